This is an optimization exercise on Yosys and OpenROAD, whose aim is small area and a short achievable clock period, not a production implementation.
RTL that was checked went through simulation tests only; none was proved equivalent to the original.
Runs are listed by start time; runs that overlapped did not see each other's results, and the first one shown may already differ from the original design.
Some runs may be left out. An edit can pass the tests and still lose a function that they never use.
For runs 2 to 4, only the layout was checked, not whether the RTL still works.

==> flow/design.v <==
package fft_pkg;
	localparam int FFT_POINTS = 16;
	localparam int FFT_STAGES = 4;
	localparam int SAMPLE_W = 20;
	localparam int TWIDDLE_W = 18;
	localparam int TWIDDLE_FRAC = 16;  
	typedef logic signed [SAMPLE_W-1:0] sample_t;
	typedef logic signed [TWIDDLE_W-1:0] twiddle_t;
	typedef logic [3:0] index_t;
	typedef enum logic [1:0]
	{
		stage_idle,
		stage_busy,
		stage_flush
	} stage_state_t;
	function automatic twiddle_t twiddle_cos(input logic [2:0] k);
		case (k)
			3'd0: twiddle_cos = 18'sd65536;
			3'd1: twiddle_cos = 18'sd60547;
			3'd2: twiddle_cos = 18'sd46341;
			3'd3: twiddle_cos = 18'sd25080;
			3'd4: twiddle_cos = 18'sd0;
			3'd5: twiddle_cos = -18'sd25080;
			3'd6: twiddle_cos = -18'sd46341;
			default: twiddle_cos = -18'sd60547;
		endcase
	endfunction
	function automatic twiddle_t twiddle_sin(input logic [2:0] k);  
		case (k)
			3'd0: twiddle_sin = 18'sd0;
			3'd1: twiddle_sin = -18'sd25080;
			3'd2: twiddle_sin = -18'sd46341;
			3'd3: twiddle_sin = -18'sd60547;
			3'd4: twiddle_sin = -18'sd65536;
			3'd5: twiddle_sin = -18'sd60547;
			3'd6: twiddle_sin = -18'sd46341;
			default: twiddle_sin = -18'sd25080;
		endcase
	endfunction
endpackage
`timescale 1ns/1ps
module frame_bank (
	input logic clk,
	input logic reset,
	input logic wr_en,
	input fft_pkg::index_t wr_addr_a,
	input fft_pkg::index_t wr_addr_b,
	input fft_pkg::sample_t wr_real_a,
	input fft_pkg::sample_t wr_imag_a,
	input fft_pkg::sample_t wr_real_b,
	input fft_pkg::sample_t wr_imag_b,
	input logic wr_done,
	input fft_pkg::index_t rd_addr_a,
	input fft_pkg::index_t rd_addr_b,
	input logic rd_release,
	output fft_pkg::sample_t rd_real_a,
	output fft_pkg::sample_t rd_imag_a,
	output fft_pkg::sample_t rd_real_b,
	output fft_pkg::sample_t rd_imag_b,
	output logic frame_ready,
	output logic wr_bank_full
);
	fft_pkg::sample_t bank_real [0:1][0:fft_pkg::FFT_POINTS-1];
	fft_pkg::sample_t bank_imag [0:1][0:fft_pkg::FFT_POINTS-1];
	logic wr_bank, rd_bank;
	logic [1:0] full;
	assign frame_ready = full[rd_bank];
	assign wr_bank_full = full[wr_bank];
	always_ff @(posedge clk)
	begin
		if (wr_en)
		begin
			bank_real[wr_bank][wr_addr_b] <= wr_real_b;
			bank_imag[wr_bank][wr_addr_b] <= wr_imag_b;
			bank_real[wr_bank][wr_addr_a] <= wr_real_a;  
			bank_imag[wr_bank][wr_addr_a] <= wr_imag_a;
		end
		rd_real_a <= bank_real[rd_bank][rd_addr_a];
		rd_imag_a <= bank_imag[rd_bank][rd_addr_a];
		rd_real_b <= bank_real[rd_bank][rd_addr_b];
		rd_imag_b <= bank_imag[rd_bank][rd_addr_b];
	end
	always_ff @(posedge clk or posedge reset)
	begin
		if (reset)
		begin
			wr_bank <= 1'b0;
			rd_bank <= 1'b0;
			full <= '0;
		end
		else
		begin
			if (wr_done)
			begin
				full[wr_bank] <= 1'b1;
				wr_bank <= ~wr_bank;
			end
			if (rd_release)
			begin
				full[rd_bank] <= 1'b0;
				rd_bank <= ~rd_bank;
			end
		end
	end
endmodule
`timescale 1ns/1ps
module butterfly (
	input logic clk,
	input logic in_valid,
	input fft_pkg::sample_t a_real,
	input fft_pkg::sample_t a_imag,
	input fft_pkg::sample_t b_real,
	input fft_pkg::sample_t b_imag,
	input fft_pkg::twiddle_t w_cos,
	input fft_pkg::twiddle_t w_sin,
	output fft_pkg::sample_t sum_real,
	output fft_pkg::sample_t sum_imag,
	output fft_pkg::sample_t diff_real,
	output fft_pkg::sample_t diff_imag,
	output logic out_valid
);
	logic signed [fft_pkg::SAMPLE_W+fft_pkg::TWIDDLE_W:0] prod_real, prod_imag;
	logic signed [fft_pkg::SAMPLE_W+1:0] t_real, t_imag;
	logic signed [fft_pkg::SAMPLE_W+2:0] sum_r, sum_i, diff_r, diff_i;
	fft_pkg::sample_t a_real_d, a_imag_d;
	logic mul_valid;
	always_comb
	begin
		prod_real = b_real * w_cos - b_imag * w_sin;
		prod_imag = b_real * w_sin + b_imag * w_cos;
		sum_r = a_real_d + t_real;
		sum_i = a_imag_d + t_imag;
		diff_r = a_real_d - t_real;
		diff_i = a_imag_d - t_imag;
	end
	always_ff @(posedge clk)
	begin
		mul_valid <= in_valid;
		a_real_d <= a_real;
		a_imag_d <= a_imag;
		t_real <= prod_real[fft_pkg::TWIDDLE_FRAC +: fft_pkg::SAMPLE_W+2];  
		t_imag <= prod_imag[fft_pkg::TWIDDLE_FRAC +: fft_pkg::SAMPLE_W+2];
		out_valid <= mul_valid;
		sum_real <= sum_r[fft_pkg::SAMPLE_W:1];  
		sum_imag <= sum_i[fft_pkg::SAMPLE_W:1];
		diff_real <= diff_r[fft_pkg::SAMPLE_W:1];
		diff_imag <= diff_i[fft_pkg::SAMPLE_W:1];
	end
endmodule
`timescale 1ns/1ps
module fft_stage #(
	parameter int STAGE_INDEX = 0
)
(
	input logic clk,
	input logic reset,
	input logic up_ready,
	input fft_pkg::sample_t up_real_a,
	input fft_pkg::sample_t up_imag_a,
	input fft_pkg::sample_t up_real_b,
	input fft_pkg::sample_t up_imag_b,
	output fft_pkg::index_t up_addr_a,
	output fft_pkg::index_t up_addr_b,
	output logic up_release,
	input fft_pkg::index_t rd_addr_a,
	input fft_pkg::index_t rd_addr_b,
	input logic rd_release,
	output fft_pkg::sample_t rd_real_a,
	output fft_pkg::sample_t rd_imag_a,
	output fft_pkg::sample_t rd_real_b,
	output fft_pkg::sample_t rd_imag_b,
	output logic frame_ready
);
	fft_pkg::stage_state_t state;
	logic [2:0] bf_count;
	logic [2:0] tw_idx;
	logic [2:0] last_pipe;
	logic start, issue, wr_bank_full, wr_done;
	logic bf_valid, bf_out_valid;
	fft_pkg::index_t pos;
	fft_pkg::index_t addr_a_pipe [0:2];
	fft_pkg::index_t addr_b_pipe [0:2];
	fft_pkg::twiddle_t w_cos, w_sin;
	fft_pkg::sample_t sum_real, sum_imag, diff_real, diff_imag;
	assign start = (state == fft_pkg::stage_idle) && up_ready && !wr_bank_full;
	assign issue = start || (state == fft_pkg::stage_busy);
	assign wr_done = bf_out_valid && last_pipe[2];
	assign up_release = wr_done;
	always_comb
	begin
		pos = {1'b0, bf_count} & fft_pkg::index_t'((1 << STAGE_INDEX) - 1);
		up_addr_a = fft_pkg::index_t'(({1'b0, bf_count} >> STAGE_INDEX) << (STAGE_INDEX + 1)) | pos;
		up_addr_b = up_addr_a | fft_pkg::index_t'(1 << STAGE_INDEX);
		tw_idx = 3'(pos << (fft_pkg::FFT_STAGES - 1 - STAGE_INDEX));
	end
	always_ff @(posedge clk or posedge reset)
	begin
		if (reset)
		begin
			state <= fft_pkg::stage_idle;
			bf_count <= '0;
			bf_valid <= 1'b0;
			last_pipe <= '0;
		end
		else
		begin
			bf_valid <= issue;
			last_pipe <= {last_pipe[1:0], issue && (bf_count == 3'd7)};
			if (issue)
				bf_count <= bf_count + 3'd1;
			case (state)
				fft_pkg::stage_idle:
					if (start)
						state <= fft_pkg::stage_busy;
				fft_pkg::stage_busy:
					if (bf_count == 3'd7)
						state <= fft_pkg::stage_flush;
				fft_pkg::stage_flush:
					if (wr_done)
						state <= fft_pkg::stage_idle;
				default:
					state <= fft_pkg::stage_idle;
			endcase
		end
	end
	always_ff @(posedge clk)
	begin
		w_cos <= fft_pkg::twiddle_cos(tw_idx);
		w_sin <= fft_pkg::twiddle_sin(tw_idx);
		addr_a_pipe[0] <= up_addr_a;
		addr_b_pipe[0] <= up_addr_b;
		for (int i = 1; i < 3; i++)
		begin
			addr_a_pipe[i] <= addr_a_pipe[i-1];
			addr_b_pipe[i] <= addr_b_pipe[i-1];
		end
	end
	butterfly u_butterfly (
		.clk(clk),
		.in_valid(bf_valid),
		.a_real(up_real_a),
		.a_imag(up_imag_a),
		.b_real(up_real_b),
		.b_imag(up_imag_b),
		.w_cos(w_cos),
		.w_sin(w_sin),
		.sum_real(sum_real),
		.sum_imag(sum_imag),
		.diff_real(diff_real),
		.diff_imag(diff_imag),
		.out_valid(bf_out_valid)
	);
	frame_bank u_bank (
		.clk(clk),
		.reset(reset),
		.wr_en(bf_out_valid),
		.wr_addr_a(addr_a_pipe[2]),
		.wr_addr_b(addr_b_pipe[2]),
		.wr_real_a(sum_real),
		.wr_imag_a(sum_imag),
		.wr_real_b(diff_real),
		.wr_imag_b(diff_imag),
		.wr_done(wr_done),
		.rd_addr_a(rd_addr_a),
		.rd_addr_b(rd_addr_b),
		.rd_release(rd_release),
		.rd_real_a(rd_real_a),
		.rd_imag_a(rd_imag_a),
		.rd_real_b(rd_real_b),
		.rd_imag_b(rd_imag_b),
		.frame_ready(frame_ready),
		.wr_bank_full(wr_bank_full)
	);
endmodule
`timescale 1ns/1ps
module sample_loader (
	input logic clk,
	input logic reset,
	input fft_pkg::sample_t realin,
	input fft_pkg::sample_t imagin,
	input logic startin,
	input fft_pkg::index_t rd_addr_a,
	input fft_pkg::index_t rd_addr_b,
	input logic rd_release,
	output fft_pkg::sample_t rd_real_a,
	output fft_pkg::sample_t rd_imag_a,
	output fft_pkg::sample_t rd_real_b,
	output fft_pkg::sample_t rd_imag_b,
	output logic frame_ready
);
	fft_pkg::index_t count, wr_addr;
	logic capture, wr_done, wr_bank_full;
	assign capture = (count != '0) || (startin && !wr_bank_full);
	assign wr_done = capture && (count == 4'd15);
	assign wr_addr = {count[0], count[1], count[2], count[3]};  
	always_ff @(posedge clk or posedge reset)
	begin
		if (reset)
			count <= '0;
		else if (capture)
			count <= count + 4'd1;
	end
	frame_bank u_bank (
		.clk(clk),
		.reset(reset),
		.wr_en(capture),
		.wr_addr_a(wr_addr),
		.wr_addr_b(wr_addr),  
		.wr_real_a(realin),
		.wr_imag_a(imagin),
		.wr_real_b(realin),
		.wr_imag_b(imagin),
		.wr_done(wr_done),
		.rd_addr_a(rd_addr_a),
		.rd_addr_b(rd_addr_b),
		.rd_release(rd_release),
		.rd_real_a(rd_real_a),
		.rd_imag_a(rd_imag_a),
		.rd_real_b(rd_real_b),
		.rd_imag_b(rd_imag_b),
		.frame_ready(frame_ready),
		.wr_bank_full(wr_bank_full)
	);
endmodule
`timescale 1ns/1ps
module spectrum_unloader (
	input logic clk,
	input logic reset,
	input logic up_ready,
	input fft_pkg::sample_t up_real_a,
	input fft_pkg::sample_t up_imag_a,
	output fft_pkg::index_t up_addr_a,
	output logic up_release,
	output fft_pkg::sample_t realout,
	output fft_pkg::sample_t imagout,
	output logic startout
);
	fft_pkg::index_t bin;
	logic reading;
	logic out_valid;
	assign reading = (bin != '0) || up_ready;
	assign up_addr_a = bin;
	assign up_release = reading && (bin == 4'd15);
	always_ff @(posedge clk or posedge reset)
	begin
		if (reset)
		begin
			bin <= '0;
			out_valid <= 1'b0;
			startout <= 1'b0;
		end
		else
		begin
			if (reading)
				bin <= bin + 4'd1;
			out_valid <= reading;
			startout <= reading && (bin == '0);  
		end
	end
	assign realout = out_valid ? up_real_a : '0;
	assign imagout = out_valid ? up_imag_a : '0;
endmodule
`timescale 1ns/1ps
module fft16 (
	input logic clk,
	input logic reset,
	input fft_pkg::sample_t realin,
	input fft_pkg::sample_t imagin,
	input logic startin,
	output fft_pkg::sample_t realout,
	output fft_pkg::sample_t imagout,
	output logic startout
);
	fft_pkg::sample_t link_real_a [0:fft_pkg::FFT_STAGES];
	fft_pkg::sample_t link_imag_a [0:fft_pkg::FFT_STAGES];
	fft_pkg::sample_t link_real_b [0:fft_pkg::FFT_STAGES];
	fft_pkg::sample_t link_imag_b [0:fft_pkg::FFT_STAGES];
	fft_pkg::index_t link_addr_a [0:fft_pkg::FFT_STAGES];
	fft_pkg::index_t link_addr_b [0:fft_pkg::FFT_STAGES];
	logic link_ready [0:fft_pkg::FFT_STAGES];
	logic link_release [0:fft_pkg::FFT_STAGES];
	assign link_addr_b[fft_pkg::FFT_STAGES] = '0;  
	sample_loader u_loader (
		.clk(clk),
		.reset(reset),
		.realin(realin),
		.imagin(imagin),
		.startin(startin),
		.rd_addr_a(link_addr_a[0]),
		.rd_addr_b(link_addr_b[0]),
		.rd_release(link_release[0]),
		.rd_real_a(link_real_a[0]),
		.rd_imag_a(link_imag_a[0]),
		.rd_real_b(link_real_b[0]),
		.rd_imag_b(link_imag_b[0]),
		.frame_ready(link_ready[0])
	);
	genvar s;
	generate
		for (s = 0; s < fft_pkg::FFT_STAGES; s++)
		begin : g_stage
			fft_stage #(
				.STAGE_INDEX(s)
			) u_stage (
				.clk(clk),
				.reset(reset),
				.up_ready(link_ready[s]),
				.up_real_a(link_real_a[s]),
				.up_imag_a(link_imag_a[s]),
				.up_real_b(link_real_b[s]),
				.up_imag_b(link_imag_b[s]),
				.up_addr_a(link_addr_a[s]),
				.up_addr_b(link_addr_b[s]),
				.up_release(link_release[s]),
				.rd_addr_a(link_addr_a[s+1]),
				.rd_addr_b(link_addr_b[s+1]),
				.rd_release(link_release[s+1]),
				.rd_real_a(link_real_a[s+1]),
				.rd_imag_a(link_imag_a[s+1]),
				.rd_real_b(link_real_b[s+1]),
				.rd_imag_b(link_imag_b[s+1]),
				.frame_ready(link_ready[s+1])
			);
		end
	endgenerate
	spectrum_unloader u_unloader (
		.clk(clk),
		.reset(reset),
		.up_ready(link_ready[fft_pkg::FFT_STAGES]),
		.up_real_a(link_real_a[fft_pkg::FFT_STAGES]),
		.up_imag_a(link_imag_a[fft_pkg::FFT_STAGES]),
		.up_addr_a(link_addr_a[fft_pkg::FFT_STAGES]),
		.up_release(link_release[fft_pkg::FFT_STAGES]),
		.realout(realout),
		.imagout(imagout),
		.startout(startout)
	);
endmodule
==> flow/run.sh <==
#!/bin/bash
# synth_recipe.tcl (not shown) runs the flow's synth.tcl, then flattens the netlist and writes it again
# the make line also repeats each setting of config.mk as NAME=value (left out here)
make -C /OpenROAD-flow-scripts/flow DESIGN_CONFIG=/design/flow/config.mk WORK_HOME=/design/flow/orfs CLKGATE_MAP_FILE= SYNTH_SCRIPT=/design/flow/synth_recipe.tcl finish
==> flow/config.mk <==
export PLATFORM = sky130hd
export DESIGN_NAME = fft16
export DESIGN_NICKNAME = fft16
export VERILOG_FILES = /design/flow/design.v
export SDC_FILE = /design/flow/constraint.sdc
export NUM_CORES = 4
export LEC_CHECK = 0
export CAP_MARGIN = 20
export CORE_MARGIN = 2
export CORE_UTILIZATION = 40
export SLEW_MARGIN = 20
==> flow/constraint.sdc <==
create_clock -name core_clock -period 11.0 [get_ports {clk}]
set_input_delay 2.2000 -clock core_clock [delete_from_list [all_inputs] [get_ports {clk}]]
set_output_delay 2.2000 -clock core_clock [all_outputs]
set_load 0.01 [all_outputs]
==> out/summary.txt, run 1 <==
critical path depth: 26
kind of critical path: reg2reg
distinct cell type count after synthesis: 89
Worst setup SP type: flop
detailed-route via count: 191800
sequential fraction of the synthesis area: 0.5697
share of cells above drive strength 1: 0.1491
Arrival @ worst endpoint: 9.75 ns
Hold WC Path Type: reg2reg
CTS tree: done
IO Port Bufs: 83
Final Hold Fails: 0
Critical Path RT: 11.94 ns
Worst Reg-to-Reg Cells: 26
Max-slew headroom: 0.1592
commonest non-fill, non-tap cell in the layout: edfxtp_1
placed cell count: 35360
Setup Viol. Count Final: 0
max-cap check violation count: 0
#FFs+latches synth: 7548
vias in the first global route: 205900
most frequent cells in the layout: edfxtp_1 (6400), inv_1 (3927), fa_1 (2900)
number of filler cells placed in the layout: 82160
predominant post-synthesis flop cell: edfxtp_1
Initial Util: 0.4008
EDFF count, synth: 6400
kind of cell adding the most delay to the critical path: adder cells
Syn Nets: 27540
layout net count: 27890
CTS root buffer: clkbuf_16
Layout area overhead: 11.41%
max-slew violations: 0
Clock Tree Buf Depth: 5
setup repair after global routing missed its margin: false
global route overflow: 0
CTS-repair resized insts: 0
clock-pin slew on the worst setup and hold paths: 0.06 ns
worst r2r src: g_stage[3].u_stage.w_sin[6]$_SDFF_PP0_
Fin Setup TNS: 0 ns
vias per std cell: 5.170
first-pass iteration count of the detailed router: 6
Die Ht: 976.5 microns
Initial DRC Count: 15710
kind of end point of the critical path: flop
flop2flop setup slack: 2.19 ns
crit-path max cell delay: 0.82 ns
Rows: 357
min cycle time layout: 8.810 ns
ys async rst share: 0.008744
# IOs: 84
Skew-Pair Late Insertion Delay: 1.18 ns
Slew @ Worst Pin: 1.255 ns
crit path to: g_stage[3].u_stage.u_butterfly.t_imag[20]$_DFF_P_
Ys Warns: 34
DRT Wirelength: 957100 microns
Clock Sinks: 7548
period utilization: 0.8009
post-route ant nets: 0
CTS hold repair buffers: 0
Die ar.: 953500 sq um
worst path buffer plus inverter count: 6
Final Instance Count excl. Fillers: 37100
Syn Area/Cell: 16.28 sq um
RR Endpoint: g_stage[3].u_stage.u_butterfly.t_imag[20]$_DFF_P_
Max H-tree Level: 6
Worst Path Max Fanout: 22
Post-Syn Area: 378300 sq um
Placer Congestion: 0.8840
post-CTS setup buffer count: 0
CP most frequent cell: fa_1
core area: 943800 sq um
first-pass GRT wire length: 1415000 microns
largest net degree at the start of global routing: 134
clk_skew: 0.1494 ns
initial antenna violation count: 77
run status: timing/DRC/antenna clean
CTS Buf Count: 782
Tot GR Track Use: 0.2015
HPWL Detailed: 641100 microns
Post-route DRC: 0
slowest stage cell, crit path: dfxtp_2
wire per inst: 25.80 microns
Syn Inst Count: 23240
Die W: 976.5 microns
Worst Setup SP: g_stage[3].u_stage.w_sin[6]$_SDFF_PP0_
Peak Freq: 0.1135 GHz
-- area by class of cell --
class,instances,area [sq um],share of cell area
Sequential cell,7548,215600,0.5115
Timing Repair Buffer,437,3682,0.008737
Clock buffer,1082,22010,0.05221
Multi-Input combinational cell,10890,145500,0.3451
Inverter,3931,14760,0.03502
Tap cell,12570,15720,0.03730
Clock inverter,334,3445,0.008173
Antenna cell,316,790.8,0.001876
-- worst reg2reg max path, delay by kind of cell, from the launching register on --
family / cells / cell delay [ns]
adder cells (fa/ha/maj): 9 / 4.28
AND/OR/NAND/NOR: 6 / 1.78
buffers and inverters: 6 / 0.96
flip-flops: 1 / 0.82
AO/OA/AOI/OAI: 4 / 0.74
XOR/XNOR: 1 / 0.11
-- routing by layer --
layer  global-route usage  wire length (microns)  vias up
li1                     -                      -    82590
met3              0.02501                  45120     1220
met2               0.3530                 489600     5011
met4              0.06911                  35780       18
met5                    0                    142        -
met1               0.2602                 386400   103000
-- worst min-delay path by stage --
stage / start / endpoint / slack, ns / cells past startpoint
detailed placement: u_loader.u_bank.rd_real_a[1]$_DFF_P_ / g_stage[0].u_stage.u_butterfly.a_real_d[1]$_DFF_P_ / 0.31 / 0
finish: g_stage[0].u_stage.u_bank.rd_real_a[0]$_DFF_P_ / g_stage[1].u_stage.u_butterfly.a_real_d[0]$_DFF_P_ / 0.27 / 0
global placement: g_stage[0].u_stage.u_butterfly.mul_valid$_DFF_P_ / g_stage[0].u_stage.u_butterfly.out_valid$_DFF_P_ / 0.31 / 0
CTS: g_stage[0].u_stage.u_bank.rd_real_a[0]$_DFF_P_ / g_stage[1].u_stage.u_butterfly.a_real_d[0]$_DFF_P_ / 0.27 / 0
floorplan: g_stage[0].u_stage.addr_a_pipe[0][1]$_DFF_P_ / g_stage[0].u_stage.addr_b_pipe[1][1]$_DFF_P_ / 0.31 / 0
global route: g_stage[0].u_stage.u_bank.rd_real_a[0]$_DFF_P_ / g_stage[1].u_stage.u_butterfly.a_real_d[0]$_DFF_P_ / 0.27 / 0
-- cell usage after synthesis (13+ instances only) --
master	count	area (sq um)
a2111oi_0	13	113.9
edfxtp_1	6400	192200
buf_1	156	585.6
a31oi_1	33	206.5
nand3_1	65	325.3
xor2_1	124	1086
fa_1	2900	58060
o21a_1	40	300.3
a21o_1	71	533.0
and2_1	654	4091
nand3b_1	24	180.2
nor3_1	125	625.6
dfxtp_1	1082	21660
clkbuf_1	711	2669
nand2_1	975	3660
or2_2	19	118.9
o21bai_1	82	615.6
and3_1	38	237.7
inv_1	3929	14750
nor2b_1	139	869.6
xnor2_1	432	3784
o21ai_0	291	1456
nand2b_1	133	832.1
mux4_2	1760	39640
dfrtp_1	66	1652
a22oi_1	81	608.1
a21oi_1	364	1822
nor2_1	430	1614
ha_1	1358	16990
a221oi_1	91	797.0
or3_1	35	219.0
mux2i_1	249	2492
a211oi_1	21	157.7
mux2_2	128	1441
a211o_1	14	122.6
-- logic make-up (layout without fill, tap and decap cells) --
logic type	after synthesis	after routing	synth area share
flops	7548	7548	0.5697
buf+inv	4807	5784	0.04774
fa+ha+maj	4258	4258	0.1984
simple gates	2681	2681	0.03465
mux	2137	2137	0.1152
compound gates	1254	1254	0.02152
xor+xnor	556	556	0.01287
other cells	0	316	0
-- sequential cells by signal (all words and copies together), names as in the netlist, 83 cells and up --
register and cells:
u_loader.u_bank.bank_real 640, g_stage.u_stage.u_butterfly.t_real 83, g_stage.u_stage.u_bank.bank_real 2560, g_stage.u_stage.u_butterfly.t_imag 83, g_stage.u_stage.u_bank.bank_imag 2560, u_loader.u_bank.bank_imag 640
-- stage by stage --
step | setup WS [ns] | instance area (sq um) | utilization | hold slack [ns]
4_1_cts | 1.975 | 420700 | 0.4457 | 0.2697
3_3_place_gp | 2.087 | 395200 | 0.4187 | 0.3096
3_5_place_dp | 1.993 | 395200 | 0.4187 | 0.3121
2_1_floorplan | 3.286 | 378300 | - | 0.3096
6_report | 2.190 | 421500 | 0.4465 | 0.2694
5_1_grt | 1.649 | 421400 | 0.4465 | 0.2707
Power of run 1 is left out: the tool's default activity adds up to more than one toggle a clock period on the data nets, which glitch-free logic cannot reach.
==> run 2, diff against run 1 <==
==> flow/design.v (replaced) <==
package fft_pkg;
	localparam int SAMPLE_W = 20;
	typedef logic signed [SAMPLE_W-1:0] sample_t;
endpackage
`timescale 1ns/1ps
module frame_bank #(
	parameter int L = 1
)
(
	input logic clk,
	input logic sel,
	input logic signed [19:0] in_re,
	input logic signed [19:0] in_im,
	output logic signed [19:0] out_re,
	output logic signed [19:0] out_im
);
	logic signed [19:0] dl_re [0:L-1];
	logic signed [19:0] dl_im [0:L-1];
	assign out_re = sel ? in_re : dl_re[L-1];
	assign out_im = sel ? in_im : dl_im[L-1];
	always_ff @(posedge clk)
	begin
		dl_re[0] <= sel ? dl_re[L-1] : in_re;
		dl_im[0] <= sel ? dl_im[L-1] : in_im;
		for (int k = 1; k < L; k++)
		begin
			dl_re[k] <= dl_re[k-1];
			dl_im[k] <= dl_im[k-1];
		end
	end
endmodule
`timescale 1ns/1ps
module add_sk #(
	parameter int W = 21
)
(
	input logic [W-1:0] a,
	input logic [W-1:0] b,
	input logic ci,
	output logic [W-1:0] s
);
	logic [W-1:0] g [0:5];
	logic [W-1:0] p [0:5];
	logic [W-1:0] p0;
	always_comb
	begin
		p0 = a ^ b;
		g[0] = a & b;
		p[0] = p0;
		g[0][0] = g[0][0] | (p0[0] & ci);
		for (int l = 1; l <= 5; l++)
		begin
			g[l] = g[l-1];
			p[l] = p[l-1];
			for (int i = 0; i < W; i++)
				if ((i >> (l-1)) % 2 == 1)
				begin
					g[l][i] = g[l-1][i] | (p[l-1][i] & g[l-1][((i >> (l-1)) << (l-1)) - 1]);
					p[l][i] = p[l-1][i] & p[l-1][((i >> (l-1)) << (l-1)) - 1];
				end
		end
		s = p0 ^ {g[5][W-2:0], ci};
	end
endmodule
module butterfly (
	input logic signed [19:0] a,
	input logic signed [20:0] x,
	input logic c,
	output logic signed [19:0] sum,
	output logic signed [19:0] diff
);
	logic [20:0] s, d;
	add_sk #(.W(21)) u_sum (.a({a[19], a}), .b(x), .ci(c), .s(s));
	add_sk #(.W(21)) u_diff (.a({a[19], a}), .b(~x), .ci(~c), .s(d));
	assign sum = s[20:1];
	assign diff = d[20:1];
endmodule
`timescale 1ns/1ps
module fft_stage #(
	parameter int D = 1
)
(
	input logic clk,
	input logic f,
	input logic rot,
	input logic signed [19:0] raw_re,
	input logic signed [19:0] raw_im,
	input logic signed [20:0] x_re,
	input logic signed [20:0] x_im,
	input logic c_re,
	input logic c_im,
	output logic signed [19:0] out_re,
	output logic signed [19:0] out_im,
	output logic c_out
);
	logic signed [19:0] dl_re [0:D-1];
	logic signed [19:0] dl_im [0:D-1];
	logic signed [19:0] sum_re, sum_im, diff_re, diff_im;
	butterfly u_bf_re (.a(dl_re[D-1]), .x(x_re), .c(c_re), .sum(sum_re), .diff(diff_re));
	butterfly u_bf_im (.a(dl_im[D-1]), .x(x_im), .c(c_im), .sum(sum_im), .diff(diff_im));
	always_ff @(posedge clk)
	begin
		out_re <= f ? sum_re : rot ? dl_im[D-1] : dl_re[D-1];
		out_im <= f ? sum_im : rot ? ~dl_re[D-1] : dl_im[D-1];
		c_out <= !f && rot;
		dl_re[0] <= f ? diff_re : raw_re;
		dl_im[0] <= f ? diff_im : raw_im;
		for (int k = 1; k < D; k++)
		begin
			dl_re[k] <= dl_re[k-1];
			dl_im[k] <= dl_im[k-1];
		end
	end
endmodule
`timescale 1ns/1ps
module sample_loader #(
	parameter int OFF = 1
)
(
	input logic clk,
	input logic reset,
	input logic up_v,
	input logic [3:0] up_n,
	output logic v,
	output logic [3:0] n
);
	localparam logic [3:0] OFF_M1 = OFF - 1;
	always_ff @(posedge clk or posedge reset)
	begin
		if (reset)
			v <= 1'b0;
		else if (up_v && up_n == OFF_M1)
			v <= 1'b1;
		else if (n == 4'd15)
			v <= 1'b0;
	end
	always_ff @(posedge clk)
	begin
		if (up_v && up_n == OFF_M1)
			n <= 4'd0;
		else
			n <= n + 4'd1;
	end
endmodule
`timescale 1ns/1ps
module mul46341_tree (
	input logic signed [20:0] w,
	input logic [1:0] corr,
	output logic [20:0] hi_a,
	output logic [20:0] hi_b,
	output logic c16
);
	logic [36:0] k;
	always_comb
		case (corr)
			2'd0: k = 37'd48044723200;
			2'd1: k = 37'd48044769541;
			default: k = 37'd48044815882;
		endcase
	logic t_s1;
	logic t_c2;
	logic t_s3;
	logic t_c4;
	logic t_s5;
	logic t_c6;
	logic t_s7;
	logic t_c8;
	logic t_s9;
	logic t_c10;
	logic t_s11;
	logic t_c12;
	logic t_s13;
	logic t_c14;
	logic t_s15;
	logic t_c16;
	logic t_s17;
	logic t_c18;
	logic t_s19;
	logic t_c20;
	logic t_s21;
	logic t_c22;
	logic t_s23;
	logic t_c24;
	logic t_s25;
	logic t_c26;
	logic t_s27;
	logic t_c28;
	logic t_s29;
	logic t_c30;
	logic t_s31;
	logic t_c32;
	logic t_s33;
	logic t_c34;
	logic t_s35;
	logic t_c36;
	logic t_s37;
	logic t_c38;
	logic t_s39;
	logic t_c40;
	logic t_s41;
	logic t_c42;
	logic t_s43;
	logic t_c44;
	logic t_s45;
	logic t_c46;
	logic t_s47;
	logic t_c48;
	logic t_s49;
	logic t_c50;
	logic t_s51;
	logic t_c52;
	logic t_s53;
	logic t_c54;
	logic t_s55;
	logic t_c56;
	logic t_s57;
	logic t_c58;
	logic t_s59;
	logic t_c60;
	logic t_s61;
	logic t_c62;
	logic t_s63;
	logic t_c64;
	logic t_s65;
	logic t_c66;
	logic t_s67;
	logic t_c68;
	logic t_s69;
	logic t_c70;
	logic t_s71;
	logic t_c72;
	logic t_s73;
	logic t_c74;
	logic t_s75;
	logic t_c76;
	logic t_s77;
	logic t_c78;
	logic t_s79;
	logic t_c80;
	logic t_s81;
	logic t_c82;
	logic t_s83;
	logic t_c84;
	logic t_s85;
	logic t_c86;
	logic t_s87;
	logic t_c88;
	logic t_s89;
	logic t_c90;
	logic t_s91;
	logic t_c92;
	logic t_s93;
	logic t_c94;
	logic t_s95;
	logic t_c96;
	logic t_s97;
	logic t_c98;
	logic t_s99;
	logic t_c100;
	logic t_s101;
	logic t_c102;
	logic t_s103;
	logic t_c104;
	logic t_s105;
	logic t_c106;
	logic t_s107;
	logic t_c108;
	logic t_s109;
	logic t_c110;
	logic t_s111;
	logic t_c112;
	logic t_s113;
	logic t_c114;
	logic t_s115;
	logic t_c116;
	logic t_s117;
	logic t_c118;
	logic t_s119;
	logic t_c120;
	logic t_s121;
	logic t_c122;
	logic t_s123;
	logic t_c124;
	logic t_s125;
	logic t_c126;
	logic t_s127;
	logic t_c128;
	logic t_s129;
	logic t_c130;
	logic t_s131;
	logic t_c132;
	logic t_s133;
	logic t_c134;
	logic t_s135;
	logic t_c136;
	logic t_s137;
	logic t_c138;
	logic t_s139;
	logic t_c140;
	logic t_s141;
	logic t_c142;
	logic t_s143;
	logic t_c144;
	logic t_s145;
	logic t_c146;
	logic t_s147;
	logic t_c148;
	logic t_s149;
	logic t_c150;
	logic t_s151;
	logic t_c152;
	logic t_s153;
	logic t_c154;
	logic t_s155;
	logic t_c156;
	logic t_s157;
	logic t_c158;
	logic t_s159;
	logic t_c160;
	logic t_s161;
	logic t_c162;
	logic t_s163;
	logic t_c164;
	logic t_s165;
	logic t_c166;
	logic t_s167;
	logic t_c168;
	logic t_s169;
	logic t_c170;
	logic t_s171;
	logic t_c172;
	logic t_s173;
	logic t_c174;
	logic t_s175;
	logic t_c176;
	logic t_s177;
	logic t_c178;
	logic t_s179;
	logic t_c180;
	logic t_s181;
	logic t_c182;
	logic t_s183;
	logic t_c184;
	logic t_s185;
	logic t_c186;
	logic t_s187;
	logic t_c188;
	logic t_s189;
	logic t_c190;
	logic t_s191;
	logic t_c192;
	logic t_s193;
	logic t_c194;
	logic t_s195;
	logic t_c196;
	logic t_s197;
	logic t_c198;
	logic t_s199;
	logic t_c200;
	logic t_s201;
	logic t_c202;
	logic t_s203;
	logic t_c204;
	logic t_s205;
	logic t_c206;
	logic t_s207;
	logic t_c208;
	logic t_s209;
	logic t_c210;
	logic t_s211;
	logic t_c212;
	logic t_s213;
	logic t_c214;
	logic t_s215;
	logic t_c216;
	logic t_s217;
	logic t_c218;
	logic t_s219;
	logic t_c220;
	logic t_s221;
	logic t_c222;
	logic t_s223;
	logic t_c224;
	logic t_s225;
	logic t_c226;
	logic t_s227;
	logic t_c228;
	logic t_s229;
	logic t_c230;
	logic t_s231;
	logic t_c232;
	logic t_s233;
	logic t_c234;
	logic t_s235;
	logic t_c236;
	logic t_s237;
	logic t_c238;
	logic t_s239;
	logic t_c240;
	assign t_s1 = ~w[0] ^ ~w[3];
	assign t_c2 = ~w[0] & ~w[3];
	assign t_s3 = ~w[1] ^ ~w[4] ^ ~w[5];
	assign t_c4 = (~w[1] & ~w[4]) | (~w[1] & ~w[5]) | (~w[4] & ~w[5]);
	assign t_s5 = w[0] ^ ~w[2] ^ ~w[5];
	assign t_c6 = (w[0] & ~w[2]) | (w[0] & ~w[5]) | (~w[2] & ~w[5]);
	assign t_s7 = ~w[6] ^ w[8];
	assign t_c8 = ~w[6] & w[8];
	assign t_s9 = w[1] ^ ~w[3] ^ ~w[6];
	assign t_c10 = (w[1] & ~w[3]) | (w[1] & ~w[6]) | (~w[3] & ~w[6]);
	assign t_s11 = ~w[7] ^ w[9];
	assign t_c12 = ~w[7] & w[9];
	assign t_s13 = w[2] ^ ~w[4] ^ ~w[7];
	assign t_c14 = (w[2] & ~w[4]) | (w[2] & ~w[7]) | (~w[4] & ~w[7]);
	assign t_s15 = ~w[8] ^ w[10];
	assign t_c16 = ~w[8] & w[10];
	assign t_s17 = w[3] ^ ~w[5] ^ ~w[8];
	assign t_c18 = (w[3] & ~w[5]) | (w[3] & ~w[8]) | (~w[5] & ~w[8]);
	assign t_s19 = ~w[9] ^ w[11];
	assign t_c20 = ~w[9] & w[11];
	assign t_s21 = w[4] ^ ~w[6] ^ ~w[9];
	assign t_c22 = (w[4] & ~w[6]) | (w[4] & ~w[9]) | (~w[6] & ~w[9]);
	assign t_s23 = ~w[10] ^ w[12] ^ w[18];
	assign t_c24 = (~w[10] & w[12]) | (~w[10] & w[18]) | (w[12] & w[18]);
	assign t_s25 = w[5] ^ ~w[7] ^ ~w[10];
	assign t_c26 = (w[5] & ~w[7]) | (w[5] & ~w[10]) | (~w[7] & ~w[10]);
	assign t_s27 = ~w[11] ^ w[13];
	assign t_c28 = ~w[11] & w[13];
	assign t_s29 = w[6] ^ ~w[8] ^ ~w[11];
	assign t_c30 = (w[6] & ~w[8]) | (w[6] & ~w[11]) | (~w[8] & ~w[11]);
	assign t_s31 = w[7] ^ ~w[9];
	assign t_c32 = w[7] & ~w[9];
	assign t_s33 = w[8] ^ ~w[10];
	assign t_c34 = w[8] & ~w[10];
	assign t_s35 = w[9] ^ ~w[11];
	assign t_c36 = w[9] & ~w[11];
	assign t_s37 = w[10] ^ ~w[12];
	assign t_c38 = w[10] & ~w[12];
	assign t_s39 = w[11] ^ ~w[13];
	assign t_c40 = w[11] & ~w[13];
	assign t_s41 = ~w[0] ^ w[2];
	assign t_c42 = ~w[0] & w[2];
	assign t_s43 = ~w[0] ^ ~w[1] ^ w[3];
	assign t_c44 = (~w[0] & ~w[1]) | (~w[0] & w[3]) | (~w[1] & w[3]);
	assign t_s45 = w[9] ^ w[11];
	assign t_c46 = w[9] & w[11];
	assign t_s47 = ~w[1] ^ ~w[2] ^ w[4];
	assign t_c48 = (~w[1] & ~w[2]) | (~w[1] & w[4]) | (~w[2] & w[4]);
	assign t_s49 = w[10] ^ w[12] ^ k[12];
	assign t_c50 = (w[10] & w[12]) | (w[10] & k[12]) | (w[12] & k[12]);
	assign t_s51 = ~w[2] ^ ~w[3] ^ w[5];
	assign t_c52 = (~w[2] & ~w[3]) | (~w[2] & w[5]) | (~w[3] & w[5]);
	assign t_s53 = w[11] ^ w[13] ^ k[13];
	assign t_c54 = (w[11] & w[13]) | (w[11] & k[13]) | (w[13] & k[13]);
	assign t_s55 = t_s1 ^ ~w[4] ^ w[6];
	assign t_c56 = (t_s1 & ~w[4]) | (t_s1 & w[6]) | (~w[4] & w[6]);
	assign t_s57 = w[12] ^ w[14] ^ k[14];
	assign t_c58 = (w[12] & w[14]) | (w[12] & k[14]) | (w[14] & k[14]);
	assign t_s59 = t_c2 ^ t_s3 ^ w[7];
	assign t_c60 = (t_c2 & t_s3) | (t_c2 & w[7]) | (t_s3 & w[7]);
	assign t_s61 = w[13] ^ w[15] ^ k[15];
	assign t_c62 = (w[13] & w[15]) | (w[13] & k[15]) | (w[15] & k[15]);
	assign t_s63 = t_c4 ^ t_s5 ^ t_s7;
	assign t_c64 = (t_c4 & t_s5) | (t_c4 & t_s7) | (t_s5 & t_s7);
	assign t_s65 = w[14] ^ w[16] ^ k[16];
	assign t_c66 = (w[14] & w[16]) | (w[14] & k[16]) | (w[16] & k[16]);
	assign t_s67 = t_c6 ^ t_c8 ^ t_s9;
	assign t_c68 = (t_c6 & t_c8) | (t_c6 & t_s9) | (t_c8 & t_s9);
	assign t_s69 = t_s11 ^ w[15] ^ w[17];
	assign t_c70 = (t_s11 & w[15]) | (t_s11 & w[17]) | (w[15] & w[17]);
	assign t_s71 = t_c10 ^ t_c12 ^ t_s13;
	assign t_c72 = (t_c10 & t_c12) | (t_c10 & t_s13) | (t_c12 & t_s13);
	assign t_s73 = t_s15 ^ w[16] ^ w[18];
	assign t_c74 = (t_s15 & w[16]) | (t_s15 & w[18]) | (w[16] & w[18]);
	assign t_s75 = t_c14 ^ t_c16 ^ t_s17;
	assign t_c76 = (t_c14 & t_c16) | (t_c14 & t_s17) | (t_c16 & t_s17);
	assign t_s77 = t_s19 ^ w[17] ^ w[19];
	assign t_c78 = (t_s19 & w[17]) | (t_s19 & w[19]) | (w[17] & w[19]);
	assign t_s79 = t_c18 ^ t_c20 ^ t_s21;
	assign t_c80 = (t_c18 & t_c20) | (t_c18 & t_s21) | (t_c20 & t_s21);
	assign t_s81 = t_s23 ^ ~w[20] ^ k[20];
	assign t_c82 = (t_s23 & ~w[20]) | (t_s23 & k[20]) | (~w[20] & k[20]);
	assign t_s83 = t_c22 ^ t_c24 ^ t_s25;
	assign t_c84 = (t_c22 & t_c24) | (t_c22 & t_s25) | (t_c24 & t_s25);
	assign t_s85 = t_s27 ^ w[19] ^ k[21];
	assign t_c86 = (t_s27 & w[19]) | (t_s27 & k[21]) | (w[19] & k[21]);
	assign t_s87 = t_c26 ^ t_c28 ^ t_s29;
	assign t_c88 = (t_c26 & t_c28) | (t_c26 & t_s29) | (t_c28 & t_s29);
	assign t_s89 = ~w[12] ^ w[14] ^ ~w[20];
	assign t_c90 = (~w[12] & w[14]) | (~w[12] & ~w[20]) | (w[14] & ~w[20]);
	assign t_s91 = t_c30 ^ t_s31 ^ ~w[12];
	assign t_c92 = (t_c30 & t_s31) | (t_c30 & ~w[12]) | (t_s31 & ~w[12]);
	assign t_s93 = ~w[13] ^ w[15] ^ k[23];
	assign t_c94 = (~w[13] & w[15]) | (~w[13] & k[23]) | (w[15] & k[23]);
	assign t_s95 = t_c32 ^ t_s33 ^ ~w[13];
	assign t_c96 = (t_c32 & t_s33) | (t_c32 & ~w[13]) | (t_s33 & ~w[13]);
	assign t_s97 = ~w[14] ^ w[16] ^ k[24];
	assign t_c98 = (~w[14] & w[16]) | (~w[14] & k[24]) | (w[16] & k[24]);
	assign t_s99 = t_c34 ^ t_s35 ^ ~w[14];
	assign t_c100 = (t_c34 & t_s35) | (t_c34 & ~w[14]) | (t_s35 & ~w[14]);
	assign t_s101 = ~w[15] ^ w[17] ^ k[25];
	assign t_c102 = (~w[15] & w[17]) | (~w[15] & k[25]) | (w[17] & k[25]);
	assign t_s103 = t_c36 ^ t_s37 ^ ~w[15];
	assign t_c104 = (t_c36 & t_s37) | (t_c36 & ~w[15]) | (t_s37 & ~w[15]);
	assign t_s105 = ~w[16] ^ w[18] ^ k[26];
	assign t_c106 = (~w[16] & w[18]) | (~w[16] & k[26]) | (w[18] & k[26]);
	assign t_s107 = t_c38 ^ t_s39 ^ ~w[16];
	assign t_c108 = (t_c38 & t_s39) | (t_c38 & ~w[16]) | (t_s39 & ~w[16]);
	assign t_s109 = ~w[17] ^ w[19] ^ k[27];
	assign t_c110 = (~w[17] & w[19]) | (~w[17] & k[27]) | (w[19] & k[27]);
	assign t_s111 = t_c40 ^ w[12] ^ ~w[14];
	assign t_c112 = (t_c40 & w[12]) | (t_c40 & ~w[14]) | (w[12] & ~w[14]);
	assign t_s113 = ~w[17] ^ ~w[18] ^ ~w[20];
	assign t_c114 = (~w[17] & ~w[18]) | (~w[17] & ~w[20]) | (~w[18] & ~w[20]);
	assign t_s115 = w[13] ^ ~w[15] ^ ~w[18];
	assign t_c116 = (w[13] & ~w[15]) | (w[13] & ~w[18]) | (~w[15] & ~w[18]);
	assign t_s117 = ~w[19] ^ k[29];
	assign t_c118 = ~w[19] & k[29];
	assign t_s119 = w[14] ^ ~w[16] ^ ~w[19];
	assign t_c120 = (w[14] & ~w[16]) | (w[14] & ~w[19]) | (~w[16] & ~w[19]);
	assign t_s121 = w[0] ^ w[6];
	assign t_c122 = w[0] & w[6];
	assign t_s123 = w[1] ^ w[7] ^ w[9];
	assign t_c124 = (w[1] & w[7]) | (w[1] & w[9]) | (w[7] & w[9]);
	assign t_s125 = t_s41 ^ w[8] ^ w[10];
	assign t_c126 = (t_s41 & w[8]) | (t_s41 & w[10]) | (w[8] & w[10]);
	assign t_s127 = t_c42 ^ t_s43 ^ t_s45;
	assign t_c128 = (t_c42 & t_s43) | (t_c42 & t_s45) | (t_s43 & t_s45);
	assign t_s129 = t_c44 ^ t_c46 ^ t_s47;
	assign t_c130 = (t_c44 & t_c46) | (t_c44 & t_s47) | (t_c46 & t_s47);
	assign t_s131 = t_c48 ^ t_c50 ^ t_s51;
	assign t_c132 = (t_c48 & t_c50) | (t_c48 & t_s51) | (t_c50 & t_s51);
	assign t_s133 = t_c52 ^ t_c54 ^ t_s55;
	assign t_c134 = (t_c52 & t_c54) | (t_c52 & t_s55) | (t_c54 & t_s55);
	assign t_s135 = t_c56 ^ t_c58 ^ t_s59;
	assign t_c136 = (t_c56 & t_c58) | (t_c56 & t_s59) | (t_c58 & t_s59);
	assign t_s137 = t_c60 ^ t_c62 ^ t_s63;
	assign t_c138 = (t_c60 & t_c62) | (t_c60 & t_s63) | (t_c62 & t_s63);
	assign t_s139 = t_c64 ^ t_c66 ^ t_s67;
	assign t_c140 = (t_c64 & t_c66) | (t_c64 & t_s67) | (t_c66 & t_s67);
	assign t_s141 = t_c68 ^ t_c70 ^ t_s71;
	assign t_c142 = (t_c68 & t_c70) | (t_c68 & t_s71) | (t_c70 & t_s71);
	assign t_s143 = t_c72 ^ t_c74 ^ t_s75;
	assign t_c144 = (t_c72 & t_c74) | (t_c72 & t_s75) | (t_c74 & t_s75);
	assign t_s145 = t_c76 ^ t_c78 ^ t_s79;
	assign t_c146 = (t_c76 & t_c78) | (t_c76 & t_s79) | (t_c78 & t_s79);
	assign t_s147 = t_c80 ^ t_c82 ^ t_s83;
	assign t_c148 = (t_c80 & t_c82) | (t_c80 & t_s83) | (t_c82 & t_s83);
	assign t_s149 = t_c84 ^ t_c86 ^ t_s87;
	assign t_c150 = (t_c84 & t_c86) | (t_c84 & t_s87) | (t_c86 & t_s87);
	assign t_s151 = t_c88 ^ t_c90 ^ t_s91;
	assign t_c152 = (t_c88 & t_c90) | (t_c88 & t_s91) | (t_c90 & t_s91);
	assign t_s153 = t_c92 ^ t_c94 ^ t_s95;
	assign t_c154 = (t_c92 & t_c94) | (t_c92 & t_s95) | (t_c94 & t_s95);
	assign t_s155 = t_c96 ^ t_c98 ^ t_s99;
	assign t_c156 = (t_c96 & t_c98) | (t_c96 & t_s99) | (t_c98 & t_s99);
	assign t_s157 = t_c100 ^ t_c102 ^ t_s103;
	assign t_c158 = (t_c100 & t_c102) | (t_c100 & t_s103) | (t_c102 & t_s103);
	assign t_s159 = t_c104 ^ t_c106 ^ t_s107;
	assign t_c160 = (t_c104 & t_c106) | (t_c104 & t_s107) | (t_c106 & t_s107);
	assign t_s161 = t_c108 ^ t_c110 ^ t_s111;
	assign t_c162 = (t_c108 & t_c110) | (t_c108 & t_s111) | (t_c110 & t_s111);
	assign t_s163 = t_c112 ^ t_c114 ^ t_s115;
	assign t_c164 = (t_c112 & t_c114) | (t_c112 & t_s115) | (t_c114 & t_s115);
	assign t_s165 = t_c116 ^ t_c118 ^ t_s119;
	assign t_c166 = (t_c116 & t_c118) | (t_c116 & t_s119) | (t_c118 & t_s119);
	assign t_s167 = t_c120 ^ w[15] ^ ~w[17];
	assign t_c168 = (t_c120 & w[15]) | (t_c120 & ~w[17]) | (w[15] & ~w[17]);
	assign t_s169 = w[16] ^ ~w[18];
	assign t_c170 = w[16] & ~w[18];
	assign t_s171 = w[17] ^ ~w[19];
	assign t_c172 = w[17] & ~w[19];
	assign t_s173 = w[0] ^ w[2];
	assign t_c174 = w[0] & w[2];
	assign t_s175 = w[1] ^ w[3] ^ k[3];
	assign t_c176 = (w[1] & w[3]) | (w[1] & k[3]) | (w[3] & k[3]);
	assign t_s177 = w[2] ^ w[4];
	assign t_c178 = w[2] & w[4];
	assign t_s179 = w[3] ^ w[5];
	assign t_c180 = w[3] & w[5];
	assign t_s181 = w[4] ^ w[6];
	assign t_c182 = w[4] & w[6];
	assign t_s183 = w[5] ^ w[7];
	assign t_c184 = w[5] & w[7];
	assign t_s185 = t_s121 ^ w[8] ^ k[8];
	assign t_c186 = (t_s121 & w[8]) | (t_s121 & k[8]) | (w[8] & k[8]);
	assign t_s187 = t_c122 ^ t_s123 ^ k[9];
	assign t_c188 = (t_c122 & t_s123) | (t_c122 & k[9]) | (t_s123 & k[9]);
	assign t_s189 = t_c124 ^ t_s125 ^ k[10];
	assign t_c190 = (t_c124 & t_s125) | (t_c124 & k[10]) | (t_s125 & k[10]);
	assign t_s191 = t_c126 ^ t_s127 ^ k[11];
	assign t_c192 = (t_c126 & t_s127) | (t_c126 & k[11]) | (t_s127 & k[11]);
	assign t_s193 = t_c128 ^ t_s129 ^ t_s49;
	assign t_c194 = (t_c128 & t_s129) | (t_c128 & t_s49) | (t_s129 & t_s49);
	assign t_s195 = t_c130 ^ t_s131 ^ t_s53;
	assign t_c196 = (t_c130 & t_s131) | (t_c130 & t_s53) | (t_s131 & t_s53);
	assign t_s197 = t_c132 ^ t_s133 ^ t_s57;
	assign t_c198 = (t_c132 & t_s133) | (t_c132 & t_s57) | (t_s133 & t_s57);
	assign t_s199 = t_c134 ^ t_s135 ^ t_s61;
	assign t_c200 = (t_c134 & t_s135) | (t_c134 & t_s61) | (t_s135 & t_s61);
	assign t_s201 = t_c136 ^ t_s137 ^ t_s65;
	assign t_c202 = (t_c136 & t_s137) | (t_c136 & t_s65) | (t_s137 & t_s65);
	assign t_s203 = t_c138 ^ t_s139 ^ t_s69;
	assign t_c204 = (t_c138 & t_s139) | (t_c138 & t_s69) | (t_s139 & t_s69);
	assign t_s205 = t_c140 ^ t_s141 ^ t_s73;
	assign t_c206 = (t_c140 & t_s141) | (t_c140 & t_s73) | (t_s141 & t_s73);
	assign t_s207 = t_c142 ^ t_s143 ^ t_s77;
	assign t_c208 = (t_c142 & t_s143) | (t_c142 & t_s77) | (t_s143 & t_s77);
	assign t_s209 = t_c144 ^ t_s145 ^ t_s81;
	assign t_c210 = (t_c144 & t_s145) | (t_c144 & t_s81) | (t_s145 & t_s81);
	assign t_s211 = t_c146 ^ t_s147 ^ t_s85;
	assign t_c212 = (t_c146 & t_s147) | (t_c146 & t_s85) | (t_s147 & t_s85);
	assign t_s213 = t_c148 ^ t_s149 ^ t_s89;
	assign t_c214 = (t_c148 & t_s149) | (t_c148 & t_s89) | (t_s149 & t_s89);
	assign t_s215 = t_c150 ^ t_s151 ^ t_s93;
	assign t_c216 = (t_c150 & t_s151) | (t_c150 & t_s93) | (t_s151 & t_s93);
	assign t_s217 = t_c152 ^ t_s153 ^ t_s97;
	assign t_c218 = (t_c152 & t_s153) | (t_c152 & t_s97) | (t_s153 & t_s97);
	assign t_s219 = t_c154 ^ t_s155 ^ t_s101;
	assign t_c220 = (t_c154 & t_s155) | (t_c154 & t_s101) | (t_s155 & t_s101);
	assign t_s221 = t_c156 ^ t_s157 ^ t_s105;
	assign t_c222 = (t_c156 & t_s157) | (t_c156 & t_s105) | (t_s157 & t_s105);
	assign t_s223 = t_c158 ^ t_s159 ^ t_s109;
	assign t_c224 = (t_c158 & t_s159) | (t_c158 & t_s109) | (t_s159 & t_s109);
	assign t_s225 = t_c160 ^ t_s161 ^ t_s113;
	assign t_c226 = (t_c160 & t_s161) | (t_c160 & t_s113) | (t_s161 & t_s113);
	assign t_s227 = t_c162 ^ t_s163 ^ t_s117;
	assign t_c228 = (t_c162 & t_s163) | (t_c162 & t_s117) | (t_s163 & t_s117);
	assign t_s229 = t_c164 ^ t_s165 ^ w[20];
	assign t_c230 = (t_c164 & t_s165) | (t_c164 & w[20]) | (t_s165 & w[20]);
	assign t_s231 = t_c166 ^ t_s167 ^ w[20];
	assign t_c232 = (t_c166 & t_s167) | (t_c166 & w[20]) | (t_s167 & w[20]);
	assign t_s233 = t_c168 ^ t_s169 ^ k[32];
	assign t_c234 = (t_c168 & t_s169) | (t_c168 & k[32]) | (t_s169 & k[32]);
	assign t_s235 = t_c170 ^ t_s171 ^ k[33];
	assign t_c236 = (t_c170 & t_s171) | (t_c170 & k[33]) | (t_s171 & k[33]);
	assign t_s237 = t_c172 ^ w[18] ^ w[20];
	assign t_c238 = (t_c172 & w[18]) | (t_c172 & w[20]) | (w[18] & w[20]);
	assign t_s239 = w[19] ^ k[35];
	assign t_c240 = w[19] & k[35];
	logic [16:0] lo;
	assign lo = {1'b0, t_c198, t_c196, t_c194, t_c192, t_c190, t_c188, t_c186, t_c184, t_c182, t_c180, t_c178, t_c176, t_c174, t_s173, w[1], w[0]} + {1'b0, t_s199, t_s197, t_s195, t_s193, t_s191, t_s189, t_s187, t_s185, t_s183, t_s181, t_s179, t_s177, t_s175, k[2], k[1], k[0]};
	assign c16 = lo[16];
	assign hi_a = {t_c240, t_c238, t_c236, t_c234, t_c232, t_c230, t_c228, t_c226, t_c224, t_c222, t_c220, t_c218, t_c216, t_c214, t_c212, t_c210, t_c208, t_c206, t_c204, t_c202, t_c200};
	assign hi_b = {~w[20], t_s239, t_s237, t_s235, t_s233, t_s231, t_s229, t_s227, t_s225, t_s223, t_s221, t_s219, t_s217, t_s215, t_s213, t_s211, t_s209, t_s207, t_s205, t_s203, t_s201};
endmodule
module rot3_tree (
	input logic signed [20:0] u,
	input logic signed [19:0] v,
	input logic even,
	input logic su,
	input logic sv,
	output logic [20:0] hi_a,
	output logic [20:0] hi_b,
	output logic c16
);
	logic [36:0] k;
	always_comb
		case ({even, su, sv})
			3'b000: k = 37'd41463854089;
			3'b001: k = 37'd41463879169;
			3'b010: k = 37'd41463914636;
			3'b011: k = 37'd41463939716;
			3'b100: k = 37'd26297265160;
			3'b101: k = 37'd26297311501;
			3'b110: k = 37'd26297311501;
			3'b111: k = 37'd26297357842;
			default: k = 37'd0;
		endcase
	logic t_s1;
	logic t_c2;
	logic t_s3;
	logic t_c4;
	logic t_s5;
	logic t_c6;
	logic t_s7;
	logic t_c8;
	logic t_s9;
	logic t_c10;
	logic t_s11;
	logic t_c12;
	logic t_s13;
	logic t_c14;
	logic t_s15;
	logic t_c16;
	logic t_s17;
	logic t_c18;
	logic t_s19;
	logic t_c20;
	logic t_s21;
	logic t_c22;
	logic t_s23;
	logic t_c24;
	logic t_s25;
	logic t_c26;
	logic t_s27;
	logic t_c28;
	logic t_s29;
	logic t_c30;
	logic t_s31;
	logic t_c32;
	logic t_s33;
	logic t_c34;
	logic t_s35;
	logic t_c36;
	logic t_s37;
	logic t_c38;
	logic t_s39;
	logic t_c40;
	logic t_s41;
	logic t_c42;
	logic t_s43;
	logic t_c44;
	logic t_s45;
	logic t_c46;
	logic t_s47;
	logic t_c48;
	logic t_s49;
	logic t_c50;
	logic t_s51;
	logic t_c52;
	logic t_s53;
	logic t_c54;
	logic t_s55;
	logic t_c56;
	logic t_s57;
	logic t_c58;
	logic t_s59;
	logic t_c60;
	logic t_s61;
	logic t_c62;
	logic t_s63;
	logic t_c64;
	logic t_s65;
	logic t_c66;
	logic t_s67;
	logic t_c68;
	logic t_s69;
	logic t_c70;
	logic t_s71;
	logic t_c72;
	logic t_s73;
	logic t_c74;
	logic t_s75;
	logic t_c76;
	logic t_s77;
	logic t_c78;
	logic t_s79;
	logic t_c80;
	logic t_s81;
	logic t_c82;
	logic t_s83;
	logic t_c84;
	logic t_s85;
	logic t_c86;
	logic t_s87;
	logic t_c88;
	logic t_s89;
	logic t_c90;
	logic t_s91;
	logic t_c92;
	logic t_s93;
	logic t_c94;
	logic t_s95;
	logic t_c96;
	logic t_s97;
	logic t_c98;
	logic t_s99;
	logic t_c100;
	logic t_s101;
	logic t_c102;
	logic t_s103;
	logic t_c104;
	logic t_s105;
	logic t_c106;
	logic t_s107;
	logic t_c108;
	logic t_s109;
	logic t_c110;
	logic t_s111;
	logic t_c112;
	logic t_s113;
	logic t_c114;
	logic t_s115;
	logic t_c116;
	logic t_s117;
	logic t_c118;
	logic t_s119;
	logic t_c120;
	logic t_s121;
	logic t_c122;
	logic t_s123;
	logic t_c124;
	logic t_s125;
	logic t_c126;
	logic t_s127;
	logic t_c128;
	logic t_s129;
	logic t_c130;
	logic t_s131;
	logic t_c132;
	logic t_s133;
	logic t_c134;
	logic t_s135;
	logic t_c136;
	logic t_s137;
	logic t_c138;
	logic t_s139;
	logic t_c140;
	logic t_s141;
	logic t_c142;
	logic t_s143;
	logic t_c144;
	logic t_s145;
	logic t_c146;
	logic t_s147;
	logic t_c148;
	logic t_s149;
	logic t_c150;
	logic t_s151;
	logic t_c152;
	logic t_s153;
	logic t_c154;
	logic t_s155;
	logic t_c156;
	logic t_s157;
	logic t_c158;
	logic t_s159;
	logic t_c160;
	logic t_s161;
	logic t_c162;
	logic t_s163;
	logic t_c164;
	logic t_s165;
	logic t_c166;
	logic t_s167;
	logic t_c168;
	logic t_s169;
	logic t_c170;
	logic t_s171;
	logic t_c172;
	logic t_s173;
	logic t_c174;
	logic t_s175;
	logic t_c176;
	logic t_s177;
	logic t_c178;
	logic t_s179;
	logic t_c180;
	logic t_s181;
	logic t_c182;
	logic t_s183;
	logic t_c184;
	logic t_s185;
	logic t_c186;
	logic t_s187;
	logic t_c188;
	logic t_s189;
	logic t_c190;
	logic t_s191;
	logic t_c192;
	logic t_s193;
	logic t_c194;
	logic t_s195;
	logic t_c196;
	logic t_s197;
	logic t_c198;
	logic t_s199;
	logic t_c200;
	logic t_s201;
	logic t_c202;
	logic t_s203;
	logic t_c204;
	logic t_s205;
	logic t_c206;
	logic t_s207;
	logic t_c208;
	logic t_s209;
	logic t_c210;
	logic t_s211;
	logic t_c212;
	logic t_s213;
	logic t_c214;
	logic t_s215;
	logic t_c216;
	logic t_s217;
	logic t_c218;
	logic t_s219;
	logic t_c220;
	logic t_s221;
	logic t_c222;
	logic t_s223;
	logic t_c224;
	logic t_s225;
	logic t_c226;
	logic t_s227;
	logic t_c228;
	logic t_s229;
	logic t_c230;
	logic t_s231;
	logic t_c232;
	logic t_s233;
	logic t_c234;
	logic t_s235;
	logic t_c236;
	logic t_s237;
	logic t_c238;
	logic t_s239;
	logic t_c240;
	logic t_s241;
	logic t_c242;
	logic t_s243;
	logic t_c244;
	logic t_s245;
	logic t_c246;
	logic t_s247;
	logic t_c248;
	logic t_s249;
	logic t_c250;
	logic t_s251;
	logic t_c252;
	logic t_s253;
	logic t_c254;
	logic t_s255;
	logic t_c256;
	logic t_s257;
	logic t_c258;
	logic t_s259;
	logic t_c260;
	logic t_s261;
	logic t_c262;
	logic t_s263;
	logic t_c264;
	logic t_s265;
	logic t_c266;
	logic t_s267;
	logic t_c268;
	logic t_s269;
	logic t_c270;
	logic t_s271;
	logic t_c272;
	logic t_s273;
	logic t_c274;
	logic t_s275;
	logic t_c276;
	logic t_s277;
	logic t_c278;
	logic t_s279;
	logic t_c280;
	logic t_s281;
	logic t_c282;
	logic t_s283;
	logic t_c284;
	logic t_s285;
	logic t_c286;
	logic t_s287;
	logic t_c288;
	logic t_s289;
	logic t_c290;
	logic t_s291;
	logic t_c292;
	logic t_s293;
	logic t_c294;
	logic t_s295;
	logic t_c296;
	logic t_s297;
	logic t_c298;
	logic t_s299;
	logic t_c300;
	logic t_s301;
	logic t_c302;
	logic t_s303;
	logic t_c304;
	logic t_s305;
	logic t_c306;
	logic t_s307;
	logic t_c308;
	logic t_s309;
	logic t_c310;
	logic t_s311;
	logic t_c312;
	logic t_s313;
	logic t_c314;
	logic t_s315;
	logic t_c316;
	logic t_s317;
	logic t_c318;
	logic t_s319;
	logic t_c320;
	logic t_s321;
	logic t_c322;
	logic t_s323;
	logic t_c324;
	logic t_s325;
	logic t_c326;
	logic t_s327;
	logic t_c328;
	logic t_s329;
	logic t_c330;
	logic t_s331;
	logic t_c332;
	logic t_s333;
	logic t_c334;
	logic t_s335;
	logic t_c336;
	logic t_s337;
	logic t_c338;
	logic t_s339;
	logic t_c340;
	logic t_s341;
	logic t_c342;
	logic t_s343;
	logic t_c344;
	logic t_s345;
	logic t_c346;
	logic t_s347;
	logic t_c348;
	logic t_s349;
	logic t_c350;
	logic t_s351;
	logic t_c352;
	logic t_s353;
	logic t_c354;
	logic t_s355;
	logic t_c356;
	logic t_s357;
	logic t_c358;
	logic t_s359;
	logic t_c360;
	logic t_s361;
	logic t_c362;
	logic t_s363;
	logic t_c364;
	logic t_s365;
	logic t_c366;
	logic t_s367;
	logic t_c368;
	logic t_s369;
	logic t_c370;
	logic t_s371;
	logic t_c372;
	logic t_s373;
	logic t_c374;
	logic t_s375;
	logic t_c376;
	logic t_s377;
	logic t_c378;
	logic t_s379;
	logic t_c380;
	logic t_s381;
	logic t_c382;
	logic t_s383;
	logic t_c384;
	logic t_s385;
	logic t_c386;
	logic t_s387;
	logic t_c388;
	logic t_s389;
	logic t_c390;
	logic t_s391;
	logic t_c392;
	logic t_s393;
	logic t_c394;
	logic t_s395;
	logic t_c396;
	logic t_s397;
	logic t_c398;
	logic t_s399;
	logic t_c400;
	logic t_s401;
	logic t_c402;
	logic t_s403;
	logic t_c404;
	logic t_s405;
	logic t_c406;
	logic t_s407;
	logic t_c408;
	logic t_s409;
	logic t_c410;
	logic t_s411;
	logic t_c412;
	logic t_s413;
	logic t_c414;
	logic t_s415;
	logic t_c416;
	logic t_s417;
	logic t_c418;
	logic t_s419;
	logic t_c420;
	logic t_s421;
	logic t_c422;
	assign t_s1 = ~u[3] ^ u[11];
	assign t_c2 = ~u[3] & u[11];
	assign t_s3 = ~u[4] ^ u[12] ^ (even ? ~u[0] : ~u[2]);
	assign t_c4 = (~u[4] & u[12]) | (~u[4] & (even ? ~u[0] : ~u[2])) | (u[12] & (even ? ~u[0] : ~u[2]));
	assign t_s5 = ~u[5] ^ u[13] ^ (even ? ~u[1] : ~u[3]);
	assign t_c6 = (~u[5] & u[13]) | (~u[5] & (even ? ~u[1] : ~u[3])) | (u[13] & (even ? ~u[1] : ~u[3]));
	assign t_s7 = (even ? u[7] : u[8]) ^ (even ? u[15] : ~u[15]);
	assign t_c8 = (even ? u[7] : u[8]) & (even ? u[15] : ~u[15]);
	assign t_s9 = u[0] ^ ~u[6] ^ u[14];
	assign t_c10 = (u[0] & ~u[6]) | (u[0] & u[14]) | (~u[6] & u[14]);
	assign t_s11 = (even ? ~u[2] : ~u[4]) ^ (even ? u[8] : u[9]) ^ (even ? u[16] : ~u[16]);
	assign t_c12 = ((even ? ~u[2] : ~u[4]) & (even ? u[8] : u[9])) | ((even ? ~u[2] : ~u[4]) & (even ? u[16] : ~u[16])) | ((even ? u[8] : u[9]) & (even ? u[16] : ~u[16]));
	assign t_s13 = (even & ~u[5]) ^ v[1];
	assign t_c14 = (even & ~u[5]) & v[1];
	assign t_s15 = u[1] ^ ~u[7] ^ u[15];
	assign t_c16 = (u[1] & ~u[7]) | (u[1] & u[15]) | (~u[7] & u[15]);
	assign t_s17 = (even ? ~u[3] : ~u[5]) ^ (even ? u[9] : u[10]) ^ (even ? u[17] : ~u[17]);
	assign t_c18 = ((even ? ~u[3] : ~u[5]) & (even ? u[9] : u[10])) | ((even ? ~u[3] : ~u[5]) & (even ? u[17] : ~u[17])) | ((even ? u[9] : u[10]) & (even ? u[17] : ~u[17]));
	assign t_s19 = (even & ~u[6]) ^ v[2];
	assign t_c20 = (even & ~u[6]) & v[2];
	assign t_s21 = u[2] ^ ~u[8] ^ u[16];
	assign t_c22 = (u[2] & ~u[8]) | (u[2] & u[16]) | (~u[8] & u[16]);
	assign t_s23 = (even ? ~u[4] : ~u[6]) ^ (even ? u[10] : u[11]) ^ (even ? u[18] : ~u[18]);
	assign t_c24 = ((even ? ~u[4] : ~u[6]) & (even ? u[10] : u[11])) | ((even ? ~u[4] : ~u[6]) & (even ? u[18] : ~u[18])) | ((even ? u[10] : u[11]) & (even ? u[18] : ~u[18]));
	assign t_s25 = (even & ~u[7]) ^ v[3];
	assign t_c26 = (even & ~u[7]) & v[3];
	assign t_s27 = u[3] ^ ~u[9] ^ u[17];
	assign t_c28 = (u[3] & ~u[9]) | (u[3] & u[17]) | (~u[9] & u[17]);
	assign t_s29 = (even ? ~u[5] : ~u[7]) ^ (even ? u[11] : u[12]) ^ (even ? u[19] : ~u[19]);
	assign t_c30 = ((even ? ~u[5] : ~u[7]) & (even ? u[11] : u[12])) | ((even ? ~u[5] : ~u[7]) & (even ? u[19] : ~u[19])) | ((even ? u[11] : u[12]) & (even ? u[19] : ~u[19]));
	assign t_s31 = (even & ~u[8]) ^ v[4];
	assign t_c32 = (even & ~u[8]) & v[4];
	assign t_s33 = u[4] ^ ~u[10] ^ u[18];
	assign t_c34 = (u[4] & ~u[10]) | (u[4] & u[18]) | (~u[10] & u[18]);
	assign t_s35 = (even ? ~u[6] : ~u[8]) ^ (even ? u[12] : u[13]) ^ (even ? ~u[20] : u[20]);
	assign t_c36 = ((even ? ~u[6] : ~u[8]) & (even ? u[12] : u[13])) | ((even ? ~u[6] : ~u[8]) & (even ? ~u[20] : u[20])) | ((even ? u[12] : u[13]) & (even ? ~u[20] : u[20]));
	assign t_s37 = (even & ~u[9]) ^ v[5] ^ ~v[7];
	assign t_c38 = ((even & ~u[9]) & v[5]) | ((even & ~u[9]) & ~v[7]) | (v[5] & ~v[7]);
	assign t_s39 = u[5] ^ ~u[11] ^ u[19];
	assign t_c40 = (u[5] & ~u[11]) | (u[5] & u[19]) | (~u[11] & u[19]);
	assign t_s41 = (even ? ~u[7] : ~u[9]) ^ (even ? u[13] : u[14]) ^ (even & ~u[10]);
	assign t_c42 = ((even ? ~u[7] : ~u[9]) & (even ? u[13] : u[14])) | ((even ? ~u[7] : ~u[9]) & (even & ~u[10])) | ((even ? u[13] : u[14]) & (even & ~u[10]));
	assign t_s43 = v[6] ^ ~v[8];
	assign t_c44 = v[6] & ~v[8];
	assign t_s45 = u[6] ^ ~u[12] ^ ~u[20];
	assign t_c46 = (u[6] & ~u[12]) | (u[6] & ~u[20]) | (~u[12] & ~u[20]);
	assign t_s47 = (even ? ~u[8] : ~u[10]) ^ (even ? u[14] : u[15]) ^ (even & ~u[11]);
	assign t_c48 = ((even ? ~u[8] : ~u[10]) & (even ? u[14] : u[15])) | ((even ? ~u[8] : ~u[10]) & (even & ~u[11])) | ((even ? u[14] : u[15]) & (even & ~u[11]));
	assign t_s49 = v[7] ^ ~v[9];
	assign t_c50 = v[7] & ~v[9];
	assign t_s51 = u[7] ^ ~u[13] ^ (even ? ~u[9] : ~u[11]);
	assign t_c52 = (u[7] & ~u[13]) | (u[7] & (even ? ~u[9] : ~u[11])) | (~u[13] & (even ? ~u[9] : ~u[11]));
	assign t_s53 = u[8] ^ ~u[14];
	assign t_c54 = u[8] & ~u[14];
	assign t_s55 = u[9] ^ ~u[15];
	assign t_c56 = u[9] & ~u[15];
	assign t_s57 = u[10] ^ ~u[16];
	assign t_c58 = u[10] & ~u[16];
	assign t_s59 = u[11] ^ ~u[17];
	assign t_c60 = u[11] & ~u[17];
	assign t_s61 = u[12] ^ ~u[18];
	assign t_c62 = u[12] & ~u[18];
	assign t_s63 = ~u[0] ^ u[8];
	assign t_c64 = ~u[0] & u[8];
	assign t_s65 = ~u[1] ^ u[9] ^ (even ? u[3] : u[4]);
	assign t_c66 = (~u[1] & u[9]) | (~u[1] & (even ? u[3] : u[4])) | (u[9] & (even ? u[3] : u[4]));
	assign t_s67 = (even ? u[11] : ~u[11]) ^ (even & ~u[0]);
	assign t_c68 = (even ? u[11] : ~u[11]) & (even & ~u[0]);
	assign t_s69 = ~u[2] ^ u[10] ^ (~even & ~u[0]);
	assign t_c70 = (~u[2] & u[10]) | (~u[2] & (~even & ~u[0])) | (u[10] & (~even & ~u[0]));
	assign t_s71 = (even ? u[4] : u[5]) ^ (even ? u[12] : ~u[12]) ^ (even & ~u[1]);
	assign t_c72 = ((even ? u[4] : u[5]) & (even ? u[12] : ~u[12])) | ((even ? u[4] : u[5]) & (even & ~u[1])) | ((even ? u[12] : ~u[12]) & (even & ~u[1]));
	assign t_s73 = v[3] ^ ~v[9];
	assign t_c74 = v[3] & ~v[9];
	assign t_s75 = t_s1 ^ (~even & ~u[1]) ^ (even ? u[5] : u[6]);
	assign t_c76 = (t_s1 & (~even & ~u[1])) | (t_s1 & (even ? u[5] : u[6])) | ((~even & ~u[1]) & (even ? u[5] : u[6]));
	assign t_s77 = (even ? u[13] : ~u[13]) ^ (even & ~u[2]) ^ ~v[0];
	assign t_c78 = ((even ? u[13] : ~u[13]) & (even & ~u[2])) | ((even ? u[13] : ~u[13]) & ~v[0]) | ((even & ~u[2]) & ~v[0]);
	assign t_s79 = v[4] ^ ~v[10] ^ k[13];
	assign t_c80 = (v[4] & ~v[10]) | (v[4] & k[13]) | (~v[10] & k[13]);
	assign t_s81 = t_c2 ^ t_s3 ^ (even ? u[6] : u[7]);
	assign t_c82 = (t_c2 & t_s3) | (t_c2 & (even ? u[6] : u[7])) | (t_s3 & (even ? u[6] : u[7]));
	assign t_s83 = (even ? u[14] : ~u[14]) ^ (even & ~u[3]) ^ ~v[1];
	assign t_c84 = ((even ? u[14] : ~u[14]) & (even & ~u[3])) | ((even ? u[14] : ~u[14]) & ~v[1]) | ((even & ~u[3]) & ~v[1]);
	assign t_s85 = v[5] ^ ~v[11] ^ k[14];
	assign t_c86 = (v[5] & ~v[11]) | (v[5] & k[14]) | (~v[11] & k[14]);
	assign t_s87 = t_c4 ^ t_s5 ^ t_s7;
	assign t_c88 = (t_c4 & t_s5) | (t_c4 & t_s7) | (t_s5 & t_s7);
	assign t_s89 = (even & ~u[4]) ^ v[0] ^ ~v[2];
	assign t_c90 = ((even & ~u[4]) & v[0]) | ((even & ~u[4]) & ~v[2]) | (v[0] & ~v[2]);
	assign t_s91 = v[6] ^ ~v[12] ^ k[15];
	assign t_c92 = (v[6] & ~v[12]) | (v[6] & k[15]) | (~v[12] & k[15]);
	assign t_s93 = t_c6 ^ t_c8 ^ t_s9;
	assign t_c94 = (t_c6 & t_c8) | (t_c6 & t_s9) | (t_c8 & t_s9);
	assign t_s95 = t_s11 ^ t_s13 ^ ~v[3];
	assign t_c96 = (t_s11 & t_s13) | (t_s11 & ~v[3]) | (t_s13 & ~v[3]);
	assign t_s97 = v[7] ^ ~v[13] ^ k[16];
	assign t_c98 = (v[7] & ~v[13]) | (v[7] & k[16]) | (~v[13] & k[16]);
	assign t_s99 = t_c10 ^ t_c12 ^ t_c14;
	assign t_c100 = (t_c10 & t_c12) | (t_c10 & t_c14) | (t_c12 & t_c14);
	assign t_s101 = t_s15 ^ t_s17 ^ t_s19;
	assign t_c102 = (t_s15 & t_s17) | (t_s15 & t_s19) | (t_s17 & t_s19);
	assign t_s103 = ~v[4] ^ v[8] ^ ~v[14];
	assign t_c104 = (~v[4] & v[8]) | (~v[4] & ~v[14]) | (v[8] & ~v[14]);
	assign t_s105 = t_c16 ^ t_c18 ^ t_c20;
	assign t_c106 = (t_c16 & t_c18) | (t_c16 & t_c20) | (t_c18 & t_c20);
	assign t_s107 = t_s21 ^ t_s23 ^ t_s25;
	assign t_c108 = (t_s21 & t_s23) | (t_s21 & t_s25) | (t_s23 & t_s25);
	assign t_s109 = ~v[5] ^ v[9] ^ ~v[15];
	assign t_c110 = (~v[5] & v[9]) | (~v[5] & ~v[15]) | (v[9] & ~v[15]);
	assign t_s111 = t_c22 ^ t_c24 ^ t_c26;
	assign t_c112 = (t_c22 & t_c24) | (t_c22 & t_c26) | (t_c24 & t_c26);
	assign t_s113 = t_s27 ^ t_s29 ^ t_s31;
	assign t_c114 = (t_s27 & t_s29) | (t_s27 & t_s31) | (t_s29 & t_s31);
	assign t_s115 = ~v[6] ^ v[10] ^ ~v[16];
	assign t_c116 = (~v[6] & v[10]) | (~v[6] & ~v[16]) | (v[10] & ~v[16]);
	assign t_s117 = t_c28 ^ t_c30 ^ t_c32;
	assign t_c118 = (t_c28 & t_c30) | (t_c28 & t_c32) | (t_c30 & t_c32);
	assign t_s119 = t_s33 ^ t_s35 ^ t_s37;
	assign t_c120 = (t_s33 & t_s35) | (t_s33 & t_s37) | (t_s35 & t_s37);
	assign t_s121 = v[11] ^ ~v[17] ^ k[20];
	assign t_c122 = (v[11] & ~v[17]) | (v[11] & k[20]) | (~v[17] & k[20]);
	assign t_s123 = t_c34 ^ t_c36 ^ t_c38;
	assign t_c124 = (t_c34 & t_c36) | (t_c34 & t_c38) | (t_c36 & t_c38);
	assign t_s125 = t_s39 ^ t_s41 ^ t_s43;
	assign t_c126 = (t_s39 & t_s41) | (t_s39 & t_s43) | (t_s41 & t_s43);
	assign t_s127 = v[12] ^ ~v[18] ^ k[21];
	assign t_c128 = (v[12] & ~v[18]) | (v[12] & k[21]) | (~v[18] & k[21]);
	assign t_s129 = t_c40 ^ t_c42 ^ t_c44;
	assign t_c130 = (t_c40 & t_c42) | (t_c40 & t_c44) | (t_c42 & t_c44);
	assign t_s131 = t_s45 ^ t_s47 ^ t_s49;
	assign t_c132 = (t_s45 & t_s47) | (t_s45 & t_s49) | (t_s47 & t_s49);
	assign t_s133 = v[13] ^ v[19] ^ k[22];
	assign t_c134 = (v[13] & v[19]) | (v[13] & k[22]) | (v[19] & k[22]);
	assign t_s135 = t_c46 ^ t_c48 ^ t_c50;
	assign t_c136 = (t_c46 & t_c48) | (t_c46 & t_c50) | (t_c48 & t_c50);
	assign t_s137 = t_s51 ^ (even ? u[15] : u[16]) ^ (even & ~u[12]);
	assign t_c138 = (t_s51 & (even ? u[15] : u[16])) | (t_s51 & (even & ~u[12])) | ((even ? u[15] : u[16]) & (even & ~u[12]));
	assign t_s139 = v[8] ^ ~v[10] ^ v[14];
	assign t_c140 = (v[8] & ~v[10]) | (v[8] & v[14]) | (~v[10] & v[14]);
	assign t_s141 = t_c52 ^ t_s53 ^ (even ? ~u[10] : ~u[12]);
	assign t_c142 = (t_c52 & t_s53) | (t_c52 & (even ? ~u[10] : ~u[12])) | (t_s53 & (even ? ~u[10] : ~u[12]));
	assign t_s143 = (even ? u[16] : u[17]) ^ (even & ~u[13]) ^ v[9];
	assign t_c144 = ((even ? u[16] : u[17]) & (even & ~u[13])) | ((even ? u[16] : u[17]) & v[9]) | ((even & ~u[13]) & v[9]);
	assign t_s145 = ~v[11] ^ v[15] ^ k[24];
	assign t_c146 = (~v[11] & v[15]) | (~v[11] & k[24]) | (v[15] & k[24]);
	assign t_s147 = t_c54 ^ t_s55 ^ (even ? ~u[11] : ~u[13]);
	assign t_c148 = (t_c54 & t_s55) | (t_c54 & (even ? ~u[11] : ~u[13])) | (t_s55 & (even ? ~u[11] : ~u[13]));
	assign t_s149 = (even ? u[17] : u[18]) ^ (even & ~u[14]) ^ v[10];
	assign t_c150 = ((even ? u[17] : u[18]) & (even & ~u[14])) | ((even ? u[17] : u[18]) & v[10]) | ((even & ~u[14]) & v[10]);
	assign t_s151 = ~v[12] ^ v[16] ^ k[25];
	assign t_c152 = (~v[12] & v[16]) | (~v[12] & k[25]) | (v[16] & k[25]);
	assign t_s153 = t_c56 ^ t_s57 ^ (even ? ~u[12] : ~u[14]);
	assign t_c154 = (t_c56 & t_s57) | (t_c56 & (even ? ~u[12] : ~u[14])) | (t_s57 & (even ? ~u[12] : ~u[14]));
	assign t_s155 = (even ? u[18] : u[19]) ^ (even & ~u[15]) ^ v[11];
	assign t_c156 = ((even ? u[18] : u[19]) & (even & ~u[15])) | ((even ? u[18] : u[19]) & v[11]) | ((even & ~u[15]) & v[11]);
	assign t_s157 = ~v[13] ^ v[17] ^ k[26];
	assign t_c158 = (~v[13] & v[17]) | (~v[13] & k[26]) | (v[17] & k[26]);
	assign t_s159 = t_c58 ^ t_s59 ^ (even ? ~u[13] : ~u[15]);
	assign t_c160 = (t_c58 & t_s59) | (t_c58 & (even ? ~u[13] : ~u[15])) | (t_s59 & (even ? ~u[13] : ~u[15]));
	assign t_s161 = (even ? u[19] : ~u[20]) ^ (even & ~u[16]) ^ v[12];
	assign t_c162 = ((even ? u[19] : ~u[20]) & (even & ~u[16])) | ((even ? u[19] : ~u[20]) & v[12]) | ((even & ~u[16]) & v[12]);
	assign t_s163 = ~v[14] ^ v[18] ^ k[27];
	assign t_c164 = (~v[14] & v[18]) | (~v[14] & k[27]) | (v[18] & k[27]);
	assign t_s165 = t_c60 ^ t_s61 ^ (even ? ~u[14] : ~u[16]);
	assign t_c166 = (t_c60 & t_s61) | (t_c60 & (even ? ~u[14] : ~u[16])) | (t_s61 & (even ? ~u[14] : ~u[16]));
	assign t_s167 = (even & ~u[20]) ^ (even & ~u[17]) ^ v[13];
	assign t_c168 = ((even & ~u[20]) & (even & ~u[17])) | ((even & ~u[20]) & v[13]) | ((even & ~u[17]) & v[13]);
	assign t_s169 = ~v[15] ^ ~v[19] ^ k[28];
	assign t_c170 = (~v[15] & ~v[19]) | (~v[15] & k[28]) | (~v[19] & k[28]);
	assign t_s171 = t_c62 ^ u[13] ^ ~u[19];
	assign t_c172 = (t_c62 & u[13]) | (t_c62 & ~u[19]) | (u[13] & ~u[19]);
	assign t_s173 = (even ? ~u[15] : ~u[17]) ^ (even & ~u[18]) ^ v[14];
	assign t_c174 = ((even ? ~u[15] : ~u[17]) & (even & ~u[18])) | ((even ? ~u[15] : ~u[17]) & v[14]) | ((even & ~u[18]) & v[14]);
	assign t_s175 = ~v[16] ^ k[29];
	assign t_c176 = ~v[16] & k[29];
	assign t_s177 = u[14] ^ u[20] ^ (even ? ~u[16] : ~u[18]);
	assign t_c178 = (u[14] & u[20]) | (u[14] & (even ? ~u[16] : ~u[18])) | (u[20] & (even ? ~u[16] : ~u[18]));
	assign t_s179 = (even & ~u[19]) ^ v[15];
	assign t_c180 = (even & ~u[19]) & v[15];
	assign t_s181 = u[15] ^ (even ? ~u[17] : ~u[19]) ^ (even & u[20]);
	assign t_c182 = (u[15] & (even ? ~u[17] : ~u[19])) | (u[15] & (even & u[20])) | ((even ? ~u[17] : ~u[19]) & (even & u[20]));
	assign t_s183 = u[5] ^ (~even & u[0]);
	assign t_c184 = u[5] & (~even & u[0]);
	assign t_s185 = u[6] ^ (even ? u[0] : u[1]) ^ (even ? u[8] : ~u[8]);
	assign t_c186 = (u[6] & (even ? u[0] : u[1])) | (u[6] & (even ? u[8] : ~u[8])) | ((even ? u[0] : u[1]) & (even ? u[8] : ~u[8]));
	assign t_s187 = u[7] ^ (even ? u[1] : u[2]) ^ (even ? u[9] : ~u[9]);
	assign t_c188 = (u[7] & (even ? u[1] : u[2])) | (u[7] & (even ? u[9] : ~u[9])) | ((even ? u[1] : u[2]) & (even ? u[9] : ~u[9]));
	assign t_s189 = v[0] ^ ~v[6];
	assign t_c190 = v[0] & ~v[6];
	assign t_s191 = t_s63 ^ (even ? u[2] : u[3]) ^ (even ? u[10] : ~u[10]);
	assign t_c192 = (t_s63 & (even ? u[2] : u[3])) | (t_s63 & (even ? u[10] : ~u[10])) | ((even ? u[2] : u[3]) & (even ? u[10] : ~u[10]));
	assign t_s193 = v[1] ^ ~v[7] ^ k[10];
	assign t_c194 = (v[1] & ~v[7]) | (v[1] & k[10]) | (~v[7] & k[10]);
	assign t_s195 = t_c64 ^ t_s65 ^ t_s67;
	assign t_c196 = (t_c64 & t_s65) | (t_c64 & t_s67) | (t_s65 & t_s67);
	assign t_s197 = v[2] ^ ~v[8] ^ k[11];
	assign t_c198 = (v[2] & ~v[8]) | (v[2] & k[11]) | (~v[8] & k[11]);
	assign t_s199 = t_c66 ^ t_c68 ^ t_s69;
	assign t_c200 = (t_c66 & t_c68) | (t_c66 & t_s69) | (t_c68 & t_s69);
	assign t_s201 = t_s71 ^ t_s73 ^ k[12];
	assign t_c202 = (t_s71 & t_s73) | (t_s71 & k[12]) | (t_s73 & k[12]);
	assign t_s203 = t_c70 ^ t_c72 ^ t_c74;
	assign t_c204 = (t_c70 & t_c72) | (t_c70 & t_c74) | (t_c72 & t_c74);
	assign t_s205 = t_s75 ^ t_s77 ^ t_s79;
	assign t_c206 = (t_s75 & t_s77) | (t_s75 & t_s79) | (t_s77 & t_s79);
	assign t_s207 = t_c76 ^ t_c78 ^ t_c80;
	assign t_c208 = (t_c76 & t_c78) | (t_c76 & t_c80) | (t_c78 & t_c80);
	assign t_s209 = t_s81 ^ t_s83 ^ t_s85;
	assign t_c210 = (t_s81 & t_s83) | (t_s81 & t_s85) | (t_s83 & t_s85);
	assign t_s211 = t_c82 ^ t_c84 ^ t_c86;
	assign t_c212 = (t_c82 & t_c84) | (t_c82 & t_c86) | (t_c84 & t_c86);
	assign t_s213 = t_s87 ^ t_s89 ^ t_s91;
	assign t_c214 = (t_s87 & t_s89) | (t_s87 & t_s91) | (t_s89 & t_s91);
	assign t_s215 = t_c88 ^ t_c90 ^ t_c92;
	assign t_c216 = (t_c88 & t_c90) | (t_c88 & t_c92) | (t_c90 & t_c92);
	assign t_s217 = t_s93 ^ t_s95 ^ t_s97;
	assign t_c218 = (t_s93 & t_s95) | (t_s93 & t_s97) | (t_s95 & t_s97);
	assign t_s219 = t_c94 ^ t_c96 ^ t_c98;
	assign t_c220 = (t_c94 & t_c96) | (t_c94 & t_c98) | (t_c96 & t_c98);
	assign t_s221 = t_s99 ^ t_s101 ^ t_s103;
	assign t_c222 = (t_s99 & t_s101) | (t_s99 & t_s103) | (t_s101 & t_s103);
	assign t_s223 = t_c100 ^ t_c102 ^ t_c104;
	assign t_c224 = (t_c100 & t_c102) | (t_c100 & t_c104) | (t_c102 & t_c104);
	assign t_s225 = t_s105 ^ t_s107 ^ t_s109;
	assign t_c226 = (t_s105 & t_s107) | (t_s105 & t_s109) | (t_s107 & t_s109);
	assign t_s227 = t_c106 ^ t_c108 ^ t_c110;
	assign t_c228 = (t_c106 & t_c108) | (t_c106 & t_c110) | (t_c108 & t_c110);
	assign t_s229 = t_s111 ^ t_s113 ^ t_s115;
	assign t_c230 = (t_s111 & t_s113) | (t_s111 & t_s115) | (t_s113 & t_s115);
	assign t_s231 = t_c112 ^ t_c114 ^ t_c116;
	assign t_c232 = (t_c112 & t_c114) | (t_c112 & t_c116) | (t_c114 & t_c116);
	assign t_s233 = t_s117 ^ t_s119 ^ t_s121;
	assign t_c234 = (t_s117 & t_s119) | (t_s117 & t_s121) | (t_s119 & t_s121);
	assign t_s235 = t_c118 ^ t_c120 ^ t_c122;
	assign t_c236 = (t_c118 & t_c120) | (t_c118 & t_c122) | (t_c120 & t_c122);
	assign t_s237 = t_s123 ^ t_s125 ^ t_s127;
	assign t_c238 = (t_s123 & t_s125) | (t_s123 & t_s127) | (t_s125 & t_s127);
	assign t_s239 = t_c124 ^ t_c126 ^ t_c128;
	assign t_c240 = (t_c124 & t_c126) | (t_c124 & t_c128) | (t_c126 & t_c128);
	assign t_s241 = t_s129 ^ t_s131 ^ t_s133;
	assign t_c242 = (t_s129 & t_s131) | (t_s129 & t_s133) | (t_s131 & t_s133);
	assign t_s243 = t_c130 ^ t_c132 ^ t_c134;
	assign t_c244 = (t_c130 & t_c132) | (t_c130 & t_c134) | (t_c132 & t_c134);
	assign t_s245 = t_s135 ^ t_s137 ^ t_s139;
	assign t_c246 = (t_s135 & t_s137) | (t_s135 & t_s139) | (t_s137 & t_s139);
	assign t_s247 = t_c136 ^ t_c138 ^ t_c140;
	assign t_c248 = (t_c136 & t_c138) | (t_c136 & t_c140) | (t_c138 & t_c140);
	assign t_s249 = t_s141 ^ t_s143 ^ t_s145;
	assign t_c250 = (t_s141 & t_s143) | (t_s141 & t_s145) | (t_s143 & t_s145);
	assign t_s251 = t_c142 ^ t_c144 ^ t_c146;
	assign t_c252 = (t_c142 & t_c144) | (t_c142 & t_c146) | (t_c144 & t_c146);
	assign t_s253 = t_s147 ^ t_s149 ^ t_s151;
	assign t_c254 = (t_s147 & t_s149) | (t_s147 & t_s151) | (t_s149 & t_s151);
	assign t_s255 = t_c148 ^ t_c150 ^ t_c152;
	assign t_c256 = (t_c148 & t_c150) | (t_c148 & t_c152) | (t_c150 & t_c152);
	assign t_s257 = t_s153 ^ t_s155 ^ t_s157;
	assign t_c258 = (t_s153 & t_s155) | (t_s153 & t_s157) | (t_s155 & t_s157);
	assign t_s259 = t_c154 ^ t_c156 ^ t_c158;
	assign t_c260 = (t_c154 & t_c156) | (t_c154 & t_c158) | (t_c156 & t_c158);
	assign t_s261 = t_s159 ^ t_s161 ^ t_s163;
	assign t_c262 = (t_s159 & t_s161) | (t_s159 & t_s163) | (t_s161 & t_s163);
	assign t_s263 = t_c160 ^ t_c162 ^ t_c164;
	assign t_c264 = (t_c160 & t_c162) | (t_c160 & t_c164) | (t_c162 & t_c164);
	assign t_s265 = t_s165 ^ t_s167 ^ t_s169;
	assign t_c266 = (t_s165 & t_s167) | (t_s165 & t_s169) | (t_s167 & t_s169);
	assign t_s267 = t_c166 ^ t_c168 ^ t_c170;
	assign t_c268 = (t_c166 & t_c168) | (t_c166 & t_c170) | (t_c168 & t_c170);
	assign t_s269 = t_s171 ^ t_s173 ^ t_s175;
	assign t_c270 = (t_s171 & t_s173) | (t_s171 & t_s175) | (t_s173 & t_s175);
	assign t_s271 = t_c172 ^ t_c174 ^ t_c176;
	assign t_c272 = (t_c172 & t_c174) | (t_c172 & t_c176) | (t_c174 & t_c176);
	assign t_s273 = t_s177 ^ t_s179 ^ ~v[17];
	assign t_c274 = (t_s177 & t_s179) | (t_s177 & ~v[17]) | (t_s179 & ~v[17]);
	assign t_s275 = t_c178 ^ t_c180 ^ t_s181;
	assign t_c276 = (t_c178 & t_c180) | (t_c178 & t_s181) | (t_c180 & t_s181);
	assign t_s277 = v[16] ^ ~v[18] ^ k[31];
	assign t_c278 = (v[16] & ~v[18]) | (v[16] & k[31]) | (~v[18] & k[31]);
	assign t_s279 = t_c182 ^ u[16] ^ (even ? ~u[18] : u[20]);
	assign t_c280 = (t_c182 & u[16]) | (t_c182 & (even ? ~u[18] : u[20])) | (u[16] & (even ? ~u[18] : u[20]));
	assign t_s281 = v[17] ^ v[19] ^ k[32];
	assign t_c282 = (v[17] & v[19]) | (v[17] & k[32]) | (v[19] & k[32]);
	assign t_s283 = u[17] ^ (even & ~u[19]) ^ v[18];
	assign t_c284 = (u[17] & (even & ~u[19])) | (u[17] & v[18]) | ((even & ~u[19]) & v[18]);
	assign t_s285 = u[18] ^ (even & u[20]);
	assign t_c286 = u[18] & (even & u[20]);
	assign t_s287 = u[1] ^ (even ? u[3] : ~u[3]);
	assign t_c288 = u[1] & (even ? u[3] : ~u[3]);
	assign t_s289 = u[2] ^ (even ? u[4] : ~u[4]) ^ ~v[1];
	assign t_c290 = (u[2] & (even ? u[4] : ~u[4])) | (u[2] & ~v[1]) | ((even ? u[4] : ~u[4]) & ~v[1]);
	assign t_s291 = u[3] ^ (even ? u[5] : ~u[5]);
	assign t_c292 = u[3] & (even ? u[5] : ~u[5]);
	assign t_s293 = u[4] ^ (even ? u[6] : ~u[6]);
	assign t_c294 = u[4] & (even ? u[6] : ~u[6]);
	assign t_s295 = t_s183 ^ (even ? u[7] : ~u[7]) ^ ~v[4];
	assign t_c296 = (t_s183 & (even ? u[7] : ~u[7])) | (t_s183 & ~v[4]) | ((even ? u[7] : ~u[7]) & ~v[4]);
	assign t_s297 = t_c184 ^ t_s185 ^ ~v[5];
	assign t_c298 = (t_c184 & t_s185) | (t_c184 & ~v[5]) | (t_s185 & ~v[5]);
	assign t_s299 = t_c186 ^ t_s187 ^ t_s189;
	assign t_c300 = (t_c186 & t_s187) | (t_c186 & t_s189) | (t_s187 & t_s189);
	assign t_s301 = t_c188 ^ t_c190 ^ t_s191;
	assign t_c302 = (t_c188 & t_c190) | (t_c188 & t_s191) | (t_c190 & t_s191);
	assign t_s303 = t_c192 ^ t_c194 ^ t_s195;
	assign t_c304 = (t_c192 & t_c194) | (t_c192 & t_s195) | (t_c194 & t_s195);
	assign t_s305 = t_c196 ^ t_c198 ^ t_s199;
	assign t_c306 = (t_c196 & t_c198) | (t_c196 & t_s199) | (t_c198 & t_s199);
	assign t_s307 = t_c200 ^ t_c202 ^ t_s203;
	assign t_c308 = (t_c200 & t_c202) | (t_c200 & t_s203) | (t_c202 & t_s203);
	assign t_s309 = t_c204 ^ t_c206 ^ t_s207;
	assign t_c310 = (t_c204 & t_c206) | (t_c204 & t_s207) | (t_c206 & t_s207);
	assign t_s311 = t_c208 ^ t_c210 ^ t_s211;
	assign t_c312 = (t_c208 & t_c210) | (t_c208 & t_s211) | (t_c210 & t_s211);
	assign t_s313 = t_c212 ^ t_c214 ^ t_s215;
	assign t_c314 = (t_c212 & t_c214) | (t_c212 & t_s215) | (t_c214 & t_s215);
	assign t_s315 = t_c216 ^ t_c218 ^ t_s219;
	assign t_c316 = (t_c216 & t_c218) | (t_c216 & t_s219) | (t_c218 & t_s219);
	assign t_s317 = t_c220 ^ t_c222 ^ t_s223;
	assign t_c318 = (t_c220 & t_c222) | (t_c220 & t_s223) | (t_c222 & t_s223);
	assign t_s319 = t_c224 ^ t_c226 ^ t_s227;
	assign t_c320 = (t_c224 & t_c226) | (t_c224 & t_s227) | (t_c226 & t_s227);
	assign t_s321 = t_c228 ^ t_c230 ^ t_s231;
	assign t_c322 = (t_c228 & t_c230) | (t_c228 & t_s231) | (t_c230 & t_s231);
	assign t_s323 = t_c232 ^ t_c234 ^ t_s235;
	assign t_c324 = (t_c232 & t_c234) | (t_c232 & t_s235) | (t_c234 & t_s235);
	assign t_s325 = t_c236 ^ t_c238 ^ t_s239;
	assign t_c326 = (t_c236 & t_c238) | (t_c236 & t_s239) | (t_c238 & t_s239);
	assign t_s327 = t_c240 ^ t_c242 ^ t_s243;
	assign t_c328 = (t_c240 & t_c242) | (t_c240 & t_s243) | (t_c242 & t_s243);
	assign t_s329 = t_c244 ^ t_c246 ^ t_s247;
	assign t_c330 = (t_c244 & t_c246) | (t_c244 & t_s247) | (t_c246 & t_s247);
	assign t_s331 = t_c248 ^ t_c250 ^ t_s251;
	assign t_c332 = (t_c248 & t_c250) | (t_c248 & t_s251) | (t_c250 & t_s251);
	assign t_s333 = t_c252 ^ t_c254 ^ t_s255;
	assign t_c334 = (t_c252 & t_c254) | (t_c252 & t_s255) | (t_c254 & t_s255);
	assign t_s335 = t_c256 ^ t_c258 ^ t_s259;
	assign t_c336 = (t_c256 & t_c258) | (t_c256 & t_s259) | (t_c258 & t_s259);
	assign t_s337 = t_c260 ^ t_c262 ^ t_s263;
	assign t_c338 = (t_c260 & t_c262) | (t_c260 & t_s263) | (t_c262 & t_s263);
	assign t_s339 = t_c264 ^ t_c266 ^ t_s267;
	assign t_c340 = (t_c264 & t_c266) | (t_c264 & t_s267) | (t_c266 & t_s267);
	assign t_s341 = t_c268 ^ t_c270 ^ t_s271;
	assign t_c342 = (t_c268 & t_c270) | (t_c268 & t_s271) | (t_c270 & t_s271);
	assign t_s343 = t_c272 ^ t_c274 ^ t_s275;
	assign t_c344 = (t_c272 & t_c274) | (t_c272 & t_s275) | (t_c274 & t_s275);
	assign t_s345 = t_c276 ^ t_c278 ^ t_s279;
	assign t_c346 = (t_c276 & t_c278) | (t_c276 & t_s279) | (t_c278 & t_s279);
	assign t_s347 = t_c280 ^ t_c282 ^ t_s283;
	assign t_c348 = (t_c280 & t_c282) | (t_c280 & t_s283) | (t_c282 & t_s283);
	assign t_s349 = t_c284 ^ t_s285 ^ ~v[19];
	assign t_c350 = (t_c284 & t_s285) | (t_c284 & ~v[19]) | (t_s285 & ~v[19]);
	assign t_s351 = t_c286 ^ u[19];
	assign t_c352 = t_c286 & u[19];
	assign t_s353 = u[0] ^ (even ? u[2] : ~u[2]);
	assign t_c354 = u[0] & (even ? u[2] : ~u[2]);
	assign t_s355 = t_s287 ^ ~v[0] ^ k[3];
	assign t_c356 = (t_s287 & ~v[0]) | (t_s287 & k[3]) | (~v[0] & k[3]);
	assign t_s357 = t_c288 ^ t_s289 ^ k[4];
	assign t_c358 = (t_c288 & t_s289) | (t_c288 & k[4]) | (t_s289 & k[4]);
	assign t_s359 = t_c290 ^ t_s291 ^ ~v[2];
	assign t_c360 = (t_c290 & t_s291) | (t_c290 & ~v[2]) | (t_s291 & ~v[2]);
	assign t_s361 = t_c292 ^ t_s293 ^ ~v[3];
	assign t_c362 = (t_c292 & t_s293) | (t_c292 & ~v[3]) | (t_s293 & ~v[3]);
	assign t_s363 = t_c294 ^ t_s295 ^ k[7];
	assign t_c364 = (t_c294 & t_s295) | (t_c294 & k[7]) | (t_s295 & k[7]);
	assign t_s365 = t_c296 ^ t_s297 ^ k[8];
	assign t_c366 = (t_c296 & t_s297) | (t_c296 & k[8]) | (t_s297 & k[8]);
	assign t_s367 = t_c298 ^ t_s299 ^ k[9];
	assign t_c368 = (t_c298 & t_s299) | (t_c298 & k[9]) | (t_s299 & k[9]);
	assign t_s369 = t_c300 ^ t_s301 ^ t_s193;
	assign t_c370 = (t_c300 & t_s301) | (t_c300 & t_s193) | (t_s301 & t_s193);
	assign t_s371 = t_c302 ^ t_s303 ^ t_s197;
	assign t_c372 = (t_c302 & t_s303) | (t_c302 & t_s197) | (t_s303 & t_s197);
	assign t_s373 = t_c304 ^ t_s305 ^ t_s201;
	assign t_c374 = (t_c304 & t_s305) | (t_c304 & t_s201) | (t_s305 & t_s201);
	assign t_s375 = t_c306 ^ t_s307 ^ t_s205;
	assign t_c376 = (t_c306 & t_s307) | (t_c306 & t_s205) | (t_s307 & t_s205);
	assign t_s377 = t_c308 ^ t_s309 ^ t_s209;
	assign t_c378 = (t_c308 & t_s309) | (t_c308 & t_s209) | (t_s309 & t_s209);
	assign t_s379 = t_c310 ^ t_s311 ^ t_s213;
	assign t_c380 = (t_c310 & t_s311) | (t_c310 & t_s213) | (t_s311 & t_s213);
	assign t_s381 = t_c312 ^ t_s313 ^ t_s217;
	assign t_c382 = (t_c312 & t_s313) | (t_c312 & t_s217) | (t_s313 & t_s217);
	assign t_s383 = t_c314 ^ t_s315 ^ t_s221;
	assign t_c384 = (t_c314 & t_s315) | (t_c314 & t_s221) | (t_s315 & t_s221);
	assign t_s385 = t_c316 ^ t_s317 ^ t_s225;
	assign t_c386 = (t_c316 & t_s317) | (t_c316 & t_s225) | (t_s317 & t_s225);
	assign t_s387 = t_c318 ^ t_s319 ^ t_s229;
	assign t_c388 = (t_c318 & t_s319) | (t_c318 & t_s229) | (t_s319 & t_s229);
	assign t_s389 = t_c320 ^ t_s321 ^ t_s233;
	assign t_c390 = (t_c320 & t_s321) | (t_c320 & t_s233) | (t_s321 & t_s233);
	assign t_s391 = t_c322 ^ t_s323 ^ t_s237;
	assign t_c392 = (t_c322 & t_s323) | (t_c322 & t_s237) | (t_s323 & t_s237);
	assign t_s393 = t_c324 ^ t_s325 ^ t_s241;
	assign t_c394 = (t_c324 & t_s325) | (t_c324 & t_s241) | (t_s325 & t_s241);
	assign t_s395 = t_c326 ^ t_s327 ^ t_s245;
	assign t_c396 = (t_c326 & t_s327) | (t_c326 & t_s245) | (t_s327 & t_s245);
	assign t_s397 = t_c328 ^ t_s329 ^ t_s249;
	assign t_c398 = (t_c328 & t_s329) | (t_c328 & t_s249) | (t_s329 & t_s249);
	assign t_s399 = t_c330 ^ t_s331 ^ t_s253;
	assign t_c400 = (t_c330 & t_s331) | (t_c330 & t_s253) | (t_s331 & t_s253);
	assign t_s401 = t_c332 ^ t_s333 ^ t_s257;
	assign t_c402 = (t_c332 & t_s333) | (t_c332 & t_s257) | (t_s333 & t_s257);
	assign t_s403 = t_c334 ^ t_s335 ^ t_s261;
	assign t_c404 = (t_c334 & t_s335) | (t_c334 & t_s261) | (t_s335 & t_s261);
	assign t_s405 = t_c336 ^ t_s337 ^ t_s265;
	assign t_c406 = (t_c336 & t_s337) | (t_c336 & t_s265) | (t_s337 & t_s265);
	assign t_s407 = t_c338 ^ t_s339 ^ t_s269;
	assign t_c408 = (t_c338 & t_s339) | (t_c338 & t_s269) | (t_s339 & t_s269);
	assign t_s409 = t_c340 ^ t_s341 ^ t_s273;
	assign t_c410 = (t_c340 & t_s341) | (t_c340 & t_s273) | (t_s341 & t_s273);
	assign t_s411 = t_c342 ^ t_s343 ^ t_s277;
	assign t_c412 = (t_c342 & t_s343) | (t_c342 & t_s277) | (t_s343 & t_s277);
	assign t_s413 = t_c344 ^ t_s345 ^ t_s281;
	assign t_c414 = (t_c344 & t_s345) | (t_c344 & t_s281) | (t_s345 & t_s281);
	assign t_s415 = t_c346 ^ t_s347 ^ k[33];
	assign t_c416 = (t_c346 & t_s347) | (t_c346 & k[33]) | (t_s347 & k[33]);
	assign t_s417 = t_c348 ^ t_s349 ^ k[34];
	assign t_c418 = (t_c348 & t_s349) | (t_c348 & k[34]) | (t_s349 & k[34]);
	assign t_s419 = t_c350 ^ t_s351 ^ k[35];
	assign t_c420 = (t_c350 & t_s351) | (t_c350 & k[35]) | (t_s351 & k[35]);
	assign t_s421 = t_c352 ^ ~u[20];
	assign t_c422 = t_c352 & ~u[20];
	logic [16:0] lo;
	assign lo = {1'b0, t_c378, t_c376, t_c374, t_c372, t_c370, t_c368, t_c366, t_c364, t_c362, t_c360, t_c358, t_c356, t_c354, t_s353, (even ? u[1] : ~u[1]), (even ? u[0] : ~u[0])} + {1'b0, t_s379, t_s377, t_s375, t_s373, t_s371, t_s369, t_s367, t_s365, t_s363, t_s361, t_s359, t_s357, t_s355, k[2], k[1], k[0]};
	assign c16 = lo[16];
	assign hi_a = {t_c420, t_c418, t_c416, t_c414, t_c412, t_c410, t_c408, t_c406, t_c404, t_c402, t_c400, t_c398, t_c396, t_c394, t_c392, t_c390, t_c388, t_c386, t_c384, t_c382, t_c380};
	assign hi_b = {t_s421, t_s419, t_s417, t_s415, t_s413, t_s411, t_s409, t_s407, t_s405, t_s403, t_s401, t_s399, t_s397, t_s395, t_s393, t_s391, t_s389, t_s387, t_s385, t_s383, t_s381};
endmodule
`timescale 1ns/1ps
module fft16 (
	input logic clk,
	input logic reset,
	input fft_pkg::sample_t realin,
	input fft_pkg::sample_t imagin,
	input logic startin,
	output fft_pkg::sample_t realout,
	output fft_pkg::sample_t imagout,
	output logic startout
);
	logic va, vb8, vb, vc, vd, ve, ve1, vf, vg, vh, vi;
	logic [3:0] na, nb8, nb, nc, nd, ne, ne1, nf, ng, nh, ni;
	always_ff @(posedge clk)
	begin
		na <= startin ? 4'd0 : na + 4'd1;
		nb <= nb8;
		ne1 <= ne;
	end
	always_ff @(posedge clk or posedge reset)
	begin
		if (reset)
		begin
			va <= 1'b0;
			vb <= 1'b0;
			ve1 <= 1'b0;
		end
		else
		begin
			if (startin)
				va <= 1'b1;
			else if (na == 4'd15)
				va <= 1'b0;
			vb <= vb8;
			ve1 <= ve;
		end
	end
	sample_loader #(.OFF(8)) u_lb (.clk(clk), .reset(reset), .up_v(va), .up_n(na), .v(vb8), .n(nb8));    
	sample_loader #(.OFF(5)) u_lc (.clk(clk), .reset(reset), .up_v(vb), .up_n(nb), .v(vc), .n(nc));      
	sample_loader #(.OFF(3)) u_ld (.clk(clk), .reset(reset), .up_v(vc), .up_n(nc), .v(vd), .n(nd));      
	sample_loader #(.OFF(3)) u_le (.clk(clk), .reset(reset), .up_v(vd), .up_n(nd), .v(ve), .n(ne));      
	sample_loader #(.OFF(3)) u_lf (.clk(clk), .reset(reset), .up_v(ve1), .up_n(ne1), .v(vf), .n(nf));    
	sample_loader #(.OFF(2)) u_lg (.clk(clk), .reset(reset), .up_v(vf), .up_n(nf), .v(vg), .n(ng));      
	sample_loader #(.OFF(3)) u_lh (.clk(clk), .reset(reset), .up_v(vg), .up_n(ng), .v(vh), .n(nh));      
	sample_loader #(.OFF(7)) u_li (.clk(clk), .reset(reset), .up_v(vh), .up_n(nh), .v(vi), .n(ni));      
	logic signed [19:0] in_re, in_im;
	always_ff @(posedge clk)
	begin
		in_re <= realin;
		in_im <= imagin;
	end
	logic signed [19:0] s0_re, s0_im;
	logic s0_c;
	fft_stage #(.D(8)) u_s0 (
		.clk(clk), .f(va && na[3]), .rot(nb8[3] && nb8[2]),
		.raw_re(in_re), .raw_im(in_im),
		.x_re({in_re[19], in_re}), .x_im({in_im[19], in_im}), .c_re(1'b0), .c_im(1'b0),
		.out_re(s0_re), .out_im(s0_im), .c_out(s0_c)
	);
	logic signed [19:0] s1_re, s1_im;
	logic s1_c_unused;
	fft_stage #(.D(4)) u_s1 (
		.clk(clk), .f(vb && nb[2]), .rot(1'b0),
		.raw_re(s0_re), .raw_im(s0_im),
		.x_re({s0_re[19], s0_re}), .x_im({s0_im[19], s0_im}), .c_re(1'b0), .c_im(s0_c),
		.out_re(s1_re), .out_im(s1_im), .c_out(s1_c_unused)
	);
	logic r2_m6, r2_mul, r2_m4;
	logic [20:0] w_r, w_i;
	logic signed [20:0] r2w_r, r2w_i;
	logic signed [19:0] r2a_re, r2a_im, r2b_re, r2b_im;
	logic r2a_c, r2b_c, r2a_mul, r2b_mul, r2a_m6;
	logic [20:0] h_ra, h_rb, h_ia, h_ib, q_ra, q_rb, q_ia, q_ib;
	logic hc_r, hc_i, q_cr, q_ci;
	logic [20:0] t2_r, t2_i;
	logic signed [20:0] x2_re, x2_im;
	logic x2_c;
	assign r2_m6 = nc[2];
	assign r2_mul = nc[1] && nc[3];
	assign r2_m4 = nc[1] && !nc[3] && nc[2];
	add_sk #(.W(21)) u_w_r (.a({s1_im[19], s1_im}), .b(r2_m6 ? ~{s1_re[19], s1_re} : {s1_re[19], s1_re}), .ci(1'b0), .s(w_r));
	add_sk #(.W(21)) u_w_i (.a(r2_m6 ? ~{s1_im[19], s1_im} : {s1_im[19], s1_im}), .b(~{s1_re[19], s1_re}), .ci(1'b0), .s(w_i));
	always_ff @(posedge clk)
	begin
		r2w_r <= w_r;
		r2w_i <= w_i;
		r2a_re <= r2_m4 ? s1_im : s1_re;
		r2a_im <= r2_m4 ? ~s1_re : s1_im;
		r2a_c <= r2_m4;
		r2a_mul <= r2_mul;
		r2a_m6 <= r2_m6;
	end
	mul46341_tree u_t2r (.w(r2w_r), .corr({1'b0, r2a_m6}), .hi_a(h_ra), .hi_b(h_rb), .c16(hc_r));
	mul46341_tree u_t2i (.w(r2w_i), .corr(r2a_m6 ? 2'd2 : 2'd1), .hi_a(h_ia), .hi_b(h_ib), .c16(hc_i));
	always_ff @(posedge clk)
	begin
		q_ra <= h_ra;
		q_rb <= h_rb;
		q_cr <= hc_r;
		q_ia <= h_ia;
		q_ib <= h_ib;
		q_ci <= hc_i;
		r2b_re <= r2a_re;
		r2b_im <= r2a_im;
		r2b_c <= r2a_c;
		r2b_mul <= r2a_mul;
	end
	add_sk #(.W(21)) u_t2_r (.a(q_ra), .b(q_rb), .ci(q_cr), .s(t2_r));
	add_sk #(.W(21)) u_t2_i (.a(q_ia), .b(q_ib), .ci(q_ci), .s(t2_i));
	always_ff @(posedge clk)
	begin
		x2_re <= r2b_mul ? t2_r : {r2b_re[19], r2b_re};
		x2_im <= r2b_mul ? t2_i : {r2b_im[19], r2b_im};
		x2_c <= !r2b_mul && r2b_c;
	end
	logic signed [19:0] s2_re, s2_im;
	logic s2_c_unused;
	fft_stage #(.D(2)) u_s2 (
		.clk(clk), .f(vd && nd[1]), .rot(1'b0),
		.raw_re(x2_re[19:0]), .raw_im(x2_im[19:0]),
		.x_re(x2_re), .x_im(x2_im), .c_re(1'b0), .c_im(x2_c),
		.out_re(s2_re), .out_im(s2_im), .c_out(s2_c_unused)
	);
	logic ph1;
	logic [2:0] m3, p3;
	logic phase2, usel, su, sv, even;
	logic signed [19:0] src_re, src_im, u3, v3;
	logic [20:0] w3;
	logic signed [20:0] op_u;
	logic signed [19:0] op_v;
	logic op_even, op_su, op_sv;
	logic [20:0] h3a, h3b, q3a, q3b;
	logic h3c, q3c;
	logic [20:0] t3, tr_q;
	logic signed [19:0] r3a_re, r3a_im, r3b_re, r3b_im, r3c_re, r3c_im;
	logic r3b_c, r3c_c, r3b_mul, r3c_mul;
	logic signed [20:0] x3_re, x3_im;
	logic x3_c;
	assign ph1 = ve && ne[0] && (ne[3] || ne[2]);
	always_comb
	begin
		phase2 = !ph1;
		m3 = ph1 ? {ne[1], ne[2], ne[3]} : {ne1[1], ne1[2], ne1[3]};
		src_re = ph1 ? s2_re : r3a_re;
		src_im = ph1 ? s2_im : r3a_im;
		even = !m3[0];
		p3 = {m3[2], m3[1] & m3[0], 1'b1};  
		case ({p3[2:1], phase2})
			3'b000: begin usel = 1'b0; su = 1'b0; sv = 1'b0; end  
			3'b001: begin usel = 1'b1; su = 1'b0; sv = 1'b1; end  
			3'b010: begin usel = 1'b1; su = 1'b0; sv = 1'b0; end  
			3'b011: begin usel = 1'b0; su = 1'b1; sv = 1'b0; end  
			3'b100: begin usel = 1'b1; su = 1'b0; sv = 1'b1; end  
			3'b101: begin usel = 1'b0; su = 1'b1; sv = 1'b1; end  
			3'b110: begin usel = 1'b0; su = 1'b1; sv = 1'b0; end  
			default: begin usel = 1'b1; su = 1'b1; sv = 1'b1; end  
		endcase
		u3 = (usel ? src_im : src_re) ^ {20{su}};
		v3 = (usel ? src_re : src_im) ^ {20{sv}};
	end
	add_sk #(.W(21)) u_w3 (.a({u3[19], u3}), .b({v3[19], v3}), .ci(1'b0), .s(w3));
	always_ff @(posedge clk)
	begin
		op_u <= even ? w3 : {u3[19], u3};
		op_v <= even ? 20'd0 : v3;
		op_even <= even;
		op_su <= su;
		op_sv <= sv;
		r3a_re <= s2_re;
		r3a_im <= s2_im;
	end
	rot3_tree u_t3 (.u(op_u), .v(op_v), .even(op_even), .su(op_su), .sv(op_sv), .hi_a(h3a), .hi_b(h3b), .c16(h3c));
	always_ff @(posedge clk)
	begin
		q3a <= h3a;
		q3b <= h3b;
		q3c <= h3c;
		r3b_re <= (ne1[0] && !ne1[3] && !ne1[2] && ne1[1]) ? r3a_im : r3a_re;
		r3b_im <= (ne1[0] && !ne1[3] && !ne1[2] && ne1[1]) ? ~r3a_re : r3a_im;
		r3b_c <= ne1[0] && !ne1[3] && !ne1[2] && ne1[1];
		r3b_mul <= ve1 && ne1[0] && (ne1[3] || ne1[2]);
	end
	add_sk #(.W(21)) u_t3f (.a(q3a), .b(q3b), .ci(q3c), .s(t3));
	always_ff @(posedge clk)
	begin
		tr_q <= t3;
		r3c_re <= r3b_re;
		r3c_im <= r3b_im;
		r3c_c <= r3b_c;
		r3c_mul <= r3b_mul;
		x3_re <= r3c_mul ? tr_q : {r3c_re[19], r3c_re};
		x3_im <= r3c_mul ? t3 : {r3c_im[19], r3c_im};
		x3_c <= !r3c_mul && r3c_c;
	end
	logic signed [19:0] s3_re, s3_im;
	logic s3_c_unused;
	fft_stage #(.D(1)) u_s3 (
		.clk(clk), .f(vf && nf[0]), .rot(1'b0),
		.raw_re(x3_re[19:0]), .raw_im(x3_im[19:0]),
		.x_re(x3_re), .x_im(x3_im), .c_re(1'b0), .c_im(x3_c),
		.out_re(s3_re), .out_im(s3_im), .c_out(s3_c_unused)
	);
	logic signed [19:0] x12_re, x12_im, sw1_re, sw1_im, x03_re, x03_im;
	frame_bank #(.L(2)) u_x12 (
		.clk(clk), .sel(vg && ng[2] && !ng[1]),
		.in_re(s3_re), .in_im(s3_im), .out_re(x12_re), .out_im(x12_im)
	);
	always_ff @(posedge clk)
	begin
		sw1_re <= x12_re;
		sw1_im <= x12_im;
	end
	frame_bank #(.L(7)) u_x03 (
		.clk(clk), .sel(vh && nh[3] && !nh[0]),
		.in_re(sw1_re), .in_im(sw1_im), .out_re(x03_re), .out_im(x03_im)
	);
	always_ff @(posedge clk or posedge reset)
	begin
		if (reset)
		begin
			realout <= '0;
			imagout <= '0;
			startout <= 1'b0;
		end
		else
		begin
			realout <= vi ? x03_re : '0;
			imagout <= vi ? x03_im : '0;
			startout <= vi && ni == 4'd0;
		end
	end
endmodule
==> out/summary.txt, run 2 <==
CTS Buf Count: 175
Die Ht: 441.9 microns
initial antenna violation count: 0
Slew @ Worst Pin: 1.037 ns
CTS root buffer: clkbuf_16
RR Endpoint: op_u[17]$_DFF_P_
Hold Path Stages: 0
core area: 190400 sq um
Initial DRC Count: 2011
Peak Freq: 0.1662 GHz
#FFs+latches synth: 1839
CTS tree: done
first-pass iteration count of the detailed router: 5
detailed-route via count: 44920
Yosys top cell area share: 0.4663
setup repair after global routing missed its margin: false
most numerous cell in the Yosys netlist: dfxtp_1
Initial Util: 0.4029
multiplexer share of the synthesized area: 0.04040
Critical Path RT: 11.69 ns
max-cap check violation count: 0
Worst setup SP type: flop
kind of critical path: reg2reg
Regs by FF count: u_s0.dl_im (160), u_s0.dl_re (160)
CTS hold repair buffers: 0
HPWL Detailed: 116400 microns
Fin Setup TNS: 0 ns
Worst Hold End: u_s1.dl_im[2][11]$_DFF_P_
vias in the first global route: 46670
Setup Viol. Count Final: 0
flop2flop setup slack: 4.98 ns
Worst Setup SP: u_le.n[3]$_SDFF_PP0_
Rows: 160
clock-pin slew on the worst setup and hold paths: 0.06 ns
period utilization: 0.5471
largest family of logic cells by synthesized area: adder cells
Max-slew headroom: 0.3085
kind of end point of the critical path: flop
first-pass GRT wire length: 248700 microns
worst r2r src: u_le.n[3]$_SDFF_PP0_
number of filler cells placed in the layout: 17420
Worst Path Max Fanout: 45
clk_skew: 0.06085 ns
Arrival @ worst endpoint: 6.71 ns
vias per std cell: 4.596
largest net degree at the start of global routing: 101
run status: timing/DRC/antenna clean
post-synthesis compound-gate area fraction: 0.08617
CTS-repair resized insts: 0
Layout area overhead: 13.11%
share of cells above drive strength 1: 0.07781
commonest non-fill, non-tap cell in the layout: dfxtp_1
distinct cell type count after synthesis: 93
post-route ant nets: 0
Post-Syn Area: 76710 sq um
post-CTS setup buffer count: 0
Die ar.: 195300 sq um
fin util: 0.4558
Syn Inst Count: 7043
Die W: 441.9 microns
global route overflow: 0
wire per inst: 15.66 microns
predominant post-synthesis flop cell: dfxtp_1
Skew-Pair Late Insertion Delay: 0.83 ns
Syn Nets: 8144
Final Hold Fails: 0
most frequent cells in the layout: dfxtp_1 (1783), inv_1 (931), nand2_1 (655)
Worst Reg-to-Reg Cells: 21
Clock Sinks: 1839
Post-route DRC: 0
min cycle time layout: 6.018 ns
max-slew violations: 0
Ys Warns: 37
Tot GR Track Use: 0.1574
Hold WC Path Type: reg2reg
ys async rst share: 0.02828
layout net count: 8220
Syn Area/Cell: 10.89 sq um
sequential fraction of the synthesis area: 0.4833
Placer Congestion: 0.9031
top post-synthesis cells by area: dfxtp_1 (47%), fa_1 (12%), ha_1 (9.8%), inv_1 (4.6%), nand2_1 (3.2%)
IO Port Bufs: 83
post-synthesis simple-gate area fraction: 0.07132
Synth area leader: dfxtp_1
Clock Tree Buf Depth: 3
adder-cell share of the synthesized area: 0.2173
DRT Wirelength: 153100 microns
Max H-tree Level: 4
post-synthesis xor/xnor area fraction: 0.04544
# IOs: 84
worst min-delay path startpoint: u_s1.dl_im[1][11]$_DFF_P_
EDFF count, synth: 0
Post-synth top cells: dfxtp_1 (1787), inv_1 (932), nand2_1 (660)
==> run 2: per-stage QoR <==
step / std cells / hold WS (ns) / instance area, sq um / worst slack [ns]
2_1_floorplan: 7043 / 0.3096 / 76710 / 6.340
3_3_place_gp: 9453 / 0.3096 / 80130 / 5.041
3_5_place_dp: 9453 / 0.3121 / 80130 / 5.049
4_1_cts: 9772 / 0.2779 / 86760 / 5.010
5_1_grt: 9772 / 0.2846 / 86770 / 4.576
6_report: 9773 / 0.2804 / 86770 / 4.982
==> run 2: cell type report <==
cell class                      count  area [sq um]  area share
Antenna cell                        1         2.502  0.00002884
Clock buffer                      222          4786     0.05515
Inverter                          932          3498     0.04032
Multi-Input combinational cell   4064         35410      0.4080
Timing Repair Buffer              107          1011     0.01165
Tap cell                         2511          3142     0.03621
Sequential cell                  1839         37080      0.4273
Clock inverter                     97          1844     0.02125
==> run 2: worst max-delay path by stage <==
stage	endpoint	slack [ns]	depth (start not counted)
after floorplan	op_u[17]$_DFF_P_	6.34	21
after global placement	op_u[17]$_DFF_P_	5.04	21
after detailed placement	op_u[17]$_DFF_P_	5.05	21
after CTS	op_u[17]$_DFF_P_	5.01	21
after global routing	op_u[17]$_DFF_P_	4.58	21
final	op_u[17]$_DFF_P_	4.98	21
==> run 2: cell families (layout without fill, tap and decap cells) <==
kind of cell / after synthesis / after routing
muxes: 287 / 287
buffers and inverters: 1140 / 1358
adders and majority gates: 1058 / 1058
and+or+nand+nor: 1243 / 1243
xor gates and xnor gates: 398 / 398
other: 0 / 1
AOI/OAI and AO/OA: 1078 / 1078
DFF: 1839 / 1839
==> run 2: layer usage <==
metal	wire length, microns	vias to the layer above	global-route usage
met5	0	-	0
met4	4610	0	0.05602
met3	3958	251	0.02004
met2	74130	529	0.2744
met1	70350	21420	0.1996
li1	-	22720	-
==> run 2: worst max-delay path: stages, from the launching register on <==
cell       delay [ns]
dfxtp_1          0.38
o211ai_4         0.20
buf_4            0.60
nand3_1          0.19
o21a_1           0.20
xnor2_2          0.16
buf_4            0.55
mux2i_1          0.29
xor2_1           0.11
ha_1             0.24
fa_1             0.41
a21o_1           0.21
a21o_1           0.22
a2111oi_2        0.51
o211ai_1         0.20
a31oi_1          0.31
nor2b_1          0.09
o21ai_0          0.21
nand2b_1         0.11
fa_1             0.38
xnor2_1          0.13
o21ai_0          0.16
Power of run 2 is left out for the same reason.
==> run 3, diff against run 2 <==
==> flow/design.v (replaced) <==
package fft_pkg;
	localparam int SAMPLE_W = 20;
	typedef logic signed [SAMPLE_W-1:0] sample_t;
endpackage
`timescale 1ns/1ps
module frame_bank #(
	parameter int L = 1
)
(
	input logic clk,
	input logic sel,
	input logic signed [19:0] in_re,
	input logic signed [19:0] in_im,
	output logic signed [19:0] out_re,
	output logic signed [19:0] out_im
);
	logic signed [19:0] dl_re [0:L-1];
	logic signed [19:0] dl_im [0:L-1];
	assign out_re = sel ? in_re : dl_re[L-1];
	assign out_im = sel ? in_im : dl_im[L-1];
	always_ff @(posedge clk)
	begin
		dl_re[0] <= sel ? dl_re[L-1] : in_re;
		dl_im[0] <= sel ? dl_im[L-1] : in_im;
		for (int k = 1; k < L; k++)
		begin
			dl_re[k] <= dl_re[k-1];
			dl_im[k] <= dl_im[k-1];
		end
	end
endmodule
`timescale 1ns/1ps
module add_sk #(
	parameter int W = 21
)
(
	input logic [W-1:0] a,
	input logic [W-1:0] b,
	input logic ci,
	output logic [W-1:0] s
);
	logic [W-1:0] g [0:5];
	logic [W-1:0] p [0:5];
	logic [W-1:0] p0;
	always_comb
	begin
		p0 = a ^ b;
		g[0] = a & b;
		p[0] = p0;
		g[0][0] = g[0][0] | (p0[0] & ci);
		for (int l = 1; l <= 5; l++)
		begin
			g[l] = g[l-1];
			p[l] = p[l-1];
			for (int i = 0; i < W; i++)
				if ((i >> (l-1)) % 2 == 1)
				begin
					g[l][i] = g[l-1][i] | (p[l-1][i] & g[l-1][((i >> (l-1)) << (l-1)) - 1]);
					p[l][i] = p[l-1][i] & p[l-1][((i >> (l-1)) << (l-1)) - 1];
				end
		end
		s = p0 ^ {g[5][W-2:0], ci};
	end
endmodule
module butterfly (
	input logic signed [19:0] a,
	input logic signed [20:0] x,
	input logic c,
	output logic signed [19:0] sum,
	output logic signed [19:0] diff
);
	logic [20:0] s, d;
	add_sk #(.W(21)) u_sum (.a({a[19], a}), .b(x), .ci(c), .s(s));
	add_sk #(.W(21)) u_diff (.a({a[19], a}), .b(~x), .ci(~c), .s(d));
	assign sum = s[20:1];
	assign diff = d[20:1];
endmodule
module add_cs (
	input logic [20:0] a,
	input logic [20:0] b,
	input logic [15:0] la,
	input logic [15:0] lb,
	output logic [20:0] s
);
	logic [16:0] lo;
	logic [20:0] g [0:5];
	logic [20:0] p [0:5];
	logic [20:0] p0, s0, s1;
	assign lo = {1'b0, la} + {1'b0, lb};
	always_comb
	begin
		p0 = a ^ b;
		g[0] = a & b;
		p[0] = p0;
		for (int l = 1; l <= 5; l++)
		begin
			g[l] = g[l-1];
			p[l] = p[l-1];
			for (int i = 0; i < 21; i++)
				if ((i >> (l-1)) % 2 == 1)
				begin
					g[l][i] = g[l-1][i] | (p[l-1][i] & g[l-1][((i >> (l-1)) << (l-1)) - 1]);
					p[l][i] = p[l-1][i] & p[l-1][((i >> (l-1)) << (l-1)) - 1];
				end
		end
		s0 = p0 ^ {g[5][19:0], 1'b0};
		s1 = p0 ^ {g[5][19:0] | p[5][19:0], 1'b1};
		s = lo[16] ? s1 : s0;
	end
endmodule
`timescale 1ns/1ps
module fft_stage #(
	parameter int D = 1
)
(
	input logic clk,
	input logic f,
	input logic rot,
	input logic signed [19:0] raw_re,
	input logic signed [19:0] raw_im,
	input logic signed [20:0] x_re,
	input logic signed [20:0] x_im,
	input logic c_re,
	input logic c_im,
	output logic signed [19:0] out_re,
	output logic signed [19:0] out_im,
	output logic c_out
);
	logic signed [19:0] dl_re [0:D-1];
	logic signed [19:0] dl_im [0:D-1];
	logic signed [19:0] sum_re, sum_im, diff_re, diff_im;
	butterfly u_bf_re (.a(dl_re[D-1]), .x(x_re), .c(c_re), .sum(sum_re), .diff(diff_re));
	butterfly u_bf_im (.a(dl_im[D-1]), .x(x_im), .c(c_im), .sum(sum_im), .diff(diff_im));
	always_ff @(posedge clk)
	begin
		out_re <= f ? sum_re : rot ? dl_im[D-1] : dl_re[D-1];
		out_im <= f ? sum_im : rot ? ~dl_re[D-1] : dl_im[D-1];
		c_out <= !f && rot;
		dl_re[0] <= f ? diff_re : raw_re;
		dl_im[0] <= f ? diff_im : raw_im;
		for (int k = 1; k < D; k++)
		begin
			dl_re[k] <= dl_re[k-1];
			dl_im[k] <= dl_im[k-1];
		end
	end
endmodule
`timescale 1ns/1ps
module sample_loader #(
	parameter int OFF = 1
)
(
	input logic clk,
	input logic reset,
	input logic up_v,
	input logic [3:0] up_n,
	output logic v,
	output logic [3:0] n,
	output logic vx,
	output logic [3:0] nx
);
	localparam logic [3:0] OFF_M1 = OFF - 1;
	logic start;
	assign start = up_v && up_n == OFF_M1;
	assign vx = start || (v && n != 4'd15);
	assign nx = start ? 4'd0 : n + 4'd1;
	always_ff @(posedge clk or posedge reset)
	begin
		if (reset)
			v <= 1'b0;
		else
			v <= vx;
	end
	always_ff @(posedge clk)
		n <= nx;
endmodule
`timescale 1ns/1ps
module mul46341_tree (
	input logic signed [20:0] w,
	input logic [1:0] corr,
	output logic [20:0] hi_a,
	output logic [20:0] hi_b,
	output logic c16
);
	logic [36:0] k;
	always_comb
		case (corr)
			2'd0: k = 37'd48044723200;
			2'd1: k = 37'd48044769541;
			default: k = 37'd48044815882;
		endcase
	logic t_s1;
	logic t_c2;
	logic t_s3;
	logic t_c4;
	logic t_s5;
	logic t_c6;
	logic t_s7;
	logic t_c8;
	logic t_s9;
	logic t_c10;
	logic t_s11;
	logic t_c12;
	logic t_s13;
	logic t_c14;
	logic t_s15;
	logic t_c16;
	logic t_s17;
	logic t_c18;
	logic t_s19;
	logic t_c20;
	logic t_s21;
	logic t_c22;
	logic t_s23;
	logic t_c24;
	logic t_s25;
	logic t_c26;
	logic t_s27;
	logic t_c28;
	logic t_s29;
	logic t_c30;
	logic t_s31;
	logic t_c32;
	logic t_s33;
	logic t_c34;
	logic t_s35;
	logic t_c36;
	logic t_s37;
	logic t_c38;
	logic t_s39;
	logic t_c40;
	logic t_s41;
	logic t_c42;
	logic t_s43;
	logic t_c44;
	logic t_s45;
	logic t_c46;
	logic t_s47;
	logic t_c48;
	logic t_s49;
	logic t_c50;
	logic t_s51;
	logic t_c52;
	logic t_s53;
	logic t_c54;
	logic t_s55;
	logic t_c56;
	logic t_s57;
	logic t_c58;
	logic t_s59;
	logic t_c60;
	logic t_s61;
	logic t_c62;
	logic t_s63;
	logic t_c64;
	logic t_s65;
	logic t_c66;
	logic t_s67;
	logic t_c68;
	logic t_s69;
	logic t_c70;
	logic t_s71;
	logic t_c72;
	logic t_s73;
	logic t_c74;
	logic t_s75;
	logic t_c76;
	logic t_s77;
	logic t_c78;
	logic t_s79;
	logic t_c80;
	logic t_s81;
	logic t_c82;
	logic t_s83;
	logic t_c84;
	logic t_s85;
	logic t_c86;
	logic t_s87;
	logic t_c88;
	logic t_s89;
	logic t_c90;
	logic t_s91;
	logic t_c92;
	logic t_s93;
	logic t_c94;
	logic t_s95;
	logic t_c96;
	logic t_s97;
	logic t_c98;
	logic t_s99;
	logic t_c100;
	logic t_s101;
	logic t_c102;
	logic t_s103;
	logic t_c104;
	logic t_s105;
	logic t_c106;
	logic t_s107;
	logic t_c108;
	logic t_s109;
	logic t_c110;
	logic t_s111;
	logic t_c112;
	logic t_s113;
	logic t_c114;
	logic t_s115;
	logic t_c116;
	logic t_s117;
	logic t_c118;
	logic t_s119;
	logic t_c120;
	logic t_s121;
	logic t_c122;
	logic t_s123;
	logic t_c124;
	logic t_s125;
	logic t_c126;
	logic t_s127;
	logic t_c128;
	logic t_s129;
	logic t_c130;
	logic t_s131;
	logic t_c132;
	logic t_s133;
	logic t_c134;
	logic t_s135;
	logic t_c136;
	logic t_s137;
	logic t_c138;
	logic t_s139;
	logic t_c140;
	logic t_s141;
	logic t_c142;
	logic t_s143;
	logic t_c144;
	logic t_s145;
	logic t_c146;
	logic t_s147;
	logic t_c148;
	logic t_s149;
	logic t_c150;
	logic t_s151;
	logic t_c152;
	logic t_s153;
	logic t_c154;
	logic t_s155;
	logic t_c156;
	logic t_s157;
	logic t_c158;
	logic t_s159;
	logic t_c160;
	logic t_s161;
	logic t_c162;
	logic t_s163;
	logic t_c164;
	logic t_s165;
	logic t_c166;
	logic t_s167;
	logic t_c168;
	logic t_s169;
	logic t_c170;
	logic t_s171;
	logic t_c172;
	logic t_s173;
	logic t_c174;
	logic t_s175;
	logic t_c176;
	logic t_s177;
	logic t_c178;
	logic t_s179;
	logic t_c180;
	logic t_s181;
	logic t_c182;
	logic t_s183;
	logic t_c184;
	logic t_s185;
	logic t_c186;
	logic t_s187;
	logic t_c188;
	logic t_s189;
	logic t_c190;
	logic t_s191;
	logic t_c192;
	logic t_s193;
	logic t_c194;
	logic t_s195;
	logic t_c196;
	logic t_s197;
	logic t_c198;
	logic t_s199;
	logic t_c200;
	logic t_s201;
	logic t_c202;
	logic t_s203;
	logic t_c204;
	logic t_s205;
	logic t_c206;
	logic t_s207;
	logic t_c208;
	logic t_s209;
	logic t_c210;
	logic t_s211;
	logic t_c212;
	logic t_s213;
	logic t_c214;
	logic t_s215;
	logic t_c216;
	logic t_s217;
	logic t_c218;
	logic t_s219;
	logic t_c220;
	logic t_s221;
	logic t_c222;
	logic t_s223;
	logic t_c224;
	logic t_s225;
	logic t_c226;
	logic t_s227;
	logic t_c228;
	logic t_s229;
	logic t_c230;
	logic t_s231;
	logic t_c232;
	logic t_s233;
	logic t_c234;
	logic t_s235;
	logic t_c236;
	logic t_s237;
	logic t_c238;
	logic t_s239;
	logic t_c240;
	assign t_s1 = w[6] ^ w[12];
	assign t_c2 = w[6] & w[12];
	assign t_s3 = w[7] ^ w[13] ^ w[15];
	assign t_c4 = (w[7] & w[13]) | (w[7] & w[15]) | (w[13] & w[15]);
	assign t_s5 = w[0] ^ w[8] ^ w[14];
	assign t_c6 = (w[0] & w[8]) | (w[0] & w[14]) | (w[8] & w[14]);
	assign t_s7 = w[16] ^ ~w[2];
	assign t_c8 = w[16] & ~w[2];
	assign t_s9 = w[1] ^ w[9] ^ w[15];
	assign t_c10 = (w[1] & w[9]) | (w[1] & w[15]) | (w[9] & w[15]);
	assign t_s11 = w[17] ^ ~w[3];
	assign t_c12 = w[17] & ~w[3];
	assign t_s13 = w[2] ^ w[10] ^ w[16];
	assign t_c14 = (w[2] & w[10]) | (w[2] & w[16]) | (w[10] & w[16]);
	assign t_s15 = w[18] ^ ~w[4];
	assign t_c16 = w[18] & ~w[4];
	assign t_s17 = w[3] ^ w[11] ^ w[17];
	assign t_c18 = (w[3] & w[11]) | (w[3] & w[17]) | (w[11] & w[17]);
	assign t_s19 = w[19] ^ ~w[5];
	assign t_c20 = w[19] & ~w[5];
	assign t_s21 = w[4] ^ w[12] ^ w[18];
	assign t_c22 = (w[4] & w[12]) | (w[4] & w[18]) | (w[12] & w[18]);
	assign t_s23 = ~w[6] ^ ~w[9] ^ ~w[10];
	assign t_c24 = (~w[6] & ~w[9]) | (~w[6] & ~w[10]) | (~w[9] & ~w[10]);
	assign t_s25 = w[5] ^ w[13] ^ w[19];
	assign t_c26 = (w[5] & w[13]) | (w[5] & w[19]) | (w[13] & w[19]);
	assign t_s27 = ~w[7] ^ ~w[10];
	assign t_c28 = ~w[7] & ~w[10];
	assign t_s29 = w[6] ^ w[14] ^ ~w[8];
	assign t_c30 = (w[6] & w[14]) | (w[6] & ~w[8]) | (w[14] & ~w[8]);
	assign t_s31 = w[7] ^ w[15];
	assign t_c32 = w[7] & w[15];
	assign t_s33 = w[8] ^ w[16];
	assign t_c34 = w[8] & w[16];
	assign t_s35 = w[9] ^ w[17];
	assign t_c36 = w[9] & w[17];
	assign t_s37 = w[10] ^ w[18];
	assign t_c38 = w[10] & w[18];
	assign t_s39 = w[11] ^ w[19];
	assign t_c40 = w[11] & w[19];
	assign t_s41 = w[2] ^ w[8];
	assign t_c42 = w[2] & w[8];
	assign t_s43 = w[3] ^ w[9] ^ w[11];
	assign t_c44 = (w[3] & w[9]) | (w[3] & w[11]) | (w[9] & w[11]);
	assign t_s45 = ~w[0] ^ ~w[1];
	assign t_c46 = ~w[0] & ~w[1];
	assign t_s47 = w[4] ^ w[10] ^ w[12];
	assign t_c48 = (w[4] & w[10]) | (w[4] & w[12]) | (w[10] & w[12]);
	assign t_s49 = ~w[1] ^ ~w[2] ^ k[12];
	assign t_c50 = (~w[1] & ~w[2]) | (~w[1] & k[12]) | (~w[2] & k[12]);
	assign t_s51 = w[5] ^ w[11] ^ w[13];
	assign t_c52 = (w[5] & w[11]) | (w[5] & w[13]) | (w[11] & w[13]);
	assign t_s53 = ~w[2] ^ ~w[3] ^ k[13];
	assign t_c54 = (~w[2] & ~w[3]) | (~w[2] & k[13]) | (~w[3] & k[13]);
	assign t_s55 = w[14] ^ ~w[0] ^ ~w[3];
	assign t_c56 = (w[14] & ~w[0]) | (w[14] & ~w[3]) | (~w[0] & ~w[3]);
	assign t_s57 = ~w[4] ^ k[14] ^ t_s1;
	assign t_c58 = (~w[4] & k[14]) | (~w[4] & t_s1) | (k[14] & t_s1);
	assign t_s59 = ~w[1] ^ ~w[4] ^ ~w[5];
	assign t_c60 = (~w[1] & ~w[4]) | (~w[1] & ~w[5]) | (~w[4] & ~w[5]);
	assign t_s61 = k[15] ^ t_c2 ^ t_s3;
	assign t_c62 = (k[15] & t_c2) | (k[15] & t_s3) | (t_c2 & t_s3);
	assign t_s63 = ~w[5] ^ ~w[6] ^ k[16];
	assign t_c64 = (~w[5] & ~w[6]) | (~w[5] & k[16]) | (~w[6] & k[16]);
	assign t_s65 = t_c4 ^ t_s5 ^ t_s7;
	assign t_c66 = (t_c4 & t_s5) | (t_c4 & t_s7) | (t_s5 & t_s7);
	assign t_s67 = ~w[6] ^ ~w[7] ^ t_c6;
	assign t_c68 = (~w[6] & ~w[7]) | (~w[6] & t_c6) | (~w[7] & t_c6);
	assign t_s69 = t_s9 ^ t_c8 ^ t_s11;
	assign t_c70 = (t_s9 & t_c8) | (t_s9 & t_s11) | (t_c8 & t_s11);
	assign t_s71 = ~w[7] ^ ~w[8] ^ t_c10;
	assign t_c72 = (~w[7] & ~w[8]) | (~w[7] & t_c10) | (~w[8] & t_c10);
	assign t_s73 = t_s13 ^ t_c12 ^ t_s15;
	assign t_c74 = (t_s13 & t_c12) | (t_s13 & t_s15) | (t_c12 & t_s15);
	assign t_s75 = ~w[8] ^ ~w[9] ^ t_c14;
	assign t_c76 = (~w[8] & ~w[9]) | (~w[8] & t_c14) | (~w[9] & t_c14);
	assign t_s77 = t_s17 ^ t_c16 ^ t_s19;
	assign t_c78 = (t_s17 & t_c16) | (t_s17 & t_s19) | (t_c16 & t_s19);
	assign t_s79 = ~w[20] ^ k[20] ^ t_c18;
	assign t_c80 = (~w[20] & k[20]) | (~w[20] & t_c18) | (k[20] & t_c18);
	assign t_s81 = t_s21 ^ t_c20 ^ t_s23;
	assign t_c82 = (t_s21 & t_c20) | (t_s21 & t_s23) | (t_c20 & t_s23);
	assign t_s83 = ~w[11] ^ k[21] ^ t_c22;
	assign t_c84 = (~w[11] & k[21]) | (~w[11] & t_c22) | (k[21] & t_c22);
	assign t_s85 = t_s25 ^ t_c24 ^ t_s27;
	assign t_c86 = (t_s25 & t_c24) | (t_s25 & t_s27) | (t_c24 & t_s27);
	assign t_s87 = ~w[11] ^ ~w[12] ^ ~w[20];
	assign t_c88 = (~w[11] & ~w[12]) | (~w[11] & ~w[20]) | (~w[12] & ~w[20]);
	assign t_s89 = t_c26 ^ t_c28 ^ t_s29;
	assign t_c90 = (t_c26 & t_c28) | (t_c26 & t_s29) | (t_c28 & t_s29);
	assign t_s91 = ~w[9] ^ ~w[12] ^ ~w[13];
	assign t_c92 = (~w[9] & ~w[12]) | (~w[9] & ~w[13]) | (~w[12] & ~w[13]);
	assign t_s93 = k[23] ^ t_s31 ^ t_c30;
	assign t_c94 = (k[23] & t_s31) | (k[23] & t_c30) | (t_s31 & t_c30);
	assign t_s95 = ~w[10] ^ ~w[13] ^ ~w[14];
	assign t_c96 = (~w[10] & ~w[13]) | (~w[10] & ~w[14]) | (~w[13] & ~w[14]);
	assign t_s97 = k[24] ^ t_c32 ^ t_s33;
	assign t_c98 = (k[24] & t_c32) | (k[24] & t_s33) | (t_c32 & t_s33);
	assign t_s99 = ~w[11] ^ ~w[14] ^ ~w[15];
	assign t_c100 = (~w[11] & ~w[14]) | (~w[11] & ~w[15]) | (~w[14] & ~w[15]);
	assign t_s101 = k[25] ^ t_c34 ^ t_s35;
	assign t_c102 = (k[25] & t_c34) | (k[25] & t_s35) | (t_c34 & t_s35);
	assign t_s103 = ~w[12] ^ ~w[15] ^ ~w[16];
	assign t_c104 = (~w[12] & ~w[15]) | (~w[12] & ~w[16]) | (~w[15] & ~w[16]);
	assign t_s105 = k[26] ^ t_c36 ^ t_s37;
	assign t_c106 = (k[26] & t_c36) | (k[26] & t_s37) | (t_c36 & t_s37);
	assign t_s107 = ~w[13] ^ ~w[16] ^ ~w[17];
	assign t_c108 = (~w[13] & ~w[16]) | (~w[13] & ~w[17]) | (~w[16] & ~w[17]);
	assign t_s109 = k[27] ^ t_c38 ^ t_s39;
	assign t_c110 = (k[27] & t_c38) | (k[27] & t_s39) | (t_c38 & t_s39);
	assign t_s111 = w[12] ^ ~w[14] ^ ~w[17];
	assign t_c112 = (w[12] & ~w[14]) | (w[12] & ~w[17]) | (~w[14] & ~w[17]);
	assign t_s113 = ~w[18] ^ ~w[20] ^ t_c40;
	assign t_c114 = (~w[18] & ~w[20]) | (~w[18] & t_c40) | (~w[20] & t_c40);
	assign t_s115 = w[13] ^ ~w[15] ^ ~w[18];
	assign t_c116 = (w[13] & ~w[15]) | (w[13] & ~w[18]) | (~w[15] & ~w[18]);
	assign t_s117 = ~w[19] ^ k[29];
	assign t_c118 = ~w[19] & k[29];
	assign t_s119 = w[14] ^ w[20] ^ ~w[16];
	assign t_c120 = (w[14] & w[20]) | (w[14] & ~w[16]) | (w[20] & ~w[16]);
	assign t_s121 = w[0] ^ w[6];
	assign t_c122 = w[0] & w[6];
	assign t_s123 = w[1] ^ w[7] ^ w[9];
	assign t_c124 = (w[1] & w[7]) | (w[1] & w[9]) | (w[7] & w[9]);
	assign t_s125 = w[10] ^ ~w[0] ^ k[10];
	assign t_c126 = (w[10] & ~w[0]) | (w[10] & k[10]) | (~w[0] & k[10]);
	assign t_s127 = k[11] ^ t_c42 ^ t_s43;
	assign t_c128 = (k[11] & t_c42) | (k[11] & t_s43) | (t_c42 & t_s43);
	assign t_s129 = t_c44 ^ t_s47 ^ t_c46;
	assign t_c130 = (t_c44 & t_s47) | (t_c44 & t_c46) | (t_s47 & t_c46);
	assign t_s131 = t_c48 ^ t_s51 ^ t_c50;
	assign t_c132 = (t_c48 & t_s51) | (t_c48 & t_c50) | (t_s51 & t_c50);
	assign t_s133 = t_c52 ^ t_c54 ^ t_s55;
	assign t_c134 = (t_c52 & t_c54) | (t_c52 & t_s55) | (t_c54 & t_s55);
	assign t_s135 = t_c56 ^ t_s59 ^ t_c58;
	assign t_c136 = (t_c56 & t_s59) | (t_c56 & t_c58) | (t_s59 & t_c58);
	assign t_s137 = t_c60 ^ t_s63 ^ t_c62;
	assign t_c138 = (t_c60 & t_s63) | (t_c60 & t_c62) | (t_s63 & t_c62);
	assign t_s139 = t_c64 ^ t_s67 ^ t_c66;
	assign t_c140 = (t_c64 & t_s67) | (t_c64 & t_c66) | (t_s67 & t_c66);
	assign t_s141 = t_c68 ^ t_s71 ^ t_c70;
	assign t_c142 = (t_c68 & t_s71) | (t_c68 & t_c70) | (t_s71 & t_c70);
	assign t_s143 = t_c72 ^ t_s75 ^ t_c74;
	assign t_c144 = (t_c72 & t_s75) | (t_c72 & t_c74) | (t_s75 & t_c74);
	assign t_s145 = t_c76 ^ t_s79 ^ t_c78;
	assign t_c146 = (t_c76 & t_s79) | (t_c76 & t_c78) | (t_s79 & t_c78);
	assign t_s147 = t_c80 ^ t_s83 ^ t_c82;
	assign t_c148 = (t_c80 & t_s83) | (t_c80 & t_c82) | (t_s83 & t_c82);
	assign t_s149 = t_s87 ^ t_c84 ^ t_c86;
	assign t_c150 = (t_s87 & t_c84) | (t_s87 & t_c86) | (t_c84 & t_c86);
	assign t_s151 = t_c88 ^ t_s91 ^ t_c90;
	assign t_c152 = (t_c88 & t_s91) | (t_c88 & t_c90) | (t_s91 & t_c90);
	assign t_s153 = t_c92 ^ t_s95 ^ t_c94;
	assign t_c154 = (t_c92 & t_s95) | (t_c92 & t_c94) | (t_s95 & t_c94);
	assign t_s155 = t_c96 ^ t_s99 ^ t_c98;
	assign t_c156 = (t_c96 & t_s99) | (t_c96 & t_c98) | (t_s99 & t_c98);
	assign t_s157 = t_c100 ^ t_s103 ^ t_c102;
	assign t_c158 = (t_c100 & t_s103) | (t_c100 & t_c102) | (t_s103 & t_c102);
	assign t_s159 = t_c104 ^ t_s107 ^ t_c106;
	assign t_c160 = (t_c104 & t_s107) | (t_c104 & t_c106) | (t_s107 & t_c106);
	assign t_s161 = t_c108 ^ t_s111 ^ t_c110;
	assign t_c162 = (t_c108 & t_s111) | (t_c108 & t_c110) | (t_s111 & t_c110);
	assign t_s163 = t_c112 ^ t_s115 ^ t_s117;
	assign t_c164 = (t_c112 & t_s115) | (t_c112 & t_s117) | (t_s115 & t_s117);
	assign t_s165 = ~w[19] ^ t_c116 ^ t_c118;
	assign t_c166 = (~w[19] & t_c116) | (~w[19] & t_c118) | (t_c116 & t_c118);
	assign t_s167 = w[15] ^ w[20] ^ ~w[17];
	assign t_c168 = (w[15] & w[20]) | (w[15] & ~w[17]) | (w[20] & ~w[17]);
	assign t_s169 = w[16] ^ ~w[18];
	assign t_c170 = w[16] & ~w[18];
	assign t_s171 = w[17] ^ ~w[19];
	assign t_c172 = w[17] & ~w[19];
	assign t_s173 = w[0] ^ w[2];
	assign t_c174 = w[0] & w[2];
	assign t_s175 = w[1] ^ w[3] ^ k[3];
	assign t_c176 = (w[1] & w[3]) | (w[1] & k[3]) | (w[3] & k[3]);
	assign t_s177 = w[2] ^ w[4];
	assign t_c178 = w[2] & w[4];
	assign t_s179 = w[3] ^ w[5];
	assign t_c180 = w[3] & w[5];
	assign t_s181 = w[4] ^ w[6];
	assign t_c182 = w[4] & w[6];
	assign t_s183 = w[5] ^ w[7];
	assign t_c184 = w[5] & w[7];
	assign t_s185 = w[8] ^ k[8] ^ t_s121;
	assign t_c186 = (w[8] & k[8]) | (w[8] & t_s121) | (k[8] & t_s121);
	assign t_s187 = k[9] ^ t_c122 ^ t_s123;
	assign t_c188 = (k[9] & t_c122) | (k[9] & t_s123) | (t_c122 & t_s123);
	assign t_s189 = t_c124 ^ t_s41 ^ t_s125;
	assign t_c190 = (t_c124 & t_s41) | (t_c124 & t_s125) | (t_s41 & t_s125);
	assign t_s191 = t_s45 ^ t_c126 ^ t_s127;
	assign t_c192 = (t_s45 & t_c126) | (t_s45 & t_s127) | (t_c126 & t_s127);
	assign t_s193 = t_s49 ^ t_c128 ^ t_s129;
	assign t_c194 = (t_s49 & t_c128) | (t_s49 & t_s129) | (t_c128 & t_s129);
	assign t_s195 = t_s53 ^ t_c130 ^ t_s131;
	assign t_c196 = (t_s53 & t_c130) | (t_s53 & t_s131) | (t_c130 & t_s131);
	assign t_s197 = t_s57 ^ t_c132 ^ t_s133;
	assign t_c198 = (t_s57 & t_c132) | (t_s57 & t_s133) | (t_c132 & t_s133);
	assign t_s199 = t_s61 ^ t_c134 ^ t_s135;
	assign t_c200 = (t_s61 & t_c134) | (t_s61 & t_s135) | (t_c134 & t_s135);
	assign t_s201 = t_s65 ^ t_c136 ^ t_s137;
	assign t_c202 = (t_s65 & t_c136) | (t_s65 & t_s137) | (t_c136 & t_s137);
	assign t_s203 = t_s69 ^ t_c138 ^ t_s139;
	assign t_c204 = (t_s69 & t_c138) | (t_s69 & t_s139) | (t_c138 & t_s139);
	assign t_s205 = t_s73 ^ t_c140 ^ t_s141;
	assign t_c206 = (t_s73 & t_c140) | (t_s73 & t_s141) | (t_c140 & t_s141);
	assign t_s207 = t_s77 ^ t_c142 ^ t_s143;
	assign t_c208 = (t_s77 & t_c142) | (t_s77 & t_s143) | (t_c142 & t_s143);
	assign t_s209 = t_s81 ^ t_c144 ^ t_s145;
	assign t_c210 = (t_s81 & t_c144) | (t_s81 & t_s145) | (t_c144 & t_s145);
	assign t_s211 = t_s85 ^ t_c146 ^ t_s147;
	assign t_c212 = (t_s85 & t_c146) | (t_s85 & t_s147) | (t_c146 & t_s147);
	assign t_s213 = t_s89 ^ t_c148 ^ t_s149;
	assign t_c214 = (t_s89 & t_c148) | (t_s89 & t_s149) | (t_c148 & t_s149);
	assign t_s215 = t_s93 ^ t_c150 ^ t_s151;
	assign t_c216 = (t_s93 & t_c150) | (t_s93 & t_s151) | (t_c150 & t_s151);
	assign t_s217 = t_s97 ^ t_c152 ^ t_s153;
	assign t_c218 = (t_s97 & t_c152) | (t_s97 & t_s153) | (t_c152 & t_s153);
	assign t_s219 = t_s101 ^ t_c154 ^ t_s155;
	assign t_c220 = (t_s101 & t_c154) | (t_s101 & t_s155) | (t_c154 & t_s155);
	assign t_s221 = t_s105 ^ t_c156 ^ t_s157;
	assign t_c222 = (t_s105 & t_c156) | (t_s105 & t_s157) | (t_c156 & t_s157);
	assign t_s223 = t_s109 ^ t_c158 ^ t_s159;
	assign t_c224 = (t_s109 & t_c158) | (t_s109 & t_s159) | (t_c158 & t_s159);
	assign t_s225 = t_s113 ^ t_c160 ^ t_s161;
	assign t_c226 = (t_s113 & t_c160) | (t_s113 & t_s161) | (t_c160 & t_s161);
	assign t_s227 = t_c114 ^ t_s163 ^ t_c162;
	assign t_c228 = (t_c114 & t_s163) | (t_c114 & t_c162) | (t_s163 & t_c162);
	assign t_s229 = t_s119 ^ t_s165 ^ t_c164;
	assign t_c230 = (t_s119 & t_s165) | (t_s119 & t_c164) | (t_s165 & t_c164);
	assign t_s231 = t_c120 ^ t_s167 ^ t_c166;
	assign t_c232 = (t_c120 & t_s167) | (t_c120 & t_c166) | (t_s167 & t_c166);
	assign t_s233 = k[32] ^ t_c168 ^ t_s169;
	assign t_c234 = (k[32] & t_c168) | (k[32] & t_s169) | (t_c168 & t_s169);
	assign t_s235 = k[33] ^ t_c170 ^ t_s171;
	assign t_c236 = (k[33] & t_c170) | (k[33] & t_s171) | (t_c170 & t_s171);
	assign t_s237 = w[18] ^ w[20] ^ t_c172;
	assign t_c238 = (w[18] & w[20]) | (w[18] & t_c172) | (w[20] & t_c172);
	assign t_s239 = w[19] ^ k[35];
	assign t_c240 = w[19] & k[35];
	logic [16:0] lo;
	assign lo = {1'b0, t_c198, t_c196, t_c194, t_c192, t_c190, t_c188, t_c186, t_c184, t_c182, t_c180, t_c178, t_s177, t_c174, k[2], w[1], w[0]} + {1'b0, t_s199, t_s197, t_s195, t_s193, t_s191, t_s189, t_s187, t_s185, t_s183, t_s181, t_s179, t_c176, t_s175, t_s173, k[1], k[0]};
	assign c16 = lo[16];
	assign hi_a = {~w[20], t_s239, t_c236, t_c234, t_s233, t_s231, t_s229, t_c226, t_c224, t_c222, t_c220, t_c218, t_c216, t_c214, t_c212, t_c210, t_c208, t_c206, t_c204, t_c202, t_c200};
	assign hi_b = {t_c240, t_c238, t_s237, t_s235, t_c232, t_c230, t_c228, t_s227, t_s225, t_s223, t_s221, t_s219, t_s217, t_s215, t_s213, t_s211, t_s209, t_s207, t_s205, t_s203, t_s201};
endmodule
module rot3_tree (
	input logic signed [20:0] u,
	input logic signed [19:0] v,
	input logic even,
	input logic su,
	input logic sv,
	output logic [20:0] hi_a,
	output logic [20:0] hi_b,
	output logic [15:0] lo_a,
	output logic [15:0] lo_b
);
	logic [36:0] k;
	always_comb
		case ({even, su, sv})
			3'b000: k = 37'd41463854089;
			3'b001: k = 37'd41463879169;
			3'b010: k = 37'd41463914636;
			3'b011: k = 37'd41463939716;
			3'b100: k = 37'd26297265160;
			3'b101: k = 37'd26297311501;
			3'b110: k = 37'd26297311501;
			3'b111: k = 37'd26297357842;
			default: k = 37'd0;
		endcase
	logic t_s1;
	logic t_c2;
	logic t_s3;
	logic t_c4;
	logic t_s5;
	logic t_c6;
	logic t_s7;
	logic t_c8;
	logic t_s9;
	logic t_c10;
	logic t_s11;
	logic t_c12;
	logic t_s13;
	logic t_c14;
	logic t_s15;
	logic t_c16;
	logic t_s17;
	logic t_c18;
	logic t_s19;
	logic t_c20;
	logic t_s21;
	logic t_c22;
	logic t_s23;
	logic t_c24;
	logic t_s25;
	logic t_c26;
	logic t_s27;
	logic t_c28;
	logic t_s29;
	logic t_c30;
	logic t_s31;
	logic t_c32;
	logic t_s33;
	logic t_c34;
	logic t_s35;
	logic t_c36;
	logic t_s37;
	logic t_c38;
	logic t_s39;
	logic t_c40;
	logic t_s41;
	logic t_c42;
	logic t_s43;
	logic t_c44;
	logic t_s45;
	logic t_c46;
	logic t_s47;
	logic t_c48;
	logic t_s49;
	logic t_c50;
	logic t_s51;
	logic t_c52;
	logic t_s53;
	logic t_c54;
	logic t_s55;
	logic t_c56;
	logic t_s57;
	logic t_c58;
	logic t_s59;
	logic t_c60;
	logic t_s61;
	logic t_c62;
	logic t_s63;
	logic t_c64;
	logic t_s65;
	logic t_c66;
	logic t_s67;
	logic t_c68;
	logic t_s69;
	logic t_c70;
	logic t_s71;
	logic t_c72;
	logic t_s73;
	logic t_c74;
	logic t_s75;
	logic t_c76;
	logic t_s77;
	logic t_c78;
	logic t_s79;
	logic t_c80;
	logic t_s81;
	logic t_c82;
	logic t_s83;
	logic t_c84;
	logic t_s85;
	logic t_c86;
	logic t_s87;
	logic t_c88;
	logic t_s89;
	logic t_c90;
	logic t_s91;
	logic t_c92;
	logic t_s93;
	logic t_c94;
	logic t_s95;
	logic t_c96;
	logic t_s97;
	logic t_c98;
	logic t_s99;
	logic t_c100;
	logic t_s101;
	logic t_c102;
	logic t_s103;
	logic t_c104;
	logic t_s105;
	logic t_c106;
	logic t_s107;
	logic t_c108;
	logic t_s109;
	logic t_c110;
	logic t_s111;
	logic t_c112;
	logic t_s113;
	logic t_c114;
	logic t_s115;
	logic t_c116;
	logic t_s117;
	logic t_c118;
	logic t_s119;
	logic t_c120;
	logic t_s121;
	logic t_c122;
	logic t_s123;
	logic t_c124;
	logic t_s125;
	logic t_c126;
	logic t_s127;
	logic t_c128;
	logic t_s129;
	logic t_c130;
	logic t_s131;
	logic t_c132;
	logic t_s133;
	logic t_c134;
	logic t_s135;
	logic t_c136;
	logic t_s137;
	logic t_c138;
	logic t_s139;
	logic t_c140;
	logic t_s141;
	logic t_c142;
	logic t_s143;
	logic t_c144;
	logic t_s145;
	logic t_c146;
	logic t_s147;
	logic t_c148;
	logic t_s149;
	logic t_c150;
	logic t_s151;
	logic t_c152;
	logic t_s153;
	logic t_c154;
	logic t_s155;
	logic t_c156;
	logic t_s157;
	logic t_c158;
	logic t_s159;
	logic t_c160;
	logic t_s161;
	logic t_c162;
	logic t_s163;
	logic t_c164;
	logic t_s165;
	logic t_c166;
	logic t_s167;
	logic t_c168;
	logic t_s169;
	logic t_c170;
	logic t_s171;
	logic t_c172;
	logic t_s173;
	logic t_c174;
	logic t_s175;
	logic t_c176;
	logic t_s177;
	logic t_c178;
	logic t_s179;
	logic t_c180;
	logic t_s181;
	logic t_c182;
	logic t_s183;
	logic t_c184;
	logic t_s185;
	logic t_c186;
	logic t_s187;
	logic t_c188;
	logic t_s189;
	logic t_c190;
	logic t_s191;
	logic t_c192;
	logic t_s193;
	logic t_c194;
	logic t_s195;
	logic t_c196;
	logic t_s197;
	logic t_c198;
	logic t_s199;
	logic t_c200;
	logic t_s201;
	logic t_c202;
	logic t_s203;
	logic t_c204;
	logic t_s205;
	logic t_c206;
	logic t_s207;
	logic t_c208;
	logic t_s209;
	logic t_c210;
	logic t_s211;
	logic t_c212;
	logic t_s213;
	logic t_c214;
	logic t_s215;
	logic t_c216;
	logic t_s217;
	logic t_c218;
	logic t_s219;
	logic t_c220;
	logic t_s221;
	logic t_c222;
	logic t_s223;
	logic t_c224;
	logic t_s225;
	logic t_c226;
	logic t_s227;
	logic t_c228;
	logic t_s229;
	logic t_c230;
	logic t_s231;
	logic t_c232;
	logic t_s233;
	logic t_c234;
	logic t_s235;
	logic t_c236;
	logic t_s237;
	logic t_c238;
	logic t_s239;
	logic t_c240;
	logic t_s241;
	logic t_c242;
	logic t_s243;
	logic t_c244;
	logic t_s245;
	logic t_c246;
	logic t_s247;
	logic t_c248;
	logic t_s249;
	logic t_c250;
	logic t_s251;
	logic t_c252;
	logic t_s253;
	logic t_c254;
	logic t_s255;
	logic t_c256;
	logic t_s257;
	logic t_c258;
	logic t_s259;
	logic t_c260;
	logic t_s261;
	logic t_c262;
	logic t_s263;
	logic t_c264;
	logic t_s265;
	logic t_c266;
	logic t_s267;
	logic t_c268;
	logic t_s269;
	logic t_c270;
	logic t_s271;
	logic t_c272;
	logic t_s273;
	logic t_c274;
	logic t_s275;
	logic t_c276;
	logic t_s277;
	logic t_c278;
	logic t_s279;
	logic t_c280;
	logic t_s281;
	logic t_c282;
	logic t_s283;
	logic t_c284;
	logic t_s285;
	logic t_c286;
	logic t_s287;
	logic t_c288;
	logic t_s289;
	logic t_c290;
	logic t_s291;
	logic t_c292;
	logic t_s293;
	logic t_c294;
	logic t_s295;
	logic t_c296;
	logic t_s297;
	logic t_c298;
	logic t_s299;
	logic t_c300;
	logic t_s301;
	logic t_c302;
	logic t_s303;
	logic t_c304;
	logic t_s305;
	logic t_c306;
	logic t_s307;
	logic t_c308;
	logic t_s309;
	logic t_c310;
	logic t_s311;
	logic t_c312;
	logic t_s313;
	logic t_c314;
	logic t_s315;
	logic t_c316;
	logic t_s317;
	logic t_c318;
	logic t_s319;
	logic t_c320;
	logic t_s321;
	logic t_c322;
	logic t_s323;
	logic t_c324;
	logic t_s325;
	logic t_c326;
	logic t_s327;
	logic t_c328;
	logic t_s329;
	logic t_c330;
	logic t_s331;
	logic t_c332;
	logic t_s333;
	logic t_c334;
	logic t_s335;
	logic t_c336;
	logic t_s337;
	logic t_c338;
	logic t_s339;
	logic t_c340;
	logic t_s341;
	logic t_c342;
	logic t_s343;
	logic t_c344;
	logic t_s345;
	logic t_c346;
	logic t_s347;
	logic t_c348;
	logic t_s349;
	logic t_c350;
	logic t_s351;
	logic t_c352;
	logic t_s353;
	logic t_c354;
	logic t_s355;
	logic t_c356;
	logic t_s357;
	logic t_c358;
	logic t_s359;
	logic t_c360;
	logic t_s361;
	logic t_c362;
	logic t_s363;
	logic t_c364;
	logic t_s365;
	logic t_c366;
	logic t_s367;
	logic t_c368;
	logic t_s369;
	logic t_c370;
	logic t_s371;
	logic t_c372;
	logic t_s373;
	logic t_c374;
	logic t_s375;
	logic t_c376;
	logic t_s377;
	logic t_c378;
	logic t_s379;
	logic t_c380;
	logic t_s381;
	logic t_c382;
	logic t_s383;
	logic t_c384;
	logic t_s385;
	logic t_c386;
	logic t_s387;
	logic t_c388;
	logic t_s389;
	logic t_c390;
	logic t_s391;
	logic t_c392;
	logic t_s393;
	logic t_c394;
	logic t_s395;
	logic t_c396;
	logic t_s397;
	logic t_c398;
	logic t_s399;
	logic t_c400;
	logic t_s401;
	logic t_c402;
	logic t_s403;
	logic t_c404;
	logic t_s405;
	logic t_c406;
	logic t_s407;
	logic t_c408;
	logic t_s409;
	logic t_c410;
	logic t_s411;
	logic t_c412;
	logic t_s413;
	logic t_c414;
	logic t_s415;
	logic t_c416;
	logic t_s417;
	logic t_c418;
	logic t_s419;
	logic t_c420;
	logic t_s421;
	logic t_c422;
	assign t_s1 = u[11] ^ v[4];
	assign t_c2 = u[11] & v[4];
	assign t_s3 = u[12] ^ v[5] ^ ~u[4];
	assign t_c4 = (u[12] & v[5]) | (u[12] & ~u[4]) | (v[5] & ~u[4]);
	assign t_s5 = u[13] ^ v[0] ^ v[6];
	assign t_c6 = (u[13] & v[0]) | (u[13] & v[6]) | (v[0] & v[6]);
	assign t_s7 = ~u[5] ^ ~v[2];
	assign t_c8 = ~u[5] & ~v[2];
	assign t_s9 = u[0] ^ u[14] ^ v[1];
	assign t_c10 = (u[0] & u[14]) | (u[0] & v[1]) | (u[14] & v[1]);
	assign t_s11 = v[7] ^ ~u[6] ^ ~v[3];
	assign t_c12 = (v[7] & ~u[6]) | (v[7] & ~v[3]) | (~u[6] & ~v[3]);
	assign t_s13 = ~v[13] ^ k[16];
	assign t_c14 = ~v[13] & k[16];
	assign t_s15 = u[1] ^ u[15] ^ v[2];
	assign t_c16 = (u[1] & u[15]) | (u[1] & v[2]) | (u[15] & v[2]);
	assign t_s17 = v[8] ^ ~u[7] ^ ~v[4];
	assign t_c18 = (v[8] & ~u[7]) | (v[8] & ~v[4]) | (~u[7] & ~v[4]);
	assign t_s19 = ~v[14] ^ (even & ~u[6]);
	assign t_c20 = ~v[14] & (even & ~u[6]);
	assign t_s21 = u[2] ^ u[16] ^ v[3];
	assign t_c22 = (u[2] & u[16]) | (u[2] & v[3]) | (u[16] & v[3]);
	assign t_s23 = v[9] ^ ~u[8] ^ ~v[5];
	assign t_c24 = (v[9] & ~u[8]) | (v[9] & ~v[5]) | (~u[8] & ~v[5]);
	assign t_s25 = ~v[15] ^ (even & ~u[7]);
	assign t_c26 = ~v[15] & (even & ~u[7]);
	assign t_s27 = u[3] ^ u[17] ^ v[4];
	assign t_c28 = (u[3] & u[17]) | (u[3] & v[4]) | (u[17] & v[4]);
	assign t_s29 = v[10] ^ ~u[9] ^ ~v[6];
	assign t_c30 = (v[10] & ~u[9]) | (v[10] & ~v[6]) | (~u[9] & ~v[6]);
	assign t_s31 = ~v[16] ^ (even & ~u[8]);
	assign t_c32 = ~v[16] & (even & ~u[8]);
	assign t_s33 = u[4] ^ u[18] ^ v[5];
	assign t_c34 = (u[4] & u[18]) | (u[4] & v[5]) | (u[18] & v[5]);
	assign t_s35 = v[11] ^ ~u[10] ^ ~v[7];
	assign t_c36 = (v[11] & ~u[10]) | (v[11] & ~v[7]) | (~u[10] & ~v[7]);
	assign t_s37 = ~v[17] ^ k[20] ^ (even & ~u[9]);
	assign t_c38 = (~v[17] & k[20]) | (~v[17] & (even & ~u[9])) | (k[20] & (even & ~u[9]));
	assign t_s39 = u[5] ^ u[19] ^ v[6];
	assign t_c40 = (u[5] & u[19]) | (u[5] & v[6]) | (u[19] & v[6]);
	assign t_s41 = v[12] ^ ~u[11] ^ ~v[8];
	assign t_c42 = (v[12] & ~u[11]) | (v[12] & ~v[8]) | (~u[11] & ~v[8]);
	assign t_s43 = ~v[18] ^ k[21];
	assign t_c44 = ~v[18] & k[21];
	assign t_s45 = u[6] ^ v[7] ^ v[13];
	assign t_c46 = (u[6] & v[7]) | (u[6] & v[13]) | (v[7] & v[13]);
	assign t_s47 = v[19] ^ ~u[12] ^ ~u[20];
	assign t_c48 = (v[19] & ~u[12]) | (v[19] & ~u[20]) | (~u[12] & ~u[20]);
	assign t_s49 = ~v[9] ^ k[22];
	assign t_c50 = ~v[9] & k[22];
	assign t_s51 = u[7] ^ v[8] ^ v[14];
	assign t_c52 = (u[7] & v[8]) | (u[7] & v[14]) | (v[8] & v[14]);
	assign t_s53 = u[8] ^ v[9];
	assign t_c54 = u[8] & v[9];
	assign t_s55 = u[9] ^ v[10];
	assign t_c56 = u[9] & v[10];
	assign t_s57 = u[10] ^ v[11];
	assign t_c58 = u[10] & v[11];
	assign t_s59 = u[11] ^ v[12];
	assign t_c60 = u[11] & v[12];
	assign t_s61 = u[12] ^ v[13];
	assign t_c62 = u[12] & v[13];
	assign t_s63 = u[8] ^ v[1];
	assign t_c64 = u[8] & v[1];
	assign t_s65 = u[9] ^ v[2] ^ ~u[1];
	assign t_c66 = (u[9] & v[2]) | (u[9] & ~u[1]) | (v[2] & ~u[1]);
	assign t_s67 = ~v[8] ^ k[11];
	assign t_c68 = ~v[8] & k[11];
	assign t_s69 = u[10] ^ v[3] ^ ~u[2];
	assign t_c70 = (u[10] & v[3]) | (u[10] & ~u[2]) | (v[3] & ~u[2]);
	assign t_s71 = ~v[9] ^ k[12] ^ (~even & ~u[0]);
	assign t_c72 = (~v[9] & k[12]) | (~v[9] & (~even & ~u[0])) | (k[12] & (~even & ~u[0]));
	assign t_s73 = (even & ~u[1]) ^ (even ? u[4] : u[5]);
	assign t_c74 = (even & ~u[1]) & (even ? u[4] : u[5]);
	assign t_s75 = ~u[3] ^ ~v[0] ^ ~v[10];
	assign t_c76 = (~u[3] & ~v[0]) | (~u[3] & ~v[10]) | (~v[0] & ~v[10]);
	assign t_s77 = k[13] ^ t_s1 ^ (~even & ~u[1]);
	assign t_c78 = (k[13] & t_s1) | (k[13] & (~even & ~u[1])) | (t_s1 & (~even & ~u[1]));
	assign t_s79 = (even & ~u[2]) ^ (even ? u[5] : u[6]) ^ (even ? u[13] : ~u[13]);
	assign t_c80 = ((even & ~u[2]) & (even ? u[5] : u[6])) | ((even & ~u[2]) & (even ? u[13] : ~u[13])) | ((even ? u[5] : u[6]) & (even ? u[13] : ~u[13]));
	assign t_s81 = ~v[1] ^ ~v[11] ^ k[14];
	assign t_c82 = (~v[1] & ~v[11]) | (~v[1] & k[14]) | (~v[11] & k[14]);
	assign t_s83 = t_c2 ^ t_s3 ^ (even & ~u[3]);
	assign t_c84 = (t_c2 & t_s3) | (t_c2 & (even & ~u[3])) | (t_s3 & (even & ~u[3]));
	assign t_s85 = (even ? ~u[0] : ~u[2]) ^ (even ? u[6] : u[7]) ^ (even ? u[14] : ~u[14]);
	assign t_c86 = ((even ? ~u[0] : ~u[2]) & (even ? u[6] : u[7])) | ((even ? ~u[0] : ~u[2]) & (even ? u[14] : ~u[14])) | ((even ? u[6] : u[7]) & (even ? u[14] : ~u[14]));
	assign t_s87 = ~v[12] ^ k[15] ^ t_s5;
	assign t_c88 = (~v[12] & k[15]) | (~v[12] & t_s5) | (k[15] & t_s5);
	assign t_s89 = t_c4 ^ t_s7 ^ (even & ~u[4]);
	assign t_c90 = (t_c4 & t_s7) | (t_c4 & (even & ~u[4])) | (t_s7 & (even & ~u[4]));
	assign t_s91 = (even ? ~u[1] : ~u[3]) ^ (even ? u[7] : u[8]) ^ (even ? u[15] : ~u[15]);
	assign t_c92 = ((even ? ~u[1] : ~u[3]) & (even ? u[7] : u[8])) | ((even ? ~u[1] : ~u[3]) & (even ? u[15] : ~u[15])) | ((even ? u[7] : u[8]) & (even ? u[15] : ~u[15]));
	assign t_s93 = t_c6 ^ t_s9 ^ t_c8;
	assign t_c94 = (t_c6 & t_s9) | (t_c6 & t_c8) | (t_s9 & t_c8);
	assign t_s95 = t_s11 ^ t_s13 ^ (even & ~u[5]);
	assign t_c96 = (t_s11 & t_s13) | (t_s11 & (even & ~u[5])) | (t_s13 & (even & ~u[5]));
	assign t_s97 = (even ? ~u[2] : ~u[4]) ^ (even ? u[8] : u[9]) ^ (even ? u[16] : ~u[16]);
	assign t_c98 = ((even ? ~u[2] : ~u[4]) & (even ? u[8] : u[9])) | ((even ? ~u[2] : ~u[4]) & (even ? u[16] : ~u[16])) | ((even ? u[8] : u[9]) & (even ? u[16] : ~u[16]));
	assign t_s99 = t_c10 ^ t_s15 ^ t_c12;
	assign t_c100 = (t_c10 & t_s15) | (t_c10 & t_c12) | (t_s15 & t_c12);
	assign t_s101 = t_c14 ^ t_s17 ^ (even ? ~u[3] : ~u[5]);
	assign t_c102 = (t_c14 & t_s17) | (t_c14 & (even ? ~u[3] : ~u[5])) | (t_s17 & (even ? ~u[3] : ~u[5]));
	assign t_s103 = (even ? u[9] : u[10]) ^ (even ? u[17] : ~u[17]) ^ t_s19;
	assign t_c104 = ((even ? u[9] : u[10]) & (even ? u[17] : ~u[17])) | ((even ? u[9] : u[10]) & t_s19) | ((even ? u[17] : ~u[17]) & t_s19);
	assign t_s105 = t_c16 ^ t_s21 ^ t_c18;
	assign t_c106 = (t_c16 & t_s21) | (t_c16 & t_c18) | (t_s21 & t_c18);
	assign t_s107 = t_s23 ^ (even ? ~u[4] : ~u[6]) ^ (even ? u[10] : u[11]);
	assign t_c108 = (t_s23 & (even ? ~u[4] : ~u[6])) | (t_s23 & (even ? u[10] : u[11])) | ((even ? ~u[4] : ~u[6]) & (even ? u[10] : u[11]));
	assign t_s109 = (even ? u[18] : ~u[18]) ^ t_c20 ^ t_s25;
	assign t_c110 = ((even ? u[18] : ~u[18]) & t_c20) | ((even ? u[18] : ~u[18]) & t_s25) | (t_c20 & t_s25);
	assign t_s111 = t_c22 ^ t_s27 ^ t_c24;
	assign t_c112 = (t_c22 & t_s27) | (t_c22 & t_c24) | (t_s27 & t_c24);
	assign t_s113 = t_s29 ^ (even ? ~u[5] : ~u[7]) ^ (even ? u[11] : u[12]);
	assign t_c114 = (t_s29 & (even ? ~u[5] : ~u[7])) | (t_s29 & (even ? u[11] : u[12])) | ((even ? ~u[5] : ~u[7]) & (even ? u[11] : u[12]));
	assign t_s115 = (even ? u[19] : ~u[19]) ^ t_c26 ^ t_s31;
	assign t_c116 = ((even ? u[19] : ~u[19]) & t_c26) | ((even ? u[19] : ~u[19]) & t_s31) | (t_c26 & t_s31);
	assign t_s117 = t_c28 ^ t_s33 ^ t_c30;
	assign t_c118 = (t_c28 & t_s33) | (t_c28 & t_c30) | (t_s33 & t_c30);
	assign t_s119 = t_s35 ^ (even ? ~u[6] : ~u[8]) ^ (even ? u[12] : u[13]);
	assign t_c120 = (t_s35 & (even ? ~u[6] : ~u[8])) | (t_s35 & (even ? u[12] : u[13])) | ((even ? ~u[6] : ~u[8]) & (even ? u[12] : u[13]));
	assign t_s121 = (even ? ~u[20] : u[20]) ^ t_c32 ^ t_s37;
	assign t_c122 = ((even ? ~u[20] : u[20]) & t_c32) | ((even ? ~u[20] : u[20]) & t_s37) | (t_c32 & t_s37);
	assign t_s123 = t_c34 ^ t_s39 ^ t_c36;
	assign t_c124 = (t_c34 & t_s39) | (t_c34 & t_c36) | (t_s39 & t_c36);
	assign t_s125 = t_s41 ^ t_s43 ^ (even & ~u[10]);
	assign t_c126 = (t_s41 & t_s43) | (t_s41 & (even & ~u[10])) | (t_s43 & (even & ~u[10]));
	assign t_s127 = (even ? ~u[7] : ~u[9]) ^ (even ? u[13] : u[14]) ^ t_c38;
	assign t_c128 = ((even ? ~u[7] : ~u[9]) & (even ? u[13] : u[14])) | ((even ? ~u[7] : ~u[9]) & t_c38) | ((even ? u[13] : u[14]) & t_c38);
	assign t_s129 = t_c40 ^ t_s45 ^ t_c42;
	assign t_c130 = (t_c40 & t_s45) | (t_c40 & t_c42) | (t_s45 & t_c42);
	assign t_s131 = t_c44 ^ t_s47 ^ t_s49;
	assign t_c132 = (t_c44 & t_s47) | (t_c44 & t_s49) | (t_s47 & t_s49);
	assign t_s133 = (even & ~u[11]) ^ (even ? ~u[8] : ~u[10]) ^ (even ? u[14] : u[15]);
	assign t_c134 = ((even & ~u[11]) & (even ? ~u[8] : ~u[10])) | ((even & ~u[11]) & (even ? u[14] : u[15])) | ((even ? ~u[8] : ~u[10]) & (even ? u[14] : u[15]));
	assign t_s135 = ~u[13] ^ ~v[10] ^ t_c46;
	assign t_c136 = (~u[13] & ~v[10]) | (~u[13] & t_c46) | (~v[10] & t_c46);
	assign t_s137 = t_s51 ^ t_c48 ^ t_c50;
	assign t_c138 = (t_s51 & t_c48) | (t_s51 & t_c50) | (t_c48 & t_c50);
	assign t_s139 = (even & ~u[12]) ^ (even ? ~u[9] : ~u[11]) ^ (even ? u[15] : u[16]);
	assign t_c140 = ((even & ~u[12]) & (even ? ~u[9] : ~u[11])) | ((even & ~u[12]) & (even ? u[15] : u[16])) | ((even ? ~u[9] : ~u[11]) & (even ? u[15] : u[16]));
	assign t_s141 = v[15] ^ ~u[14] ^ ~v[11];
	assign t_c142 = (v[15] & ~u[14]) | (v[15] & ~v[11]) | (~u[14] & ~v[11]);
	assign t_s143 = k[24] ^ t_c52 ^ t_s53;
	assign t_c144 = (k[24] & t_c52) | (k[24] & t_s53) | (t_c52 & t_s53);
	assign t_s145 = (even & ~u[13]) ^ (even ? ~u[10] : ~u[12]) ^ (even ? u[16] : u[17]);
	assign t_c146 = ((even & ~u[13]) & (even ? ~u[10] : ~u[12])) | ((even & ~u[13]) & (even ? u[16] : u[17])) | ((even ? ~u[10] : ~u[12]) & (even ? u[16] : u[17]));
	assign t_s147 = v[16] ^ ~u[15] ^ ~v[12];
	assign t_c148 = (v[16] & ~u[15]) | (v[16] & ~v[12]) | (~u[15] & ~v[12]);
	assign t_s149 = k[25] ^ t_c54 ^ t_s55;
	assign t_c150 = (k[25] & t_c54) | (k[25] & t_s55) | (t_c54 & t_s55);
	assign t_s151 = (even & ~u[14]) ^ (even ? ~u[11] : ~u[13]) ^ (even ? u[17] : u[18]);
	assign t_c152 = ((even & ~u[14]) & (even ? ~u[11] : ~u[13])) | ((even & ~u[14]) & (even ? u[17] : u[18])) | ((even ? ~u[11] : ~u[13]) & (even ? u[17] : u[18]));
	assign t_s153 = v[17] ^ ~u[16] ^ ~v[13];
	assign t_c154 = (v[17] & ~u[16]) | (v[17] & ~v[13]) | (~u[16] & ~v[13]);
	assign t_s155 = k[26] ^ t_c56 ^ t_s57;
	assign t_c156 = (k[26] & t_c56) | (k[26] & t_s57) | (t_c56 & t_s57);
	assign t_s157 = (even & ~u[15]) ^ (even ? ~u[12] : ~u[14]) ^ (even ? u[18] : u[19]);
	assign t_c158 = ((even & ~u[15]) & (even ? ~u[12] : ~u[14])) | ((even & ~u[15]) & (even ? u[18] : u[19])) | ((even ? ~u[12] : ~u[14]) & (even ? u[18] : u[19]));
	assign t_s159 = v[18] ^ ~u[17] ^ ~v[14];
	assign t_c160 = (v[18] & ~u[17]) | (v[18] & ~v[14]) | (~u[17] & ~v[14]);
	assign t_s161 = k[27] ^ t_c58 ^ t_s59;
	assign t_c162 = (k[27] & t_c58) | (k[27] & t_s59) | (t_c58 & t_s59);
	assign t_s163 = (even & ~u[16]) ^ (even ? ~u[13] : ~u[15]) ^ (even ? u[19] : ~u[20]);
	assign t_c164 = ((even & ~u[16]) & (even ? ~u[13] : ~u[15])) | ((even & ~u[16]) & (even ? u[19] : ~u[20])) | ((even ? ~u[13] : ~u[15]) & (even ? u[19] : ~u[20]));
	assign t_s165 = ~u[18] ^ ~v[15] ^ ~v[19];
	assign t_c166 = (~u[18] & ~v[15]) | (~u[18] & ~v[19]) | (~v[15] & ~v[19]);
	assign t_s167 = k[28] ^ t_c60 ^ t_s61;
	assign t_c168 = (k[28] & t_c60) | (k[28] & t_s61) | (t_c60 & t_s61);
	assign t_s169 = (even & ~u[20]) ^ (even & ~u[17]) ^ (even ? ~u[14] : ~u[16]);
	assign t_c170 = ((even & ~u[20]) & (even & ~u[17])) | ((even & ~u[20]) & (even ? ~u[14] : ~u[16])) | ((even & ~u[17]) & (even ? ~u[14] : ~u[16]));
	assign t_s171 = u[13] ^ v[14] ^ ~u[19];
	assign t_c172 = (u[13] & v[14]) | (u[13] & ~u[19]) | (v[14] & ~u[19]);
	assign t_s173 = ~v[16] ^ k[29] ^ t_c62;
	assign t_c174 = (~v[16] & k[29]) | (~v[16] & t_c62) | (k[29] & t_c62);
	assign t_s175 = (even & ~u[18]) ^ (even ? ~u[15] : ~u[17]);
	assign t_c176 = (even & ~u[18]) & (even ? ~u[15] : ~u[17]);
	assign t_s177 = u[14] ^ u[20] ^ v[15];
	assign t_c178 = (u[14] & u[20]) | (u[14] & v[15]) | (u[20] & v[15]);
	assign t_s179 = ~v[17] ^ (even & ~u[19]);
	assign t_c180 = ~v[17] & (even & ~u[19]);
	assign t_s181 = u[15] ^ v[16] ^ ~v[18];
	assign t_c182 = (u[15] & v[16]) | (u[15] & ~v[18]) | (v[16] & ~v[18]);
	assign t_s183 = u[5] ^ ~v[4];
	assign t_c184 = u[5] & ~v[4];
	assign t_s185 = u[6] ^ ~v[5] ^ k[8];
	assign t_c186 = (u[6] & ~v[5]) | (u[6] & k[8]) | (~v[5] & k[8]);
	assign t_s187 = u[7] ^ v[0] ^ ~v[6];
	assign t_c188 = (u[7] & v[0]) | (u[7] & ~v[6]) | (v[0] & ~v[6]);
	assign t_s189 = k[9] ^ (even ? u[1] : u[2]);
	assign t_c190 = k[9] & (even ? u[1] : u[2]);
	assign t_s191 = ~u[0] ^ ~v[7] ^ k[10];
	assign t_c192 = (~u[0] & ~v[7]) | (~u[0] & k[10]) | (~v[7] & k[10]);
	assign t_s193 = t_s63 ^ (even ? u[2] : u[3]) ^ (even ? u[10] : ~u[10]);
	assign t_c194 = (t_s63 & (even ? u[2] : u[3])) | (t_s63 & (even ? u[10] : ~u[10])) | ((even ? u[2] : u[3]) & (even ? u[10] : ~u[10]));
	assign t_s195 = t_c64 ^ t_s65 ^ t_s67;
	assign t_c196 = (t_c64 & t_s65) | (t_c64 & t_s67) | (t_s65 & t_s67);
	assign t_s197 = (even & ~u[0]) ^ (even ? u[3] : u[4]) ^ (even ? u[11] : ~u[11]);
	assign t_c198 = ((even & ~u[0]) & (even ? u[3] : u[4])) | ((even & ~u[0]) & (even ? u[11] : ~u[11])) | ((even ? u[3] : u[4]) & (even ? u[11] : ~u[11]));
	assign t_s199 = t_c66 ^ t_c68 ^ t_s69;
	assign t_c200 = (t_c66 & t_c68) | (t_c66 & t_s69) | (t_c68 & t_s69);
	assign t_s201 = (even ? u[12] : ~u[12]) ^ t_s71 ^ t_s73;
	assign t_c202 = ((even ? u[12] : ~u[12]) & t_s71) | ((even ? u[12] : ~u[12]) & t_s73) | (t_s71 & t_s73);
	assign t_s203 = t_c70 ^ t_s75 ^ t_c72;
	assign t_c204 = (t_c70 & t_s75) | (t_c70 & t_c72) | (t_s75 & t_c72);
	assign t_s205 = t_s77 ^ t_c74 ^ t_s79;
	assign t_c206 = (t_s77 & t_c74) | (t_s77 & t_s79) | (t_c74 & t_s79);
	assign t_s207 = t_c76 ^ t_s81 ^ t_c78;
	assign t_c208 = (t_c76 & t_s81) | (t_c76 & t_c78) | (t_s81 & t_c78);
	assign t_s209 = t_s83 ^ t_c80 ^ t_s85;
	assign t_c210 = (t_s83 & t_c80) | (t_s83 & t_s85) | (t_c80 & t_s85);
	assign t_s211 = t_c82 ^ t_s87 ^ t_c84;
	assign t_c212 = (t_c82 & t_s87) | (t_c82 & t_c84) | (t_s87 & t_c84);
	assign t_s213 = t_s89 ^ t_c86 ^ t_s91;
	assign t_c214 = (t_s89 & t_c86) | (t_s89 & t_s91) | (t_c86 & t_s91);
	assign t_s215 = t_c88 ^ t_s93 ^ t_c90;
	assign t_c216 = (t_c88 & t_s93) | (t_c88 & t_c90) | (t_s93 & t_c90);
	assign t_s217 = t_s95 ^ t_c92 ^ t_s97;
	assign t_c218 = (t_s95 & t_c92) | (t_s95 & t_s97) | (t_c92 & t_s97);
	assign t_s219 = t_c94 ^ t_s99 ^ t_c96;
	assign t_c220 = (t_c94 & t_s99) | (t_c94 & t_c96) | (t_s99 & t_c96);
	assign t_s221 = t_c98 ^ t_s101 ^ t_s103;
	assign t_c222 = (t_c98 & t_s101) | (t_c98 & t_s103) | (t_s101 & t_s103);
	assign t_s223 = t_c100 ^ t_s105 ^ t_c102;
	assign t_c224 = (t_c100 & t_s105) | (t_c100 & t_c102) | (t_s105 & t_c102);
	assign t_s225 = t_s107 ^ t_c104 ^ t_s109;
	assign t_c226 = (t_s107 & t_c104) | (t_s107 & t_s109) | (t_c104 & t_s109);
	assign t_s227 = t_c106 ^ t_s111 ^ t_c108;
	assign t_c228 = (t_c106 & t_s111) | (t_c106 & t_c108) | (t_s111 & t_c108);
	assign t_s229 = t_s113 ^ t_c110 ^ t_s115;
	assign t_c230 = (t_s113 & t_c110) | (t_s113 & t_s115) | (t_c110 & t_s115);
	assign t_s231 = t_c112 ^ t_s117 ^ t_c114;
	assign t_c232 = (t_c112 & t_s117) | (t_c112 & t_c114) | (t_s117 & t_c114);
	assign t_s233 = t_s119 ^ t_c116 ^ t_s121;
	assign t_c234 = (t_s119 & t_c116) | (t_s119 & t_s121) | (t_c116 & t_s121);
	assign t_s235 = t_c118 ^ t_s123 ^ t_s125;
	assign t_c236 = (t_c118 & t_s123) | (t_c118 & t_s125) | (t_s123 & t_s125);
	assign t_s237 = t_c120 ^ t_c122 ^ t_s127;
	assign t_c238 = (t_c120 & t_c122) | (t_c120 & t_s127) | (t_c122 & t_s127);
	assign t_s239 = t_c124 ^ t_s129 ^ t_s131;
	assign t_c240 = (t_c124 & t_s129) | (t_c124 & t_s131) | (t_s129 & t_s131);
	assign t_s241 = t_c126 ^ t_s133 ^ t_c128;
	assign t_c242 = (t_c126 & t_s133) | (t_c126 & t_c128) | (t_s133 & t_c128);
	assign t_s243 = t_s135 ^ t_c130 ^ t_s137;
	assign t_c244 = (t_s135 & t_c130) | (t_s135 & t_s137) | (t_c130 & t_s137);
	assign t_s245 = t_c132 ^ t_c134 ^ t_s139;
	assign t_c246 = (t_c132 & t_c134) | (t_c132 & t_s139) | (t_c134 & t_s139);
	assign t_s247 = t_s141 ^ t_c136 ^ t_s143;
	assign t_c248 = (t_s141 & t_c136) | (t_s141 & t_s143) | (t_c136 & t_s143);
	assign t_s249 = t_c138 ^ t_c140 ^ t_s145;
	assign t_c250 = (t_c138 & t_c140) | (t_c138 & t_s145) | (t_c140 & t_s145);
	assign t_s251 = t_c142 ^ t_s147 ^ t_c144;
	assign t_c252 = (t_c142 & t_s147) | (t_c142 & t_c144) | (t_s147 & t_c144);
	assign t_s253 = t_s149 ^ t_c146 ^ t_s151;
	assign t_c254 = (t_s149 & t_c146) | (t_s149 & t_s151) | (t_c146 & t_s151);
	assign t_s255 = t_c148 ^ t_s153 ^ t_c150;
	assign t_c256 = (t_c148 & t_s153) | (t_c148 & t_c150) | (t_s153 & t_c150);
	assign t_s257 = t_s155 ^ t_c152 ^ t_s157;
	assign t_c258 = (t_s155 & t_c152) | (t_s155 & t_s157) | (t_c152 & t_s157);
	assign t_s259 = t_c154 ^ t_s159 ^ t_c156;
	assign t_c260 = (t_c154 & t_s159) | (t_c154 & t_c156) | (t_s159 & t_c156);
	assign t_s261 = t_s161 ^ t_c158 ^ t_s163;
	assign t_c262 = (t_s161 & t_c158) | (t_s161 & t_s163) | (t_c158 & t_s163);
	assign t_s263 = t_c160 ^ t_s165 ^ t_c162;
	assign t_c264 = (t_c160 & t_s165) | (t_c160 & t_c162) | (t_s165 & t_c162);
	assign t_s265 = t_s167 ^ t_c164 ^ t_s169;
	assign t_c266 = (t_s167 & t_c164) | (t_s167 & t_s169) | (t_c164 & t_s169);
	assign t_s267 = t_c166 ^ t_s171 ^ t_c168;
	assign t_c268 = (t_c166 & t_s171) | (t_c166 & t_c168) | (t_s171 & t_c168);
	assign t_s269 = t_s173 ^ t_c170 ^ t_s175;
	assign t_c270 = (t_s173 & t_c170) | (t_s173 & t_s175) | (t_c170 & t_s175);
	assign t_s271 = t_s177 ^ t_c172 ^ t_c174;
	assign t_c272 = (t_s177 & t_c172) | (t_s177 & t_c174) | (t_c172 & t_c174);
	assign t_s273 = (even ? ~u[16] : ~u[18]) ^ t_s179 ^ t_c176;
	assign t_c274 = ((even ? ~u[16] : ~u[18]) & t_s179) | ((even ? ~u[16] : ~u[18]) & t_c176) | (t_s179 & t_c176);
	assign t_s275 = k[31] ^ t_c178 ^ t_s181;
	assign t_c276 = (k[31] & t_c178) | (k[31] & t_s181) | (t_c178 & t_s181);
	assign t_s277 = (even & u[20]) ^ (even ? ~u[17] : ~u[19]) ^ t_c180;
	assign t_c278 = ((even & u[20]) & (even ? ~u[17] : ~u[19])) | ((even & u[20]) & t_c180) | ((even ? ~u[17] : ~u[19]) & t_c180);
	assign t_s279 = u[16] ^ v[17] ^ v[19];
	assign t_c280 = (u[16] & v[17]) | (u[16] & v[19]) | (v[17] & v[19]);
	assign t_s281 = k[32] ^ t_c182 ^ (even ? ~u[18] : u[20]);
	assign t_c282 = (k[32] & t_c182) | (k[32] & (even ? ~u[18] : u[20])) | (t_c182 & (even ? ~u[18] : u[20]));
	assign t_s283 = u[17] ^ v[18] ^ k[33];
	assign t_c284 = (u[17] & v[18]) | (u[17] & k[33]) | (v[18] & k[33]);
	assign t_s285 = u[18] ^ ~v[19];
	assign t_c286 = u[18] & ~v[19];
	assign t_s287 = u[1] ^ ~v[0];
	assign t_c288 = u[1] & ~v[0];
	assign t_s289 = u[2] ^ ~v[1] ^ k[4];
	assign t_c290 = (u[2] & ~v[1]) | (u[2] & k[4]) | (~v[1] & k[4]);
	assign t_s291 = u[3] ^ ~v[2];
	assign t_c292 = u[3] & ~v[2];
	assign t_s293 = u[4] ^ ~v[3];
	assign t_c294 = u[4] & ~v[3];
	assign t_s295 = k[7] ^ t_s183 ^ (~even & u[0]);
	assign t_c296 = (k[7] & t_s183) | (k[7] & (~even & u[0])) | (t_s183 & (~even & u[0]));
	assign t_s297 = t_c184 ^ t_s185 ^ (even ? u[0] : u[1]);
	assign t_c298 = (t_c184 & t_s185) | (t_c184 & (even ? u[0] : u[1])) | (t_s185 & (even ? u[0] : u[1]));
	assign t_s299 = t_c186 ^ t_s187 ^ (even ? u[9] : ~u[9]);
	assign t_c300 = (t_c186 & t_s187) | (t_c186 & (even ? u[9] : ~u[9])) | (t_s187 & (even ? u[9] : ~u[9]));
	assign t_s301 = t_c188 ^ t_s191 ^ t_c190;
	assign t_c302 = (t_c188 & t_s191) | (t_c188 & t_c190) | (t_s191 & t_c190);
	assign t_s303 = t_c192 ^ t_s195 ^ t_c194;
	assign t_c304 = (t_c192 & t_s195) | (t_c192 & t_c194) | (t_s195 & t_c194);
	assign t_s305 = t_s199 ^ t_c196 ^ t_c198;
	assign t_c306 = (t_s199 & t_c196) | (t_s199 & t_c198) | (t_c196 & t_c198);
	assign t_s307 = t_c200 ^ t_s203 ^ t_c202;
	assign t_c308 = (t_c200 & t_s203) | (t_c200 & t_c202) | (t_s203 & t_c202);
	assign t_s309 = t_c204 ^ t_s207 ^ t_c206;
	assign t_c310 = (t_c204 & t_s207) | (t_c204 & t_c206) | (t_s207 & t_c206);
	assign t_s311 = t_c208 ^ t_s211 ^ t_c210;
	assign t_c312 = (t_c208 & t_s211) | (t_c208 & t_c210) | (t_s211 & t_c210);
	assign t_s313 = t_c212 ^ t_s215 ^ t_c214;
	assign t_c314 = (t_c212 & t_s215) | (t_c212 & t_c214) | (t_s215 & t_c214);
	assign t_s315 = t_c216 ^ t_s219 ^ t_c218;
	assign t_c316 = (t_c216 & t_s219) | (t_c216 & t_c218) | (t_s219 & t_c218);
	assign t_s317 = t_c220 ^ t_s223 ^ t_c222;
	assign t_c318 = (t_c220 & t_s223) | (t_c220 & t_c222) | (t_s223 & t_c222);
	assign t_s319 = t_c224 ^ t_s227 ^ t_c226;
	assign t_c320 = (t_c224 & t_s227) | (t_c224 & t_c226) | (t_s227 & t_c226);
	assign t_s321 = t_c228 ^ t_s231 ^ t_c230;
	assign t_c322 = (t_c228 & t_s231) | (t_c228 & t_c230) | (t_s231 & t_c230);
	assign t_s323 = t_c232 ^ t_s235 ^ t_c234;
	assign t_c324 = (t_c232 & t_s235) | (t_c232 & t_c234) | (t_s235 & t_c234);
	assign t_s325 = t_s239 ^ t_c236 ^ t_c238;
	assign t_c326 = (t_s239 & t_c236) | (t_s239 & t_c238) | (t_c236 & t_c238);
	assign t_s327 = t_c240 ^ t_s243 ^ t_s245;
	assign t_c328 = (t_c240 & t_s243) | (t_c240 & t_s245) | (t_s243 & t_s245);
	assign t_s329 = t_s247 ^ t_c244 ^ t_c246;
	assign t_c330 = (t_s247 & t_c244) | (t_s247 & t_c246) | (t_c244 & t_c246);
	assign t_s331 = t_c248 ^ t_s251 ^ t_c250;
	assign t_c332 = (t_c248 & t_s251) | (t_c248 & t_c250) | (t_s251 & t_c250);
	assign t_s333 = t_c252 ^ t_s255 ^ t_c254;
	assign t_c334 = (t_c252 & t_s255) | (t_c252 & t_c254) | (t_s255 & t_c254);
	assign t_s335 = t_c256 ^ t_s259 ^ t_c258;
	assign t_c336 = (t_c256 & t_s259) | (t_c256 & t_c258) | (t_s259 & t_c258);
	assign t_s337 = t_c260 ^ t_s263 ^ t_c262;
	assign t_c338 = (t_c260 & t_s263) | (t_c260 & t_c262) | (t_s263 & t_c262);
	assign t_s339 = t_c264 ^ t_s267 ^ t_c266;
	assign t_c340 = (t_c264 & t_s267) | (t_c264 & t_c266) | (t_s267 & t_c266);
	assign t_s341 = t_s271 ^ t_c268 ^ t_c270;
	assign t_c342 = (t_s271 & t_c268) | (t_s271 & t_c270) | (t_c268 & t_c270);
	assign t_s343 = t_s275 ^ t_c272 ^ t_s277;
	assign t_c344 = (t_s275 & t_c272) | (t_s275 & t_s277) | (t_c272 & t_s277);
	assign t_s345 = t_s279 ^ t_c276 ^ t_s281;
	assign t_c346 = (t_s279 & t_c276) | (t_s279 & t_s281) | (t_c276 & t_s281);
	assign t_s347 = t_c280 ^ t_s283 ^ (even & ~u[19]);
	assign t_c348 = (t_c280 & t_s283) | (t_c280 & (even & ~u[19])) | (t_s283 & (even & ~u[19]));
	assign t_s349 = k[34] ^ t_c284 ^ t_s285;
	assign t_c350 = (k[34] & t_c284) | (k[34] & t_s285) | (t_c284 & t_s285);
	assign t_s351 = u[19] ^ k[35];
	assign t_c352 = u[19] & k[35];
	assign t_s353 = u[0] ^ k[2];
	assign t_c354 = u[0] & k[2];
	assign t_s355 = k[3] ^ t_s287 ^ (even ? u[3] : ~u[3]);
	assign t_c356 = (k[3] & t_s287) | (k[3] & (even ? u[3] : ~u[3])) | (t_s287 & (even ? u[3] : ~u[3]));
	assign t_s357 = t_c288 ^ t_s289 ^ (even ? u[4] : ~u[4]);
	assign t_c358 = (t_c288 & t_s289) | (t_c288 & (even ? u[4] : ~u[4])) | (t_s289 & (even ? u[4] : ~u[4]));
	assign t_s359 = t_c290 ^ t_s291 ^ (even ? u[5] : ~u[5]);
	assign t_c360 = (t_c290 & t_s291) | (t_c290 & (even ? u[5] : ~u[5])) | (t_s291 & (even ? u[5] : ~u[5]));
	assign t_s361 = t_c292 ^ t_s293 ^ (even ? u[6] : ~u[6]);
	assign t_c362 = (t_c292 & t_s293) | (t_c292 & (even ? u[6] : ~u[6])) | (t_s293 & (even ? u[6] : ~u[6]));
	assign t_s363 = t_c294 ^ (even ? u[7] : ~u[7]) ^ t_s295;
	assign t_c364 = (t_c294 & (even ? u[7] : ~u[7])) | (t_c294 & t_s295) | ((even ? u[7] : ~u[7]) & t_s295);
	assign t_s365 = (even ? u[8] : ~u[8]) ^ t_c296 ^ t_s297;
	assign t_c366 = ((even ? u[8] : ~u[8]) & t_c296) | ((even ? u[8] : ~u[8]) & t_s297) | (t_c296 & t_s297);
	assign t_s367 = t_c298 ^ t_s189 ^ t_s299;
	assign t_c368 = (t_c298 & t_s189) | (t_c298 & t_s299) | (t_s189 & t_s299);
	assign t_s369 = t_c300 ^ t_s193 ^ t_s301;
	assign t_c370 = (t_c300 & t_s193) | (t_c300 & t_s301) | (t_s193 & t_s301);
	assign t_s371 = t_s197 ^ t_c302 ^ t_s303;
	assign t_c372 = (t_s197 & t_c302) | (t_s197 & t_s303) | (t_c302 & t_s303);
	assign t_s373 = t_c304 ^ t_s305 ^ t_s201;
	assign t_c374 = (t_c304 & t_s305) | (t_c304 & t_s201) | (t_s305 & t_s201);
	assign t_s375 = t_c306 ^ t_s205 ^ t_s307;
	assign t_c376 = (t_c306 & t_s205) | (t_c306 & t_s307) | (t_s205 & t_s307);
	assign t_s377 = t_s209 ^ t_c308 ^ t_s309;
	assign t_c378 = (t_s209 & t_c308) | (t_s209 & t_s309) | (t_c308 & t_s309);
	assign t_s379 = t_s213 ^ t_c310 ^ t_s311;
	assign t_c380 = (t_s213 & t_c310) | (t_s213 & t_s311) | (t_c310 & t_s311);
	assign t_s381 = t_s217 ^ t_c312 ^ t_s313;
	assign t_c382 = (t_s217 & t_c312) | (t_s217 & t_s313) | (t_c312 & t_s313);
	assign t_s383 = t_c314 ^ t_s221 ^ t_s315;
	assign t_c384 = (t_c314 & t_s221) | (t_c314 & t_s315) | (t_s221 & t_s315);
	assign t_s385 = t_c316 ^ t_s225 ^ t_s317;
	assign t_c386 = (t_c316 & t_s225) | (t_c316 & t_s317) | (t_s225 & t_s317);
	assign t_s387 = t_s229 ^ t_c318 ^ t_s319;
	assign t_c388 = (t_s229 & t_c318) | (t_s229 & t_s319) | (t_c318 & t_s319);
	assign t_s389 = t_s233 ^ t_c320 ^ t_s321;
	assign t_c390 = (t_s233 & t_c320) | (t_s233 & t_s321) | (t_c320 & t_s321);
	assign t_s391 = t_s237 ^ t_c322 ^ t_s323;
	assign t_c392 = (t_s237 & t_c322) | (t_s237 & t_s323) | (t_c322 & t_s323);
	assign t_s393 = t_s241 ^ t_c324 ^ t_s325;
	assign t_c394 = (t_s241 & t_c324) | (t_s241 & t_s325) | (t_c324 & t_s325);
	assign t_s395 = t_c242 ^ t_s327 ^ t_c326;
	assign t_c396 = (t_c242 & t_s327) | (t_c242 & t_c326) | (t_s327 & t_c326);
	assign t_s397 = t_s249 ^ t_c328 ^ t_s329;
	assign t_c398 = (t_s249 & t_c328) | (t_s249 & t_s329) | (t_c328 & t_s329);
	assign t_s399 = t_s253 ^ t_c330 ^ t_s331;
	assign t_c400 = (t_s253 & t_c330) | (t_s253 & t_s331) | (t_c330 & t_s331);
	assign t_s401 = t_s257 ^ t_c332 ^ t_s333;
	assign t_c402 = (t_s257 & t_c332) | (t_s257 & t_s333) | (t_c332 & t_s333);
	assign t_s403 = t_s261 ^ t_c334 ^ t_s335;
	assign t_c404 = (t_s261 & t_c334) | (t_s261 & t_s335) | (t_c334 & t_s335);
	assign t_s405 = t_s265 ^ t_c336 ^ t_s337;
	assign t_c406 = (t_s265 & t_c336) | (t_s265 & t_s337) | (t_c336 & t_s337);
	assign t_s407 = t_s269 ^ t_c338 ^ t_s339;
	assign t_c408 = (t_s269 & t_c338) | (t_s269 & t_s339) | (t_c338 & t_s339);
	assign t_s409 = t_s273 ^ t_c340 ^ t_s341;
	assign t_c410 = (t_s273 & t_c340) | (t_s273 & t_s341) | (t_c340 & t_s341);
	assign t_s411 = t_c274 ^ t_s343 ^ t_c342;
	assign t_c412 = (t_c274 & t_s343) | (t_c274 & t_c342) | (t_s343 & t_c342);
	assign t_s413 = t_c278 ^ t_s345 ^ t_c344;
	assign t_c414 = (t_c278 & t_s345) | (t_c278 & t_c344) | (t_s345 & t_c344);
	assign t_s415 = t_s347 ^ t_c282 ^ t_c346;
	assign t_c416 = (t_s347 & t_c282) | (t_s347 & t_c346) | (t_c282 & t_c346);
	assign t_s417 = (even & u[20]) ^ t_s349 ^ t_c348;
	assign t_c418 = ((even & u[20]) & t_s349) | ((even & u[20]) & t_c348) | (t_s349 & t_c348);
	assign t_s419 = t_c286 ^ t_s351 ^ t_c350;
	assign t_c420 = (t_c286 & t_s351) | (t_c286 & t_c350) | (t_s351 & t_c350);
	assign t_s421 = ~u[20] ^ t_c352;
	assign t_c422 = ~u[20] & t_c352;
	assign lo_a = {t_c378, t_c376, t_c374, t_c372, t_c370, t_c368, t_c366, t_c364, t_c362, t_c360, t_c358, t_c356, t_c354, t_s353, k[1], k[0]};
	assign lo_b = {t_s379, t_s377, t_s375, t_s373, t_s371, t_s369, t_s367, t_s365, t_s363, t_s361, t_s359, t_s357, t_s355, (even ? u[2] : ~u[2]), (even ? u[1] : ~u[1]), (even ? u[0] : ~u[0])};
	assign hi_a = {t_s421, t_s419, t_s417, t_s415, t_s413, t_c410, t_c408, t_c406, t_c404, t_c402, t_c400, t_c398, t_s397, t_c394, t_c392, t_c390, t_c388, t_c386, t_c384, t_c382, t_c380};
	assign hi_b = {t_c420, t_c418, t_c416, t_c414, t_c412, t_s411, t_s409, t_s407, t_s405, t_s403, t_s401, t_s399, t_c396, t_s395, t_s393, t_s391, t_s389, t_s387, t_s385, t_s383, t_s381};
endmodule
`timescale 1ns/1ps
module fft16 (
	input logic clk,
	input logic reset,
	input fft_pkg::sample_t realin,
	input fft_pkg::sample_t imagin,
	input logic startin,
	output fft_pkg::sample_t realout,
	output fft_pkg::sample_t imagout,
	output logic startout
);
	logic va, vax, vb7, vb7x, vb, vbx, vc13, vc13x, vd, vdx, ve19, ve19x, vf, vfx, vg, vgx, vh, vhx, vi, vix;
	logic [3:0] na, nax, nb7, nb7x, nb, nbx, nc13, nc13x, nd, ndx, ne19, ne19x, nf, nfx, ng, ngx, nh, nhx, ni, nix;
	logic ve20;
	logic [3:0] ne20;
	assign vax = startin || (va && na != 4'd15);
	assign nax = startin ? 4'd0 : na + 4'd1;
	always_ff @(posedge clk)
	begin
		na <= nax;
		ne20 <= ne19;
	end
	always_ff @(posedge clk or posedge reset)
	begin
		if (reset)
		begin
			va <= 1'b0;
			ve20 <= 1'b0;
		end
		else
		begin
			va <= vax;
			ve20 <= ve19;
		end
	end
	sample_loader #(.OFF(7)) u_lb7 (.clk(clk), .reset(reset), .up_v(va), .up_n(na), .v(vb7), .n(nb7), .vx(vb7x), .nx(nb7x));        
	sample_loader #(.OFF(2)) u_lb (.clk(clk), .reset(reset), .up_v(vb7), .up_n(nb7), .v(vb), .n(nb), .vx(vbx), .nx(nbx));            
	sample_loader #(.OFF(4)) u_lc (.clk(clk), .reset(reset), .up_v(vb), .up_n(nb), .v(vc13), .n(nc13), .vx(vc13x), .nx(nc13x));      
	sample_loader #(.OFF(4)) u_ld (.clk(clk), .reset(reset), .up_v(vc13), .up_n(nc13), .v(vd), .n(nd), .vx(vdx), .nx(ndx));          
	sample_loader #(.OFF(2)) u_le (.clk(clk), .reset(reset), .up_v(vd), .up_n(nd), .v(ve19), .n(ne19), .vx(ve19x), .nx(ne19x));      
	sample_loader #(.OFF(4)) u_lf (.clk(clk), .reset(reset), .up_v(ve20), .up_n(ne20), .v(vf), .n(nf), .vx(vfx), .nx(nfx));          
	sample_loader #(.OFF(2)) u_lg (.clk(clk), .reset(reset), .up_v(vf), .up_n(nf), .v(vg), .n(ng), .vx(vgx), .nx(ngx));              
	sample_loader #(.OFF(3)) u_lh (.clk(clk), .reset(reset), .up_v(vg), .up_n(ng), .v(vh), .n(nh), .vx(vhx), .nx(nhx));              
	sample_loader #(.OFF(7)) u_li (.clk(clk), .reset(reset), .up_v(vh), .up_n(nh), .v(vi), .n(ni), .vx(vix), .nx(nix));              
	logic f0, rot0, f1, f2, f3, sel12, sel03;
	logic r2_m6, r2_mul, r2_m4;
	always_ff @(posedge clk or posedge reset)
	begin
		if (reset)
		begin
			f0 <= 1'b0;
			f1 <= 1'b0;
			f2 <= 1'b0;
			f3 <= 1'b0;
			sel12 <= 1'b0;
			sel03 <= 1'b0;
		end
		else
		begin
			f0 <= vax && nax[3];
			f1 <= vbx && nbx[2];
			f2 <= vdx && ndx[1];
			f3 <= vfx && nfx[0];
			sel12 <= vgx && ngx[2] && !ngx[1];
			sel03 <= vhx && nhx[3] && !nhx[0];
		end
	end
	always_ff @(posedge clk)
	begin
		rot0 <= nb7[3] && nb7[2];               
		r2_m6 <= nc13[2];
		r2_mul <= nc13[1] && nc13[3];
		r2_m4 <= nc13[1] && !nc13[3] && nc13[2];
	end
	logic signed [19:0] in_re, in_im;
	always_ff @(posedge clk)
	begin
		in_re <= realin;
		in_im <= imagin;
	end
	logic signed [19:0] s0_re, s0_im;
	logic s0_c;
	fft_stage #(.D(8)) u_s0 (
		.clk(clk), .f(f0), .rot(rot0),
		.raw_re(in_re), .raw_im(in_im),
		.x_re({in_re[19], in_re}), .x_im({in_im[19], in_im}), .c_re(1'b0), .c_im(1'b0),
		.out_re(s0_re), .out_im(s0_im), .c_out(s0_c)
	);
	logic signed [19:0] s1_re, s1_im;
	logic s1_c_unused;
	fft_stage #(.D(4)) u_s1 (
		.clk(clk), .f(f1), .rot(1'b0),
		.raw_re(s0_re), .raw_im(s0_im),
		.x_re({s0_re[19], s0_re}), .x_im({s0_im[19], s0_im}), .c_re(1'b0), .c_im(s0_c),
		.out_re(s1_re), .out_im(s1_im), .c_out(s1_c_unused)
	);
	logic signed [20:0] r2w_r, r2w_i;
	logic signed [19:0] r2a_re, r2a_im, r2b_re, r2b_im;
	logic r2a_c, r2b_c, r2a_mul, r2b_mul, r2a_m6;
	logic [20:0] h_ra, h_rb, h_ia, h_ib, q_ra, q_rb, q_ia, q_ib;
	logic hc_r, hc_i, q_cr, q_ci;
	logic [20:0] t2_r, t2_i;
	logic signed [20:0] x2_re, x2_im;
	logic x2_c;
	logic [20:0] a2, b2;
	add_sk #(.W(21)) u_a2 (.a({s1_re[19], s1_re}), .b({s1_im[19], s1_im}), .ci(1'b0), .s(a2));
	add_sk #(.W(21)) u_b2 (.a(~{s1_re[19], s1_re}), .b({s1_im[19], s1_im}), .ci(1'b1), .s(b2));
	always_ff @(posedge clk)
	begin
		r2w_r <= r2_m6 ? b2 : a2;
		r2w_i <= r2_m6 ? ~a2 : b2;
		r2a_re <= r2_m4 ? s1_im : s1_re;
		r2a_im <= r2_m4 ? ~s1_re : s1_im;
		r2a_c <= r2_m4;
		r2a_mul <= r2_mul;
		r2a_m6 <= r2_m6;
	end
	mul46341_tree u_t2r (.w(r2w_r), .corr(2'd0), .hi_a(h_ra), .hi_b(h_rb), .c16(hc_r));
	mul46341_tree u_t2i (.w(r2w_i), .corr({1'b0, r2a_m6}), .hi_a(h_ia), .hi_b(h_ib), .c16(hc_i));
	always_ff @(posedge clk)
	begin
		q_ra <= h_ra;
		q_rb <= h_rb;
		q_cr <= hc_r;
		q_ia <= h_ia;
		q_ib <= h_ib;
		q_ci <= hc_i;
		r2b_re <= r2a_re;
		r2b_im <= r2a_im;
		r2b_c <= r2a_c;
		r2b_mul <= r2a_mul;
	end
	add_sk #(.W(21)) u_t2_r (.a(q_ra), .b(q_rb), .ci(q_cr), .s(t2_r));
	add_sk #(.W(21)) u_t2_i (.a(q_ia), .b(q_ib), .ci(q_ci), .s(t2_i));
	always_ff @(posedge clk)
	begin
		x2_re <= r2b_mul ? t2_r : {r2b_re[19], r2b_re};
		x2_im <= r2b_mul ? t2_i : {r2b_im[19], r2b_im};
		x2_c <= !r2b_mul && r2b_c;
	end
	logic signed [19:0] s2_re, s2_im;
	logic s2_c_unused;
	fft_stage #(.D(2)) u_s2 (
		.clk(clk), .f(f2), .rot(1'b0),
		.raw_re(x2_re[19:0]), .raw_im(x2_im[19:0]),
		.x_re(x2_re), .x_im(x2_im), .c_re(1'b0), .c_im(x2_c),
		.out_re(s2_re), .out_im(s2_im), .c_out(s2_c_unused)
	);
	logic c_ph1, c_even, c_m6, c_usel, c_su, c_sv;
	logic n_ph1, n_even, n_m6, n_usel, n_su, n_sv;
	logic [2:0] n_m, n_p;
	logic signed [19:0] src_re, src_im, u3, v3;
	logic [20:0] a3, b3;
	logic signed [20:0] w_hold;
	logic signed [20:0] op_u;
	logic signed [19:0] op_v;
	logic op_even, op_su, op_sv;
	logic [20:0] h3a, h3b, q3a, q3b;
	logic [15:0] l3a, l3b, ql3a, ql3b;
	logic [20:0] t3, tr_q;
	logic signed [19:0] r3a_re, r3a_im, r3b_re, r3b_im, r3c_re, r3c_im;
	logic r3a_m4, r3b_c, r3c_c, r3a_mul, r3b_mul, r3c_mul;
	logic signed [20:0] x3_re, x3_im;
	logic x3_c;
	always_comb
	begin
		n_ph1 = ve19 && ne19[0] && (ne19[3] || ne19[2]);
		n_m = n_ph1 ? {ne19[1], ne19[2], ne19[3]} : {ne20[1], ne20[2], ne20[3]};
		n_even = !n_m[0];
		n_m6 = n_m[2];
		n_p = {n_m[2], n_m[1] & n_m[0], 1'b1};  
		case ({n_p[2:1], !n_ph1})
			3'b000: begin n_usel = 1'b0; n_su = 1'b0; n_sv = 1'b0; end  
			3'b001: begin n_usel = 1'b1; n_su = 1'b0; n_sv = 1'b1; end  
			3'b010: begin n_usel = 1'b1; n_su = 1'b0; n_sv = 1'b0; end  
			3'b011: begin n_usel = 1'b0; n_su = 1'b1; n_sv = 1'b0; end  
			3'b100: begin n_usel = 1'b1; n_su = 1'b0; n_sv = 1'b1; end  
			3'b101: begin n_usel = 1'b0; n_su = 1'b1; n_sv = 1'b1; end  
			3'b110: begin n_usel = 1'b0; n_su = 1'b1; n_sv = 1'b0; end  
			default: begin n_usel = 1'b1; n_su = 1'b1; n_sv = 1'b1; end  
		endcase
		if (n_even)
		begin
			n_su = !n_ph1 && n_m6;  
			n_sv = 1'b0;
		end
	end
	always_ff @(posedge clk)
	begin
		c_ph1 <= n_ph1;
		c_even <= n_even;
		c_m6 <= n_m6;
		c_usel <= n_usel;
		c_su <= n_su;
		c_sv <= n_sv;
	end
	always_comb
	begin
		src_re = c_ph1 ? s2_re : r3a_re;
		src_im = c_ph1 ? s2_im : r3a_im;
		u3 = (c_usel ? src_im : src_re) ^ {20{c_su}};
		v3 = (c_usel ? src_re : src_im) ^ {20{c_sv}};
	end
	add_sk #(.W(21)) u_a3 (.a({s2_re[19], s2_re}), .b({s2_im[19], s2_im}), .ci(1'b0), .s(a3));
	add_sk #(.W(21)) u_b3 (.a(~{s2_re[19], s2_re}), .b({s2_im[19], s2_im}), .ci(1'b1), .s(b3));
	always_ff @(posedge clk)
	begin
		op_u <= !c_even ? {u3[19], u3} : c_ph1 ? (c_m6 ? b3 : a3) : (c_m6 ? ~w_hold : w_hold);
		op_v <= c_even ? 20'd0 : v3;
		op_even <= c_even;
		op_su <= c_su;
		op_sv <= c_sv;
		w_hold <= c_m6 ? a3 : b3;
		r3a_re <= s2_re;
		r3a_im <= s2_im;
		r3a_m4 <= ve20 && ne20[0] && !ne20[3] && !ne20[2] && ne20[1];
		r3a_mul <= ve20 && ne20[0] && (ne20[3] || ne20[2]);
	end
	rot3_tree u_t3 (.u(op_u), .v(op_v), .even(op_even), .su(op_su), .sv(op_sv), .hi_a(h3a), .hi_b(h3b), .lo_a(l3a), .lo_b(l3b));
	always_ff @(posedge clk)
	begin
		q3a <= h3a;
		q3b <= h3b;
		ql3a <= l3a;
		ql3b <= l3b;
		r3b_re <= r3a_m4 ? r3a_im : r3a_re;
		r3b_im <= r3a_m4 ? ~r3a_re : r3a_im;
		r3b_c <= r3a_m4;
		r3b_mul <= r3a_mul;
	end
	add_cs u_t3f (.a(q3a), .b(q3b), .la(ql3a), .lb(ql3b), .s(t3));
	always_ff @(posedge clk)
	begin
		tr_q <= t3;
		r3c_re <= r3b_re;
		r3c_im <= r3b_im;
		r3c_c <= r3b_c;
		r3c_mul <= r3b_mul;
		x3_re <= r3c_mul ? tr_q : {r3c_re[19], r3c_re};
		x3_im <= r3c_mul ? t3 : {r3c_im[19], r3c_im};
		x3_c <= !r3c_mul && r3c_c;
	end
	logic signed [19:0] s3_re, s3_im;
	logic s3_c_unused;
	fft_stage #(.D(1)) u_s3 (
		.clk(clk), .f(f3), .rot(1'b0),
		.raw_re(x3_re[19:0]), .raw_im(x3_im[19:0]),
		.x_re(x3_re), .x_im(x3_im), .c_re(1'b0), .c_im(x3_c),
		.out_re(s3_re), .out_im(s3_im), .c_out(s3_c_unused)
	);
	logic signed [19:0] x12_re, x12_im, sw1_re, sw1_im, x03_re, x03_im;
	frame_bank #(.L(2)) u_x12 (
		.clk(clk), .sel(sel12),
		.in_re(s3_re), .in_im(s3_im), .out_re(x12_re), .out_im(x12_im)
	);
	always_ff @(posedge clk)
	begin
		sw1_re <= x12_re;
		sw1_im <= x12_im;
	end
	frame_bank #(.L(7)) u_x03 (
		.clk(clk), .sel(sel03),
		.in_re(sw1_re), .in_im(sw1_im), .out_re(x03_re), .out_im(x03_im)
	);
	always_ff @(posedge clk or posedge reset)
	begin
		if (reset)
		begin
			realout <= '0;
			imagout <= '0;
			startout <= 1'b0;
		end
		else
		begin
			realout <= vi ? x03_re : '0;
			imagout <= vi ? x03_im : '0;
			startout <= vi && ni == 4'd0;
		end
	end
endmodule
==> out/summary.txt, run 3 <==
run status: timing/DRC/antenna clean
Layout area overhead: 13.44%
clk_skew: 0.04755 ns
Place WS: 6.589 ns
HPWL Detailed: 120900 microns
worst min-delay path startpoint: r2a_im[4]$_DFF_P_
Post-route DRC: 0
most frequent cells in the layout: dfxtp_1 (1840), inv_1 (968), ha_1 (622)
Regs by FF count: u_s0.dl_im (160), u_s0.dl_re (160)
Syn Area/Cell: 11.16 sq um
core area: 197600 sq um
# IOs: 84
vias per std cell: 4.627
post-route ant nets: 0
CTS root buffer: clkbuf_16
Synth area leader: dfxtp_1
Syn Inst Count: 7144
Clock Tree Buf Depth: 3
top post-synthesis cells by area: dfxtp_1 (46%), fa_1 (11%), ha_1 (9.8%), inv_1 (4.6%), mux2_2 (3.4%)
final setup margin: 6.493 ns
crit-path max cell delay: 0.72 ns
share of cells above drive strength 1: 0.09544
Peak Freq: 0.2219 GHz
kind of critical path: reg2reg
initial antenna violation count: 1
Worst Path Max Fanout: 3
clock-pin slew on the worst setup and hold paths: 0.06 ns
Worst Hold End: r2b_im[4]$_DFF_P_
Post-synth top cells: dfxtp_1 (1851), inv_1 (969), ha_1 (622)
period utilization: 0.4097
CTS-repair resized insts: 0
CTS Buf Count: 196
distinct cell type count after synthesis: 79
Worst Reg-to-Reg Cells: 15
ys async rst share: 0.03038
#FFs+latches synth: 1909
first-pass GRT wire length: 259500 microns
Max H-tree Level: 4
CP most frequent cell: o21bai_1
setup repair after global routing missed its margin: false
Clock Sinks: 1909
Max-slew headroom: 0.3181
critical path, cell by cell: inv_1 > ha_1 > o21bai_1 > fa_1 > nor2b_1 > o21bai_1 > a21oi_1 > o41ai_1 > o311ai_0 > a21oi_1 > o21bai_1 > a21oi_1 > o21bai_1 > fa_1 > mux2_2
Hold WC Path Type: reg2reg
Die W: 450.4 microns
first-pass iteration count of the detailed router: 5
number of filler cells placed in the layout: 18060
Ys Warns: 39
RR Endpoint: u_s1.out_im[15]$_DFF_P_
kind of end point of the critical path: flop
Fin Setup TNS: 0 ns
Post-Syn Area: 79700 sq um
predominant post-synthesis flop cell: dfxtp_1
Initial DRC Count: 1986
slowest stage cell, crit path: o41ai_1
Worst setup SP type: flop
flop2flop setup slack: 6.49 ns
EDFF count, synth: 0
max-slew violations: 0
Final Hold Fails: 0
CTS hold repair buffers: 0
Yosys top cell area share: 0.4650
most numerous cell in the Yosys netlist: dfxtp_1
max-cap check violation count: 0
Critical Path RT: 11.68 ns
Placer Congestion: 0.9084
largest net degree at the start of global routing: 93
min cycle time layout: 4.507 ns
wire per inst: 15.78 microns
detailed-route via count: 46590
CTS tree: done
commonest non-fill, non-tap cell in the layout: dfxtp_1
Slew @ Worst Pin: 1.017 ns
DRT Wirelength: 158900 microns
layout net count: 8376
Initial Util: 0.4033
Hold Path Stages: 0
sequential fraction of the synthesis area: 0.4832
Die ar.: 202800 sq um
Die Ht: 450.4 microns
vias in the first global route: 48970
Syn Nets: 8260
Rows: 163
Arrival @ worst endpoint: 5.19 ns
Tot GR Track Use: 0.1589
Skew-Pair Late Insertion Delay: 0.84 ns
worst r2r src: u_s0.out_im[0]$_DFF_P_
IO Port Bufs: 83
global route overflow: 0
Setup Viol. Count Final: 0
post-CTS setup buffer count: 0
==> run 3: changes by cell type in the layout (fill, tap and decap cells not counted), moves of 57 or more <==
cell	previous run	this run
xor2_1	164	84
xnor2_1	233	294
nor2b_1	35	109
dfxtp_1	1783	1840
mux2_2	181	242
o21ai_0	407	262
nand2_1	655	283
nor2_1	240	436
a21oi_1	267	417
==> run 3: metrics by stage <==
step / std cells / utilization / instance area [sq um] / hold WS (ns)
2_1_floorplan: 7144 / - / 79700 / 0.3096
3_3_place_gp: 9702 / 0.4218 / 83350 / 0.3097
3_5_place_dp: 9702 / 0.4218 / 83350 / 0.3120
4_1_cts: 10070 / 0.4575 / 90410 / 0.2976
5_1_grt: 10070 / 0.4575 / 90410 / 0.3121
6_report: 10070 / 0.4575 / 90410 / 0.3029
==> run 3: worst max path at each step <==
stage | slack, ns | to | from | cells after the start
2_1_floorplan | 7.33 | ql3b[13]$_DFF_P_ | u_t3.k[34]$_DFF_P_ | 10
3_3_place_gp | 6.49 | u_s1.out_im[16]$_DFF_P_ | u_s0.out_im[0]$_DFF_P_ | 17
3_5_place_dp | 6.59 | u_s1.out_im[16]$_DFF_P_ | u_s0.out_im[0]$_DFF_P_ | 17
4_1_cts | 6.52 | u_s1.out_im[15]$_DFF_P_ | u_s0.out_im[0]$_DFF_P_ | 15
5_1_grt | 6.12 | u_s1.out_im[15]$_DFF_P_ | u_s0.out_im[0]$_DFF_P_ | 15
6_report | 6.49 | u_s1.out_im[15]$_DFF_P_ | u_s0.out_im[0]$_DFF_P_ | 15
==> run 3: critical path: cells and delay by family (launching register included) <==
kind,cells,cell delay (ns)
AOI/OAI and AO/OA,9,2.34
and+or+nand+nor,1,0.15
muxes,1,0.28
buffers and inverters,1,0.06
DFF,1,0.36
adders and majority gates,3,1.16
==> run 3: per-layer routing <==
| metal | share of wire | track usage | vias up |
|---|---|---|---|
| met2 | 0.49 | 0.2752 | 574 |
| met3 | 0.030 | 0.02451 | 258 |
| met5 | 0 | 0 | - |
| li1 | - | - | 23400 |
| met4 | 0.031 | 0.05647 | 0 |
| met1 | 0.45 | 0.2000 | 22360 |
==> run 3: logic make-up after synthesis <==
group,after synthesis,synth area share
XOR/XNOR,378,0.04154
AND/OR/NAND/NOR,1143,0.06627
buffers and inverters,1162,0.05475
multiplexers,435,0.06487
flip-flops,1909,0.4832
AO/OA/AOI/OAI,1044,0.07845
adder cells (fa/ha/maj),1073,0.2109
==> run 3: final cells by class <==
class / count / area, sq um / area share
diodes: 1 / 2.502 / 0.00002768
clock buffers: 265 / 5549 / 0.06138
clock inverters: 102 / 1501 / 0.01661
inverters: 970 / 3642 / 0.04029
multi-input cells: 4073 / 36830 / 0.4074
flip-flops and latches: 1909 / 38550 / 0.4264
well taps: 2640 / 3303 / 0.03654
repair buffers: 110 / 1033 / 0.01143
Power of run 3 is left out for the same reason.
==> run 4, diff against run 3 <==
==> flow/flow/run.sh (new file) <==
#!/bin/bash
# Standard layout, with timing repair aiming for more setup slack than the
# clock period needs. Each step's output also goes to orfs/logs.
set -euo pipefail
MARGIN=$(cat flow/margin.txt)
bash standard.sh synth > synth.log 2>&1
bash standard.sh SETUP_SLACK_MARGIN="$MARGIN" finish > layout.log 2>&1
==> flow/flow/margin.txt (new file) <==
7.3
==> flow/standard.sh (new file) <==
#!/bin/bash
# synth_recipe.tcl (not shown) runs the flow's synth.tcl, then flattens the netlist and writes it again
# the make line also repeats each setting of config.mk as NAME=value (left out here)
make -C /OpenROAD-flow-scripts/flow DESIGN_CONFIG=/design/flow/config.mk WORK_HOME=/design/flow/orfs CLKGATE_MAP_FILE= SYNTH_SCRIPT=/design/flow/synth_recipe.tcl "${@:-finish}"
removed: flow/run.sh
==> out/summary.txt, run 4 <==
Syn Area/Cell: 11.16 sq um
first-pass GRT wire length: 260100 microns
kind of end point of the critical path: output port
sequential fraction of the synthesis area: 0.4832
most numerous cell in the Yosys netlist: dfxtp_1
EDFF count, synth: 0
layout net count: 8395
predominant post-synthesis flop cell: dfxtp_1
min cycle time layout: 3.613 ns
Clock Sinks: 1909
clock-pin slew on the worst setup and hold paths: 0.06 ns
clk_skew: 0.04753 ns
critical path depth: 1
run status: timing/DRC/antenna clean
Arrival @ worst endpoint: 1.41 ns
core area: 197600 sq um
kind of cell adding the most delay to the critical path: flip-flops
max-cap check violation count: 0
Fin Setup TNS: 0 ns
Hold WC Path Type: reg2reg
setup repair after global routing missed its margin: false
largest net degree at the start of global routing: 93
Placer Congestion: 0.9084
met2 Use GR: 0.2761
initial antenna violation count: 1
Layout area overhead: 13.99%
Skew-Pair Late Insertion Delay: 0.84 ns
Initial DRC Count: 1914
Max-slew headroom: 0.3252
Die W: 450.4 microns
top post-synthesis cells by area: dfxtp_1 (46%), fa_1 (11%), ha_1 (9.8%), inv_1 (4.6%), mux2_2 (3.4%)
Worst Reg-to-Reg Cells: 16
Post-synth top cells: dfxtp_1 (1851), inv_1 (969), ha_1 (622)
M3 GR Usage: 0.02435
Synth area leader: dfxtp_1
Hold Path Stages: 0
commonest non-fill, non-tap cell in the layout: dfxtp_1
worst path buffer plus inverter count: 1
Clock Tree Buf Depth: 3
CTS tree: done
crit-path max cell delay: 0.36 ns
Ys Warns: 39
detailed-route via count: 46700
HPWL Detailed: 120900 microns
CTS root buffer: clkbuf_16
Max H-tree Level: 4
Tot GR Track Use: 0.1593
Regs by FF count: u_s0.dl_im (160), u_s0.dl_re (160)
kind of critical path: reg2out
global route overflow: 0
vias per std cell: 4.629
Post-route DRC: 0
Rows: 163
post-route ant nets: 0
Die ar.: 202800 sq um
max-slew violations: 0
share of cells above drive strength 1: 0.1108
IO Port Bufs: 83
Worst setup SP type: flop
Setup Viol. Count Final: 0
Antenna diodes: 0
Syn Nets: 8260
Peak Freq: 0.2768 GHz
Syn Inst Count: 7144
Worst Path Max Fanout: 1
critical path, cell by cell: clkdlybuf4s15_2
slowest stage cell, crit path: dfrtp_1
most frequent cells in the layout: dfxtp_1 (1837), inv_1 (967), ha_1 (620)
Slew @ Worst Pin: 1.007 ns
CTS Buf Count: 196
ys async rst share: 0.03038
CTS hold repair buffers: 0
distinct cell type count after synthesis: 79
wire per inst: 15.83 microns
Initial Util: 0.4033
GR met1 Demand/Resource: 0.2004
# IOs: 84
vias in the first global route: 49080
Final Hold Fails: 0
DRT Wirelength: 159700 microns
Post-Syn Area: 79700 sq um
#FFs+latches synth: 1909
Critical Path RT: 8.80 ns
period utilization: 0.3284
Die Ht: 450.4 microns
Yosys top cell area share: 0.4650
first-pass iteration count of the detailed router: 5
grt peak-use layer: met2
[run 4: layout make-up]
cell class                      instances  area [sq um]
Clock buffer                          265          5549
Clock inverter                        102          1501
Fill cell                           18020        106800
Inverter                              970          3646
Multi-Input combinational cell       4073         37240
Sequential cell                      1909         38550
Tap cell                             2640          3303
Timing Repair Buffer                  129          1059
[run 4: layer usage]
layer,vias to the layer above,share of wire,routed length (microns)
li1,23430,-,-
met1,22420,0.45,72290
met2,585,0.49,77790
met3,252,0.029,4672
met4,0,0.031,4919
met5,-,0,0
[run 4: cells by family after synthesis]
| kind of cell | Yosys count | share of synthesized area |
|---|---|---|
| multiplexers | 435 | 0.06487 |
| flip-flops | 1909 | 0.4832 |
| AO/OA/AOI/OAI | 1044 | 0.07845 |
| adder cells (fa/ha/maj) | 1073 | 0.2109 |
| AND/OR/NAND/NOR | 1143 | 0.06627 |
| XOR/XNOR | 378 | 0.04154 |
| buffers and inverters | 1162 | 0.05475 |
[run 4: worst paths after layout]
kind,slack [ns],endpoint,from
worst max-delay path,7.39,imagout[11],imagout[11]$_DFF_PP0_
worst min-delay path,0.30,r2b_im[4]$_DFF_P_,r2a_im[4]$_DFF_P_
worst max register to register,7.45,u_s1.out_im[15]$_DFF_P_,u_s0.out_im[0]$_DFF_P_
worst min register to register,0.30,r2b_im[4]$_DFF_P_,r2a_im[4]$_DFF_P_
max in group asynchronous,8.21,f1$_DFF_PP0_,reset
min in group asynchronous,1.75,realout[18]$_DFF_PP0_,reset
[run 4: timing repair]
item,in CTS,in global routing
hold endpoints to repair,0,0
endpoints found under the setup margin,102,54
pin swaps,10,29
resized for setup,174,61
setup buffers,10,9
[run 4: worst reg2reg max path, cell delays in order (launching register included)]
cell and delay [ns]:
dfxtp_2 0.34, inv_1 0.07, ha_4 0.27, o21bai_2 0.06, fa_2 0.34, nor2b_1 0.14
o21bai_1 0.23, a21oi_2 0.14, o41ai_4 0.20, buf_4 0.19, o311ai_4 0.10, a21oi_2 0.22
o21bai_2 0.11, a21oi_2 0.16, o21bai_1 0.11, fa_1 0.45, mux2_2 0.28
[run 4: metrics by stage]
stage / hold WS, ns / util / std cells / setup WS (ns) / instance area, sq um
global route: 0.3121 / 0.4597 / 10090 / 7.268 / 90840
CTS: 0.2976 / 0.4579 / 10080 / 7.301 / 90490
global placement: 0.3097 / 0.4218 / 9702 / 6.489 / 83350
detailed placement: 0.3120 / 0.4218 / 9702 / 6.589 / 83350
floorplan: 0.3096 / - / 7144 / 7.335 / 79700
finish: 0.3014 / 0.4597 / 10090 / 7.387 / 90840
Power of run 4 is left out for the same reason.
==> run 5, diff against run 4 <==
--- a/flow/design.v
+++ b/flow/design.v
@@ -1592,3 +1592,3 @@
 	sample_loader #(.OFF(2)) u_lg (.clk(clk), .reset(reset), .up_v(vf), .up_n(nf), .v(vg), .n(ng), .vx(vgx), .nx(ngx));              
-	sample_loader #(.OFF(3)) u_lh (.clk(clk), .reset(reset), .up_v(vg), .up_n(ng), .v(vh), .n(nh), .vx(vhx), .nx(nhx));              
+	sample_loader #(.OFF(2)) u_lh (.clk(clk), .reset(reset), .up_v(vg), .up_n(ng), .v(vh), .n(nh), .vx(vhx), .nx(nhx));              
 	sample_loader #(.OFF(7)) u_li (.clk(clk), .reset(reset), .up_v(vh), .up_n(nh), .v(vi), .n(ni), .vx(vix), .nx(nix));              
@@ -1800,3 +1800,3 @@
 	);
-	logic signed [19:0] x12_re, x12_im, sw1_re, sw1_im, x03_re, x03_im;
+	logic signed [19:0] x12_re, x12_im, x03_re, x03_im;
 	frame_bank #(.L(2)) u_x12 (
@@ -1805,10 +1805,5 @@
 	);
-	always_ff @(posedge clk)
-	begin
-		sw1_re <= x12_re;
-		sw1_im <= x12_im;
-	end
 	frame_bank #(.L(7)) u_x03 (
 		.clk(clk), .sel(sel03),
-		.in_re(sw1_re), .in_im(sw1_im), .out_re(x03_re), .out_im(x03_im)
+		.in_re(x12_re), .in_im(x12_im), .out_re(x03_re), .out_im(x03_im)
 	);
==> flow/run.sh (new file) <==
#!/bin/bash
# synth_recipe.tcl (not shown) runs the flow's synth.tcl, then flattens the netlist and writes it again
# the make line also repeats each setting of config.mk as NAME=value (left out here)
make -C /OpenROAD-flow-scripts/flow DESIGN_CONFIG=/design/flow/config.mk WORK_HOME=/design/flow/orfs CLKGATE_MAP_FILE= SYNTH_SCRIPT=/design/flow/synth_recipe.tcl finish
removed: flow/flow/run.sh
removed: flow/flow/margin.txt
removed: flow/standard.sh
==> out/summary.txt, run 5 <==
vias in the first global route: 48470
Syn Inst Count: 7144
EDFF count, synth: 0
post-route ant nets: 0
Die W: 448.0 microns
core area: 195400 sq um
Initial Util: 0.4036
Arrival @ worst endpoint: 5.21 ns
M3 GR Usage: 0.02528
DRT Wirelength: 160300 microns
post-CTS setup buffer count: 0
Worst setup SP type: flop
Max-slew headroom: 0.2544
Regs by FF count: u_s0.dl_im (160), u_s0.dl_re (160)
Synth area leader: dfxtp_1
Initial DRC Count: 1987
Yosys top cell area share: 0.4597
detailed-route via count: 46550
predominant post-synthesis flop cell: dfxtp_1
clock-pin slew on the worst setup and hold paths: 0.06 ns
FF/Latch Area: 37750 sq um
largest net degree at the start of global routing: 94
CTS root buffer: clkbuf_16
first-pass iteration count of the detailed router: 6
Max H-tree Level: 4
Die Ht: 448.0 microns
distinct cell type count after synthesis: 76
top post-synthesis cells by area: dfxtp_1 (46%), fa_1 (11%), ha_1 (9.9%), inv_1 (4.8%), xnor2_1 (3.4%)
hold_ws: 0.2830 ns
most frequent cells in the layout: dfxtp_1 (1800), inv_1 (1000), ha_1 (622)
kind of critical path: reg2reg
vias per std cell: 4.643
period utilization: 0.4180
CTS tree: done
Layout area overhead: 12.99%
Syn Nets: 8260
Placer Congestion: 0.8631
setup repair after global routing missed its margin: false
commonest non-fill, non-tap cell in the layout: dfxtp_1
run status: timing/DRC/antenna clean
sequential fraction of the synthesis area: 0.4782
Setup Viol. Count Final: 0
Clock Sinks: 1869
Skew-Pair Late Insertion Delay: 0.83 ns
Hold WC Path Type: reg2reg
Critical Path RT: 11.61 ns
max-slew violations: 0
Fin Setup TNS: 0 ns
max-cap check violation count: 0
Peak Freq: 0.2175 GHz
Post-synth top cells: dfxtp_1 (1811), inv_1 (1001), ha_1 (622)
fin util: 0.4560
share of cells above drive strength 1: 0.08324
Slew @ Worst Pin: 1.110 ns
Syn Area/Cell: 11.04 sq um
most numerous cell in the Yosys netlist: dfxtp_1
layout net count: 8360
min cycle time layout: 4.598 ns
IO Port Bufs: 83
met2 Use GR: 0.2816
number of filler cells placed in the layout: 17980
placed cell count: 9678
Post-route DRC: 0
CTS-repair resized insts: 0
Rows: 162
#FFs+latches synth: 1869
CTS hold repair buffers: 0
Multi-input gate area: 36650 sq um
Final Instance Count excl. Fillers: 10030
Clock Tree Buf Depth: 3
Die ar.: 200700 sq um
clk_skew: 0.06607 ns
Worst Path Max Fanout: 3
CTS Buf Count: 188
ys async rst share: 0.03103
initial antenna violation count: 5
Post-Syn Area: 78860 sq um
Final Hold Fails: 0
Ys Warns: 38
GR met1 Demand/Resource: 0.2083
# IOs: 84
HPWL Detailed: 121100 microns
global route overflow: 0
first-pass GRT wire length: 259100 microns
Tot GR Track Use: 0.1622
wire per inst: 15.99 microns
kind of end point of the critical path: flop
grt peak-use layer: met2
==> run 5: path summary, 6_finish.rpt <==
kind	from	end	slack [ns]	cells after the start
max	u_s0.out_im[0]$_DFF_P_	u_s1.out_im[16]$_DFF_P_	6.40	17
min reg2reg	u_s2.dl_re[0][1]$_DFF_P_	u_s2.dl_re[1][1]$_DFF_P_	0.28	0
min	u_s2.dl_re[0][1]$_DFF_P_	u_s2.dl_re[1][1]$_DFF_P_	0.28	0
min in group asynchronous	reset	realout[8]$_DFF_PP0_	1.72	2
max in group asynchronous	reset	f0$_DFF_PP0_	8.09	3
max reg2reg	u_s0.out_im[0]$_DFF_P_	u_s1.out_im[16]$_DFF_P_	6.40	17
==> run 5: cells by family after synthesis <==
kind of cell / synth area share
AO/OA/AOI/OAI: 0.08428
XOR/XNOR: 0.04309
adder cells (fa/ha/maj): 0.2132
buffers and inverters: 0.05710
flip-flops: 0.4782
multiplexers: 0.05893
AND/OR/NAND/NOR: 0.06526
==> run 5: final cells by class <==
type | instances | share of cell area
Antenna cell | 2 | 0.00005617
Clock buffer | 257 | 0.05988
Clock inverter | 89 | 0.01469
Inverter | 1002 | 0.04221
Multi-Input combinational cell | 4076 | 0.4113
Sequential cell | 1869 | 0.4236
Tap cell | 2624 | 0.03685
Timing Repair Buffer | 107 | 0.01135
==> run 5: stage by stage <==
stage	setup slack (ns)	area, sq um
after floorplan	7.334	78860
after global placement	6.314	82450
after detailed placement	6.378	82450
after CTS	6.296	89090
after global routing	6.029	89090
final	6.402	89100
==> run 5: layer usage <==
metal | part of all wire | vias to the layer above
met5 | 0.000081 | -
met4 | 0.024 | 2
met3 | 0.032 | 249
met2 | 0.49 | 570
met1 | 0.46 | 22400
li1 | - | 23330
==> run 5: worst max-delay path: stages (launching register included) <==
cell	delay, ns
dfxtp_1	0.36
inv_1	0.06
ha_1	0.29
o21bai_1	0.09
fa_1	0.44
nor2b_1	0.16
o21bai_1	0.18
a21oi_1	0.15
o41ai_1	0.72
o311ai_0	0.37
a21oi_1	0.39
o21bai_1	0.15
a21oi_1	0.24
o21bai_1	0.12
fa_1	0.41
xnor2_1	0.13
nand2_1	0.06
o21ai_0	0.10
Power of run 5 is left out for the same reason.
==> run 6, diff against run 5 <==
==> flow/flow/run.sh (new file) <==
#!/bin/bash
# Standard layout, with timing repair aiming for more setup slack than the
# clock period needs. Each step's output also goes to orfs/logs.
set -euo pipefail
MARGIN=$(cat flow/margin.txt)
bash standard.sh synth > synth.log 2>&1
bash standard.sh SETUP_SLACK_MARGIN="$MARGIN" finish > layout.log 2>&1
==> flow/flow/margin.txt (new file) <==
7.6
==> flow/standard.sh (new file) <==
#!/bin/bash
# synth_recipe.tcl (not shown) runs the flow's synth.tcl, then flattens the netlist and writes it again
# the make line also repeats each setting of config.mk as NAME=value (left out here)
make -C /OpenROAD-flow-scripts/flow DESIGN_CONFIG=/design/flow/config.mk WORK_HOME=/design/flow/orfs CLKGATE_MAP_FILE= SYNTH_SCRIPT=/design/flow/synth_recipe.tcl "${@:-finish}"
removed: flow/run.sh
==> out/summary.txt, run 6 <==
distinct cell type count after synthesis: 76
Setup Viol. Count Final: 0
CTS Buf Count: 189
Final Instance Count excl. Fillers: 10100
CTS hold repair buffers: 0
Syn Area/Cell: 11.04 sq um
commonest non-fill, non-tap cell in the layout: dfxtp_1
Regs by FF count: u_s0.dl_im (160), u_s0.dl_re (160)
Layout area overhead: 14.63%
max-slew violations: 0
Final Hold Fails: 0
vias in the first global route: 48470
#FFs+latches synth: 1869
met3 WL: 4710 microns
sequential fraction of the synthesis area: 0.4782
clk_skew: 0.03598 ns
DRT Wirelength: 161500 microns
share of cells above drive strength 1: 0.1225
most numerous cell in the Yosys netlist: dfxtp_1
Worst Path Max Fanout: 1
post-route ant nets: 0
max layer used: met4
Slew @ Worst Pin: 1.101 ns
adder-cell share of the synthesized area: 0.2132
multiplexer share of the synthesized area: 0.05893
Initial Util: 0.4036
IO Port Bufs: 83
Die Ht: 448.0 microns
Synth area leader: dfxtp_1
crit-path max cell delay: 0.46 ns
Post-route DRC: 0
Worst setup SP type: flop
post-synthesis xor/xnor area fraction: 0.04309
initial antenna violation count: 6
HPWL Detailed: 120100 microns
top post-synthesis cells by area: dfxtp_1 (46%), fa_1 (11%), ha_1 (9.9%), inv_1 (4.8%), xnor2_1 (3.4%)
critical path, cell by cell: buf_6
clock-pin slew on the worst setup and hold paths: 0.06 ns
wire per inst: 15.99 microns
worst path buffer plus inverter count: 1
post-synthesis simple-gate area fraction: 0.06526
Syn Inst Count: 7144
Max H-tree Level: 4
Initial DRC Count: 2290
# IOs: 84
Yosys top cell area share: 0.4597
ys async rst share: 0.03103
min cycle time layout: 3.617 ns
slowest stage cell, crit path: dfrtp_2
most frequent cells in the layout: dfxtp_1 (1767), inv_1 (984), ha_1 (619)
largest net degree at the start of global routing: 92
Die ar.: 200700 sq um
first-pass GRT wire length: 259200 microns
CTS tree: done
kind of cell adding the most delay to the critical path: flip-flops
layout net count: 8429
Syn Nets: 8260
post-synthesis compound-gate area fraction: 0.08428
setup repair after global routing missed its margin: true
Ys Warns: 38
Max-slew headroom: 0.2472
kind of end point of the critical path: output port
Peak Freq: 0.2765 GHz
Post-synth top cells: dfxtp_1 (1811), inv_1 (1001), ha_1 (622)
detailed-route via count: 46930
max-cap check violation count: 0
Critical Path RT: 8.80 ns
run status: timing/DRC/antenna clean
vias per std cell: 4.646
met1 wire length: 75140 microns
fin util: 0.4626
hold_ws: 0.3050 ns
core area: 195400 sq um
placed cell count: 9678
CTS root buffer: clkbuf_16
Clock Tree Buf Depth: 3
Rows: 162
Die W: 448.0 microns
Clock Sinks: 1869
Fin Setup TNS: 0 ns
DR WL met2: 77490 microns
predominant post-synthesis flop cell: dfxtp_1
Tot GR Track Use: 0.1622
Arrival @ worst endpoint: 1.42 ns
Skew-Pair Late Insertion Delay: 0.84 ns
Post-Syn Area: 78860 sq um
global route overflow: 0
kind of critical path: reg2out
Hold WC Path Type: reg2reg
first-pass iteration count of the detailed router: 5
period utilization: 0.3288
largest family of logic cells by synthesized area: adder cells
Placer Congestion: 0.8725
EDFF count, synth: 0
## run 6: cell count changes in the layout (fill, tap and decap cells not counted), moves of 19 or more
| cell | change |
|---|---|
| buf_4 | +63 |
| clkdlybuf4s50_1 | -41 |
| dfxtp_1 | -33 |
| a21oi_1 | -30 |
| dfxtp_2 | +30 |
| a21oi_2 | +25 |
| fa_1 | -25 |
| fa_2 | +25 |
| buf_6 | +24 |
| buf_2 | +19 |
## run 6: layout make-up
cell class / count / area (sq um)
antenna: 3 / 7.507
clock buffer: 260 / 5401
clock inverter: 93 / 1150
fill: 17930 / 105000
inverter: 1002 / 3772
multi-input combinational: 4076 / 37470
sequential: 1869 / 37800
tap: 2624 / 3283
timing repair buffer: 175 / 1509
## run 6: layer usage
layer / up-vias / GRT usage
li1: 23440 / -
met5: - / 0
met4: 0 / 0.05029
met2: 602 / 0.2765
met3: 235 / 0.02318
met1: 22660 / 0.2124
## run 6: path summary, 6_finish.rpt
path,start,end,slack [ns],cells after the start
setup / recovery,realout[8]$_DFF_PP0_,realout[8],7.38,1
setup reg to reg,u_s0.out_im[0]$_DFF_P_,u_s1.out_im[15]$_DFF_P_,7.56,16
hold / removal,r2a_im[0]$_DFF_P_,r2b_im[0]$_DFF_P_,0.30,0
min in group asynchronous,reset,realout[12]$_DFF_PP0_,2.04,3
hold reg to reg,r2a_im[0]$_DFF_P_,r2b_im[0]$_DFF_P_,0.30,0
max in group asynchronous,reset,sel03$_DFF_PP0_,8.21,3
## run 6: metrics by stage
stage | cell area, sq um | worst slack (ns)
after floorplan | 78870 | 7.600
after global placement | 82470 | 6.745
after detailed placement | 82470 | 6.800
after CTS | 89690 | 7.303
after global routing | 90390 | 7.328
final | 90390 | 7.383
## run 6: what timing repair did
action                                  in CTS  in global routing
resized for setup                          318                130
endpoints found under the setup margin     165                144
pin swaps                                   74                 90
setup buffers                               44                 22
gates cloned                                 0                  2
## run 6: logic make-up (layout without fill, tap and decap cells)
kind of cell / count (synthesis) / count (layout)
compound gates: 1088 / 1088
xor+xnor: 388 / 388
fa+ha+maj: 1073 / 1073
buf+inv: 1199 / 1530
flops: 1869 / 1869
mux: 392 / 392
other cells: 0 / 3
simple gates: 1135 / 1135
Power of run 6 is left out for the same reason.
==> run 7, diff against run 6 <==
--- a/flow/config.mk
+++ b/flow/config.mk
@@ -9,3 +9,3 @@
 export CORE_MARGIN = 2
-export CORE_UTILIZATION = 40
+export CORE_UTILIZATION = 55
 export SLEW_MARGIN = 20
==> out/summary.txt, run 7 <==
Layout area overhead: 13.54%
most numerous cell in the Yosys netlist: dfxtp_1
Critical Path RT: 8.80 ns
clk_skew: 0.04845 ns
first-pass iteration count of the detailed router: 5
Slew @ Worst Pin: 1.033 ns
Clock Tree Buf Depth: 3
vias in the first global route: 48230
detailed-route via count: 47020
setup repair after global routing missed its margin: true
Post-Syn Area: 78860 sq um
period utilization: 0.3204
distinct cell type count after synthesis: 76
Syn Nets: 8260
Setup Viol. Count Final: 0
Worst Path Max Fanout: 1
Synth area leader: dfxtp_1
slowest stage cell, crit path: dfrtp_1
max-slew violations: 0
IO Port Bufs: 83
ys async rst share: 0.03103
FF/Latch Area: 37820 sq um
Final Hold Fails: 0
HPWL Detailed: 125900 microns
Die ar.: 146400 sq um
Post-synth top cells: dfxtp_1 (1811), inv_1 (1001), ha_1 (622)
core area: 141900 sq um
Max H-tree Level: 4
min cycle time layout: 3.525 ns
number of filler cells placed in the layout: 11500
largest family of logic cells by synthesized area: adder cells
Ys Warns: 38
max-cap check violation count: 0
largest net degree at the start of global routing: 99
# IOs: 84
predominant post-synthesis flop cell: dfxtp_1
Die W: 382.7 microns
Tot GR Track Use: 0.2315
Max-slew headroom: 0.3074
Clock Sinks: 1869
EDFF count, synth: 0
DRT Wirelength: 167500 microns
commonest non-fill, non-tap cell in the layout: dfxtp_1
adder-cell share of the synthesized area: 0.2132
Arrival @ worst endpoint: 1.32 ns
vias per std cell: 5.018
kind of cell adding the most delay to the critical path: flip-flops
post-synthesis xor/xnor area fraction: 0.04309
Peak Freq: 0.2837 GHz
Placer Congestion: 0.8999
Syn Area/Cell: 11.04 sq um
Yosys top cell area share: 0.4597
Hold WC Path Type: reg2reg
share of cells above drive strength 1: 0.1244
kind of end point of the critical path: output port
layout net count: 8438
Multi-input gate area: 37410 sq um
CTS tree: done
initial antenna violation count: 2
Initial DRC Count: 2092
Fin Setup TNS: 0 ns
critical path, cell by cell: buf_2
top post-synthesis cells by area: dfxtp_1 (46%), fa_1 (11%), ha_1 (9.9%), inv_1 (4.8%), xnor2_1 (3.4%)
most frequent cells in the layout: dfxtp_1 (1757), inv_1 (979), ha_1 (618)
crit-path max cell delay: 0.39 ns
Initial Util: 0.5556
Die Ht: 382.7 microns
post-synthesis compound-gate area fraction: 0.08428
clock-pin slew on the worst setup and hold paths: 0.06 ns
sequential fraction of the synthesis area: 0.4782
Regs by FF count: u_s0.dl_im (160), u_s0.dl_re (160)
#FFs+latches synth: 1869
Skew-Pair Late Insertion Delay: 0.80 ns
first-pass GRT wire length: 265900 microns
post-synthesis simple-gate area fraction: 0.06526
Post-route DRC: 0
worst path buffer plus inverter count: 1
CTS root buffer: clkbuf_16
Worst setup SP type: flop
multiplexer share of the synthesized area: 0.05893
Syn Inst Count: 7144
CTS Buf Count: 182
global route overflow: 0
run status: timing/DRC/antenna clean
Rows: 138
post-route ant nets: 0
wire per inst: 17.87 microns
kind of critical path: reg2out
[run 7: through the flow]
step / setup WS (ns) / util / cells / area (sq um) / hold WS [ns]
2_1_floorplan: 7.600 / - / 7144 / 78870 / 0.3096
3_3_place_gp: 7.021 / 0.5747 / 8945 / 81560 / 0.3095
3_5_place_dp: 6.995 / 0.5747 / 8945 / 81560 / 0.3121
4_1_cts: 7.407 / 0.6248 / 9330 / 88680 / 0.2838
5_1_grt: 7.416 / 0.6308 / 9368 / 89530 / 0.2961
6_report: 7.475 / 0.6308 / 9370 / 89530 / 0.2839
[run 7: logic make-up (layout without fill, tap and decap cells)]
kind of cell	Yosys count	in the layout
AOI/OAI and AO/OA	1088	1088
adders and majority gates	1073	1073
and+or+nand+nor	1135	1135
buffers and inverters	1199	1533
DFF	1869	1869
other	0	2
muxes	392	392
xor gates and xnor gates	388	388
[run 7: worst paths after layout]
path,depth (start not counted),slack (ns),end,start
worst max register to register,14,7.62,x2_re[18]$_DFF_P_,q_ra[0]$_DFF_P_
worst max-delay path,1,7.48,imagout[14],imagout[14]$_DFF_PP0_
max in group asynchronous,3,8.05,f0$_DFF_PP0_,reset
worst min-delay path,0,0.28,r2b_im[1]$_DFF_P_,r2a_im[1]$_DFF_P_
worst min register to register,0,0.28,r2b_im[1]$_DFF_P_,r2a_im[1]$_DFF_P_
min in group asynchronous,2,1.79,realout[7]$_DFF_PP0_,reset
[run 7: final cells by class]
cell class / count / area share
Sequential cell: 1869 / 0.4224
Multi-Input combinational cell: 4076 / 0.4178
Clock buffer: 252 / 0.05932
Inverter: 1002 / 0.04222
Tap cell: 1890 / 0.02641
Timing Repair Buffer: 191 / 0.01750
Clock inverter: 88 / 0.01427
Antenna cell: 2 / 0.00005590
[run 7: what timing repair did]
action / 4_1_cts / 5_1_grt
setup endpoints to repair: 152 / 152
hold buffers: 0 / 0
gates resized for setup: 279 / 158
setup buffers: 45 / 37
cloned: 0 / 1
pin swaps: 51 / 88
[run 7: worst register-to-register path, stage by stage, from the launching register on]
cell and delay, ns:
dfxtp_2 0.31, inv_2 0.05, fa_2 0.20, inv_2 0.04
fa_2 0.34, a21o_1 0.19, a21o_1 0.16, a2111o_1 0.45
nand3_2 0.11, a21oi_4 0.07, o31a_1 0.31, o41a_1 0.39
a21o_1 0.24, xor2_1 0.15, mux2_4 0.29
[run 7: metal layers]
metal,vias to the layer above,track usage,routed length [microns]
li1,23470,-,-
met1,22730,0.3062,77270
met3,235,0.02893,4566
met4,2,0.06562,4476
met5,-,0,13
met2,580,0.3989,81140
Power of run 7 is left out for the same reason.
==> run 8, diff against run 7 <==
--- a/flow/config.mk
+++ b/flow/config.mk
@@ -10,2 +10,4 @@
 export CORE_UTILIZATION = 55
+export CTS_CLUSTER_DIAMETER = 100
+export CTS_CLUSTER_SIZE = 30
 export SLEW_MARGIN = 20
==> out/summary.txt, run 8 <==
run status: timing/DRC/antenna clean
Die W: 382.7 microns
global route overflow: 0
setup repair after global routing missed its margin: true
Max H-tree Level: 3
first-pass iteration count of the detailed router: 5
Regs by FF count: u_s0.dl_im (160), u_s0.dl_re (160)
Post-synth top cells: dfxtp_1 (1811), inv_1 (1001), ha_1 (622)
core area: 141900 sq um
Fin Setup TNS: 0 ns
Ys Warns: 38
worst path buffer plus inverter count: 1
detailed-route via count: 45930
EDFF count, synth: 0
Setup Viol. Count Final: 0
wire per inst: 17.94 microns
most numerous cell in the Yosys netlist: dfxtp_1
vias per std cell: 5.021
share of cells above drive strength 1: 0.09895
Peak Freq: 0.2876 GHz
Die Ht: 382.7 microns
Layout area overhead: 8.178%
Worst setup SP type: flop
post-synthesis simple-gate area fraction: 0.06526
Worst Path Max Fanout: 1
crit-path max cell delay: 0.41 ns
first-pass GRT wire length: 259300 microns
#FFs+latches synth: 1869
Clock Tree Buf Depth: 3
Hold WC Path Type: reg2reg
post-synthesis xor/xnor area fraction: 0.04309
Initial DRC Count: 2130
CTS hold repair buffers: 0
Post-route DRC: 0
Post-Syn Area: 78860 sq um
CTS Buf Count: 75
fin util: 0.6010
kind of critical path: reg2out
layout net count: 8331
Syn Area/Cell: 11.04 sq um
multiplexer share of the synthesized area: 0.05893
min cycle time layout: 3.478 ns
Final Hold Fails: 0
IO Port Bufs: 83
Critical Path RT: 8.80 ns
post-synthesis compound-gate area fraction: 0.08428
vias in the first global route: 46500
predominant post-synthesis flop cell: dfxtp_1
adder-cell share of the synthesized area: 0.2132
Clock Sinks: 1869
HPWL Detailed: 125900 microns
DRT Wirelength: 164100 microns
Slew @ Worst Pin: 1.025 ns
critical path, cell by cell: buf_2
max-slew violations: 0
period utilization: 0.3161
Max-slew headroom: 0.2987
Syn Inst Count: 7144
ys async rst share: 0.03103
Tot GR Track Use: 0.2257
kind of end point of the critical path: output port
slowest stage cell, crit path: dfrtp_1
Skew-Pair Late Insertion Delay: 0.72 ns
# IOs: 84
initial antenna violation count: 2
hold_ws: 0.3021 ns
largest net degree at the start of global routing: 99
post-route ant nets: 0
max-cap check violation count: 0
Placer Congestion: 0.8999
most frequent cells in the layout: dfxtp_1 (1750), inv_1 (980), ha_1 (618)
Initial Util: 0.5556
largest family of logic cells by synthesized area: adder cells
CTS root buffer: clkbuf_16
Syn Nets: 8260
commonest non-fill, non-tap cell in the layout: dfxtp_1
Synth area leader: dfxtp_1
sequential fraction of the synthesis area: 0.4782
Rows: 138
kind of cell adding the most delay to the critical path: flip-flops
Yosys top cell area share: 0.4597
clk_skew: 0.05648 ns
clock-pin slew on the worst setup and hold paths: 0.11 ns
distinct cell type count after synthesis: 76
top post-synthesis cells by area: dfxtp_1 (46%), fa_1 (11%), ha_1 (9.9%), inv_1 (4.8%), xnor2_1 (3.4%)
CTS tree: done
Die ar.: 146400 sq um
Arrival @ worst endpoint: 1.28 ns
-- run 8: path summary, 6_finish.rpt --
kind / startpoint / to / slack, ns / cells past startpoint
min: r2a_im[2]$_DFF_P_ / r2b_im[2]$_DFF_P_ / 0.30 / 0
min in group asynchronous: reset / realout[4]$_DFF_PP0_ / 1.84 / 2
max: imagout[14]$_DFF_PP0_ / imagout[14] / 7.52 / 1
min reg2reg: r2a_im[2]$_DFF_P_ / r2b_im[2]$_DFF_P_ / 0.30 / 0
max reg2reg: q_cr$_DFF_P_ / x2_re[18]$_DFF_P_ / 7.59 / 14
max in group asynchronous: reset / f0$_DFF_PP0_ / 8.01 / 3
-- run 8: layout make-up --
| cell class | count | area, sq um |
|---|---|---|
| multi-input combinational | 4076 | 37400 |
| clock inverter | 18 | 322.8 |
| antenna | 1 | 2.502 |
| inverter | 1002 | 3791 |
| timing repair buffer | 191 | 1588 |
| fill | 11960 | 56620 |
| tap | 1890 | 2365 |
| clock buffer | 100 | 2001 |
| sequential | 1869 | 37840 |
-- run 8: per-stage QoR --
step	std cells	cell area (sq um)	setup WS, ns
CTS	9109	84440	7.457
global route	9146	85300	7.453
floorplan	7144	78870	7.600
finish	9147	85310	7.522
detailed placement	8945	81560	6.995
global placement	8945	81560	7.021
-- run 8: cells by family after synthesis --
family                     Yosys count
AOI/OAI and AO/OA                 1088
xor gates and xnor gates           388
adders and majority gates         1073
buffers and inverters             1199
DFF                               1869
muxes                              392
and+or+nand+nor                   1135
-- run 8: repair_timing --
| action | 4_1_cts | 5_1_grt |
|---|---|---|
| gates resized for setup | 290 | 154 |
| cloned | 0 | 2 |
| pin swaps | 47 | 85 |
| setup endpoints to repair | 153 | 148 |
| setup buffers | 46 | 35 |
-- run 8: layer usage --
layer / track usage / vias up / wire, microns / part of all wire
met5: 0 / - / 0 / 0
met4: 0.05082 / 0 / 3741 / 0.023
met3: 0.02136 / 162 / 3730 / 0.023
met2: 0.3921 / 448 / 79650 / 0.49
met1: 0.3052 / 22200 / 76980 / 0.47
li1: - / 23120 / - / -
Power of run 8 is left out for the same reason.
==> run 9, diff against run 8 <==
--- a/flow/design.v
+++ b/flow/design.v
@@ -1809,16 +1809,7 @@
 	);
-	always_ff @(posedge clk or posedge reset)
+	always_ff @(posedge clk)
 	begin
-		if (reset)
-		begin
-			realout <= '0;
-			imagout <= '0;
-			startout <= 1'b0;
-		end
-		else
-		begin
-			realout <= vi ? x03_re : '0;
-			imagout <= vi ? x03_im : '0;
-			startout <= vi && ni == 4'd0;
-		end
+		realout <= (vi && !reset) ? x03_re : '0;
+		imagout <= (vi && !reset) ? x03_im : '0;
+		startout <= vi && !reset && ni == 4'd0;
 	end
==> flow/flow/margin.txt (replaced) <==
7.7
==> out/summary.txt, run 9 <==
Clock Tree Buf Depth: 3
share of cells above drive strength 1: 0.1210
Rows: 138
Fin Setup TNS: 0 ns
detailed-route via count: 45860
Max-slew headroom: 0.3779
IO Port Bufs: 83
#FFs+latches synth: 1869
EDFF count, synth: 0
Slew @ Worst Pin: 0.9331 ns
number of filler cells placed in the layout: 11890
commonest non-fill, non-tap cell in the layout: dfxtp_1
Clock Sinks: 1869
Max H-tree Level: 3
kind of end point of the critical path: output port
Initial DRC Count: 2051
min cycle time layout: 3.412 ns
Ys Warns: 38
first-pass GRT wire length: 250600 microns
Placer Congestion: 0.8994
Layout area overhead: 8.858%
Worst Path Max Fanout: 1
Worst setup SP type: flop
Final Hold Fails: 0
Setup Viol. Count Final: 0
distinct cell type count after synthesis: 80
max-slew violations: 0
Post-synth top cells: dfxtp_1 (1852), inv_1 (966), ha_1 (622)
Die Ht: 382.4 microns
worst path buffer plus inverter count: 1
vias per std cell: 5.029
setup repair after global routing missed its margin: true
Peak Freq: 0.2931 GHz
Syn Nets: 8231
ys async rst share: 0.009096
max-cap check violation count: 0
largest net degree at the start of global routing: 95
Hold WC Path Type: reg2reg
Die W: 382.4 microns
Arrival @ worst endpoint: 1.21 ns
CTS Buf Count: 75
run status: timing/DRC/antenna clean
CTS root buffer: clkbuf_16
Syn Area/Cell: 11.07 sq um
Critical Path RT: 8.80 ns
clock-pin slew on the worst setup and hold paths: 0.11 ns
CTS tree: done
Tot GR Track Use: 0.2154
FF/Latch Area: 37690 sq um
most frequent cells in the layout: dfxtp_1 (1759), inv_1 (933), ha_1 (602)
global route overflow: 0
top post-synthesis cells by area: dfxtp_1 (47%), fa_1 (11%), ha_1 (9.9%), inv_1 (4.6%), mux2_2 (3.3%)
predominant post-synthesis flop cell: dfxtp_1
Post-route DRC: 0
DRT Wirelength: 156900 microns
most numerous cell in the Yosys netlist: dfxtp_1
Antenna diodes: 0
Yosys top cell area share: 0.4707
first-pass iteration count of the detailed router: 7
wire per inst: 17.21 microns
Syn Inst Count: 7115
post-route ant nets: 0
HPWL Detailed: 119700 microns
crit-path max cell delay: 0.38 ns
layout net count: 8319
initial antenna violation count: 5
sequential fraction of the synthesis area: 0.4761
Synth area leader: dfxtp_1
period utilization: 0.3102
Skew-Pair Late Insertion Delay: 0.72 ns
Post-Syn Area: 78760 sq um
vias in the first global route: 45990
core area: 141900 sq um
# IOs: 84
CTS hold repair buffers: 0
clk_skew: 0.04594 ns
Regs by FF count: u_s0.dl_im (160), u_s0.dl_re (160)
slowest stage cell, crit path: dfxtp_4
Multi-input gate area: 38000 sq um
Die ar.: 146200 sq um
fin util: 0.6041
critical path, cell by cell: buf_6
kind of critical path: reg2out
kind of cell adding the most delay to the critical path: flip-flops
Initial Util: 0.5549
run 9: kinds of logic (layout without fill, tap and decap cells):
logic type,count (synthesis),count (layout),share of synthesized area
AOI/OAI and AO/OA,1046,1046,0.08086
xor gates and xnor gates,374,374,0.04159
adders and majority gates,1073,1073,0.2134
buffers and inverters,1170,1285,0.05579
DFF,1869,1869,0.4761
muxes,450,450,0.06725
and+or+nand+nor,1133,1133,0.06493
run 9: cell type report:
type / count / area share
clock buffer: 86 / 0.02237
clock inverter: 18 / 0.003634
inverter: 971 / 0.04285
multi-input combinational: 4076 / 0.4432
sequential: 1869 / 0.4397
tap: 1890 / 0.02758
timing repair buffer: 210 / 0.02074
run 9: through the flow:
step	cell area, sq um	hold WS [ns]	worst slack [ns]	instances
2_1_floorplan	78770	0.3096	7.701	7115
3_3_place_gp	81390	0.3095	6.963	8907
3_5_place_dp	81390	0.3120	6.943	8907
4_1_cts	84470	0.3212	7.532	9072
5_1_grt	85740	0.3276	7.542	9120
6_report	85740	0.3149	7.588	9120
run 9: per-layer routing:
layer  track usage  vias up  part of all wire
met1        0.2816    22130              0.45
li1              -    23110                 -
met2        0.3813      450              0.50
met5             0        -                 0
met4       0.05694        0             0.026
met3       0.02062      172             0.025
run 9: repair_timing:
| item | CTS | global route |
|---|---|---|
| resized for setup | 337 | 241 |
| pin swaps | 58 | 135 |
| setup buffers | 61 | 48 |
| endpoints found under the setup margin | 155 | 154 |
run 9: path summary, 6_finish.rpt:
check	from	endpoint	slack (ns)	cells after the start
min in group asynchronous	reset	u_li.v$_DFF_PP0_	1.90	3
worst max-delay path	imagout[18]$_SDFF_PN0_	imagout[18]	7.59	1
max in group asynchronous	reset	f1$_DFF_PP0_	8.86	3
worst min register to register	r3b_im[18]$_DFF_P_	r3c_im[18]$_DFF_P_	0.31	0
worst min-delay path	r3b_im[18]$_DFF_P_	r3c_im[18]$_DFF_P_	0.31	0
worst max register to register	u_s0.out_im[0]$_DFF_P_	u_s1.out_im[15]$_DFF_P_	7.73	15
Power of run 9 is left out for the same reason.
==> run 10, diff against run 9 <==
--- a/flow/config.mk
+++ b/flow/config.mk
@@ -9,3 +9,3 @@
 export CORE_MARGIN = 2
-export CORE_UTILIZATION = 55
+export CORE_UTILIZATION = 65
 export CTS_CLUSTER_DIAMETER = 100
==> out/summary.txt, run 10 <==
Arrival @ worst endpoint: 1.17 ns
first-pass iteration count of the detailed router: 5
max-slew violations: 0
clock-pin slew on the worst setup and hold paths: 0.11 ns
post-route ant nets: 0
Hold Path Stages: 0
sequential fraction of the synthesis area: 0.4761
RR Endpoint: x2_re[20]$_DFF_P_
Die W: 352.1 microns
Clock Tree Buf Depth: 3
CTS tree: done
Ys Warns: 38
distinct cell type count after synthesis: 80
layout net count: 8318
kind of cell adding the most delay to the critical path: flip-flops
most frequent cells in the layout: dfxtp_1 (1747), inv_1 (931), ha_1 (606)
setup repair after global routing missed its margin: true
worst min-delay path startpoint: u_s1.dl_im[2][6]$_DFF_P_
Antenna diodes: 0
most numerous cell in the Yosys netlist: dfxtp_1
Layout area overhead: 8.239%
largest net degree at the start of global routing: 91
global route overflow: 0
detailed-route via count: 46080
number of filler cells placed in the layout: 8934
ys async rst share: 0.009096
Final Hold Fails: 0
Worst Path Max Fanout: 1
worst r2r src: q_ra[0]$_DFF_P_
Tot GR Track Use: 0.2483
share of cells above drive strength 1: 0.1214
Die ar.: 124000 sq um
top post-synthesis cells by area: dfxtp_1 (47%), fa_1 (11%), ha_1 (9.9%), inv_1 (4.6%), mux2_2 (3.3%)
Peak Freq: 0.2971 GHz
CTS Buf Count: 75
run status: timing/DRC/antenna clean
Worst Hold End: u_s1.dl_im[3][6]$_DFF_P_
Max-slew headroom: 0.3623
Initial Util: 0.6556
CTS root buffer: clkbuf_16
DRT Wirelength: 153500 microns
first-pass GRT wire length: 247600 microns
Clock Sinks: 1869
slowest stage cell, crit path: dfxtp_2
Hold WC Path Type: reg2reg
core area: 120100 sq um
initial antenna violation count: 5
kind of end point of the critical path: output port
predominant post-synthesis flop cell: dfxtp_1
commonest non-fill, non-tap cell in the layout: dfxtp_1
Worst Reg-to-Reg Cells: 14
Die Ht: 352.1 microns
period utilization: 0.3060
Synth area leader: dfxtp_1
HPWL Detailed: 116500 microns
Worst setup SP type: flop
Post-Syn Area: 78760 sq um
critical path, cell by cell: buf_6
flop2flop setup slack: 7.74 ns
clk_skew: 0.02909 ns
Post-route DRC: 0
Initial DRC Count: 2383
CTS hold repair buffers: 0
crit-path max cell delay: 0.37 ns
Syn Inst Count: 7115
Critical Path RT: 8.80 ns
Rows: 127
max-cap check violation count: 0
Yosys top cell area share: 0.4707
worst path buffer plus inverter count: 1
EDFF count, synth: 0
Skew-Pair Late Insertion Delay: 0.70 ns
vias per std cell: 5.215
wire per inst: 17.38 microns
Placer Congestion: 0.9070
Syn Area/Cell: 11.07 sq um
IO Port Bufs: 83
#FFs+latches synth: 1869
Post-synth top cells: dfxtp_1 (1852), inv_1 (966), ha_1 (622)
Max H-tree Level: 3
kind of critical path: reg2out
Regs by FF count: u_s0.dl_im (160), u_s0.dl_re (160)
Setup Viol. Count Final: 0
Fin Setup TNS: 0 ns
Syn Nets: 8231
min cycle time layout: 3.366 ns
vias in the first global route: 46830
Slew @ Worst Pin: 0.9566 ns
# IOs: 84
run 10: cell counts after synthesis:
Identical to the previous run, type by type.
run 10: how the worst max path moves through the flow:
| stage | slack [ns] | end | depth (start not counted) | from |
|---|---|---|---|---|
| finish | 7.63 | imagout[15] | 1 | imagout[15]$_SDFF_PN0_ |
| global route | 7.56 | op_u[16]$_DFF_P_ | 14 | u_s2.out_im[0]$_DFF_P_ |
| CTS | 7.57 | imagout[15] | 1 | imagout[15]$_SDFF_PN0_ |
| detailed placement | 6.95 | startout$_DFF_P_ | 5 | reset |
| global placement | 7.00 | startout$_DFF_P_ | 5 | reset |
| floorplan | 7.70 | u_s3.out_im[15]$_DFF_P_ | 14 | x3_im[0]$_DFF_P_ |
run 10: cells by family (layout without fill, tap and decap cells):
logic type | after synthesis | count (layout) | synth area share
xor+xnor | 374 | 374 | 0.04159
flops | 1869 | 1869 | 0.4761
fa+ha+maj | 1073 | 1073 | 0.2134
simple gates | 1133 | 1133 | 0.06493
buf+inv | 1170 | 1279 | 0.05579
mux | 450 | 450 | 0.06725
compound gates | 1046 | 1046 | 0.08086
run 10: repair_timing:
action,4_1_cts,5_1_grt
endpoints found under the setup margin,163,193
resized for setup,358,217
pin swaps,59,116
setup buffers,47,60
run 10: area by class of cell:
type	count	area (sq um)	share of cell area
clock buffers	83	1907	0.02237
well taps	1612	2017	0.02366
clock inverters	16	231.5	0.002715
multi-input cells	4076	37900	0.4445
inverters	971	3680	0.04316
flip-flops and latches	1869	37730	0.4426
repair buffers	209	1790	0.02100
run 10: layer usage:
metal,share of wire,GRT usage,up-vias
met5,0.000085,0,-
met3,0.025,0.02489,231
met4,0.037,0.08179,2
li1,-,-,23110
met1,0.44,0.3213,22180
met2,0.49,0.4371,552
run 10: stage by stage:
step	instances	worst slack [ns]	hold slack, ns	utilization	area, sq um
6_report	8836	7.634	0.3260	0.7096	85250
3_3_place_gp	8629	7.001	0.3096	0.6746	81040
2_1_floorplan	7115	7.701	0.3096	-	78770
3_5_place_dp	8629	6.954	0.3121	0.6746	81040
5_1_grt	8836	7.562	0.3291	0.7096	85250
4_1_cts	8775	7.575	0.3128	0.6994	84020
Power of run 10 is left out for the same reason.
==> run 11, diff against run 10 <==
--- a/flow/config.mk
+++ b/flow/config.mk
@@ -9,5 +9,6 @@
 export CORE_MARGIN = 2
-export CORE_UTILIZATION = 65
-export CTS_CLUSTER_DIAMETER = 100
-export CTS_CLUSTER_SIZE = 30
+export CORE_UTILIZATION = 60
+export CTS_CLUSTER_DIAMETER = 150
+export CTS_CLUSTER_SIZE = 25
+export PLACE_DENSITY = 0.75
 export SLEW_MARGIN = 20
==> out/summary.txt, run 11 <==
IO Port Bufs: 83
Max H-tree Level: 3
Slew @ Worst Pin: 1.032 ns
# IOs: 84
top post-synthesis cells by area: dfxtp_1 (47%), fa_1 (11%), ha_1 (9.9%), inv_1 (4.6%), mux2_2 (3.3%)
setup repair after global routing missed its margin: true
clock-pin slew on the worst setup and hold paths: 0.10 ns
CTS root buffer: clkbuf_16
worst min-delay path startpoint: u_s2.dl_im[0][16]$_DFF_P_
Hold Path Stages: 0
most frequent cells in the layout: dfxtp_1 (1754), inv_1 (933), ha_1 (603)
worst r2r src: x2_im[0]$_DFF_P_
Die W: 366.3 microns
Post-synth top cells: dfxtp_1 (1852), inv_1 (966), ha_1 (622)
Yosys top cell area share: 0.4707
commonest non-fill, non-tap cell in the layout: dfxtp_1
Ys Warns: 38
vias in the first global route: 47100
Post-Syn Area: 78760 sq um
Initial Util: 0.6067
Synth area leader: dfxtp_1
Clock Tree Buf Depth: 3
global route overflow: 0
kind of end point of the critical path: output port
predominant post-synthesis flop cell: dfxtp_1
ys async rst share: 0.009096
Syn Area/Cell: 11.07 sq um
Worst Path Max Fanout: 1
Rows: 132
run status: timing/DRC/antenna clean
max-slew violations: 0
Worst setup SP type: flop
CTS Buf Count: 84
flop2flop setup slack: 7.74 ns
Clock Sinks: 1869
#FFs+latches synth: 1869
Regs by FF count: u_s0.dl_im (160), u_s0.dl_re (160)
kind of cell adding the most delay to the critical path: flip-flops
Arrival @ worst endpoint: 1.18 ns
slowest stage cell, crit path: dfxtp_2
Setup Viol. Count Final: 0
EDFF count, synth: 0
most numerous cell in the Yosys netlist: dfxtp_1
worst path buffer plus inverter count: 1
Die ar.: 134200 sq um
Layout area overhead: 8.542%
Syn Inst Count: 7115
Multi-input gate area: 38010 sq um
period utilization: 0.3074
largest net degree at the start of global routing: 99
CTS hold repair buffers: 0
initial antenna violation count: 3
post-route ant nets: 0
Initial DRC Count: 2458
core area: 129800 sq um
max-cap check violation count: 0
distinct cell type count after synthesis: 80
kind of critical path: reg2out
Antenna diodes: 0
HPWL Detailed: 116500 microns
clk_skew: 0.03957 ns
first-pass iteration count of the detailed router: 6
Final Hold Fails: 0
Critical Path RT: 8.80 ns
CTS tree: done
wire per inst: 17.25 microns
sequential fraction of the synthesis area: 0.4761
Syn Nets: 8231
min cycle time layout: 3.382 ns
detailed-route via count: 46460
Place WS: 7.213 ns
Post-route DRC: 0
Peak Freq: 0.2957 GHz
Skew-Pair Late Insertion Delay: 0.73 ns
Worst Reg-to-Reg Cells: 14
Placer Congestion: 0.9396
DRT Wirelength: 154400 microns
crit-path max cell delay: 0.37 ns
first-pass GRT wire length: 246700 microns
critical path, cell by cell: buf_6
RR Endpoint: u_s2.out_im[15]$_DFF_P_
vias per std cell: 5.191
final setup margin: 7.618 ns
Die Ht: 366.3 microns
share of cells above drive strength 1: 0.1188
Hold WC Path Type: reg2reg
Max-slew headroom: 0.3120
layout net count: 8311
FF/Latch Area: 37710 sq um
Tot GR Track Use: 0.2279
number of filler cells placed in the layout: 9952
Worst Hold End: u_s2.dl_im[1][16]$_DFF_P_
Fin Setup TNS: 0 ns
==> run 11: cell counts after synthesis <==
No cell type changed its count.
==> run 11: through the flow <==
| stage | utilization | hold WS, ns | area, sq um | instances |
|---|---|---|---|---|
| floorplan | - | 0.3096 | 78770 | 7115 |
| global placement | 0.6256 | 0.3096 | 81210 | 8760 |
| detailed placement | 0.6256 | 0.3121 | 81210 | 8760 |
| CTS | 0.6492 | 0.3144 | 84270 | 8912 |
| global route | 0.6585 | 0.3302 | 85490 | 8950 |
| finish | 0.6585 | 0.3127 | 85490 | 8950 |
==> run 11: routing by layer <==
layer | routed length (microns) | global-route usage | vias to the layer above
met1 | 66990 | 0.2863 | 22540
met2 | 78500 | 0.4110 | 564
met5 | 0 | 0 | -
met3 | 3797 | 0.02357 | 248
met4 | 5102 | 0.07225 | 0
li1 | - | - | 23110
==> run 11: kinds of logic after synthesis <==
group / synth area share
adder cells (fa/ha/maj): 0.2134
flip-flops: 0.4761
XOR/XNOR: 0.04159
AND/OR/NAND/NOR: 0.06493
AO/OA/AOI/OAI: 0.08086
multiplexers: 0.06725
buffers and inverters: 0.05579
==> run 11: what timing repair did <==
action	CTS	global route
setup buffers	53	38
setup endpoints to repair	156	153
pin swaps	52	119
gates resized for setup	336	247
==> run 11: worst max path at each step <==
| stage | start | to | slack (ns) | depth (start not counted) |
|---|---|---|---|---|
| after CTS | startout$_DFF_P_ | startout | 7.55 | 1 |
| after global placement | u_t3.k[34]$_DFF_P_ | q3b[4]$_DFF_P_ | 7.24 | 10 |
| after floorplan | x3_im[0]$_DFF_P_ | u_s3.out_im[15]$_DFF_P_ | 7.70 | 14 |
| after detailed placement | reset | realout[0]$_SDFF_PN0_ | 7.21 | 6 |
| final | startout$_DFF_P_ | startout | 7.62 | 1 |
| after global routing | startout$_DFF_P_ | startout | 7.56 | 1 |
==> run 11: final cells by class <==
cell class | count | share of cell area
Multi-Input combinational cell | 4076 | 0.4447
Sequential cell | 1869 | 0.4411
Inverter | 971 | 0.04296
Tap cell | 1742 | 0.02550
Clock buffer | 93 | 0.02548
Timing Repair Buffer | 193 | 0.01917
Clock inverter | 6 | 0.001127
Power of run 11 is left out for the same reason.
==> run 12, diff against run 11 <==
==> flow/flow/margin.txt (replaced) <==
7.9
--- a/flow/config.mk
+++ b/flow/config.mk
@@ -9,6 +9,5 @@
 export CORE_MARGIN = 2
-export CORE_UTILIZATION = 60
-export CTS_CLUSTER_DIAMETER = 150
-export CTS_CLUSTER_SIZE = 25
-export PLACE_DENSITY = 0.75
+export CORE_UTILIZATION = 65
+export CTS_CLUSTER_DIAMETER = 100
+export CTS_CLUSTER_SIZE = 30
 export SLEW_MARGIN = 20
==> out/summary.txt, run 12 <==
run status: timing/DRC/antenna clean
CTS root buffer: clkbuf_16
detailed-route via count: 47030
vias in the first global route: 47780
Yosys top cell area share: 0.4707
vias per std cell: 5.270
clock-pin slew on the worst setup and hold paths: 0.11 ns
Regs by FF count: u_s0.dl_im (160), u_s0.dl_re (160)
wire per inst: 17.74 microns
commonest non-fill, non-tap cell in the layout: dfxtp_1
CTS hold repair buffers: 0
slowest stage cell, crit path: dfxtp_2
HPWL Detailed: 117300 microns
Tot GR Track Use: 0.2527
Final Hold Fails: 0
Critical Path RT: 8.80 ns
Clock Tree Buf Depth: 3
Rows: 127
# IOs: 84
#FFs+latches synth: 1869
Slew @ Worst Pin: 0.9826 ns
Multi-input gate area: 38990 sq um
Synth area leader: dfxtp_1
critical path depth: 1
worst path buffer plus inverter count: 1
EDFF count, synth: 0
Ys Warns: 38
Post-route DRC: 0
Die W: 352.1 microns
max-cap check violation count: 0
sequential fraction of the synthesis area: 0.4761
Layout area overhead: 10.57%
initial antenna violation count: 4
predominant post-synthesis flop cell: dfxtp_1
first-pass GRT wire length: 252000 microns
CTS tree: done
post-route ant nets: 0
global route overflow: 0
most frequent cells in the layout: dfxtp_1 (1698), inv_1 (902), ha_1 (585)
kind of critical path: reg2out
Worst Reg-to-Reg Cells: 8
CTS Buf Count: 73
core area: 120100 sq um
max-slew violations: 0
Syn Nets: 8231
Die ar.: 124000 sq um
Clock Sinks: 1869
first-pass iteration count of the detailed router: 5
Worst setup SP type: flop
Syn Inst Count: 7115
Peak Freq: 0.2988 GHz
share of cells above drive strength 1: 0.1653
IO Port Bufs: 83
Post-synth top cells: dfxtp_1 (1852), inv_1 (966), ha_1 (622)
clk_skew: 0.03686 ns
min cycle time layout: 3.346 ns
Hold Path Stages: 0
Fin Setup TNS: 0 ns
kind of cell adding the most delay to the critical path: flip-flops
most numerous cell in the Yosys netlist: dfxtp_1
Initial Util: 0.6556
FF/Latch Area: 37840 sq um
Post-Syn Area: 78760 sq um
layout net count: 8406
Worst Path Max Fanout: 1
Die Ht: 352.1 microns
Max H-tree Level: 3
Initial DRC Count: 2209
Placer Congestion: 0.9207
setup repair after global routing missed its margin: true
Syn Area/Cell: 11.07 sq um
Max-slew headroom: 0.3450
DRT Wirelength: 158300 microns
critical path, cell by cell: buf_6
largest net degree at the start of global routing: 97
Skew-Pair Late Insertion Delay: 0.71 ns
number of filler cells placed in the layout: 8715
kind of end point of the critical path: output port
crit-path max cell delay: 0.36 ns
top post-synthesis cells by area: dfxtp_1 (47%), fa_1 (11%), ha_1 (9.9%), inv_1 (4.6%), mux2_2 (3.3%)
ys async rst share: 0.009096
period utilization: 0.3042
Arrival @ worst endpoint: 1.15 ns
Setup Viol. Count Final: 0
Hold WC Path Type: reg2reg
distinct cell type count after synthesis: 80
==> run 12: cell counts after synthesis <==
Identical to the previous run, type by type.
==> run 12: path summary, 6_finish.rpt <==
| check | start | to | slack, ns |
|---|---|---|---|
| hold reg to reg | r2a_re[2]$_DFF_P_ | r2b_re[2]$_DFF_P_ | 0.31 |
| hold / removal | r2a_re[2]$_DFF_P_ | r2b_re[2]$_DFF_P_ | 0.31 |
| min in group asynchronous | reset | u_lg.v$_DFF_PP0_ | 1.99 |
| setup reg to reg | op_v[8]$_SDFF_PP0_ | q3b[5]$_DFF_P_ | 7.72 |
| max in group asynchronous | reset | f1$_DFF_PP0_ | 8.78 |
| setup / recovery | imagout[18]$_SDFF_PN0_ | imagout[18] | 7.65 |
==> run 12: worst reg2reg max path, cell delays in order (launching register included) <==
cell and delay, ns:
dfxtp_4 0.40, clkinvlp_4 0.13, fa_2 0.59, fa_1 0.45, fa_2 0.55, inv_2 0.04, fa_2 0.53, inv_2 0.04
fa_2 0.50
==> run 12: cell families (layout without fill, tap and decap cells) <==
kind of cell	after synthesis	count (layout)	share of synthesized area
AND/OR/NAND/NOR	1133	1133	0.06493
adder cells (fa/ha/maj)	1073	1073	0.2134
XOR/XNOR	374	374	0.04159
AO/OA/AOI/OAI	1046	1046	0.08086
multiplexers	450	450	0.06725
flip-flops	1869	1869	0.4761
other	0	1	0
buffers and inverters	1170	1365	0.05579
==> run 12: per-stage QoR <==
step	setup slack [ns]	hold slack, ns	instance area (sq um)	util	std cells
floorplan	7.842	0.3096	78860	-	7115
global placement	6.921	0.3097	81120	0.6752	8630
detailed placement	6.891	0.3121	81120	0.6752	8630
CTS	7.595	0.3207	85170	0.7090	8847
global route	7.584	0.3184	87090	0.7249	8922
finish	7.654	0.3145	87090	0.7250	8923
==> run 12: layer usage <==
metal / wire length, microns / track usage
met5: 13 / 0
met4: 5766 / 0.08137
met3: 3885 / 0.02473
met2: 79040 / 0.4470
met1: 69580 / 0.3263
==> run 12: layout make-up <==
cell class,count,share of cell area
multi-input combinational,4076,0.4477
sequential,1869,0.4345
inverter,971,0.04250
timing repair buffer,299,0.02835
tap,1612,0.02316
clock buffer,85,0.02234
clock inverter,10,0.001437
antenna,1,0.00002873
==> run 12: what timing repair did <==
action	CTS	global route
gates cloned	0	1
setup buffers	122	74
gates resized for setup	545	370
hold endpoints to repair	0	0
setup endpoints to repair	256	196
pin swaps	174	237
Power of run 12 is left out for the same reason.
==> run 13, diff against run 12 <==
==> flow/flow/margin.txt (replaced) <==
7.7
--- a/flow/config.mk
+++ b/flow/config.mk
@@ -9,3 +9,3 @@
 export CORE_MARGIN = 2
-export CORE_UTILIZATION = 65
+export CORE_UTILIZATION = 80
 export CTS_CLUSTER_DIAMETER = 100
==> out/summary.txt, run 13 <==
wire per inst: 20.96 microns
top post-synthesis cells by area: dfxtp_1 (47%), fa_1 (11%), ha_1 (9.9%), inv_1 (4.6%), mux2_2 (3.3%)
Max H-tree Level: 3
crit-path max cell delay: 0.38 ns
predominant post-synthesis flop cell: dfxtp_1
Peak Freq: 0.2958 GHz
Syn Area/Cell: 11.07 sq um
critical path, cell by cell: buf_6
ys async rst share: 0.009096
first-pass GRT wire length: 270500 microns
Tot GR Track Use: 0.3379
Yosys top cell area share: 0.4707
clk_skew: 0.02847 ns
core area: 97990 sq um
fin util: 0.8705
share of cells above drive strength 1: 0.1298
Worst setup SP type: flop
initial antenna violation count: 1
Skew-Pair Late Insertion Delay: 0.71 ns
IO Port Bufs: 83
critical path depth: 1
setup repair after global routing missed its margin: true
Worst Reg-to-Reg Cells: 14
Die W: 317.8 microns
max-cap check violation count: 0
Layout area overhead: 8.296%
kind of cell adding the most delay to the critical path: flip-flops
Ys Warns: 38
max-slew violations: 0
HPWL Detailed: 123300 microns
CTS tree: done
Max-slew headroom: 0.3088
vias in the first global route: 51500
DRT Wirelength: 179100 microns
min cycle time layout: 3.380 ns
Setup Viol. Count Final: 0
commonest non-fill, non-tap cell in the layout: dfxtp_1
Placer Congestion: 0.9513
clock-pin slew on the worst setup and hold paths: 0.12 ns
CTS Buf Count: 73
EDFF count, synth: 0
#FFs+latches synth: 1869
period utilization: 0.3073
Fin Setup TNS: 0 ns
distinct cell type count after synthesis: 80
detailed-route via count: 49880
# IOs: 84
post-route ant nets: 0
post-placement cell area: 80630 sq um
Slew @ Worst Pin: 1.037 ns
Die ar.: 101000 sq um
CTS root buffer: clkbuf_16
Final Hold Fails: 0
first-pass iteration count of the detailed router: 6
kind of critical path: reg2out
slowest stage cell, crit path: dfxtp_2
Syn Inst Count: 7115
Post-synth top cells: dfxtp_1 (1852), inv_1 (966), ha_1 (622)
sequential fraction of the synthesis area: 0.4761
vias per std cell: 5.837
Synth area leader: dfxtp_1
Post-route DRC: 0
Arrival @ worst endpoint: 1.18 ns
Initial DRC Count: 3597
Regs by FF count: u_s0.dl_im (160), u_s0.dl_re (160)
most frequent cells in the layout: dfxtp_1 (1740), inv_1 (937), ha_1 (605)
kind of end point of the critical path: output port
global route overflow: 0
Die Ht: 317.8 microns
Hold Path Stages: 0
layout net count: 8353
final non-filler cell area: 85290 sq um
Post-Syn Area: 78760 sq um
worst path buffer plus inverter count: 1
Clock Sinks: 1869
Hold WC Path Type: reg2reg
Worst Path Max Fanout: 1
run status: timing/DRC/antenna clean
Critical Path RT: 8.80 ns
Syn Nets: 8231
largest net degree at the start of global routing: 103
Clock Tree Buf Depth: 3
Initial Util: 0.8038
CTS hold repair buffers: 0
Rows: 115
most numerous cell in the Yosys netlist: dfxtp_1
==> run 13: cells by family after synthesis <==
kind of cell	Yosys count	share of synthesized area
compound gates	1046	0.08086
xor+xnor	374	0.04159
fa+ha+maj	1073	0.2134
buf+inv	1170	0.05579
flops	1869	0.4761
mux	450	0.06725
simple gates	1133	0.06493
==> run 13: path summary, 6_finish.rpt <==
path / startpoint / end / slack, ns
max: imagout[6]$_SDFF_PN0_ / imagout[6] / 7.62
min: u_x12.dl_im[0][16]$_DFF_P_ / u_x12.dl_im[1][16]$_DFF_P_ / 0.32
max reg2reg: q_rb[0]$_DFF_P_ / x2_re[20]$_DFF_P_ / 7.68
min reg2reg: u_x12.dl_im[0][16]$_DFF_P_ / u_x12.dl_im[1][16]$_DFF_P_ / 0.32
max in group asynchronous: reset / sel12$_DFF_PP0_ / 8.86
min in group asynchronous: reset / u_lb.v$_DFF_PP0_ / 1.91
==> run 13: final cells by class <==
class                           count  area (sq um)
Inverter                          971          3681
Tap cell                         1287          1610
Sequential cell                  1869         37720
Antenna cell                        2         5.005
Timing Repair Buffer              246          2131
Clock buffer                       82          1903
Fill cell                        4629         12690
Multi-Input combinational cell   4076         38090
Clock inverter                     11         156.4
==> run 13: metrics by stage <==
step	std cells	hold WS (ns)	setup WS, ns
CTS	8473	0.3169	7.583
floorplan	7115	0.3096	7.701
finish	8544	0.3236	7.620
detailed placement	8303	0.3120	6.894
global placement	8303	0.3097	7.010
global route	8542	0.3205	7.567
==> run 13: metal layers <==
metal	global-route usage	wire, microns	up-vias
li1	-	-	23190
met1	0.4034	68480	24400
met2	0.6114	92420	1713
met3	0.03866	8120	573
met4	0.1569	10020	2
met5	0	13	-
==> run 13: what timing repair did <==
action                     4_1_cts  5_1_grt
gates resized for setup        376      259
pin swaps                       71      125
setup endpoints to repair      168      176
setup buffers                   77       68
cloned                           0        0
Power of run 13 is left out for the same reason.
==> run 14, diff against run 13 <==
==> flow/flow/margin.txt (replaced) <==
7.65
--- a/flow/config.mk
+++ b/flow/config.mk
@@ -9,3 +9,3 @@
 export CORE_MARGIN = 2
-export CORE_UTILIZATION = 80
+export CORE_UTILIZATION = 72
 export CTS_CLUSTER_DIAMETER = 100
==> out/summary.txt, run 14 <==
Place WS: 6.956 ns
Regs by FF count: u_s0.dl_im (160), u_s0.dl_re (160)
Clock Sinks: 1869
clk_skew: 0.02858 ns
Hold WC Path Type: reg2reg
FF/Latch Area: 37660 sq um
Arrival @ worst endpoint: 1.17 ns
Post-synth top cells: dfxtp_1 (1852), inv_1 (966), ha_1 (622)
ys async rst share: 0.009096
distinct cell type count after synthesis: 80
wire per inst: 18.18 microns
EDFF count, synth: 0
Multi-input gate area: 37720 sq um
met2 Use GR: 0.4989
most numerous cell in the Yosys netlist: dfxtp_1
Die Ht: 334.7 microns
Final Hold Fails: 0
share of cells above drive strength 1: 0.1103
kind of cell adding the most delay to the critical path: flip-flops
Worst Reg-to-Reg Cells: 11
worst min-delay path startpoint: u_s0.dl_im[3][19]$_DFF_P_
min cycle time layout: 3.372 ns
CTS hold repair buffers: 0
Fin Setup TNS: 0 ns
Layout area overhead: 7.344%
critical path, cell by cell: buf_6
commonest non-fill, non-tap cell in the layout: dfxtp_1
Post-Syn Area: 78760 sq um
Die ar.: 112100 sq um
CTS tree: done
layout net count: 8297
detailed-route via count: 46900
crit-path max cell delay: 0.37 ns
first-pass GRT wire length: 249900 microns
Post-route DRC: 0
predominant post-synthesis flop cell: dfxtp_1
IO Port Bufs: 83
Hold Path Stages: 0
initial antenna violation count: 3
#FFs+latches synth: 1869
placed cell count: 8430
# IOs: 84
Worst Path Max Fanout: 1
worst path buffer plus inverter count: 1
Clock Tree Buf Depth: 3
RR Endpoint: r2w_r[16]$_DFF_P_
slowest stage cell, crit path: dfxtp_2
Tot GR Track Use: 0.2805
Syn Area/Cell: 11.07 sq um
most frequent cells in the layout: dfxtp_1 (1774), inv_1 (946), ha_1 (610)
setup repair after global routing missed its margin: true
M3 GR Usage: 0.03105
Synth area leader: dfxtp_1
DRT Wirelength: 156600 microns
kind of critical path: reg2out
period utilization: 0.3066
worst r2r src: u_s1.out_re[2]$_DFF_P_
Max H-tree Level: 3
Final Instance Count excl. Fillers: 8614
Rows: 121
Initial DRC Count: 2436
post-placement cell area: 80780 sq um
top post-synthesis cells by area: dfxtp_1 (47%), fa_1 (11%), ha_1 (9.9%), inv_1 (4.6%), mux2_2 (3.3%)
largest net degree at the start of global routing: 84
Syn Nets: 8231
Placer Congestion: 0.9253
vias in the first global route: 47860
Skew-Pair Late Insertion Delay: 0.71 ns
grt peak-use layer: met2
vias per std cell: 5.445
Ys Warns: 38
Syn Inst Count: 7115
Critical Path RT: 8.80 ns
sequential fraction of the synthesis area: 0.4761
CTS Buf Count: 72
Setup Viol. Count Final: 0
Slew @ Worst Pin: 1.010 ns
final non-filler cell area: 84540 sq um
Max-slew headroom: 0.3269
HPWL Detailed: 117500 microns
first-pass iteration count of the detailed router: 5
Initial Util: 0.7246
clock-pin slew on the worst setup and hold paths: 0.10 ns
Die W: 334.7 microns
Worst setup SP type: flop
GR met1 Demand/Resource: 0.3542
number of filler cells placed in the layout: 7079
CTS root buffer: clkbuf_16
max-cap check violation count: 0
post-route ant nets: 0
run status: timing/DRC/antenna clean
Yosys top cell area share: 0.4707
flop2flop setup slack: 7.63 ns
Peak Freq: 0.2965 GHz
Worst Hold End: u_s0.dl_im[4][19]$_DFF_P_
max-slew violations: 0
global route overflow: 0
kind of end point of the critical path: output port
core area: 108700 sq um
final setup margin: 7.628 ns
## run 14: cell count changes in the layout (fill, tap and decap cells not counted), sizes merged
| cell | delta |
|---|---|
| bufinv | +1 |
| clkinv | +4 |
| buf | -55 |
| diode | -1 |
| clkinvlp | -2 |
| inv | -2 |
| clkbuf | -2 |
## run 14: cell type report
type,instances,area share
multi-input cells,4076,0.4462
flip-flops and latches,1869,0.4454
inverters,971,0.04341
clock buffers,80,0.02178
well taps,1414,0.02093
repair buffers,191,0.01930
clock inverters,12,0.003004
diodes,1,0.00002960
## run 14: cells by family (layout without fill, tap and decap cells)
kind of cell,count (synthesis),count (layout),synth area share
xor gates and xnor gates,374,374,0.04159
and+or+nand+nor,1133,1133,0.06493
other,0,1,0
AOI/OAI and AO/OA,1046,1046,0.08086
buffers and inverters,1170,1254,0.05579
muxes,450,450,0.06725
DFF,1869,1869,0.4761
adders and majority gates,1073,1073,0.2134
## run 14: worst register-to-register path, stage by stage (launching register included)
cell	delay, ns
dfxtp_1	0.37
inv_1	0.12
ha_1	0.32
nor2b_1	0.13
o21ai_1	0.16
a21boi_1	0.11
o41a_1	0.41
a21o_1	0.23
a221o_1	0.38
a21oi_1	0.20
fa_1	0.46
mux2i_1	0.36
## run 14: worst max path at each step
| stage | end | depth (start not counted) | startpoint | slack, ns |
|---|---|---|---|---|
| global route | u_s1.dl_im[0][16]$_DFF_P_ | 14 | u_s0.out_im[0]$_DFF_P_ | 7.52 |
| floorplan | u_s2.out_im[15]$_DFF_P_ | 14 | x2_im[0]$_DFF_P_ | 7.66 |
| global placement | startout$_DFF_P_ | 5 | reset | 7.00 |
| finish | realout[16] | 1 | realout[16]$_SDFF_PN0_ | 7.63 |
| CTS | realout[16] | 1 | realout[16]$_SDFF_PN0_ | 7.56 |
| detailed placement | startout$_DFF_P_ | 5 | reset | 6.96 |
## run 14: timing repair
item                       in CTS  in global routing
resized for setup             307                180
setup buffers                  41                 50
setup endpoints to repair     133                146
pin swaps                      43                 89
## run 14: per-stage QoR
step | hold WS (ns) | utilization
6_report | 0.3194 | 0.7778
5_1_grt | 0.3319 | 0.7777
4_1_cts | 0.3211 | 0.7683
3_5_place_dp | 0.3121 | 0.7431
3_3_place_gp | 0.3098 | 0.7431
2_1_floorplan | 0.3096 | -
## run 14: layer usage
layer,vias up,share of wire
li1,23040,-
met1,22850,0.43
met2,735,0.50
met3,277,0.033
met4,0,0.037
met5,-,0
Power of run 14 is left out for the same reason.
==> run 15, diff against run 14 <==
==> flow/flow/margin.txt (replaced) <==
7.7
==> out/summary.txt, run 15 <==
commonest non-fill, non-tap cell in the layout: dfxtp_1
Synth area leader: dfxtp_1
kind of cell adding the most delay to the critical path: flip-flops
Post-route DRC: 0
Clock Sinks: 1869
Die W: 334.7 microns
CTS hold repair buffers: 0
Post-Syn Area: 78760 sq um
Hold Path Stages: 0
distinct cell type count after synthesis: 80
Worst Reg-to-Reg Cells: 14
met1 wire length: 66590 microns
hold_ws: 0.3211 ns
Arrival @ worst endpoint: 1.15 ns
vias in the first global route: 47980
detailed-route via count: 47050
top post-synthesis cells by area: dfxtp_1 (47%), fa_1 (11%), ha_1 (9.9%), inv_1 (4.6%), mux2_2 (3.3%)
largest net degree at the start of global routing: 99
Regs by FF count: u_s0.dl_im (160), u_s0.dl_re (160)
predominant post-synthesis flop cell: dfxtp_1
critical path, cell by cell: buf_6
Syn Nets: 8231
first-pass GRT wire length: 250400 microns
run status: timing/DRC/antenna clean
Syn Area/Cell: 11.07 sq um
RR Endpoint: op_u[16]$_DFF_P_
HPWL Detailed: 116900 microns
Final Hold Fails: 0
kind of critical path: reg2out
Max-slew headroom: 0.3084
Yosys top cell area share: 0.4707
Worst Hold End: u_s1.dl_re[3][6]$_DFF_P_
layout net count: 8331
sequential fraction of the synthesis area: 0.4761
CTS root buffer: clkbuf_16
final setup margin: 7.647 ns
min cycle time layout: 3.353 ns
Slew @ Worst Pin: 1.037 ns
Die Ht: 334.7 microns
Ys Warns: 38
Syn Inst Count: 7115
Tot GR Track Use: 0.2803
DR WL met2: 79660 microns
crit-path max cell delay: 0.37 ns
most frequent cells in the layout: dfxtp_1 (1762), inv_1 (943), ha_1 (607)
IO Port Bufs: 83
worst path buffer plus inverter count: 1
setup repair after global routing missed its margin: true
slowest stage cell, crit path: dfxtp_2
Initial Util: 0.7246
Initial DRC Count: 2566
EDFF count, synth: 0
post-route ant nets: 0
Skew-Pair Late Insertion Delay: 0.69 ns
flop2flop setup slack: 7.73 ns
Place WS: 7.006 ns
CTS tree: done
fin util: 0.7811
# IOs: 84
first-pass iteration count of the detailed router: 8
Layout area overhead: 7.806%
kind of end point of the critical path: output port
clk_skew: 0.02096 ns
max-cap check violation count: 0
Critical Path RT: 8.80 ns
Fin Setup TNS: 0 ns
Peak Freq: 0.2982 GHz
DRT Wirelength: 156800 microns
ys async rst share: 0.009096
period utilization: 0.3049
wire per inst: 18.14 microns
clock-pin slew on the worst setup and hold paths: 0.12 ns
#FFs+latches synth: 1869
Placer Congestion: 0.9455
max layer used: met5
Max H-tree Level: 3
initial antenna violation count: 4
Rows: 121
Post-synth top cells: dfxtp_1 (1852), inv_1 (966), ha_1 (622)
Hold WC Path Type: reg2reg
met3 WL: 4524 microns
worst min-delay path startpoint: u_s1.dl_re[2][6]$_DFF_P_
Worst setup SP type: flop
worst r2r src: u_s2.out_re[0]$_DFF_P_
share of cells above drive strength 1: 0.1192
max-slew violations: 0
Setup Viol. Count Final: 0
vias per std cell: 5.442
core area: 108700 sq um
most numerous cell in the Yosys netlist: dfxtp_1
Die ar.: 112100 sq um
number of filler cells placed in the layout: 7013
CTS Buf Count: 72
Clock Tree Buf Depth: 3
Worst Path Max Fanout: 1
global route overflow: 0
==> run 15: cell counts after synthesis <==
Identical to the previous run, type by type.
==> run 15: kinds of logic (layout without fill, tap and decap cells) <==
kind of cell               Yosys count  in the layout  synth area share
DFF                               1869           1869            0.4761
buffers and inverters             1170           1287           0.05579
and+or+nand+nor                   1133           1133           0.06493
adders and majority gates         1073           1073            0.2134
AOI/OAI and AO/OA                 1046           1046           0.08086
muxes                              450            450           0.06725
xor gates and xnor gates           374            374           0.04159
other                                0              1                 0
==> run 15: cell type report <==
type	instances	area (sq um)	area share
inverter	971	3664	0.04315
tap	1414	1769	0.02084
antenna	1	2.502	0.00002947
multi-input combinational	4076	37900	0.4464
clock inverter	8	103.9	0.001223
timing repair buffer	225	1881	0.02215
clock buffer	83	1906	0.02244
sequential	1869	37680	0.4438
==> run 15: what timing repair did <==
action,CTS,global route
resized for setup,320,215
pin swaps,44,127
setup buffers,57,66
setup endpoints to repair,146,173
==> run 15: routing by layer <==
layer,track usage,vias to the layer above
met2,0.5009,769
met1,0.3528,22880
met5,0,-
met3,0.02972,283
met4,0.09990,4
li1,-,23120
==> run 15: per-stage QoR <==
stage	instances	area (sq um)
finish	8647	84910
global route	8646	84910
CTS	8580	83630
detailed placement	8432	80800
global placement	8432	80800
floorplan	7115	78770
==> run 15: how the worst max path moves through the flow <==
stage | start | endpoint | slack [ns] | cells past startpoint
global route | u_s0.out_im[10]$_DFF_P_ | u_s1.out_im[14]$_DFF_P_ | 7.53 | 17
global placement | reset | startout$_DFF_P_ | 7.03 | 5
finish | realout[18]$_SDFF_PN0_ | realout[18] | 7.65 | 1
CTS | realout[18]$_SDFF_PN0_ | realout[18] | 7.60 | 1
detailed placement | reset | startout$_DFF_P_ | 7.01 | 5
floorplan | x3_im[0]$_DFF_P_ | u_s3.out_im[15]$_DFF_P_ | 7.70 | 14
Power of run 15 is left out for the same reason.
==> run 16, diff against run 15 <==
--- a/flow/config.mk
+++ b/flow/config.mk
@@ -10,3 +10,3 @@
 export CORE_UTILIZATION = 72
-export CTS_CLUSTER_DIAMETER = 100
+export CTS_CLUSTER_DIAMETER = 150
 export CTS_CLUSTER_SIZE = 30
==> out/summary.txt, run 16 <==
run status: timing/DRC/antenna clean
placed cell count: 8432
crit-path max cell delay: 0.36 ns
commonest non-fill, non-tap cell in the layout: dfxtp_1
predominant post-synthesis flop cell: dfxtp_1
# IOs: 84
largest net degree at the start of global routing: 99
setup repair after global routing missed its margin: true
ys async rst share: 0.009096
Clock Sinks: 1869
layout net count: 8306
min cycle time layout: 3.356 ns
Arrival @ worst endpoint: 1.16 ns
kind of critical path: reg2out
Layout area overhead: 7.430%
Syn Inst Count: 7115
Tot GR Track Use: 0.2788
most numerous cell in the Yosys netlist: dfxtp_1
global route overflow: 0
Skew-Pair Late Insertion Delay: 0.70 ns
first-pass GRT wire length: 249100 microns
Max H-tree Level: 3
Final Hold Fails: 0
Die Ht: 334.7 microns
Critical Path RT: 8.80 ns
Multi-input gate area: 37830 sq um
kind of cell adding the most delay to the critical path: flip-flops
wire per inst: 18.04 microns
Rows: 121
IO Port Bufs: 83
HPWL Detailed: 116900 microns
CTS root buffer: clkbuf_16
sequential fraction of the synthesis area: 0.4761
Worst Path Max Fanout: 1
share of cells above drive strength 1: 0.1138
Post-synth top cells: dfxtp_1 (1852), inv_1 (966), ha_1 (622)
Die ar.: 112100 sq um
Placer Congestion: 0.9455
Ys Warns: 38
Synth area leader: dfxtp_1
post-route ant nets: 0
Fin Setup TNS: 0 ns
slowest stage cell, crit path: dfxtp_2
core area: 108700 sq um
initial antenna violation count: 2
Syn Area/Cell: 11.07 sq um
Initial DRC Count: 2582
vias per std cell: 5.442
period utilization: 0.3051
distinct cell type count after synthesis: 80
Post-route DRC: 0
clock-pin slew on the worst setup and hold paths: 0.11 ns
detailed-route via count: 46910
kind of end point of the critical path: output port
EDFF count, synth: 0
Regs by FF count: u_s0.dl_im (160), u_s0.dl_re (160)
Yosys top cell area share: 0.4707
DRT Wirelength: 155500 microns
Slew @ Worst Pin: 1.047 ns
FF/Latch Area: 37670 sq um
clk_skew: 0.02473 ns
most frequent cells in the layout: dfxtp_1 (1761), inv_1 (949), ha_1 (606)
Worst setup SP type: flop
Clock Tree Buf Depth: 3
Initial Util: 0.7246
vias in the first global route: 47690
top post-synthesis cells by area: dfxtp_1 (47%), fa_1 (11%), ha_1 (9.9%), inv_1 (4.6%), mux2_2 (3.3%)
max-cap check violation count: 0
Setup Viol. Count Final: 0
number of filler cells placed in the layout: 7002
Final Instance Count excl. Fillers: 8620
Antenna diodes: 0
#FFs+latches synth: 1869
worst path buffer plus inverter count: 1
Hold WC Path Type: reg2reg
Max-slew headroom: 0.3017
CTS tree: done
Syn Nets: 8231
max-slew violations: 0
Post-Syn Area: 78760 sq um
Peak Freq: 0.2980 GHz
Die W: 334.7 microns
CTS hold repair buffers: 0
first-pass iteration count of the detailed router: 5
critical path, cell by cell: buf_6
CTS Buf Count: 72
==> run 16: final timing paths <==
path / from / to / cells after the start / slack (ns)
min reg2reg: r2a_re[1]$_DFF_P_ / r2b_re[1]$_DFF_P_ / 0 / 0.32
min: r2a_re[1]$_DFF_P_ / r2b_re[1]$_DFF_P_ / 0 / 0.32
min in group asynchronous: reset / u_lb7.v$_DFF_PP0_ / 3 / 1.90
max: imagout[7]$_SDFF_PN0_ / imagout[7] / 1 / 7.64
max in group asynchronous: reset / f0$_DFF_PP0_ / 3 / 8.86
max reg2reg: u_s2.out_re[0]$_DFF_P_ / op_u[16]$_DFF_P_ / 14 / 7.68
==> run 16: layer usage <==
| layer | global-route usage | vias to the layer above | wire, microns |
|---|---|---|---|
| met5 | 0 | - | 13 |
| met4 | 0.09913 | 2 | 5618 |
| met3 | 0.02753 | 263 | 4768 |
| met2 | 0.4974 | 748 | 78520 |
| met1 | 0.3534 | 22830 | 66590 |
| li1 | - | 23060 | - |
==> run 16: kinds of logic (layout without fill, tap and decap cells) <==
kind of cell,Yosys count,after routing,share of synthesized area
and+or+nand+nor,1133,1133,0.06493
AOI/OAI and AO/OA,1046,1046,0.08086
xor gates and xnor gates,374,374,0.04159
buffers and inverters,1170,1261,0.05579
adders and majority gates,1073,1073,0.2134
DFF,1869,1869,0.4761
muxes,450,450,0.06725
==> run 16: layout make-up <==
type                            count  area share
Timing Repair Buffer              200     0.01993
Sequential cell                  1869      0.4452
Clock buffer                       81     0.02169
Clock inverter                      9    0.001863
Inverter                          971     0.04325
Multi-Input combinational cell   4076      0.4471
Tap cell                         1414     0.02091
==> run 16: what timing repair did <==
item / 4_1_cts / 5_1_grt
setup buffers: 53 / 45
pin swaps: 47 / 115
hold endpoints to repair: 0 / 0
endpoints found under the setup margin: 145 / 169
gates resized for setup: 325 / 188
==> run 16: stage by stage <==
| step | setup WS (ns) | util | cell area [sq um] | hold WS [ns] |
|---|---|---|---|---|
| after detailed placement | 7.006 | 0.7433 | 80800 | 0.3121 |
| after global placement | 7.026 | 0.7433 | 80800 | 0.3096 |
| after CTS | 7.594 | 0.7690 | 83600 | 0.3234 |
| final | 7.644 | 0.7784 | 84610 | 0.3223 |
| after floorplan | 7.701 | - | 78770 | 0.3096 |
| after global routing | 7.526 | 0.7784 | 84610 | 0.3275 |
Power of run 16 is left out for the same reason.
==> run 17, diff against run 16 <==
--- a/flow/config.mk
+++ b/flow/config.mk
@@ -10,3 +10,4 @@
 export CORE_UTILIZATION = 72
-export CTS_CLUSTER_DIAMETER = 150
+export CTS_BUF_LIST = sky130_fd_sc_hd__clkbuf_4 sky130_fd_sc_hd__clkbuf_8 sky130_fd_sc_hd__clkbuf_16
+export CTS_CLUSTER_DIAMETER = 100
 export CTS_CLUSTER_SIZE = 30
==> out/summary.txt, run 17 <==
first-pass GRT wire length: 250500 microns
detailed-route via count: 46950
core area: 108700 sq um
min cycle time layout: 3.354 ns
HPWL Detailed: 116900 microns
distinct cell type count after synthesis: 80
initial antenna violation count: 4
Syn Inst Count: 7115
vias per std cell: 5.431
critical path depth: 1
hold_ws: 0.3228 ns
clk_skew: 0.02209 ns
Hold WC Path Type: reg2reg
critical path, cell by cell: buf_6
flop2flop setup slack: 7.73 ns
commonest non-fill, non-tap cell in the layout: dfxtp_1
DRT Wirelength: 156700 microns
Synth area leader: dfxtp_1
#FFs+latches synth: 1869
CTS tree: done
most numerous cell in the Yosys netlist: dfxtp_1
Critical Path RT: 8.80 ns
Post-route DRC: 0
Tot GR Track Use: 0.2805
max-cap check violation count: 0
largest net degree at the start of global routing: 99
share of cells above drive strength 1: 0.1192
setup repair after global routing missed its margin: true
worst path buffer plus inverter count: 1
run status: timing/DRC/antenna clean
Layout area overhead: 7.771%
period utilization: 0.3049
Skew-Pair Late Insertion Delay: 0.69 ns
Setup Viol. Count Final: 0
CTS root buffer: clkbuf_16
layout net count: 8328
post-route ant nets: 0
CTS Buf Count: 72
Initial DRC Count: 2605
Clock Sinks: 1869
Syn Area/Cell: 11.07 sq um
sequential fraction of the synthesis area: 0.4761
Max-slew headroom: 0.3171
vias in the first global route: 47970
Post-Syn Area: 78760 sq um
Worst Path Max Fanout: 1
CTS hold repair buffers: 0
wire per inst: 18.12 microns
Initial Util: 0.7246
kind of cell adding the most delay to the critical path: flip-flops
max-slew violations: 0
Ys Warns: 38
global route overflow: 0
number of filler cells placed in the layout: 7009
Syn Nets: 8231
predominant post-synthesis flop cell: dfxtp_1
Peak Freq: 0.2982 GHz
kind of end point of the critical path: output port
Die W: 334.7 microns
ys async rst share: 0.009096
Slew @ Worst Pin: 1.024 ns
Yosys top cell area share: 0.4707
first-pass iteration count of the detailed router: 7
slowest stage cell, crit path: dfxtp_2
Hold Path Stages: 0
kind of critical path: reg2out
IO Port Bufs: 83
Fin Setup TNS: 0 ns
Placer Congestion: 0.9455
Arrival @ worst endpoint: 1.15 ns
EDFF count, synth: 0
clock-pin slew on the worst setup and hold paths: 0.12 ns
Clock Tree Buf Depth: 3
Worst setup SP type: flop
Worst Reg-to-Reg Cells: 7
# IOs: 84
Post-synth top cells: dfxtp_1 (1852), inv_1 (966), ha_1 (622)
Die ar.: 112100 sq um
most frequent cells in the layout: dfxtp_1 (1761), inv_1 (943), ha_1 (608)
top post-synthesis cells by area: dfxtp_1 (47%), fa_1 (11%), ha_1 (9.9%), inv_1 (4.6%), mux2_2 (3.3%)
Regs by FF count: u_s0.dl_im (160), u_s0.dl_re (160)
Die Ht: 334.7 microns
Rows: 121
crit-path max cell delay: 0.37 ns
Max H-tree Level: 3
Final Hold Fails: 0
==> run 17: cell counts after synthesis <==
No cell type changed its count.
==> run 17: path summary, 6_finish.rpt <==
check	startpoint	to
worst max-delay path	realout[18]$_SDFF_PN0_	realout[18]
worst min-delay path	u_s1.dl_re[2][6]$_DFF_P_	u_s1.dl_re[3][6]$_DFF_P_
worst max register to register	op_v[19]$_SDFF_PP0_	q3b[6]$_DFF_P_
worst min register to register	u_s1.dl_re[2][6]$_DFF_P_	u_s1.dl_re[3][6]$_DFF_P_
max in group asynchronous	reset	f3$_DFF_PP0_
min in group asynchronous	reset	u_lh.v$_DFF_PP0_
==> run 17: repair_timing <==
item / CTS / global route
setup buffers: 57 / 63
setup endpoints to repair: 146 / 170
resized for setup: 320 / 209
pin swaps: 44 / 123
==> run 17: cells by family (layout without fill, tap and decap cells) <==
kind of cell             Yosys count  count (layout)  synth area share
multiplexers                     450             450           0.06725
AND/OR/NAND/NOR                 1133            1133           0.06493
flip-flops                      1869            1869            0.4761
buffers and inverters           1170            1284           0.05579
XOR/XNOR                         374             374           0.04159
other                              0               2                 0
adder cells (fa/ha/maj)         1073            1073            0.2134
AO/OA/AOI/OAI                   1046            1046           0.08086
==> run 17: metal layers <==
layer | part of all wire | routed length [microns] | GRT usage
met4 | 0.039 | 6151 | 0.09961
met5 | 0.00017 | 27 | 0
met3 | 0.029 | 4571 | 0.03001
met2 | 0.51 | 79430 | 0.5012
met1 | 0.42 | 66480 | 0.3531
==> run 17: cell type report <==
class / count / area [sq um] / share of cell area
Multi-Input combinational cell: 4076 / 37860 / 0.4460
Sequential cell: 1869 / 37680 / 0.4440
Inverter: 971 / 3664 / 0.04316
Clock buffer: 83 / 1932 / 0.02276
Timing Repair Buffer: 222 / 1864 / 0.02196
Tap cell: 1414 / 1769 / 0.02084
Clock inverter: 8 / 103.9 / 0.001223
Antenna cell: 2 / 5.005 / 0.00005896
==> run 17: metrics by stage <==
stage	area (sq um)	instances	utilization	worst slack [ns]
finish	84880	8645	0.7809	7.646
global route	84880	8643	0.7808	7.534
CTS	83660	8580	0.7696	7.604
detailed placement	80800	8432	0.7433	7.006
global placement	80800	8432	0.7433	7.026
floorplan	78770	7115	-	7.701
Power of run 17 is left out for the same reason.
==> run 18, diff against run 17 <==
==> flow/flow/margin.txt (replaced) <==
7.75
--- a/flow/config.mk
+++ b/flow/config.mk
@@ -10,3 +10,2 @@
 export CORE_UTILIZATION = 72
-export CTS_BUF_LIST = sky130_fd_sc_hd__clkbuf_4 sky130_fd_sc_hd__clkbuf_8 sky130_fd_sc_hd__clkbuf_16
 export CTS_CLUSTER_DIAMETER = 100
==> out/summary.txt, run 18 <==
max-slew violations: 0
Skew-Pair Late Insertion Delay: 0.73 ns
worst path buffer plus inverter count: 1
wire per inst: 18.25 microns
core area: 108700 sq um
detailed-route via count: 46990
kind of end point of the critical path: output port
Final Hold Fails: 0
DRT Wirelength: 158000 microns
Multi-input gate area: 38220 sq um
crit-path max cell delay: 0.36 ns
share of cells above drive strength 1: 0.1304
Arrival @ worst endpoint: 1.17 ns
Initial DRC Count: 2378
Ys Warns: 38
Worst Path Max Fanout: 1
Die ar.: 112100 sq um
layout net count: 8337
Post-route DRC: 0
GR met1 Demand/Resource: 0.3564
grt peak-use layer: met2
#FFs+latches synth: 1869
# IOs: 84
most numerous cell in the Yosys netlist: dfxtp_1
global route overflow: 0
Critical Path RT: 8.80 ns
first-pass iteration count of the detailed router: 7
Syn Inst Count: 7115
Setup Viol. Count Final: 0
CTS tree: done
final non-filler cell area: 85480 sq um
slowest stage cell, crit path: dfxtp_2
Fin Setup TNS: 0 ns
HPWL Detailed: 116600 microns
Peak Freq: 0.2970 GHz
top post-synthesis cells by area: dfxtp_1 (47%), fa_1 (11%), ha_1 (9.9%), inv_1 (4.6%), mux2_2 (3.3%)
Place WS: 6.964 ns
Max-slew headroom: 0.3442
Syn Area/Cell: 11.07 sq um
Post-Syn Area: 78760 sq um
clk_skew: 0.04058 ns
vias in the first global route: 48090
kind of critical path: reg2out
IO Port Bufs: 83
sequential fraction of the synthesis area: 0.4761
Hold WC Path Type: reg2reg
Regs by FF count: u_s0.dl_im (160), u_s0.dl_re (160)
min cycle time layout: 3.367 ns
largest net degree at the start of global routing: 96
initial antenna violation count: 2
Post-synth top cells: dfxtp_1 (1852), inv_1 (966), ha_1 (622)
Max H-tree Level: 3
period utilization: 0.3061
predominant post-synthesis flop cell: dfxtp_1
post-route ant nets: 0
distinct cell type count after synthesis: 80
EDFF count, synth: 0
vias per std cell: 5.428
Yosys top cell area share: 0.4707
Synth area leader: dfxtp_1
Rows: 121
run status: timing/DRC/antenna clean
CTS Buf Count: 73
first-pass GRT wire length: 250700 microns
CTS root buffer: clkbuf_16
Slew @ Worst Pin: 0.9836 ns
Worst setup SP type: flop
commonest non-fill, non-tap cell in the layout: dfxtp_1
FF/Latch Area: 37730 sq um
number of filler cells placed in the layout: 6908
Placer Congestion: 0.9387
Clock Tree Buf Depth: 3
met2 Use GR: 0.4969
kind of cell adding the most delay to the critical path: flip-flops
Die W: 334.7 microns
M3 GR Usage: 0.02706
setup repair after global routing missed its margin: true
post-placement cell area: 80810 sq um
most frequent cells in the layout: dfxtp_1 (1743), inv_1 (930), ha_1 (598)
critical path, cell by cell: buf_6
Syn Nets: 8231
Clock Sinks: 1869
clock-pin slew on the worst setup and hold paths: 0.12 ns
Layout area overhead: 8.529%
final setup margin: 7.633 ns
max-cap check violation count: 0
Tot GR Track Use: 0.2808
ys async rst share: 0.009096
Die Ht: 334.7 microns
hold_ws: 0.3054 ns
Initial Util: 0.7246
-- run 18: final timing paths --
check | start | to | slack [ns] | cells after the start
max in group asynchronous | reset | f2$_DFF_PP0_ | 8.85 | 3
min in group asynchronous | reset | u_lg.v$_DFF_PP0_ | 1.88 | 3
max | realout[17]$_SDFF_PN0_ | realout[17] | 7.63 | 1
min reg2reg | u_x03.dl_re[0][19]$_DFF_P_ | u_x03.dl_re[1][19]$_DFF_P_ | 0.31 | 0
max reg2reg | u_s0.out_im[0]$_DFF_P_ | u_s1.out_im[15]$_DFF_P_ | 7.74 | 15
min | u_x03.dl_re[0][19]$_DFF_P_ | u_x03.dl_re[1][19]$_DFF_P_ | 0.31 | 0
-- run 18: logic make-up (layout without fill, tap and decap cells) --
logic type,Yosys count,after routing,share of synthesized area
compound gates,1046,1046,0.08086
xor+xnor,374,374,0.04159
fa+ha+maj,1073,1073,0.2134
buf+inv,1170,1297,0.05579
flops,1869,1869,0.4761
mux,450,450,0.06725
other cells,0,1,0
simple gates,1133,1133,0.06493
-- run 18: stage by stage --
step,util,cells
6_report,0.7864,8657
3_5_place_dp,0.7434,8432
4_1_cts,0.7722,8587
5_1_grt,0.7863,8656
3_3_place_gp,0.7434,8432
2_1_floorplan,-,7115
-- run 18: per-layer routing --
layer / part of all wire / wire, microns / vias up
li1: - / - / 23180
met1: 0.43 / 67730 / 22800
met2: 0.50 / 78920 / 752
met3: 0.031 / 4953 / 267
met4: 0.040 / 6383 / 2
met5: 0.000082 / 13 / -
-- run 18: final cells by class --
class / count / area share
diodes: 1 / 0.00002928
clock buffers: 83 / 0.02181
clock inverters: 13 / 0.003089
inverters: 971 / 0.04299
multi-input cells: 4076 / 0.4472
flip-flops and latches: 1869 / 0.4414
well taps: 1414 / 0.02070
repair buffers: 230 / 0.02282
-- run 18: what timing repair did --
action	in CTS	in global routing
hold buffers	0	0
pin swaps	69	137
endpoints found under the setup margin	163	166
setup buffers	59	69
resized for setup	377	289
Power of run 18 is left out for the same reason.
==> run 19, diff against run 18 <==
==> flow/flow/margin.txt (replaced) <==
7.7
--- a/flow/config.mk
+++ b/flow/config.mk
@@ -13 +13,2 @@
 export SLEW_MARGIN = 20
+export TNS_END_PERCENT = 60
==> out/summary.txt, run 19 <==
run status: timing/DRC/antenna clean
kind of end point of the critical path: flop
share of cells above drive strength 1: 0.1153
core area: 108700 sq um
Setup Viol. Count Final: 0
Layout area overhead: 7.676%
Worst Setup SP: q_ra[0]$_DFF_P_
number of filler cells placed in the layout: 6984
detailed-route via count: 47030
Post-synth top cells: dfxtp_1 (1852), inv_1 (966), ha_1 (622)
# IOs: 84
CTS root buffer: clkbuf_16
clock-pin slew on the worst setup and hold paths: 0.11 ns
Post-Syn Area: 78760 sq um
initial antenna violation count: 3
Syn Area/Cell: 11.07 sq um
Final Hold Fails: 0
Die ar.: 112100 sq um
min cycle time layout: 3.389 ns
worst r2r src: q_ra[0]$_DFF_P_
Hold WC Path Type: reg2reg
Max-slew headroom: 0.3241
max-slew violations: 0
Ys Warns: 38
IO Port Bufs: 83
Clock Sinks: 1869
vias per std cell: 5.461
kind of critical path: reg2reg
max-cap check violation count: 0
distinct cell type count after synthesis: 80
top post-synthesis cells by area: dfxtp_1 (47%), fa_1 (11%), ha_1 (9.9%), inv_1 (4.6%), mux2_2 (3.3%)
layout net count: 8296
Slew @ Worst Pin: 1.014 ns
clk_skew: 0.02753 ns
Regs by FF count: u_s0.dl_im (160), u_s0.dl_re (160)
CTS tree: done
global route overflow: 0
most frequent cells in the layout: dfxtp_1 (1767), inv_1 (943), ha_1 (602)
Peak Freq: 0.2951 GHz
hold_ws: 0.3213 ns
Post-route DRC: 0
Multi-input gate area: 37970 sq um
Placer Congestion: 0.9253
worst min-delay path startpoint: u_s0.dl_im[3][19]$_DFF_P_
vias in the first global route: 47920
first-pass GRT wire length: 250100 microns
Initial Util: 0.7246
setup repair after global routing missed its margin: true
FF/Latch Area: 37670 sq um
Synth area leader: dfxtp_1
Worst setup SP type: flop
Syn Nets: 8231
predominant post-synthesis flop cell: dfxtp_1
EDFF count, synth: 0
CTS hold repair buffers: 0
period utilization: 0.3081
flop2flop setup slack: 7.61 ns
largest net degree at the start of global routing: 84
CTS Buf Count: 72
#FFs+latches synth: 1869
Clock Tree Buf Depth: 3
Worst Path Max Fanout: 4
Die W: 334.7 microns
Arrival @ worst endpoint: 3.99 ns
Yosys top cell area share: 0.4707
Initial DRC Count: 2399
Fin Setup TNS: 0 ns
final non-filler cell area: 84810 sq um
fin util: 0.7802
Critical Path RT: 11.60 ns
sequential fraction of the synthesis area: 0.4761
Die Ht: 334.7 microns
post-route ant nets: 0
first-pass iteration count of the detailed router: 7
Max H-tree Level: 3
most numerous cell in the Yosys netlist: dfxtp_1
Tot GR Track Use: 0.2808
post-placement cell area: 80780 sq um
commonest non-fill, non-tap cell in the layout: dfxtp_1
wire per inst: 18.31 microns
DRT Wirelength: 157700 microns
Syn Inst Count: 7115
ys async rst share: 0.009096
Rows: 121
HPWL Detailed: 117500 microns
Skew-Pair Late Insertion Delay: 0.71 ns
## run 19: cell count changes in the layout (fill, tap and decap cells not counted), sizes merged
cell,change
buf,-40
clkinv,-2
bufinv,+1
clkbuf,-3
## run 19: worst paths after layout
check                      cells past startpoint                         to
max                                           14          x2_re[20]$_DFF_P_
min                                            0  u_s0.dl_im[4][19]$_DFF_P_
max reg2reg                                   14          x2_re[20]$_DFF_P_
min reg2reg                                    0  u_s0.dl_im[4][19]$_DFF_P_
max in group asynchronous                      3               f2$_DFF_PP0_
min in group asynchronous                      2           u_li.v$_DFF_PP0_
## run 19: final cells by class
class / count / area share
clock buffer: 80 / 0.02172
multi-input combinational: 4076 / 0.4477
sequential: 1869 / 0.4442
timing repair buffer: 190 / 0.01919
tap: 1414 / 0.02086
inverter: 971 / 0.04326
antenna: 1 / 0.00002951
clock inverter: 12 / 0.002995
## run 19: routing by layer
| layer | vias to the layer above | GRT usage | share of wire | wire [microns] |
|---|---|---|---|---|
| met3 | 282 | 0.03117 | 0.032 | 5071 |
| met1 | 22970 | 0.3539 | 0.43 | 67170 |
| met2 | 745 | 0.4998 | 0.50 | 79580 |
| met4 | 0 | 0.1011 | 0.037 | 5911 |
| li1 | 23040 | - | - | - |
| met5 | - | 0 | 0 | 0 |
## run 19: stage by stage
step,setup WS (ns),std cells
after floorplan,7.663,7115
after global placement,7.004,8430
after detailed placement,6.956,8430
after CTS,7.576,8562
after global routing,7.531,8612
final,7.611,8613
## run 19: kinds of logic after synthesis
kind of cell	synth area share
multiplexers	0.06725
buffers and inverters	0.05579
adder cells (fa/ha/maj)	0.2134
flip-flops	0.4761
XOR/XNOR	0.04159
AND/OR/NAND/NOR	0.06493
AO/OA/AOI/OAI	0.08086
## run 19: timing repair
item / CTS / global route
resized for setup: 318 / 231
endpoints found under the setup margin: 152 / 173
pin swaps: 40 / 127
setup buffers: 40 / 50
## run 19: worst max-delay path: stages (launching register included)
cell	delay, ns
dfxtp_2	0.33
inv_2	0.05
fa_2	0.20
inv_2	0.04
fa_2	0.36
a21o_1	0.16
a21o_1	0.18
a21oi_2	0.18
o21a_2	0.23
o21ai_4	0.08
o41a_1	0.45
a211o_4	0.40
o31ai_4	0.25
xnor2_2	0.10
mux2_4	0.27
Power of run 19 is left out for the same reason.
==> run 20, diff against run 19 <==
--- a/flow/config.mk
+++ b/flow/config.mk
@@ -13,2 +13,2 @@
 export SLEW_MARGIN = 20
-export TNS_END_PERCENT = 60
+export TNS_END_PERCENT = 30
==> out/summary.txt, run 20 <==
Placer Congestion: 0.9253
# IOs: 84
Post-synth top cells: dfxtp_1 (1852), inv_1 (966), ha_1 (622)
share of cells above drive strength 1: 0.1102
Initial DRC Count: 2466
kind of end point of the critical path: flop
EDFF count, synth: 0
Die ar.: 112100 sq um
slowest stage cell, crit path: o41a_1
Clock Tree Buf Depth: 3
Worst Path Max Fanout: 4
Syn Nets: 8231
kind of critical path: reg2reg
vias per std cell: 5.452
DRT Wirelength: 156700 microns
initial antenna violation count: 3
clock-pin slew on the worst setup and hold paths: 0.11 ns
predominant post-synthesis flop cell: dfxtp_1
most numerous cell in the Yosys netlist: dfxtp_1
Setup Viol. Count Final: 0
Yosys top cell area share: 0.4707
Critical Path RT: 11.60 ns
Regs by FF count: u_s0.dl_im (160), u_s0.dl_re (160)
CTS Buf Count: 72
Die W: 334.7 microns
max-cap check violation count: 0
Peak Freq: 0.2949 GHz
CTS tree: done
distinct cell type count after synthesis: 80
Slew @ Worst Pin: 1.007 ns
crit-path max cell delay: 0.45 ns
Layout area overhead: 7.249%
top post-synthesis cells by area: dfxtp_1 (47%), fa_1 (11%), ha_1 (9.9%), inv_1 (4.6%), mux2_2 (3.3%)
max-slew violations: 0
clk_skew: 0.02717 ns
IO Port Bufs: 83
Worst setup SP type: flop
largest net degree at the start of global routing: 84
wire per inst: 18.23 microns
Max H-tree Level: 3
detailed-route via count: 46860
most frequent cells in the layout: dfxtp_1 (1777), inv_1 (948), ha_1 (604)
HPWL Detailed: 117500 microns
global route overflow: 0
Die Ht: 334.7 microns
Final Hold Fails: 0
Skew-Pair Late Insertion Delay: 0.71 ns
Ys Warns: 38
critical path, cell by cell: inv_2 > fa_2 > inv_2 > fa_2 > a21o_1 > a21o_1 > a21oi_2 > o21a_2 > o21ai_4 > o41a_1 > a211o_4 > o31ai_4 > xnor2_2 > mux2_4
kind of cell adding the most delay to the critical path: compound AO/OA/AOI/OAI gates
Max-slew headroom: 0.3289
worst path buffer plus inverter count: 2
CTS hold repair buffers: 0
Syn Area/Cell: 11.07 sq um
Fin Setup TNS: 0 ns
CTS root buffer: clkbuf_16
vias in the first global route: 47780
min cycle time layout: 3.391 ns
Antenna diodes: 0
Clock Sinks: 1869
Post-route DRC: 0
Rows: 121
Post-Syn Area: 78760 sq um
commonest non-fill, non-tap cell in the layout: dfxtp_1
Initial Util: 0.7246
period utilization: 0.3083
post-route ant nets: 0
#FFs+latches synth: 1869
Tot GR Track Use: 0.2795
Syn Inst Count: 7115
layout net count: 8279
Synth area leader: dfxtp_1
ys async rst share: 0.009096
Arrival @ worst endpoint: 3.99 ns
first-pass iteration count of the detailed router: 5
Hold WC Path Type: reg2reg
core area: 108700 sq um
sequential fraction of the synthesis area: 0.4761
run status: timing/DRC/antenna clean
first-pass GRT wire length: 249000 microns
setup repair after global routing missed its margin: true
[run 20: cell counts after synthesis]
No cell type changed its count.
[run 20: logic make-up (layout without fill, tap and decap cells)]
kind of cell | after synthesis | after routing | synth area share
flip-flops | 1869 | 1869 | 0.4761
buffers and inverters | 1170 | 1236 | 0.05579
AND/OR/NAND/NOR | 1133 | 1133 | 0.06493
adder cells (fa/ha/maj) | 1073 | 1073 | 0.2134
AO/OA/AOI/OAI | 1046 | 1046 | 0.08086
multiplexers | 450 | 450 | 0.06725
XOR/XNOR | 374 | 374 | 0.04159
[run 20: what timing repair did]
item                                    4_1_cts  5_1_grt
setup buffers                                15       58
pin swaps                                    26      116
endpoints found under the setup margin      152      186
gates cloned                                  0        0
resized for setup                           267      236
[run 20: path summary, 6_finish.rpt]
check                                           from                   endpoint  slack [ns]  cells after the start
max                                  q_ra[0]$_DFF_P_          x2_re[20]$_DFF_P_        7.61                     14
min                        u_s0.dl_im[3][19]$_DFF_P_  u_s0.dl_im[4][19]$_DFF_P_        0.32                      0
max reg2reg                          q_ra[0]$_DFF_P_          x2_re[20]$_DFF_P_        7.61                     14
min reg2reg                u_s0.dl_im[3][19]$_DFF_P_  u_s0.dl_im[4][19]$_DFF_P_        0.32                      0
max in group asynchronous                      reset               f2$_DFF_PP0_        8.84                      2
min in group asynchronous                      reset               f1$_DFF_PP0_        1.85                      2
[run 20: area by class of cell]
| class | count | area [sq um] |
|---|---|---|
| clock buffers | 80 | 1842 |
| clock inverters | 12 | 254.0 |
| fillers | 7093 | 24230 |
| inverters | 971 | 3666 |
| multi-input cells | 4076 | 37840 |
| flip-flops and latches | 1869 | 37650 |
| well taps | 1414 | 1769 |
| repair buffers | 173 | 1444 |
[run 20: per-stage QoR]
step / util / area, sq um / worst slack [ns] / std cells / hold slack (ns)
after floorplan: - / 78760 / 7.663 / 7115 / 0.3096
after global routing: 0.7771 / 84470 / 7.531 / 8595 / 0.3318
after detailed placement: 0.7431 / 80780 / 6.956 / 8430 / 0.3121
after global placement: 0.7431 / 80780 / 7.004 / 8430 / 0.3098
final: 0.7771 / 84470 / 7.609 / 8595 / 0.3247
after CTS: 0.7651 / 83160 / 7.576 / 8537 / 0.3211
[run 20: metal layers]
layer	global-route usage	vias to the layer above	wire, microns
met2	0.4948	779	78770
met3	0.03088	279	5142
li1	-	22990	-
met1	0.3534	22810	66820
met4	0.1036	0	5985
met5	0	-	0
Power of run 20 is left out for the same reason.
==> run 21, diff against run 20 <==
==> flow/run.sh (new file) <==
#!/bin/bash
# synth_recipe.tcl (not shown) runs the flow's synth.tcl, then flattens the netlist and writes it again
# the make line also repeats each setting of config.mk as NAME=value (left out here)
make -C /OpenROAD-flow-scripts/flow DESIGN_CONFIG=/design/flow/config.mk WORK_HOME=/design/flow/orfs CLKGATE_MAP_FILE= SYNTH_SCRIPT=/design/flow/synth_recipe.tcl finish
--- a/flow/config.mk
+++ b/flow/config.mk
@@ -12,3 +12,3 @@
 export CTS_CLUSTER_SIZE = 30
+export SETUP_SLACK_MARGIN = 5
 export SLEW_MARGIN = 20
-export TNS_END_PERCENT = 30
removed: flow/flow/run.sh
removed: flow/flow/margin.txt
removed: flow/standard.sh
==> out/summary.txt, run 21 <==
run status: timing/DRC/antenna clean
vias per std cell: 5.430
Critical Path RT: 11.59 ns
vias in the first global route: 47360
initial antenna violation count: 2
Worst Hold End: u_s2.dl_im[1][17]$_DFF_P_
Die Ht: 334.7 microns
Syn Area/Cell: 11.07 sq um
Initial DRC Count: 2285
Syn Inst Count: 7115
first-pass iteration count of the detailed router: 5
Clock Tree Buf Depth: 3
Arrival @ worst endpoint: 4.48 ns
detailed-route via count: 46300
kind of critical path: reg2reg
Final Hold Fails: 0
worst min-delay path startpoint: u_s2.dl_im[0][17]$_DFF_P_
kind of cell adding the most delay to the critical path: compound AO/OA/AOI/OAI gates
Synth area leader: dfxtp_1
Die ar.: 112100 sq um
clock-pin slew on the worst setup and hold paths: 0.11 ns
CTS tree: done
max-slew violations: 0
EDFF count, synth: 0
Post-synth top cells: dfxtp_1 (1852), inv_1 (966), ha_1 (622)
Worst Reg-to-Reg Cells: 16
Initial Util: 0.7246
Ys Warns: 38
Fin Setup TNS: 0 ns
HPWL Detailed: 117100 microns
#FFs+latches synth: 1869
Worst setup SP type: flop
clk_skew: 0.04284 ns
Worst Path Max Fanout: 4
Layout area overhead: 5.344%
post-route ant nets: 0
hold_ws: 0.3006 ns
Hold Path Stages: 0
flop2flop setup slack: 7.11 ns
most numerous cell in the Yosys netlist: dfxtp_1
top post-synthesis cells by area: dfxtp_1 (47%), fa_1 (11%), ha_1 (9.9%), inv_1 (4.6%), mux2_2 (3.3%)
Regs by FF count: u_s0.dl_im (160), u_s0.dl_re (160)
distinct cell type count after synthesis: 80
wire per inst: 17.84 microns
Clock Sinks: 1869
Slew @ Worst Pin: 1.045 ns
CTS Buf Count: 74
Syn Nets: 8231
IO Port Bufs: 83
post-CTS setup buffer count: 0
Tot GR Track Use: 0.2738
setup repair after global routing missed its margin: false
min cycle time layout: 3.889 ns
core area: 108700 sq um
crit-path max cell delay: 0.56 ns
Post-Syn Area: 78760 sq um
commonest non-fill, non-tap cell in the layout: dfxtp_1
layout net count: 8211
# IOs: 84
share of cells above drive strength 1: 0.06186
global route overflow: 0
Yosys top cell area share: 0.4707
Placer Congestion: 0.9435
most frequent cells in the layout: dfxtp_1 (1841), inv_1 (966), ha_1 (622)
predominant post-synthesis flop cell: dfxtp_1
Peak Freq: 0.2571 GHz
Antenna diodes: 0
Post-route DRC: 0
worst path buffer plus inverter count: 1
Setup Viol. Count Final: 0
period utilization: 0.3536
largest net degree at the start of global routing: 100
RR Endpoint: u_s2.out_im[16]$_DFF_P_
Max-slew headroom: 0.3033
Die W: 334.7 microns
Max H-tree Level: 3
Rows: 121
Skew-Pair Late Insertion Delay: 0.72 ns
sequential fraction of the synthesis area: 0.4761
worst r2r src: x2_im[0]$_DFF_P_
ys async rst share: 0.009096
slowest stage cell, crit path: o31ai_1
critical path, cell by cell: inv_1 > ha_1 > o21bai_1 > fa_1 > nor2b_1 > o21bai_1 > a21oi_1 > o31ai_1 > a2111oi_2 > o21ba_2 > nor2_1 > o21bai_1 > fa_1 > xnor2_1 > nand2_1 > o21ai_0
kind of end point of the critical path: flop
CTS root buffer: clkbuf_16
first-pass GRT wire length: 243900 microns
max-cap check violation count: 0
CTS-repair resized insts: 0
DRT Wirelength: 152100 microns
CTS hold repair buffers: 0
CP most frequent cell: o21bai_1
Hold WC Path Type: reg2reg
-- run 21: changes by cell type in the layout (fill, tap and decap cells not counted), moves of 19 or more --
cell             previous run  this run
buf_2                      22         0
fa_2                       27         0
fa_1                      424       451
buf_6                      20         0
dfxtp_1                  1777      1841
dfxtp_2                    61        10
a21oi_2                    28         2
buf_4                      87        19
o21ai_0                   230       249
clkdlybuf4s50_1            42        83
a21oi_1                   386       415
-- run 21: worst max-delay path by stage --
stage	startpoint	to	depth (start not counted)
6_report	x2_im[0]$_DFF_P_	u_s2.out_im[16]$_DFF_P_	16
5_1_grt	x2_im[0]$_DFF_P_	u_s2.out_im[16]$_DFF_P_	16
4_1_cts	u_t3.k[34]$_DFF_P_	ql3b[13]$_DFF_P_	9
3_5_place_dp	reset	startout$_DFF_P_	5
3_3_place_gp	reset	startout$_DFF_P_	5
2_1_floorplan	u_t3.k[34]$_DFF_P_	ql3b[13]$_DFF_P_	10
-- run 21: final cells by class --
type	count	area (sq um)
Clock buffer	79	1871
Inverter	971	3645
Clock inverter	15	286.5
Fill cell	7340	25730
Multi-Input combinational cell	4076	36870
Timing Repair Buffer	103	993.5
Sequential cell	1869	37540
Tap cell	1414	1769
-- run 21: metrics by stage --
stage	instances	util	instance area [sq um]	setup slack, ns
floorplan	7115	-	78760	7.335
global placement	8432	0.7432	80790	7.029
detailed placement	8432	0.7432	80790	6.980
CTS	8526	0.7631	82950	7.116
global route	8527	0.7633	82970	6.829
finish	8527	0.7633	82970	7.111
-- run 21: layer usage --
layer  vias up  track usage  wire [microns]
li1      22900            -               -
met1     22420       0.3451           65680
met4         0       0.1019            5529
met5         -            0               0
met3       253      0.03105            4982
met2       729       0.4852           75900
-- run 21: logic make-up (layout without fill, tap and decap cells) --
group                      count (synthesis)  in the layout  synth area share
DFF                                     1869           1869            0.4761
buffers and inverters                   1170           1168           0.05579
and+or+nand+nor                         1133           1133           0.06493
adders and majority gates               1073           1073            0.2134
AOI/OAI and AO/OA                       1046           1046           0.08086
muxes                                    450            450           0.06725
xor gates and xnor gates                 374            374           0.04159
-- run 21: worst register-to-register path: stages (launching register included) --
cell and delay, ns:
dfxtp_1 0.37, inv_1 0.06, ha_1 0.30, o21bai_1 0.11, fa_1 0.44, nor2b_1 0.14, o21bai_1 0.17, a21oi_1 0.13
o31ai_1 0.56, a2111oi_2 0.22, o21ba_2 0.27, nor2_1 0.17, o21bai_1 0.12, fa_1 0.44, xnor2_1 0.13, nand2_1 0.07
o21ai_0 0.09
Power of run 21 is left out for the same reason.
==> run 22, diff against run 21 <==
==> flow/flow/run.sh (new file) <==
#!/bin/bash
# Standard layout, with timing repair aiming for more setup slack than the
# clock period needs. Each step's output also goes to orfs/logs.
set -euo pipefail
MARGIN=$(cat flow/margin.txt)
bash standard.sh synth > synth.log 2>&1
bash standard.sh SETUP_SLACK_MARGIN="$MARGIN" finish > layout.log 2>&1
==> flow/flow/margin.txt (new file) <==
7.7
==> flow/standard.sh (new file) <==
#!/bin/bash
# synth_recipe.tcl (not shown) runs the flow's synth.tcl, then flattens the netlist and writes it again
# the make line also repeats each setting of config.mk as NAME=value (left out here)
make -C /OpenROAD-flow-scripts/flow DESIGN_CONFIG=/design/flow/config.mk WORK_HOME=/design/flow/orfs CLKGATE_MAP_FILE= SYNTH_SCRIPT=/design/flow/synth_recipe.tcl "${@:-finish}"
--- a/flow/config.mk
+++ b/flow/config.mk
@@ -12,3 +12,3 @@
 export CTS_CLUSTER_SIZE = 30
-export SETUP_SLACK_MARGIN = 5
+export PLACE_DENSITY = 0.85
 export SLEW_MARGIN = 20
removed: flow/run.sh
==> out/summary.txt, run 22 <==
Worst Path Max Fanout: 1
Initial DRC Count: 2879
ys async rst share: 0.009096
Hold WC Path Type: reg2reg
vias in the first global route: 49550
max-slew violations: 0
kind of end point of the critical path: output port
run status: timing/DRC/antenna clean
core area: 108700 sq um
crit-path max cell delay: 0.36 ns
Setup Viol. Count Final: 0
#FFs+latches synth: 1869
sequential fraction of the synthesis area: 0.4761
Syn Inst Count: 7115
share of cells above drive strength 1: 0.1203
FF/Latch Area: 37690 sq um
Arrival @ worst endpoint: 1.18 ns
Rows: 121
kind of critical path: reg2out
post-route ant nets: 0
min cycle time layout: 3.379 ns
DRT Wirelength: 163400 microns
Syn Nets: 8231
CTS tree: done
Skew-Pair Late Insertion Delay: 0.71 ns
Worst setup SP type: flop
multiplexer share of the synthesized area: 0.06725
Slew @ Worst Pin: 1.050 ns
Clock Sinks: 1869
Post-synth top cells: dfxtp_1 (1852), inv_1 (966), ha_1 (622)
detailed-route via count: 48180
Die Ht: 334.7 microns
Die W: 334.7 microns
Die ar.: 112100 sq um
number of filler cells placed in the layout: 6534
top post-synthesis cells by area: dfxtp_1 (47%), fa_1 (11%), ha_1 (9.9%), inv_1 (4.6%), mux2_2 (3.3%)
Multi-input gate area: 37880 sq um
Layout area overhead: 7.873%
largest net degree at the start of global routing: 97
post-synthesis xor/xnor area fraction: 0.04159
distinct cell type count after synthesis: 80
first-pass GRT wire length: 255900 microns
Clock Tree Buf Depth: 3
Regs by FF count: u_s0.dl_im (160), u_s0.dl_re (160)
Syn Area/Cell: 11.07 sq um
initial antenna violation count: 3
post-synthesis compound-gate area fraction: 0.08086
Placer Congestion: 0.9439
Max H-tree Level: 3
Fin Setup TNS: 0 ns
largest family of logic cells by synthesized area: adder cells
clk_skew: 0.03479 ns
setup repair after global routing missed its margin: true
# IOs: 84
Critical Path RT: 8.80 ns
Tot GR Track Use: 0.2869
post-synthesis simple-gate area fraction: 0.06493
most numerous cell in the Yosys netlist: dfxtp_1
EDFF count, synth: 0
kind of cell adding the most delay to the critical path: flip-flops
predominant post-synthesis flop cell: dfxtp_1
Final Hold Fails: 0
critical path, cell by cell: buf_6
vias per std cell: 5.573
IO Port Bufs: 83
commonest non-fill, non-tap cell in the layout: dfxtp_1
Ys Warns: 38
HPWL Detailed: 119300 microns
Post-Syn Area: 78760 sq um
Peak Freq: 0.2959 GHz
slowest stage cell, crit path: dfxtp_2
max-cap check violation count: 0
global route overflow: 0
worst path buffer plus inverter count: 1
wire per inst: 18.90 microns
Post-route DRC: 0
most frequent cells in the layout: dfxtp_1 (1757), inv_1 (943), ha_1 (605)
adder-cell share of the synthesized area: 0.2134
first-pass iteration count of the detailed router: 6
Synth area leader: dfxtp_1
Initial Util: 0.7246
CTS Buf Count: 73
clock-pin slew on the worst setup and hold paths: 0.11 ns
Yosys top cell area share: 0.4707
period utilization: 0.3072
layout net count: 8326
CTS root buffer: clkbuf_16
Max-slew headroom: 0.3003
-- run 22: logic make-up (layout without fill, tap and decap cells) --
family,after synthesis,after routing
multiplexers,450,450
flip-flops,1869,1869
other,0,2
buffers and inverters,1170,1284
XOR/XNOR,374,374
AO/OA/AOI/OAI,1046,1046
AND/OR/NAND/NOR,1133,1133
adder cells (fa/ha/maj),1073,1073
-- run 22: path summary, 6_finish.rpt --
check	from	endpoint	slack, ns	cells past startpoint
hold reg to reg	u_x03.dl_im[1][18]$_DFF_P_	u_x03.dl_im[2][18]$_DFF_P_	0.32	0
hold / removal	u_x03.dl_im[1][18]$_DFF_P_	u_x03.dl_im[2][18]$_DFF_P_	0.32	0
setup / recovery	startout$_DFF_P_	startout	7.62	1
max in group asynchronous	reset	f2$_DFF_PP0_	8.89	3
setup reg to reg	x3_im[0]$_DFF_P_	u_s3.out_im[3]$_DFF_P_	7.63	19
min in group asynchronous	reset	sel03$_DFF_PP0_	1.84	3
-- run 22: worst register-to-register path, cell delays in order, from the launching register on --
cell and delay [ns]:
dfxtp_2 0.35, buf_6 0.11, ha_2 0.16, o21bai_4 0.17, fa_2 0.41, nor2b_4 0.15
o21bai_4 0.19, buf_6 0.12, buf_4 0.09, buf_4 0.10, buf_4 0.10, buf_4 0.10
buf_4 0.10, buf_4 0.10, buf_4 0.09, buf_4 0.09, buf_6 0.09, nand2_4 0.05
fa_2 0.43, mux2_4 0.27
-- run 22: per-stage QoR --
| stage | cells | hold slack, ns | area, sq um | utilization | setup WS, ns |
|---|---|---|---|---|---|
| 5_1_grt | 8644 | 0.3268 | 84960 | 0.7816 | 7.559 |
| 3_5_place_dp | 8432 | 0.3121 | 80800 | 0.7433 | 7.135 |
| 6_report | 8645 | 0.3214 | 84960 | 0.7816 | 7.621 |
| 3_3_place_gp | 8432 | 0.3095 | 80800 | 0.7433 | 7.221 |
| 4_1_cts | 8590 | 0.3255 | 83770 | 0.7706 | 7.556 |
| 2_1_floorplan | 7115 | 0.3096 | 78770 | - | 7.701 |
-- run 22: layer usage --
metal / vias up / wire [microns] / GRT usage
met5: - / 0 / 0
met4: 0 / 8811 / 0.1363
met3: 404 / 5817 / 0.03128
met2: 1065 / 83270 / 0.5136
met1: 23570 / 65490 / 0.3461
li1: 23140 / - / -
-- run 22: timing repair --
| action | 4_1_cts | 5_1_grt |
|---|---|---|
| endpoints found under the setup margin | 146 | 162 |
| cloned | 0 | 0 |
| setup buffers | 64 | 53 |
| pin swaps | 56 | 111 |
| hold buffers | 0 | 0 |
| hold endpoints to repair | 0 | 0 |
| gates resized for setup | 325 | 228 |
-- run 22: cell type report --
class	instances	share of cell area
multi-input combinational	4076	0.4458
sequential	1869	0.4436
inverter	971	0.04325
clock buffer	84	0.02261
timing repair buffer	219	0.02160
tap	1414	0.02082
clock inverter	10	0.002238
antenna	2	0.00005891
Power of run 22 is left out for the same reason.
==> run 23, diff against run 22 <==
--- a/flow/config.mk
+++ b/flow/config.mk
@@ -12,3 +12,3 @@
 export CTS_CLUSTER_SIZE = 30
-export PLACE_DENSITY = 0.85
+export GPL_ROUTABILITY_DRIVEN = 0
 export SLEW_MARGIN = 20
==> out/summary.txt, run 23 <==
critical path, cell by cell: buf_6
Max H-tree Level: 3
# IOs: 84
Clock Tree Buf Depth: 3
Layout area overhead: 7.508%
CTS root buffer: clkbuf_16
sequential fraction of the synthesis area: 0.4761
Worst setup SP type: flop
post-route ant nets: 0
commonest non-fill, non-tap cell in the layout: dfxtp_1
EDFF count, synth: 0
CTS tree: done
Rows: 121
Syn Nets: 8231
Syn Area/Cell: 11.07 sq um
vias in the first global route: 47670
fin util: 0.7790
Post-route DRC: 0
Critical Path RT: 8.80 ns
Tot GR Track Use: 0.2726
clk_skew: 0.04131 ns
Worst Path Max Fanout: 1
flop2flop setup slack: 7.72 ns
ys async rst share: 0.009096
most frequent cells in the layout: dfxtp_1 (1758), inv_1 (947), ha_1 (604)
RR Endpoint: op_u[17]$_DFF_P_
worst r2r src: u_s2.out_re[0]$_DFF_P_
first-pass GRT wire length: 245000 microns
Fin Setup TNS: 0 ns
largest net degree at the start of global routing: 102
Hold Path Stages: 0
core area: 108700 sq um
Die Ht: 334.7 microns
vias per std cell: 5.437
Slew @ Worst Pin: 1.020 ns
Worst Hold End: u_x03.dl_im[3][7]$_DFF_P_
Skew-Pair Late Insertion Delay: 0.71 ns
kind of end point of the critical path: output port
IO Port Bufs: 83
max-slew violations: 0
Die ar.: 112100 sq um
Syn Inst Count: 7115
Post-Syn Area: 78760 sq um
Initial Util: 0.7246
final non-filler cell area: 84670 sq um
Post-synth top cells: dfxtp_1 (1852), inv_1 (966), ha_1 (622)
Final Hold Fails: 0
run status: timing/DRC/antenna clean
Die W: 334.7 microns
top post-synthesis cells by area: dfxtp_1 (47%), fa_1 (11%), ha_1 (9.9%), inv_1 (4.6%), mux2_2 (3.3%)
Ys Warns: 38
kind of cell adding the most delay to the critical path: flip-flops
Hold WC Path Type: reg2reg
layout net count: 8308
Synth area leader: dfxtp_1
clock-pin slew on the worst setup and hold paths: 0.10 ns
slowest stage cell, crit path: dfxtp_2
setup repair after global routing missed its margin: true
CTS hold repair buffers: 0
Yosys top cell area share: 0.4707
worst path buffer plus inverter count: 1
post-placement cell area: 80790 sq um
HPWL Detailed: 114400 microns
number of filler cells placed in the layout: 7129
#FFs+latches synth: 1869
CTS Buf Count: 72
Peak Freq: 0.2958 GHz
predominant post-synthesis flop cell: dfxtp_1
Setup Viol. Count Final: 0
period utilization: 0.3073
Final Instance Count excl. Fillers: 8621
min cycle time layout: 3.380 ns
wire per inst: 17.71 microns
first-pass iteration count of the detailed router: 5
Initial DRC Count: 2796
crit-path max cell delay: 0.37 ns
kind of critical path: reg2out
Regs by FF count: u_s0.dl_im (160), u_s0.dl_re (160)
max-cap check violation count: 0
placed cell count: 8431
distinct cell type count after synthesis: 80
Max-slew headroom: 0.3202
most numerous cell in the Yosys netlist: dfxtp_1
Worst Reg-to-Reg Cells: 17
global route overflow: 0
worst min-delay path startpoint: u_x03.dl_im[2][7]$_DFF_P_
share of cells above drive strength 1: 0.1153
Clock Sinks: 1869
Arrival @ worst endpoint: 1.18 ns
detailed-route via count: 46870
DRT Wirelength: 152700 microns
initial antenna violation count: 4
## run 23: changes by cell type in the layout (fill, tap and decap cells not counted), sizes merged
cell / delta
buf: -17
clkbuf: -5
inv: +3
bufinv: -2
clkinv: -1
clkinvlp: -1
diode: -1
## run 23: stage by stage
step	hold slack, ns	setup WS [ns]
finish	0.3084	7.620
global route	0.3148	7.563
CTS	0.3167	7.567
detailed placement	0.3121	6.910
global placement	0.3097	7.006
floorplan	0.3096	7.701
## run 23: worst max-delay path by stage
stage	start	slack (ns)	end	cells past startpoint
final	imagout[7]$_SDFF_PN0_	7.62	imagout[7]	1
after global routing	u_s2.out_re[0]$_DFF_P_	7.56	op_u[17]$_DFF_P_	17
after CTS	imagout[7]$_SDFF_PN0_	7.57	imagout[7]	1
after detailed placement	reset	6.91	startout$_DFF_P_	5
after global placement	reset	7.01	startout$_DFF_P_	5
after floorplan	x3_im[0]$_DFF_P_	7.70	u_s3.out_im[15]$_DFF_P_	14
## run 23: timing repair
action | 4_1_cts | 5_1_grt
endpoints found under the setup margin | 144 | 188
pin swaps | 57 | 120
gates cloned | 0 | 0
gates resized for setup | 313 | 215
setup buffers | 43 | 58
## run 23: cells by family after synthesis
family	share of synthesized area
AO/OA/AOI/OAI	0.08086
AND/OR/NAND/NOR	0.06493
multiplexers	0.06725
buffers and inverters	0.05579
adder cells (fa/ha/maj)	0.2134
XOR/XNOR	0.04159
flip-flops	0.4761
## run 23: layout make-up
class                   instances  area [sq um]  share of cell area
diodes                          1         2.502          0.00002955
clock inverters                 9         158.9            0.001877
flip-flops and latches       1869         37690              0.4451
clock buffers                  79          1838             0.02171
multi-input cells            4076         37860              0.4472
inverters                     971          3674             0.04338
well taps                    1414          1769             0.02089
repair buffers                202          1680             0.01985
## run 23: layer usage
layer	GRT usage	share of wire	wire length, microns
met1	0.3465	0.43	65010
met2	0.4769	0.50	76260
met3	0.03111	0.031	4690
met4	0.1076	0.044	6698
met5	0	0.00014	21
Power of run 23 is left out for the same reason.

[what the ideal ports hide]
How much do the figures lean on ideal ports? The routed layouts below were timed once more, with nothing changed but the port constraints. Step 1 assumes that a clkbuf_16 drives the clock port and a buf_2 every other input. Step 2 also shifts input and output timing later by t, the mid clock arrival at the registers, as if the neighbouring blocks saw the same clock. a / b / c = ideal / step 1 / step 2; a / b = the first two.
run	t, ns	setup slack, ns	hold slack, ns	clock arrival spread, ns
run 1	1.222	2.190 / 2.190 / 2.190	0.269 / 0.269 / 0.269	0.181 / 0.182
run 2	0.874	4.982 / 4.982 / 4.982	0.280 / 0.280 / 0.280	0.064 / 0.064
run 3	0.898	6.493 / 6.493 / 6.493	0.303 / 0.303 / 0.303	0.048 / 0.048
run 4	0.897	7.387 / 7.305 / 7.371	0.301 / 0.301 / 0.301	0.048 / 0.048
run 5	0.879	6.402 / 6.402 / 6.402	0.283 / 0.283 / 0.283	0.069 / 0.069
run 6	0.904	7.383 / 7.298 / 7.368	0.305 / 0.305 / 0.305	0.042 / 0.042
run 7	0.849	7.475 / 7.401 / 7.258	0.284 / 0.284 / 0.284	0.060 / 0.060
run 8	0.779	7.522 / 7.443 / 7.292	0.302 / 0.302 / 0.302	0.066 / 0.066
run 9	0.772	7.588 / 7.518 / 7.427	0.315 / 0.315 / 0.315	0.056 / 0.056
run 10	0.762	7.634 / 7.555 / 7.444	0.326 / 0.326 / 0.326	0.031 / 0.031
run 11	0.778	7.618 / 7.548 / 7.217	0.313 / 0.313 / 0.313	0.046 / 0.045
run 12	0.766	7.654 / 7.577 / 7.322	0.315 / 0.315 / 0.315	0.042 / 0.042
run 13	0.772	7.620 / 7.544 / 7.358	0.324 / 0.324 / 0.324	0.036 / 0.036
run 14	0.765	7.628 / 7.558 / 7.377	0.319 / 0.319 / 0.319	0.030 / 0.030
run 15	0.756	7.647 / 7.575 / 7.440	0.321 / 0.321 / 0.321	0.027 / 0.027
run 16	0.764	7.644 / 7.573 / 7.439	0.322 / 0.322 / 0.322	0.026 / 0.026
run 17	0.756	7.646 / 7.574 / 7.461	0.323 / 0.323 / 0.323	0.023 / 0.023
run 18	0.782	7.633 / 7.558 / 7.407	0.305 / 0.305 / 0.305	0.043 / 0.043
run 19	0.766	7.611 / 7.555 / 7.384	0.321 / 0.321 / 0.321	0.031 / 0.031
run 20	0.769	7.609 / 7.554 / 6.998	0.325 / 0.325 / 0.325	0.028 / 0.028
run 21	0.777	7.111 / 7.108 / 7.026	0.301 / 0.301 / 0.301	0.047 / 0.046
run 22	0.763	7.621 / 7.552 / 7.187	0.321 / 0.321 / 0.321	0.044 / 0.044
run 23	0.764	7.620 / 7.548 / 7.366	0.308 / 0.308 / 0.308	0.045 / 0.045
After both steps setup and hold are still met in every run listed. The setup slack of run 20, which loses most, moves by -0.055 ns with the drivers and by -0.611 ns with both steps. The worst setup slack also covers recovery checks on asynchronous resets.
